This is an optimization exercise on Yosys and OpenROAD, whose aim is small area, a short achievable clock period and few clock cycles, not a production implementation.
At most, simulation tests tie the RTL to the original design; equivalence was not proved.
Order is by start time. A run may have started before the one above it ended, and the first run may already hold edits.
Not every run is shown, and edits may drop behaviour that the tests do not exercise.
Function not checked in runs 1 to 5, 7 to 11, 15 and 20: the RTL went through the layout flow alone.
Power is estimated from default activity; no workload was simulated.

==> design/flow/design.v <==
package mvm_pkg;
    localparam int MAX_DIM   = 64;
    localparam int IDX_W     = 6;
    localparam int DIM_W     = 7;
    localparam int VALUE_W   = 32;
    localparam int PROD_W    = 64;
    localparam int ROW_W     = 6;
    localparam int CFG_W     = 7;
    localparam int CFG_IDX_W = 1;
    localparam int FRAC_W    = 16;
    localparam logic [CFG_IDX_W-1:0] REG_ROWS = 1'd0;
    localparam logic [CFG_IDX_W-1:0] REG_COLS = 1'd1;
    localparam logic [CFG_W-1:0]     DIM_RESET = 7'd4;
    localparam logic CMD_VECTOR = 1'b0;
    localparam logic CMD_MATRIX = 1'b1;
endpackage
import mvm_pkg::*;
module mvm_ctrl
#(
    parameter int RES_SLOTS = 1    
)
(
    input  logic                  clk,
    input  logic                  rst_n,
    input  logic                  cfg_we,
    input  logic [CFG_IDX_W-1:0]  cfg_index,
    input  logic [CFG_W-1:0]      cfg_data,
    input  logic                  in_valid,
    output logic                  in_ready,
    input  logic                  in_cmd,
    input  logic [VALUE_W-1:0]    in_value,
    input  logic                  res_taken,   
    output logic                  e_mat,       
    output logic [VALUE_W-1:0]    e_value,
    output logic [IDX_W-1:0]      e_place,     
    output logic                  e_first,
    output logic                  e_emit,
    output logic [ROW_W-1:0]      e_row,
    output logic                  e_last,
    output logic                  wr_lo,
    output logic                  wr_hi
);
    logic [CFG_W-1:0] rows_reg, cols_reg;
    logic [IDX_W-1:0] load_pos_reg, col_pos_reg, row_pos_reg;
    logic [IDX_W-1:0] phase_reg;
    logic             ready_reg;
    logic [1:0]       pend_reg;      
    logic             e_valid_reg, e_vec_reg;
    logic [VALUE_W-1:0] e_value_reg;
    logic [IDX_W-1:0] e_place_reg;
    logic             e_first_reg, e_emit_reg, e_last_reg;
    logic [ROW_W-1:0] e_row_reg;
    logic [DIM_W-1:0] rows_eff, cols_eff;
    logic [IDX_W-1:0] load_idx, col_idx, row_idx;
    logic [DIM_W-1:0] load_inc, col_inc, row_inc;
    logic             accept, row_done, final_row;
    logic [IDX_W-1:0] load_pos_next, col_pos_next, row_pos_next;
    logic [IDX_W-1:0] place_next;
    logic             wait_now, wait_next, pot_next;
    logic [1:0]       pend_next;
    always_comb
    begin
        rows_eff = (rows_reg == '0) ? DIM_W'(1) : (rows_reg > 7'd64) ? DIM_W'(64) : rows_reg;
        cols_eff = (cols_reg == '0) ? DIM_W'(1) : (cols_reg > 7'd64) ? DIM_W'(64) : cols_reg;
    end
    always_ff @(posedge clk or negedge rst_n)
    begin
        if (!rst_n)
        begin
            rows_reg <= DIM_RESET;
            cols_reg <= DIM_RESET;
        end
        else if (cfg_we)
        begin
            if (cfg_index == REG_ROWS)
                rows_reg <= cfg_data;
            else
                cols_reg <= cfg_data;
        end
    end
    always_comb
    begin
        accept    = in_valid && ready_reg;
        load_idx  = ({1'b0, load_pos_reg} >= cols_eff) ? '0 : load_pos_reg;
        col_idx   = ({1'b0, col_pos_reg} >= cols_eff) ? '0 : col_pos_reg;
        row_idx   = ({1'b0, row_pos_reg} >= rows_eff) ? '0 : row_pos_reg;
        load_inc  = {1'b0, load_idx} + DIM_W'(1);
        col_inc   = {1'b0, col_idx} + DIM_W'(1);
        row_inc   = {1'b0, row_idx} + DIM_W'(1);
        row_done  = col_inc >= cols_eff;
        final_row = row_inc >= rows_eff;
    end
    always_comb
    begin
        load_pos_next = load_pos_reg;
        col_pos_next  = col_pos_reg;
        row_pos_next  = row_pos_reg;
        if (accept)
        begin
            if (in_cmd == CMD_VECTOR)
            begin
                load_pos_next = (load_inc >= cols_eff) ? '0 : load_inc[IDX_W-1:0];
                col_pos_next  = '0;
                row_pos_next  = '0;
            end
            else
            begin
                load_pos_next = '0;
                col_pos_next  = row_done ? '0 : col_inc[IDX_W-1:0];
                row_pos_next  = !row_done ? row_idx : final_row ? '0 : row_inc[IDX_W-1:0];
            end
        end
    end
    assign wait_now  = e_valid_reg && e_vec_reg && (e_place_reg[IDX_W-2:0] != '0);
    assign place_next = ((in_cmd == CMD_VECTOR) ? load_idx : col_idx) - phase_reg - IDX_W'(1);
    assign wait_next = accept ? ((in_cmd == CMD_VECTOR) && (place_next[IDX_W-2:0] != '0))
                              : (wait_now && (e_place_reg[IDX_W-2:0] != IDX_W'(1)));
    assign pot_next  = cfg_we || (DIM_W'(col_pos_next) + DIM_W'(1) >= cols_eff);
    assign pend_next = pend_reg + 2'(accept && in_cmd == CMD_MATRIX && row_done) - 2'(res_taken);
    always_ff @(posedge clk or negedge rst_n)
    begin
        if (!rst_n)
        begin
            load_pos_reg <= '0;
            col_pos_reg  <= '0;
            row_pos_reg  <= '0;
            phase_reg    <= '0;
            ready_reg    <= 1'b0;
            pend_reg     <= '0;
            e_valid_reg  <= 1'b0;
        end
        else
        begin
            load_pos_reg <= load_pos_next;
            col_pos_reg  <= col_pos_next;
            row_pos_reg  <= row_pos_next;
            phase_reg    <= phase_reg + IDX_W'(1);
            ready_reg    <= !wait_next && (!pot_next || (pend_next < 2'(RES_SLOTS)));
            pend_reg     <= pend_next;
            e_valid_reg  <= accept || wait_now;
        end
    end
    always_ff @(posedge clk)
    begin
        if (accept)
        begin
            e_vec_reg   <= (in_cmd == CMD_VECTOR);
            e_value_reg <= in_value;
            e_first_reg <= (col_idx == '0);
            e_emit_reg  <= row_done;
            e_row_reg   <= row_idx;
            e_last_reg  <= final_row;
        end
        e_place_reg <= accept ? place_next : e_place_reg - IDX_W'(1);
    end
    assign in_ready = ready_reg;
    assign e_mat    = e_valid_reg && !e_vec_reg;
    assign e_value  = e_value_reg;
    assign e_place  = e_place_reg;
    assign e_first  = e_first_reg;
    assign e_emit   = e_emit_reg;
    assign e_row    = e_row_reg;
    assign e_last   = e_last_reg;
    assign wr_lo    = e_valid_reg && e_vec_reg && (e_place_reg == '0);
    assign wr_hi    = e_valid_reg && e_vec_reg && (e_place_reg == IDX_W'(MAX_DIM / 2));
endmodule
import mvm_pkg::*;
module mvm_cell
(
    input  logic               clk,
    input  logic               wr_lo,      
    input  logic               wr_hi,      
    input  logic [VALUE_W-1:0] wr_data,
    input  logic [IDX_W-1:0]   rd_sel,     
    output logic [VALUE_W-1:0] rd_data
);
    logic [MAX_DIM-1:0][VALUE_W-1:0] ring;
    always_ff @(posedge clk)
    begin
        for (int i = 0; i < MAX_DIM; i++)
        begin
            if (i == MAX_DIM - 1)
                ring[i] <= wr_lo ? wr_data : ring[0];
            else if (i == MAX_DIM / 2 - 1)
                ring[i] <= wr_hi ? wr_data : ring[i+1];
            else
                ring[i] <= ring[i+1];
        end
    end
    assign rd_data = ring[rd_sel];
endmodule
import mvm_pkg::*;
module mvm_mac
(
    input  logic                      clk,
    input  logic                      rst_n,
    input  logic                      e_mat,
    input  logic [VALUE_W-1:0]        e_value,
    input  logic [VALUE_W-1:0]        e_x,
    input  logic                      e_first,
    input  logic                      e_emit,
    input  logic [ROW_W-1:0]          e_row,
    input  logic                      e_last,
    output logic                      out_valid,
    input  logic                      out_ready,
    output logic [VALUE_W-1:0]        row_sum,
    output logic [ROW_W-1:0]          row_number,
    output logic                      last
);
    localparam int SH_W = PROD_W - FRAC_W;
    logic                      op_valid_reg;
    logic signed [VALUE_W-1:0] op_a_reg, op_b_reg;
    logic                      op_first_reg, op_emit_reg, op_last_reg;
    logic [ROW_W-1:0]          op_row_reg;
    logic                      mul_valid_reg;
    logic signed [PROD_W-1:0]  mul_prod_reg;
    logic                      mul_first_reg, mul_emit_reg, mul_last_reg;
    logic [ROW_W-1:0]          mul_row_reg;
    logic signed [PROD_W-1:0]  acc_reg, acc_next;
    logic                      fin_valid_reg;
    logic [ROW_W-1:0]          fin_row_reg;
    logic                      fin_last_reg;
    logic                      out_valid_reg;
    logic [VALUE_W-1:0]        row_sum_reg, row_sum_next;
    logic [ROW_W-1:0]          row_number_reg;
    logic                      last_reg;
    logic signed [PROD_W-1:0]  acc_base;
    logic signed [PROD_W:0]    acc_wide;
    logic signed [SH_W-1:0]    acc_shift;
    always_ff @(posedge clk or negedge rst_n)
    begin
        if (!rst_n)
        begin
            op_valid_reg  <= 1'b0;
            mul_valid_reg <= 1'b0;
            fin_valid_reg <= 1'b0;
        end
        else
        begin
            op_valid_reg  <= e_mat;
            mul_valid_reg <= op_valid_reg;
            fin_valid_reg <= mul_valid_reg && mul_emit_reg;
        end
    end
    always_ff @(posedge clk)
    begin
        op_a_reg      <= e_value;
        op_b_reg      <= e_x;
        op_first_reg  <= e_first;
        op_emit_reg   <= e_emit;
        op_row_reg    <= e_row;
        op_last_reg   <= e_last;
        mul_prod_reg  <= op_a_reg * op_b_reg;
        mul_first_reg <= op_first_reg;
        mul_emit_reg  <= op_emit_reg;
        mul_row_reg   <= op_row_reg;
        mul_last_reg  <= op_last_reg;
        fin_row_reg   <= mul_row_reg;
        fin_last_reg  <= mul_last_reg;
    end
    always_comb
    begin
        acc_base = mul_first_reg ? '0 : acc_reg;
        acc_wide = {acc_base[PROD_W-1], acc_base} + {mul_prod_reg[PROD_W-1], mul_prod_reg};
        if (acc_wide[PROD_W] != acc_wide[PROD_W-1])
            acc_next = acc_wide[PROD_W] ? {1'b1, {(PROD_W-1){1'b0}}}
                                        : {1'b0, {(PROD_W-1){1'b1}}};
        else
            acc_next = acc_wide[PROD_W-1:0];
    end
    always_ff @(posedge clk)
    begin
        if (mul_valid_reg)
            acc_reg <= acc_next;
    end
    always_comb
    begin
        acc_shift = acc_reg[PROD_W-1:FRAC_W];
        if (acc_shift[SH_W-1:VALUE_W-1] == '0 || acc_shift[SH_W-1:VALUE_W-1] == '1)
            row_sum_next = acc_shift[VALUE_W-1:0];
        else
            row_sum_next = acc_shift[SH_W-1] ? {1'b1, {(VALUE_W-1){1'b0}}}
                                             : {1'b0, {(VALUE_W-1){1'b1}}};
    end
    always_ff @(posedge clk or negedge rst_n)
    begin
        if (!rst_n)
            out_valid_reg <= 1'b0;
        else
            out_valid_reg <= fin_valid_reg || (out_valid_reg && !out_ready);
    end
    always_ff @(posedge clk)
    begin
        if (fin_valid_reg)
        begin
            row_sum_reg    <= row_sum_next;
            row_number_reg <= fin_row_reg;
            last_reg       <= fin_last_reg;
        end
    end
    assign out_valid  = out_valid_reg;
    assign row_sum    = row_sum_reg;
    assign row_number = row_number_reg;
    assign last       = last_reg;
endmodule
import mvm_pkg::*;
module matrix_vector_multiply_top
(
    input  logic                 clk,
    input  logic                 rst_n,
    input  logic                 cfg_we,
    input  logic [CFG_IDX_W-1:0] cfg_index,
    input  logic [CFG_W-1:0]     cfg_data,
    input  logic                 in_valid,
    output logic                 in_ready,
    input  logic                 in_cmd,
    input  logic [VALUE_W-1:0]   in_value,
    output logic                 out_valid,
    input  logic                 out_ready,
    output logic [VALUE_W-1:0]   out_row_sum,
    output logic [ROW_W-1:0]     out_row_number,
    output logic                 out_last
);
    logic               e_mat, e_first, e_emit, e_last, wr_lo, wr_hi;
    logic [VALUE_W-1:0] e_value, e_x;
    logic [IDX_W-1:0]   e_place;
    logic [ROW_W-1:0]   e_row;
    mvm_ctrl u_ctrl (
        .clk       (clk),
        .rst_n     (rst_n),
        .cfg_we    (cfg_we),
        .cfg_index (cfg_index),
        .cfg_data  (cfg_data),
        .in_valid  (in_valid),
        .in_ready  (in_ready),
        .in_cmd    (in_cmd),
        .in_value  (in_value),
        .res_taken (out_valid && out_ready),
        .e_mat     (e_mat),
        .e_value   (e_value),
        .e_place   (e_place),
        .e_first   (e_first),
        .e_emit    (e_emit),
        .e_row     (e_row),
        .e_last    (e_last),
        .wr_lo     (wr_lo),
        .wr_hi     (wr_hi)
    );
    mvm_cell u_store (
        .clk     (clk),
        .wr_lo   (wr_lo),
        .wr_hi   (wr_hi),
        .wr_data (e_value),
        .rd_sel  (e_place),
        .rd_data (e_x)
    );
    mvm_mac u_mac (
        .clk        (clk),
        .rst_n      (rst_n),
        .e_mat      (e_mat),
        .e_value    (e_value),
        .e_x        (e_x),
        .e_first    (e_first),
        .e_emit     (e_emit),
        .e_row      (e_row),
        .e_last     (e_last),
        .out_valid  (out_valid),
        .out_ready  (out_ready),
        .row_sum    (out_row_sum),
        .row_number (out_row_number),
        .last       (out_last)
    );
endmodule
==> design/flow/run.sh <==
#!/bin/bash
# synth_recipe.tcl (not shown) runs the flow's synth.tcl, then flattens the netlist and writes it again
# the make line also repeats each setting of config.mk as NAME=value (left out here)
make -C /OpenROAD-flow-scripts/flow DESIGN_CONFIG=/design/flow/config.mk WORK_HOME=/design/flow/orfs CLKGATE_MAP_FILE= SYNTH_SCRIPT=/design/flow/synth_recipe.tcl finish
==> design/flow/config.mk <==
export PLATFORM = sky130hd
export DESIGN_NAME = matrix_vector_multiply_top
export DESIGN_NICKNAME = matrix_vector_multiply_top
export VERILOG_FILES = /design/flow/design.v
export SDC_FILE = /design/flow/constraint.sdc
export NUM_CORES = 4
export LEC_CHECK = 0
export CAP_MARGIN = 20
export CORE_MARGIN = 2
export CORE_UTILIZATION = 45
export PLACE_DENSITY = 0.6
export SLEW_MARGIN = 20
==> design/flow/constraint.sdc <==
create_clock -name core_clock -period 9.0 [get_ports {clk}]
set_input_delay 1.8000 -clock core_clock [delete_from_list [all_inputs] [get_ports {clk}]]
set_output_delay 1.8000 -clock core_clock [all_outputs]
set_load 0.01 [all_outputs]
==> results_dict.tcl, run 1 <==
set metrics [dict create \
    hold_violations 0 \
    setup_ws_ps 352.4 \
    hold_buffers 0 \
    place_ws_ps 545.5 \
    die_w_um 497.7 \
    slowest_delay_ps 1000 \
    numPortBuffers 86 \
    synthDominantCellAreaShare_pct 40.29 \
    track_usage_pct 19.43 \
    drtIter0Drc 3934 \
    grt_max_degree 160 \
    grt_pass1_wl_um 381100 \
    synth-edff-count 145 \
    antenna_left 0 \
    p_leak_nw 49.72 \
    synth-seq-area-share_pct 45.31 \
    synth_area_leader_cell "dfxtp_1" \
    startpoint_type "flip-flop" \
    rows 181 \
    finalClockSkew_ps 69.95 \
    critical-path-slowest-cell "dfxtp_1" \
    remaining_drc_errors 0 \
    netlist_instances 8435 \
    maxSlewHeadroom_pct 24.15 \
    cts_resized 0 \
    clock-sinks 2398 \
    cts_tree "done" \
    dp_cells 11440 \
    wl_per_cell_um 19.81 \
    peakVddDrop_mv 0.2706 \
    worstPathArrival_ps 9380 \
    insertion_delay_ps 890 \
    post-route-period-util_pct 96.08 \
    design.core.area_sq_mm 0.2428 \
    final-seq-area_sq_mm 0.04972 \
    ys_warn_count 3 \
    syn_area_sq_mm 0.1097 \
    post_cts_buffers 0 \
    tns_ps 0 \
    via_per_inst 5.142 \
    ys.flop_type "dfxtp_1" \
    power_density_mw_per_mm2 231.3 \
    final.min_clock_period_ps 8648 \
    die_area_sq_mm 0.2477 \
    async_reset_ff_share_pct 1.918 \
    chipHeight_um 497.7 \
    rsz0062_at_grt "false" \
    num_vias 61024 \
    antenna_found_initial 7 \
    path_class "reg -> reg" \
    drt-total-wl_um 235100 \
    numCtsBuffers 225 \
    layout.cells.non_filler 11868 \
    final_layout_size_suffix_gt1_share_pct 15.15 \
    dp_hpwl_um 169600 \
    finalWeightedCongestion 0.8911 \
    syn_area_per_cell_sq_um 13.00 \
    fill_cells 20856 \
    finalPower_mw 28.25 \
    drv_slew 0 \
    largest_reg_flops 2048 \
    syn-num-nets 9874 \
    cts_buffer_depth 3 \
    end_kind "flip-flop" \
    path_clk_slew_ps 60 \
    initial_core_util_pct 45.17 \
    synthTopCellsByArea "dfxtp_1 40%, fa_1 20%, mux4_2 14%, inv_1 4.1%, edfxtp_1 4.0%" \
    setup_violations 0 \
    cp_max_fo 22 \
    hold_class "reg -> reg" \
    htreeDepth 4 \
    final_cell_mix "2200 x dfxtp_1, 1202 x inv_1, 1084 x fa_1, 811 x nand2_1, 672 x mux4_2" \
    status "finished clean" \
    synth_seq_cells 2398 \
    synth.distinct_cells 81 \
    required_ps 9730 \
    worst_pin_slew_ps 1138 \
    multiInputGateArea_sq_mm 0.05387 \
    ios 87 \
    overflow 0 \
    syn2layout_area_growth_pct 11.38 \
    layout_commonest_cell "dfxtp_1" \
    layout.nets 9904 \
    grt_pass1_vias 67016 \
    dr.pass1.iters 5 \
    drv_cap 0 \
    root_buffer "clkbuf_16" \
    cp_common_cell "fa_1" \
    fmax_ghz 0.1156 \
]
-- logic make-up after synthesis --
family / after synthesis / share of synthesized area, %
muxes: 753 / 14.63
buffers and inverters: 1625 / 5.607
AOI/OAI and AO/OA: 580 / 3.321
DFF: 2398 / 45.31
xor gates and xnor gates: 164 / 1.317
adders and majority gates: 1397 / 23.35
and+or+nand+nor: 1518 / 6.469
-- layer usage --
metal	routed length, um	share of wire [%]	global-route usage [%]
met1	109600	47	28.06
met2	106600	45	30.17
met3	14240	6.1	3.817
met4	4673	2.0	4.796
met5	0	0	0
-- synthesized netlist by cell type (6+ instances only) --
master	number
dfxtp_1	2207
edfxtp_1	145
xor2_1	58
a22o_1	10
o21ai_0	144
buf_1	38
nand2b_1	44
nor3_1	27
nor2b_1	66
o21a_1	16
a21boi_0	6
nand3_1	47
buf_2	9
mux2_2	78
a21oi_2	7
clkbuf_1	369
ha_1	309
nor4_1	10
o31ai_1	8
a21o_1	81
xnor2_1	105
o21bai_1	18
nand2_1	811
nor2_1	122
fa_1	1084
nand4_1	32
and3_1	15
o211ai_1	11
a211oi_1	14
mux4_2	672
inv_1	1202
dfrtp_1	44
a21oi_1	185
a31oi_1	11
or2_2	6
and2_1	319
-- report_power, final --
part	switching (mW)	internal, mW	total [mW]
clock network	4.19	5.73	9.92
registers	0.611	11.4	12.0
logic	3.72	2.57	6.28
-- area by class of cell --
class                      instances  share of cell area (%)
antenna                            4                0.008195
clock buffer                     319                   5.362
clock inverter                   105                   1.173
inverter                        1203                   3.697
multi-input combinational       4412                   44.10
sequential                      2398                   40.70
tap                             3202                   3.280
timing repair buffer             225                   1.680
-- through the flow --
stage,area (sq um),hold slack (ps),util (%)
6_report,122200,285.8,50.31
5_1_grt,122100,282.4,50.31
4_1_cts,122100,272.4,50.30
3_5_place_dp,114100,312.8,47.01
3_3_place_gp,114100,310.9,47.01
2_1_floorplan,109700,309.6,-
-- worst max-delay path: cells and delay by family (launching register included) --
| kind | cells | cell delay, ps |
|---|---|---|
| AND/OR/NAND/NOR | 3 | 470 |
| AO/OA/AOI/OAI | 7 | 1580 |
| XOR/XNOR | 1 | 160 |
| flip-flops | 1 | 1000 |
| buffers and inverters | 8 | 730 |
| adder cells (fa/ha/maj) | 9 | 4510 |
-- worst paths after layout --
path | start | endpoint | slack (ps) | cells after the start
worst min-delay path | u_store.ring[378]$_DFF_P_ | u_store.ring[346]$_DFF_P_ | 290 | 0
worst max-delay path | u_mac.op_b_reg[19]$_DFF_P_ | u_mac.mul_prod_reg[62]$_DFF_P_ | 350 | 28
min in group asynchronous | rst_n | u_ctrl.load_pos_reg[5]$_DFFE_PN0P_ | 940 | 1
max in group asynchronous | rst_n | u_mac.mul_valid_reg$_DFF_PN0_ | 7610 | 1
worst max register to register | u_mac.op_b_reg[19]$_DFF_P_ | u_mac.mul_prod_reg[62]$_DFF_P_ | 350 | 28
worst min register to register | u_store.ring[378]$_DFF_P_ | u_store.ring[346]$_DFF_P_ | 290 | 0
## Run 2: large edit since run 1, in outline
design/flow/design.v: 373 -> 2449 lines; modules unchanged: 0
  mvm_ctrl: edited, 149 -> 157 lines
  mvm_cell: edited, 24 -> 32 lines
  mvm_mac: edited, 113 -> 128 lines
  mvm_mul_tree: new, 1629 lines, shown in part
  mvm_mul_fin: new, 416 lines
  matrix_vector_multiply_top: edited, 67 -> 67 lines
==> module mvm_ctrl, changes in run 2 <==
@@ -1,5 +1,2 @@
 module mvm_ctrl
-#(
-    parameter int RES_SLOTS = 1    
-)
 (
@@ -20,6 +17,6 @@
     output logic                  e_emit,
-    output logic [ROW_W-1:0]      e_row,
-    output logic                  e_last,
     output logic                  wr_lo,
-    output logic                  wr_hi
+    output logic                  wr_hi,
+    output logic [ROW_W-1:0]      res_row,
+    output logic                  res_last
 );
@@ -29,3 +26,3 @@
     logic             ready_reg;
-    logic [1:0]       pend_reg;      
+    logic             pend_reg;      
     logic             e_valid_reg, e_vec_reg;
@@ -33,4 +30,5 @@
     logic [IDX_W-1:0] e_place_reg;
-    logic             e_first_reg, e_emit_reg, e_last_reg;
-    logic [ROW_W-1:0] e_row_reg;
+    logic             e_first_reg, e_emit_reg;
+    logic [ROW_W-1:0] res_row_reg;
+    logic             res_last_reg;
     logic [DIM_W-1:0] rows_eff, cols_eff;
@@ -39,6 +37,6 @@
     logic             accept, row_done, final_row;
+    logic             cols_one, pot_same, pot_after;
     logic [IDX_W-1:0] load_pos_next, col_pos_next, row_pos_next;
-    logic [IDX_W-1:0] place_next;
-    logic             wait_now, wait_next, pot_next;
-    logic [1:0]       pend_next;
+    logic [IDX_W-1:0] place_vec, place_mat;
+    logic             wait_now, wait_keep, wait_next, pot_next, pend_next;
     always_comb
@@ -96,8 +94,14 @@
     end
+    assign place_vec = load_idx - phase_reg - IDX_W'(1);
+    assign place_mat = col_idx - phase_reg - IDX_W'(1);
     assign wait_now  = e_valid_reg && e_vec_reg && (e_place_reg[IDX_W-2:0] != '0);
-    assign place_next = ((in_cmd == CMD_VECTOR) ? load_idx : col_idx) - phase_reg - IDX_W'(1);
-    assign wait_next = accept ? ((in_cmd == CMD_VECTOR) && (place_next[IDX_W-2:0] != '0))
-                              : (wait_now && (e_place_reg[IDX_W-2:0] != IDX_W'(1)));
-    assign pot_next  = cfg_we || (DIM_W'(col_pos_next) + DIM_W'(1) >= cols_eff);
-    assign pend_next = pend_reg + 2'(accept && in_cmd == CMD_MATRIX && row_done) - 2'(res_taken);
+    assign wait_keep = wait_now && (e_place_reg[IDX_W-2:0] != (IDX_W-1)'(1));
+    assign wait_next = accept ? ((in_cmd == CMD_VECTOR) && (place_vec[IDX_W-2:0] != '0))
+                              : wait_keep;
+    assign cols_one  = (cols_eff == DIM_W'(1));
+    assign pot_same  = row_done;                           
+    assign pot_after = row_done ? cols_one : (col_inc + DIM_W'(1) >= cols_eff);
+    assign pot_next  = cfg_we || (accept ? ((in_cmd == CMD_VECTOR) ? cols_one : pot_after)
+                                         : pot_same);
+    assign pend_next = (accept && in_cmd == CMD_MATRIX && row_done) || (pend_reg && !res_taken);
     always_ff @(posedge clk or negedge rst_n)
@@ -111,3 +115,3 @@
             ready_reg    <= 1'b0;
-            pend_reg     <= '0;
+            pend_reg     <= 1'b0;
             e_valid_reg  <= 1'b0;
@@ -120,3 +124,3 @@
             phase_reg    <= phase_reg + IDX_W'(1);
-            ready_reg    <= !wait_next && (!pot_next || (pend_next < 2'(RES_SLOTS)));
+            ready_reg    <= !wait_next && !(pot_next && pend_next);
             pend_reg     <= pend_next;
@@ -133,6 +137,10 @@
             e_emit_reg  <= row_done;
-            e_row_reg   <= row_idx;
-            e_last_reg  <= final_row;
         end
-        e_place_reg <= accept ? place_next : e_place_reg - IDX_W'(1);
+        e_place_reg <= accept ? ((in_cmd == CMD_VECTOR) ? place_vec : place_mat)
+                              : e_place_reg - IDX_W'(1);
+        if (accept && in_cmd == CMD_MATRIX && row_done)
+        begin
+            res_row_reg  <= row_idx;
+            res_last_reg <= final_row;
+        end
     end
@@ -144,6 +152,6 @@
     assign e_emit   = e_emit_reg;
-    assign e_row    = e_row_reg;
-    assign e_last   = e_last_reg;
     assign wr_lo    = e_valid_reg && e_vec_reg && (e_place_reg == '0);
     assign wr_hi    = e_valid_reg && e_vec_reg && (e_place_reg == IDX_W'(MAX_DIM / 2));
+    assign res_row  = res_row_reg;
+    assign res_last = res_last_reg;
 endmodule
==> module mvm_cell, changes in run 2 <==
@@ -10,2 +10,3 @@
     logic [MAX_DIM-1:0][VALUE_W-1:0] ring;
+    logic [MAX_DIM-1:0]              rd_hot;
     always_ff @(posedge clk)
@@ -22,3 +23,10 @@
     end
-    assign rd_data = ring[rd_sel];
+    always_comb
+    begin
+        for (int i = 0; i < MAX_DIM; i++)
+            rd_hot[i] = (rd_sel == IDX_W'(i));
+        rd_data = '0;
+        for (int i = 0; i < MAX_DIM; i++)
+            rd_data = rd_data | (ring[i] & {VALUE_W{rd_hot[i]}});
+    end
 endmodule
==> module mvm_mac as of run 2 <==
module mvm_mac
(
    input  logic                      clk,
    input  logic                      rst_n,
    input  logic                      e_mat,
    input  logic [VALUE_W-1:0]        e_value,
    input  logic [VALUE_W-1:0]        e_x,
    input  logic                      e_first,
    input  logic                      e_emit,
    input  logic [ROW_W-1:0]          res_row,
    input  logic                      res_last,
    output logic                      out_valid,
    input  logic                      out_ready,
    output logic [VALUE_W-1:0]        row_sum,
    output logic [ROW_W-1:0]          row_number,
    output logic                      last
);
    localparam int ND = VALUE_W / 2;      
    logic [VALUE_W-1:0]        op_a_reg;
    logic [ND-1:0]             op_one_reg, op_two_reg, op_neg_reg;
    logic                      op_first_reg, op_emit_reg;
    logic [3:0][PROD_W-1:0]    part_reg;
    logic                      part_first_reg, part_emit_reg;
    logic [PROD_W-1:0]         prod_reg;
    logic                      prod_first_reg, prod_emit_reg;
    logic [PROD_W-1:0]         acc_reg, acc_next;
    logic                      out_valid_reg;
    logic [VALUE_W-1:0]        row_sum_reg, row_sum_next;
    logic [ROW_W-1:0]          row_number_reg;
    logic                      last_reg;
    logic [VALUE_W:0]          xb;
    logic [ND-1:0]             one, two, neg;
    logic [3:0][PROD_W-1:0]    part;
    logic [PROD_W-1:0]         fin0, fin1;
    logic [PROD_W-1:0]         acc_base;
    logic [PROD_W:0]           acc_wide;
    logic                      ovf;
    always_comb
    begin
        xb = {e_x, 1'b0};
        for (int i = 0; i < ND; i++)
        begin
            one[i] = xb[2*i+1] ^ xb[2*i];
            two[i] = (xb[2*i+2] & ~xb[2*i+1] & ~xb[2*i]) | (~xb[2*i+2] & xb[2*i+1] & xb[2*i]);
            neg[i] = xb[2*i+2];
        end
    end
    mvm_mul_tree u_tree (
        .a   (op_a_reg),
        .one (op_one_reg),
        .two (op_two_reg),
        .neg (op_neg_reg),
        .r0  (part[0]),
        .r1  (part[1]),
        .r2  (part[2]),
        .r3  (part[3])
    );
    mvm_mul_fin u_fin (
        .r0 (part_reg[0]),
        .r1 (part_reg[1]),
        .r2 (part_reg[2]),
        .r3 (part_reg[3]),
        .s0 (fin0),
        .s1 (fin1)
    );
    always_ff @(posedge clk or negedge rst_n)
    begin
        if (!rst_n)
        begin
            op_emit_reg   <= 1'b0;
            part_emit_reg <= 1'b0;
            prod_emit_reg <= 1'b0;
            out_valid_reg <= 1'b0;
        end
        else
        begin
            op_emit_reg   <= e_mat && e_emit;
            part_emit_reg <= op_emit_reg;
            prod_emit_reg <= part_emit_reg;
            out_valid_reg <= prod_emit_reg || (out_valid_reg && !out_ready);
        end
    end
    always_ff @(posedge clk)
    begin
        op_a_reg       <= e_mat ? e_value : '0;
        op_one_reg     <= one;
        op_two_reg     <= two;
        op_neg_reg     <= neg;
        op_first_reg   <= e_mat && e_first;
        part_reg       <= part;
        part_first_reg <= op_first_reg;
        prod_reg       <= fin0 + fin1;
        prod_first_reg <= part_first_reg;
        acc_reg        <= acc_next;
    end
    always_comb
    begin
        acc_base = prod_first_reg ? '0 : acc_reg;
        acc_wide = {acc_base[PROD_W-1], acc_base} + {prod_reg[PROD_W-1], prod_reg};
        ovf      = acc_wide[PROD_W] != acc_wide[PROD_W-1];
        if (ovf)
            acc_next = acc_wide[PROD_W] ? {1'b1, {(PROD_W-1){1'b0}}}
                                        : {1'b0, {(PROD_W-1){1'b1}}};
        else
            acc_next = acc_wide[PROD_W-1:0];
        if (ovf)
            row_sum_next = acc_wide[PROD_W] ? {1'b1, {(VALUE_W-1){1'b0}}}
                                            : {1'b0, {(VALUE_W-1){1'b1}}};
        else if (acc_wide[PROD_W-1:VALUE_W+FRAC_W-1] == '0 || acc_wide[PROD_W-1:VALUE_W+FRAC_W-1] == '1)
            row_sum_next = acc_wide[VALUE_W+FRAC_W-1:FRAC_W];
        else
            row_sum_next = acc_wide[PROD_W-1] ? {1'b1, {(VALUE_W-1){1'b0}}}
                                              : {1'b0, {(VALUE_W-1){1'b1}}};
    end
    always_ff @(posedge clk)
    begin
        if (prod_emit_reg)
        begin
            row_sum_reg    <= row_sum_next;
            row_number_reg <= res_row;
            last_reg       <= res_last;
        end
    end
    assign out_valid  = out_valid_reg;
    assign row_sum    = row_sum_reg;
    assign row_number = row_number_reg;
    assign last       = last_reg;
endmodule
==> module mvm_mul_tree as of run 2, first 26 of 1629 lines <==
module mvm_mul_tree
(
    input  logic [31:0] a,
    input  logic [15:0] one,
    input  logic [15:0] two,
    input  logic [15:0] neg,
    output logic [63:0] r0,
    output logic [63:0] r1,
    output logic [63:0] r2,
    output logic [63:0] r3
);
    logic pp0_0, pp0_1, pp0_2, pp0_3, pp0_4, pp0_5, pp0_6, pp0_7, pp0_8, pp0_9, pp0_10, pp0_11;
    logic pp0_12, pp0_13, pp0_14, pp0_15, pp0_16, pp0_17, pp0_18, pp0_19, pp0_20, pp0_21, pp0_22, pp0_23;
    logic pp0_24, pp0_25, pp0_26, pp0_27, pp0_28, pp0_29, pp0_30, pp0_31, pp0_32, pp1_0, pp1_1, pp1_2;
    logic pp1_3, pp1_4, pp1_5, pp1_6, pp1_7, pp1_8, pp1_9, pp1_10, pp1_11, pp1_12, pp1_13, pp1_14;
    logic pp1_15, pp1_16, pp1_17, pp1_18, pp1_19, pp1_20, pp1_21, pp1_22, pp1_23, pp1_24, pp1_25, pp1_26;
    logic pp1_27, pp1_28, pp1_29, pp1_30, pp1_31, pp1_32, pp2_0, pp2_1, pp2_2, pp2_3, pp2_4, pp2_5;
    logic pp2_6, pp2_7, pp2_8, pp2_9, pp2_10, pp2_11, pp2_12, pp2_13, pp2_14, pp2_15, pp2_16, pp2_17;
    logic pp2_18, pp2_19, pp2_20, pp2_21, pp2_22, pp2_23, pp2_24, pp2_25, pp2_26, pp2_27, pp2_28, pp2_29;
    logic pp2_30, pp2_31, pp2_32, pp3_0, pp3_1, pp3_2, pp3_3, pp3_4, pp3_5, pp3_6, pp3_7, pp3_8;
    logic pp3_9, pp3_10, pp3_11, pp3_12, pp3_13, pp3_14, pp3_15, pp3_16, pp3_17, pp3_18, pp3_19, pp3_20;
    logic pp3_21, pp3_22, pp3_23, pp3_24, pp3_25, pp3_26, pp3_27, pp3_28, pp3_29, pp3_30, pp3_31, pp3_32;
    logic pp4_0, pp4_1, pp4_2, pp4_3, pp4_4, pp4_5, pp4_6, pp4_7, pp4_8, pp4_9, pp4_10, pp4_11;
    logic pp4_12, pp4_13, pp4_14, pp4_15, pp4_16, pp4_17, pp4_18, pp4_19, pp4_20, pp4_21, pp4_22, pp4_23;
    logic pp4_24, pp4_25, pp4_26, pp4_27, pp4_28, pp4_29, pp4_30, pp4_31, pp4_32, pp5_0, pp5_1, pp5_2;
    logic pp5_3, pp5_4, pp5_5, pp5_6, pp5_7, pp5_8, pp5_9, pp5_10, pp5_11, pp5_12, pp5_13, pp5_14;
==> module mvm_mul_fin as of run 2 <==
module mvm_mul_fin
(
    input  logic [63:0] r0,
    input  logic [63:0] r1,
    input  logic [63:0] r2,
    input  logic [63:0] r3,
    output logic [63:0] s0,
    output logic [63:0] s1
);
    logic q_1, q_2, q_3, q_4, q_5, q_6, q_7, q_8, q_9, q_10, q_11, q_12;
    logic q_13, q_14, q_15, q_16, q_17, q_18, q_19, q_20, q_21, q_22, q_23, q_24;
    logic q_25, q_26, q_27, q_28, q_29, q_30, q_31, q_32, q_33, q_34, q_35, q_36;
    logic q_37, q_38, q_39, q_40, q_41, q_42, q_43, q_44, q_45, q_46, q_47, q_48;
    logic q_49, q_50, q_51, q_52, q_53, q_54, q_55, q_56, q_57, q_58, q_59, q_60;
    logic q_61, q_62, q_63, q_64, q_65, q_66, q_67, q_68, q_69, q_70, q_71, q_72;
    logic q_73, q_74, q_75, q_76, q_77, q_78, q_79, q_80, q_81, q_82, q_83, q_84;
    logic q_85, q_86, q_87, q_88, q_89, q_90, q_91, q_92, q_93, q_94, q_95, q_96;
    logic q_97, q_98, q_99, q_100, q_101, q_102, q_103, q_104, q_105, q_106, q_107, q_108;
    logic q_109, q_110, q_111, q_112, q_113, q_114, q_115, q_116, q_117, q_118, q_119, q_120;
    logic q_121, q_122, q_123, q_124, q_125, q_126, q_127, q_128, q_129, q_130, q_131, q_132;
    logic q_133, q_134, q_135, q_136, q_137, q_138, q_139, q_140, q_141, q_142, q_143, q_144;
    logic q_145, q_146, q_147, q_148, q_149, q_150, q_151, q_152, q_153, q_154, q_155, q_156;
    logic q_157, q_158, q_159, q_160, q_161, q_162, q_163, q_164, q_165, q_166, q_167, q_168;
    logic q_169, q_170, q_171, q_172, q_173, q_174, q_175, q_176, q_177, q_178, q_179, q_180;
    logic q_181, q_182, q_183, q_184, q_185, q_186, q_187, q_188, q_189, q_190, q_191, q_192;
    logic q_193, q_194, q_195, q_196, q_197, q_198, q_199, q_200, q_201, q_202, q_203, q_204;
    logic q_205, q_206, q_207, q_208, q_209, q_210, q_211, q_212, q_213, q_214, q_215, q_216;
    logic q_217, q_218, q_219, q_220, q_221, q_222, q_223, q_224, q_225, q_226, q_227, q_228;
    logic q_229, q_230, q_231, q_232, q_233, q_234, q_235, q_236, q_237, q_238, q_239, q_240;
    logic q_241, q_242, q_243, q_244, q_245, q_246, q_247, q_248, q_249, q_250, q_251, q_252;
    logic q_253, q_254, q_255, q_256;
    assign q_1 = r0[0] ^ r1[0];
    assign q_2 = r0[0] & r1[0];
    assign q_3 = r0[1] ^ r1[1] ^ r2[1];
    assign q_4 = (r0[1] & r1[1]) | (r0[1] & r2[1]) | (r1[1] & r2[1]);
    assign q_5 = r0[2] ^ r1[2] ^ r2[2];
    assign q_6 = (r0[2] & r1[2]) | (r0[2] & r2[2]) | (r1[2] & r2[2]);
    assign q_7 = r0[3] ^ r1[3] ^ r2[3];
    assign q_8 = (r0[3] & r1[3]) | (r0[3] & r2[3]) | (r1[3] & r2[3]);
    assign q_9 = r0[4] ^ r1[4] ^ r2[4];
    assign q_10 = (r0[4] & r1[4]) | (r0[4] & r2[4]) | (r1[4] & r2[4]);
    assign q_11 = r0[5] ^ r1[5] ^ r2[5];
    assign q_12 = (r0[5] & r1[5]) | (r0[5] & r2[5]) | (r1[5] & r2[5]);
    assign q_13 = r0[6] ^ r1[6] ^ r2[6];
    assign q_14 = (r0[6] & r1[6]) | (r0[6] & r2[6]) | (r1[6] & r2[6]);
    assign q_15 = r0[7] ^ r1[7] ^ r2[7];
    assign q_16 = (r0[7] & r1[7]) | (r0[7] & r2[7]) | (r1[7] & r2[7]);
    assign q_17 = r0[8] ^ r1[8] ^ r2[8];
    assign q_18 = (r0[8] & r1[8]) | (r0[8] & r2[8]) | (r1[8] & r2[8]);
    assign q_19 = r0[9] ^ r1[9] ^ r2[9];
    assign q_20 = (r0[9] & r1[9]) | (r0[9] & r2[9]) | (r1[9] & r2[9]);
    assign q_21 = r0[10] ^ r1[10] ^ r2[10];
    assign q_22 = (r0[10] & r1[10]) | (r0[10] & r2[10]) | (r1[10] & r2[10]);
    assign q_23 = r0[11] ^ r1[11] ^ r2[11];
    assign q_24 = (r0[11] & r1[11]) | (r0[11] & r2[11]) | (r1[11] & r2[11]);
    assign q_25 = r0[12] ^ r1[12] ^ r2[12];
    assign q_26 = (r0[12] & r1[12]) | (r0[12] & r2[12]) | (r1[12] & r2[12]);
    assign q_27 = r0[13] ^ r1[13] ^ r2[13];
    assign q_28 = (r0[13] & r1[13]) | (r0[13] & r2[13]) | (r1[13] & r2[13]);
    assign q_29 = r0[14] ^ r1[14] ^ r2[14];
    assign q_30 = (r0[14] & r1[14]) | (r0[14] & r2[14]) | (r1[14] & r2[14]);
    assign q_31 = r0[15] ^ r1[15] ^ r2[15];
    assign q_32 = (r0[15] & r1[15]) | (r0[15] & r2[15]) | (r1[15] & r2[15]);
    assign q_33 = r0[16] ^ r1[16] ^ r2[16];
    assign q_34 = (r0[16] & r1[16]) | (r0[16] & r2[16]) | (r1[16] & r2[16]);
    assign q_35 = r0[17] ^ r1[17] ^ r2[17];
    assign q_36 = (r0[17] & r1[17]) | (r0[17] & r2[17]) | (r1[17] & r2[17]);
    assign q_37 = r0[18] ^ r1[18] ^ r2[18];
    assign q_38 = (r0[18] & r1[18]) | (r0[18] & r2[18]) | (r1[18] & r2[18]);
    assign q_39 = r0[19] ^ r1[19] ^ r2[19];
    assign q_40 = (r0[19] & r1[19]) | (r0[19] & r2[19]) | (r1[19] & r2[19]);
    assign q_41 = r0[20] ^ r1[20] ^ r2[20];
    assign q_42 = (r0[20] & r1[20]) | (r0[20] & r2[20]) | (r1[20] & r2[20]);
    assign q_43 = r0[21] ^ r1[21] ^ r2[21];
    assign q_44 = (r0[21] & r1[21]) | (r0[21] & r2[21]) | (r1[21] & r2[21]);
    assign q_45 = r0[22] ^ r1[22] ^ r2[22];
    assign q_46 = (r0[22] & r1[22]) | (r0[22] & r2[22]) | (r1[22] & r2[22]);
    assign q_47 = r0[23] ^ r1[23] ^ r2[23];
    assign q_48 = (r0[23] & r1[23]) | (r0[23] & r2[23]) | (r1[23] & r2[23]);
    assign q_49 = r0[24] ^ r1[24] ^ r2[24];
    assign q_50 = (r0[24] & r1[24]) | (r0[24] & r2[24]) | (r1[24] & r2[24]);
    assign q_51 = r0[25] ^ r1[25] ^ r2[25];
    assign q_52 = (r0[25] & r1[25]) | (r0[25] & r2[25]) | (r1[25] & r2[25]);
    assign q_53 = r0[26] ^ r1[26] ^ r2[26];
    assign q_54 = (r0[26] & r1[26]) | (r0[26] & r2[26]) | (r1[26] & r2[26]);
    assign q_55 = r0[27] ^ r1[27] ^ r2[27];
    assign q_56 = (r0[27] & r1[27]) | (r0[27] & r2[27]) | (r1[27] & r2[27]);
    assign q_57 = r0[28] ^ r1[28] ^ r2[28];
    assign q_58 = (r0[28] & r1[28]) | (r0[28] & r2[28]) | (r1[28] & r2[28]);
    assign q_59 = r0[29] ^ r1[29] ^ r2[29];
    assign q_60 = (r0[29] & r1[29]) | (r0[29] & r2[29]) | (r1[29] & r2[29]);
    assign q_61 = r0[30] ^ r1[30] ^ r2[30];
    assign q_62 = (r0[30] & r1[30]) | (r0[30] & r2[30]) | (r1[30] & r2[30]);
    assign q_63 = r0[31] ^ r1[31] ^ r2[31];
    assign q_64 = (r0[31] & r1[31]) | (r0[31] & r2[31]) | (r1[31] & r2[31]);
    assign q_65 = r0[32] ^ r1[32] ^ r2[32];
    assign q_66 = (r0[32] & r1[32]) | (r0[32] & r2[32]) | (r1[32] & r2[32]);
    assign q_67 = r0[33] ^ r1[33] ^ r2[33];
    assign q_68 = (r0[33] & r1[33]) | (r0[33] & r2[33]) | (r1[33] & r2[33]);
    assign q_69 = r0[34] ^ r1[34] ^ r2[34];
    assign q_70 = (r0[34] & r1[34]) | (r0[34] & r2[34]) | (r1[34] & r2[34]);
    assign q_71 = r0[35] ^ r1[35] ^ r2[35];
    assign q_72 = (r0[35] & r1[35]) | (r0[35] & r2[35]) | (r1[35] & r2[35]);
    assign q_73 = r0[36] ^ r1[36] ^ r2[36];
    assign q_74 = (r0[36] & r1[36]) | (r0[36] & r2[36]) | (r1[36] & r2[36]);
    assign q_75 = r0[37] ^ r1[37] ^ r2[37];
    assign q_76 = (r0[37] & r1[37]) | (r0[37] & r2[37]) | (r1[37] & r2[37]);
    assign q_77 = r0[38] ^ r1[38] ^ r2[38];
    assign q_78 = (r0[38] & r1[38]) | (r0[38] & r2[38]) | (r1[38] & r2[38]);
    assign q_79 = r0[39] ^ r1[39] ^ r2[39];
    assign q_80 = (r0[39] & r1[39]) | (r0[39] & r2[39]) | (r1[39] & r2[39]);
    assign q_81 = r0[40] ^ r1[40] ^ r2[40];
    assign q_82 = (r0[40] & r1[40]) | (r0[40] & r2[40]) | (r1[40] & r2[40]);
    assign q_83 = r0[41] ^ r1[41] ^ r2[41];
    assign q_84 = (r0[41] & r1[41]) | (r0[41] & r2[41]) | (r1[41] & r2[41]);
    assign q_85 = r0[42] ^ r1[42] ^ r2[42];
    assign q_86 = (r0[42] & r1[42]) | (r0[42] & r2[42]) | (r1[42] & r2[42]);
    assign q_87 = r0[43] ^ r1[43] ^ r2[43];
    assign q_88 = (r0[43] & r1[43]) | (r0[43] & r2[43]) | (r1[43] & r2[43]);
    assign q_89 = r0[44] ^ r1[44] ^ r2[44];
    assign q_90 = (r0[44] & r1[44]) | (r0[44] & r2[44]) | (r1[44] & r2[44]);
    assign q_91 = r0[45] ^ r1[45] ^ r2[45];
    assign q_92 = (r0[45] & r1[45]) | (r0[45] & r2[45]) | (r1[45] & r2[45]);
    assign q_93 = r0[46] ^ r1[46] ^ r2[46];
    assign q_94 = (r0[46] & r1[46]) | (r0[46] & r2[46]) | (r1[46] & r2[46]);
    assign q_95 = r0[47] ^ r1[47] ^ r2[47];
    assign q_96 = (r0[47] & r1[47]) | (r0[47] & r2[47]) | (r1[47] & r2[47]);
    assign q_97 = r0[48] ^ r1[48] ^ r2[48];
    assign q_98 = (r0[48] & r1[48]) | (r0[48] & r2[48]) | (r1[48] & r2[48]);
    assign q_99 = r0[49] ^ r1[49] ^ r2[49];
    assign q_100 = (r0[49] & r1[49]) | (r0[49] & r2[49]) | (r1[49] & r2[49]);
    assign q_101 = r0[50] ^ r1[50] ^ r2[50];
    assign q_102 = (r0[50] & r1[50]) | (r0[50] & r2[50]) | (r1[50] & r2[50]);
    assign q_103 = r0[51] ^ r1[51] ^ r2[51];
    assign q_104 = (r0[51] & r1[51]) | (r0[51] & r2[51]) | (r1[51] & r2[51]);
    assign q_105 = r0[52] ^ r1[52] ^ r2[52];
    assign q_106 = (r0[52] & r1[52]) | (r0[52] & r2[52]) | (r1[52] & r2[52]);
    assign q_107 = r0[53] ^ r1[53] ^ r2[53];
    assign q_108 = (r0[53] & r1[53]) | (r0[53] & r2[53]) | (r1[53] & r2[53]);
    assign q_109 = r0[54] ^ r1[54] ^ r2[54];
    assign q_110 = (r0[54] & r1[54]) | (r0[54] & r2[54]) | (r1[54] & r2[54]);
    assign q_111 = r0[55] ^ r1[55] ^ r2[55];
    assign q_112 = (r0[55] & r1[55]) | (r0[55] & r2[55]) | (r1[55] & r2[55]);
    assign q_113 = r0[56] ^ r1[56] ^ r2[56];
    assign q_114 = (r0[56] & r1[56]) | (r0[56] & r2[56]) | (r1[56] & r2[56]);
    assign q_115 = r0[57] ^ r1[57] ^ r2[57];
    assign q_116 = (r0[57] & r1[57]) | (r0[57] & r2[57]) | (r1[57] & r2[57]);
    assign q_117 = r0[58] ^ r1[58] ^ r2[58];
    assign q_118 = (r0[58] & r1[58]) | (r0[58] & r2[58]) | (r1[58] & r2[58]);
    assign q_119 = r0[59] ^ r1[59] ^ r2[59];
    assign q_120 = (r0[59] & r1[59]) | (r0[59] & r2[59]) | (r1[59] & r2[59]);
    assign q_121 = r0[60] ^ r1[60] ^ r2[60];
    assign q_122 = (r0[60] & r1[60]) | (r0[60] & r2[60]) | (r1[60] & r2[60]);
    assign q_123 = r0[61] ^ r1[61] ^ r2[61];
    assign q_124 = (r0[61] & r1[61]) | (r0[61] & r2[61]) | (r1[61] & r2[61]);
    assign q_125 = r0[62] ^ r1[62] ^ r2[62];
    assign q_126 = (r0[62] & r1[62]) | (r0[62] & r2[62]) | (r1[62] & r2[62]);
    assign q_127 = r0[63] ^ r1[63] ^ r2[63];
    assign q_128 = (r0[63] & r1[63]) | (r0[63] & r2[63]) | (r1[63] & r2[63]);
    assign q_129 = q_1 ^ r2[0];
    assign q_130 = q_1 & r2[0];
    assign q_131 = q_2 ^ q_3 ^ r3[1];
    assign q_132 = (q_2 & q_3) | (q_2 & r3[1]) | (q_3 & r3[1]);
    assign q_133 = q_4 ^ q_5 ^ r3[2];
    assign q_134 = (q_4 & q_5) | (q_4 & r3[2]) | (q_5 & r3[2]);
    assign q_135 = q_6 ^ q_7 ^ r3[3];
    assign q_136 = (q_6 & q_7) | (q_6 & r3[3]) | (q_7 & r3[3]);
    assign q_137 = q_8 ^ q_9 ^ r3[4];
    assign q_138 = (q_8 & q_9) | (q_8 & r3[4]) | (q_9 & r3[4]);
    assign q_139 = q_10 ^ q_11 ^ r3[5];
    assign q_140 = (q_10 & q_11) | (q_10 & r3[5]) | (q_11 & r3[5]);
    assign q_141 = q_12 ^ q_13 ^ r3[6];
    assign q_142 = (q_12 & q_13) | (q_12 & r3[6]) | (q_13 & r3[6]);
    assign q_143 = q_14 ^ q_15 ^ r3[7];
    assign q_144 = (q_14 & q_15) | (q_14 & r3[7]) | (q_15 & r3[7]);
    assign q_145 = q_16 ^ q_17 ^ r3[8];
    assign q_146 = (q_16 & q_17) | (q_16 & r3[8]) | (q_17 & r3[8]);
    assign q_147 = q_18 ^ q_19 ^ r3[9];
    assign q_148 = (q_18 & q_19) | (q_18 & r3[9]) | (q_19 & r3[9]);
    assign q_149 = q_20 ^ q_21 ^ r3[10];
    assign q_150 = (q_20 & q_21) | (q_20 & r3[10]) | (q_21 & r3[10]);
    assign q_151 = q_22 ^ q_23 ^ r3[11];
    assign q_152 = (q_22 & q_23) | (q_22 & r3[11]) | (q_23 & r3[11]);
    assign q_153 = q_24 ^ q_25 ^ r3[12];
    assign q_154 = (q_24 & q_25) | (q_24 & r3[12]) | (q_25 & r3[12]);
    assign q_155 = q_26 ^ q_27 ^ r3[13];
    assign q_156 = (q_26 & q_27) | (q_26 & r3[13]) | (q_27 & r3[13]);
    assign q_157 = q_28 ^ q_29 ^ r3[14];
    assign q_158 = (q_28 & q_29) | (q_28 & r3[14]) | (q_29 & r3[14]);
    assign q_159 = q_30 ^ q_31 ^ r3[15];
    assign q_160 = (q_30 & q_31) | (q_30 & r3[15]) | (q_31 & r3[15]);
    assign q_161 = q_32 ^ q_33 ^ r3[16];
    assign q_162 = (q_32 & q_33) | (q_32 & r3[16]) | (q_33 & r3[16]);
    assign q_163 = q_34 ^ q_35 ^ r3[17];
    assign q_164 = (q_34 & q_35) | (q_34 & r3[17]) | (q_35 & r3[17]);
    assign q_165 = q_36 ^ q_37 ^ r3[18];
    assign q_166 = (q_36 & q_37) | (q_36 & r3[18]) | (q_37 & r3[18]);
    assign q_167 = q_38 ^ q_39 ^ r3[19];
    assign q_168 = (q_38 & q_39) | (q_38 & r3[19]) | (q_39 & r3[19]);
    assign q_169 = q_40 ^ q_41 ^ r3[20];
    assign q_170 = (q_40 & q_41) | (q_40 & r3[20]) | (q_41 & r3[20]);
    assign q_171 = q_42 ^ q_43 ^ r3[21];
    assign q_172 = (q_42 & q_43) | (q_42 & r3[21]) | (q_43 & r3[21]);
    assign q_173 = q_44 ^ q_45 ^ r3[22];
    assign q_174 = (q_44 & q_45) | (q_44 & r3[22]) | (q_45 & r3[22]);
    assign q_175 = q_46 ^ q_47 ^ r3[23];
    assign q_176 = (q_46 & q_47) | (q_46 & r3[23]) | (q_47 & r3[23]);
    assign q_177 = q_48 ^ q_49 ^ r3[24];
    assign q_178 = (q_48 & q_49) | (q_48 & r3[24]) | (q_49 & r3[24]);
    assign q_179 = q_50 ^ q_51 ^ r3[25];
    assign q_180 = (q_50 & q_51) | (q_50 & r3[25]) | (q_51 & r3[25]);
    assign q_181 = q_52 ^ q_53 ^ r3[26];
    assign q_182 = (q_52 & q_53) | (q_52 & r3[26]) | (q_53 & r3[26]);
    assign q_183 = q_54 ^ q_55 ^ r3[27];
    assign q_184 = (q_54 & q_55) | (q_54 & r3[27]) | (q_55 & r3[27]);
    assign q_185 = q_56 ^ q_57 ^ r3[28];
    assign q_186 = (q_56 & q_57) | (q_56 & r3[28]) | (q_57 & r3[28]);
    assign q_187 = q_58 ^ q_59 ^ r3[29];
    assign q_188 = (q_58 & q_59) | (q_58 & r3[29]) | (q_59 & r3[29]);
    assign q_189 = q_60 ^ q_61 ^ r3[30];
    assign q_190 = (q_60 & q_61) | (q_60 & r3[30]) | (q_61 & r3[30]);
    assign q_191 = q_62 ^ q_63 ^ r3[31];
    assign q_192 = (q_62 & q_63) | (q_62 & r3[31]) | (q_63 & r3[31]);
    assign q_193 = q_64 ^ q_65 ^ r3[32];
    assign q_194 = (q_64 & q_65) | (q_64 & r3[32]) | (q_65 & r3[32]);
    assign q_195 = q_66 ^ q_67 ^ r3[33];
    assign q_196 = (q_66 & q_67) | (q_66 & r3[33]) | (q_67 & r3[33]);
    assign q_197 = q_68 ^ q_69 ^ r3[34];
    assign q_198 = (q_68 & q_69) | (q_68 & r3[34]) | (q_69 & r3[34]);
    assign q_199 = q_70 ^ q_71 ^ r3[35];
    assign q_200 = (q_70 & q_71) | (q_70 & r3[35]) | (q_71 & r3[35]);
    assign q_201 = q_72 ^ q_73 ^ r3[36];
    assign q_202 = (q_72 & q_73) | (q_72 & r3[36]) | (q_73 & r3[36]);
    assign q_203 = q_74 ^ q_75 ^ r3[37];
    assign q_204 = (q_74 & q_75) | (q_74 & r3[37]) | (q_75 & r3[37]);
    assign q_205 = q_76 ^ q_77 ^ r3[38];
    assign q_206 = (q_76 & q_77) | (q_76 & r3[38]) | (q_77 & r3[38]);
    assign q_207 = q_78 ^ q_79 ^ r3[39];
    assign q_208 = (q_78 & q_79) | (q_78 & r3[39]) | (q_79 & r3[39]);
    assign q_209 = q_80 ^ q_81 ^ r3[40];
    assign q_210 = (q_80 & q_81) | (q_80 & r3[40]) | (q_81 & r3[40]);
    assign q_211 = q_82 ^ q_83 ^ r3[41];
    assign q_212 = (q_82 & q_83) | (q_82 & r3[41]) | (q_83 & r3[41]);
    assign q_213 = q_84 ^ q_85 ^ r3[42];
    assign q_214 = (q_84 & q_85) | (q_84 & r3[42]) | (q_85 & r3[42]);
    assign q_215 = q_86 ^ q_87 ^ r3[43];
    assign q_216 = (q_86 & q_87) | (q_86 & r3[43]) | (q_87 & r3[43]);
    assign q_217 = q_88 ^ q_89 ^ r3[44];
    assign q_218 = (q_88 & q_89) | (q_88 & r3[44]) | (q_89 & r3[44]);
    assign q_219 = q_90 ^ q_91 ^ r3[45];
    assign q_220 = (q_90 & q_91) | (q_90 & r3[45]) | (q_91 & r3[45]);
    assign q_221 = q_92 ^ q_93 ^ r3[46];
    assign q_222 = (q_92 & q_93) | (q_92 & r3[46]) | (q_93 & r3[46]);
    assign q_223 = q_94 ^ q_95 ^ r3[47];
    assign q_224 = (q_94 & q_95) | (q_94 & r3[47]) | (q_95 & r3[47]);
    assign q_225 = q_96 ^ q_97 ^ r3[48];
    assign q_226 = (q_96 & q_97) | (q_96 & r3[48]) | (q_97 & r3[48]);
    assign q_227 = q_98 ^ q_99 ^ r3[49];
    assign q_228 = (q_98 & q_99) | (q_98 & r3[49]) | (q_99 & r3[49]);
    assign q_229 = q_100 ^ q_101 ^ r3[50];
    assign q_230 = (q_100 & q_101) | (q_100 & r3[50]) | (q_101 & r3[50]);
    assign q_231 = q_102 ^ q_103 ^ r3[51];
    assign q_232 = (q_102 & q_103) | (q_102 & r3[51]) | (q_103 & r3[51]);
    assign q_233 = q_104 ^ q_105 ^ r3[52];
    assign q_234 = (q_104 & q_105) | (q_104 & r3[52]) | (q_105 & r3[52]);
    assign q_235 = q_106 ^ q_107 ^ r3[53];
    assign q_236 = (q_106 & q_107) | (q_106 & r3[53]) | (q_107 & r3[53]);
    assign q_237 = q_108 ^ q_109 ^ r3[54];
    assign q_238 = (q_108 & q_109) | (q_108 & r3[54]) | (q_109 & r3[54]);
    assign q_239 = q_110 ^ q_111 ^ r3[55];
    assign q_240 = (q_110 & q_111) | (q_110 & r3[55]) | (q_111 & r3[55]);
    assign q_241 = q_112 ^ q_113 ^ r3[56];
    assign q_242 = (q_112 & q_113) | (q_112 & r3[56]) | (q_113 & r3[56]);
    assign q_243 = q_114 ^ q_115 ^ r3[57];
    assign q_244 = (q_114 & q_115) | (q_114 & r3[57]) | (q_115 & r3[57]);
    assign q_245 = q_116 ^ q_117 ^ r3[58];
    assign q_246 = (q_116 & q_117) | (q_116 & r3[58]) | (q_117 & r3[58]);
    assign q_247 = q_118 ^ q_119 ^ r3[59];
    assign q_248 = (q_118 & q_119) | (q_118 & r3[59]) | (q_119 & r3[59]);
    assign q_249 = q_120 ^ q_121 ^ r3[60];
    assign q_250 = (q_120 & q_121) | (q_120 & r3[60]) | (q_121 & r3[60]);
    assign q_251 = q_122 ^ q_123 ^ r3[61];
    assign q_252 = (q_122 & q_123) | (q_122 & r3[61]) | (q_123 & r3[61]);
    assign q_253 = q_124 ^ q_125 ^ r3[62];
    assign q_254 = (q_124 & q_125) | (q_124 & r3[62]) | (q_125 & r3[62]);
    assign q_255 = q_126 ^ q_127 ^ r3[63];
    assign q_256 = (q_126 & q_127) | (q_126 & r3[63]) | (q_127 & r3[63]);
    assign s0[0] = q_129;
    assign s0[1] = q_130;
    assign s0[2] = q_132;
    assign s0[3] = q_134;
    assign s0[4] = q_136;
    assign s0[5] = q_138;
    assign s0[6] = q_140;
    assign s0[7] = q_142;
    assign s0[8] = q_144;
    assign s0[9] = q_146;
    assign s0[10] = q_148;
    assign s0[11] = q_150;
    assign s0[12] = q_152;
    assign s0[13] = q_154;
    assign s0[14] = q_156;
    assign s0[15] = q_158;
    assign s0[16] = q_160;
    assign s0[17] = q_162;
    assign s0[18] = q_164;
    assign s0[19] = q_166;
    assign s0[20] = q_168;
    assign s0[21] = q_170;
    assign s0[22] = q_172;
    assign s0[23] = q_174;
    assign s0[24] = q_176;
    assign s0[25] = q_178;
    assign s0[26] = q_180;
    assign s0[27] = q_182;
    assign s0[28] = q_184;
    assign s0[29] = q_186;
    assign s0[30] = q_188;
    assign s0[31] = q_190;
    assign s0[32] = q_192;
    assign s0[33] = q_194;
    assign s0[34] = q_196;
    assign s0[35] = q_198;
    assign s0[36] = q_200;
    assign s0[37] = q_202;
    assign s0[38] = q_204;
    assign s0[39] = q_206;
    assign s0[40] = q_208;
    assign s0[41] = q_210;
    assign s0[42] = q_212;
    assign s0[43] = q_214;
    assign s0[44] = q_216;
    assign s0[45] = q_218;
    assign s0[46] = q_220;
    assign s0[47] = q_222;
    assign s0[48] = q_224;
    assign s0[49] = q_226;
    assign s0[50] = q_228;
    assign s0[51] = q_230;
    assign s0[52] = q_232;
    assign s0[53] = q_234;
    assign s0[54] = q_236;
    assign s0[55] = q_238;
    assign s0[56] = q_240;
    assign s0[57] = q_242;
    assign s0[58] = q_244;
    assign s0[59] = q_246;
    assign s0[60] = q_248;
    assign s0[61] = q_250;
    assign s0[62] = q_252;
    assign s0[63] = q_254;
    assign s1[0] = r3[0];
    assign s1[1] = q_131;
    assign s1[2] = q_133;
    assign s1[3] = q_135;
    assign s1[4] = q_137;
    assign s1[5] = q_139;
    assign s1[6] = q_141;
    assign s1[7] = q_143;
    assign s1[8] = q_145;
    assign s1[9] = q_147;
    assign s1[10] = q_149;
    assign s1[11] = q_151;
    assign s1[12] = q_153;
    assign s1[13] = q_155;
    assign s1[14] = q_157;
    assign s1[15] = q_159;
    assign s1[16] = q_161;
    assign s1[17] = q_163;
    assign s1[18] = q_165;
    assign s1[19] = q_167;
    assign s1[20] = q_169;
    assign s1[21] = q_171;
    assign s1[22] = q_173;
    assign s1[23] = q_175;
    assign s1[24] = q_177;
    assign s1[25] = q_179;
    assign s1[26] = q_181;
    assign s1[27] = q_183;
    assign s1[28] = q_185;
    assign s1[29] = q_187;
    assign s1[30] = q_189;
    assign s1[31] = q_191;
    assign s1[32] = q_193;
    assign s1[33] = q_195;
    assign s1[34] = q_197;
    assign s1[35] = q_199;
    assign s1[36] = q_201;
    assign s1[37] = q_203;
    assign s1[38] = q_205;
    assign s1[39] = q_207;
    assign s1[40] = q_209;
    assign s1[41] = q_211;
    assign s1[42] = q_213;
    assign s1[43] = q_215;
    assign s1[44] = q_217;
    assign s1[45] = q_219;
    assign s1[46] = q_221;
    assign s1[47] = q_223;
    assign s1[48] = q_225;
    assign s1[49] = q_227;
    assign s1[50] = q_229;
    assign s1[51] = q_231;
    assign s1[52] = q_233;
    assign s1[53] = q_235;
    assign s1[54] = q_237;
    assign s1[55] = q_239;
    assign s1[56] = q_241;
    assign s1[57] = q_243;
    assign s1[58] = q_245;
    assign s1[59] = q_247;
    assign s1[60] = q_249;
    assign s1[61] = q_251;
    assign s1[62] = q_253;
    assign s1[63] = q_255;
endmodule
==> module matrix_vector_multiply_top, changes in run 2 <==
@@ -17,6 +17,6 @@
 );
-    logic               e_mat, e_first, e_emit, e_last, wr_lo, wr_hi;
+    logic               e_mat, e_first, e_emit, wr_lo, wr_hi, res_last;
     logic [VALUE_W-1:0] e_value, e_x;
     logic [IDX_W-1:0]   e_place;
-    logic [ROW_W-1:0]   e_row;
+    logic [ROW_W-1:0]   res_row;
     mvm_ctrl u_ctrl (
@@ -37,6 +37,6 @@
         .e_emit    (e_emit),
-        .e_row     (e_row),
-        .e_last    (e_last),
         .wr_lo     (wr_lo),
-        .wr_hi     (wr_hi)
+        .wr_hi     (wr_hi),
+        .res_row   (res_row),
+        .res_last  (res_last)
     );
@@ -58,4 +58,4 @@
         .e_emit     (e_emit),
-        .e_row      (e_row),
-        .e_last     (e_last),
+        .res_row    (res_row),
+        .res_last   (res_last),
         .out_valid  (out_valid),
==> run 2 against run 1 <==
Against the previous run:
- area after synthesis down 11%
- non-clock buffer count increased by 17
- sequential cell count grew 225
- worst hold slack got worse by 5.9 ps
- critical path type unchanged
==> results_dict.tcl, run 2 <==
set metrics [dict create \
    dr.pass1.iters 6 \
    path_class "reg -> reg" \
    layout.nets 8868 \
    synth_area_leader_cell "dfxtp_1" \
    startpoint_type "flip-flop" \
    synthTopCellsByArea "dfxtp_1 51%, fa_1 8.7%, a22oi_1 6.5%, ha_1 3.3%, xor2_1 3.2%" \
    synth.distinct_cells 87 \
    ys.flop_type "dfxtp_1" \
    insertion_delay_ps 940 \
    worst_pin_slew_ps 1283 \
    hold_violations 0 \
    reg2reg_depth 18 \
    track_usage_pct 30.84 \
    finalWeightedCongestion 0.9239 \
    layout_commonest_cell "dfxtp_1" \
    antenna_found_initial 10 \
    end_kind "flip-flop" \
    maxSlewHeadroom_pct 13.76 \
    initial_core_util_pct 45.24 \
    syn_area_sq_mm 0.09709 \
    status "finished clean" \
    post-route-period-util_pct 71.04 \
    ff2ff_setup_slack_ps 2610 \
    netlist_instances 8193 \
    required_ps 9590 \
    synth-seq-area-share_pct 55.15 \
    dpl-instance-area_sq_mm 0.1010 \
    design.core.area_sq_mm 0.2146 \
    ios 87 \
    via_per_inst 6.193 \
    wl_per_cell_um 31.06 \
    grt_pass1_wl_um 492700 \
    drv_slew 0 \
    chipHeight_um 468.5 \
    drt-total-wl_um 347400 \
    rows 170 \
    dp_cells 10704 \
    min_from "u_store.ring[184]$_DFF_P_" \
    final_layout_size_suffix_gt1_share_pct 9.528 \
    layout.cells.non_filler 11187 \
    htreeDepth 5 \
    cts_buffer_depth 4 \
    final_cell_mix "2458 x dfxtp_1, 836 x a22oi_1, 420 x fa_1, 353 x xor2_1" \
    clock-sinks 2623 \
    syn_area_per_cell_sq_um 11.85 \
    worstPathArrival_ps 6980 \
    finalClockSkew_ps 95.25 \
    remaining_drc_errors 0 \
    hold_depth 0 \
    hold_class "reg -> reg" \
    die_area_sq_mm 0.2195 \
    power_density_mw_per_mm2 314.5 \
    drtIter0Drc 7981 \
    reg2reg_to "u_mac.row_sum_reg[5]$_DFFE_PP_" \
    path_clk_slew_ps 60 \
    setup_violations 0 \
    rsz0062_at_grt "false" \
    design_area_sq_mm 0.1102 \
    ys_warn_count 3 \
    antenna_left 0 \
    hold_buffers 0 \
    tns_ps 0 \
    finish.utilization_pct 51.34 \
    synth_seq_cells 2623 \
    largest_reg_flops 2048 \
    r2r_start "u_mac.prod_first_reg$_DFF_P_" \
    cts_tree "done" \
    finalHoldWorstSlack_ps 279.9 \
    final.min_clock_period_ps 6394 \
    root_buffer "clkbuf_16" \
    numCtsBuffers 280 \
    syn2layout_area_growth_pct 13.48 \
    synthDominantCellAreaShare_pct 51.49 \
    async_reset_ff_share_pct 1.716 \
    dp_hpwl_um 208200 \
    peakVddDrop_mv 0.5380 \
    syn-num-nets 8913 \
    grt_pass1_vias 70440 \
    p_leak_nw 43.88 \
    die_w_um 468.5 \
    fill_cells 18399 \
    overflow 0 \
    synth-edff-count 81 \
    fmax_ghz 0.1564 \
    numPortBuffers 86 \
    startpoint "u_mac.prod_first_reg$_DFF_P_" \
    post_cts_buffers 0 \
    hold_end "u_store.ring[152]$_DFF_P_" \
    cts_resized 0 \
    synthMostInstantiatedCell "dfxtp_1" \
    drv_cap 0 \
    cp_max_fo 46 \
    num_vias 69284 \
    grt_max_degree 62 \
    synth_common_cells "2497 x dfxtp_1, 836 x a22oi_1, 465 x clkbuf_1, 420 x fa_1, 353 x xor2_1" \
]
run 2: cell count changes in the layout (fill, tap and decap cells not counted), sizes merged, moves of 290 or more:
| cell | previous run | this run |
|---|---|---|
| nand2 | 812 | 314 |
| a221oi | 5 | 327 |
| dfxtp | 2207 | 2497 |
| fa | 1084 | 420 |
| mux4 | 672 | 0 |
| xor2 | 58 | 353 |
| inv | 1214 | 340 |
| a22oi | 4 | 836 |
run 2: through the flow:
stage | setup WS (ps) | total power [mW]
after floorplan | 4153 | 19.34
after global placement | 2616 | 23.17
after detailed placement | 2582 | 23.29
after CTS | 2559 | 34.63
after global routing | 2022 | 35.96
final | 2606 | 34.66
run 2: worst max-delay path: stages, from the launching register on:
cell	delay [ps]
dfxtp_2	960
buf_4	420
nor2b_1	80
ha_1	350
nor2b_1	160
o31ai_1	340
a2111oi_1	230
or4_4	600
a211oi_4	370
nor2_2	150
a21oi_1	450
ha_1	340
inv_1	60
buf_4	330
o22a_1	210
nand4b_1	100
nor4_1	180
a41o_2	590
o21ai_1	150
run 2: cell type report:
| class | instances | area [sq um] | share of cell area [%] |
|---|---|---|---|
| Sequential cell | 2623 | 53600 | 48.65 |
| Multi-Input combinational cell | 4665 | 40610 | 36.85 |
| Clock buffer | 396 | 8117 | 7.367 |
| Tap cell | 2838 | 3551 | 3.223 |
| Timing Repair Buffer | 242 | 2024 | 1.837 |
| Inverter | 336 | 1261 | 1.145 |
| Clock inverter | 82 | 1003 | 0.9108 |
| Antenna cell | 5 | 12.51 | 0.01136 |
run 2: logic make-up after synthesis:
family | count (synthesis) | synth area share [%]
AO/OA/AOI/OAI | 2095 | 16.07
XOR/XNOR | 687 | 6.197
adder cells (fa/ha/maj) | 674 | 11.93
buffers and inverters | 905 | 3.526
flip-flops | 2623 | 55.15
multiplexers | 150 | 1.653
AND/OR/NAND/NOR | 1059 | 5.465
run 2: layer usage:
metal,track usage (%),wire length (um),up-vias
li1,-,-,29178
met1,38.83,133900,34467
met4,16.67,21230,10
met2,48.88,156200,4437
met3,7.427,36070,1192
met5,0.08658,71,-
run 2: power breakdown:
part	total (mW)	internal, mW	leakage, nW	switching, mW
Combinational	10.0	3.10	17.9	6.93
Clock	11.5	6.85	4.50	4.65
Sequential	13.1	12.7	21.5	0.452
run 2: how the worst max path moves through the flow:
stage          slack (ps)  cells after the start                               to
6_report             2610                     18   u_mac.row_sum_reg[5]$_DFFE_PP_
5_1_grt              2020                     20  u_mac.row_sum_reg[11]$_DFFE_PP_
4_1_cts              2560                     20   u_mac.row_sum_reg[5]$_DFFE_PP_
3_5_place_dp         2580                     20  u_mac.row_sum_reg[24]$_DFFE_PP_
3_3_place_gp         2620                     20  u_mac.row_sum_reg[10]$_DFFE_PP_
2_1_floorplan        4150                     22  u_mac.row_sum_reg[11]$_DFFE_PP_
==> run 3: changes to the inputs <==
--- a/design/flow/config.mk
+++ b/design/flow/config.mk
@@ -7,2 +7,3 @@
 export LEC_CHECK = 0
+export ABC_CLOCK_PERIOD_IN_PS = 3000
 export CAP_MARGIN = 20
@@ -11,2 +12,3 @@
 export PLACE_DENSITY = 0.6
+export SETUP_SLACK_MARGIN = 5
 export SLEW_MARGIN = 20
==> run 3 against run 2 <==
Against the previous run:
- still clean on timing, DRC and antenna
- worst hold slack better by 6.7 ps
- sequential cell count stayed put
- worst setup slack better by 1600 ps
- critical path depth is 3 higher
- combinational power is 88% higher
- register-to-register slack better by 1600 ps
- clock power hardly changed
- cell area is 5.4% higher
- non-clock buffer count is 260 higher
- area after synthesis stayed put
- critical path type unchanged
- highest routed layer unchanged
==> results_dict.tcl, run 3 <==
set metrics [dict create \
    status "finished clean" \
    synth-seq-area-share_pct 55.15 \
    grt_pass1_vias 72035 \
    syn_area_sq_mm 0.09709 \
    power_density_mw_per_mm2 372.5 \
    antenna_found_initial 23 \
    end_kind "flip-flop" \
    drv_slew 0 \
    track_usage_pct 32.06 \
    numPortBuffers 86 \
    cp_common_cell "buf_4" \
    maxSlewHeadroom_pct 19.03 \
    layout_commonest_cell "dfxtp_1" \
    tns_ps 0 \
    hold_violations 0 \
    p_leak_nw 46.01 \
    drt-total-wl_um 363000 \
    path_clk_slew_ps 60 \
    drv_cap 0 \
    synthTopCellsByArea "dfxtp_1 51%, fa_1 8.7%, a22oi_1 6.5%, ha_1 3.3%, xor2_1 3.2%" \
    final_layout_size_suffix_gt1_share_pct 17.42 \
    layout.nets 9129 \
    worstPathArrival_ps 5460 \
    initial_core_util_pct 45.24 \
    die_area_sq_mm 0.2195 \
    clock-sinks 2623 \
    cts_buffer_depth 4 \
    crit_buf_inv 6 \
    required_ps 9640 \
    wl_per_cell_um 31.74 \
    startpoint_type "flip-flop" \
    cp_max_fo 8 \
    netlist_instances 8193 \
    rsz0062_at_grt "true" \
    path_class "reg -> reg" \
    layout.cells.non_filler 11438 \
    overflow 0 \
    path_cells "buf_16, buf_12, nor2b_1, ha_1, nand4_1, buf_4, nor3_4, a211oi_4, o32ai_4, o31ai_4, o21a_1, o311ai_4, ha_4, inv_12, o22a_1, nand4b_1, nor4_4, buf_4, buf_6, a41o_4, o21ai_1" \
    syn2layout_area_growth_pct 19.65 \
    via_per_inst 6.223 \
    post-route-period-util_pct 53.48 \
    dr.pass1.iters 7 \
    design.core.area_sq_mm 0.2146 \
    synth.distinct_cells 87 \
    root_buffer "clkbuf_16" \
    synth-edff-count 81 \
    hold_buffers 0 \
    hold_class "reg -> reg" \
    slowest_delay_ps 460 \
    syn-num-nets 8913 \
    cp_top_family "compound AO/OA/AOI/OAI gates" \
    grt_pass1_wl_um 511000 \
    peakVddDrop_mv 0.6826 \
    ios 87 \
    finalClockSkew_ps 94.83 \
    syn_area_per_cell_sq_um 11.85 \
    chipHeight_um 468.5 \
    die_w_um 468.5 \
    rows 170 \
    dp_cells 10713 \
    final.min_clock_period_ps 4813 \
    num_vias 71184 \
    final_cell_mix "2459 x dfxtp_1, 835 x a22oi_1, 417 x fa_1, 339 x xor2_1, 324 x a221oi_1" \
    dp_hpwl_um 211200 \
    ys.flop_type "dfxtp_1" \
    dpl-instance-area_sq_mm 0.1015 \
    async_reset_ff_share_pct 1.716 \
    critical-path-slowest-cell "dfxtp_4" \
    worst_pin_slew_ps 1215 \
    htreeDepth 5 \
    ys_warn_count 3 \
    design_area_sq_mm 0.1162 \
    synth_common_cells "2497 x dfxtp_1, 836 x a22oi_1, 465 x clkbuf_1, 420 x fa_1, 353 x xor2_1" \
    grt_max_degree 46 \
    drtIter0Drc 9142 \
    synth_seq_cells 2623 \
    synth_area_leader_cell "dfxtp_1" \
    synthDominantCellAreaShare_pct 51.49 \
    largest_reg_flops 2048 \
    antenna_left 0 \
    setup_violations 0 \
    finalWeightedCongestion 0.9179 \
    cts_tree "done" \
    insertion_delay_ps 940 \
    remaining_drc_errors 0 \
    fmax_ghz 0.2078 \
    synthMostInstantiatedCell "dfxtp_1" \
    numCtsBuffers 277 \
]
[run 3: changes by cell type in the layout (fill, tap and decap cells not counted), moves of 52 or more]
cell	delta
buf_4	+157
ha_1	-75
ha_4	+52
nand2_1	-62
o21ai_0	-65
o21ai_2	+55
[run 3: final cells by class]
type / instances / area [sq um]
Antenna cell: 4 / 10.01
Clock buffer: 382 / 7939
Clock inverter: 84 / 1003
Fill cell: 17903 / 98450
Inverter: 336 / 1292
Multi-Input combinational cell: 4668 / 43800
Sequential cell: 2623 / 53610
Tap cell: 2838 / 3551
Timing Repair Buffer: 502 / 4959
Timing Repair inverter: 1 / 11.26
[run 3: path summary, 6_finish.rpt]
check / slack (ps) / startpoint / end / cells past startpoint
worst max-delay path: 4190 / u_mac.prod_first_reg$_DFF_P_ / u_mac.row_sum_reg[27]$_DFFE_PP_ / 21
worst min-delay path: 290 / u_store.ring[1421]$_DFF_P_ / u_store.ring[1389]$_DFF_P_ / 0
worst max register to register: 4190 / u_mac.prod_first_reg$_DFF_P_ / u_mac.row_sum_reg[27]$_DFFE_PP_ / 21
worst min register to register: 290 / u_store.ring[1421]$_DFF_P_ / u_store.ring[1389]$_DFF_P_ / 0
max in group asynchronous: 7530 / rst_n / u_mac.prod_emit_reg$_DFF_PN0_ / 2
min in group asynchronous: 1000 / rst_n / u_ctrl.load_pos_reg[4]$_DFFE_PN0P_ / 2
[run 3: metal layers]
layer	part of all wire [%]	vias to the layer above	global-route usage, %
met5	0.030	-	0
met4	6.3	16	17.50
met3	10	1346	7.495
met2	45	4580	50.51
met1	38	35554	40.72
li1	-	29688	-
[run 3: logic make-up after synthesis]
logic type                 Yosys count  synth area share (%)
adders and majority gates          674                 11.93
AOI/OAI and AO/OA                 2095                 16.07
DFF                               2623                 55.15
muxes                              150                 1.653
xor gates and xnor gates           687                 6.197
buffers and inverters              905                 3.526
and+or+nand+nor                   1059                 5.465
[run 3: report_power, final]
group / total (mW) / internal [mW] / switching, mW
registers: 13.2 / 12.7 / 0.495
logic: 18.8 / 8.16 / 10.6
clock network: 11.3 / 6.70 / 4.64
[run 3: what timing repair did]
item	4_1_cts	5_1_grt
endpoints found under the hold margin	0	0
gates resized for setup	390	309
setup endpoints to repair	202	182
setup buffers	138	94
pin swaps	186	175
cloned	16	7
[run 3: through the flow]
stage	utilization (%)	total power [mW]	hold WS (ps)	setup slack, ps
after global routing	54.13	44.56	292.7	4061
after global placement	47.29	23.42	313.3	2860
final	54.13	43.28	286.7	4187
after detailed placement	47.31	23.55	312.0	2756
after floorplan	-	19.76	309.6	4777
after CTS	53.12	39.94	288.3	4424
==> run 4: changes to the inputs <==
--- a/design/flow/config.mk
+++ b/design/flow/config.mk
@@ -7,3 +7,2 @@
 export LEC_CHECK = 0
-export ABC_CLOCK_PERIOD_IN_PS = 3000
 export CAP_MARGIN = 20
==> run 4 against run 3 <==
Against the previous run:
- combinational power hardly changed
- worst setup slack stayed put
- fmax stayed put
- sequential power hardly changed
- global-route usage stayed put
- non-clock buffer count stayed put
- cell count stayed put
- clock power hardly changed
- largest cell class unchanged
==> results_dict.tcl, run 4 <==
set metrics [dict create \
    status "finished clean" \
    overflow 0 \
    remaining_drc_errors 0 \
    worst_pin_slew_ps 1215 \
    rows 170 \
    htreeDepth 5 \
    finalHoldWorstSlack_ps 286.7 \
    path_cells "buf_16, buf_12, nor2b_1, ha_1, nand4_1, buf_4, nor3_4, a211oi_4, o32ai_4, o31ai_4, o21a_1, o311ai_4, ha_4, inv_12, o22a_1, nand4b_1, nor4_4, buf_4, buf_6, a41o_4, o21ai_1" \
    finalWeightedCongestion 0.9179 \
    ios 87 \
    netlist_instances 8193 \
    root_buffer "clkbuf_16" \
    p_switching_mw 15.73 \
    drt-total-wl_um 363000 \
    synth_area_leader_cell "dfxtp_1" \
    switching_share_pct 36.35 \
    slowest_delay_ps 460 \
    final_layout_size_suffix_gt1_share_pct 17.42 \
    rsz0062_at_grt "true" \
    fmax_ghz 0.2078 \
    synth_seq_cells 2623 \
    maxSlewHeadroom_pct 19.03 \
    critical-path-slowest-cell "dfxtp_4" \
    cp_max_fo 8 \
    final.min_clock_period_ps 4813 \
    p_leak_nw 46.01 \
    ys_warn_count 3 \
    async_reset_ff_share_pct 1.716 \
    cts_buffer_depth 4 \
    numPortBuffers 86 \
    clock-sinks 2623 \
    via_per_inst 6.223 \
    setup_violations 0 \
    drv_cap 0 \
    startpoint_type "flip-flop" \
    final_cell_mix "2459 x dfxtp_1, 835 x a22oi_1, 417 x fa_1, 339 x xor2_1, 324 x a221oi_1" \
    grt_pass1_wl_um 511000 \
    antenna_found_initial 23 \
    clock_power_share_pct 26.2 \
    drtIter0Drc 9142 \
    end_kind "flip-flop" \
    synth-seq-area-share_pct 55.15 \
    cp_common_cell "buf_4" \
    track_usage_pct 32.06 \
    antenna_left 0 \
    grt_pass1_vias 72035 \
    hold_violations 0 \
    syn_area_per_cell_sq_um 11.85 \
    worstPathArrival_ps 5460 \
    synthDominantCellAreaShare_pct 51.49 \
    ys.flop_type "dfxtp_1" \
    grt_max_degree 46 \
    hold_class "reg -> reg" \
    p_seq_share_pct 30.4 \
    peakVddDrop_mv 0.6826 \
    cp_top_family "compound AO/OA/AOI/OAI gates" \
    layout_commonest_cell "dfxtp_1" \
    syn2layout_area_growth_pct 19.65 \
    intPower_mw 27.55 \
    num_vias 71184 \
    design.core.area_sq_mm 0.2146 \
    dr.pass1.iters 7 \
    synth-edff-count 81 \
    insertion_delay_ps 940 \
    die_area_sq_mm 0.2195 \
    synthTopCellsByArea "dfxtp_1 51%, fa_1 8.7%, a22oi_1 6.5%, ha_1 3.3%, xor2_1 3.2%" \
    finalClockSkew_ps 94.83 \
    synth.distinct_cells 87 \
    wl_per_cell_um 31.74 \
    dp_hpwl_um 211200 \
    largest_reg_flops 2048 \
    crit_buf_inv 6 \
    syn_area_sq_mm 0.09709 \
    die_w_um 468.5 \
    synthMostInstantiatedCell "dfxtp_1" \
    tns_ps 0 \
    drv_slew 0 \
    power_density_mw_per_mm2 372.5 \
    layout.nets 9129 \
    syn-num-nets 8913 \
    initial_core_util_pct 45.24 \
    cts_tree "done" \
    chipHeight_um 468.5 \
    required_ps 9640 \
    path_clk_slew_ps 60 \
    synth_common_cells "2497 x dfxtp_1, 836 x a22oi_1, 465 x clkbuf_1, 420 x fa_1, 353 x xor2_1" \
    numCtsBuffers 277 \
    path_class "reg -> reg" \
    finalPower_mw 43.28 \
    power_frac_comb_pct 43.3 \
    post-route-period-util_pct 53.48 \
]
run 4: cell counts after synthesis:
Identical to the previous run, type by type.
run 4: power by group through the flow:
stage | registers, mW | clock network, mW | logic [mW]
after floorplan | 13.1 | 0 | 6.61
after global placement | 13.4 | 0 | 10.0
after detailed placement | 13.4 | 0 | 10.1
after CTS | 13.2 | 11.4 | 15.4
after global routing | 13.2 | 11.9 | 19.5
final | 13.2 | 11.3 | 18.8
run 4: cell families (layout without fill, tap and decap cells):
family                     Yosys count  count (layout)  share of synthesized area (%)
muxes                              150             150                          1.653
adders and majority gates          674             674                          11.93
other                                0               4                              0
buffers and inverters              905            1305                          3.526
and+or+nand+nor                   1059            1059                          5.465
DFF                               2623            2623                          55.15
AOI/OAI and AO/OA                 2095            2098                          16.07
xor gates and xnor gates           687             687                          6.197
run 4: area by class of cell:
type | count | area (sq um)
flip-flops and latches | 2623 | 53610
diodes | 4 | 10.01
repair buffers | 502 | 4959
repair inverters | 1 | 11.26
multi-input cells | 4668 | 43800
clock inverters | 84 | 1003
clock buffers | 382 | 7939
well taps | 2838 | 3551
fillers | 17903 | 98450
inverters | 336 | 1292
run 4: final timing paths:
path / startpoint / cells after the start / to / slack (ps)
min in group asynchronous: rst_n / 2 / u_ctrl.load_pos_reg[4]$_DFFE_PN0P_ / 1000
max in group asynchronous: rst_n / 2 / u_mac.prod_emit_reg$_DFF_PN0_ / 7530
worst max-delay path: u_mac.prod_first_reg$_DFF_P_ / 21 / u_mac.row_sum_reg[27]$_DFFE_PP_ / 4190
worst max register to register: u_mac.prod_first_reg$_DFF_P_ / 21 / u_mac.row_sum_reg[27]$_DFFE_PP_ / 4190
worst min-delay path: u_store.ring[1421]$_DFF_P_ / 0 / u_store.ring[1389]$_DFF_P_ / 290
worst min register to register: u_store.ring[1421]$_DFF_P_ / 0 / u_store.ring[1389]$_DFF_P_ / 290
run 4: timing repair:
action,in CTS,in global routing
gates resized for setup,390,309
pin swaps,186,175
gates cloned,16,7
endpoints found under the setup margin,202,182
hold buffers,0,0
setup buffers,138,94
run 4: metrics by stage:
stage                     cells  setup slack, ps  cell area, sq um  util [%]
after floorplan            8193             4777             97610         -
after global placement    10711             2860            101500     47.29
after detailed placement  10713             2756            101500     47.31
after CTS                 11333             4424            114000     53.12
after global routing      11436             4061            116200     54.13
final                     11438             4187            116200     54.13
run 4: routing by layer:
layer  track usage (%)  wire (um)
met1             40.72     139000
met5                 0        108
met4             17.50      22960
met3             7.495      37630
met2             50.51     163300
==> run 5: changes to the inputs <==
--- a/design/flow/design.v
+++ b/design/flow/design.v
@@ -229,6 +229,4 @@
     logic                      op_first_reg, op_emit_reg;
-    logic [3:0][PROD_W-1:0]    part_reg;
-    logic                      part_first_reg, part_emit_reg;
-    logic [PROD_W-1:0]         prod_reg;
-    logic                      prod_first_reg, prod_emit_reg;
+    logic [2:0][PROD_W-1:0]    part_reg;
+    logic                      part_first_reg, part_emit_reg, part_sign_reg;
     logic [PROD_W-1:0]         acc_reg, acc_next;
@@ -240,7 +238,5 @@
     logic [ND-1:0]             one, two, neg;
-    logic [3:0][PROD_W-1:0]    part;
-    logic [PROD_W-1:0]         fin0, fin1;
-    logic [PROD_W-1:0]         acc_base;
-    logic [PROD_W:0]           acc_wide;
-    logic                      ovf;
+    logic [2:0][PROD_W-1:0]    part;
+    logic [PROD_W-1:0]         acc_base, sum0, sum1, sum;
+    logic                      ovf, neg_sat;
     always_comb
@@ -262,12 +258,3 @@
         .r1  (part[1]),
-        .r2  (part[2]),
-        .r3  (part[3])
-    );
-    mvm_mul_fin u_fin (
-        .r0 (part_reg[0]),
-        .r1 (part_reg[1]),
-        .r2 (part_reg[2]),
-        .r3 (part_reg[3]),
-        .s0 (fin0),
-        .s1 (fin1)
+        .r2  (part[2])
     );
@@ -279,3 +266,2 @@
             part_emit_reg <= 1'b0;
-            prod_emit_reg <= 1'b0;
             out_valid_reg <= 1'b0;
@@ -286,4 +272,3 @@
             part_emit_reg <= op_emit_reg;
-            prod_emit_reg <= part_emit_reg;
-            out_valid_reg <= prod_emit_reg || (out_valid_reg && !out_ready);
+            out_valid_reg <= part_emit_reg || (out_valid_reg && !out_ready);
         end
@@ -299,24 +284,29 @@
         part_first_reg <= op_first_reg;
-        prod_reg       <= fin0 + fin1;
-        prod_first_reg <= part_first_reg;
+        part_sign_reg  <= op_a_reg[VALUE_W-1] ^ op_neg_reg[ND-1];
         acc_reg        <= acc_next;
     end
+    assign acc_base = part_first_reg ? '0 : acc_reg;
+    mvm_acc_tree u_acc (
+        .r0   (part_reg[0]),
+        .r1   (part_reg[1]),
+        .r2   (part_reg[2]),
+        .base (acc_base),
+        .s0   (sum0),
+        .s1   (sum1)
+    );
     always_comb
     begin
-        acc_base = prod_first_reg ? '0 : acc_reg;
-        acc_wide = {acc_base[PROD_W-1], acc_base} + {prod_reg[PROD_W-1], prod_reg};
-        ovf      = acc_wide[PROD_W] != acc_wide[PROD_W-1];
+        sum     = sum0 + sum1;
+        ovf     = (acc_base[PROD_W-1] == part_sign_reg) && (sum[PROD_W-1] != acc_base[PROD_W-1]);
+        neg_sat = acc_base[PROD_W-1];
         if (ovf)
-            acc_next = acc_wide[PROD_W] ? {1'b1, {(PROD_W-1){1'b0}}}
-                                        : {1'b0, {(PROD_W-1){1'b1}}};
+            acc_next = neg_sat ? {1'b1, {(PROD_W-1){1'b0}}} : {1'b0, {(PROD_W-1){1'b1}}};
         else
-            acc_next = acc_wide[PROD_W-1:0];
+            acc_next = sum;
         if (ovf)
-            row_sum_next = acc_wide[PROD_W] ? {1'b1, {(VALUE_W-1){1'b0}}}
-                                            : {1'b0, {(VALUE_W-1){1'b1}}};
-        else if (acc_wide[PROD_W-1:VALUE_W+FRAC_W-1] == '0 || acc_wide[PROD_W-1:VALUE_W+FRAC_W-1] == '1)
-            row_sum_next = acc_wide[VALUE_W+FRAC_W-1:FRAC_W];
+            row_sum_next = neg_sat ? {1'b1, {(VALUE_W-1){1'b0}}} : {1'b0, {(VALUE_W-1){1'b1}}};
+        else if (sum[PROD_W-1:VALUE_W+FRAC_W-1] == '0 || sum[PROD_W-1:VALUE_W+FRAC_W-1] == '1)
+            row_sum_next = sum[VALUE_W+FRAC_W-1:FRAC_W];
         else
-            row_sum_next = acc_wide[PROD_W-1] ? {1'b1, {(VALUE_W-1){1'b0}}}
-                                              : {1'b0, {(VALUE_W-1){1'b1}}};
+            row_sum_next = sum[PROD_W-1] ? {1'b1, {(VALUE_W-1){1'b0}}} : {1'b0, {(VALUE_W-1){1'b1}}};
     end
@@ -324,3 +314,3 @@
     begin
-        if (prod_emit_reg)
+        if (part_emit_reg)
         begin
@@ -344,4 +334,3 @@
     output logic [63:0] r1,
-    output logic [63:0] r2,
-    output logic [63:0] r3
+    output logic [63:0] r2
 );
@@ -451,3 +440,12 @@
     logic m_709, m_710, m_711, m_712, m_713, m_714, m_715, m_716, m_717, m_718, m_719, m_720;
-    logic m_721, m_722, m_723, m_724, m_725, m_726, m_727, m_728;
+    logic m_721, m_722, m_723, m_724, m_725, m_726, m_727, m_728, m_729, m_730, m_731, m_732;
+    logic m_733, m_734, m_735, m_736, m_737, m_738, m_739, m_740, m_741, m_742, m_743, m_744;
+    logic m_745, m_746, m_747, m_748, m_749, m_750, m_751, m_752, m_753, m_754, m_755, m_756;
+    logic m_757, m_758, m_759, m_760, m_761, m_762, m_763, m_764, m_765, m_766, m_767, m_768;
+    logic m_769, m_770, m_771, m_772, m_773, m_774, m_775, m_776, m_777, m_778, m_779, m_780;
+    logic m_781, m_782, m_783, m_784, m_785, m_786, m_787, m_788, m_789, m_790, m_791, m_792;
+    logic m_793, m_794, m_795, m_796, m_797, m_798, m_799, m_800, m_801, m_802, m_803, m_804;
+    logic m_805, m_806, m_807, m_808, m_809, m_810, m_811, m_812, m_813, m_814, m_815, m_816;
+    logic m_817, m_818, m_819, m_820, m_821, m_822, m_823, m_824, m_825, m_826, m_827, m_828;
+    logic m_829, m_830, m_831, m_832, m_833, m_834, m_835, m_836, m_837, m_838, m_839, m_840;
     assign pp0_0 = (one[0] & a[0]) ^ neg[0];
@@ -1708,2 +1706,114 @@
     assign m_728 = pp13_31 & pp14_29;
+    assign m_729 = pp0_4 ^ pp1_2;
+    assign m_730 = pp0_4 & pp1_2;
+    assign m_731 = pp0_5 ^ pp1_3;
+    assign m_732 = pp0_5 & pp1_3;
+    assign m_733 = m_529 ^ pp2_2 ^ pp3_0;
+    assign m_734 = (m_529 & pp2_2) | (m_529 & pp3_0) | (pp2_2 & pp3_0);
+    assign m_735 = m_530 ^ m_531 ^ pp2_3;
+    assign m_736 = (m_530 & m_531) | (m_530 & pp2_3) | (m_531 & pp2_3);
+    assign m_737 = m_532 ^ m_533 ^ m_535;
+    assign m_738 = (m_532 & m_533) | (m_532 & m_535) | (m_533 & m_535);
+    assign m_739 = m_534 ^ m_536 ^ m_537;
+    assign m_740 = (m_534 & m_536) | (m_534 & m_537) | (m_536 & m_537);
+    assign m_741 = m_538 ^ m_540 ^ m_541;
+    assign m_742 = (m_538 & m_540) | (m_538 & m_541) | (m_540 & m_541);
+    assign m_743 = m_542 ^ m_544 ^ m_545;
+    assign m_744 = (m_542 & m_544) | (m_542 & m_545) | (m_544 & m_545);
+    assign m_745 = m_546 ^ m_548 ^ m_549;
+    assign m_746 = (m_546 & m_548) | (m_546 & m_549) | (m_548 & m_549);
+    assign m_747 = m_550 ^ m_552 ^ m_553;
+    assign m_748 = (m_550 & m_552) | (m_550 & m_553) | (m_552 & m_553);
+    assign m_749 = m_554 ^ m_556 ^ m_557;
+    assign m_750 = (m_554 & m_556) | (m_554 & m_557) | (m_556 & m_557);
+    assign m_751 = m_558 ^ m_560 ^ m_561;
+    assign m_752 = (m_558 & m_560) | (m_558 & m_561) | (m_560 & m_561);
+    assign m_753 = m_562 ^ m_564 ^ m_565;
+    assign m_754 = (m_562 & m_564) | (m_562 & m_565) | (m_564 & m_565);
+    assign m_755 = m_566 ^ m_568 ^ m_569;
+    assign m_756 = (m_566 & m_568) | (m_566 & m_569) | (m_568 & m_569);
+    assign m_757 = m_570 ^ m_572 ^ m_573;
+    assign m_758 = (m_570 & m_572) | (m_570 & m_573) | (m_572 & m_573);
+    assign m_759 = m_574 ^ m_576 ^ m_577;
+    assign m_760 = (m_574 & m_576) | (m_574 & m_577) | (m_576 & m_577);
+    assign m_761 = m_578 ^ m_580 ^ m_581;
+    assign m_762 = (m_578 & m_580) | (m_578 & m_581) | (m_580 & m_581);
+    assign m_763 = m_582 ^ m_584 ^ m_585;
+    assign m_764 = (m_582 & m_584) | (m_582 & m_585) | (m_584 & m_585);
+    assign m_765 = m_586 ^ m_588 ^ m_589;
+    assign m_766 = (m_586 & m_588) | (m_586 & m_589) | (m_588 & m_589);
+    assign m_767 = m_590 ^ m_592 ^ m_593;
+    assign m_768 = (m_590 & m_592) | (m_590 & m_593) | (m_592 & m_593);
+    assign m_769 = m_594 ^ m_596 ^ m_597;
+    assign m_770 = (m_594 & m_596) | (m_594 & m_597) | (m_596 & m_597);
+    assign m_771 = m_598 ^ m_600 ^ m_601;
+    assign m_772 = (m_598 & m_600) | (m_598 & m_601) | (m_600 & m_601);
+    assign m_773 = m_602 ^ m_604 ^ m_605;
+    assign m_774 = (m_602 & m_604) | (m_602 & m_605) | (m_604 & m_605);
+    assign m_775 = m_606 ^ m_608 ^ m_609;
+    assign m_776 = (m_606 & m_608) | (m_606 & m_609) | (m_608 & m_609);
+    assign m_777 = m_610 ^ m_612 ^ m_613;
+    assign m_778 = (m_610 & m_612) | (m_610 & m_613) | (m_612 & m_613);
+    assign m_779 = m_614 ^ m_616 ^ m_617;
+    assign m_780 = (m_614 & m_616) | (m_614 & m_617) | (m_616 & m_617);
+    assign m_781 = m_618 ^ m_620 ^ m_621;
+    assign m_782 = (m_618 & m_620) | (m_618 & m_621) | (m_620 & m_621);
+    assign m_783 = m_622 ^ m_624 ^ m_625;
+    assign m_784 = (m_622 & m_624) | (m_622 & m_625) | (m_624 & m_625);
+    assign m_785 = m_626 ^ m_628 ^ m_629;
+    assign m_786 = (m_626 & m_628) | (m_626 & m_629) | (m_628 & m_629);
+    assign m_787 = m_630 ^ m_632 ^ m_633;
+    assign m_788 = (m_630 & m_632) | (m_630 & m_633) | (m_632 & m_633);
+    assign m_789 = m_634 ^ m_636 ^ m_637;
+    assign m_790 = (m_634 & m_636) | (m_634 & m_637) | (m_636 & m_637);
+    assign m_791 = m_638 ^ m_640 ^ m_641;
+    assign m_792 = (m_638 & m_640) | (m_638 & m_641) | (m_640 & m_641);
+    assign m_793 = m_642 ^ m_644 ^ m_645;
+    assign m_794 = (m_642 & m_644) | (m_642 & m_645) | (m_644 & m_645);
+    assign m_795 = m_646 ^ m_648 ^ m_649;
+    assign m_796 = (m_646 & m_648) | (m_646 & m_649) | (m_648 & m_649);
+    assign m_797 = m_650 ^ m_652 ^ m_653;
+    assign m_798 = (m_650 & m_652) | (m_650 & m_653) | (m_652 & m_653);
+    assign m_799 = m_654 ^ m_656 ^ m_657;
+    assign m_800 = (m_654 & m_656) | (m_654 & m_657) | (m_656 & m_657);
+    assign m_801 = m_658 ^ m_660 ^ m_661;
+    assign m_802 = (m_658 & m_660) | (m_658 & m_661) | (m_660 & m_661);
+    assign m_803 = m_662 ^ m_664 ^ m_665;
+    assign m_804 = (m_662 & m_664) | (m_662 & m_665) | (m_664 & m_665);
+    assign m_805 = m_666 ^ m_668 ^ m_669;
+    assign m_806 = (m_666 & m_668) | (m_666 & m_669) | (m_668 & m_669);
+    assign m_807 = m_670 ^ m_672 ^ m_673;
+    assign m_808 = (m_670 & m_672) | (m_670 & m_673) | (m_672 & m_673);
+    assign m_809 = m_674 ^ m_676 ^ m_677;
+    assign m_810 = (m_674 & m_676) | (m_674 & m_677) | (m_676 & m_677);
+    assign m_811 = m_678 ^ m_680 ^ m_681;
+    assign m_812 = (m_678 & m_680) | (m_678 & m_681) | (m_680 & m_681);
+    assign m_813 = m_682 ^ m_684 ^ m_685;
+    assign m_814 = (m_682 & m_684) | (m_682 & m_685) | (m_684 & m_685);
+    assign m_815 = m_686 ^ m_688 ^ m_689;
+    assign m_816 = (m_686 & m_688) | (m_686 & m_689) | (m_688 & m_689);
+    assign m_817 = m_690 ^ m_692 ^ m_693;
+    assign m_818 = (m_690 & m_692) | (m_690 & m_693) | (m_692 & m_693);
+    assign m_819 = m_694 ^ m_696 ^ m_697;
+    assign m_820 = (m_694 & m_696) | (m_694 & m_697) | (m_696 & m_697);
+    assign m_821 = m_698 ^ m_700 ^ m_701;
+    assign m_822 = (m_698 & m_700) | (m_698 & m_701) | (m_700 & m_701);
+    assign m_823 = m_702 ^ m_704 ^ m_705;
+    assign m_824 = (m_702 & m_704) | (m_702 & m_705) | (m_704 & m_705);
+    assign m_825 = m_706 ^ m_708 ^ m_709;
+    assign m_826 = (m_706 & m_708) | (m_706 & m_709) | (m_708 & m_709);
+    assign m_827 = m_710 ^ m_712 ^ m_713;
+    assign m_828 = (m_710 & m_712) | (m_710 & m_713) | (m_712 & m_713);
+    assign m_829 = m_714 ^ m_716 ^ m_717;
+    assign m_830 = (m_714 & m_716) | (m_714 & m_717) | (m_716 & m_717);
+    assign m_831 = m_718 ^ m_720 ^ m_721;
+    assign m_832 = (m_718 & m_720) | (m_718 & m_721) | (m_720 & m_721);
+    assign m_833 = m_722 ^ m_724 ^ m_725;
+    assign m_834 = (m_722 & m_724) | (m_722 & m_725) | (m_724 & m_725);
+    assign m_835 = m_726 ^ m_727 ^ pp15_27;
+    assign m_836 = (m_726 & m_727) | (m_726 & pp15_27) | (m_727 & pp15_27);
+    assign m_837 = m_728 ^ pp13_32 ^ pp14_30;
+    assign m_838 = (m_728 & pp13_32) | (m_728 & pp14_30) | (pp13_32 & pp14_30);
+    assign m_839 = pp14_31 ^ pp15_29;
+    assign m_840 = pp14_31 & pp15_29;
     assign r0[0] = pp0_0;
@@ -1712,59 +1822,59 @@
     assign r0[3] = pp0_3;
-    assign r0[4] = pp0_4;
-    assign r0[5] = pp0_5;
-    assign r0[6] = m_529;
-    assign r0[7] = m_530;
-    assign r0[8] = m_532;
-    assign r0[9] = m_534;
-    assign r0[10] = m_538;
-    assign r0[11] = m_542;
-    assign r0[12] = m_546;
-    assign r0[13] = m_550;
-    assign r0[14] = m_554;
-    assign r0[15] = m_558;
-    assign r0[16] = m_562;
-    assign r0[17] = m_566;
-    assign r0[18] = m_570;
-    assign r0[19] = m_574;
-    assign r0[20] = m_578;
-    assign r0[21] = m_582;
-    assign r0[22] = m_586;
-    assign r0[23] = m_590;
-    assign r0[24] = m_594;
-    assign r0[25] = m_598;
-    assign r0[26] = m_602;
-    assign r0[27] = m_606;
-    assign r0[28] = m_610;
-    assign r0[29] = m_614;
-    assign r0[30] = m_618;
-    assign r0[31] = m_622;
-    assign r0[32] = m_626;
-    assign r0[33] = m_630;
-    assign r0[34] = m_634;
-    assign r0[35] = m_638;
-    assign r0[36] = m_642;
-    assign r0[37] = m_646;
-    assign r0[38] = m_650;
-    assign r0[39] = m_654;
-    assign r0[40] = m_658;
-    assign r0[41] = m_662;
-    assign r0[42] = m_666;
-    assign r0[43] = m_670;
-    assign r0[44] = m_674;
-    assign r0[45] = m_678;
-    assign r0[46] = m_682;
-    assign r0[47] = m_686;
-    assign r0[48] = m_690;
-    assign r0[49] = m_694;
-    assign r0[50] = m_698;
-    assign r0[51] = m_702;
-    assign r0[52] = m_706;
-    assign r0[53] = m_710;
-    assign r0[54] = m_714;
-    assign r0[55] = m_718;
-    assign r0[56] = m_722;
-    assign r0[57] = m_726;
-    assign r0[58] = m_728;
-    assign r0[59] = pp14_31;
-    assign r0[60] = pp14_32;
+    assign r0[4] = m_729;
+    assign r0[5] = m_730;
+    assign r0[6] = m_732;
+    assign r0[7] = m_734;
+    assign r0[8] = m_736;
+    assign r0[9] = m_738;
+    assign r0[10] = m_740;
+    assign r0[11] = m_742;
+    assign r0[12] = m_744;
+    assign r0[13] = m_746;
+    assign r0[14] = m_748;
+    assign r0[15] = m_750;
+    assign r0[16] = m_752;
+    assign r0[17] = m_754;
+    assign r0[18] = m_756;
+    assign r0[19] = m_758;
+    assign r0[20] = m_760;
+    assign r0[21] = m_762;
+    assign r0[22] = m_764;
+    assign r0[23] = m_766;
+    assign r0[24] = m_768;
+    assign r0[25] = m_770;
+    assign r0[26] = m_772;
+    assign r0[27] = m_774;
+    assign r0[28] = m_776;
+    assign r0[29] = m_778;
+    assign r0[30] = m_780;
+    assign r0[31] = m_782;
+    assign r0[32] = m_784;
+    assign r0[33] = m_786;
+    assign r0[34] = m_788;
+    assign r0[35] = m_790;
+    assign r0[36] = m_792;
+    assign r0[37] = m_794;
+    assign r0[38] = m_796;
+    assign r0[39] = m_798;
+    assign r0[40] = m_800;
+    assign r0[41] = m_802;
+    assign r0[42] = m_804;
+    assign r0[43] = m_806;
+    assign r0[44] = m_808;
+    assign r0[45] = m_810;
+    assign r0[46] = m_812;
+    assign r0[47] = m_814;
+    assign r0[48] = m_816;
+    assign r0[49] = m_818;
+    assign r0[50] = m_820;
+    assign r0[51] = m_822;
+    assign r0[52] = m_824;
+    assign r0[53] = m_826;
+    assign r0[54] = m_828;
+    assign r0[55] = m_830;
+    assign r0[56] = m_832;
+    assign r0[57] = m_834;
+    assign r0[58] = m_836;
+    assign r0[59] = m_838;
+    assign r0[60] = m_840;
     assign r0[61] = pp15_31;
@@ -1776,59 +1886,59 @@
     assign r1[3] = pp1_1;
-    assign r1[4] = pp1_2;
-    assign r1[5] = pp1_3;
-    assign r1[6] = pp2_2;
-    assign r1[7] = m_531;
-    assign r1[8] = m_533;
-    assign r1[9] = m_536;
-    assign r1[10] = m_540;
-    assign r1[11] = m_544;
-    assign r1[12] = m_548;
-    assign r1[13] = m_552;
-    assign r1[14] = m_556;
-    assign r1[15] = m_560;
-    assign r1[16] = m_564;
-    assign r1[17] = m_568;
-    assign r1[18] = m_572;
-    assign r1[19] = m_576;
-    assign r1[20] = m_580;
-    assign r1[21] = m_584;
-    assign r1[22] = m_588;
-    assign r1[23] = m_592;
-    assign r1[24] = m_596;
-    assign r1[25] = m_600;
-    assign r1[26] = m_604;
-    assign r1[27] = m_608;
-    assign r1[28] = m_612;
-    assign r1[29] = m_616;
-    assign r1[30] = m_620;
-    assign r1[31] = m_624;
-    assign r1[32] = m_628;
-    assign r1[33] = m_632;
-    assign r1[34] = m_636;
-    assign r1[35] = m_640;
-    assign r1[36] = m_644;
-    assign r1[37] = m_648;
-    assign r1[38] = m_652;
-    assign r1[39] = m_656;
-    assign r1[40] = m_660;
-    assign r1[41] = m_664;
-    assign r1[42] = m_668;
-    assign r1[43] = m_672;
-    assign r1[44] = m_676;
-    assign r1[45] = m_680;
-    assign r1[46] = m_684;
-    assign r1[47] = m_688;
-    assign r1[48] = m_692;
-    assign r1[49] = m_696;
-    assign r1[50] = m_700;
-    assign r1[51] = m_704;
-    assign r1[52] = m_708;
-    assign r1[53] = m_712;
-    assign r1[54] = m_716;
-    assign r1[55] = m_720;
-    assign r1[56] = m_724;
-    assign r1[57] = m_727;
-    assign r1[58] = pp13_32;
-    assign r1[59] = pp15_29;
-    assign r1[60] = pp15_30;
+    assign r1[4] = pp2_0;
+    assign r1[5] = m_731;
+    assign r1[6] = m_733;
+    assign r1[7] = m_735;
+    assign r1[8] = m_737;
+    assign r1[9] = m_739;
+    assign r1[10] = m_741;
+    assign r1[11] = m_743;
+    assign r1[12] = m_745;
+    assign r1[13] = m_747;
+    assign r1[14] = m_749;
+    assign r1[15] = m_751;
+    assign r1[16] = m_753;
+    assign r1[17] = m_755;
+    assign r1[18] = m_757;
+    assign r1[19] = m_759;
+    assign r1[20] = m_761;
+    assign r1[21] = m_763;
+    assign r1[22] = m_765;
+    assign r1[23] = m_767;
+    assign r1[24] = m_769;
+    assign r1[25] = m_771;
+    assign r1[26] = m_773;
+    assign r1[27] = m_775;
+    assign r1[28] = m_777;
+    assign r1[29] = m_779;
+    assign r1[30] = m_781;
+    assign r1[31] = m_783;
+    assign r1[32] = m_785;
+    assign r1[33] = m_787;
+    assign r1[34] = m_789;
+    assign r1[35] = m_791;
+    assign r1[36] = m_793;
+    assign r1[37] = m_795;
+    assign r1[38] = m_797;
+    assign r1[39] = m_799;
+    assign r1[40] = m_801;
+    assign r1[41] = m_803;
+    assign r1[42] = m_805;
+    assign r1[43] = m_807;
+    assign r1[44] = m_809;
+    assign r1[45] = m_811;
+    assign r1[46] = m_813;
+    assign r1[47] = m_815;
+    assign r1[48] = m_817;
+    assign r1[49] = m_819;
+    assign r1[50] = m_821;
+    assign r1[51] = m_823;
+    assign r1[52] = m_825;
+    assign r1[53] = m_827;
+    assign r1[54] = m_829;
+    assign r1[55] = m_831;
+    assign r1[56] = m_833;
+    assign r1[57] = m_835;
+    assign r1[58] = m_837;
+    assign r1[59] = m_839;
+    assign r1[60] = pp14_32;
     assign r1[61] = 1'b1;
@@ -1840,59 +1950,59 @@
     assign r2[3] = 1'b0;
-    assign r2[4] = pp2_0;
+    assign r2[4] = neg[2];
     assign r2[5] = pp2_1;
-    assign r2[6] = pp3_0;
-    assign r2[7] = pp2_3;
-    assign r2[8] = m_535;
-    assign r2[9] = m_537;
-    assign r2[10] = m_541;
-    assign r2[11] = m_545;
-    assign r2[12] = m_549;
-    assign r2[13] = m_553;
-    assign r2[14] = m_557;
-    assign r2[15] = m_561;
-    assign r2[16] = m_565;
-    assign r2[17] = m_569;
-    assign r2[18] = m_573;
-    assign r2[19] = m_577;
-    assign r2[20] = m_581;
-    assign r2[21] = m_585;
-    assign r2[22] = m_589;
-    assign r2[23] = m_593;
-    assign r2[24] = m_597;
-    assign r2[25] = m_601;
-    assign r2[26] = m_605;
-    assign r2[27] = m_609;
-    assign r2[28] = m_613;
-    assign r2[29] = m_617;
-    assign r2[30] = m_621;
-    assign r2[31] = m_625;
-    assign r2[32] = m_629;
-    assign r2[33] = m_633;
-    assign r2[34] = m_637;
-    assign r2[35] = m_641;
-    assign r2[36] = m_645;
-    assign r2[37] = m_649;
-    assign r2[38] = m_653;
-    assign r2[39] = m_657;
-    assign r2[40] = m_661;
-    assign r2[41] = m_665;
-    assign r2[42] = m_669;
-    assign r2[43] = m_673;
-    assign r2[44] = m_677;
-    assign r2[45] = m_681;
-    assign r2[46] = m_685;
-    assign r2[47] = m_689;
-    assign r2[48] = m_693;
-    assign r2[49] = m_697;
-    assign r2[50] = m_701;
-    assign r2[51] = m_705;
-    assign r2[52] = m_709;
-    assign r2[53] = m_713;
-    assign r2[54] = m_717;
-    assign r2[55] = m_721;
-    assign r2[56] = m_725;
-    assign r2[57] = pp15_27;
-    assign r2[58] = pp14_30;
+    assign r2[6] = neg[3];
+    assign r2[7] = pp3_1;
+    assign r2[8] = neg[4];
+    assign r2[9] = m_539;
+    assign r2[10] = m_543;
+    assign r2[11] = m_547;
+    assign r2[12] = m_551;
+    assign r2[13] = m_555;
+    assign r2[14] = m_559;
+    assign r2[15] = m_563;
+    assign r2[16] = m_567;
+    assign r2[17] = m_571;
+    assign r2[18] = m_575;
+    assign r2[19] = m_579;
+    assign r2[20] = m_583;
+    assign r2[21] = m_587;
+    assign r2[22] = m_591;
+    assign r2[23] = m_595;
+    assign r2[24] = m_599;
+    assign r2[25] = m_603;
+    assign r2[26] = m_607;
+    assign r2[27] = m_611;
+    assign r2[28] = m_615;
+    assign r2[29] = m_619;
+    assign r2[30] = m_623;
+    assign r2[31] = m_627;
+    assign r2[32] = m_631;
+    assign r2[33] = m_635;
+    assign r2[34] = m_639;
+    assign r2[35] = m_643;
+    assign r2[36] = m_647;
+    assign r2[37] = m_651;
+    assign r2[38] = m_655;
+    assign r2[39] = m_659;
+    assign r2[40] = m_663;
+    assign r2[41] = m_667;
+    assign r2[42] = m_671;
+    assign r2[43] = m_675;
+    assign r2[44] = m_679;
+    assign r2[45] = m_683;
+    assign r2[46] = m_687;
+    assign r2[47] = m_691;
+    assign r2[48] = m_695;
+    assign r2[49] = m_699;
+    assign r2[50] = m_703;
+    assign r2[51] = m_707;
+    assign r2[52] = m_711;
+    assign r2[53] = m_715;
+    assign r2[54] = m_719;
+    assign r2[55] = m_723;
+    assign r2[56] = pp15_26;
+    assign r2[57] = 1'b1;
+    assign r2[58] = pp15_28;
     assign r2[59] = 1'b1;
-    assign r2[60] = 1'b0;
+    assign r2[60] = pp15_30;
     assign r2[61] = 1'b0;
@@ -1900,68 +2010,4 @@
     assign r2[63] = 1'b0;
-    assign r3[0] = 1'b0;
-    assign r3[1] = 1'b0;
-    assign r3[2] = 1'b0;
-    assign r3[3] = 1'b0;
-    assign r3[4] = neg[2];
-    assign r3[5] = 1'b0;
-    assign r3[6] = neg[3];
-    assign r3[7] = pp3_1;
-    assign r3[8] = neg[4];
-    assign r3[9] = m_539;
-    assign r3[10] = m_543;
-    assign r3[11] = m_547;
-    assign r3[12] = m_551;
-    assign r3[13] = m_555;
-    assign r3[14] = m_559;
-    assign r3[15] = m_563;
-    assign r3[16] = m_567;
-    assign r3[17] = m_571;
-    assign r3[18] = m_575;
-    assign r3[19] = m_579;
-    assign r3[20] = m_583;
-    assign r3[21] = m_587;
-    assign r3[22] = m_591;
-    assign r3[23] = m_595;
-    assign r3[24] = m_599;
-    assign r3[25] = m_603;
-    assign r3[26] = m_607;
-    assign r3[27] = m_611;
-    assign r3[28] = m_615;
-    assign r3[29] = m_619;
-    assign r3[30] = m_623;
-    assign r3[31] = m_627;
-    assign r3[32] = m_631;
-    assign r3[33] = m_635;
-    assign r3[34] = m_639;
-    assign r3[35] = m_643;
-    assign r3[36] = m_647;
-    assign r3[37] = m_651;
-    assign r3[38] = m_655;
-    assign r3[39] = m_659;
-    assign r3[40] = m_663;
-    assign r3[41] = m_667;
-    assign r3[42] = m_671;
-    assign r3[43] = m_675;
-    assign r3[44] = m_679;
-    assign r3[45] = m_683;
-    assign r3[46] = m_687;
-    assign r3[47] = m_691;
-    assign r3[48] = m_695;
-    assign r3[49] = m_699;
-    assign r3[50] = m_703;
-    assign r3[51] = m_707;
-    assign r3[52] = m_711;
-    assign r3[53] = m_715;
-    assign r3[54] = m_719;
-    assign r3[55] = m_723;
-    assign r3[56] = pp15_26;
-    assign r3[57] = 1'b1;
-    assign r3[58] = pp15_28;
-    assign r3[59] = 1'b0;
-    assign r3[60] = 1'b0;
-    assign r3[61] = 1'b0;
-    assign r3[62] = 1'b0;
-    assign r3[63] = 1'b0;
 endmodule
-module mvm_mul_fin
+module mvm_acc_tree
 (
@@ -1970,3 +2016,3 @@
     input  logic [63:0] r2,
-    input  logic [63:0] r3,
+    input  logic [63:0] base,
     output logic [63:0] s0,
@@ -2126,128 +2172,128 @@
     assign q_130 = q_1 & r2[0];
-    assign q_131 = q_2 ^ q_3 ^ r3[1];
-    assign q_132 = (q_2 & q_3) | (q_2 & r3[1]) | (q_3 & r3[1]);
-    assign q_133 = q_4 ^ q_5 ^ r3[2];
-    assign q_134 = (q_4 & q_5) | (q_4 & r3[2]) | (q_5 & r3[2]);
-    assign q_135 = q_6 ^ q_7 ^ r3[3];
-    assign q_136 = (q_6 & q_7) | (q_6 & r3[3]) | (q_7 & r3[3]);
-    assign q_137 = q_8 ^ q_9 ^ r3[4];
-    assign q_138 = (q_8 & q_9) | (q_8 & r3[4]) | (q_9 & r3[4]);
-    assign q_139 = q_10 ^ q_11 ^ r3[5];
-    assign q_140 = (q_10 & q_11) | (q_10 & r3[5]) | (q_11 & r3[5]);
-    assign q_141 = q_12 ^ q_13 ^ r3[6];
-    assign q_142 = (q_12 & q_13) | (q_12 & r3[6]) | (q_13 & r3[6]);
-    assign q_143 = q_14 ^ q_15 ^ r3[7];
-    assign q_144 = (q_14 & q_15) | (q_14 & r3[7]) | (q_15 & r3[7]);
-    assign q_145 = q_16 ^ q_17 ^ r3[8];
-    assign q_146 = (q_16 & q_17) | (q_16 & r3[8]) | (q_17 & r3[8]);
-    assign q_147 = q_18 ^ q_19 ^ r3[9];
-    assign q_148 = (q_18 & q_19) | (q_18 & r3[9]) | (q_19 & r3[9]);
-    assign q_149 = q_20 ^ q_21 ^ r3[10];
-    assign q_150 = (q_20 & q_21) | (q_20 & r3[10]) | (q_21 & r3[10]);
-    assign q_151 = q_22 ^ q_23 ^ r3[11];
-    assign q_152 = (q_22 & q_23) | (q_22 & r3[11]) | (q_23 & r3[11]);
-    assign q_153 = q_24 ^ q_25 ^ r3[12];
-    assign q_154 = (q_24 & q_25) | (q_24 & r3[12]) | (q_25 & r3[12]);
-    assign q_155 = q_26 ^ q_27 ^ r3[13];
-    assign q_156 = (q_26 & q_27) | (q_26 & r3[13]) | (q_27 & r3[13]);
-    assign q_157 = q_28 ^ q_29 ^ r3[14];
-    assign q_158 = (q_28 & q_29) | (q_28 & r3[14]) | (q_29 & r3[14]);
-    assign q_159 = q_30 ^ q_31 ^ r3[15];
-    assign q_160 = (q_30 & q_31) | (q_30 & r3[15]) | (q_31 & r3[15]);
-    assign q_161 = q_32 ^ q_33 ^ r3[16];
-    assign q_162 = (q_32 & q_33) | (q_32 & r3[16]) | (q_33 & r3[16]);
-    assign q_163 = q_34 ^ q_35 ^ r3[17];
-    assign q_164 = (q_34 & q_35) | (q_34 & r3[17]) | (q_35 & r3[17]);
-    assign q_165 = q_36 ^ q_37 ^ r3[18];
-    assign q_166 = (q_36 & q_37) | (q_36 & r3[18]) | (q_37 & r3[18]);
-    assign q_167 = q_38 ^ q_39 ^ r3[19];
-    assign q_168 = (q_38 & q_39) | (q_38 & r3[19]) | (q_39 & r3[19]);
-    assign q_169 = q_40 ^ q_41 ^ r3[20];
-    assign q_170 = (q_40 & q_41) | (q_40 & r3[20]) | (q_41 & r3[20]);
-    assign q_171 = q_42 ^ q_43 ^ r3[21];
-    assign q_172 = (q_42 & q_43) | (q_42 & r3[21]) | (q_43 & r3[21]);
-    assign q_173 = q_44 ^ q_45 ^ r3[22];
-    assign q_174 = (q_44 & q_45) | (q_44 & r3[22]) | (q_45 & r3[22]);
-    assign q_175 = q_46 ^ q_47 ^ r3[23];
-    assign q_176 = (q_46 & q_47) | (q_46 & r3[23]) | (q_47 & r3[23]);
-    assign q_177 = q_48 ^ q_49 ^ r3[24];
-    assign q_178 = (q_48 & q_49) | (q_48 & r3[24]) | (q_49 & r3[24]);
-    assign q_179 = q_50 ^ q_51 ^ r3[25];
-    assign q_180 = (q_50 & q_51) | (q_50 & r3[25]) | (q_51 & r3[25]);
-    assign q_181 = q_52 ^ q_53 ^ r3[26];
-    assign q_182 = (q_52 & q_53) | (q_52 & r3[26]) | (q_53 & r3[26]);
-    assign q_183 = q_54 ^ q_55 ^ r3[27];
-    assign q_184 = (q_54 & q_55) | (q_54 & r3[27]) | (q_55 & r3[27]);
-    assign q_185 = q_56 ^ q_57 ^ r3[28];
-    assign q_186 = (q_56 & q_57) | (q_56 & r3[28]) | (q_57 & r3[28]);
-    assign q_187 = q_58 ^ q_59 ^ r3[29];
-    assign q_188 = (q_58 & q_59) | (q_58 & r3[29]) | (q_59 & r3[29]);
-    assign q_189 = q_60 ^ q_61 ^ r3[30];
-    assign q_190 = (q_60 & q_61) | (q_60 & r3[30]) | (q_61 & r3[30]);
-    assign q_191 = q_62 ^ q_63 ^ r3[31];
-    assign q_192 = (q_62 & q_63) | (q_62 & r3[31]) | (q_63 & r3[31]);
-    assign q_193 = q_64 ^ q_65 ^ r3[32];
-    assign q_194 = (q_64 & q_65) | (q_64 & r3[32]) | (q_65 & r3[32]);
-    assign q_195 = q_66 ^ q_67 ^ r3[33];
-    assign q_196 = (q_66 & q_67) | (q_66 & r3[33]) | (q_67 & r3[33]);
-    assign q_197 = q_68 ^ q_69 ^ r3[34];
-    assign q_198 = (q_68 & q_69) | (q_68 & r3[34]) | (q_69 & r3[34]);
-    assign q_199 = q_70 ^ q_71 ^ r3[35];
-    assign q_200 = (q_70 & q_71) | (q_70 & r3[35]) | (q_71 & r3[35]);
-    assign q_201 = q_72 ^ q_73 ^ r3[36];
-    assign q_202 = (q_72 & q_73) | (q_72 & r3[36]) | (q_73 & r3[36]);
-    assign q_203 = q_74 ^ q_75 ^ r3[37];
-    assign q_204 = (q_74 & q_75) | (q_74 & r3[37]) | (q_75 & r3[37]);
-    assign q_205 = q_76 ^ q_77 ^ r3[38];
-    assign q_206 = (q_76 & q_77) | (q_76 & r3[38]) | (q_77 & r3[38]);
-    assign q_207 = q_78 ^ q_79 ^ r3[39];
-    assign q_208 = (q_78 & q_79) | (q_78 & r3[39]) | (q_79 & r3[39]);
-    assign q_209 = q_80 ^ q_81 ^ r3[40];
-    assign q_210 = (q_80 & q_81) | (q_80 & r3[40]) | (q_81 & r3[40]);
-    assign q_211 = q_82 ^ q_83 ^ r3[41];
-    assign q_212 = (q_82 & q_83) | (q_82 & r3[41]) | (q_83 & r3[41]);
-    assign q_213 = q_84 ^ q_85 ^ r3[42];
-    assign q_214 = (q_84 & q_85) | (q_84 & r3[42]) | (q_85 & r3[42]);
-    assign q_215 = q_86 ^ q_87 ^ r3[43];
-    assign q_216 = (q_86 & q_87) | (q_86 & r3[43]) | (q_87 & r3[43]);
-    assign q_217 = q_88 ^ q_89 ^ r3[44];
-    assign q_218 = (q_88 & q_89) | (q_88 & r3[44]) | (q_89 & r3[44]);
-    assign q_219 = q_90 ^ q_91 ^ r3[45];
-    assign q_220 = (q_90 & q_91) | (q_90 & r3[45]) | (q_91 & r3[45]);
-    assign q_221 = q_92 ^ q_93 ^ r3[46];
-    assign q_222 = (q_92 & q_93) | (q_92 & r3[46]) | (q_93 & r3[46]);
-    assign q_223 = q_94 ^ q_95 ^ r3[47];
-    assign q_224 = (q_94 & q_95) | (q_94 & r3[47]) | (q_95 & r3[47]);
-    assign q_225 = q_96 ^ q_97 ^ r3[48];
-    assign q_226 = (q_96 & q_97) | (q_96 & r3[48]) | (q_97 & r3[48]);
-    assign q_227 = q_98 ^ q_99 ^ r3[49];
-    assign q_228 = (q_98 & q_99) | (q_98 & r3[49]) | (q_99 & r3[49]);
-    assign q_229 = q_100 ^ q_101 ^ r3[50];
-    assign q_230 = (q_100 & q_101) | (q_100 & r3[50]) | (q_101 & r3[50]);
-    assign q_231 = q_102 ^ q_103 ^ r3[51];
-    assign q_232 = (q_102 & q_103) | (q_102 & r3[51]) | (q_103 & r3[51]);
-    assign q_233 = q_104 ^ q_105 ^ r3[52];
-    assign q_234 = (q_104 & q_105) | (q_104 & r3[52]) | (q_105 & r3[52]);
-    assign q_235 = q_106 ^ q_107 ^ r3[53];
-    assign q_236 = (q_106 & q_107) | (q_106 & r3[53]) | (q_107 & r3[53]);
-    assign q_237 = q_108 ^ q_109 ^ r3[54];
-    assign q_238 = (q_108 & q_109) | (q_108 & r3[54]) | (q_109 & r3[54]);
-    assign q_239 = q_110 ^ q_111 ^ r3[55];
-    assign q_240 = (q_110 & q_111) | (q_110 & r3[55]) | (q_111 & r3[55]);
-    assign q_241 = q_112 ^ q_113 ^ r3[56];
-    assign q_242 = (q_112 & q_113) | (q_112 & r3[56]) | (q_113 & r3[56]);
-    assign q_243 = q_114 ^ q_115 ^ r3[57];
-    assign q_244 = (q_114 & q_115) | (q_114 & r3[57]) | (q_115 & r3[57]);
-    assign q_245 = q_116 ^ q_117 ^ r3[58];
-    assign q_246 = (q_116 & q_117) | (q_116 & r3[58]) | (q_117 & r3[58]);
-    assign q_247 = q_118 ^ q_119 ^ r3[59];
-    assign q_248 = (q_118 & q_119) | (q_118 & r3[59]) | (q_119 & r3[59]);
-    assign q_249 = q_120 ^ q_121 ^ r3[60];
-    assign q_250 = (q_120 & q_121) | (q_120 & r3[60]) | (q_121 & r3[60]);
-    assign q_251 = q_122 ^ q_123 ^ r3[61];
-    assign q_252 = (q_122 & q_123) | (q_122 & r3[61]) | (q_123 & r3[61]);
-    assign q_253 = q_124 ^ q_125 ^ r3[62];
-    assign q_254 = (q_124 & q_125) | (q_124 & r3[62]) | (q_125 & r3[62]);
-    assign q_255 = q_126 ^ q_127 ^ r3[63];
-    assign q_256 = (q_126 & q_127) | (q_126 & r3[63]) | (q_127 & r3[63]);
+    assign q_131 = q_2 ^ q_3 ^ base[1];
+    assign q_132 = (q_2 & q_3) | (q_2 & base[1]) | (q_3 & base[1]);
+    assign q_133 = q_4 ^ q_5 ^ base[2];
+    assign q_134 = (q_4 & q_5) | (q_4 & base[2]) | (q_5 & base[2]);
+    assign q_135 = q_6 ^ q_7 ^ base[3];
+    assign q_136 = (q_6 & q_7) | (q_6 & base[3]) | (q_7 & base[3]);
+    assign q_137 = q_8 ^ q_9 ^ base[4];
+    assign q_138 = (q_8 & q_9) | (q_8 & base[4]) | (q_9 & base[4]);
+    assign q_139 = q_10 ^ q_11 ^ base[5];
+    assign q_140 = (q_10 & q_11) | (q_10 & base[5]) | (q_11 & base[5]);
+    assign q_141 = q_12 ^ q_13 ^ base[6];
+    assign q_142 = (q_12 & q_13) | (q_12 & base[6]) | (q_13 & base[6]);
+    assign q_143 = q_14 ^ q_15 ^ base[7];
+    assign q_144 = (q_14 & q_15) | (q_14 & base[7]) | (q_15 & base[7]);
+    assign q_145 = q_16 ^ q_17 ^ base[8];
+    assign q_146 = (q_16 & q_17) | (q_16 & base[8]) | (q_17 & base[8]);
+    assign q_147 = q_18 ^ q_19 ^ base[9];
+    assign q_148 = (q_18 & q_19) | (q_18 & base[9]) | (q_19 & base[9]);
+    assign q_149 = q_20 ^ q_21 ^ base[10];
+    assign q_150 = (q_20 & q_21) | (q_20 & base[10]) | (q_21 & base[10]);
+    assign q_151 = q_22 ^ q_23 ^ base[11];
+    assign q_152 = (q_22 & q_23) | (q_22 & base[11]) | (q_23 & base[11]);
+    assign q_153 = q_24 ^ q_25 ^ base[12];
+    assign q_154 = (q_24 & q_25) | (q_24 & base[12]) | (q_25 & base[12]);
+    assign q_155 = q_26 ^ q_27 ^ base[13];
+    assign q_156 = (q_26 & q_27) | (q_26 & base[13]) | (q_27 & base[13]);
+    assign q_157 = q_28 ^ q_29 ^ base[14];
+    assign q_158 = (q_28 & q_29) | (q_28 & base[14]) | (q_29 & base[14]);
+    assign q_159 = q_30 ^ q_31 ^ base[15];
+    assign q_160 = (q_30 & q_31) | (q_30 & base[15]) | (q_31 & base[15]);
+    assign q_161 = q_32 ^ q_33 ^ base[16];
+    assign q_162 = (q_32 & q_33) | (q_32 & base[16]) | (q_33 & base[16]);
+    assign q_163 = q_34 ^ q_35 ^ base[17];
+    assign q_164 = (q_34 & q_35) | (q_34 & base[17]) | (q_35 & base[17]);
+    assign q_165 = q_36 ^ q_37 ^ base[18];
+    assign q_166 = (q_36 & q_37) | (q_36 & base[18]) | (q_37 & base[18]);
+    assign q_167 = q_38 ^ q_39 ^ base[19];
+    assign q_168 = (q_38 & q_39) | (q_38 & base[19]) | (q_39 & base[19]);
+    assign q_169 = q_40 ^ q_41 ^ base[20];
+    assign q_170 = (q_40 & q_41) | (q_40 & base[20]) | (q_41 & base[20]);
+    assign q_171 = q_42 ^ q_43 ^ base[21];
+    assign q_172 = (q_42 & q_43) | (q_42 & base[21]) | (q_43 & base[21]);
+    assign q_173 = q_44 ^ q_45 ^ base[22];
+    assign q_174 = (q_44 & q_45) | (q_44 & base[22]) | (q_45 & base[22]);
+    assign q_175 = q_46 ^ q_47 ^ base[23];
+    assign q_176 = (q_46 & q_47) | (q_46 & base[23]) | (q_47 & base[23]);
+    assign q_177 = q_48 ^ q_49 ^ base[24];
+    assign q_178 = (q_48 & q_49) | (q_48 & base[24]) | (q_49 & base[24]);
+    assign q_179 = q_50 ^ q_51 ^ base[25];
+    assign q_180 = (q_50 & q_51) | (q_50 & base[25]) | (q_51 & base[25]);
+    assign q_181 = q_52 ^ q_53 ^ base[26];
+    assign q_182 = (q_52 & q_53) | (q_52 & base[26]) | (q_53 & base[26]);
+    assign q_183 = q_54 ^ q_55 ^ base[27];
+    assign q_184 = (q_54 & q_55) | (q_54 & base[27]) | (q_55 & base[27]);
+    assign q_185 = q_56 ^ q_57 ^ base[28];
+    assign q_186 = (q_56 & q_57) | (q_56 & base[28]) | (q_57 & base[28]);
+    assign q_187 = q_58 ^ q_59 ^ base[29];
+    assign q_188 = (q_58 & q_59) | (q_58 & base[29]) | (q_59 & base[29]);
+    assign q_189 = q_60 ^ q_61 ^ base[30];
+    assign q_190 = (q_60 & q_61) | (q_60 & base[30]) | (q_61 & base[30]);
+    assign q_191 = q_62 ^ q_63 ^ base[31];
+    assign q_192 = (q_62 & q_63) | (q_62 & base[31]) | (q_63 & base[31]);
+    assign q_193 = q_64 ^ q_65 ^ base[32];
+    assign q_194 = (q_64 & q_65) | (q_64 & base[32]) | (q_65 & base[32]);
+    assign q_195 = q_66 ^ q_67 ^ base[33];
+    assign q_196 = (q_66 & q_67) | (q_66 & base[33]) | (q_67 & base[33]);
+    assign q_197 = q_68 ^ q_69 ^ base[34];
+    assign q_198 = (q_68 & q_69) | (q_68 & base[34]) | (q_69 & base[34]);
+    assign q_199 = q_70 ^ q_71 ^ base[35];
+    assign q_200 = (q_70 & q_71) | (q_70 & base[35]) | (q_71 & base[35]);
+    assign q_201 = q_72 ^ q_73 ^ base[36];
+    assign q_202 = (q_72 & q_73) | (q_72 & base[36]) | (q_73 & base[36]);
+    assign q_203 = q_74 ^ q_75 ^ base[37];
+    assign q_204 = (q_74 & q_75) | (q_74 & base[37]) | (q_75 & base[37]);
+    assign q_205 = q_76 ^ q_77 ^ base[38];
+    assign q_206 = (q_76 & q_77) | (q_76 & base[38]) | (q_77 & base[38]);
+    assign q_207 = q_78 ^ q_79 ^ base[39];
+    assign q_208 = (q_78 & q_79) | (q_78 & base[39]) | (q_79 & base[39]);
+    assign q_209 = q_80 ^ q_81 ^ base[40];
+    assign q_210 = (q_80 & q_81) | (q_80 & base[40]) | (q_81 & base[40]);
+    assign q_211 = q_82 ^ q_83 ^ base[41];
+    assign q_212 = (q_82 & q_83) | (q_82 & base[41]) | (q_83 & base[41]);
+    assign q_213 = q_84 ^ q_85 ^ base[42];
+    assign q_214 = (q_84 & q_85) | (q_84 & base[42]) | (q_85 & base[42]);
+    assign q_215 = q_86 ^ q_87 ^ base[43];
+    assign q_216 = (q_86 & q_87) | (q_86 & base[43]) | (q_87 & base[43]);
+    assign q_217 = q_88 ^ q_89 ^ base[44];
+    assign q_218 = (q_88 & q_89) | (q_88 & base[44]) | (q_89 & base[44]);
+    assign q_219 = q_90 ^ q_91 ^ base[45];
+    assign q_220 = (q_90 & q_91) | (q_90 & base[45]) | (q_91 & base[45]);
+    assign q_221 = q_92 ^ q_93 ^ base[46];
+    assign q_222 = (q_92 & q_93) | (q_92 & base[46]) | (q_93 & base[46]);
+    assign q_223 = q_94 ^ q_95 ^ base[47];
+    assign q_224 = (q_94 & q_95) | (q_94 & base[47]) | (q_95 & base[47]);
+    assign q_225 = q_96 ^ q_97 ^ base[48];
+    assign q_226 = (q_96 & q_97) | (q_96 & base[48]) | (q_97 & base[48]);
+    assign q_227 = q_98 ^ q_99 ^ base[49];
+    assign q_228 = (q_98 & q_99) | (q_98 & base[49]) | (q_99 & base[49]);
+    assign q_229 = q_100 ^ q_101 ^ base[50];
+    assign q_230 = (q_100 & q_101) | (q_100 & base[50]) | (q_101 & base[50]);
+    assign q_231 = q_102 ^ q_103 ^ base[51];
+    assign q_232 = (q_102 & q_103) | (q_102 & base[51]) | (q_103 & base[51]);
+    assign q_233 = q_104 ^ q_105 ^ base[52];
+    assign q_234 = (q_104 & q_105) | (q_104 & base[52]) | (q_105 & base[52]);
+    assign q_235 = q_106 ^ q_107 ^ base[53];
+    assign q_236 = (q_106 & q_107) | (q_106 & base[53]) | (q_107 & base[53]);
+    assign q_237 = q_108 ^ q_109 ^ base[54];
+    assign q_238 = (q_108 & q_109) | (q_108 & base[54]) | (q_109 & base[54]);
+    assign q_239 = q_110 ^ q_111 ^ base[55];
+    assign q_240 = (q_110 & q_111) | (q_110 & base[55]) | (q_111 & base[55]);
+    assign q_241 = q_112 ^ q_113 ^ base[56];
+    assign q_242 = (q_112 & q_113) | (q_112 & base[56]) | (q_113 & base[56]);
+    assign q_243 = q_114 ^ q_115 ^ base[57];
+    assign q_244 = (q_114 & q_115) | (q_114 & base[57]) | (q_115 & base[57]);
+    assign q_245 = q_116 ^ q_117 ^ base[58];
+    assign q_246 = (q_116 & q_117) | (q_116 & base[58]) | (q_117 & base[58]);
+    assign q_247 = q_118 ^ q_119 ^ base[59];
+    assign q_248 = (q_118 & q_119) | (q_118 & base[59]) | (q_119 & base[59]);
+    assign q_249 = q_120 ^ q_121 ^ base[60];
+    assign q_250 = (q_120 & q_121) | (q_120 & base[60]) | (q_121 & base[60]);
+    assign q_251 = q_122 ^ q_123 ^ base[61];
+    assign q_252 = (q_122 & q_123) | (q_122 & base[61]) | (q_123 & base[61]);
+    assign q_253 = q_124 ^ q_125 ^ base[62];
+    assign q_254 = (q_124 & q_125) | (q_124 & base[62]) | (q_125 & base[62]);
+    assign q_255 = q_126 ^ q_127 ^ base[63];
+    assign q_256 = (q_126 & q_127) | (q_126 & base[63]) | (q_127 & base[63]);
     assign s0[0] = q_129;
@@ -2316,3 +2362,3 @@
     assign s0[63] = q_254;
-    assign s1[0] = r3[0];
+    assign s1[0] = base[0];
     assign s1[1] = q_131;
==> run 5 against run 4 <==
Against the previous run:
- still clean
- first-iteration DRC count increased by 10%
- sequential cell count shrank 118
- core utilization fell by 0.81 points
- clock power fell by 5%
- fmax down 4.4%
- clock skew grew 27 ps
- cell count decreased by 6.1%
- critical path depth fell by 5
- area after synthesis is 4.1% lower
- global-route usage grew 0.77 points
- combinational power shrank 37%
- sequential share of layout area rose by 0.71 points
- critical path type unchanged
- largest power group is now sequential cells
- highest routed layer unchanged
==> results_dict.tcl, run 5 <==
set metrics [dict create \
    async_reset_ff_share_pct 1.756 \
    initial_core_util_pct 45.37 \
    end_kind "flip-flop" \
    synth_common_cells "2380 x dfxtp_1, 811 x a22oi_1, 480 x fa_1, 439 x clkbuf_1, 392 x inv_1" \
    numCtsBuffers 235 \
    layout.nets 8548 \
    cp_common_cell "fa_1" \
    layout_commonest_cell "dfxtp_1" \
    netlist_instances 7732 \
    remaining_drc_errors 0 \
    root_buffer "clkbuf_16" \
    status "finished clean" \
    final.min_clock_period_ps 5037 \
    numPortBuffers 86 \
    dpl-instance-area_sq_mm 0.09734 \
    syn-num-nets 8444 \
    worst_pin_slew_ps 1143 \
    synth_seq_cells 2505 \
    fmax_ghz 0.1985 \
    min_from "u_store.ring[444]$_DFF_P_" \
    synth-seq-area-share_pct 54.98 \
    cts_tree "done" \
    num_vias 68304 \
    hold_class "reg -> reg" \
    synthTopCellsByArea "dfxtp_1 51%, fa_1 10%, a22oi_1 6.5%, xnor2_1 3.2%, a221oi_1 2.8%" \
    p_leak_nw 41.97 \
    slowest_delay_ps 580 \
    finalClockSkew_ps 122.2 \
    setup_violations 0 \
    synth.distinct_cells 88 \
    grt_pass1_wl_um 500400 \
    grt_max_degree 45 \
    dr.pass1.iters 7 \
    tns_ps 0 \
    peakVddDrop_mv 0.4181 \
    hold_buffers 0 \
    hold_violations 0 \
    synthMostInstantiatedCell "dfxtp_1" \
    layout.cells.non_filler 10737 \
    ys.flop_type "dfxtp_1" \
    critical-path-slowest-cell "fa_1" \
    synth_area_leader_cell "dfxtp_1" \
    startpoint_type "flip-flop" \
    rsz0062_at_grt "true" \
    r2r_start "u_mac.part_reg[30]$_DFF_P_" \
    syn2layout_area_growth_pct 17.53 \
    clock-sinks 2505 \
    finish.utilization_pct 53.32 \
    ios 87 \
    maxSlewHeadroom_pct 23.83 \
    fill_cells 17200 \
    path_class "reg -> reg" \
    power_density_mw_per_mm2 318.3 \
    via_per_inst 6.362 \
    post-route-period-util_pct 55.96 \
    dp_cells 10147 \
    ys_warn_count 3 \
    die_w_um 458.8 \
    drv_slew 0 \
    final_cell_mix "2343 x dfxtp_1, 810 x a22oi_1, 475 x fa_1, 384 x inv_1, 333 x xnor2_1" \
    overflow 0 \
    insertion_delay_ps 940 \
    cts_buffer_depth 3 \
    die_area_sq_mm 0.2105 \
    rows 166 \
    grt_pass1_vias 68835 \
    startpoint "u_mac.part_reg[30]$_DFF_P_" \
    finalWeightedCongestion 0.9564 \
    required_ps 9710 \
    drv_cap 0 \
    cp_max_fo 8 \
    path_clk_slew_ps 60 \
    drt-total-wl_um 355600 \
    synth-edff-count 81 \
    syn_area_sq_mm 0.09309 \
    antenna_left 0 \
    finalHoldWorstSlack_ps 243.6 \
    design_area_sq_mm 0.1094 \
    htreeDepth 4 \
    chipHeight_um 458.8 \
    largest_reg_flops 2048 \
    syn_area_per_cell_sq_um 12.04 \
    track_usage_pct 32.83 \
    synthDominantCellAreaShare_pct 51.18 \
    final_layout_size_suffix_gt1_share_pct 15.45 \
    design.core.area_sq_mm 0.2052 \
    dp_hpwl_um 213600 \
    drtIter0Drc 10087 \
    wl_per_cell_um 33.12 \
    worstPathArrival_ps 5750 \
    path_cells "fa_1, fa_1, ha_4, nand4_1, or4_4, or2_0, a211o_1, a2111oi_4, nor3_2, or2_1, or3_4, nor4_4, a41oi_4, buf_12, buf_16, o21ai_2" \
    antenna_found_initial 13 \
]
## run 5: worst paths after layout
kind	to	slack (ps)	depth (start not counted)
max	u_mac.row_sum_reg[18]$_DFFE_PP_	3960	16
min	u_store.ring[412]$_DFF_P_	240	0
max reg2reg	u_mac.row_sum_reg[18]$_DFFE_PP_	3960	16
min reg2reg	u_store.ring[412]$_DFF_P_	240	0
max in group asynchronous	u_ctrl.cols_reg[6]$_DFFE_PN0P_	7560	1
min in group asynchronous	u_ctrl.row_pos_reg[5]$_DFFE_PN0P_	950	1
## run 5: final cells by class
type                       count  area (sq um)  share of cell area, %
multi-input combinational   4296         40750                  37.25
tap                         2688          3363                  3.074
timing repair buffer         404          4028                  3.681
inverter                     394          1499                  1.370
clock inverter               101          1556                  1.423
clock buffer                 340          6929                  6.333
sequential                  2505         51260                  46.85
antenna                        9         22.52                0.02058
## run 5: cell families after synthesis
| group | share of synthesized area, % |
|---|---|
| flip-flops | 54.98 |
| AO/OA/AOI/OAI | 15.65 |
| AND/OR/NAND/NOR | 5.310 |
| buffers and inverters | 3.836 |
| adder cells (fa/ha/maj) | 12.82 |
| XOR/XNOR | 5.937 |
| multiplexers | 1.469 |
## run 5: through the flow
step	setup slack, ps	total power, mW
after floorplan	4449	17.55
after global placement	3049	20.79
after detailed placement	3093	20.75
after CTS	4056	33.49
after global routing	3830	35.91
final	3963	34.82
## run 5: report_power, final
part | internal (mW) | total [mW] | switching [mW]
clock | 6.14 | 10.7 | 4.54
combinational | 4.54 | 11.9 | 7.41
sequential | 11.7 | 12.2 | 0.499
total | 22.4 | 34.8 | 12.4
## run 5: timing repair
action | CTS | global route
pin swaps | 98 | 96
cloned | 13 | 3
setup endpoints to repair | 205 | 173
gates resized for setup | 283 | 217
setup buffers | 92 | 32
## run 5: layer usage
layer	track usage [%]	wire, um
met5	0	140
met4	16.71	20010
met3	7.771	40260
met2	49.04	153400
met1	44.45	141800
## run 5: critical path: cells and delay by family (launching register included)
family / cells / cell delay, ps
flip-flops: 1 / 320
adder cells (fa/ha/maj): 3 / 1370
buffers and inverters: 2 / 340
AO/OA/AOI/OAI: 4 / 1120
AND/OR/NAND/NOR: 7 / 1720
==> run 6: changes to the inputs <==
--- a/design/flow/design.v
+++ b/design/flow/design.v
@@ -229,5 +229,8 @@
     logic                      op_first_reg, op_emit_reg;
-    logic [2:0][PROD_W-1:0]    part_reg;
-    logic                      part_first_reg, part_emit_reg, part_sign_reg;
+    logic [3:0][PROD_W-1:0]    part_reg;
+    logic                      part_first_reg, part_emit_reg;
+    logic [PROD_W-1:0]         prod_reg;
+    logic                      prod_first_reg, prod_emit_reg;
     logic [PROD_W-1:0]         acc_reg, acc_next;
+    logic                      fin_emit_reg;
     logic                      out_valid_reg;
@@ -238,5 +241,7 @@
     logic [ND-1:0]             one, two, neg;
-    logic [2:0][PROD_W-1:0]    part;
-    logic [PROD_W-1:0]         acc_base, sum0, sum1, sum;
-    logic                      ovf, neg_sat;
+    logic [3:0][PROD_W-1:0]    part;
+    logic [PROD_W-1:0]         fin0, fin1;
+    logic [PROD_W-1:0]         acc_base;
+    logic [PROD_W:0]           acc_wide;
+    logic [PROD_W-FRAC_W-1:0]  acc_shift;
     always_comb
@@ -258,3 +263,12 @@
         .r1  (part[1]),
-        .r2  (part[2])
+        .r2  (part[2]),
+        .r3  (part[3])
+    );
+    mvm_mul_fin u_fin (
+        .r0 (part_reg[0]),
+        .r1 (part_reg[1]),
+        .r2 (part_reg[2]),
+        .r3 (part_reg[3]),
+        .s0 (fin0),
+        .s1 (fin1)
     );
@@ -266,2 +280,4 @@
             part_emit_reg <= 1'b0;
+            prod_emit_reg <= 1'b0;
+            fin_emit_reg  <= 1'b0;
             out_valid_reg <= 1'b0;
@@ -272,3 +288,5 @@
             part_emit_reg <= op_emit_reg;
-            out_valid_reg <= part_emit_reg || (out_valid_reg && !out_ready);
+            prod_emit_reg <= part_emit_reg;
+            fin_emit_reg  <= prod_emit_reg;
+            out_valid_reg <= fin_emit_reg || (out_valid_reg && !out_ready);
         end
@@ -284,29 +302,24 @@
         part_first_reg <= op_first_reg;
-        part_sign_reg  <= op_a_reg[VALUE_W-1] ^ op_neg_reg[ND-1];
+        prod_reg       <= fin0 + fin1;
+        prod_first_reg <= part_first_reg;
         acc_reg        <= acc_next;
     end
-    assign acc_base = part_first_reg ? '0 : acc_reg;
-    mvm_acc_tree u_acc (
-        .r0   (part_reg[0]),
-        .r1   (part_reg[1]),
-        .r2   (part_reg[2]),
-        .base (acc_base),
-        .s0   (sum0),
-        .s1   (sum1)
-    );
     always_comb
     begin
-        sum     = sum0 + sum1;
-        ovf     = (acc_base[PROD_W-1] == part_sign_reg) && (sum[PROD_W-1] != acc_base[PROD_W-1]);
-        neg_sat = acc_base[PROD_W-1];
-        if (ovf)
-            acc_next = neg_sat ? {1'b1, {(PROD_W-1){1'b0}}} : {1'b0, {(PROD_W-1){1'b1}}};
+        acc_base = prod_first_reg ? '0 : acc_reg;
+        acc_wide = {acc_base[PROD_W-1], acc_base} + {prod_reg[PROD_W-1], prod_reg};
+        if (acc_wide[PROD_W] != acc_wide[PROD_W-1])
+            acc_next = acc_wide[PROD_W] ? {1'b1, {(PROD_W-1){1'b0}}}
+                                        : {1'b0, {(PROD_W-1){1'b1}}};
         else
-            acc_next = sum;
-        if (ovf)
-            row_sum_next = neg_sat ? {1'b1, {(VALUE_W-1){1'b0}}} : {1'b0, {(VALUE_W-1){1'b1}}};
-        else if (sum[PROD_W-1:VALUE_W+FRAC_W-1] == '0 || sum[PROD_W-1:VALUE_W+FRAC_W-1] == '1)
-            row_sum_next = sum[VALUE_W+FRAC_W-1:FRAC_W];
+            acc_next = acc_wide[PROD_W-1:0];
+    end
+    always_comb
+    begin
+        acc_shift = acc_reg[PROD_W-1:FRAC_W];
+        if (acc_shift[PROD_W-FRAC_W-1:VALUE_W-1] == '0 || acc_shift[PROD_W-FRAC_W-1:VALUE_W-1] == '1)
+            row_sum_next = acc_shift[VALUE_W-1:0];
         else
-            row_sum_next = sum[PROD_W-1] ? {1'b1, {(VALUE_W-1){1'b0}}} : {1'b0, {(VALUE_W-1){1'b1}}};
+            row_sum_next = acc_shift[PROD_W-FRAC_W-1] ? {1'b1, {(VALUE_W-1){1'b0}}}
+                                                      : {1'b0, {(VALUE_W-1){1'b1}}};
     end
@@ -314,3 +327,3 @@
     begin
-        if (part_emit_reg)
+        if (fin_emit_reg)
         begin
@@ -334,3 +347,4 @@
     output logic [63:0] r1,
-    output logic [63:0] r2
+    output logic [63:0] r2,
+    output logic [63:0] r3
 );
@@ -440,12 +454,3 @@
     logic m_709, m_710, m_711, m_712, m_713, m_714, m_715, m_716, m_717, m_718, m_719, m_720;
-    logic m_721, m_722, m_723, m_724, m_725, m_726, m_727, m_728, m_729, m_730, m_731, m_732;
-    logic m_733, m_734, m_735, m_736, m_737, m_738, m_739, m_740, m_741, m_742, m_743, m_744;
-    logic m_745, m_746, m_747, m_748, m_749, m_750, m_751, m_752, m_753, m_754, m_755, m_756;
-    logic m_757, m_758, m_759, m_760, m_761, m_762, m_763, m_764, m_765, m_766, m_767, m_768;
-    logic m_769, m_770, m_771, m_772, m_773, m_774, m_775, m_776, m_777, m_778, m_779, m_780;
-    logic m_781, m_782, m_783, m_784, m_785, m_786, m_787, m_788, m_789, m_790, m_791, m_792;
-    logic m_793, m_794, m_795, m_796, m_797, m_798, m_799, m_800, m_801, m_802, m_803, m_804;
-    logic m_805, m_806, m_807, m_808, m_809, m_810, m_811, m_812, m_813, m_814, m_815, m_816;
-    logic m_817, m_818, m_819, m_820, m_821, m_822, m_823, m_824, m_825, m_826, m_827, m_828;
-    logic m_829, m_830, m_831, m_832, m_833, m_834, m_835, m_836, m_837, m_838, m_839, m_840;
+    logic m_721, m_722, m_723, m_724, m_725, m_726, m_727, m_728;
     assign pp0_0 = (one[0] & a[0]) ^ neg[0];
@@ -1706,114 +1711,2 @@
     assign m_728 = pp13_31 & pp14_29;
-    assign m_729 = pp0_4 ^ pp1_2;
-    assign m_730 = pp0_4 & pp1_2;
-    assign m_731 = pp0_5 ^ pp1_3;
-    assign m_732 = pp0_5 & pp1_3;
-    assign m_733 = m_529 ^ pp2_2 ^ pp3_0;
-    assign m_734 = (m_529 & pp2_2) | (m_529 & pp3_0) | (pp2_2 & pp3_0);
-    assign m_735 = m_530 ^ m_531 ^ pp2_3;
-    assign m_736 = (m_530 & m_531) | (m_530 & pp2_3) | (m_531 & pp2_3);
-    assign m_737 = m_532 ^ m_533 ^ m_535;
-    assign m_738 = (m_532 & m_533) | (m_532 & m_535) | (m_533 & m_535);
-    assign m_739 = m_534 ^ m_536 ^ m_537;
-    assign m_740 = (m_534 & m_536) | (m_534 & m_537) | (m_536 & m_537);
-    assign m_741 = m_538 ^ m_540 ^ m_541;
-    assign m_742 = (m_538 & m_540) | (m_538 & m_541) | (m_540 & m_541);
-    assign m_743 = m_542 ^ m_544 ^ m_545;
-    assign m_744 = (m_542 & m_544) | (m_542 & m_545) | (m_544 & m_545);
-    assign m_745 = m_546 ^ m_548 ^ m_549;
-    assign m_746 = (m_546 & m_548) | (m_546 & m_549) | (m_548 & m_549);
-    assign m_747 = m_550 ^ m_552 ^ m_553;
-    assign m_748 = (m_550 & m_552) | (m_550 & m_553) | (m_552 & m_553);
-    assign m_749 = m_554 ^ m_556 ^ m_557;
-    assign m_750 = (m_554 & m_556) | (m_554 & m_557) | (m_556 & m_557);
-    assign m_751 = m_558 ^ m_560 ^ m_561;
-    assign m_752 = (m_558 & m_560) | (m_558 & m_561) | (m_560 & m_561);
-    assign m_753 = m_562 ^ m_564 ^ m_565;
-    assign m_754 = (m_562 & m_564) | (m_562 & m_565) | (m_564 & m_565);
-    assign m_755 = m_566 ^ m_568 ^ m_569;
-    assign m_756 = (m_566 & m_568) | (m_566 & m_569) | (m_568 & m_569);
-    assign m_757 = m_570 ^ m_572 ^ m_573;
-    assign m_758 = (m_570 & m_572) | (m_570 & m_573) | (m_572 & m_573);
-    assign m_759 = m_574 ^ m_576 ^ m_577;
-    assign m_760 = (m_574 & m_576) | (m_574 & m_577) | (m_576 & m_577);
-    assign m_761 = m_578 ^ m_580 ^ m_581;
-    assign m_762 = (m_578 & m_580) | (m_578 & m_581) | (m_580 & m_581);
-    assign m_763 = m_582 ^ m_584 ^ m_585;
-    assign m_764 = (m_582 & m_584) | (m_582 & m_585) | (m_584 & m_585);
-    assign m_765 = m_586 ^ m_588 ^ m_589;
-    assign m_766 = (m_586 & m_588) | (m_586 & m_589) | (m_588 & m_589);
-    assign m_767 = m_590 ^ m_592 ^ m_593;
-    assign m_768 = (m_590 & m_592) | (m_590 & m_593) | (m_592 & m_593);
-    assign m_769 = m_594 ^ m_596 ^ m_597;
-    assign m_770 = (m_594 & m_596) | (m_594 & m_597) | (m_596 & m_597);
-    assign m_771 = m_598 ^ m_600 ^ m_601;
-    assign m_772 = (m_598 & m_600) | (m_598 & m_601) | (m_600 & m_601);
-    assign m_773 = m_602 ^ m_604 ^ m_605;
-    assign m_774 = (m_602 & m_604) | (m_602 & m_605) | (m_604 & m_605);
-    assign m_775 = m_606 ^ m_608 ^ m_609;
-    assign m_776 = (m_606 & m_608) | (m_606 & m_609) | (m_608 & m_609);
-    assign m_777 = m_610 ^ m_612 ^ m_613;
-    assign m_778 = (m_610 & m_612) | (m_610 & m_613) | (m_612 & m_613);
-    assign m_779 = m_614 ^ m_616 ^ m_617;
-    assign m_780 = (m_614 & m_616) | (m_614 & m_617) | (m_616 & m_617);
-    assign m_781 = m_618 ^ m_620 ^ m_621;
-    assign m_782 = (m_618 & m_620) | (m_618 & m_621) | (m_620 & m_621);
-    assign m_783 = m_622 ^ m_624 ^ m_625;
-    assign m_784 = (m_622 & m_624) | (m_622 & m_625) | (m_624 & m_625);
-    assign m_785 = m_626 ^ m_628 ^ m_629;
-    assign m_786 = (m_626 & m_628) | (m_626 & m_629) | (m_628 & m_629);
-    assign m_787 = m_630 ^ m_632 ^ m_633;
-    assign m_788 = (m_630 & m_632) | (m_630 & m_633) | (m_632 & m_633);
-    assign m_789 = m_634 ^ m_636 ^ m_637;
-    assign m_790 = (m_634 & m_636) | (m_634 & m_637) | (m_636 & m_637);
-    assign m_791 = m_638 ^ m_640 ^ m_641;
-    assign m_792 = (m_638 & m_640) | (m_638 & m_641) | (m_640 & m_641);
-    assign m_793 = m_642 ^ m_644 ^ m_645;
-    assign m_794 = (m_642 & m_644) | (m_642 & m_645) | (m_644 & m_645);
-    assign m_795 = m_646 ^ m_648 ^ m_649;
-    assign m_796 = (m_646 & m_648) | (m_646 & m_649) | (m_648 & m_649);
-    assign m_797 = m_650 ^ m_652 ^ m_653;
-    assign m_798 = (m_650 & m_652) | (m_650 & m_653) | (m_652 & m_653);
-    assign m_799 = m_654 ^ m_656 ^ m_657;
-    assign m_800 = (m_654 & m_656) | (m_654 & m_657) | (m_656 & m_657);
-    assign m_801 = m_658 ^ m_660 ^ m_661;
-    assign m_802 = (m_658 & m_660) | (m_658 & m_661) | (m_660 & m_661);
-    assign m_803 = m_662 ^ m_664 ^ m_665;
-    assign m_804 = (m_662 & m_664) | (m_662 & m_665) | (m_664 & m_665);
-    assign m_805 = m_666 ^ m_668 ^ m_669;
-    assign m_806 = (m_666 & m_668) | (m_666 & m_669) | (m_668 & m_669);
-    assign m_807 = m_670 ^ m_672 ^ m_673;
-    assign m_808 = (m_670 & m_672) | (m_670 & m_673) | (m_672 & m_673);
-    assign m_809 = m_674 ^ m_676 ^ m_677;
-    assign m_810 = (m_674 & m_676) | (m_674 & m_677) | (m_676 & m_677);
-    assign m_811 = m_678 ^ m_680 ^ m_681;
-    assign m_812 = (m_678 & m_680) | (m_678 & m_681) | (m_680 & m_681);
-    assign m_813 = m_682 ^ m_684 ^ m_685;
-    assign m_814 = (m_682 & m_684) | (m_682 & m_685) | (m_684 & m_685);
-    assign m_815 = m_686 ^ m_688 ^ m_689;
-    assign m_816 = (m_686 & m_688) | (m_686 & m_689) | (m_688 & m_689);
-    assign m_817 = m_690 ^ m_692 ^ m_693;
-    assign m_818 = (m_690 & m_692) | (m_690 & m_693) | (m_692 & m_693);
-    assign m_819 = m_694 ^ m_696 ^ m_697;
-    assign m_820 = (m_694 & m_696) | (m_694 & m_697) | (m_696 & m_697);
-    assign m_821 = m_698 ^ m_700 ^ m_701;
-    assign m_822 = (m_698 & m_700) | (m_698 & m_701) | (m_700 & m_701);
-    assign m_823 = m_702 ^ m_704 ^ m_705;
-    assign m_824 = (m_702 & m_704) | (m_702 & m_705) | (m_704 & m_705);
-    assign m_825 = m_706 ^ m_708 ^ m_709;
-    assign m_826 = (m_706 & m_708) | (m_706 & m_709) | (m_708 & m_709);
-    assign m_827 = m_710 ^ m_712 ^ m_713;
-    assign m_828 = (m_710 & m_712) | (m_710 & m_713) | (m_712 & m_713);
-    assign m_829 = m_714 ^ m_716 ^ m_717;
-    assign m_830 = (m_714 & m_716) | (m_714 & m_717) | (m_716 & m_717);
-    assign m_831 = m_718 ^ m_720 ^ m_721;
-    assign m_832 = (m_718 & m_720) | (m_718 & m_721) | (m_720 & m_721);
-    assign m_833 = m_722 ^ m_724 ^ m_725;
-    assign m_834 = (m_722 & m_724) | (m_722 & m_725) | (m_724 & m_725);
-    assign m_835 = m_726 ^ m_727 ^ pp15_27;
-    assign m_836 = (m_726 & m_727) | (m_726 & pp15_27) | (m_727 & pp15_27);
-    assign m_837 = m_728 ^ pp13_32 ^ pp14_30;
-    assign m_838 = (m_728 & pp13_32) | (m_728 & pp14_30) | (pp13_32 & pp14_30);
-    assign m_839 = pp14_31 ^ pp15_29;
-    assign m_840 = pp14_31 & pp15_29;
     assign r0[0] = pp0_0;
@@ -1822,59 +1715,59 @@
     assign r0[3] = pp0_3;
-    assign r0[4] = m_729;
-    assign r0[5] = m_730;
-    assign r0[6] = m_732;
-    assign r0[7] = m_734;
-    assign r0[8] = m_736;
-    assign r0[9] = m_738;
-    assign r0[10] = m_740;
-    assign r0[11] = m_742;
-    assign r0[12] = m_744;
-    assign r0[13] = m_746;
-    assign r0[14] = m_748;
-    assign r0[15] = m_750;
-    assign r0[16] = m_752;
-    assign r0[17] = m_754;
-    assign r0[18] = m_756;
-    assign r0[19] = m_758;
-    assign r0[20] = m_760;
-    assign r0[21] = m_762;
-    assign r0[22] = m_764;
-    assign r0[23] = m_766;
-    assign r0[24] = m_768;
-    assign r0[25] = m_770;
-    assign r0[26] = m_772;
-    assign r0[27] = m_774;
-    assign r0[28] = m_776;
-    assign r0[29] = m_778;
-    assign r0[30] = m_780;
-    assign r0[31] = m_782;
-    assign r0[32] = m_784;
-    assign r0[33] = m_786;
-    assign r0[34] = m_788;
-    assign r0[35] = m_790;
-    assign r0[36] = m_792;
-    assign r0[37] = m_794;
-    assign r0[38] = m_796;
-    assign r0[39] = m_798;
-    assign r0[40] = m_800;
-    assign r0[41] = m_802;
-    assign r0[42] = m_804;
-    assign r0[43] = m_806;
-    assign r0[44] = m_808;
-    assign r0[45] = m_810;
-    assign r0[46] = m_812;
-    assign r0[47] = m_814;
-    assign r0[48] = m_816;
-    assign r0[49] = m_818;
-    assign r0[50] = m_820;
-    assign r0[51] = m_822;
-    assign r0[52] = m_824;
-    assign r0[53] = m_826;
-    assign r0[54] = m_828;
-    assign r0[55] = m_830;
-    assign r0[56] = m_832;
-    assign r0[57] = m_834;
-    assign r0[58] = m_836;
-    assign r0[59] = m_838;
-    assign r0[60] = m_840;
+    assign r0[4] = pp0_4;
+    assign r0[5] = pp0_5;
+    assign r0[6] = m_529;
+    assign r0[7] = m_530;
+    assign r0[8] = m_532;
+    assign r0[9] = m_534;
+    assign r0[10] = m_538;
+    assign r0[11] = m_542;
+    assign r0[12] = m_546;
+    assign r0[13] = m_550;
+    assign r0[14] = m_554;
+    assign r0[15] = m_558;
+    assign r0[16] = m_562;
+    assign r0[17] = m_566;
+    assign r0[18] = m_570;
+    assign r0[19] = m_574;
+    assign r0[20] = m_578;
+    assign r0[21] = m_582;
+    assign r0[22] = m_586;
+    assign r0[23] = m_590;
+    assign r0[24] = m_594;
+    assign r0[25] = m_598;
+    assign r0[26] = m_602;
+    assign r0[27] = m_606;
+    assign r0[28] = m_610;
+    assign r0[29] = m_614;
+    assign r0[30] = m_618;
+    assign r0[31] = m_622;
+    assign r0[32] = m_626;
+    assign r0[33] = m_630;
+    assign r0[34] = m_634;
+    assign r0[35] = m_638;
+    assign r0[36] = m_642;
+    assign r0[37] = m_646;
+    assign r0[38] = m_650;
+    assign r0[39] = m_654;
+    assign r0[40] = m_658;
+    assign r0[41] = m_662;
+    assign r0[42] = m_666;
+    assign r0[43] = m_670;
+    assign r0[44] = m_674;
+    assign r0[45] = m_678;
+    assign r0[46] = m_682;
+    assign r0[47] = m_686;
+    assign r0[48] = m_690;
+    assign r0[49] = m_694;
+    assign r0[50] = m_698;
+    assign r0[51] = m_702;
+    assign r0[52] = m_706;
+    assign r0[53] = m_710;
+    assign r0[54] = m_714;
+    assign r0[55] = m_718;
+    assign r0[56] = m_722;
+    assign r0[57] = m_726;
+    assign r0[58] = m_728;
+    assign r0[59] = pp14_31;
+    assign r0[60] = pp14_32;
     assign r0[61] = pp15_31;
@@ -1886,59 +1779,59 @@
     assign r1[3] = pp1_1;
-    assign r1[4] = pp2_0;
-    assign r1[5] = m_731;
-    assign r1[6] = m_733;
-    assign r1[7] = m_735;
-    assign r1[8] = m_737;
-    assign r1[9] = m_739;
-    assign r1[10] = m_741;
-    assign r1[11] = m_743;
-    assign r1[12] = m_745;
-    assign r1[13] = m_747;
-    assign r1[14] = m_749;
-    assign r1[15] = m_751;
-    assign r1[16] = m_753;
-    assign r1[17] = m_755;
-    assign r1[18] = m_757;
-    assign r1[19] = m_759;
-    assign r1[20] = m_761;
-    assign r1[21] = m_763;
-    assign r1[22] = m_765;
-    assign r1[23] = m_767;
-    assign r1[24] = m_769;
-    assign r1[25] = m_771;
-    assign r1[26] = m_773;
-    assign r1[27] = m_775;
-    assign r1[28] = m_777;
-    assign r1[29] = m_779;
-    assign r1[30] = m_781;
-    assign r1[31] = m_783;
-    assign r1[32] = m_785;
-    assign r1[33] = m_787;
-    assign r1[34] = m_789;
-    assign r1[35] = m_791;
-    assign r1[36] = m_793;
-    assign r1[37] = m_795;
-    assign r1[38] = m_797;
-    assign r1[39] = m_799;
-    assign r1[40] = m_801;
-    assign r1[41] = m_803;
-    assign r1[42] = m_805;
-    assign r1[43] = m_807;
-    assign r1[44] = m_809;
-    assign r1[45] = m_811;
-    assign r1[46] = m_813;
-    assign r1[47] = m_815;
-    assign r1[48] = m_817;
-    assign r1[49] = m_819;
-    assign r1[50] = m_821;
-    assign r1[51] = m_823;
-    assign r1[52] = m_825;
-    assign r1[53] = m_827;
-    assign r1[54] = m_829;
-    assign r1[55] = m_831;
-    assign r1[56] = m_833;
-    assign r1[57] = m_835;
-    assign r1[58] = m_837;
-    assign r1[59] = m_839;
-    assign r1[60] = pp14_32;
+    assign r1[4] = pp1_2;
+    assign r1[5] = pp1_3;
+    assign r1[6] = pp2_2;
+    assign r1[7] = m_531;
+    assign r1[8] = m_533;
+    assign r1[9] = m_536;
+    assign r1[10] = m_540;
+    assign r1[11] = m_544;
+    assign r1[12] = m_548;
+    assign r1[13] = m_552;
+    assign r1[14] = m_556;
+    assign r1[15] = m_560;
+    assign r1[16] = m_564;
+    assign r1[17] = m_568;
+    assign r1[18] = m_572;
+    assign r1[19] = m_576;
+    assign r1[20] = m_580;
+    assign r1[21] = m_584;
+    assign r1[22] = m_588;
+    assign r1[23] = m_592;
+    assign r1[24] = m_596;
+    assign r1[25] = m_600;
+    assign r1[26] = m_604;
+    assign r1[27] = m_608;
+    assign r1[28] = m_612;
+    assign r1[29] = m_616;
+    assign r1[30] = m_620;
+    assign r1[31] = m_624;
+    assign r1[32] = m_628;
+    assign r1[33] = m_632;
+    assign r1[34] = m_636;
+    assign r1[35] = m_640;
+    assign r1[36] = m_644;
+    assign r1[37] = m_648;
+    assign r1[38] = m_652;
+    assign r1[39] = m_656;
+    assign r1[40] = m_660;
+    assign r1[41] = m_664;
+    assign r1[42] = m_668;
+    assign r1[43] = m_672;
+    assign r1[44] = m_676;
+    assign r1[45] = m_680;
+    assign r1[46] = m_684;
+    assign r1[47] = m_688;
+    assign r1[48] = m_692;
+    assign r1[49] = m_696;
+    assign r1[50] = m_700;
+    assign r1[51] = m_704;
+    assign r1[52] = m_708;
+    assign r1[53] = m_712;
+    assign r1[54] = m_716;
+    assign r1[55] = m_720;
+    assign r1[56] = m_724;
+    assign r1[57] = m_727;
+    assign r1[58] = pp13_32;
+    assign r1[59] = pp15_29;
+    assign r1[60] = pp15_30;
     assign r1[61] = 1'b1;
@@ -1950,59 +1843,59 @@
     assign r2[3] = 1'b0;
-    assign r2[4] = neg[2];
+    assign r2[4] = pp2_0;
     assign r2[5] = pp2_1;
-    assign r2[6] = neg[3];
-    assign r2[7] = pp3_1;
-    assign r2[8] = neg[4];
-    assign r2[9] = m_539;
-    assign r2[10] = m_543;
-    assign r2[11] = m_547;
-    assign r2[12] = m_551;
-    assign r2[13] = m_555;
-    assign r2[14] = m_559;
-    assign r2[15] = m_563;
-    assign r2[16] = m_567;
-    assign r2[17] = m_571;
-    assign r2[18] = m_575;
-    assign r2[19] = m_579;
-    assign r2[20] = m_583;
-    assign r2[21] = m_587;
-    assign r2[22] = m_591;
-    assign r2[23] = m_595;
-    assign r2[24] = m_599;
-    assign r2[25] = m_603;
-    assign r2[26] = m_607;
-    assign r2[27] = m_611;
-    assign r2[28] = m_615;
-    assign r2[29] = m_619;
-    assign r2[30] = m_623;
-    assign r2[31] = m_627;
-    assign r2[32] = m_631;
-    assign r2[33] = m_635;
-    assign r2[34] = m_639;
-    assign r2[35] = m_643;
-    assign r2[36] = m_647;
-    assign r2[37] = m_651;
-    assign r2[38] = m_655;
-    assign r2[39] = m_659;
-    assign r2[40] = m_663;
-    assign r2[41] = m_667;
-    assign r2[42] = m_671;
-    assign r2[43] = m_675;
-    assign r2[44] = m_679;
-    assign r2[45] = m_683;
-    assign r2[46] = m_687;
-    assign r2[47] = m_691;
-    assign r2[48] = m_695;
-    assign r2[49] = m_699;
-    assign r2[50] = m_703;
-    assign r2[51] = m_707;
-    assign r2[52] = m_711;
-    assign r2[53] = m_715;
-    assign r2[54] = m_719;
-    assign r2[55] = m_723;
-    assign r2[56] = pp15_26;
-    assign r2[57] = 1'b1;
-    assign r2[58] = pp15_28;
+    assign r2[6] = pp3_0;
+    assign r2[7] = pp2_3;
+    assign r2[8] = m_535;
+    assign r2[9] = m_537;
+    assign r2[10] = m_541;
+    assign r2[11] = m_545;
+    assign r2[12] = m_549;
+    assign r2[13] = m_553;
+    assign r2[14] = m_557;
+    assign r2[15] = m_561;
+    assign r2[16] = m_565;
+    assign r2[17] = m_569;
+    assign r2[18] = m_573;
+    assign r2[19] = m_577;
+    assign r2[20] = m_581;
+    assign r2[21] = m_585;
+    assign r2[22] = m_589;
+    assign r2[23] = m_593;
+    assign r2[24] = m_597;
+    assign r2[25] = m_601;
+    assign r2[26] = m_605;
+    assign r2[27] = m_609;
+    assign r2[28] = m_613;
+    assign r2[29] = m_617;
+    assign r2[30] = m_621;
+    assign r2[31] = m_625;
+    assign r2[32] = m_629;
+    assign r2[33] = m_633;
+    assign r2[34] = m_637;
+    assign r2[35] = m_641;
+    assign r2[36] = m_645;
+    assign r2[37] = m_649;
+    assign r2[38] = m_653;
+    assign r2[39] = m_657;
+    assign r2[40] = m_661;
+    assign r2[41] = m_665;
+    assign r2[42] = m_669;
+    assign r2[43] = m_673;
+    assign r2[44] = m_677;
+    assign r2[45] = m_681;
+    assign r2[46] = m_685;
+    assign r2[47] = m_689;
+    assign r2[48] = m_693;
+    assign r2[49] = m_697;
+    assign r2[50] = m_701;
+    assign r2[51] = m_705;
+    assign r2[52] = m_709;
+    assign r2[53] = m_713;
+    assign r2[54] = m_717;
+    assign r2[55] = m_721;
+    assign r2[56] = m_725;
+    assign r2[57] = pp15_27;
+    assign r2[58] = pp14_30;
     assign r2[59] = 1'b1;
-    assign r2[60] = pp15_30;
+    assign r2[60] = 1'b0;
     assign r2[61] = 1'b0;
@@ -2010,4 +1903,68 @@
     assign r2[63] = 1'b0;
+    assign r3[0] = 1'b0;
+    assign r3[1] = 1'b0;
+    assign r3[2] = 1'b0;
+    assign r3[3] = 1'b0;
+    assign r3[4] = neg[2];
+    assign r3[5] = 1'b0;
+    assign r3[6] = neg[3];
+    assign r3[7] = pp3_1;
+    assign r3[8] = neg[4];
+    assign r3[9] = m_539;
+    assign r3[10] = m_543;
+    assign r3[11] = m_547;
+    assign r3[12] = m_551;
+    assign r3[13] = m_555;
+    assign r3[14] = m_559;
+    assign r3[15] = m_563;
+    assign r3[16] = m_567;
+    assign r3[17] = m_571;
+    assign r3[18] = m_575;
+    assign r3[19] = m_579;
+    assign r3[20] = m_583;
+    assign r3[21] = m_587;
+    assign r3[22] = m_591;
+    assign r3[23] = m_595;
+    assign r3[24] = m_599;
+    assign r3[25] = m_603;
+    assign r3[26] = m_607;
+    assign r3[27] = m_611;
+    assign r3[28] = m_615;
+    assign r3[29] = m_619;
+    assign r3[30] = m_623;
+    assign r3[31] = m_627;
+    assign r3[32] = m_631;
+    assign r3[33] = m_635;
+    assign r3[34] = m_639;
+    assign r3[35] = m_643;
+    assign r3[36] = m_647;
+    assign r3[37] = m_651;
+    assign r3[38] = m_655;
+    assign r3[39] = m_659;
+    assign r3[40] = m_663;
+    assign r3[41] = m_667;
+    assign r3[42] = m_671;
+    assign r3[43] = m_675;
+    assign r3[44] = m_679;
+    assign r3[45] = m_683;
+    assign r3[46] = m_687;
+    assign r3[47] = m_691;
+    assign r3[48] = m_695;
+    assign r3[49] = m_699;
+    assign r3[50] = m_703;
+    assign r3[51] = m_707;
+    assign r3[52] = m_711;
+    assign r3[53] = m_715;
+    assign r3[54] = m_719;
+    assign r3[55] = m_723;
+    assign r3[56] = pp15_26;
+    assign r3[57] = 1'b1;
+    assign r3[58] = pp15_28;
+    assign r3[59] = 1'b0;
+    assign r3[60] = 1'b0;
+    assign r3[61] = 1'b0;
+    assign r3[62] = 1'b0;
+    assign r3[63] = 1'b0;
 endmodule
-module mvm_acc_tree
+module mvm_mul_fin
 (
@@ -2016,3 +1973,3 @@
     input  logic [63:0] r2,
-    input  logic [63:0] base,
+    input  logic [63:0] r3,
     output logic [63:0] s0,
@@ -2172,128 +2129,128 @@
     assign q_130 = q_1 & r2[0];
-    assign q_131 = q_2 ^ q_3 ^ base[1];
-    assign q_132 = (q_2 & q_3) | (q_2 & base[1]) | (q_3 & base[1]);
-    assign q_133 = q_4 ^ q_5 ^ base[2];
-    assign q_134 = (q_4 & q_5) | (q_4 & base[2]) | (q_5 & base[2]);
-    assign q_135 = q_6 ^ q_7 ^ base[3];
-    assign q_136 = (q_6 & q_7) | (q_6 & base[3]) | (q_7 & base[3]);
-    assign q_137 = q_8 ^ q_9 ^ base[4];
-    assign q_138 = (q_8 & q_9) | (q_8 & base[4]) | (q_9 & base[4]);
-    assign q_139 = q_10 ^ q_11 ^ base[5];
-    assign q_140 = (q_10 & q_11) | (q_10 & base[5]) | (q_11 & base[5]);
-    assign q_141 = q_12 ^ q_13 ^ base[6];
-    assign q_142 = (q_12 & q_13) | (q_12 & base[6]) | (q_13 & base[6]);
-    assign q_143 = q_14 ^ q_15 ^ base[7];
-    assign q_144 = (q_14 & q_15) | (q_14 & base[7]) | (q_15 & base[7]);
-    assign q_145 = q_16 ^ q_17 ^ base[8];
-    assign q_146 = (q_16 & q_17) | (q_16 & base[8]) | (q_17 & base[8]);
-    assign q_147 = q_18 ^ q_19 ^ base[9];
-    assign q_148 = (q_18 & q_19) | (q_18 & base[9]) | (q_19 & base[9]);
-    assign q_149 = q_20 ^ q_21 ^ base[10];
-    assign q_150 = (q_20 & q_21) | (q_20 & base[10]) | (q_21 & base[10]);
-    assign q_151 = q_22 ^ q_23 ^ base[11];
-    assign q_152 = (q_22 & q_23) | (q_22 & base[11]) | (q_23 & base[11]);
-    assign q_153 = q_24 ^ q_25 ^ base[12];
-    assign q_154 = (q_24 & q_25) | (q_24 & base[12]) | (q_25 & base[12]);
-    assign q_155 = q_26 ^ q_27 ^ base[13];
-    assign q_156 = (q_26 & q_27) | (q_26 & base[13]) | (q_27 & base[13]);
-    assign q_157 = q_28 ^ q_29 ^ base[14];
-    assign q_158 = (q_28 & q_29) | (q_28 & base[14]) | (q_29 & base[14]);
-    assign q_159 = q_30 ^ q_31 ^ base[15];
-    assign q_160 = (q_30 & q_31) | (q_30 & base[15]) | (q_31 & base[15]);
-    assign q_161 = q_32 ^ q_33 ^ base[16];
-    assign q_162 = (q_32 & q_33) | (q_32 & base[16]) | (q_33 & base[16]);
-    assign q_163 = q_34 ^ q_35 ^ base[17];
-    assign q_164 = (q_34 & q_35) | (q_34 & base[17]) | (q_35 & base[17]);
-    assign q_165 = q_36 ^ q_37 ^ base[18];
-    assign q_166 = (q_36 & q_37) | (q_36 & base[18]) | (q_37 & base[18]);
-    assign q_167 = q_38 ^ q_39 ^ base[19];
-    assign q_168 = (q_38 & q_39) | (q_38 & base[19]) | (q_39 & base[19]);
-    assign q_169 = q_40 ^ q_41 ^ base[20];
-    assign q_170 = (q_40 & q_41) | (q_40 & base[20]) | (q_41 & base[20]);
-    assign q_171 = q_42 ^ q_43 ^ base[21];
-    assign q_172 = (q_42 & q_43) | (q_42 & base[21]) | (q_43 & base[21]);
-    assign q_173 = q_44 ^ q_45 ^ base[22];
-    assign q_174 = (q_44 & q_45) | (q_44 & base[22]) | (q_45 & base[22]);
-    assign q_175 = q_46 ^ q_47 ^ base[23];
-    assign q_176 = (q_46 & q_47) | (q_46 & base[23]) | (q_47 & base[23]);
-    assign q_177 = q_48 ^ q_49 ^ base[24];
-    assign q_178 = (q_48 & q_49) | (q_48 & base[24]) | (q_49 & base[24]);
-    assign q_179 = q_50 ^ q_51 ^ base[25];
-    assign q_180 = (q_50 & q_51) | (q_50 & base[25]) | (q_51 & base[25]);
-    assign q_181 = q_52 ^ q_53 ^ base[26];
-    assign q_182 = (q_52 & q_53) | (q_52 & base[26]) | (q_53 & base[26]);
-    assign q_183 = q_54 ^ q_55 ^ base[27];
-    assign q_184 = (q_54 & q_55) | (q_54 & base[27]) | (q_55 & base[27]);
-    assign q_185 = q_56 ^ q_57 ^ base[28];
-    assign q_186 = (q_56 & q_57) | (q_56 & base[28]) | (q_57 & base[28]);
-    assign q_187 = q_58 ^ q_59 ^ base[29];
-    assign q_188 = (q_58 & q_59) | (q_58 & base[29]) | (q_59 & base[29]);
-    assign q_189 = q_60 ^ q_61 ^ base[30];
-    assign q_190 = (q_60 & q_61) | (q_60 & base[30]) | (q_61 & base[30]);
-    assign q_191 = q_62 ^ q_63 ^ base[31];
-    assign q_192 = (q_62 & q_63) | (q_62 & base[31]) | (q_63 & base[31]);
-    assign q_193 = q_64 ^ q_65 ^ base[32];
-    assign q_194 = (q_64 & q_65) | (q_64 & base[32]) | (q_65 & base[32]);
-    assign q_195 = q_66 ^ q_67 ^ base[33];
-    assign q_196 = (q_66 & q_67) | (q_66 & base[33]) | (q_67 & base[33]);
-    assign q_197 = q_68 ^ q_69 ^ base[34];
-    assign q_198 = (q_68 & q_69) | (q_68 & base[34]) | (q_69 & base[34]);
-    assign q_199 = q_70 ^ q_71 ^ base[35];
-    assign q_200 = (q_70 & q_71) | (q_70 & base[35]) | (q_71 & base[35]);
-    assign q_201 = q_72 ^ q_73 ^ base[36];
-    assign q_202 = (q_72 & q_73) | (q_72 & base[36]) | (q_73 & base[36]);
-    assign q_203 = q_74 ^ q_75 ^ base[37];
-    assign q_204 = (q_74 & q_75) | (q_74 & base[37]) | (q_75 & base[37]);
-    assign q_205 = q_76 ^ q_77 ^ base[38];
-    assign q_206 = (q_76 & q_77) | (q_76 & base[38]) | (q_77 & base[38]);
-    assign q_207 = q_78 ^ q_79 ^ base[39];
-    assign q_208 = (q_78 & q_79) | (q_78 & base[39]) | (q_79 & base[39]);
-    assign q_209 = q_80 ^ q_81 ^ base[40];
-    assign q_210 = (q_80 & q_81) | (q_80 & base[40]) | (q_81 & base[40]);
-    assign q_211 = q_82 ^ q_83 ^ base[41];
-    assign q_212 = (q_82 & q_83) | (q_82 & base[41]) | (q_83 & base[41]);
-    assign q_213 = q_84 ^ q_85 ^ base[42];
-    assign q_214 = (q_84 & q_85) | (q_84 & base[42]) | (q_85 & base[42]);
-    assign q_215 = q_86 ^ q_87 ^ base[43];
-    assign q_216 = (q_86 & q_87) | (q_86 & base[43]) | (q_87 & base[43]);
-    assign q_217 = q_88 ^ q_89 ^ base[44];
-    assign q_218 = (q_88 & q_89) | (q_88 & base[44]) | (q_89 & base[44]);
-    assign q_219 = q_90 ^ q_91 ^ base[45];
-    assign q_220 = (q_90 & q_91) | (q_90 & base[45]) | (q_91 & base[45]);
-    assign q_221 = q_92 ^ q_93 ^ base[46];
-    assign q_222 = (q_92 & q_93) | (q_92 & base[46]) | (q_93 & base[46]);
-    assign q_223 = q_94 ^ q_95 ^ base[47];
-    assign q_224 = (q_94 & q_95) | (q_94 & base[47]) | (q_95 & base[47]);
-    assign q_225 = q_96 ^ q_97 ^ base[48];
-    assign q_226 = (q_96 & q_97) | (q_96 & base[48]) | (q_97 & base[48]);
-    assign q_227 = q_98 ^ q_99 ^ base[49];
-    assign q_228 = (q_98 & q_99) | (q_98 & base[49]) | (q_99 & base[49]);
-    assign q_229 = q_100 ^ q_101 ^ base[50];
-    assign q_230 = (q_100 & q_101) | (q_100 & base[50]) | (q_101 & base[50]);
-    assign q_231 = q_102 ^ q_103 ^ base[51];
-    assign q_232 = (q_102 & q_103) | (q_102 & base[51]) | (q_103 & base[51]);
-    assign q_233 = q_104 ^ q_105 ^ base[52];
-    assign q_234 = (q_104 & q_105) | (q_104 & base[52]) | (q_105 & base[52]);
-    assign q_235 = q_106 ^ q_107 ^ base[53];
-    assign q_236 = (q_106 & q_107) | (q_106 & base[53]) | (q_107 & base[53]);
-    assign q_237 = q_108 ^ q_109 ^ base[54];
-    assign q_238 = (q_108 & q_109) | (q_108 & base[54]) | (q_109 & base[54]);
-    assign q_239 = q_110 ^ q_111 ^ base[55];
-    assign q_240 = (q_110 & q_111) | (q_110 & base[55]) | (q_111 & base[55]);
-    assign q_241 = q_112 ^ q_113 ^ base[56];
-    assign q_242 = (q_112 & q_113) | (q_112 & base[56]) | (q_113 & base[56]);
-    assign q_243 = q_114 ^ q_115 ^ base[57];
-    assign q_244 = (q_114 & q_115) | (q_114 & base[57]) | (q_115 & base[57]);
-    assign q_245 = q_116 ^ q_117 ^ base[58];
-    assign q_246 = (q_116 & q_117) | (q_116 & base[58]) | (q_117 & base[58]);
-    assign q_247 = q_118 ^ q_119 ^ base[59];
-    assign q_248 = (q_118 & q_119) | (q_118 & base[59]) | (q_119 & base[59]);
-    assign q_249 = q_120 ^ q_121 ^ base[60];
-    assign q_250 = (q_120 & q_121) | (q_120 & base[60]) | (q_121 & base[60]);
-    assign q_251 = q_122 ^ q_123 ^ base[61];
-    assign q_252 = (q_122 & q_123) | (q_122 & base[61]) | (q_123 & base[61]);
-    assign q_253 = q_124 ^ q_125 ^ base[62];
-    assign q_254 = (q_124 & q_125) | (q_124 & base[62]) | (q_125 & base[62]);
-    assign q_255 = q_126 ^ q_127 ^ base[63];
-    assign q_256 = (q_126 & q_127) | (q_126 & base[63]) | (q_127 & base[63]);
+    assign q_131 = q_2 ^ q_3 ^ r3[1];
+    assign q_132 = (q_2 & q_3) | (q_2 & r3[1]) | (q_3 & r3[1]);
+    assign q_133 = q_4 ^ q_5 ^ r3[2];
+    assign q_134 = (q_4 & q_5) | (q_4 & r3[2]) | (q_5 & r3[2]);
+    assign q_135 = q_6 ^ q_7 ^ r3[3];
+    assign q_136 = (q_6 & q_7) | (q_6 & r3[3]) | (q_7 & r3[3]);
+    assign q_137 = q_8 ^ q_9 ^ r3[4];
+    assign q_138 = (q_8 & q_9) | (q_8 & r3[4]) | (q_9 & r3[4]);
+    assign q_139 = q_10 ^ q_11 ^ r3[5];
+    assign q_140 = (q_10 & q_11) | (q_10 & r3[5]) | (q_11 & r3[5]);
+    assign q_141 = q_12 ^ q_13 ^ r3[6];
+    assign q_142 = (q_12 & q_13) | (q_12 & r3[6]) | (q_13 & r3[6]);
+    assign q_143 = q_14 ^ q_15 ^ r3[7];
+    assign q_144 = (q_14 & q_15) | (q_14 & r3[7]) | (q_15 & r3[7]);
+    assign q_145 = q_16 ^ q_17 ^ r3[8];
+    assign q_146 = (q_16 & q_17) | (q_16 & r3[8]) | (q_17 & r3[8]);
+    assign q_147 = q_18 ^ q_19 ^ r3[9];
+    assign q_148 = (q_18 & q_19) | (q_18 & r3[9]) | (q_19 & r3[9]);
+    assign q_149 = q_20 ^ q_21 ^ r3[10];
+    assign q_150 = (q_20 & q_21) | (q_20 & r3[10]) | (q_21 & r3[10]);
+    assign q_151 = q_22 ^ q_23 ^ r3[11];
+    assign q_152 = (q_22 & q_23) | (q_22 & r3[11]) | (q_23 & r3[11]);
+    assign q_153 = q_24 ^ q_25 ^ r3[12];
+    assign q_154 = (q_24 & q_25) | (q_24 & r3[12]) | (q_25 & r3[12]);
+    assign q_155 = q_26 ^ q_27 ^ r3[13];
+    assign q_156 = (q_26 & q_27) | (q_26 & r3[13]) | (q_27 & r3[13]);
+    assign q_157 = q_28 ^ q_29 ^ r3[14];
+    assign q_158 = (q_28 & q_29) | (q_28 & r3[14]) | (q_29 & r3[14]);
+    assign q_159 = q_30 ^ q_31 ^ r3[15];
+    assign q_160 = (q_30 & q_31) | (q_30 & r3[15]) | (q_31 & r3[15]);
+    assign q_161 = q_32 ^ q_33 ^ r3[16];
+    assign q_162 = (q_32 & q_33) | (q_32 & r3[16]) | (q_33 & r3[16]);
+    assign q_163 = q_34 ^ q_35 ^ r3[17];
+    assign q_164 = (q_34 & q_35) | (q_34 & r3[17]) | (q_35 & r3[17]);
+    assign q_165 = q_36 ^ q_37 ^ r3[18];
+    assign q_166 = (q_36 & q_37) | (q_36 & r3[18]) | (q_37 & r3[18]);
+    assign q_167 = q_38 ^ q_39 ^ r3[19];
+    assign q_168 = (q_38 & q_39) | (q_38 & r3[19]) | (q_39 & r3[19]);
+    assign q_169 = q_40 ^ q_41 ^ r3[20];
+    assign q_170 = (q_40 & q_41) | (q_40 & r3[20]) | (q_41 & r3[20]);
+    assign q_171 = q_42 ^ q_43 ^ r3[21];
+    assign q_172 = (q_42 & q_43) | (q_42 & r3[21]) | (q_43 & r3[21]);
+    assign q_173 = q_44 ^ q_45 ^ r3[22];
+    assign q_174 = (q_44 & q_45) | (q_44 & r3[22]) | (q_45 & r3[22]);
+    assign q_175 = q_46 ^ q_47 ^ r3[23];
+    assign q_176 = (q_46 & q_47) | (q_46 & r3[23]) | (q_47 & r3[23]);
+    assign q_177 = q_48 ^ q_49 ^ r3[24];
+    assign q_178 = (q_48 & q_49) | (q_48 & r3[24]) | (q_49 & r3[24]);
+    assign q_179 = q_50 ^ q_51 ^ r3[25];
+    assign q_180 = (q_50 & q_51) | (q_50 & r3[25]) | (q_51 & r3[25]);
+    assign q_181 = q_52 ^ q_53 ^ r3[26];
+    assign q_182 = (q_52 & q_53) | (q_52 & r3[26]) | (q_53 & r3[26]);
+    assign q_183 = q_54 ^ q_55 ^ r3[27];
+    assign q_184 = (q_54 & q_55) | (q_54 & r3[27]) | (q_55 & r3[27]);
+    assign q_185 = q_56 ^ q_57 ^ r3[28];
+    assign q_186 = (q_56 & q_57) | (q_56 & r3[28]) | (q_57 & r3[28]);
+    assign q_187 = q_58 ^ q_59 ^ r3[29];
+    assign q_188 = (q_58 & q_59) | (q_58 & r3[29]) | (q_59 & r3[29]);
+    assign q_189 = q_60 ^ q_61 ^ r3[30];
+    assign q_190 = (q_60 & q_61) | (q_60 & r3[30]) | (q_61 & r3[30]);
+    assign q_191 = q_62 ^ q_63 ^ r3[31];
+    assign q_192 = (q_62 & q_63) | (q_62 & r3[31]) | (q_63 & r3[31]);
+    assign q_193 = q_64 ^ q_65 ^ r3[32];
+    assign q_194 = (q_64 & q_65) | (q_64 & r3[32]) | (q_65 & r3[32]);
+    assign q_195 = q_66 ^ q_67 ^ r3[33];
+    assign q_196 = (q_66 & q_67) | (q_66 & r3[33]) | (q_67 & r3[33]);
+    assign q_197 = q_68 ^ q_69 ^ r3[34];
+    assign q_198 = (q_68 & q_69) | (q_68 & r3[34]) | (q_69 & r3[34]);
+    assign q_199 = q_70 ^ q_71 ^ r3[35];
+    assign q_200 = (q_70 & q_71) | (q_70 & r3[35]) | (q_71 & r3[35]);
+    assign q_201 = q_72 ^ q_73 ^ r3[36];
+    assign q_202 = (q_72 & q_73) | (q_72 & r3[36]) | (q_73 & r3[36]);
+    assign q_203 = q_74 ^ q_75 ^ r3[37];
+    assign q_204 = (q_74 & q_75) | (q_74 & r3[37]) | (q_75 & r3[37]);
+    assign q_205 = q_76 ^ q_77 ^ r3[38];
+    assign q_206 = (q_76 & q_77) | (q_76 & r3[38]) | (q_77 & r3[38]);
+    assign q_207 = q_78 ^ q_79 ^ r3[39];
+    assign q_208 = (q_78 & q_79) | (q_78 & r3[39]) | (q_79 & r3[39]);
+    assign q_209 = q_80 ^ q_81 ^ r3[40];
+    assign q_210 = (q_80 & q_81) | (q_80 & r3[40]) | (q_81 & r3[40]);
+    assign q_211 = q_82 ^ q_83 ^ r3[41];
+    assign q_212 = (q_82 & q_83) | (q_82 & r3[41]) | (q_83 & r3[41]);
+    assign q_213 = q_84 ^ q_85 ^ r3[42];
+    assign q_214 = (q_84 & q_85) | (q_84 & r3[42]) | (q_85 & r3[42]);
+    assign q_215 = q_86 ^ q_87 ^ r3[43];
+    assign q_216 = (q_86 & q_87) | (q_86 & r3[43]) | (q_87 & r3[43]);
+    assign q_217 = q_88 ^ q_89 ^ r3[44];
+    assign q_218 = (q_88 & q_89) | (q_88 & r3[44]) | (q_89 & r3[44]);
+    assign q_219 = q_90 ^ q_91 ^ r3[45];
+    assign q_220 = (q_90 & q_91) | (q_90 & r3[45]) | (q_91 & r3[45]);
+    assign q_221 = q_92 ^ q_93 ^ r3[46];
+    assign q_222 = (q_92 & q_93) | (q_92 & r3[46]) | (q_93 & r3[46]);
+    assign q_223 = q_94 ^ q_95 ^ r3[47];
+    assign q_224 = (q_94 & q_95) | (q_94 & r3[47]) | (q_95 & r3[47]);
+    assign q_225 = q_96 ^ q_97 ^ r3[48];
+    assign q_226 = (q_96 & q_97) | (q_96 & r3[48]) | (q_97 & r3[48]);
+    assign q_227 = q_98 ^ q_99 ^ r3[49];
+    assign q_228 = (q_98 & q_99) | (q_98 & r3[49]) | (q_99 & r3[49]);
+    assign q_229 = q_100 ^ q_101 ^ r3[50];
+    assign q_230 = (q_100 & q_101) | (q_100 & r3[50]) | (q_101 & r3[50]);
+    assign q_231 = q_102 ^ q_103 ^ r3[51];
+    assign q_232 = (q_102 & q_103) | (q_102 & r3[51]) | (q_103 & r3[51]);
+    assign q_233 = q_104 ^ q_105 ^ r3[52];
+    assign q_234 = (q_104 & q_105) | (q_104 & r3[52]) | (q_105 & r3[52]);
+    assign q_235 = q_106 ^ q_107 ^ r3[53];
+    assign q_236 = (q_106 & q_107) | (q_106 & r3[53]) | (q_107 & r3[53]);
+    assign q_237 = q_108 ^ q_109 ^ r3[54];
+    assign q_238 = (q_108 & q_109) | (q_108 & r3[54]) | (q_109 & r3[54]);
+    assign q_239 = q_110 ^ q_111 ^ r3[55];
+    assign q_240 = (q_110 & q_111) | (q_110 & r3[55]) | (q_111 & r3[55]);
+    assign q_241 = q_112 ^ q_113 ^ r3[56];
+    assign q_242 = (q_112 & q_113) | (q_112 & r3[56]) | (q_113 & r3[56]);
+    assign q_243 = q_114 ^ q_115 ^ r3[57];
+    assign q_244 = (q_114 & q_115) | (q_114 & r3[57]) | (q_115 & r3[57]);
+    assign q_245 = q_116 ^ q_117 ^ r3[58];
+    assign q_246 = (q_116 & q_117) | (q_116 & r3[58]) | (q_117 & r3[58]);
+    assign q_247 = q_118 ^ q_119 ^ r3[59];
+    assign q_248 = (q_118 & q_119) | (q_118 & r3[59]) | (q_119 & r3[59]);
+    assign q_249 = q_120 ^ q_121 ^ r3[60];
+    assign q_250 = (q_120 & q_121) | (q_120 & r3[60]) | (q_121 & r3[60]);
+    assign q_251 = q_122 ^ q_123 ^ r3[61];
+    assign q_252 = (q_122 & q_123) | (q_122 & r3[61]) | (q_123 & r3[61]);
+    assign q_253 = q_124 ^ q_125 ^ r3[62];
+    assign q_254 = (q_124 & q_125) | (q_124 & r3[62]) | (q_125 & r3[62]);
+    assign q_255 = q_126 ^ q_127 ^ r3[63];
+    assign q_256 = (q_126 & q_127) | (q_126 & r3[63]) | (q_127 & r3[63]);
     assign s0[0] = q_129;
@@ -2362,3 +2319,3 @@
     assign s0[63] = q_254;
-    assign s1[0] = base[0];
+    assign s1[0] = r3[0];
     assign s1[1] = q_131;
==> run 6 against run 5 <==
Against the previous run:
- still clean on timing, DRC and antenna
- clock power rose by 9%
- synthesized cell count rose by 6.6%
- die area rose by 4.4%
- cell area rose by 3.2%
- sequential share of layout area rose by 0.62 points
- wire length fell by 0.62%
- cell count rose by 6.0%
- fmax rose by 6.2%
- worst setup slack improved by 290 ps
- critical endpoint is now u_ctrl.ready_reg$_DFF_PN0_
- largest power group unchanged
==> results_dict.tcl, run 6 <==
set metrics [dict create \
    status "finished clean" \
    wl_met2_um 161000 \
    rsz0062_at_grt "true" \
    insertion_delay_ps 960 \
    netlist_instances 8243 \
    largest_reg_flops 2048 \
    clock-sinks 2624 \
    num_vias 70884 \
    syn-num-nets 8961 \
    worst_pin_slew_ps 1147 \
    design.core.area_sq_mm 0.2146 \
    rows 170 \
    p_leak_nw 45.21 \
    dr.pass1.iters 7 \
    overflow 0 \
    final.min_clock_period_ps 4743 \
    wl_per_cell_um 31.04 \
    grt_pass1_vias 71633 \
    finalWeightedCongestion 0.9129 \
    synth.distinct_cells 78 \
    setup_violations 0 \
    initial_core_util_pct 45.29 \
    drv_cap 0 \
    drt-total-wl_um 353400 \
    fill_cells 18260 \
    die_area_sq_mm 0.2197 \
    peakVddDrop_mv 0.3605 \
    layout_commonest_cell "dfxtp_1" \
    top_layer "met5" \
    path_clk_slew_ps 60 \
    syn_area_sq_mm 0.09719 \
    power_density_mw_per_mm2 309.8 \
    numCtsBuffers 282 \
    wl_met1_um 136200 \
    cts_buffer_depth 4 \
    synthTopCellsByArea "dfxtp_1 51%, fa_1 8.7%, a22oi_1 8.4%, ha_1 3.2%, xor2_1 3.2%" \
    synth-seq-area-share_pct 55.12 \
    async_reset_ff_share_pct 1.753 \
    synth_common_cells "2497 x dfxtp_1, 1085 x a22oi_1, 478 x clkbuf_1, 420 x fa_1, 368 x inv_1" \
    dp_hpwl_um 214300 \
    required_ps 9760 \
    ios 87 \
    final_layout_size_suffix_gt1_share_pct 12.97 \
    end_kind "flip-flop" \
    ys_warn_count 3 \
    path_class "reg -> reg" \
    fmax_ghz 0.2109 \
    syn_area_per_cell_sq_um 11.79 \
    ys.flop_type "dfxtp_1" \
    track_usage_pct 31.13 \
    die_w_um 468.7 \
    synth_area_leader_cell "dfxtp_1" \
    synthMostInstantiatedCell "dfxtp_1" \
    grt_max_degree 65 \
    worstPathArrival_ps 5500 \
    crit_buf_inv 3 \
    hold_violations 0 \
    final_cell_mix "2467 x dfxtp_1, 1084 x a22oi_1, 415 x fa_1, 363 x inv_1, 348 x xor2_1" \
    slowest_delay_ps 580 \
    root_buffer "clkbuf_16" \
    finalPower_mw 34.99 \
    ff2ff_setup_slack_ps 4260 \
    cp_max_fo 8 \
    maxSlewHeadroom_pct 23.53 \
    synth-edff-count 81 \
    antenna_found_initial 15 \
    cts_tree "done" \
    hold_class "reg -> reg" \
    remaining_drc_errors 0 \
    syn2layout_area_growth_pct 16.21 \
    cp_top_family "compound AO/OA/AOI/OAI gates" \
    antenna_left 0 \
    drv_slew 0 \
    via_per_inst 6.226 \
    drtIter0Drc 9393 \
    numPortBuffers 86 \
    layout.nets 9062 \
    htreeDepth 5 \
    grt_pass1_wl_um 499300 \
    finalClockSkew_ps 98.47 \
    tns_ps 0 \
    cp_common_cell "a21o_1" \
    startpoint_type "flip-flop" \
    post-route-period-util_pct 52.70 \
    chipHeight_um 468.7 \
    synth_seq_cells 2624 \
    synthDominantCellAreaShare_pct 51.43 \
    wl_met3_um 36090 \
    critical-path-slowest-cell "or4_4" \
]
[run 6: cell count changes after synthesis, sizes merged, moves of 35 or more]
cell	delta
a22oi	+274
clkbuf	+39
nand2	-57
fa	-60
a221oi	-119
a21o	+96
xor2	+61
nor2	+35
a21oi	+72
dfxtp	+117
a22o	-119
ha	+66
nand3	+98
[run 6: cells by family (layout without fill, tap and decap cells)]
logic type                 Yosys count  in the layout  synth area share (%)
AOI/OAI and AO/OA                 2163           2163                 16.38
xor gates and xnor gates           690            690                 6.218
adders and majority gates          672            672                 11.89
buffers and inverters              932           1229                 3.651
DFF                               2624           2624                 55.12
muxes                              123            123                 1.377
other                                0              8                     0
and+or+nand+nor                   1039           1039                 5.358
[run 6: what timing repair did]
action                                  CTS  global route
setup buffers                            67            54
pin swaps                                58            63
gates cloned                              1             2
endpoints found under the setup margin  163           142
hold buffers                              0             0
gates resized for setup                 101           145
[run 6: per-layer routing]
metal / up-vias / GRT usage, %
met1: 35320 / 39.61
met5: - / 0
met4: 16 / 15.64
li1: 29662 / -
met3: 1227 / 6.994
met2: 4659 / 49.77
[run 6: path summary, 6_finish.rpt]
| path | startpoint | to | cells past startpoint |
|---|---|---|---|
| min reg2reg | u_store.ring[521]$_DFF_P_ | u_store.ring[489]$_DFF_P_ | 0 |
| max in group asynchronous | rst_n | u_mac.fin_emit_reg$_DFF_PN0_ | 2 |
| max | u_ctrl.cols_reg[2]$_DFFE_PN1P_ | u_ctrl.ready_reg$_DFF_PN0_ | 25 |
| min | u_store.ring[521]$_DFF_P_ | u_store.ring[489]$_DFF_P_ | 0 |
| max reg2reg | u_ctrl.cols_reg[2]$_DFFE_PN1P_ | u_ctrl.ready_reg$_DFF_PN0_ | 25 |
| min in group asynchronous | rst_n | u_ctrl.cols_reg[0]$_DFFE_PN0P_ | 2 |
[run 6: final cells by class]
type	count	area (sq um)	share of cell area (%)
tap	2838	3551	3.144
clock inverter	102	1187	1.051
clock buffer	378	8075	7.149
sequential	2624	53620	47.47
inverter	370	1409	1.247
antenna	8	20.02	0.01772
timing repair buffer	379	3251	2.878
multi-input combinational	4687	41840	37.04
[run 6: worst reg2reg max path, cell delays in order, from the launching register on]
cell       delay, ps
dfstp_2          530
nor3_2            40
nand2_1          120
a21oi_4           90
ha_4             270
nand2b_4         100
a21o_1           100
a21o_1           100
a21o_1           100
a21o_1           120
a21oi_2           60
buf_4            130
buf_4            120
buf_4            130
o21ai_1          510
o21ai_1          160
o2bb2ai_1        160
or4_4            580
ha_4             280
a21o_1           100
a21o_1           110
a21oi_1           60
nor2b_1          140
o31ai_2           80
a2111oi_2        350
nor2_1            70
[run 6: report_power, final]
| group | total, mW | switching (mW) | internal (mW) |
|---|---|---|---|
| clock network | 11.7 | 4.71 | 6.95 |
| logic | 10.5 | 6.27 | 4.20 |
| registers | 12.9 | 0.455 | 12.4 |
[run 6: metrics by stage]
step	util [%]	hold slack (ps)	cells	cell area (sq um)	setup WS [ps]
after global placement	47.27	316.8	10774	101500	3528
after detailed placement	47.27	325.4	10774	101500	3848
after global routing	52.62	303.6	11381	112900	4109
after CTS	52.07	289.6	11322	111800	4233
final	52.63	292.2	11386	113000	4257
after floorplan	-	309.6	8243	97420	4409
Testbench counts for the RTL of run 6, summed over its fixed seeds: cycles 167,162.
==> run 7: changes to the inputs <==
--- a/design/flow/design.v
+++ b/design/flow/design.v
@@ -31,3 +31,3 @@
     output logic [VALUE_W-1:0]    e_value,
-    output logic [IDX_W-1:0]      e_place,     
+    output logic [MAX_DIM-1:0]    e_hot,       
     output logic                  e_first,
@@ -39,10 +39,14 @@
 );
-    logic [CFG_W-1:0] rows_reg, cols_reg;
+    logic [DIM_W-1:0] rows_reg, cols_reg;         
     logic [IDX_W-1:0] load_pos_reg, col_pos_reg, row_pos_reg;
+    logic             l_over_reg, l_end_reg;      
+    logic             k_over_reg, k_end_reg, k_first_reg;
+    logic             w_over_reg, w_end_reg;
+    logic             settle_reg;                 
     logic [IDX_W-1:0] phase_reg;
     logic             ready_reg;
-    logic             pend_reg;      
+    logic             pend_reg;                   
     logic             e_valid_reg, e_vec_reg;
     logic [VALUE_W-1:0] e_value_reg;
-    logic [IDX_W-1:0] e_place_reg;
+    logic [MAX_DIM-1:0] e_hot_reg;
     logic             e_first_reg, e_emit_reg;
@@ -50,15 +54,13 @@
     logic             res_last_reg;
-    logic [DIM_W-1:0] rows_eff, cols_eff;
-    logic [IDX_W-1:0] load_idx, col_idx, row_idx;
-    logic [DIM_W-1:0] load_inc, col_inc, row_inc;
-    logic             accept, row_done, final_row;
-    logic             cols_one, pot_same, pot_after;
+    logic [DIM_W-1:0] cfg_eff;
+    logic [IDX_W-1:0] l_idx, k_idx, w_idx;
+    logic             accept, acc_vec, acc_mat;
+    logic             c_one, r_one, l_end2, k_end2, w_end2;
+    logic             f_l_over, f_l_end, f_k_over, f_k_end, f_k_first, f_w_over, f_w_end;
+    logic             n_l_over, n_l_end, n_k_over, n_k_end, n_k_first, n_w_over, n_w_end;
     logic [IDX_W-1:0] load_pos_next, col_pos_next, row_pos_next;
     logic [IDX_W-1:0] place_vec, place_mat;
+    logic [MAX_DIM-1:0] hot_vec, hot_mat, hot_hold;
     logic             wait_now, wait_keep, wait_next, pot_next, pend_next;
-    always_comb
-    begin
-        rows_eff = (rows_reg == '0) ? DIM_W'(1) : (rows_reg > 7'd64) ? DIM_W'(64) : rows_reg;
-        cols_eff = (cols_reg == '0) ? DIM_W'(1) : (cols_reg > 7'd64) ? DIM_W'(64) : cols_reg;
-    end
+    assign cfg_eff = (cfg_data == '0) ? DIM_W'(1) : (cfg_data > 7'd64) ? DIM_W'(64) : cfg_data;
     always_ff @(posedge clk or negedge rst_n)
@@ -67,4 +69,4 @@
         begin
-            rows_reg <= DIM_RESET;
-            cols_reg <= DIM_RESET;
+            rows_reg <= DIM_W'(DIM_RESET);
+            cols_reg <= DIM_W'(DIM_RESET);
         end
@@ -73,19 +75,13 @@
             if (cfg_index == REG_ROWS)
-                rows_reg <= cfg_data;
+                rows_reg <= cfg_eff;
             else
-                cols_reg <= cfg_data;
+                cols_reg <= cfg_eff;
         end
     end
-    always_comb
-    begin
-        accept    = in_valid && ready_reg;
-        load_idx  = ({1'b0, load_pos_reg} >= cols_eff) ? '0 : load_pos_reg;
-        col_idx   = ({1'b0, col_pos_reg} >= cols_eff) ? '0 : col_pos_reg;
-        row_idx   = ({1'b0, row_pos_reg} >= rows_eff) ? '0 : row_pos_reg;
-        load_inc  = {1'b0, load_idx} + DIM_W'(1);
-        col_inc   = {1'b0, col_idx} + DIM_W'(1);
-        row_inc   = {1'b0, row_idx} + DIM_W'(1);
-        row_done  = col_inc >= cols_eff;
-        final_row = row_inc >= rows_eff;
-    end
+    assign accept  = in_valid && ready_reg;
+    assign acc_vec = accept && (in_cmd == CMD_VECTOR);
+    assign acc_mat = accept && (in_cmd == CMD_MATRIX);
+    assign l_idx   = l_over_reg ? '0 : load_pos_reg;
+    assign k_idx   = k_over_reg ? '0 : col_pos_reg;
+    assign w_idx   = w_over_reg ? '0 : row_pos_reg;
     always_comb
@@ -95,30 +91,86 @@
         row_pos_next  = row_pos_reg;
-        if (accept)
+        if (acc_vec)
         begin
-            if (in_cmd == CMD_VECTOR)
-            begin
-                load_pos_next = (load_inc >= cols_eff) ? '0 : load_inc[IDX_W-1:0];
-                col_pos_next  = '0;
-                row_pos_next  = '0;
-            end
-            else
-            begin
-                load_pos_next = '0;
-                col_pos_next  = row_done ? '0 : col_inc[IDX_W-1:0];
-                row_pos_next  = !row_done ? row_idx : final_row ? '0 : row_inc[IDX_W-1:0];
-            end
+            load_pos_next = l_end_reg ? '0 : l_idx + IDX_W'(1);
+            col_pos_next  = '0;
+            row_pos_next  = '0;
+        end
+        else if (acc_mat)
+        begin
+            load_pos_next = '0;
+            col_pos_next  = k_end_reg ? '0 : k_idx + IDX_W'(1);
+            row_pos_next  = !k_end_reg ? w_idx : w_end_reg ? '0 : w_idx + IDX_W'(1);
+        end
+    end
+    always_comb
+    begin
+        f_l_over  = {1'b0, load_pos_reg} >= cols_reg;
+        f_k_over  = {1'b0, col_pos_reg} >= cols_reg;
+        f_w_over  = {1'b0, row_pos_reg} >= rows_reg;
+        f_l_end   = f_l_over ? (cols_reg == DIM_W'(1)) : ({1'b0, load_pos_reg} + DIM_W'(1) >= cols_reg);
+        f_k_end   = f_k_over ? (cols_reg == DIM_W'(1)) : ({1'b0, col_pos_reg} + DIM_W'(1) >= cols_reg);
+        f_w_end   = f_w_over ? (rows_reg == DIM_W'(1)) : ({1'b0, row_pos_reg} + DIM_W'(1) >= rows_reg);
+        f_k_first = f_k_over || (col_pos_reg == '0);
+    end
+    always_comb
+    begin
+        c_one  = (cols_reg == DIM_W'(1));
+        r_one  = (rows_reg == DIM_W'(1));
+        l_end2 = {1'b0, l_idx} + DIM_W'(2) >= cols_reg;
+        k_end2 = {1'b0, k_idx} + DIM_W'(2) >= cols_reg;
+        w_end2 = {1'b0, w_idx} + DIM_W'(2) >= rows_reg;
+        n_l_over  = l_over_reg;
+        n_l_end   = l_end_reg;
+        n_k_over  = k_over_reg;
+        n_k_end   = k_end_reg;
+        n_k_first = k_first_reg;
+        n_w_over  = w_over_reg;
+        n_w_end   = w_end_reg;
+        if (settle_reg)
+        begin
+            n_l_over  = f_l_over;
+            n_l_end   = f_l_end;
+            n_k_over  = f_k_over;
+            n_k_end   = f_k_end;
+            n_k_first = f_k_first;
+            n_w_over  = f_w_over;
+            n_w_end   = f_w_end;
+        end
+        else if (acc_vec)
+        begin
+            n_l_over  = 1'b0;
+            n_l_end   = l_end_reg ? c_one : l_end2;
+            n_k_over  = 1'b0;
+            n_k_end   = c_one;
+            n_k_first = 1'b1;
+            n_w_over  = 1'b0;
+            n_w_end   = r_one;
+        end
+        else if (acc_mat)
+        begin
+            n_l_over  = 1'b0;
+            n_l_end   = c_one;
+            n_k_over  = 1'b0;
+            n_k_end   = k_end_reg ? c_one : k_end2;
+            n_k_first = k_end_reg;
+            n_w_over  = 1'b0;
+            n_w_end   = !k_end_reg ? w_end_reg : w_end_reg ? r_one : w_end2;
+        end
+    end
+    always_comb
+    begin
+        place_vec = l_idx - phase_reg - IDX_W'(1);
+        place_mat = k_idx - phase_reg - IDX_W'(1);
+        for (int i = 0; i < MAX_DIM; i++)
+        begin
+            hot_vec[i]  = (place_vec == IDX_W'(i));
+            hot_mat[i]  = (place_mat == IDX_W'(i));
+            hot_hold[i] = e_hot_reg[(i + 1) % MAX_DIM];
         end
     end
-    assign place_vec = load_idx - phase_reg - IDX_W'(1);
-    assign place_mat = col_idx - phase_reg - IDX_W'(1);
-    assign wait_now  = e_valid_reg && e_vec_reg && (e_place_reg[IDX_W-2:0] != '0);
-    assign wait_keep = wait_now && (e_place_reg[IDX_W-2:0] != (IDX_W-1)'(1));
-    assign wait_next = accept ? ((in_cmd == CMD_VECTOR) && (place_vec[IDX_W-2:0] != '0))
-                              : wait_keep;
-    assign cols_one  = (cols_eff == DIM_W'(1));
-    assign pot_same  = row_done;                           
-    assign pot_after = row_done ? cols_one : (col_inc + DIM_W'(1) >= cols_eff);
-    assign pot_next  = cfg_we || (accept ? ((in_cmd == CMD_VECTOR) ? cols_one : pot_after)
-                                         : pot_same);
-    assign pend_next = (accept && in_cmd == CMD_MATRIX && row_done) || (pend_reg && !res_taken);
+    assign wait_now  = e_valid_reg && e_vec_reg && !(e_hot_reg[0] || e_hot_reg[MAX_DIM/2]);
+    assign wait_keep = wait_now && !(e_hot_reg[1] || e_hot_reg[MAX_DIM/2+1]);
+    assign wait_next = acc_vec ? (place_vec[IDX_W-2:0] != '0) : (!accept && wait_keep);
+    assign pot_next  = settle_reg || n_k_end;
+    assign pend_next = (acc_mat && k_end_reg) || (pend_reg && !res_taken);
     always_ff @(posedge clk or negedge rst_n)
@@ -130,2 +182,10 @@
             row_pos_reg  <= '0;
+            l_over_reg   <= 1'b0;
+            l_end_reg    <= 1'b0;
+            k_over_reg   <= 1'b0;
+            k_end_reg    <= 1'b0;
+            k_first_reg  <= 1'b1;
+            w_over_reg   <= 1'b0;
+            w_end_reg    <= 1'b0;
+            settle_reg   <= 1'b0;
             phase_reg    <= '0;
@@ -140,4 +200,12 @@
             row_pos_reg  <= row_pos_next;
+            l_over_reg   <= n_l_over;
+            l_end_reg    <= n_l_end;
+            k_over_reg   <= n_k_over;
+            k_end_reg    <= n_k_end;
+            k_first_reg  <= n_k_first;
+            w_over_reg   <= n_w_over;
+            w_end_reg    <= n_w_end;
+            settle_reg   <= cfg_we;
             phase_reg    <= phase_reg + IDX_W'(1);
-            ready_reg    <= !wait_next && !(pot_next && pend_next);
+            ready_reg    <= !cfg_we && !wait_next && !(pot_next && pend_next);
             pend_reg     <= pend_next;
@@ -152,11 +220,10 @@
             e_value_reg <= in_value;
-            e_first_reg <= (col_idx == '0);
-            e_emit_reg  <= row_done;
+            e_first_reg <= k_first_reg;
+            e_emit_reg  <= k_end_reg;
         end
-        e_place_reg <= accept ? ((in_cmd == CMD_VECTOR) ? place_vec : place_mat)
-                              : e_place_reg - IDX_W'(1);
-        if (accept && in_cmd == CMD_MATRIX && row_done)
+        e_hot_reg <= !accept ? hot_hold : (in_cmd == CMD_VECTOR) ? hot_vec : hot_mat;
+        if (acc_mat && k_end_reg)
         begin
-            res_row_reg  <= row_idx;
-            res_last_reg <= final_row;
+            res_row_reg  <= w_idx;
+            res_last_reg <= w_end_reg;
         end
@@ -166,7 +233,7 @@
     assign e_value  = e_value_reg;
-    assign e_place  = e_place_reg;
+    assign e_hot    = e_hot_reg;
     assign e_first  = e_first_reg;
     assign e_emit   = e_emit_reg;
-    assign wr_lo    = e_valid_reg && e_vec_reg && (e_place_reg == '0);
-    assign wr_hi    = e_valid_reg && e_vec_reg && (e_place_reg == IDX_W'(MAX_DIM / 2));
+    assign wr_lo    = e_valid_reg && e_vec_reg && e_hot_reg[0];
+    assign wr_hi    = e_valid_reg && e_vec_reg && e_hot_reg[MAX_DIM/2];
     assign res_row  = res_row_reg;
@@ -181,3 +248,3 @@
     input  logic [VALUE_W-1:0] wr_data,
-    input  logic [IDX_W-1:0]   rd_sel,     
+    input  logic [MAX_DIM-1:0] rd_hot,     
     output logic [VALUE_W-1:0] rd_data
@@ -185,3 +252,2 @@
     logic [MAX_DIM-1:0][VALUE_W-1:0] ring;
-    logic [MAX_DIM-1:0]              rd_hot;
     always_ff @(posedge clk)
@@ -200,4 +266,2 @@
     begin
-        for (int i = 0; i < MAX_DIM; i++)
-            rd_hot[i] = (rd_sel == IDX_W'(i));
         rd_data = '0;
@@ -232,4 +296,6 @@
     logic [PROD_W-1:0]         prod_reg;
-    logic                      prod_first_reg, prod_emit_reg;
-    logic [PROD_W-1:0]         acc_reg, acc_next;
+    logic                      prod_emit_reg;
+    logic [PROD_W-1:0]         acc_reg;           
+    logic                      sat_pos_reg, sat_neg_reg;   
+    logic                      keep_reg, max_reg, min_reg;  
     logic                      fin_emit_reg;
@@ -245,2 +311,3 @@
     logic [PROD_W:0]           acc_wide;
+    logic                      ovf_pos, ovf_neg;
     logic [PROD_W-FRAC_W-1:0]  acc_shift;
@@ -293,2 +360,10 @@
     end
+    always_comb
+    begin
+        for (int i = 0; i < PROD_W; i++)
+            acc_base[i] = (keep_reg && acc_reg[i]) || ((i == PROD_W - 1) ? min_reg : max_reg);
+        acc_wide = {acc_base[PROD_W-1], acc_base} + {prod_reg[PROD_W-1], prod_reg};
+        ovf_pos  = !acc_wide[PROD_W] && acc_wide[PROD_W-1];
+        ovf_neg  = acc_wide[PROD_W] && !acc_wide[PROD_W-1];
+    end
     always_ff @(posedge clk)
@@ -303,14 +378,8 @@
         prod_reg       <= fin0 + fin1;
-        prod_first_reg <= part_first_reg;
-        acc_reg        <= acc_next;
-    end
-    always_comb
-    begin
-        acc_base = prod_first_reg ? '0 : acc_reg;
-        acc_wide = {acc_base[PROD_W-1], acc_base} + {prod_reg[PROD_W-1], prod_reg};
-        if (acc_wide[PROD_W] != acc_wide[PROD_W-1])
-            acc_next = acc_wide[PROD_W] ? {1'b1, {(PROD_W-1){1'b0}}}
-                                        : {1'b0, {(PROD_W-1){1'b1}}};
-        else
-            acc_next = acc_wide[PROD_W-1:0];
+        acc_reg        <= acc_wide[PROD_W-1:0];
+        sat_pos_reg    <= ovf_pos;
+        sat_neg_reg    <= ovf_neg;
+        keep_reg       <= !part_first_reg && !ovf_pos && !ovf_neg;
+        max_reg        <= !part_first_reg && ovf_pos;
+        min_reg        <= !part_first_reg && ovf_neg;
     end
@@ -319,3 +388,7 @@
         acc_shift = acc_reg[PROD_W-1:FRAC_W];
-        if (acc_shift[PROD_W-FRAC_W-1:VALUE_W-1] == '0 || acc_shift[PROD_W-FRAC_W-1:VALUE_W-1] == '1)
+        if (sat_pos_reg)
+            row_sum_next = {1'b0, {(VALUE_W-1){1'b1}}};
+        else if (sat_neg_reg)
+            row_sum_next = {1'b1, {(VALUE_W-1){1'b0}}};
+        else if (acc_shift[PROD_W-FRAC_W-1:VALUE_W-1] == '0 || acc_shift[PROD_W-FRAC_W-1:VALUE_W-1] == '1)
             row_sum_next = acc_shift[VALUE_W-1:0];
@@ -2404,3 +2477,3 @@
     logic [VALUE_W-1:0] e_value, e_x;
-    logic [IDX_W-1:0]   e_place;
+    logic [MAX_DIM-1:0] e_hot;
     logic [ROW_W-1:0]   res_row;
@@ -2419,3 +2492,3 @@
         .e_value   (e_value),
-        .e_place   (e_place),
+        .e_hot     (e_hot),
         .e_first   (e_first),
@@ -2432,3 +2505,3 @@
         .wr_data (e_value),
-        .rd_sel  (e_place),
+        .rd_hot  (e_hot),
         .rd_data (e_x)
==> run 7 against run 6 <==
Against the previous run:
- worst setup slack gained 900 ps
- critical path type unchanged
- worst hold slack lost 1.6 ps
- total power grew 3.5%
- cell count is 0.65% lower
- still clean on timing, DRC and antenna
- non-clock buffer count down 113
- sequential cell count up 70
- largest power group unchanged
- area after synthesis rose by 2.0%
- critical path depth is 11 lower
==> results_dict.tcl, run 7 <==
set metrics [dict create \
    initial_core_util_pct 45.23 \
    synthTopCellsByArea "dfxtp_1 52%, fa_1 8.5%, a22oi_1 5.9%, a22o_1 3.5%, ha_1 3.4%" \
    grt_pass1_wl_um 498800 \
    critical-path-slowest-cell "fa_1" \
    startpoint_type "flip-flop" \
    path_depth 14 \
    design.core.area_sq_mm 0.2193 \
    post-route-period-util_pct 42.65 \
    peakVddDrop_mv 0.2311 \
    path_cells "fa_1, fa_1, ha_1, nand2_1, a211oi_2, a311oi_4, nor4_4, nor2_4, buf_4, o311a_1, o21ai_1, nand2_1, o21ai_2, xor2_1" \
    netlist_instances 8257 \
    synth_seq_cells 2694 \
    synthMostInstantiatedCell "dfxtp_1" \
    async_reset_ff_share_pct 2.004 \
    antenna_left 0 \
    cp_top_family "adder cells" \
    final.min_clock_period_ps 3838 \
    num_vias 70429 \
    crit_buf_inv 1 \
    via_per_inst 6.226 \
    syn_area_per_cell_sq_um 12.01 \
    track_usage_pct 30.38 \
    dp_hpwl_um 212400 \
    drv_cap 0 \
    setup_violations 0 \
    wl_per_cell_um 30.89 \
    reg2reg_depth 14 \
    ys.flop_type "dfxtp_1" \
    syn2layout_area_growth_pct 13.84 \
    syn_area_sq_mm 0.09918 \
    grt_max_degree 92 \
    drtIter0Drc 7915 \
    insertion_delay_ps 980 \
    fmax_ghz 0.2605 \
    chipHeight_um 473.5 \
    die_w_um 473.5 \
    numCtsBuffers 286 \
    slowest_delay_ps 560 \
    hold_violations 0 \
    synth_area_leader_cell "dfxtp_1" \
    required_ps 9840 \
    rsz0062_at_grt "true" \
    finalWeightedCongestion 0.9102 \
    synth_common_cells "2559 x dfxtp_1, 785 x a22oi_1, 479 x clkbuf_1, 420 x fa_1, 396 x a22o_1" \
    layout_commonest_cell "dfxtp_1" \
    syn-num-nets 8989 \
    antenna_found_initial 21 \
    drt-total-wl_um 349500 \
    power_density_mw_per_mm2 320.8 \
    synth-seq-area-share_pct 55.47 \
    tns_ps 0 \
    overflow 0 \
    synth.distinct_cells 91 \
    layout.nets 8968 \
    p_leak_nw 45.38 \
    cp_max_fo 5 \
    status "finished clean" \
    path_clk_slew_ps 70 \
    hold_buffers 0 \
    path_class "reg -> reg" \
    dr.pass1.iters 6 \
    cts_buffer_depth 4 \
    drv_slew 0 \
    worst_pin_slew_ps 1270 \
    numPortBuffers 86 \
    grt_pass1_vias 71793 \
    cts_tree "done" \
    root_buffer "clkbuf_16" \
    end_kind "flip-flop" \
    worstPathArrival_ps 4670 \
    synthDominantCellAreaShare_pct 51.65 \
    hold_class "reg -> reg" \
    rows 172 \
    final_layout_size_suffix_gt1_share_pct 10.33 \
    ios 87 \
    fill_cells 18709 \
    die_area_sq_mm 0.2242 \
    htreeDepth 5 \
    hold_depth 0 \
    largest_reg_flops 2048 \
    clock-sinks 2694 \
    setup_ws_ps 5162 \
    finalClockSkew_ps 76.94 \
    remaining_drc_errors 0 \
    final_cell_mix "2470 x dfxtp_1, 785 x a22oi_1, 420 x fa_1, 396 x a22o_1, 372 x a221oi_1" \
    place_ws_ps 4401 \
    ys_warn_count 3 \
    maxSlewHeadroom_pct 14.57 \
    synth-edff-count 81 \
]
==> run 7: area by class of cell <==
| type | instances | area [sq um] | share of cell area [%] |
|---|---|---|---|
| Antenna cell | 6 | 15.01 | 0.01330 |
| Tap cell | 2871 | 3592 | 3.182 |
| Timing Repair Buffer | 266 | 2256 | 1.998 |
| Sequential cell | 2694 | 55130 | 48.83 |
| Clock buffer | 391 | 8346 | 7.391 |
| Clock inverter | 96 | 1314 | 1.164 |
| Inverter | 343 | 1289 | 1.141 |
| Multi-Input combinational cell | 4645 | 40960 | 36.28 |
==> run 7: cell families after synthesis <==
kind of cell / Yosys count / synth area share (%)
flip-flops: 2694 / 55.47
AO/OA/AOI/OAI: 2264 / 17.43
AND/OR/NAND/NOR: 924 / 4.760
buffers and inverters: 918 / 3.503
XOR/XNOR: 695 / 6.138
adder cells (fa/ha/maj): 686 / 11.83
multiplexers: 76 / 0.8591
==> run 7: where the power goes <==
part | leakage [nW] | switching [mW] | total [mW] | internal, mW
logic | 18.4 | 6.36 | 10.2 | 3.85
clock network | 4.76 | 4.80 | 12.1 | 7.32
registers | 22.2 | 0.875 | 13.9 | 13.0
==> run 7: per-layer routing <==
layer	routed length [um]	GRT usage, %
met2	158400	48.46
met1	136500	38.57
met4	20700	16.32
met5	159	0
met3	33710	6.425
==> run 7: worst paths after layout <==
kind / end / start / slack [ps]
setup / recovery: u_mac.prod_reg[40]$_DFF_P_ / u_mac.part_reg[13]$_DFF_P_ / 5160
hold / removal: u_store.ring[1341]$_DFF_P_ / u_store.ring[1373]$_DFF_P_ / 290
setup reg to reg: u_mac.prod_reg[40]$_DFF_P_ / u_mac.part_reg[13]$_DFF_P_ / 5160
hold reg to reg: u_store.ring[1341]$_DFF_P_ / u_store.ring[1373]$_DFF_P_ / 290
max in group asynchronous: u_mac.fin_emit_reg$_DFF_PN0_ / rst_n / 7470
min in group asynchronous: u_ctrl.phase_reg[2]$_DFF_PN0_ / rst_n / 1000
==> run 7: repair_timing <==
| action | 4_1_cts | 5_1_grt |
|---|---|---|
| setup buffers | 7 | 7 |
| endpoints found under the setup margin | 29 | 28 |
| cloned | 0 | 0 |
| gates resized for setup | 18 | 32 |
| pin swaps | 11 | 18 |
==> run 7: metrics by stage <==
| step | instance area, sq um | total power, mW | hold WS, ps | cells | utilization [%] |
|---|---|---|---|---|---|
| floorplan | 99180 | 20.65 | 309.6 | 8257 | - |
| global placement | 102800 | 23.81 | 333.4 | 10805 | 46.90 |
| detailed placement | 102800 | 23.97 | 336.4 | 10805 | 46.90 |
| CTS | 112700 | 36.05 | 278.6 | 11299 | 51.37 |
| global route | 112900 | 37.78 | 287.6 | 11309 | 51.48 |
| finish | 112900 | 36.22 | 290.6 | 11312 | 51.49 |
==> run 8: changes to the inputs <==
--- a/design/flow/design.v
+++ b/design/flow/design.v
@@ -293,3 +293,3 @@
     logic                      op_first_reg, op_emit_reg;
-    logic [3:0][PROD_W-1:0]    part_reg;
+    logic [2:0][PROD_W-1:0]    part_reg;
     logic                      part_first_reg, part_emit_reg;
@@ -307,3 +307,3 @@
     logic [ND-1:0]             one, two, neg;
-    logic [3:0][PROD_W-1:0]    part;
+    logic [2:0][PROD_W-1:0]    part;
     logic [PROD_W-1:0]         fin0, fin1;
@@ -330,4 +330,3 @@
         .r1  (part[1]),
-        .r2  (part[2]),
-        .r3  (part[3])
+        .r2  (part[2])
     );
@@ -337,3 +336,2 @@
         .r2 (part_reg[2]),
-        .r3 (part_reg[3]),
         .s0 (fin0),
@@ -420,4 +418,3 @@
     output logic [63:0] r1,
-    output logic [63:0] r2,
-    output logic [63:0] r3
+    output logic [63:0] r2
 );
@@ -527,3 +524,12 @@
     logic m_709, m_710, m_711, m_712, m_713, m_714, m_715, m_716, m_717, m_718, m_719, m_720;
-    logic m_721, m_722, m_723, m_724, m_725, m_726, m_727, m_728;
+    logic m_721, m_722, m_723, m_724, m_725, m_726, m_727, m_728, m_729, m_730, m_731, m_732;
+    logic m_733, m_734, m_735, m_736, m_737, m_738, m_739, m_740, m_741, m_742, m_743, m_744;
+    logic m_745, m_746, m_747, m_748, m_749, m_750, m_751, m_752, m_753, m_754, m_755, m_756;
+    logic m_757, m_758, m_759, m_760, m_761, m_762, m_763, m_764, m_765, m_766, m_767, m_768;
+    logic m_769, m_770, m_771, m_772, m_773, m_774, m_775, m_776, m_777, m_778, m_779, m_780;
+    logic m_781, m_782, m_783, m_784, m_785, m_786, m_787, m_788, m_789, m_790, m_791, m_792;
+    logic m_793, m_794, m_795, m_796, m_797, m_798, m_799, m_800, m_801, m_802, m_803, m_804;
+    logic m_805, m_806, m_807, m_808, m_809, m_810, m_811, m_812, m_813, m_814, m_815, m_816;
+    logic m_817, m_818, m_819, m_820, m_821, m_822, m_823, m_824, m_825, m_826, m_827, m_828;
+    logic m_829, m_830, m_831, m_832, m_833, m_834, m_835, m_836, m_837, m_838, m_839, m_840;
     assign pp0_0 = (one[0] & a[0]) ^ neg[0];
@@ -1784,2 +1790,114 @@
     assign m_728 = pp13_31 & pp14_29;
+    assign m_729 = pp0_4 ^ pp1_2;
+    assign m_730 = pp0_4 & pp1_2;
+    assign m_731 = pp0_5 ^ pp1_3;
+    assign m_732 = pp0_5 & pp1_3;
+    assign m_733 = m_529 ^ pp2_2 ^ pp3_0;
+    assign m_734 = (m_529 & pp2_2) | (m_529 & pp3_0) | (pp2_2 & pp3_0);
+    assign m_735 = m_530 ^ m_531 ^ pp2_3;
+    assign m_736 = (m_530 & m_531) | (m_530 & pp2_3) | (m_531 & pp2_3);
+    assign m_737 = m_532 ^ m_533 ^ m_535;
+    assign m_738 = (m_532 & m_533) | (m_532 & m_535) | (m_533 & m_535);
+    assign m_739 = m_534 ^ m_536 ^ m_537;
+    assign m_740 = (m_534 & m_536) | (m_534 & m_537) | (m_536 & m_537);
+    assign m_741 = m_538 ^ m_540 ^ m_541;
+    assign m_742 = (m_538 & m_540) | (m_538 & m_541) | (m_540 & m_541);
+    assign m_743 = m_542 ^ m_544 ^ m_545;
+    assign m_744 = (m_542 & m_544) | (m_542 & m_545) | (m_544 & m_545);
+    assign m_745 = m_546 ^ m_548 ^ m_549;
+    assign m_746 = (m_546 & m_548) | (m_546 & m_549) | (m_548 & m_549);
+    assign m_747 = m_550 ^ m_552 ^ m_553;
+    assign m_748 = (m_550 & m_552) | (m_550 & m_553) | (m_552 & m_553);
+    assign m_749 = m_554 ^ m_556 ^ m_557;
+    assign m_750 = (m_554 & m_556) | (m_554 & m_557) | (m_556 & m_557);
+    assign m_751 = m_558 ^ m_560 ^ m_561;
+    assign m_752 = (m_558 & m_560) | (m_558 & m_561) | (m_560 & m_561);
+    assign m_753 = m_562 ^ m_564 ^ m_565;
+    assign m_754 = (m_562 & m_564) | (m_562 & m_565) | (m_564 & m_565);
+    assign m_755 = m_566 ^ m_568 ^ m_569;
+    assign m_756 = (m_566 & m_568) | (m_566 & m_569) | (m_568 & m_569);
+    assign m_757 = m_570 ^ m_572 ^ m_573;
+    assign m_758 = (m_570 & m_572) | (m_570 & m_573) | (m_572 & m_573);
+    assign m_759 = m_574 ^ m_576 ^ m_577;
+    assign m_760 = (m_574 & m_576) | (m_574 & m_577) | (m_576 & m_577);
+    assign m_761 = m_578 ^ m_580 ^ m_581;
+    assign m_762 = (m_578 & m_580) | (m_578 & m_581) | (m_580 & m_581);
+    assign m_763 = m_582 ^ m_584 ^ m_585;
+    assign m_764 = (m_582 & m_584) | (m_582 & m_585) | (m_584 & m_585);
+    assign m_765 = m_586 ^ m_588 ^ m_589;
+    assign m_766 = (m_586 & m_588) | (m_586 & m_589) | (m_588 & m_589);
+    assign m_767 = m_590 ^ m_592 ^ m_593;
+    assign m_768 = (m_590 & m_592) | (m_590 & m_593) | (m_592 & m_593);
+    assign m_769 = m_594 ^ m_596 ^ m_597;
+    assign m_770 = (m_594 & m_596) | (m_594 & m_597) | (m_596 & m_597);
+    assign m_771 = m_598 ^ m_600 ^ m_601;
+    assign m_772 = (m_598 & m_600) | (m_598 & m_601) | (m_600 & m_601);
+    assign m_773 = m_602 ^ m_604 ^ m_605;
+    assign m_774 = (m_602 & m_604) | (m_602 & m_605) | (m_604 & m_605);
+    assign m_775 = m_606 ^ m_608 ^ m_609;
+    assign m_776 = (m_606 & m_608) | (m_606 & m_609) | (m_608 & m_609);
+    assign m_777 = m_610 ^ m_612 ^ m_613;
+    assign m_778 = (m_610 & m_612) | (m_610 & m_613) | (m_612 & m_613);
+    assign m_779 = m_614 ^ m_616 ^ m_617;
+    assign m_780 = (m_614 & m_616) | (m_614 & m_617) | (m_616 & m_617);
+    assign m_781 = m_618 ^ m_620 ^ m_621;
+    assign m_782 = (m_618 & m_620) | (m_618 & m_621) | (m_620 & m_621);
+    assign m_783 = m_622 ^ m_624 ^ m_625;
+    assign m_784 = (m_622 & m_624) | (m_622 & m_625) | (m_624 & m_625);
+    assign m_785 = m_626 ^ m_628 ^ m_629;
+    assign m_786 = (m_626 & m_628) | (m_626 & m_629) | (m_628 & m_629);
+    assign m_787 = m_630 ^ m_632 ^ m_633;
+    assign m_788 = (m_630 & m_632) | (m_630 & m_633) | (m_632 & m_633);
+    assign m_789 = m_634 ^ m_636 ^ m_637;
+    assign m_790 = (m_634 & m_636) | (m_634 & m_637) | (m_636 & m_637);
+    assign m_791 = m_638 ^ m_640 ^ m_641;
+    assign m_792 = (m_638 & m_640) | (m_638 & m_641) | (m_640 & m_641);
+    assign m_793 = m_642 ^ m_644 ^ m_645;
+    assign m_794 = (m_642 & m_644) | (m_642 & m_645) | (m_644 & m_645);
+    assign m_795 = m_646 ^ m_648 ^ m_649;
+    assign m_796 = (m_646 & m_648) | (m_646 & m_649) | (m_648 & m_649);
+    assign m_797 = m_650 ^ m_652 ^ m_653;
+    assign m_798 = (m_650 & m_652) | (m_650 & m_653) | (m_652 & m_653);
+    assign m_799 = m_654 ^ m_656 ^ m_657;
+    assign m_800 = (m_654 & m_656) | (m_654 & m_657) | (m_656 & m_657);
+    assign m_801 = m_658 ^ m_660 ^ m_661;
+    assign m_802 = (m_658 & m_660) | (m_658 & m_661) | (m_660 & m_661);
+    assign m_803 = m_662 ^ m_664 ^ m_665;
+    assign m_804 = (m_662 & m_664) | (m_662 & m_665) | (m_664 & m_665);
+    assign m_805 = m_666 ^ m_668 ^ m_669;
+    assign m_806 = (m_666 & m_668) | (m_666 & m_669) | (m_668 & m_669);
+    assign m_807 = m_670 ^ m_672 ^ m_673;
+    assign m_808 = (m_670 & m_672) | (m_670 & m_673) | (m_672 & m_673);
+    assign m_809 = m_674 ^ m_676 ^ m_677;
+    assign m_810 = (m_674 & m_676) | (m_674 & m_677) | (m_676 & m_677);
+    assign m_811 = m_678 ^ m_680 ^ m_681;
+    assign m_812 = (m_678 & m_680) | (m_678 & m_681) | (m_680 & m_681);
+    assign m_813 = m_682 ^ m_684 ^ m_685;
+    assign m_814 = (m_682 & m_684) | (m_682 & m_685) | (m_684 & m_685);
+    assign m_815 = m_686 ^ m_688 ^ m_689;
+    assign m_816 = (m_686 & m_688) | (m_686 & m_689) | (m_688 & m_689);
+    assign m_817 = m_690 ^ m_692 ^ m_693;
+    assign m_818 = (m_690 & m_692) | (m_690 & m_693) | (m_692 & m_693);
+    assign m_819 = m_694 ^ m_696 ^ m_697;
+    assign m_820 = (m_694 & m_696) | (m_694 & m_697) | (m_696 & m_697);
+    assign m_821 = m_698 ^ m_700 ^ m_701;
+    assign m_822 = (m_698 & m_700) | (m_698 & m_701) | (m_700 & m_701);
+    assign m_823 = m_702 ^ m_704 ^ m_705;
+    assign m_824 = (m_702 & m_704) | (m_702 & m_705) | (m_704 & m_705);
+    assign m_825 = m_706 ^ m_708 ^ m_709;
+    assign m_826 = (m_706 & m_708) | (m_706 & m_709) | (m_708 & m_709);
+    assign m_827 = m_710 ^ m_712 ^ m_713;
+    assign m_828 = (m_710 & m_712) | (m_710 & m_713) | (m_712 & m_713);
+    assign m_829 = m_714 ^ m_716 ^ m_717;
+    assign m_830 = (m_714 & m_716) | (m_714 & m_717) | (m_716 & m_717);
+    assign m_831 = m_718 ^ m_720 ^ m_721;
+    assign m_832 = (m_718 & m_720) | (m_718 & m_721) | (m_720 & m_721);
+    assign m_833 = m_722 ^ m_724 ^ m_725;
+    assign m_834 = (m_722 & m_724) | (m_722 & m_725) | (m_724 & m_725);
+    assign m_835 = m_726 ^ m_727 ^ pp15_27;
+    assign m_836 = (m_726 & m_727) | (m_726 & pp15_27) | (m_727 & pp15_27);
+    assign m_837 = m_728 ^ pp13_32 ^ pp14_30;
+    assign m_838 = (m_728 & pp13_32) | (m_728 & pp14_30) | (pp13_32 & pp14_30);
+    assign m_839 = pp14_31 ^ pp15_29;
+    assign m_840 = pp14_31 & pp15_29;
     assign r0[0] = pp0_0;
@@ -1788,59 +1906,59 @@
     assign r0[3] = pp0_3;
-    assign r0[4] = pp0_4;
-    assign r0[5] = pp0_5;
-    assign r0[6] = m_529;
-    assign r0[7] = m_530;
-    assign r0[8] = m_532;
-    assign r0[9] = m_534;
-    assign r0[10] = m_538;
-    assign r0[11] = m_542;
-    assign r0[12] = m_546;
-    assign r0[13] = m_550;
-    assign r0[14] = m_554;
-    assign r0[15] = m_558;
-    assign r0[16] = m_562;
-    assign r0[17] = m_566;
-    assign r0[18] = m_570;
-    assign r0[19] = m_574;
-    assign r0[20] = m_578;
-    assign r0[21] = m_582;
-    assign r0[22] = m_586;
-    assign r0[23] = m_590;
-    assign r0[24] = m_594;
-    assign r0[25] = m_598;
-    assign r0[26] = m_602;
-    assign r0[27] = m_606;
-    assign r0[28] = m_610;
-    assign r0[29] = m_614;
-    assign r0[30] = m_618;
-    assign r0[31] = m_622;
-    assign r0[32] = m_626;
-    assign r0[33] = m_630;
-    assign r0[34] = m_634;
-    assign r0[35] = m_638;
-    assign r0[36] = m_642;
-    assign r0[37] = m_646;
-    assign r0[38] = m_650;
-    assign r0[39] = m_654;
-    assign r0[40] = m_658;
-    assign r0[41] = m_662;
-    assign r0[42] = m_666;
-    assign r0[43] = m_670;
-    assign r0[44] = m_674;
-    assign r0[45] = m_678;
-    assign r0[46] = m_682;
-    assign r0[47] = m_686;
-    assign r0[48] = m_690;
-    assign r0[49] = m_694;
-    assign r0[50] = m_698;
-    assign r0[51] = m_702;
-    assign r0[52] = m_706;
-    assign r0[53] = m_710;
-    assign r0[54] = m_714;
-    assign r0[55] = m_718;
-    assign r0[56] = m_722;
-    assign r0[57] = m_726;
-    assign r0[58] = m_728;
-    assign r0[59] = pp14_31;
-    assign r0[60] = pp14_32;
+    assign r0[4] = m_729;
+    assign r0[5] = m_730;
+    assign r0[6] = m_732;
+    assign r0[7] = m_734;
+    assign r0[8] = m_736;
+    assign r0[9] = m_738;
+    assign r0[10] = m_740;
+    assign r0[11] = m_742;
+    assign r0[12] = m_744;
+    assign r0[13] = m_746;
+    assign r0[14] = m_748;
+    assign r0[15] = m_750;
+    assign r0[16] = m_752;
+    assign r0[17] = m_754;
+    assign r0[18] = m_756;
+    assign r0[19] = m_758;
+    assign r0[20] = m_760;
+    assign r0[21] = m_762;
+    assign r0[22] = m_764;
+    assign r0[23] = m_766;
+    assign r0[24] = m_768;
+    assign r0[25] = m_770;
+    assign r0[26] = m_772;
+    assign r0[27] = m_774;
+    assign r0[28] = m_776;
+    assign r0[29] = m_778;
+    assign r0[30] = m_780;
+    assign r0[31] = m_782;
+    assign r0[32] = m_784;
+    assign r0[33] = m_786;
+    assign r0[34] = m_788;
+    assign r0[35] = m_790;
+    assign r0[36] = m_792;
+    assign r0[37] = m_794;
+    assign r0[38] = m_796;
+    assign r0[39] = m_798;
+    assign r0[40] = m_800;
+    assign r0[41] = m_802;
+    assign r0[42] = m_804;
+    assign r0[43] = m_806;
+    assign r0[44] = m_808;
+    assign r0[45] = m_810;
+    assign r0[46] = m_812;
+    assign r0[47] = m_814;
+    assign r0[48] = m_816;
+    assign r0[49] = m_818;
+    assign r0[50] = m_820;
+    assign r0[51] = m_822;
+    assign r0[52] = m_824;
+    assign r0[53] = m_826;
+    assign r0[54] = m_828;
+    assign r0[55] = m_830;
+    assign r0[56] = m_832;
+    assign r0[57] = m_834;
+    assign r0[58] = m_836;
+    assign r0[59] = m_838;
+    assign r0[60] = m_840;
     assign r0[61] = pp15_31;
@@ -1852,59 +1970,59 @@
     assign r1[3] = pp1_1;
-    assign r1[4] = pp1_2;
-    assign r1[5] = pp1_3;
-    assign r1[6] = pp2_2;
-    assign r1[7] = m_531;
-    assign r1[8] = m_533;
-    assign r1[9] = m_536;
-    assign r1[10] = m_540;
-    assign r1[11] = m_544;
-    assign r1[12] = m_548;
-    assign r1[13] = m_552;
-    assign r1[14] = m_556;
-    assign r1[15] = m_560;
-    assign r1[16] = m_564;
-    assign r1[17] = m_568;
-    assign r1[18] = m_572;
-    assign r1[19] = m_576;
-    assign r1[20] = m_580;
-    assign r1[21] = m_584;
-    assign r1[22] = m_588;
-    assign r1[23] = m_592;
-    assign r1[24] = m_596;
-    assign r1[25] = m_600;
-    assign r1[26] = m_604;
-    assign r1[27] = m_608;
-    assign r1[28] = m_612;
-    assign r1[29] = m_616;
-    assign r1[30] = m_620;
-    assign r1[31] = m_624;
-    assign r1[32] = m_628;
-    assign r1[33] = m_632;
-    assign r1[34] = m_636;
-    assign r1[35] = m_640;
-    assign r1[36] = m_644;
-    assign r1[37] = m_648;
-    assign r1[38] = m_652;
-    assign r1[39] = m_656;
-    assign r1[40] = m_660;
-    assign r1[41] = m_664;
-    assign r1[42] = m_668;
-    assign r1[43] = m_672;
-    assign r1[44] = m_676;
-    assign r1[45] = m_680;
-    assign r1[46] = m_684;
-    assign r1[47] = m_688;
-    assign r1[48] = m_692;
-    assign r1[49] = m_696;
-    assign r1[50] = m_700;
-    assign r1[51] = m_704;
-    assign r1[52] = m_708;
-    assign r1[53] = m_712;
-    assign r1[54] = m_716;
-    assign r1[55] = m_720;
-    assign r1[56] = m_724;
-    assign r1[57] = m_727;
-    assign r1[58] = pp13_32;
-    assign r1[59] = pp15_29;
-    assign r1[60] = pp15_30;
+    assign r1[4] = pp2_0;
+    assign r1[5] = m_731;
+    assign r1[6] = m_733;
+    assign r1[7] = m_735;
+    assign r1[8] = m_737;
+    assign r1[9] = m_739;
+    assign r1[10] = m_741;
+    assign r1[11] = m_743;
+    assign r1[12] = m_745;
+    assign r1[13] = m_747;
+    assign r1[14] = m_749;
+    assign r1[15] = m_751;
+    assign r1[16] = m_753;
+    assign r1[17] = m_755;
+    assign r1[18] = m_757;
+    assign r1[19] = m_759;
+    assign r1[20] = m_761;
+    assign r1[21] = m_763;
+    assign r1[22] = m_765;
+    assign r1[23] = m_767;
+    assign r1[24] = m_769;
+    assign r1[25] = m_771;
+    assign r1[26] = m_773;
+    assign r1[27] = m_775;
+    assign r1[28] = m_777;
+    assign r1[29] = m_779;
+    assign r1[30] = m_781;
+    assign r1[31] = m_783;
+    assign r1[32] = m_785;
+    assign r1[33] = m_787;
+    assign r1[34] = m_789;
+    assign r1[35] = m_791;
+    assign r1[36] = m_793;
+    assign r1[37] = m_795;
+    assign r1[38] = m_797;
+    assign r1[39] = m_799;
+    assign r1[40] = m_801;
+    assign r1[41] = m_803;
+    assign r1[42] = m_805;
+    assign r1[43] = m_807;
+    assign r1[44] = m_809;
+    assign r1[45] = m_811;
+    assign r1[46] = m_813;
+    assign r1[47] = m_815;
+    assign r1[48] = m_817;
+    assign r1[49] = m_819;
+    assign r1[50] = m_821;
+    assign r1[51] = m_823;
+    assign r1[52] = m_825;
+    assign r1[53] = m_827;
+    assign r1[54] = m_829;
+    assign r1[55] = m_831;
+    assign r1[56] = m_833;
+    assign r1[57] = m_835;
+    assign r1[58] = m_837;
+    assign r1[59] = m_839;
+    assign r1[60] = pp14_32;
     assign r1[61] = 1'b1;
@@ -1916,59 +2034,59 @@
     assign r2[3] = 1'b0;
-    assign r2[4] = pp2_0;
+    assign r2[4] = neg[2];
     assign r2[5] = pp2_1;
-    assign r2[6] = pp3_0;
-    assign r2[7] = pp2_3;
-    assign r2[8] = m_535;
-    assign r2[9] = m_537;
-    assign r2[10] = m_541;
-    assign r2[11] = m_545;
-    assign r2[12] = m_549;
-    assign r2[13] = m_553;
-    assign r2[14] = m_557;
-    assign r2[15] = m_561;
-    assign r2[16] = m_565;
-    assign r2[17] = m_569;
-    assign r2[18] = m_573;
-    assign r2[19] = m_577;
-    assign r2[20] = m_581;
-    assign r2[21] = m_585;
-    assign r2[22] = m_589;
-    assign r2[23] = m_593;
-    assign r2[24] = m_597;
-    assign r2[25] = m_601;
-    assign r2[26] = m_605;
-    assign r2[27] = m_609;
-    assign r2[28] = m_613;
-    assign r2[29] = m_617;
-    assign r2[30] = m_621;
-    assign r2[31] = m_625;
-    assign r2[32] = m_629;
-    assign r2[33] = m_633;
-    assign r2[34] = m_637;
-    assign r2[35] = m_641;
-    assign r2[36] = m_645;
-    assign r2[37] = m_649;
-    assign r2[38] = m_653;
-    assign r2[39] = m_657;
-    assign r2[40] = m_661;
-    assign r2[41] = m_665;
-    assign r2[42] = m_669;
-    assign r2[43] = m_673;
-    assign r2[44] = m_677;
-    assign r2[45] = m_681;
-    assign r2[46] = m_685;
-    assign r2[47] = m_689;
-    assign r2[48] = m_693;
-    assign r2[49] = m_697;
-    assign r2[50] = m_701;
-    assign r2[51] = m_705;
-    assign r2[52] = m_709;
-    assign r2[53] = m_713;
-    assign r2[54] = m_717;
-    assign r2[55] = m_721;
-    assign r2[56] = m_725;
-    assign r2[57] = pp15_27;
-    assign r2[58] = pp14_30;
+    assign r2[6] = neg[3];
+    assign r2[7] = pp3_1;
+    assign r2[8] = neg[4];
+    assign r2[9] = m_539;
+    assign r2[10] = m_543;
+    assign r2[11] = m_547;
+    assign r2[12] = m_551;
+    assign r2[13] = m_555;
+    assign r2[14] = m_559;
+    assign r2[15] = m_563;
+    assign r2[16] = m_567;
+    assign r2[17] = m_571;
+    assign r2[18] = m_575;
+    assign r2[19] = m_579;
+    assign r2[20] = m_583;
+    assign r2[21] = m_587;
+    assign r2[22] = m_591;
+    assign r2[23] = m_595;
+    assign r2[24] = m_599;
+    assign r2[25] = m_603;
+    assign r2[26] = m_607;
+    assign r2[27] = m_611;
+    assign r2[28] = m_615;
+    assign r2[29] = m_619;
+    assign r2[30] = m_623;
+    assign r2[31] = m_627;
+    assign r2[32] = m_631;
+    assign r2[33] = m_635;
+    assign r2[34] = m_639;
+    assign r2[35] = m_643;
+    assign r2[36] = m_647;
+    assign r2[37] = m_651;
+    assign r2[38] = m_655;
+    assign r2[39] = m_659;
+    assign r2[40] = m_663;
+    assign r2[41] = m_667;
+    assign r2[42] = m_671;
+    assign r2[43] = m_675;
+    assign r2[44] = m_679;
+    assign r2[45] = m_683;
+    assign r2[46] = m_687;
+    assign r2[47] = m_691;
+    assign r2[48] = m_695;
+    assign r2[49] = m_699;
+    assign r2[50] = m_703;
+    assign r2[51] = m_707;
+    assign r2[52] = m_711;
+    assign r2[53] = m_715;
+    assign r2[54] = m_719;
+    assign r2[55] = m_723;
+    assign r2[56] = pp15_26;
+    assign r2[57] = 1'b1;
+    assign r2[58] = pp15_28;
     assign r2[59] = 1'b1;
-    assign r2[60] = 1'b0;
+    assign r2[60] = pp15_30;
     assign r2[61] = 1'b0;
@@ -1976,66 +2094,2 @@
     assign r2[63] = 1'b0;
-    assign r3[0] = 1'b0;
-    assign r3[1] = 1'b0;
-    assign r3[2] = 1'b0;
-    assign r3[3] = 1'b0;
-    assign r3[4] = neg[2];
-    assign r3[5] = 1'b0;
-    assign r3[6] = neg[3];
-    assign r3[7] = pp3_1;
-    assign r3[8] = neg[4];
-    assign r3[9] = m_539;
-    assign r3[10] = m_543;
-    assign r3[11] = m_547;
-    assign r3[12] = m_551;
-    assign r3[13] = m_555;
-    assign r3[14] = m_559;
-    assign r3[15] = m_563;
-    assign r3[16] = m_567;
-    assign r3[17] = m_571;
-    assign r3[18] = m_575;
-    assign r3[19] = m_579;
-    assign r3[20] = m_583;
-    assign r3[21] = m_587;
-    assign r3[22] = m_591;
-    assign r3[23] = m_595;
-    assign r3[24] = m_599;
-    assign r3[25] = m_603;
-    assign r3[26] = m_607;
-    assign r3[27] = m_611;
-    assign r3[28] = m_615;
-    assign r3[29] = m_619;
-    assign r3[30] = m_623;
-    assign r3[31] = m_627;
-    assign r3[32] = m_631;
-    assign r3[33] = m_635;
-    assign r3[34] = m_639;
-    assign r3[35] = m_643;
-    assign r3[36] = m_647;
-    assign r3[37] = m_651;
-    assign r3[38] = m_655;
-    assign r3[39] = m_659;
-    assign r3[40] = m_663;
-    assign r3[41] = m_667;
-    assign r3[42] = m_671;
-    assign r3[43] = m_675;
-    assign r3[44] = m_679;
-    assign r3[45] = m_683;
-    assign r3[46] = m_687;
-    assign r3[47] = m_691;
-    assign r3[48] = m_695;
-    assign r3[49] = m_699;
-    assign r3[50] = m_703;
-    assign r3[51] = m_707;
-    assign r3[52] = m_711;
-    assign r3[53] = m_715;
-    assign r3[54] = m_719;
-    assign r3[55] = m_723;
-    assign r3[56] = pp15_26;
-    assign r3[57] = 1'b1;
-    assign r3[58] = pp15_28;
-    assign r3[59] = 1'b0;
-    assign r3[60] = 1'b0;
-    assign r3[61] = 1'b0;
-    assign r3[62] = 1'b0;
-    assign r3[63] = 1'b0;
 endmodule
@@ -2046,3 +2100,2 @@
     input  logic [63:0] r2,
-    input  logic [63:0] r3,
     output logic [63:0] s0,
@@ -2060,14 +2113,3 @@
     logic q_109, q_110, q_111, q_112, q_113, q_114, q_115, q_116, q_117, q_118, q_119, q_120;
-    logic q_121, q_122, q_123, q_124, q_125, q_126, q_127, q_128, q_129, q_130, q_131, q_132;
-    logic q_133, q_134, q_135, q_136, q_137, q_138, q_139, q_140, q_141, q_142, q_143, q_144;
-    logic q_145, q_146, q_147, q_148, q_149, q_150, q_151, q_152, q_153, q_154, q_155, q_156;
-    logic q_157, q_158, q_159, q_160, q_161, q_162, q_163, q_164, q_165, q_166, q_167, q_168;
-    logic q_169, q_170, q_171, q_172, q_173, q_174, q_175, q_176, q_177, q_178, q_179, q_180;
-    logic q_181, q_182, q_183, q_184, q_185, q_186, q_187, q_188, q_189, q_190, q_191, q_192;
-    logic q_193, q_194, q_195, q_196, q_197, q_198, q_199, q_200, q_201, q_202, q_203, q_204;
-    logic q_205, q_206, q_207, q_208, q_209, q_210, q_211, q_212, q_213, q_214, q_215, q_216;
-    logic q_217, q_218, q_219, q_220, q_221, q_222, q_223, q_224, q_225, q_226, q_227, q_228;
-    logic q_229, q_230, q_231, q_232, q_233, q_234, q_235, q_236, q_237, q_238, q_239, q_240;
-    logic q_241, q_242, q_243, q_244, q_245, q_246, q_247, q_248, q_249, q_250, q_251, q_252;
-    logic q_253, q_254, q_255, q_256;
+    logic q_121, q_122, q_123, q_124, q_125, q_126, q_127, q_128;
     assign q_1 = r0[0] ^ r1[0];
@@ -2200,258 +2242,130 @@
     assign q_128 = (r0[63] & r1[63]) | (r0[63] & r2[63]) | (r1[63] & r2[63]);
-    assign q_129 = q_1 ^ r2[0];
-    assign q_130 = q_1 & r2[0];
-    assign q_131 = q_2 ^ q_3 ^ r3[1];
-    assign q_132 = (q_2 & q_3) | (q_2 & r3[1]) | (q_3 & r3[1]);
-    assign q_133 = q_4 ^ q_5 ^ r3[2];
-    assign q_134 = (q_4 & q_5) | (q_4 & r3[2]) | (q_5 & r3[2]);
-    assign q_135 = q_6 ^ q_7 ^ r3[3];
-    assign q_136 = (q_6 & q_7) | (q_6 & r3[3]) | (q_7 & r3[3]);
-    assign q_137 = q_8 ^ q_9 ^ r3[4];
-    assign q_138 = (q_8 & q_9) | (q_8 & r3[4]) | (q_9 & r3[4]);
-    assign q_139 = q_10 ^ q_11 ^ r3[5];
-    assign q_140 = (q_10 & q_11) | (q_10 & r3[5]) | (q_11 & r3[5]);
-    assign q_141 = q_12 ^ q_13 ^ r3[6];
-    assign q_142 = (q_12 & q_13) | (q_12 & r3[6]) | (q_13 & r3[6]);
-    assign q_143 = q_14 ^ q_15 ^ r3[7];
-    assign q_144 = (q_14 & q_15) | (q_14 & r3[7]) | (q_15 & r3[7]);
-    assign q_145 = q_16 ^ q_17 ^ r3[8];
-    assign q_146 = (q_16 & q_17) | (q_16 & r3[8]) | (q_17 & r3[8]);
-    assign q_147 = q_18 ^ q_19 ^ r3[9];
-    assign q_148 = (q_18 & q_19) | (q_18 & r3[9]) | (q_19 & r3[9]);
-    assign q_149 = q_20 ^ q_21 ^ r3[10];
-    assign q_150 = (q_20 & q_21) | (q_20 & r3[10]) | (q_21 & r3[10]);
-    assign q_151 = q_22 ^ q_23 ^ r3[11];
-    assign q_152 = (q_22 & q_23) | (q_22 & r3[11]) | (q_23 & r3[11]);
-    assign q_153 = q_24 ^ q_25 ^ r3[12];
-    assign q_154 = (q_24 & q_25) | (q_24 & r3[12]) | (q_25 & r3[12]);
-    assign q_155 = q_26 ^ q_27 ^ r3[13];
-    assign q_156 = (q_26 & q_27) | (q_26 & r3[13]) | (q_27 & r3[13]);
-    assign q_157 = q_28 ^ q_29 ^ r3[14];
-    assign q_158 = (q_28 & q_29) | (q_28 & r3[14]) | (q_29 & r3[14]);
-    assign q_159 = q_30 ^ q_31 ^ r3[15];
-    assign q_160 = (q_30 & q_31) | (q_30 & r3[15]) | (q_31 & r3[15]);
-    assign q_161 = q_32 ^ q_33 ^ r3[16];
-    assign q_162 = (q_32 & q_33) | (q_32 & r3[16]) | (q_33 & r3[16]);
-    assign q_163 = q_34 ^ q_35 ^ r3[17];
-    assign q_164 = (q_34 & q_35) | (q_34 & r3[17]) | (q_35 & r3[17]);
-    assign q_165 = q_36 ^ q_37 ^ r3[18];
-    assign q_166 = (q_36 & q_37) | (q_36 & r3[18]) | (q_37 & r3[18]);
-    assign q_167 = q_38 ^ q_39 ^ r3[19];
-    assign q_168 = (q_38 & q_39) | (q_38 & r3[19]) | (q_39 & r3[19]);
-    assign q_169 = q_40 ^ q_41 ^ r3[20];
-    assign q_170 = (q_40 & q_41) | (q_40 & r3[20]) | (q_41 & r3[20]);
-    assign q_171 = q_42 ^ q_43 ^ r3[21];
-    assign q_172 = (q_42 & q_43) | (q_42 & r3[21]) | (q_43 & r3[21]);
-    assign q_173 = q_44 ^ q_45 ^ r3[22];
-    assign q_174 = (q_44 & q_45) | (q_44 & r3[22]) | (q_45 & r3[22]);
-    assign q_175 = q_46 ^ q_47 ^ r3[23];
-    assign q_176 = (q_46 & q_47) | (q_46 & r3[23]) | (q_47 & r3[23]);
-    assign q_177 = q_48 ^ q_49 ^ r3[24];
-    assign q_178 = (q_48 & q_49) | (q_48 & r3[24]) | (q_49 & r3[24]);
-    assign q_179 = q_50 ^ q_51 ^ r3[25];
-    assign q_180 = (q_50 & q_51) | (q_50 & r3[25]) | (q_51 & r3[25]);
-    assign q_181 = q_52 ^ q_53 ^ r3[26];
-    assign q_182 = (q_52 & q_53) | (q_52 & r3[26]) | (q_53 & r3[26]);
-    assign q_183 = q_54 ^ q_55 ^ r3[27];
-    assign q_184 = (q_54 & q_55) | (q_54 & r3[27]) | (q_55 & r3[27]);
-    assign q_185 = q_56 ^ q_57 ^ r3[28];
-    assign q_186 = (q_56 & q_57) | (q_56 & r3[28]) | (q_57 & r3[28]);
-    assign q_187 = q_58 ^ q_59 ^ r3[29];
-    assign q_188 = (q_58 & q_59) | (q_58 & r3[29]) | (q_59 & r3[29]);
-    assign q_189 = q_60 ^ q_61 ^ r3[30];
-    assign q_190 = (q_60 & q_61) | (q_60 & r3[30]) | (q_61 & r3[30]);
-    assign q_191 = q_62 ^ q_63 ^ r3[31];
-    assign q_192 = (q_62 & q_63) | (q_62 & r3[31]) | (q_63 & r3[31]);
-    assign q_193 = q_64 ^ q_65 ^ r3[32];
-    assign q_194 = (q_64 & q_65) | (q_64 & r3[32]) | (q_65 & r3[32]);
-    assign q_195 = q_66 ^ q_67 ^ r3[33];
-    assign q_196 = (q_66 & q_67) | (q_66 & r3[33]) | (q_67 & r3[33]);
-    assign q_197 = q_68 ^ q_69 ^ r3[34];
-    assign q_198 = (q_68 & q_69) | (q_68 & r3[34]) | (q_69 & r3[34]);
-    assign q_199 = q_70 ^ q_71 ^ r3[35];
-    assign q_200 = (q_70 & q_71) | (q_70 & r3[35]) | (q_71 & r3[35]);
-    assign q_201 = q_72 ^ q_73 ^ r3[36];
-    assign q_202 = (q_72 & q_73) | (q_72 & r3[36]) | (q_73 & r3[36]);
-    assign q_203 = q_74 ^ q_75 ^ r3[37];
-    assign q_204 = (q_74 & q_75) | (q_74 & r3[37]) | (q_75 & r3[37]);
-    assign q_205 = q_76 ^ q_77 ^ r3[38];
-    assign q_206 = (q_76 & q_77) | (q_76 & r3[38]) | (q_77 & r3[38]);
-    assign q_207 = q_78 ^ q_79 ^ r3[39];
-    assign q_208 = (q_78 & q_79) | (q_78 & r3[39]) | (q_79 & r3[39]);
-    assign q_209 = q_80 ^ q_81 ^ r3[40];
-    assign q_210 = (q_80 & q_81) | (q_80 & r3[40]) | (q_81 & r3[40]);
-    assign q_211 = q_82 ^ q_83 ^ r3[41];
-    assign q_212 = (q_82 & q_83) | (q_82 & r3[41]) | (q_83 & r3[41]);
-    assign q_213 = q_84 ^ q_85 ^ r3[42];
-    assign q_214 = (q_84 & q_85) | (q_84 & r3[42]) | (q_85 & r3[42]);
-    assign q_215 = q_86 ^ q_87 ^ r3[43];
-    assign q_216 = (q_86 & q_87) | (q_86 & r3[43]) | (q_87 & r3[43]);
-    assign q_217 = q_88 ^ q_89 ^ r3[44];
-    assign q_218 = (q_88 & q_89) | (q_88 & r3[44]) | (q_89 & r3[44]);
-    assign q_219 = q_90 ^ q_91 ^ r3[45];
-    assign q_220 = (q_90 & q_91) | (q_90 & r3[45]) | (q_91 & r3[45]);
-    assign q_221 = q_92 ^ q_93 ^ r3[46];
-    assign q_222 = (q_92 & q_93) | (q_92 & r3[46]) | (q_93 & r3[46]);
-    assign q_223 = q_94 ^ q_95 ^ r3[47];
-    assign q_224 = (q_94 & q_95) | (q_94 & r3[47]) | (q_95 & r3[47]);
-    assign q_225 = q_96 ^ q_97 ^ r3[48];
-    assign q_226 = (q_96 & q_97) | (q_96 & r3[48]) | (q_97 & r3[48]);
-    assign q_227 = q_98 ^ q_99 ^ r3[49];
-    assign q_228 = (q_98 & q_99) | (q_98 & r3[49]) | (q_99 & r3[49]);
-    assign q_229 = q_100 ^ q_101 ^ r3[50];
-    assign q_230 = (q_100 & q_101) | (q_100 & r3[50]) | (q_101 & r3[50]);
-    assign q_231 = q_102 ^ q_103 ^ r3[51];
-    assign q_232 = (q_102 & q_103) | (q_102 & r3[51]) | (q_103 & r3[51]);
-    assign q_233 = q_104 ^ q_105 ^ r3[52];
-    assign q_234 = (q_104 & q_105) | (q_104 & r3[52]) | (q_105 & r3[52]);
-    assign q_235 = q_106 ^ q_107 ^ r3[53];
-    assign q_236 = (q_106 & q_107) | (q_106 & r3[53]) | (q_107 & r3[53]);
-    assign q_237 = q_108 ^ q_109 ^ r3[54];
-    assign q_238 = (q_108 & q_109) | (q_108 & r3[54]) | (q_109 & r3[54]);
-    assign q_239 = q_110 ^ q_111 ^ r3[55];
-    assign q_240 = (q_110 & q_111) | (q_110 & r3[55]) | (q_111 & r3[55]);
-    assign q_241 = q_112 ^ q_113 ^ r3[56];
-    assign q_242 = (q_112 & q_113) | (q_112 & r3[56]) | (q_113 & r3[56]);
-    assign q_243 = q_114 ^ q_115 ^ r3[57];
-    assign q_244 = (q_114 & q_115) | (q_114 & r3[57]) | (q_115 & r3[57]);
-    assign q_245 = q_116 ^ q_117 ^ r3[58];
-    assign q_246 = (q_116 & q_117) | (q_116 & r3[58]) | (q_117 & r3[58]);
-    assign q_247 = q_118 ^ q_119 ^ r3[59];
-    assign q_248 = (q_118 & q_119) | (q_118 & r3[59]) | (q_119 & r3[59]);
-    assign q_249 = q_120 ^ q_121 ^ r3[60];
-    assign q_250 = (q_120 & q_121) | (q_120 & r3[60]) | (q_121 & r3[60]);
-    assign q_251 = q_122 ^ q_123 ^ r3[61];
-    assign q_252 = (q_122 & q_123) | (q_122 & r3[61]) | (q_123 & r3[61]);
-    assign q_253 = q_124 ^ q_125 ^ r3[62];
-    assign q_254 = (q_124 & q_125) | (q_124 & r3[62]) | (q_125 & r3[62]);
-    assign q_255 = q_126 ^ q_127 ^ r3[63];
-    assign q_256 = (q_126 & q_127) | (q_126 & r3[63]) | (q_127 & r3[63]);
-    assign s0[0] = q_129;
-    assign s0[1] = q_130;
-    assign s0[2] = q_132;
-    assign s0[3] = q_134;
-    assign s0[4] = q_136;
-    assign s0[5] = q_138;
-    assign s0[6] = q_140;
-    assign s0[7] = q_142;
-    assign s0[8] = q_144;
-    assign s0[9] = q_146;
-    assign s0[10] = q_148;
-    assign s0[11] = q_150;
-    assign s0[12] = q_152;
-    assign s0[13] = q_154;
-    assign s0[14] = q_156;
-    assign s0[15] = q_158;
-    assign s0[16] = q_160;
-    assign s0[17] = q_162;
-    assign s0[18] = q_164;
-    assign s0[19] = q_166;
-    assign s0[20] = q_168;
-    assign s0[21] = q_170;
-    assign s0[22] = q_172;
-    assign s0[23] = q_174;
-    assign s0[24] = q_176;
-    assign s0[25] = q_178;
-    assign s0[26] = q_180;
-    assign s0[27] = q_182;
-    assign s0[28] = q_184;
-    assign s0[29] = q_186;
-    assign s0[30] = q_188;
-    assign s0[31] = q_190;
-    assign s0[32] = q_192;
-    assign s0[33] = q_194;
-    assign s0[34] = q_196;
-    assign s0[35] = q_198;
-    assign s0[36] = q_200;
-    assign s0[37] = q_202;
-    assign s0[38] = q_204;
-    assign s0[39] = q_206;
-    assign s0[40] = q_208;
-    assign s0[41] = q_210;
-    assign s0[42] = q_212;
-    assign s0[43] = q_214;
-    assign s0[44] = q_216;
-    assign s0[45] = q_218;
-    assign s0[46] = q_220;
-    assign s0[47] = q_222;
-    assign s0[48] = q_224;
-    assign s0[49] = q_226;
-    assign s0[50] = q_228;
-    assign s0[51] = q_230;
-    assign s0[52] = q_232;
-    assign s0[53] = q_234;
-    assign s0[54] = q_236;
-    assign s0[55] = q_238;
-    assign s0[56] = q_240;
-    assign s0[57] = q_242;
-    assign s0[58] = q_244;
-    assign s0[59] = q_246;
-    assign s0[60] = q_248;
-    assign s0[61] = q_250;
-    assign s0[62] = q_252;
-    assign s0[63] = q_254;
-    assign s1[0] = r3[0];
-    assign s1[1] = q_131;
-    assign s1[2] = q_133;
-    assign s1[3] = q_135;
-    assign s1[4] = q_137;
-    assign s1[5] = q_139;
-    assign s1[6] = q_141;
-    assign s1[7] = q_143;
-    assign s1[8] = q_145;
-    assign s1[9] = q_147;
-    assign s1[10] = q_149;
-    assign s1[11] = q_151;
-    assign s1[12] = q_153;
-    assign s1[13] = q_155;
-    assign s1[14] = q_157;
-    assign s1[15] = q_159;
-    assign s1[16] = q_161;
-    assign s1[17] = q_163;
-    assign s1[18] = q_165;
-    assign s1[19] = q_167;
-    assign s1[20] = q_169;
-    assign s1[21] = q_171;
-    assign s1[22] = q_173;
-    assign s1[23] = q_175;
-    assign s1[24] = q_177;
-    assign s1[25] = q_179;
-    assign s1[26] = q_181;
-    assign s1[27] = q_183;
-    assign s1[28] = q_185;
-    assign s1[29] = q_187;
-    assign s1[30] = q_189;
-    assign s1[31] = q_191;
-    assign s1[32] = q_193;
-    assign s1[33] = q_195;
-    assign s1[34] = q_197;
-    assign s1[35] = q_199;
-    assign s1[36] = q_201;
-    assign s1[37] = q_203;
-    assign s1[38] = q_205;
-    assign s1[39] = q_207;
-    assign s1[40] = q_209;
-    assign s1[41] = q_211;
-    assign s1[42] = q_213;
-    assign s1[43] = q_215;
-    assign s1[44] = q_217;
-    assign s1[45] = q_219;
-    assign s1[46] = q_221;
-    assign s1[47] = q_223;
-    assign s1[48] = q_225;
-    assign s1[49] = q_227;
-    assign s1[50] = q_229;
-    assign s1[51] = q_231;
-    assign s1[52] = q_233;
-    assign s1[53] = q_235;
-    assign s1[54] = q_237;
-    assign s1[55] = q_239;
-    assign s1[56] = q_241;
-    assign s1[57] = q_243;
-    assign s1[58] = q_245;
-    assign s1[59] = q_247;
-    assign s1[60] = q_249;
-    assign s1[61] = q_251;
-    assign s1[62] = q_253;
-    assign s1[63] = q_255;
+    assign s0[0] = q_1;
+    assign s0[1] = q_2;
+    assign s0[2] = q_4;
+    assign s0[3] = q_6;
+    assign s0[4] = q_8;
+    assign s0[5] = q_10;
+    assign s0[6] = q_12;
+    assign s0[7] = q_14;
+    assign s0[8] = q_16;
+    assign s0[9] = q_18;
+    assign s0[10] = q_20;
+    assign s0[11] = q_22;
+    assign s0[12] = q_24;
+    assign s0[13] = q_26;
+    assign s0[14] = q_28;
+    assign s0[15] = q_30;
+    assign s0[16] = q_32;
+    assign s0[17] = q_34;
+    assign s0[18] = q_36;
+    assign s0[19] = q_38;
+    assign s0[20] = q_40;
+    assign s0[21] = q_42;
+    assign s0[22] = q_44;
+    assign s0[23] = q_46;
+    assign s0[24] = q_48;
+    assign s0[25] = q_50;
+    assign s0[26] = q_52;
+    assign s0[27] = q_54;
+    assign s0[28] = q_56;
+    assign s0[29] = q_58;
+    assign s0[30] = q_60;
+    assign s0[31] = q_62;
+    assign s0[32] = q_64;
+    assign s0[33] = q_66;
+    assign s0[34] = q_68;
+    assign s0[35] = q_70;
+    assign s0[36] = q_72;
+    assign s0[37] = q_74;
+    assign s0[38] = q_76;
+    assign s0[39] = q_78;
+    assign s0[40] = q_80;
+    assign s0[41] = q_82;
+    assign s0[42] = q_84;
+    assign s0[43] = q_86;
+    assign s0[44] = q_88;
+    assign s0[45] = q_90;
+    assign s0[46] = q_92;
+    assign s0[47] = q_94;
+    assign s0[48] = q_96;
+    assign s0[49] = q_98;
+    assign s0[50] = q_100;
+    assign s0[51] = q_102;
+    assign s0[52] = q_104;
+    assign s0[53] = q_106;
+    assign s0[54] = q_108;
+    assign s0[55] = q_110;
+    assign s0[56] = q_112;
+    assign s0[57] = q_114;
+    assign s0[58] = q_116;
+    assign s0[59] = q_118;
+    assign s0[60] = q_120;
+    assign s0[61] = q_122;
+    assign s0[62] = q_124;
+    assign s0[63] = q_126;
+    assign s1[0] = r2[0];
+    assign s1[1] = q_3;
+    assign s1[2] = q_5;
+    assign s1[3] = q_7;
+    assign s1[4] = q_9;
+    assign s1[5] = q_11;
+    assign s1[6] = q_13;
+    assign s1[7] = q_15;
+    assign s1[8] = q_17;
+    assign s1[9] = q_19;
+    assign s1[10] = q_21;
+    assign s1[11] = q_23;
+    assign s1[12] = q_25;
+    assign s1[13] = q_27;
+    assign s1[14] = q_29;
+    assign s1[15] = q_31;
+    assign s1[16] = q_33;
+    assign s1[17] = q_35;
+    assign s1[18] = q_37;
+    assign s1[19] = q_39;
+    assign s1[20] = q_41;
+    assign s1[21] = q_43;
+    assign s1[22] = q_45;
+    assign s1[23] = q_47;
+    assign s1[24] = q_49;
+    assign s1[25] = q_51;
+    assign s1[26] = q_53;
+    assign s1[27] = q_55;
+    assign s1[28] = q_57;
+    assign s1[29] = q_59;
+    assign s1[30] = q_61;
+    assign s1[31] = q_63;
+    assign s1[32] = q_65;
+    assign s1[33] = q_67;
+    assign s1[34] = q_69;
+    assign s1[35] = q_71;
+    assign s1[36] = q_73;
+    assign s1[37] = q_75;
+    assign s1[38] = q_77;
+    assign s1[39] = q_79;
+    assign s1[40] = q_81;
+    assign s1[41] = q_83;
+    assign s1[42] = q_85;
+    assign s1[43] = q_87;
+    assign s1[44] = q_89;
+    assign s1[45] = q_91;
+    assign s1[46] = q_93;
+    assign s1[47] = q_95;
+    assign s1[48] = q_97;
+    assign s1[49] = q_99;
+    assign s1[50] = q_101;
+    assign s1[51] = q_103;
+    assign s1[52] = q_105;
+    assign s1[53] = q_107;
+    assign s1[54] = q_109;
+    assign s1[55] = q_111;
+    assign s1[56] = q_113;
+    assign s1[57] = q_115;
+    assign s1[58] = q_117;
+    assign s1[59] = q_119;
+    assign s1[60] = q_121;
+    assign s1[61] = q_123;
+    assign s1[62] = q_125;
+    assign s1[63] = q_127;
 endmodule
==> run 8 against run 7 <==
Against the previous run:
- non-clock buffer count fell by 4
- area after synthesis fell by 0.91%
- highest routed layer unchanged
- still clean
- die area fell by 0.90%
==> results_dict.tcl, run 8 <==
set metrics [dict create \
    dp_hpwl_um 214500 \
    final.min_clock_period_ps 3944 \
    place_ws_ps 4577 \
    antenna_left 0 \
    overflow 0 \
    synthMostInstantiatedCell "dfxtp_1" \
    design.core.area_sq_mm 0.2172 \
    grt_pass1_wl_um 498000 \
    synth-edff-count 81 \
    async_reset_ff_share_pct 2.045 \
    drv_slew 0 \
    hold_buffers 0 \
    netlist_instances 8291 \
    remaining_drc_errors 0 \
    required_ps 9840 \
    p_seq_share_pct 39.3 \
    cts_tree "done" \
    path_clk_slew_ps 60 \
    peakVddDrop_mv 0.1924 \
    syn_area_sq_mm 0.09827 \
    startpoint_type "flip-flop" \
    hold_violations 0 \
    synth_compound_area_share_pct 17.49 \
    ys.flop_type "dfxtp_1" \
    maxSlewHeadroom_pct 21.83 \
    largest_reg_flops 2048 \
    num_vias 70461 \
    finish.utilization_pct 51.25 \
    path_cells "fa_1, ha_1, a211oi_2, nor2_1, o41ai_4, buf_4, a21oi_4, o211a_1, nor3_4, o211ai_1, a21o_2, a2111oi_2, a311o_1" \
    intPower_mw 23.08 \
    htreeDepth 5 \
    finalClockSkew_ps 75.08 \
    muxShareOfSynthArea_pct 0.8581 \
    fmax_ghz 0.2535 \
    fill_cells 18566 \
    tns_ps 0 \
    finalPower_mw 34.69 \
    hold_class "reg -> reg" \
    reg2reg_to "u_mac.prod_reg[52]$_DFF_P_" \
    synthTopCellsByArea "dfxtp_1 51%, fa_1 8.6%, a22oi_1 6.1%, a22o_1 3.4%, xnor2_1 3.4%" \
    slowest_delay_ps 490 \
    layout_commonest_cell "dfxtp_1" \
    die_area_sq_mm 0.2221 \
    chipHeight_um 471.3 \
    switching_share_pct 33.46 \
    drv_cap 0 \
    synth_fa_ha_area_share_pct 11.89 \
    reg2reg_depth 13 \
    drtIter0Drc 8145 \
    synth_comb_area_leader "compound AO/OA/AOI/OAI gates" \
    cp_max_fo 8 \
    syn2layout_area_growth_pct 13.25 \
    ios 87 \
    initial_core_util_pct 45.25 \
    r2r_start "u_mac.part_reg[7]$_DFF_P_" \
    worstPathArrival_ps 4780 \
    worst_pin_slew_ps 1173 \
    grt_pass1_vias 71706 \
    layout.nets 8985 \
    insertion_delay_ps 950 \
    finalWeightedCongestion 0.9104 \
    multiInputGateArea_sq_mm 0.04086 \
    dr.pass1.iters 8 \
    final_layout_size_suffix_gt1_share_pct 9.567 \
    wl_per_cell_um 30.86 \
    synth-seq-area-share_pct 54.90 \
    power_density_mw_per_mm2 311.7 \
    die_w_um 471.3 \
    post-route-period-util_pct 43.82 \
    power_frac_comb_pct 27.9 \
    syn-num-nets 9019 \
    track_usage_pct 30.42 \
    syn_area_per_cell_sq_um 11.85 \
    grt_max_degree 88 \
    cts_buffer_depth 4 \
    endpoint "u_mac.prod_reg[52]$_DFF_P_" \
    clock_power_share_pct 32.8 \
    synth_common_cells "2506 x dfxtp_1, 802 x a22oi_1, 463 x clkbuf_1, 420 x fa_1, 406 x inv_1" \
    numPortBuffers 86 \
    synth_xor_xnor_area_share_pct 6.239 \
    rsz0062_at_grt "true" \
    final_cell_mix "2416 x dfxtp_1, 802 x a22oi_1, 419 x fa_1, 405 x inv_1, 385 x a22o_1" \
    ff2ff_setup_slack_ps 5060 \
    status "finished clean" \
    root_buffer "clkbuf_16" \
    path_class "reg -> reg" \
    setup_ws_ps 5056 \
    synthDominantCellAreaShare_pct 51.05 \
    rows 171 \
    synth.distinct_cells 83 \
    clock-sinks 2641 \
    startpoint "u_mac.part_reg[7]$_DFF_P_" \
    final-seq-area_sq_mm 0.05410 \
    numCtsBuffers 276 \
    synth_area_leader_cell "dfxtp_1" \
    synth_seq_cells 2641 \
    ys_warn_count 3 \
    setup_violations 0 \
    via_per_inst 6.233 \
    drt-total-wl_um 348900 \
    critical-path-slowest-cell "fa_1" \
    p_switching_mw 11.61 \
    end_kind "flip-flop" \
    antenna_found_initial 12 \
    synth-simple-area-share_pct 4.857 \
    p_leak_nw 44.09 \
]
==> run 8: area by class of cell <==
class | count | share of cell area [%]
Antenna cell | 4 | 0.008994
Multi-Input combinational cell | 4669 | 36.71
Clock buffer | 387 | 7.174
Sequential cell | 2641 | 48.61
Clock inverter | 80 | 0.8735
Timing Repair Buffer | 262 | 2.042
Inverter | 407 | 1.373
Tap cell | 2854 | 3.209
==> run 8: kinds of logic (layout without fill, tap and decap cells) <==
group                      Yosys count  after routing
muxes                               75             75
other                                0              4
adders and majority gates          682            682
AOI/OAI and AO/OA                 2273           2273
buffers and inverters              981           1136
DFF                               2641           2641
and+or+nand+nor                    939            939
xor gates and xnor gates           700            700
==> run 8: metal layers <==
layer / share of wire (%) / vias up / global-route usage, %
li1: - / 29723 / -
met1: 38 / 35165 / 38.09
met2: 46 / 4420 / 49.47
met3: 9.8 / 1149 / 6.314
met4: 5.7 / 4 / 15.95
met5: 0.0086 / - / 0
==> run 8: through the flow <==
step	hold slack (ps)	cells	area [sq um]
2_1_floorplan	309.6	8291	98280
3_3_place_gp	331.8	10820	101900
3_5_place_dp	335.7	10820	101900
4_1_cts	296.1	11288	111000
5_1_grt	307.1	11301	111300
6_report	304.5	11304	111300
==> run 8: worst min path at each step <==
stage | to | slack [ps] | cells after the start | startpoint
detailed placement | u_mac.prod_emit_reg$_DFF_PN0_ | 340 | 0 | u_mac.part_emit_reg$_DFF_PN0_
finish | u_store.ring[1208]$_DFF_P_ | 300 | 0 | u_store.ring[1240]$_DFF_P_
global placement | u_store.ring[1164]$_DFF_P_ | 330 | 0 | u_store.ring[1196]$_DFF_P_
floorplan | u_mac.part_first_reg$_DFF_P_ | 310 | 0 | u_mac.op_first_reg$_DFF_P_
CTS | u_store.ring[732]$_DFF_P_ | 300 | 0 | u_store.ring[764]$_DFF_P_
global route | u_store.ring[1208]$_DFF_P_ | 310 | 0 | u_store.ring[1240]$_DFF_P_
==> run 8: worst max-delay path: cells and delay by family, from the launching register on <==
family                     cells  cell delay [ps]
buffers and inverters          1              190
AOI/OAI and AO/OA              8             2030
DFF                            1              320
and+or+nand+nor                2              450
adders and majority gates      2              880
==> run 8: repair_timing <==
| item | in CTS | in global routing |
|---|---|---|
| setup endpoints to repair | 45 | 58 |
| gates cloned | 0 | 1 |
| pin swaps | 3 | 13 |
| setup buffers | 1 | 11 |
| gates resized for setup | 23 | 46 |
==> run 8: power groups by stage <==
stage          clock (mW)  combinational [mW]  sequential, mW
4_1_cts              11.5                9.40            13.6
3_5_place_dp            0                9.34            13.9
3_3_place_gp            0                9.19            13.9
2_1_floorplan           0                6.59            13.3
6_report             11.4                9.69            13.6
5_1_grt              11.9                10.5            13.7
==> run 9: changes to the inputs <==
==> design/flow/design.v: back to that of run 7 <==
--- a/design/flow/config.mk
+++ b/design/flow/config.mk
@@ -10,2 +10,5 @@
 export CORE_UTILIZATION = 45
+export CTS_BUF_LIST = sky130_fd_sc_hd__clkbuf_16
+export CTS_CLUSTER_DIAMETER = 50
+export CTS_CLUSTER_SIZE = 28
 export PLACE_DENSITY = 0.6
==> run 9 against run 8 <==
Against the previous run:
- clock-buffer cell count decreased by 200
- critical path depth increased by 1
- sequential share of layout area increased by 1.4 points
- sequential power about the same
- largest power group unchanged
- first-iteration DRC count decreased by 4.0%
- highest routed layer unchanged
- non-clock buffer count increased by 6
- worst setup slack improved by 96 ps
- cell area decreased by 0.97%
- die area increased by 0.91%
- combinational power increased by 5%
==> results_dict.tcl, run 9 <==
set metrics [dict create \
    end_kind "flip-flop" \
    cts_buffer_depth 3 \
    die_area_sq_mm 0.2242 \
    grt_pass1_vias 70361 \
    worst_pin_slew_ps 1329 \
    peakVddDrop_mv 0.2120 \
    synthMostInstantiatedCell "dfxtp_1" \
    insertion_delay_ps 920 \
    fmax_ghz 0.2599 \
    dp_cells 10805 \
    status "finished clean" \
    power_frac_comb_pct 30.5 \
    finalWeightedCongestion 0.9102 \
    switching_share_pct 36.41 \
    layout.cells.non_filler 11173 \
    ys.flop_type "dfxtp_1" \
    hold_violations 0 \
    final-seq-area_sq_mm 0.05513 \
    chipHeight_um 473.5 \
    final.min_clock_period_ps 3848 \
    fill_cells 18947 \
    root_buffer "clkbuf_16" \
    cts_tree "done" \
    rows 172 \
    ff2ff_setup_slack_ps 5150 \
    path_class "reg -> reg" \
    post-route-period-util_pct 42.76 \
    final_layout_size_suffix_gt1_share_pct 9.244 \
    p_switching_mw 12.21 \
    path_clk_slew_ps 100 \
    clock-sinks 2694 \
    grt_util_met2_pct 48.45 \
    grt_max_degree 92 \
    ys_warn_count 3 \
    r2r_start "u_mac.part_reg[6]$_DFF_P_" \
    dr.pass1.iters 6 \
    syn-num-nets 8989 \
    p_leak_nw 43.98 \
    antenna_left 0 \
    synthDominantCellAreaShare_pct 51.65 \
    intPower_mw 21.33 \
    synth.distinct_cells 91 \
    design.core.area_sq_mm 0.2193 \
    via_per_inst 6.235 \
    endpoint "u_mac.prod_reg[40]$_DFF_P_" \
    htreeDepth 4 \
    synth_seq_cells 2694 \
    finalClockSkew_ps 65.06 \
    rsz0062_at_grt "false" \
    drv_slew 0 \
    reg2reg_depth 14 \
    grt_pass1_wl_um 493100 \
    layout.nets 8869 \
    ios 87 \
    die_w_um 473.5 \
    remaining_drc_errors 0 \
    drtIter0Drc 7818 \
    wl_per_cell_um 30.94 \
    synth-seq-area-share_pct 55.47 \
    netlist_instances 8257 \
    startpoint_type "flip-flop" \
    synth_common_cells "2559 x dfxtp_1, 785 x a22oi_1, 479 x clkbuf_1, 420 x fa_1, 396 x a22o_1" \
    tns_ps 0 \
    numPortBuffers 86 \
    largest_reg_flops 2048 \
    power_density_mw_per_mm2 304.3 \
    setup_violations 0 \
    hold_class "reg -> reg" \
    startpoint "u_mac.part_reg[6]$_DFF_P_" \
    p_seq_share_pct 41.4 \
    required_ps 9800 \
    drv_cap 0 \
    syn2layout_area_growth_pct 11.13 \
    synthTopCellsByArea "dfxtp_1 52%, fa_1 8.5%, a22oi_1 5.9%, a22o_1 3.5%, ha_1 3.4%" \
    numCtsBuffers 185 \
    antenna_found_initial 17 \
    layout_commonest_cell "dfxtp_1" \
    drt-total-wl_um 345700 \
    top_usage_layer "met2" \
    track_usage_pct 30.09 \
    grt_util_met1_pct 38.19 \
    final_cell_mix "2469 x dfxtp_1, 785 x a22oi_1, 420 x fa_1, 396 x a22o_1, 372 x a221oi_1" \
    cp_max_fo 4 \
    async_reset_ff_share_pct 2.004 \
    worstPathArrival_ps 4640 \
    met3_usage_pct 5.980 \
    num_vias 69669 \
    multiInputGateArea_sq_mm 0.04096 \
    syn_area_per_cell_sq_um 12.01 \
    synth_area_leader_cell "dfxtp_1" \
    reg2reg_to "u_mac.prod_reg[40]$_DFF_P_" \
    syn_area_sq_mm 0.09918 \
    overflow 0 \
    dp_hpwl_um 212400 \
    hold_buffers 0 \
    clock_power_share_pct 28.1 \
    maxSlewHeadroom_pct 10.55 \
    synth-edff-count 81 \
    initial_core_util_pct 45.23 \
]
[run 9: stage by stage]
| stage | setup slack (ps) | utilization [%] | power, mW | hold slack [ps] | instance area, sq um |
|---|---|---|---|---|---|
| 2_1_floorplan | 5313 | - | 20.65 | 309.6 | 99180 |
| 3_3_place_gp | 4253 | 46.90 | 23.81 | 333.4 | 102800 |
| 5_1_grt | 4973 | 50.26 | 35.05 | 317.9 | 110200 |
| 3_5_place_dp | 4401 | 46.90 | 23.97 | 336.4 | 102800 |
| 4_1_cts | 5003 | 50.15 | 33.38 | 316.2 | 110000 |
| 6_report | 5152 | 50.26 | 33.53 | 301.9 | 110200 |
[run 9: metal layers]
layer  wire, um  share of wire, %
met3      32320               9.3
met2     158100                46
met1     135700                39
met5         96             0.028
met4      19480               5.6
[run 9: timing repair]
action	in CTS	in global routing
gates resized for setup	21	36
pin swaps	11	19
setup buffers	8	8
endpoints found under the setup margin	29	34
cloned	0	0
hold endpoints to repair	0	0
[run 9: power by group through the flow]
stage | Combinational, mW | Sequential [mW] | Clock [mW]
floorplan | 7.05 | 13.6 | 0
finish | 10.2 | 13.9 | 9.43
CTS | 10.0 | 13.9 | 9.51
global placement | 9.69 | 14.1 | 0
detailed placement | 9.84 | 14.1 | 0
global route | 11.1 | 13.9 | 9.97
[run 9: worst min path at each step]
| stage | from | end | slack [ps] | cells past startpoint |
|---|---|---|---|---|
| finish | u_store.ring[1559]$_DFF_P_ | u_store.ring[1527]$_DFF_P_ | 300 | 0 |
| global route | u_store.ring[1373]$_DFF_P_ | u_store.ring[1341]$_DFF_P_ | 320 | 0 |
| CTS | u_store.ring[1559]$_DFF_P_ | u_store.ring[1527]$_DFF_P_ | 320 | 0 |
| detailed placement | u_store.ring[1677]$_DFF_P_ | u_store.ring[1645]$_DFF_P_ | 340 | 0 |
| global placement | u_store.ring[1600]$_DFF_P_ | u_store.ring[1568]$_DFF_P_ | 330 | 0 |
| floorplan | u_mac.op_first_reg$_DFF_P_ | u_mac.part_first_reg$_DFF_P_ | 310 | 0 |
[run 9: layout make-up]
| cell class | count | share of cell area, % |
|---|---|---|
| flip-flops and latches | 2694 | 50.02 |
| multi-input cells | 4645 | 37.17 |
| clock buffers | 187 | 4.246 |
| well taps | 2871 | 3.259 |
| clock inverters | 160 | 2.064 |
| repair buffers | 268 | 2.060 |
| inverters | 343 | 1.169 |
| diodes | 5 | 0.01135 |
[run 9: critical path, stage by stage (launching register included)]
cell and delay (ps):
dfxtp_1 330, fa_1 570, fa_1 420, ha_1 370
o21ai_0 170, o211ai_2 260, a311oi_4 160, nor4_4 270
nor2_4 100, buf_4 170, o311a_1 370, o21ai_1 210
nand2_2 120, o21ai_2 130, xor2_1 140
[run 9: kinds of logic after synthesis]
kind of cell / synth area share [%]
flip-flops: 55.47
AND/OR/NAND/NOR: 4.760
buffers and inverters: 3.503
multiplexers: 0.8591
XOR/XNOR: 6.138
AO/OA/AOI/OAI: 17.43
adder cells (fa/ha/maj): 11.83
## Run 10: large edit since run 9, in outline
design/flow/design.v: 2525 -> 2610 lines; modules unchanged: 5
  mvm_mul_tree: edited, 1629 -> 1714 lines, shown in part
==> module mvm_mul_tree, changes in run 10, first 30 of 2028 lines <==
@@ -115,3 +115,10 @@
     logic m_709, m_710, m_711, m_712, m_713, m_714, m_715, m_716, m_717, m_718, m_719, m_720;
-    logic m_721, m_722, m_723, m_724, m_725, m_726, m_727, m_728;
+    logic m_721, m_722, m_723, m_724, m_725, m_726, m_727, m_728, m_729, m_730, m_731, m_732;
+    logic m_733, m_734, m_735, m_736, m_737, m_738, m_739, m_740, m_741, m_742, m_743, m_744;
+    logic m_745, m_746, m_747, m_748, m_749, m_750, m_751, m_752, m_753, m_754, m_755, m_756;
+    logic m_757, m_758, m_759, m_760, m_761, m_762, m_763, m_764, m_765, m_766, m_767, m_768;
+    logic m_769, m_770, m_771, m_772, m_773, m_774, m_775, m_776, m_777, m_778, m_779, m_780;
+    logic m_781, m_782, m_783, m_784, m_785, m_786, m_787, m_788, m_789, m_790, m_791, m_792;
+    logic m_793, m_794, m_795, m_796, m_797, m_798, m_799, m_800, m_801, m_802, m_803, m_804;
+    logic m_805, m_806;
     assign pp0_0 = (one[0] & a[0]) ^ neg[0];
@@ -644,793 +651,871 @@
     assign pp15_32 = ~(((one[15] & a[31]) | (two[15] & a[31])) ^ neg[15]);
-    assign m_1 = pp0_24 ^ pp1_22;
-    assign m_2 = pp0_24 & pp1_22;
-    assign m_3 = pp0_25 ^ pp1_23;
-    assign m_4 = pp0_25 & pp1_23;
-    assign m_5 = pp0_26 ^ pp1_24 ^ pp2_22;
-    assign m_6 = (pp0_26 & pp1_24) | (pp0_26 & pp2_22) | (pp1_24 & pp2_22);
-    assign m_7 = pp3_20 ^ pp4_18;
-    assign m_8 = pp3_20 & pp4_18;
-    assign m_9 = pp0_27 ^ pp1_25 ^ pp2_23;
-    assign m_10 = (pp0_27 & pp1_25) | (pp0_27 & pp2_23) | (pp1_25 & pp2_23);
-    assign m_11 = pp3_21 ^ pp4_19;
-    assign m_12 = pp3_21 & pp4_19;
-    assign m_13 = pp0_28 ^ pp1_26 ^ pp2_24;
-    assign m_14 = (pp0_28 & pp1_26) | (pp0_28 & pp2_24) | (pp1_26 & pp2_24);
-    assign m_15 = pp3_22 ^ pp4_20 ^ pp5_18;
-    assign m_16 = (pp3_22 & pp4_20) | (pp3_22 & pp5_18) | (pp4_20 & pp5_18);
--- a/design/flow/config.mk
+++ b/design/flow/config.mk
@@ -10,5 +10,2 @@
 export CORE_UTILIZATION = 45
-export CTS_BUF_LIST = sky130_fd_sc_hd__clkbuf_16
-export CTS_CLUSTER_DIAMETER = 50
-export CTS_CLUSTER_SIZE = 28
 export PLACE_DENSITY = 0.6
==> run 10 against run 9 <==
Against the previous run:
- still clean
- die area down 0.96%
- clock power up about 20%
- largest cell class unchanged
- first-iteration DRC count up 11%
==> results_dict.tcl, run 10 <==
set metrics [dict create \
    status "finished clean" \
    largest_reg_flops 2048 \
    syn2layout_area_growth_pct 12.92 \
    power_frac_comb_pct 28.4 \
    hold_depth 0 \
    netlist_instances 8264 \
    drtIter0Drc 8666 \
    ff2ff_setup_slack_ps 5090 \
    remaining_drc_errors 0 \
    ys.flop_type "dfxtp_1" \
    grt_pass1_wl_um 504100 \
    numCtsBuffers 279 \
    ys_warn_count 3 \
    required_ps 9790 \
    die_area_sq_mm 0.2220 \
    grt_pass1_vias 71858 \
    cts_buffer_depth 4 \
    design_area_sq_mm 0.1109 \
    ios 87 \
    antenna_found_initial 10 \
    dpl-instance-area_sq_mm 0.1018 \
    startpoint "u_mac.op_a_reg[21]$_SDFF_PN0_" \
    synth_seq_cells 2624 \
    drt-total-wl_um 354700 \
    synthDominantCellAreaShare_pct 50.74 \
    syn_area_sq_mm 0.09821 \
    p_switching_mw 11.80 \
    power_density_mw_per_mm2 314.0 \
    final_cell_mix "2403 x dfxtp_1, 768 x a22oi_1, 426 x xor2_1, 423 x fa_1, 420 x inv_1" \
    r2r_start "u_mac.op_a_reg[21]$_SDFF_PN0_" \
    wl_per_cell_um 31.50 \
    syn_area_per_cell_sq_um 11.88 \
    num_vias 70528 \
    reg2reg_to "u_mac.part_reg[86]$_DFF_P_" \
    synth-seq-area-share_pct 54.59 \
    min_from "u_store.ring[496]$_DFF_P_" \
    place_ws_ps 3890 \
    worst_pin_slew_ps 1170 \
    hold_buffers 0 \
    antenna_left 0 \
    synthTopCellsByArea "dfxtp_1 51%, fa_1 8.6%, a22oi_1 5.9%, xor2_1 3.8%, a22o_1 3.6%" \
    end_kind "flip-flop" \
    synth.distinct_cells 85 \
    finalClockSkew_ps 90.55 \
    final.min_clock_period_ps 3912 \
    setup_ws_ps 5088 \
    synthMostInstantiatedCell "dfxtp_1" \
    p_leak_nw 44.17 \
    setup_violations 0 \
    p_seq_share_pct 39.1 \
    grt_max_degree 90 \
    final_layout_size_suffix_gt1_share_pct 9.464 \
    drv_slew 0 \
    htreeDepth 5 \
    layout_commonest_cell "dfxtp_1" \
    startpoint_type "flip-flop" \
    maxSlewHeadroom_pct 21.97 \
    insertion_delay_ps 970 \
    clock-sinks 2624 \
    chipHeight_um 471.2 \
    intPower_mw 23.03 \
    rsz0062_at_grt "false" \
    hold_class "reg -> reg" \
    synth-edff-count 81 \
    path_class "reg -> reg" \
    finalWeightedCongestion 0.8913 \
    hold_violations 0 \
    clock_power_share_pct 32.5 \
    die_w_um 471.2 \
    reg2reg_depth 9 \
    dp_hpwl_um 213200 \
    overflow 0 \
    async_reset_ff_share_pct 2.058 \
    worstPathArrival_ps 4700 \
    fmax_ghz 0.2556 \
    drv_cap 0 \
    layout.nets 8962 \
    tns_ps 0 \
    post-route-period-util_pct 43.47 \
    hold_end "u_store.ring[464]$_DFF_P_" \
    numPortBuffers 86 \
    cp_max_fo 22 \
    synth_common_cells "2489 x dfxtp_1, 768 x a22oi_1, 498 x clkbuf_1, 426 x xor2_1, 424 x fa_1" \
    rows 171 \
    switching_share_pct 33.87 \
    path_clk_slew_ps 60 \
    initial_core_util_pct 45.27 \
    cts_tree "done" \
    peakVddDrop_mv 0.2077 \
    via_per_inst 6.264 \
    track_usage_pct 31.00 \
    dr.pass1.iters 6 \
    synth_area_leader_cell "dfxtp_1" \
    syn-num-nets 9010 \
    root_buffer "clkbuf_16" \
    design.core.area_sq_mm 0.2170 \
    finalPower_mw 34.83 \
]
run 10: changes by cell type in the layout (fill, tap and decap cells not counted), sizes merged, moves of 17 or more:
| cell | before | now |
|---|---|---|
| o21ai | 179 | 152 |
| xor2 | 341 | 426 |
| buf | 183 | 164 |
| a22oi | 785 | 768 |
| xnor2 | 354 | 272 |
| o21a | 10 | 27 |
| dfxtp | 2559 | 2489 |
| a21o | 142 | 162 |
| nor2b | 39 | 22 |
| clkbuf | 187 | 378 |
run 10: per-stage QoR:
stage               hold slack, ps  util, %  std cells
finish                       303.8    51.12      11260
detailed placement           313.6    46.93      10784
global route                 311.8    51.11      11255
floorplan                    309.6        -       8264
CTS                          299.6    51.04      11251
global placement             317.7    46.93      10784
run 10: power by group through the flow:
stage	Clock (mW)	Combinational (mW)	Sequential (mW)
floorplan	0	6.77	13.3
global route	11.8	10.8	13.7
global placement	0	9.47	13.8
detailed placement	0	9.59	13.8
CTS	11.4	9.68	13.6
finish	11.3	9.90	13.6
run 10: cells by family after synthesis:
family | Yosys count | share of synthesized area, %
flops | 2624 | 54.59
mux | 75 | 0.8523
xor+xnor | 698 | 6.225
fa+ha+maj | 700 | 12.16
compound gates | 2263 | 17.65
simple gates | 904 | 4.695
buf+inv | 1000 | 3.826
run 10: how the worst max path moves through the flow:
stage          slack, ps                            to
6_report            5090    u_mac.part_reg[86]$_DFF_P_
4_1_cts             5020    u_mac.prod_reg[60]$_DFF_P_
2_1_floorplan       5360    u_mac.prod_reg[54]$_DFF_P_
5_1_grt             5000    u_mac.prod_reg[63]$_DFF_P_
3_5_place_dp        3890  u_ctrl.w_end_reg$_DFFE_PN0P_
3_3_place_gp        3890  u_ctrl.w_end_reg$_DFFE_PN0P_
run 10: per-layer routing:
layer / share of wire [%] / up-vias / GRT usage, %
met4: 6.5 / 0 / 18.22
li1: - / 29625 / -
met1: 38 / 35258 / 38.81
met2: 45 / 4402 / 49.31
met3: 9.8 / 1243 / 6.689
met5: 0 / - / 0
run 10: final cells by class:
type | count | area [sq um]
Timing Repair Buffer | 249 | 2107
Tap cell | 2854 | 3571
Sequential cell | 2624 | 53720
Clock buffer | 378 | 7871
Antenna cell | 6 | 15.01
Inverter | 422 | 1587
Clock inverter | 87 | 980.9
Fill cell | 18787 | 106000
Multi-Input combinational cell | 4640 | 41050
run 10: repair_timing:
action / CTS / global route
resized for setup: 15 / 37
setup endpoints to repair: 58 / 39
pin swaps: 2 / 7
setup buffers: 2 / 3
run 10: critical path, stage by stage, from the launching register on:
cell and delay, ps:
dfxtp_1 690, buf_4 450, a22oi_1 170, xnor2_1 190, fa_1 580, inv_1 60, fa_1 410, fa_1 520
inv_1 50, fa_1 640
==> run 11: changes to the inputs <==
==> design/flow/design.v: back to that of run 7 <==
--- a/design/flow/config.mk
+++ b/design/flow/config.mk
@@ -10,2 +10,5 @@
 export CORE_UTILIZATION = 45
+export CTS_BUF_LIST = sky130_fd_sc_hd__clkbuf_8
+export CTS_CLUSTER_DIAMETER = 40
+export CTS_CLUSTER_SIZE = 18
 export PLACE_DENSITY = 0.6
==> run 11 against run 10 <==
Against the previous run:
- still clean
- clock power fell by 15%
- critical path depth fell by 1
- worst setup slack improved by 44 ps
- sequential share of layout area rose by 1.4 points
- total power fell by 3.3%
- non-clock buffer count rose by 17
- largest cell class unchanged
==> results_dict.tcl, run 11 <==
set metrics [dict create \
    async_reset_ff_share_pct 2.004 \
    rsz0062_at_grt "true" \
    hold_buffers 0 \
    finalWeightedCongestion 0.9102 \
    grt_max_degree 92 \
    rows 172 \
    netlist_instances 8257 \
    hold_violations 0 \
    cts_buffer_depth 4 \
    path_class "reg -> reg" \
    hold_end "u_store.ring[1134]$_DFF_P_" \
    remaining_drc_errors 0 \
    insertion_delay_ps 1170 \
    drt-total-wl_um 348400 \
    grt_pass1_wl_um 497300 \
    initial_core_util_pct 45.23 \
    via_per_inst 6.168 \
    numCtsBuffers 331 \
    critical-path-slowest-cell "dfxtp_2" \
    finalPower_mw 33.69 \
    synth.distinct_cells 91 \
    reg2reg_depth 8 \
    antenna_found_initial 17 \
    synthDominantCellAreaShare_pct 51.65 \
    numPortBuffers 86 \
    layout_commonest_cell "dfxtp_1" \
    die_area_sq_mm 0.2242 \
    htreeDepth 5 \
    cts_tree "done" \
    fmax_ghz 0.2585 \
    required_ps 9900 \
    status "finished clean" \
    tns_ps 0 \
    path_cells "a22oi_1, xnor2_1, fa_1, inv_1, fa_1, inv_1, fa_1, fa_1" \
    synth-seq-area-share_pct 55.47 \
    syn2layout_area_growth_pct 11.47 \
    startpoint_type "flip-flop" \
    synth-edff-count 81 \
    reg2reg_to "u_mac.part_reg[227]$_DFF_P_" \
    final.min_clock_period_ps 3869 \
    power_density_mw_per_mm2 304.7 \
    synth_area_leader_cell "dfxtp_1" \
    synthMostInstantiatedCell "dfxtp_1" \
    hold_depth 0 \
    synth_seq_cells 2694 \
    peakVddDrop_mv 0.1996 \
    clock-sinks 2694 \
    fill_cells 19053 \
    num_vias 70384 \
    grt_pass1_vias 71781 \
    dr.pass1.iters 9 \
    ff2ff_setup_slack_ps 5130 \
    die_w_um 473.5 \
    path_clk_slew_ps 110 \
    layout.nets 9013 \
    wl_per_cell_um 30.53 \
    maxSlewHeadroom_pct 13.34 \
    finalClockSkew_ps 148.7 \
    ys.flop_type "dfxtp_1" \
    chipHeight_um 473.5 \
    final_cell_mix "2470 x dfxtp_1, 785 x a22oi_1, 420 x fa_1, 396 x a22o_1, 372 x a221oi_1" \
    root_buffer "clkbuf_8" \
    antenna_left 0 \
    setup_violations 0 \
    cp_max_fo 32 \
    synth_common_cells "2559 x dfxtp_1, 785 x a22oi_1, 479 x clkbuf_1, 420 x fa_1, 396 x a22o_1" \
    design.core.area_sq_mm 0.2193 \
    overflow 0 \
    synthTopCellsByArea "dfxtp_1 52%, fa_1 8.5%, a22oi_1 5.9%, a22o_1 3.5%, ha_1 3.4%" \
    p_leak_nw 44.34 \
    hold_class "reg -> reg" \
    syn_area_sq_mm 0.09918 \
    cp_common_cell "fa_1" \
    end_kind "flip-flop" \
    worstPathArrival_ps 4770 \
    slowest_delay_ps 1020 \
    min_from "u_store.ring[1166]$_DFF_P_" \
    worst_pin_slew_ps 1288 \
    ios 87 \
    drv_slew 0 \
    r2r_start "u_mac.op_two_reg[4]$_DFF_P_" \
    post-route-period-util_pct 42.99 \
    drv_cap 0 \
    syn_area_per_cell_sq_um 12.01 \
    ys_warn_count 3 \
    cp_top_family "adder cells" \
    largest_reg_flops 2048 \
    track_usage_pct 30.30 \
    syn-num-nets 8989 \
    dpl-instance-area_sq_mm 0.1028 \
    final_layout_size_suffix_gt1_share_pct 11.68 \
    drtIter0Drc 7760 \
    design_area_sq_mm 0.1106 \
    crit_buf_inv 2 \
    dp_hpwl_um 212400 \
]
[run 11: logic make-up after synthesis]
group / synth area share, %
flip-flops: 55.47
AO/OA/AOI/OAI: 17.43
AND/OR/NAND/NOR: 4.760
buffers and inverters: 3.503
XOR/XNOR: 6.138
adder cells (fa/ha/maj): 11.83
multiplexers: 0.8591
[run 11: metal layers]
metal  vias up  part of all wire, %  global-route usage [%]
li1      29868                    -                       -
met1     35026                   39                   38.42
met2      4296                   45                   48.65
met3      1170                  9.7                   6.350
met4        24                  5.7                   15.81
met5         -                0.050                       0
[run 11: what timing repair did]
item	CTS	global route
setup buffers	7	7
endpoints found under the hold margin	0	0
pin swaps	11	18
endpoints found under the setup margin	30	30
resized for setup	20	33
[run 11: metrics by stage]
step / instances / hold WS (ps) / util (%) / worst slack (ps)
finish: 11411 / 265.7 / 50.41 / 5131
detailed placement: 10805 / 336.4 / 46.90 / 4401
CTS: 11398 / 264.6 / 50.31 / 4988
floorplan: 8257 / 309.6 / - / 5313
global route: 11407 / 277.8 / 50.41 / 4953
global placement: 10805 / 333.4 / 46.90 / 4253
[run 11: worst max-delay path by stage]
stage	start	end	slack, ps	cells past startpoint
floorplan	u_mac.part_reg[4]$_DFF_P_	u_mac.prod_reg[62]$_DFF_P_	5310	15
global placement	u_mac.part_reg[4]$_DFF_P_	u_mac.prod_reg[61]$_DFF_P_	4250	15
detailed placement	in_valid	u_ctrl.ready_reg$_DFF_PN0_	4400	8
CTS	u_mac.part_reg[86]$_DFF_P_	u_mac.prod_reg[53]$_DFF_P_	4990	11
global route	u_mac.part_reg[46]$_DFF_P_	u_mac.prod_reg[63]$_DFF_P_	4950	13
finish	u_mac.op_two_reg[4]$_DFF_P_	u_mac.part_reg[227]$_DFF_P_	5130	8
[run 11: final cells by class]
type                            instances  area, sq um  share of cell area [%]
Sequential cell                      2694        55130                   49.87
Multi-Input combinational cell       4645        40970                   37.06
Clock buffer                          353         4858                   4.395
Tap cell                             2871         3592                   3.249
Clock inverter                        233         2441                   2.208
Timing Repair Buffer                  266         2256                   2.041
Inverter                              343         1289                   1.166
Antenna cell                            6        15.01                 0.01358
[run 11: report_power, final]
group / internal [mW] / switching [mW] / leakage [nW] / total [mW]
logic: 3.86 / 6.39 / 18.4 / 10.3
registers: 13.0 / 0.875 / 22.2 / 13.9
clock network: 4.44 / 5.11 / 3.73 / 9.55
==> run 12: too many edits to list; what changed since run 11 <==
design/flow/design.v: 2525 -> 2609 lines; modules unchanged: 4
  mvm_ctrl: edited, 224 -> 223 lines
  mvm_mul_tree: edited, 1629 -> 1714 lines, shown in part
==> module mvm_ctrl, changes in run 12 <==
@@ -44,4 +44,4 @@
     logic [IDX_W-1:0] load_pos_next, col_pos_next, row_pos_next;
-    logic [IDX_W-1:0] place_vec, place_mat;
-    logic [MAX_DIM-1:0] hot_vec, hot_mat, hot_hold;
+    logic [IDX_W-1:0] place_vec, place_in;
+    logic [MAX_DIM-1:0] hot_in, hot_hold;
     logic             wait_now, wait_keep, wait_next, pot_next, pend_next;
@@ -145,7 +145,6 @@
         place_vec = l_idx - phase_reg - IDX_W'(1);
-        place_mat = k_idx - phase_reg - IDX_W'(1);
+        place_in  = ((in_cmd == CMD_VECTOR) ? l_idx : k_idx) - phase_reg - IDX_W'(1);
         for (int i = 0; i < MAX_DIM; i++)
         begin
-            hot_vec[i]  = (place_vec == IDX_W'(i));
-            hot_mat[i]  = (place_mat == IDX_W'(i));
+            hot_in[i]   = (place_in == IDX_W'(i));
             hot_hold[i] = e_hot_reg[(i + 1) % MAX_DIM];
@@ -206,3 +205,3 @@
         end
-        e_hot_reg <= !accept ? hot_hold : (in_cmd == CMD_VECTOR) ? hot_vec : hot_mat;
+        e_hot_reg <= accept ? hot_in : hot_hold;
         if (acc_mat && k_end_reg)
==> module mvm_mul_tree, changes in run 12, first 30 of 2028 lines <==
@@ -115,3 +115,10 @@
     logic m_709, m_710, m_711, m_712, m_713, m_714, m_715, m_716, m_717, m_718, m_719, m_720;
-    logic m_721, m_722, m_723, m_724, m_725, m_726, m_727, m_728;
+    logic m_721, m_722, m_723, m_724, m_725, m_726, m_727, m_728, m_729, m_730, m_731, m_732;
+    logic m_733, m_734, m_735, m_736, m_737, m_738, m_739, m_740, m_741, m_742, m_743, m_744;
+    logic m_745, m_746, m_747, m_748, m_749, m_750, m_751, m_752, m_753, m_754, m_755, m_756;
+    logic m_757, m_758, m_759, m_760, m_761, m_762, m_763, m_764, m_765, m_766, m_767, m_768;
+    logic m_769, m_770, m_771, m_772, m_773, m_774, m_775, m_776, m_777, m_778, m_779, m_780;
+    logic m_781, m_782, m_783, m_784, m_785, m_786, m_787, m_788, m_789, m_790, m_791, m_792;
+    logic m_793, m_794, m_795, m_796, m_797, m_798, m_799, m_800, m_801, m_802, m_803, m_804;
+    logic m_805, m_806;
     assign pp0_0 = (one[0] & a[0]) ^ neg[0];
@@ -644,793 +651,871 @@
     assign pp15_32 = ~(((one[15] & a[31]) | (two[15] & a[31])) ^ neg[15]);
-    assign m_1 = pp0_24 ^ pp1_22;
-    assign m_2 = pp0_24 & pp1_22;
-    assign m_3 = pp0_25 ^ pp1_23;
-    assign m_4 = pp0_25 & pp1_23;
-    assign m_5 = pp0_26 ^ pp1_24 ^ pp2_22;
-    assign m_6 = (pp0_26 & pp1_24) | (pp0_26 & pp2_22) | (pp1_24 & pp2_22);
-    assign m_7 = pp3_20 ^ pp4_18;
-    assign m_8 = pp3_20 & pp4_18;
-    assign m_9 = pp0_27 ^ pp1_25 ^ pp2_23;
-    assign m_10 = (pp0_27 & pp1_25) | (pp0_27 & pp2_23) | (pp1_25 & pp2_23);
-    assign m_11 = pp3_21 ^ pp4_19;
-    assign m_12 = pp3_21 & pp4_19;
-    assign m_13 = pp0_28 ^ pp1_26 ^ pp2_24;
-    assign m_14 = (pp0_28 & pp1_26) | (pp0_28 & pp2_24) | (pp1_26 & pp2_24);
-    assign m_15 = pp3_22 ^ pp4_20 ^ pp5_18;
-    assign m_16 = (pp3_22 & pp4_20) | (pp3_22 & pp5_18) | (pp4_20 & pp5_18);
removed: design/flow/run.sh
==> design/flow/flow/run.sh (new file) <==
#!/bin/bash
set -euo pipefail
bash standard.sh SETUP_SLACK_MARGIN=5.6 finish > make.log 2>&1
==> design/flow/standard.sh (new file) <==
#!/bin/bash
# synth_recipe.tcl (not shown) runs the flow's synth.tcl, then flattens the netlist and writes it again
# the make line also repeats each setting of config.mk as NAME=value (left out here)
make -C /OpenROAD-flow-scripts/flow DESIGN_CONFIG=/design/flow/config.mk WORK_HOME=/design/flow/orfs CLKGATE_MAP_FILE= SYNTH_SCRIPT=/design/flow/synth_recipe.tcl "${@:-finish}"
--- a/design/flow/config.mk
+++ b/design/flow/config.mk
@@ -10,5 +10,5 @@
 export CORE_UTILIZATION = 45
-export CTS_BUF_LIST = sky130_fd_sc_hd__clkbuf_8
-export CTS_CLUSTER_DIAMETER = 40
-export CTS_CLUSTER_SIZE = 18
+export CTS_BUF_LIST = sky130_fd_sc_hd__clkbuf_16
+export CTS_CLUSTER_DIAMETER = 50
+export CTS_CLUSTER_SIZE = 28
 export PLACE_DENSITY = 0.6
==> run 12 against run 11 <==
Against the previous run:
- still clean
- sequential cell count shrank 70
- critical path depth grew 5
- register-to-register slack gained 150 ps
- clock skew down 81 ps
- via count grew 0.55%
- worst setup slack gained 150 ps
- wire length is 2.5% higher
- global-route usage increased by 0.81 points
- first-iteration DRC count grew 11%
- fmax rose by 3.9%
- critical path type unchanged
- largest cell class unchanged
==> results_dict.tcl, run 12 <==
set metrics [dict create \
    synthMostInstantiatedCell "dfxtp_1" \
    rows 171 \
    clock-sinks 2624 \
    wl_met1_um 133200 \
    worstPathArrival_ps 4520 \
    ff2ff_setup_slack_ps 5280 \
    initial_core_util_pct 45.25 \
    p_leak_nw 44.04 \
    path_cells "fa_1, fa_1, ha_4, a21o_1, a21o_1, a21oi_2, a21oi_1, nand3_1, a21oi_4, o211a_1, o31a_1, o211ai_2, xnor2_1" \
    syn2layout_area_growth_pct 14.03 \
    dp_hpwl_um 211700 \
    fmax_ghz 0.2686 \
    grt_pass1_wl_um 504900 \
    layout.nets 8972 \
    remaining_drc_errors 0 \
    drt-total-wl_um 357100 \
    post-route-period-util_pct 41.36 \
    required_ps 9800 \
    peakVddDrop_mv 0.2317 \
    final_cell_mix "2403 x dfxtp_1, 761 x a22oi_1, 417 x inv_1, 413 x fa_1, 412 x xor2_1" \
    finalPower_mw 31.60 \
    startpoint "u_mac.part_reg[161]$_DFF_P_" \
    synth-seq-area-share_pct 54.61 \
    tns_ps 0 \
    hold_class "reg -> reg" \
    slowest_delay_ps 570 \
    synth_seq_cells 2624 \
    intPower_mw 20.68 \
    die_area_sq_mm 0.2219 \
    finalWeightedCongestion 0.8930 \
    status "finished clean" \
    cts_tree "done" \
    cts_buffer_depth 3 \
    final_layout_size_suffix_gt1_share_pct 12.21 \
    power_frac_comb_pct 28.5 \
    r2r_start "u_mac.part_reg[161]$_DFF_P_" \
    crit_buf_inv 0 \
    end_kind "flip-flop" \
    synthDominantCellAreaShare_pct 50.76 \
    setup_violations 0 \
    grt_max_degree 91 \
    worst_pin_slew_ps 1140 \
    rsz0062_at_grt "true" \
    numPortBuffers 86 \
    cp_top_family "compound AO/OA/AOI/OAI gates" \
    synth_common_cells "2489 x dfxtp_1, 767 x a22oi_1, 488 x clkbuf_1, 424 x fa_1" \
    antenna_found_initial 17 \
    drv_cap 0 \
    hold_violations 0 \
    root_buffer "clkbuf_16" \
    wl_met2_um 166000 \
    dr.pass1.iters 7 \
    netlist_instances 8264 \
    path_depth 13 \
    ios 87 \
    ys_warn_count 3 \
    path_class "reg -> reg" \
    reg2reg_to "u_mac.prod_reg[62]$_DFF_P_" \
    layout_commonest_cell "dfxtp_1" \
    p_seq_share_pct 41.2 \
    async_reset_ff_share_pct 2.058 \
    design.core.area_sq_mm 0.2170 \
    chipHeight_um 471.1 \
    maxSlewHeadroom_pct 24.00 \
    largest_reg_flops 2048 \
    overflow 0 \
    finish.utilization_pct 51.60 \
    synth.distinct_cells 91 \
    ys.flop_type "dfxtp_1" \
    clock_power_share_pct 30.3 \
    critical-path-slowest-cell "fa_1" \
    switching_share_pct 34.56 \
    hold_buffers 0 \
    path_clk_slew_ps 100 \
    track_usage_pct 31.10 \
    reg2reg_depth 13 \
    syn_area_per_cell_sq_um 11.88 \
    htreeDepth 4 \
    syn_area_sq_mm 0.09817 \
    wl_met3_um 34440 \
    die_w_um 471.1 \
    synthTopCellsByArea "dfxtp_1 51%, fa_1 8.6%, a22oi_1 5.9%, xor2_1 3.7%, a22o_1 3.7%" \
    p_switching_mw 10.92 \
    wl_per_cell_um 31.72 \
    via_per_inst 6.288 \
    final.min_clock_period_ps 3723 \
    cp_max_fo 5 \
    synth-edff-count 81 \
    synth_area_leader_cell "dfxtp_1" \
    grt_pass1_vias 71495 \
    finalClockSkew_ps 67.67 \
    drv_slew 0 \
    syn-num-nets 9009 \
    insertion_delay_ps 910 \
    antenna_left 0 \
    drtIter0Drc 8632 \
    top_layer "met5" \
    power_density_mw_per_mm2 282.3 \
    endpoint "u_mac.prod_reg[62]$_DFF_P_" \
    startpoint_type "flip-flop" \
    num_vias 70773 \
    numCtsBuffers 188 \
]
run 12: changes by cell type in the layout (fill, tap and decap cells not counted), moves of 63 or more:
cell       before   now
xor2_1        341   412
dfxtp_1      2470  2403
xnor2_1       354   280
clkbuf_8      353    10
clkbuf_16       0   192
inv_1         354   417
run 12: worst min-delay path by stage:
stage	slack (ps)	from	cells past startpoint	endpoint
after floorplan	310	u_mac.op_first_reg$_DFF_P_	0	u_mac.part_first_reg$_DFF_P_
after global placement	320	u_mac.op_first_reg$_DFF_P_	0	u_mac.part_first_reg$_DFF_P_
after detailed placement	320	u_mac.op_first_reg$_DFF_P_	0	u_mac.part_first_reg$_DFF_P_
after CTS	300	u_store.ring[1713]$_DFF_P_	0	u_store.ring[1681]$_DFF_P_
after global routing	310	u_store.ring[1713]$_DFF_P_	0	u_store.ring[1681]$_DFF_P_
final	310	u_store.ring[1713]$_DFF_P_	0	u_store.ring[1681]$_DFF_P_
run 12: layout make-up:
class	instances	area, sq um
fill	18594	105000
sequential	2624	53730
multi-input combinational	4647	42390
clock buffer	191	4780
tap	2854	3571
timing repair buffer	349	3530
clock inverter	164	2356
inverter	417	1570
antenna	10	25.02
run 12: per-stage QoR:
step | hold slack [ps] | area [sq um] | cells | setup slack [ps]
4_1_cts | 296.7 | 110800 | 11213 | 5304
6_report | 305.7 | 111900 | 11256 | 5277
2_1_floorplan | 309.6 | 98410 | 8264 | 5344
3_3_place_gp | 324.7 | 102000 | 10789 | 4099
3_5_place_dp | 321.3 | 102000 | 10791 | 4133
5_1_grt | 314.7 | 111900 | 11247 | 5200
run 12: per-layer routing:
metal	global-route usage [%]	vias to the layer above
met4	17.98	6
met5	0	-
met3	6.432	1338
met2	50.85	4572
li1	-	29585
met1	38.08	35272
run 12: what timing repair did:
action	in CTS	in global routing
pin swaps	85	81
endpoints found under the setup margin	287	159
cloned	2	1
resized for setup	288	222
setup buffers	65	32
run 12: logic make-up (layout without fill, tap and decap cells):
group           count (synthesis)  count (layout)  synth area share, %
fa+ha+maj                     699             699                12.15
buf+inv                       993            1121                3.815
flops                        2624            2624                54.61
simple gates                  921             921                4.779
mux                            76              76               0.8654
xor+xnor                      700             700                6.245
other cells                     0              10                    0
compound gates               2251            2251                17.53
run 12: power by group through the flow:
stage               clock (mW)  sequential [mW]  combinational [mW]
floorplan                    0             12.9                5.56
global placement             0             13.3                7.56
detailed placement           0             13.3                7.66
CTS                       9.63             13.0                8.35
global route              10.1             13.1                9.71
finish                    9.58             13.0                9.00
run 12: worst reg2reg max path, stage by stage (launching register included):
cell and delay (ps):
dfxtp_1 320, fa_1 570, fa_1 470, ha_4 290, a21o_1 180, a21o_1 180, a21oi_2 330, a21oi_1 210
nand3_1 160, a21oi_4 60, o211a_1 290, o31a_1 290, o211ai_2 160, xnor2_1 140
Testbench counts for the RTL of run 12, summed over its fixed seeds: cycles 167,194.
==> run 13: changes to the inputs <==
==> design/flow/run.sh (new file) <==
#!/bin/bash
# synth_recipe.tcl (not shown) runs the flow's synth.tcl, then flattens the netlist and writes it again
# the make line also repeats each setting of config.mk as NAME=value (left out here)
make -C /OpenROAD-flow-scripts/flow DESIGN_CONFIG=/design/flow/config.mk WORK_HOME=/design/flow/orfs CLKGATE_MAP_FILE= SYNTH_SCRIPT=/design/flow/synth_recipe.tcl finish
removed: design/flow/flow/run.sh
removed: design/flow/standard.sh
==> run 13 against run 12 <==
Against the previous run:
- cell count is 0.82% lower
- fmax is 4.5% lower
- core utilization fell by 1.3 points
- non-clock buffer count is 97 lower
- sequential power about the same
- critical path type unchanged
- largest power group unchanged
- sequential share of layout area rose by 1.3 points
- synthesized cell count did not move
- register-to-register slack got worse by 180 ps
==> results_dict.tcl, run 13 <==
set metrics [dict create \
    synthTopCellsByArea "dfxtp_1 51%, fa_1 8.6%, a22oi_1 5.9%, xor2_1 3.7%, a22o_1 3.7%" \
    drt-total-wl_um 350000 \
    post-route-period-util_pct 43.32 \
    dp_hpwl_um 214100 \
    finalHoldWorstSlack_ps 324.7 \
    power_density_mw_per_mm2 277.0 \
    place_ws_ps 3956 \
    clock-sinks 2624 \
    hold_class "reg -> reg" \
    crit_buf_inv 1 \
    wl_met1_um 134400 \
    fill_cells 18823 \
    layout.cells.non_filler 11164 \
    drv_cap 0 \
    remaining_drc_errors 0 \
    cp_top_family "compound AO/OA/AOI/OAI gates" \
    numPortBuffers 86 \
    async_reset_ff_share_pct 2.058 \
    hold_violations 0 \
    reg2reg_depth 14 \
    initial_core_util_pct 45.25 \
    synth-seq-area-share_pct 54.61 \
    antenna_left 0 \
    synth.distinct_cells 91 \
    cts_buffer_depth 3 \
    required_ps 9790 \
    root_buffer "clkbuf_16" \
    syn_area_per_cell_sq_um 11.88 \
    path_depth 14 \
    synthMostInstantiatedCell "dfxtp_1" \
    largest_reg_flops 2048 \
    dr.pass1.iters 6 \
    grt_pass1_wl_um 496400 \
    setup_violations 0 \
    grt_max_degree 91 \
    setup_ws_ps 5101 \
    peakVddDrop_mv 0.2530 \
    startpoint_type "flip-flop" \
    synthDominantCellAreaShare_pct 50.76 \
    insertion_delay_ps 890 \
    design.core.area_sq_mm 0.2170 \
    rsz0062_at_grt "true" \
    final_cell_mix "2405 x dfxtp_1, 767 x a22oi_1, 422 x inv_1, 422 x fa_1, 415 x xor2_1" \
    layout.nets 8877 \
    synth_common_cells "2489 x dfxtp_1, 767 x a22oi_1, 488 x clkbuf_1, 424 x fa_1" \
    synth_area_leader_cell "dfxtp_1" \
    wl_per_cell_um 31.35 \
    synth-edff-count 81 \
    cp_common_cell "a21o_1" \
    htreeDepth 4 \
    path_cells "fa_1, fa_1, ha_2, a21o_1, a21o_1, a21o_1, a2111oi_4, nor3_2, o31ai_2, buf_4, a31oi_1, o21a_1, o32ai_2, xnor2_1" \
    drv_slew 0 \
    slowest_delay_ps 580 \
    cts_tree "done" \
    path_class "reg -> reg" \
    p_leak_nw 43.11 \
    finalClockSkew_ps 55.63 \
    top_layer "met5" \
    tns_ps 0 \
    critical-path-slowest-cell "fa_1" \
    fmax_ghz 0.2565 \
    syn2layout_area_growth_pct 11.06 \
    drtIter0Drc 7692 \
    wl_met2_um 161000 \
    hold_depth 0 \
    syn_area_sq_mm 0.09817 \
    status "finished clean" \
    final.min_clock_period_ps 3899 \
    cp_max_fo 8 \
    overflow 0 \
    rows 171 \
    intPower_mw 19.89 \
    finalPower_mw 30.20 \
    synth_seq_cells 2624 \
    die_area_sq_mm 0.2219 \
    power_frac_comb_pct 25.7 \
    clock_power_share_pct 31.1 \
    path_clk_slew_ps 90 \
    finish.utilization_pct 50.26 \
    layout_commonest_cell "dfxtp_1" \
    multiInputGateArea_sq_mm 0.04103 \
    finalWeightedCongestion 0.8927 \
    track_usage_pct 30.62 \
    via_per_inst 6.233 \
    switching_share_pct 34.12 \
    maxSlewHeadroom_pct 21.06 \
    ys.flop_type "dfxtp_1" \
    chipHeight_um 471.1 \
    worst_pin_slew_ps 1184 \
    dp_cells 10786 \
    final_layout_size_suffix_gt1_share_pct 9.001 \
    end_kind "flip-flop" \
    ys_warn_count 3 \
    numCtsBuffers 190 \
    worstPathArrival_ps 4690 \
    p_seq_share_pct 43.1 \
    p_switching_mw 10.30 \
    die_w_um 471.1 \
    design_area_sq_mm 0.1090 \
    wl_met3_um 32130 \
    grt_pass1_vias 69805 \
    antenna_found_initial 13 \
    dpl-instance-area_sq_mm 0.1018 \
    num_vias 69589 \
    netlist_instances 8264 \
    syn-num-nets 9009 \
    ios 87 \
    final-seq-area_sq_mm 0.05373 \
]
==> run 13: cell counts after synthesis <==
Identical to the previous run, type by type.
==> run 13: cell type report <==
| type | count | share of cell area, % |
|---|---|---|
| Clock buffer | 191 | 4.384 |
| Inverter | 417 | 1.436 |
| Sequential cell | 2624 | 49.28 |
| Multi-Input combinational cell | 4647 | 37.63 |
| Timing Repair Buffer | 252 | 1.952 |
| Tap cell | 2854 | 3.275 |
| Antenna cell | 11 | 0.02525 |
| Clock inverter | 168 | 2.022 |
==> run 13: worst paths after layout <==
check	from	to	slack (ps)
max	u_mac.part_reg[95]$_DFF_P_	u_mac.prod_reg[55]$_DFF_P_	5100
min	u_store.ring[1384]$_DFF_P_	u_store.ring[1352]$_DFF_P_	320
min reg2reg	u_store.ring[1384]$_DFF_P_	u_store.ring[1352]$_DFF_P_	320
min in group asynchronous	rst_n	u_mac.out_valid_reg$_DFF_PN0_	1070
max in group asynchronous	rst_n	u_mac.fin_emit_reg$_DFF_PN0_	7380
max reg2reg	u_mac.part_reg[95]$_DFF_P_	u_mac.prod_reg[55]$_DFF_P_	5100
==> run 13: logic make-up (layout without fill, tap and decap cells) <==
group / after synthesis / after routing / share of synthesized area [%]
adders and majority gates: 699 / 699 / 12.15
and+or+nand+nor: 921 / 921 / 4.779
xor gates and xnor gates: 700 / 700 / 6.245
DFF: 2624 / 2624 / 54.61
buffers and inverters: 993 / 1028 / 3.815
AOI/OAI and AO/OA: 2251 / 2251 / 17.53
muxes: 76 / 76 / 0.8654
other: 0 / 11 / 0
==> run 13: per-layer routing <==
layer | track usage [%] | vias to the layer above
li1 | - | 29424
met1 | 38.29 | 34841
met2 | 49.31 | 4161
met3 | 6.331 | 1151
met4 | 17.30 | 12
met5 | 0 | -
==> run 13: what timing repair did <==
action	in CTS	in global routing
gates resized for setup	13	31
pin swaps	4	9
setup buffers	3	5
hold buffers	0	0
setup endpoints to repair	73	32
==> run 13: power groups by stage <==
stage / Sequential (mW) / Clock (mW) / Combinational (mW)
after floorplan: 12.9 / 0 / 5.45
after detailed placement: 13.3 / 0 / 7.53
final: 13.0 / 9.40 / 7.77
after CTS: 13.0 / 9.46 / 7.58
after global placement: 13.3 / 0 / 7.45
after global routing: 13.1 / 9.90 / 8.50
==> run 14: changes to the inputs <==
--- a/design/flow/config.mk
+++ b/design/flow/config.mk
@@ -9,3 +9,3 @@
 export CORE_MARGIN = 2
-export CORE_UTILIZATION = 45
+export CORE_UTILIZATION = 60
 export CTS_BUF_LIST = sky130_fd_sc_hd__clkbuf_16
@@ -13,3 +13,3 @@
 export CTS_CLUSTER_SIZE = 28
-export PLACE_DENSITY = 0.6
+export PLACE_DENSITY = 0.75
 export SETUP_SLACK_MARGIN = 5
==> run 14 against run 13 <==
Against the previous run:
- synthesized cell count unchanged
- cell area down 2.2%
- still clean on timing, DRC and antenna
- highest routed layer unchanged
- worst setup slack worse by 6.1 ps
- sequential power about the same
- total power down 4.3%
- clock skew up 2.8 ps
==> results_dict.tcl, run 14 <==
set metrics [dict create \
    power_density_mw_per_mm2 270.8 \
    syn-num-nets 9009 \
    startpoint_type "flip-flop" \
    synth_seq_cells 2624 \
    remaining_drc_errors 0 \
    grt_max_degree 91 \
    finalWeightedCongestion 0.9435 \
    synth-seq-area-share_pct 54.61 \
    setup_ws_ps 5095 \
    synth.distinct_cells 91 \
    hold_buffers 0 \
    insertion_delay_ps 870 \
    final_cell_mix "2395 x dfxtp_1, 767 x a22oi_1, 424 x fa_1, 421 x inv_1, 415 x xor2_1" \
    rsz0062_at_grt "true" \
    largest_reg_flops 2048 \
    cp_common_cell "a21o_1" \
    num_vias 70449 \
    drtIter0Drc 9521 \
    layout.cells.non_filler 10393 \
    dp_cells 10090 \
    path_cells "fa_1, fa_1, ha_2, a21o_1, a21o_1, a21o_1, a2111oi_4, nor3_1, o31ai_2, a31oi_2, o21a_1, o32ai_2, xnor2_1" \
    synth-edff-count 81 \
    track_usage_pct 37.52 \
    final_layout_size_suffix_gt1_share_pct 8.048 \
    critical-path-slowest-cell "fa_1" \
    clock-sinks 2624 \
    wl_met3_um 40570 \
    ys_warn_count 3 \
    numPortBuffers 86 \
    initial_core_util_pct 60.38 \
    peakVddDrop_mv 0.2490 \
    slowest_delay_ps 550 \
    finish.utilization_pct 65.60 \
    grt_pass1_wl_um 465200 \
    worstPathArrival_ps 4620 \
    grt_pass1_vias 70638 \
    via_per_inst 6.779 \
    synthMostInstantiatedCell "dfxtp_1" \
    worst_pin_slew_ps 1194 \
    status "finished clean" \
    wl_per_cell_um 30.92 \
    wl_met2_um 142200 \
    p_leak_nw 42.38 \
    chipHeight_um 408.5 \
    synthTopCellsByArea "dfxtp_1 51%, fa_1 8.6%, a22oi_1 5.9%, xor2_1 3.7%, a22o_1 3.7%" \
    hold_violations 0 \
    place_ws_ps 3816 \
    drt-total-wl_um 321400 \
    root_buffer "clkbuf_16" \
    setup_violations 0 \
    rows 148 \
    die_area_sq_mm 0.1669 \
    antenna_found_initial 12 \
    synth_common_cells "2489 x dfxtp_1, 767 x a22oi_1, 488 x clkbuf_1, 424 x fa_1" \
    dp_hpwl_um 198700 \
    ys.flop_type "dfxtp_1" \
    path_class "reg -> reg" \
    async_reset_ff_share_pct 2.058 \
    antenna_left 0 \
    finalClockSkew_ps 58.45 \
    finalPower_mw 28.89 \
    required_ps 9720 \
    syn_area_per_cell_sq_um 11.88 \
    hold_class "reg -> reg" \
    end_kind "flip-flop" \
    ios 87 \
    drv_slew 0 \
    netlist_instances 8264 \
    htreeDepth 4 \
    drv_cap 0 \
    synthDominantCellAreaShare_pct 50.76 \
    numCtsBuffers 161 \
    cp_max_fo 8 \
    fmax_ghz 0.2561 \
    cts_tree "done" \
    layout.nets 8828 \
    overflow 0 \
    wl_met1_um 115700 \
    path_clk_slew_ps 100 \
    design.core.area_sq_mm 0.1626 \
    tns_ps 0 \
    layout_commonest_cell "dfxtp_1" \
    dr.pass1.iters 9 \
    synth_area_leader_cell "dfxtp_1" \
    post-route-period-util_pct 43.39 \
    die_w_um 408.5 \
    syn_area_sq_mm 0.09817 \
    final.min_clock_period_ps 3905 \
    top_layer "met5" \
    syn2layout_area_growth_pct 8.647 \
    maxSlewHeadroom_pct 19.73 \
    cts_buffer_depth 3 \
]
==> run 14: cell counts after synthesis <==
Identical to the previous run, type by type.
==> run 14: report_power, final <==
group          leakage, nW  total, mW  internal [mW]  switching, mW
Sequential            21.6       13.1           12.4          0.719
Combinational         18.0       7.59           2.90           4.69
Clock                 2.76       8.18           3.75           4.44
Total                 42.4       28.9           19.0           9.84
==> run 14: worst max-delay path, delay by kind of cell, from the launching register on <==
family	cells	cell delay [ps]
fa+ha+maj	3	1330
compound gates	8	1900
simple gates	1	120
xor+xnor	1	150
flops	1	320
==> run 14: final cells by class <==
cell class              count  area [sq um]
flip-flops and latches   2624         53740
repair buffers            232          1976
clock inverters           131          1627
diodes                      5         12.51
multi-input cells        4647         40960
well taps                2175          2721
inverters                 417          1568
clock buffers             162          4054
fillers                 12167         55920
==> run 14: cells by family after synthesis <==
family / synth area share (%)
XOR/XNOR: 6.245
AND/OR/NAND/NOR: 4.779
buffers and inverters: 3.815
multiplexers: 0.8654
flip-flops: 54.61
AO/OA/AOI/OAI: 17.53
adder cells (fa/ha/maj): 12.15
==> run 14: path summary, 6_finish.rpt <==
| kind | cells after the start | start | endpoint | slack [ps] |
|---|---|---|---|---|
| max | 13 | u_mac.part_reg[31]$_DFF_P_ | u_mac.prod_reg[55]$_DFF_P_ | 5090 |
| min | 0 | u_store.ring[156]$_DFF_P_ | u_store.ring[124]$_DFF_P_ | 320 |
| max reg2reg | 13 | u_mac.part_reg[31]$_DFF_P_ | u_mac.prod_reg[55]$_DFF_P_ | 5090 |
| min reg2reg | 0 | u_store.ring[156]$_DFF_P_ | u_store.ring[124]$_DFF_P_ | 320 |
| max in group asynchronous | 2 | rst_n | u_mac.fin_emit_reg$_DFF_PN0_ | 7380 |
| min in group asynchronous | 2 | rst_n | u_ctrl.phase_reg[3]$_DFF_PN0_ | 1080 |
==> run 14: stage by stage <==
| step | hold WS [ps] | cell area [sq um] |
|---|---|---|
| 6_report | 323.8 | 106700 |
| 2_1_floorplan | 309.6 | 98170 |
| 3_3_place_gp | 332.3 | 100800 |
| 5_1_grt | 326.2 | 106700 |
| 4_1_cts | 323.1 | 106500 |
| 3_5_place_dp | 335.6 | 100800 |
==> run 14: routing by layer <==
layer,GRT usage (%),vias to the layer above
li1,-,29267
met1,46.69,34260
met2,58.46,5378
met3,10.48,1534
met4,22.15,10
met5,0,-
==> run 14: timing repair <==
| action | 4_1_cts | 5_1_grt |
|---|---|---|
| setup buffers | 1 | 4 |
| resized for setup | 11 | 23 |
| setup endpoints to repair | 89 | 89 |
| pin swaps | 2 | 9 |
==> run 15: changes to the inputs <==
--- a/design/flow/design.v
+++ b/design/flow/design.v
@@ -307,3 +307,4 @@
     logic [3:0][PROD_W-1:0]    part;
-    logic [PROD_W-1:0]         fin0, fin1;
+    logic [PROD_W-1:0]         fin0, fin1, prod_sum, acc_sum;
+    logic                      prod_co, acc_co;
     logic [PROD_W-1:0]         acc_base;
@@ -332,2 +333,3 @@
     );
+    mvm_add64 u_padd (.a(fin0), .b(fin1), .s(prod_sum), .co(prod_co));
     mvm_mul_fin u_fin (
@@ -359,2 +361,3 @@
     end
+    mvm_add64 u_aadd (.a(acc_base), .b(prod_reg), .s(acc_sum), .co(acc_co));
     always_comb
@@ -363,3 +366,3 @@
             acc_base[i] = (keep_reg && acc_reg[i]) || ((i == PROD_W - 1) ? min_reg : max_reg);
-        acc_wide = {acc_base[PROD_W-1], acc_base} + {prod_reg[PROD_W-1], prod_reg};
+        acc_wide = {acc_base[PROD_W-1] ^ prod_reg[PROD_W-1] ^ acc_co, acc_sum};
         ovf_pos  = !acc_wide[PROD_W] && acc_wide[PROD_W-1];
@@ -376,3 +379,3 @@
         part_first_reg <= op_first_reg;
-        prod_reg       <= fin0 + fin1;
+        prod_reg       <= prod_sum;
         acc_reg        <= acc_wide[PROD_W-1:0];
@@ -411,2 +414,36 @@
 endmodule
+module mvm_add64
+(
+    input  logic [63:0] a,
+    input  logic [63:0] b,
+    output logic [63:0] s,
+    output logic        co
+);
+    logic [6:0][63:0] g, p;
+    always_comb
+    begin
+        g[0] = a & b;
+        p[0] = a ^ b;
+        for (int l = 0; l < 6; l++)
+        begin
+            for (int i = 0; i < 64; i++)
+            begin
+                if (((i >> l) & 1) == 1)
+                begin
+                    g[l+1][i] = g[l][i] | (p[l][i] & g[l][((i >> l) << l) - 1]);
+                    p[l+1][i] = p[l][i] & p[l][((i >> l) << l) - 1];
+                end
+                else
+                begin
+                    g[l+1][i] = g[l][i];
+                    p[l+1][i] = p[l][i];
+                end
+            end
+        end
+        s[0] = p[0][0];
+        for (int i = 1; i < 64; i++)
+            s[i] = p[0][i] ^ g[6][i-1];
+        co = g[6][63];
+    end
+endmodule
 module mvm_mul_tree
==> design/flow/flow/run.sh (new file) <==
#!/bin/bash
set -euo pipefail
bash standard.sh SETUP_SLACK_MARGIN=5.6 finish > make.log 2>&1
==> design/flow/standard.sh (new file) <==
#!/bin/bash
# synth_recipe.tcl (not shown) runs the flow's synth.tcl, then flattens the netlist and writes it again
# the make line also repeats each setting of config.mk as NAME=value (left out here)
make -C /OpenROAD-flow-scripts/flow DESIGN_CONFIG=/design/flow/config.mk WORK_HOME=/design/flow/orfs CLKGATE_MAP_FILE= SYNTH_SCRIPT=/design/flow/synth_recipe.tcl "${@:-finish}"
removed: design/flow/run.sh
==> run 15 against run 14 <==
Against the previous run:
- still clean on timing, DRC and antenna
- worst setup slack gained 32 ps
- area after synthesis shrank 1.8%
- cell area grew 1.4%
- synthesized cell count shrank 4.4%
- sequential cell count is the same
- register-to-register slack gained 30 ps
- combinational power grew 1%
- non-clock buffer count grew 96
- worst hold slack gained 6.9 ps
- critical path type unchanged
- highest routed layer unchanged
==> results_dict.tcl, run 15 <==
set metrics [dict create \
    worstPathArrival_ps 4570 \
    cp_max_fo 5 \
    ys.flop_type "dfxtp_1" \
    synth_common_cells "2489 x dfxtp_1, 713 x a22oi_1, 446 x clkbuf_1, 437 x a22o_1, 432 x fa_1" \
    antenna_left 0 \
    synth.distinct_cells 81 \
    synthMostInstantiatedCell "dfxtp_1" \
    syn-num-nets 8656 \
    syn_area_sq_mm 0.09643 \
    remaining_drc_errors 0 \
    hold_class "reg -> reg" \
    drv_slew 0 \
    num_vias 70018 \
    setup_ws_ps 5127 \
    grt_pass1_wl_um 463700 \
    met3_usage_pct 10.20 \
    largest_reg_flops 2048 \
    synth_area_leader_cell "dfxtp_1" \
    synth-seq-area-share_pct 55.60 \
    synth_seq_cells 2624 \
    cts_buffer_depth 3 \
    worst_pin_slew_ps 1238 \
    place_ws_ps 3543 \
    async_reset_ff_share_pct 2.058 \
    final_cell_mix "2377 x dfxtp_1, 706 x a22oi_1, 437 x a22o_1, 428 x inv_1, 425 x fa_1" \
    grt_util_met1_pct 48.52 \
    root_buffer "clkbuf_16" \
    status "finished clean" \
    syn_area_per_cell_sq_um 12.20 \
    maxSlewHeadroom_pct 16.75 \
    drv_cap 0 \
    grt_max_degree 94 \
    finalClockSkew_ps 101.6 \
    top_usage_layer "met2" \
    synth-edff-count 81 \
    setup_violations 0 \
    wl_per_cell_um 32.82 \
    ios 87 \
    path_class "reg -> reg" \
    layout.nets 8608 \
    hold_depth 0 \
    end_kind "flip-flop" \
    fill_cells 11355 \
    design.core.area_sq_mm 0.1600 \
    synthTopCellsByArea "dfxtp_1 52%, fa_1 9.0%, a22oi_1 5.6%, a22o_1 4.0%, a221oi_1 3.7%" \
    initial_core_util_pct 60.26 \
    die_w_um 404.9 \
    antenna_found_initial 9 \
    clock-sinks 2624 \
    htreeDepth 4 \
    drt-total-wl_um 331000 \
    path_clk_slew_ps 90 \
    reg2reg_depth 14 \
    via_per_inst 6.942 \
    layout_commonest_cell "dfxtp_1" \
    tns_ps 0 \
    rows 147 \
    syn2layout_area_growth_pct 12.14 \
    hold_violations 0 \
    peakVddDrop_mv 0.3324 \
    numPortBuffers 86 \
    insertion_delay_ps 870 \
    power_density_mw_per_mm2 272.7 \
    startpoint_type "flip-flop" \
    overflow 0 \
    cts_tree "done" \
    p_leak_nw 42.82 \
    grt_util_met2_pct 59.33 \
    ys_warn_count 4 \
    rsz0062_at_grt "true" \
    chipHeight_um 404.9 \
    startpoint "u_mac.part_reg[35]$_DFF_P_" \
    drtIter0Drc 10680 \
    synthDominantCellAreaShare_pct 51.67 \
    min_from "u_store.ring[1133]$_DFF_P_" \
    finish.utilization_pct 67.58 \
    finalHoldWorstSlack_ps 330.7 \
    netlist_instances 7903 \
    r2r_start "u_mac.part_reg[35]$_DFF_P_" \
    track_usage_pct 38.79 \
    fmax_ghz 0.2582 \
    final_layout_size_suffix_gt1_share_pct 11.55 \
    post-route-period-util_pct 43.04 \
    final.min_clock_period_ps 3874 \
    required_ps 9690 \
    dp_hpwl_um 195000 \
    grt_pass1_vias 69874 \
    numCtsBuffers 165 \
    die_area_sq_mm 0.1639 \
    dr.pass1.iters 9 \
    finalWeightedCongestion 0.9457 \
]
-- run 15: final timing paths --
check | to | slack (ps)
min in group asynchronous | u_ctrl.rows_reg[0]$_DFFE_PN0P_ | 1040
max in group asynchronous | u_mac.fin_emit_reg$_DFF_PN0_ | 7410
worst max-delay path | u_mac.prod_reg[49]$_DFF_P_ | 5130
worst min-delay path | u_store.ring[1101]$_DFF_P_ | 330
worst min register to register | u_store.ring[1101]$_DFF_P_ | 330
worst max register to register | u_mac.prod_reg[49]$_DFF_P_ | 5130
-- run 15: worst max-delay path, cell delays in order, from the launching register on --
cell	delay, ps
dfxtp_1	320
fa_1	490
fa_1	590
ha_4	230
buf_4	140
nand2_1	40
o21ai_0	120
a311oi_2	370
o21ai_1	170
a21oi_4	350
buf_6	180
o21ai_2	50
o211ai_1	150
or4b_1	470
o311ai_1	90
-- run 15: routing by layer --
| metal | share of wire [%] | vias up |
|---|---|---|
| li1 | - | 28292 |
| met1 | 35 | 34101 |
| met2 | 43 | 5795 |
| met3 | 14 | 1824 |
| met4 | 8.5 | 6 |
| met5 | 0.014 | - |
-- run 15: power breakdown --
group	internal (mW)	switching [mW]
logic	3.24	4.45
registers	12.4	0.803
clock network	3.94	4.66
total	19.6	9.91
-- run 15: cell type report --
| cell class | instances | area, sq um | area share, % |
|---|---|---|---|
| Antenna cell | 3 | 7.507 | 0.006942 |
| Clock buffer | 170 | 4254 | 3.934 |
| Clock inverter | 139 | 1912 | 1.768 |
| Inverter | 424 | 1607 | 1.486 |
| Multi-Input combinational cell | 4312 | 40380 | 37.34 |
| Sequential cell | 2624 | 53830 | 49.78 |
| Tap cell | 2086 | 2610 | 2.414 |
| Timing Repair Buffer | 328 | 3535 | 3.269 |
-- run 15: cell families after synthesis --
group	Yosys count	synth area share, %
flops	2624	55.60
buf+inv	967	3.773
compound gates	2072	16.83
fa+ha+maj	707	12.54
simple gates	782	4.244
mux	81	0.9342
xor+xnor	670	6.085
-- run 15: timing repair --
item                                    CTS  global route
pin swaps                                76            67
endpoints found under the setup margin  345           203
setup buffers                            57            37
resized for setup                       242           149
cloned                                    2             4
hold buffers                              0             0
-- run 15: through the flow --
| stage | cells | power, mW | area [sq um] |
|---|---|---|---|
| floorplan | 7903 | 17.46 | 96640 |
| global placement | 9674 | 19.29 | 99270 |
| detailed placement | 9674 | 19.52 | 99290 |
| CTS | 10042 | 28.62 | 106800 |
| global route | 10083 | 30.45 | 108100 |
| finish | 10086 | 29.48 | 108100 |
==> run 16: changes to the inputs <==
--- a/design/flow/design.v
+++ b/design/flow/design.v
@@ -307,4 +307,3 @@
     logic [3:0][PROD_W-1:0]    part;
-    logic [PROD_W-1:0]         fin0, fin1, prod_sum, acc_sum;
-    logic                      prod_co, acc_co;
+    logic [PROD_W-1:0]         fin0, fin1;
     logic [PROD_W-1:0]         acc_base;
@@ -333,3 +332,2 @@
     );
-    mvm_add64 u_padd (.a(fin0), .b(fin1), .s(prod_sum), .co(prod_co));
     mvm_mul_fin u_fin (
@@ -361,3 +359,2 @@
     end
-    mvm_add64 u_aadd (.a(acc_base), .b(prod_reg), .s(acc_sum), .co(acc_co));
     always_comb
@@ -366,3 +363,3 @@
             acc_base[i] = (keep_reg && acc_reg[i]) || ((i == PROD_W - 1) ? min_reg : max_reg);
-        acc_wide = {acc_base[PROD_W-1] ^ prod_reg[PROD_W-1] ^ acc_co, acc_sum};
+        acc_wide = {acc_base[PROD_W-1], acc_base} + {prod_reg[PROD_W-1], prod_reg};
         ovf_pos  = !acc_wide[PROD_W] && acc_wide[PROD_W-1];
@@ -379,3 +376,3 @@
         part_first_reg <= op_first_reg;
-        prod_reg       <= prod_sum;
+        prod_reg       <= fin0 + fin1;
         acc_reg        <= acc_wide[PROD_W-1:0];
@@ -414,36 +411,2 @@
 endmodule
-module mvm_add64
-(
-    input  logic [63:0] a,
-    input  logic [63:0] b,
-    output logic [63:0] s,
-    output logic        co
-);
-    logic [6:0][63:0] g, p;
-    always_comb
-    begin
-        g[0] = a & b;
-        p[0] = a ^ b;
-        for (int l = 0; l < 6; l++)
-        begin
-            for (int i = 0; i < 64; i++)
-            begin
-                if (((i >> l) & 1) == 1)
-                begin
-                    g[l+1][i] = g[l][i] | (p[l][i] & g[l][((i >> l) << l) - 1]);
-                    p[l+1][i] = p[l][i] & p[l][((i >> l) << l) - 1];
-                end
-                else
-                begin
-                    g[l+1][i] = g[l][i];
-                    p[l+1][i] = p[l][i];
-                end
-            end
-        end
-        s[0] = p[0][0];
-        for (int i = 1; i < 64; i++)
-            s[i] = p[0][i] ^ g[6][i-1];
-        co = g[6][63];
-    end
-endmodule
 module mvm_mul_tree
==> run 16 against run 15 <==
Against the previous run:
- non-clock buffer count is 3 higher
- area after synthesis is 1.8% higher
- cell area is 1.3% higher
- still clean
- worst hold slack worse by 32 ps
- sequential share of layout area is 0.68 points lower
==> results_dict.tcl, run 16 <==
set metrics [dict create \
    r2r_start "u_mac.part_reg[147]$_DFF_P_" \
    synthDominantCellAreaShare_pct 50.76 \
    insertion_delay_ps 890 \
    hold_class "reg -> reg" \
    numCtsBuffers 162 \
    num_vias 71310 \
    syn2layout_area_growth_pct 11.53 \
    synthTopCellsByArea "dfxtp_1 51%, fa_1 8.6%, a22oi_1 5.9%, xor2_1 3.7%, a22o_1 3.7%" \
    netlist_instances 8264 \
    wl_per_cell_um 31.42 \
    status "finished clean" \
    hold_violations 0 \
    path_cells "fa_1, inv_1, fa_1, inv_2, ha_4, a21oi_4, nand2_1, o31a_1, o31ai_4, buf_6, a21oi_4, o211a_1, o31a_1, o211ai_2, xnor2_1" \
    grt_max_degree 91 \
    fill_cells 11718 \
    initial_core_util_pct 60.38 \
    dr.pass1.iters 10 \
    rows 148 \
    clock-sinks 2624 \
    via_per_inst 6.795 \
    peakVddDrop_mv 0.3527 \
    p_leak_nw 43.34 \
    setup_violations 0 \
    grt_pass1_wl_um 470800 \
    drv_slew 0 \
    reg2reg_depth 15 \
    worst_pin_slew_ps 1296 \
    tns_ps 0 \
    final-seq-area_sq_mm 0.05376 \
    remaining_drc_errors 0 \
    path_class "reg -> reg" \
    drt-total-wl_um 329700 \
    hold_buffers 0 \
    synth_common_cells "2489 x dfxtp_1, 767 x a22oi_1, 488 x clkbuf_1, 424 x fa_1" \
    synth-seq-area-share_pct 54.61 \
    multiInputGateArea_sq_mm 0.04225 \
    reg2reg_to "u_mac.prod_reg[62]$_DFF_P_" \
    path_clk_slew_ps 100 \
    synth.distinct_cells 91 \
    syn_area_sq_mm 0.09817 \
    layout.nets 8928 \
    ff2ff_setup_slack_ps 5270 \
    design.core.area_sq_mm 0.1626 \
    required_ps 9770 \
    track_usage_pct 38.04 \
    grt_pass1_vias 71269 \
    antenna_left 0 \
    finalWeightedCongestion 0.9579 \
    post-route-period-util_pct 41.43 \
    finalHoldWorstSlack_ps 298.7 \
    drv_cap 0 \
    synth_area_leader_cell "dfxtp_1" \
    min_from "u_store.ring[1959]$_DFF_P_" \
    syn_area_per_cell_sq_um 11.88 \
    slowest_delay_ps 520 \
    cts_buffer_depth 3 \
    startpoint_type "flip-flop" \
    finalPower_mw 30.50 \
    end_kind "flip-flop" \
    final.min_clock_period_ps 3729 \
    ios 87 \
    fmax_ghz 0.2682 \
    cts_tree "done" \
    chipHeight_um 408.5 \
    critical-path-slowest-cell "fa_1" \
    ys_warn_count 3 \
    overflow 0 \
    hold_end "u_store.ring[1927]$_DFF_P_" \
    largest_reg_flops 2048 \
    cp_max_fo 4 \
    antenna_found_initial 9 \
    synth-edff-count 81 \
    power_density_mw_per_mm2 278.6 \
    root_buffer "clkbuf_16" \
    async_reset_ff_share_pct 2.058 \
    drtIter0Drc 10540 \
    htreeDepth 4 \
    die_w_um 408.5 \
    maxSlewHeadroom_pct 12.83 \
    finalClockSkew_ps 81.10 \
    ys.flop_type "dfxtp_1" \
    dp_hpwl_um 196800 \
    final_cell_mix "2397 x dfxtp_1, 763 x a22oi_1, 420 x inv_1, 420 x fa_1" \
    final_layout_size_suffix_gt1_share_pct 11.08 \
    worstPathArrival_ps 4500 \
    numPortBuffers 86 \
    synthMostInstantiatedCell "dfxtp_1" \
    hold_depth 0 \
    layout_commonest_cell "dfxtp_1" \
    rsz0062_at_grt "true" \
    syn-num-nets 9009 \
    synth_seq_cells 2624 \
    die_area_sq_mm 0.1669 \
]
## run 16: cell count changes after synthesis, sizes merged, moves of 26 or more
cell	before	now
nand4	144	172
o21ai	125	168
nor2	122	149
nand2	164	235
a22o	437	411
clkbuf	446	488
a22oi	713	767
a21o	121	166
a21oi	89	170
a221oi	410	382
## run 16: layer usage
layer | GRT usage [%] | vias up | wire (um)
li1 | - | 29456 | -
met1 | 47.26 | 34798 | 117100
met2 | 58.95 | 5497 | 145600
met3 | 10.70 | 1551 | 42260
met4 | 23.15 | 8 | 24750
met5 | 0.2586 | - | 47
## run 16: power by group
part           internal [mW]  leakage [nW]  total [mW]  switching (mW)
sequential              12.4          21.6        13.0           0.617
combinational           3.74          18.9        9.12            5.38
clock                   3.82          2.86        8.37            4.55
total                   20.0          43.3        30.5            10.5
## run 16: layout make-up
| type | instances | share of cell area (%) |
|---|---|---|
| Inverter | 417 | 1.443 |
| Tap cell | 2175 | 2.485 |
| Antenna cell | 7 | 0.01600 |
| Clock buffer | 162 | 3.702 |
| Timing Repair Buffer | 331 | 2.956 |
| Clock inverter | 132 | 1.712 |
| Sequential cell | 2624 | 49.10 |
| Multi-Input combinational cell | 4647 | 38.58 |
## run 16: cell families (layout without fill, tap and decap cells)
logic type	Yosys count	count (layout)	synth area share [%]
flip-flops	2624	2624	54.61
AO/OA/AOI/OAI	2251	2251	17.53
buffers and inverters	993	1042	3.815
AND/OR/NAND/NOR	921	921	4.779
XOR/XNOR	700	700	6.245
adder cells (fa/ha/maj)	699	699	12.15
multiplexers	76	76	0.8654
other	0	7	0
## run 16: worst max-delay path by stage
stage	from	to	slack, ps	cells after the start
floorplan	in_cmd	u_ctrl.e_hot_reg[48]$_DFF_P_	5340	11
global placement	in_valid	u_ctrl.w_end_reg$_DFFE_PN0P_	3600	8
detailed placement	in_valid	u_ctrl.w_end_reg$_DFFE_PN0P_	3550	8
CTS	u_mac.part_reg[147]$_DFF_P_	u_mac.prod_reg[62]$_DFF_P_	5320	15
global route	u_mac.part_reg[147]$_DFF_P_	u_mac.prod_reg[62]$_DFF_P_	5170	15
finish	u_mac.part_reg[147]$_DFF_P_	u_mac.prod_reg[62]$_DFF_P_	5270	15
## run 16: critical path, delay by kind of cell (launching register included)
kind,cells,cell delay [ps]
DFF,1,320
AOI/OAI and AO/OA,7,1580
buffers and inverters,3,270
and+or+nand+nor,1,80
adders and majority gates,3,1250
xor gates and xnor gates,1,140
## run 16: through the flow
stage | cell area (sq um) | util [%] | setup WS, ps | std cells
3_5_place_dp | 101000 | 62.13 | 3552 | 10095
2_1_floorplan | 98410 | - | 5344 | 8264
5_1_grt | 109500 | 67.34 | 5174 | 10489
6_report | 109500 | 67.35 | 5271 | 10495
4_1_cts | 108200 | 66.53 | 5321 | 10445
3_3_place_gp | 101000 | 62.13 | 3600 | 10095
## run 16: what timing repair did
| item | CTS | global route |
|---|---|---|
| gates cloned | 3 | 3 |
| setup buffers | 53 | 40 |
| endpoints found under the setup margin | 337 | 179 |
| gates resized for setup | 207 | 218 |
| pin swaps | 84 | 87 |
Testbench counts for the RTL of run 16, summed over its fixed seeds: cycles 167,194.
==> run 17: changes to the inputs <==
--- a/design/flow/design.v
+++ b/design/flow/design.v
@@ -294,2 +294,4 @@
     logic                      part_first_reg, part_emit_reg;
+    logic [1:0][PROD_W-1:0]    two_reg;
+    logic                      two_first_reg, two_emit_reg;
     logic [PROD_W-1:0]         prod_reg;
@@ -346,2 +348,3 @@
             part_emit_reg <= 1'b0;
+            two_emit_reg  <= 1'b0;
             prod_emit_reg <= 1'b0;
@@ -354,3 +357,4 @@
             part_emit_reg <= op_emit_reg;
-            prod_emit_reg <= part_emit_reg;
+            two_emit_reg  <= part_emit_reg;
+            prod_emit_reg <= two_emit_reg;
             fin_emit_reg  <= prod_emit_reg;
@@ -376,3 +380,5 @@
         part_first_reg <= op_first_reg;
-        prod_reg       <= fin0 + fin1;
+        two_reg        <= {fin1, fin0};
+        two_first_reg  <= part_first_reg;
+        prod_reg       <= two_reg[0] + two_reg[1];
         acc_reg        <= acc_wide[PROD_W-1:0];
@@ -380,5 +386,5 @@
         sat_neg_reg    <= ovf_neg;
-        keep_reg       <= !part_first_reg && !ovf_pos && !ovf_neg;
-        max_reg        <= !part_first_reg && ovf_pos;
-        min_reg        <= !part_first_reg && ovf_neg;
+        keep_reg       <= !two_first_reg && !ovf_pos && !ovf_neg;
+        max_reg        <= !two_first_reg && ovf_pos;
+        min_reg        <= !two_first_reg && ovf_neg;
     end
==> run 17 against run 16 <==
Against the previous run:
- core utilization decreased by 0.45 points
- die area increased by 2.4%
- register-to-register slack better by 240 ps
==> results_dict.tcl, run 17 <==
set metrics [dict create \
    status "finished clean" \
    required_ps 9760 \
    initial_core_util_pct 60.25 \
    numPortBuffers 86 \
    dp_cells 10270 \
    synth-edff-count 81 \
    ys.flop_type "dfxtp_1" \
    syn_area_per_cell_sq_um 11.95 \
    intPower_mw 20.12 \
    p_switching_mw 10.32 \
    track_usage_pct 39.30 \
    synth_common_cells "2606 x dfxtp_1, 785 x a22oi_1, 497 x clkbuf_1, 443 x inv_1, 428 x xor2_1" \
    startpoint_type "flip-flop" \
    hold_buffers 0 \
    critical-path-slowest-cell "nor4_1" \
    synth-seq-area-share_pct 55.69 \
    worstPathArrival_ps 4250 \
    maxSlewHeadroom_pct 11.25 \
    overflow 0 \
    layout.nets 9034 \
    htreeDepth 4 \
    die_w_um 413.3 \
    dp_hpwl_um 206700 \
    insertion_delay_ps 900 \
    crit_buf_inv 2 \
    cp_top_family "simple AND/OR/NAND/NOR gates" \
    dr.pass1.iters 10 \
    final_layout_size_suffix_gt1_share_pct 10.03 \
    worst_pin_slew_ps 1331 \
    switching_share_pct 33.91 \
    hold_class "reg -> reg" \
    cts_buffer_depth 3 \
    clock_power_share_pct 29.7 \
    ys_warn_count 3 \
    num_vias 73449 \
    die_area_sq_mm 0.1708 \
    finalWeightedCongestion 0.9524 \
    design.core.area_sq_mm 0.1668 \
    syn_area_sq_mm 0.1005 \
    async_reset_ff_share_pct 2.006 \
    path_class "reg -> reg" \
    final_cell_mix "2502 x dfxtp_1, 779 x a22oi_1, 449 x inv_1, 426 x xor2_1, 422 x fa_1" \
    end_kind "flip-flop" \
    power_frac_comb_pct 24.9 \
    power_density_mw_per_mm2 272.8 \
    synth_seq_cells 2742 \
    finalPower_mw 30.44 \
    chipHeight_um 413.3 \
    root_buffer "clkbuf_16" \
    hold_violations 0 \
    clock-sinks 2742 \
    rows 150 \
    p_leak_nw 44.32 \
    rsz0062_at_grt "true" \
    path_clk_slew_ps 100 \
    netlist_instances 8413 \
    grt_pass1_wl_um 488500 \
    cp_common_cell "buf_4" \
    synthDominantCellAreaShare_pct 51.90 \
    drt-total-wl_um 345400 \
    remaining_drc_errors 0 \
    synth.distinct_cells 73 \
    drtIter0Drc 11938 \
    syn-num-nets 9158 \
    fmax_ghz 0.2869 \
    post-route-period-util_pct 38.74 \
    drv_slew 0 \
    slowest_delay_ps 890 \
    layout_commonest_cell "dfxtp_1" \
    cp_max_fo 15 \
    antenna_found_initial 17 \
    antenna_left 0 \
    finalClockSkew_ps 65.82 \
    tns_ps 0 \
    syn2layout_area_growth_pct 11.02 \
    largest_reg_flops 2048 \
    fill_cells 11822 \
    finish.utilization_pct 66.89 \
    peakVddDrop_mv 0.1999 \
    cts_tree "done" \
    p_seq_share_pct 45.4 \
    via_per_inst 6.904 \
    layout.cells.non_filler 10639 \
    synthTopCellsByArea "dfxtp_1 52%, fa_1 8.4%, a22oi_1 5.9%, xor2_1 3.7%, a22o_1 3.5%" \
    ios 87 \
    drv_cap 0 \
    synth_area_leader_cell "dfxtp_1" \
    grt_max_degree 68 \
    synthMostInstantiatedCell "dfxtp_1" \
    numCtsBuffers 176 \
    final.min_clock_period_ps 3486 \
    grt_pass1_vias 72653 \
    path_cells "buf_4, buf_4, a22o_1, a221oi_1, nand3_1, nor4_1, nand2_1, xor2_1" \
    setup_violations 0 \
    wl_per_cell_um 32.47 \
]
==> run 17: changes by cell type after synthesis, moves of 10 or more <==
cell / change
a22oi_1: +18
a221oi_1: -13
dfxtp_1: +117
inv_1: +28
nor3_1: -10
a31oi_1: +10
xor2_1: +13
xnor2_1: -13
o21ai_0: -10
nor2b_1: -12
a22o_1: -10
==> run 17: worst paths after layout <==
check | cells past startpoint | slack [ps] | end | from
setup / recovery | 8 | 5510 | u_mac.op_one_reg[8]$_DFF_P_ | u_ctrl.e_hot_reg[54]$_DFF_P_
max in group asynchronous | 2 | 7360 | u_mac.fin_emit_reg$_DFF_PN0_ | rst_n
hold / removal | 0 | 320 | u_store.ring[1967]$_DFF_P_ | u_store.ring[1999]$_DFF_P_
setup reg to reg | 8 | 5510 | u_mac.op_one_reg[8]$_DFF_P_ | u_ctrl.e_hot_reg[54]$_DFF_P_
min in group asynchronous | 2 | 1090 | u_ctrl.load_pos_reg[0]$_DFFE_PN0P_ | rst_n
hold reg to reg | 0 | 320 | u_store.ring[1967]$_DFF_P_ | u_store.ring[1999]$_DFF_P_
==> run 17: power groups by stage <==
| stage | clock (mW) | combinational (mW) | sequential [mW] |
|---|---|---|---|
| after floorplan | 0 | 5.04 | 13.6 |
| after global placement | 0 | 6.61 | 14.0 |
| after detailed placement | 0 | 6.76 | 14.1 |
| after CTS | 9.02 | 7.02 | 13.8 |
| after global routing | 9.50 | 8.18 | 13.8 |
| final | 9.05 | 7.58 | 13.8 |
==> run 17: kinds of logic (layout without fill, tap and decap cells) <==
group | Yosys count | count (layout) | share of synthesized area [%]
XOR/XNOR | 700 | 700 | 6.099
adder cells (fa/ha/maj) | 699 | 699 | 11.87
buffers and inverters | 1031 | 1046 | 3.852
other | 0 | 7 | 0
multiplexers | 79 | 79 | 0.8762
AO/OA/AOI/OAI | 2255 | 2255 | 17.07
AND/OR/NAND/NOR | 907 | 907 | 4.550
flip-flops | 2742 | 2742 | 55.69
==> run 17: per-layer routing <==
metal | up-vias | part of all wire [%] | track usage, %
li1 | 29851 | - | -
met1 | 35497 | 34 | 47.86
met2 | 6124 | 43 | 58.97
met3 | 1963 | 14 | 13.40
met4 | 14 | 8.5 | 26.66
met5 | - | 0.052 | 0
==> run 17: layout make-up <==
| class | instances | area (sq um) | area share (%) |
|---|---|---|---|
| antenna | 7 | 17.52 | 0.01570 |
| tap | 2204 | 2758 | 2.471 |
| clock buffer | 179 | 4479 | 4.013 |
| sequential | 2742 | 56170 | 50.33 |
| timing repair buffer | 284 | 2878 | 2.578 |
| inverter | 445 | 1680 | 1.506 |
| multi-input combinational | 4640 | 41630 | 37.30 |
| clock inverter | 138 | 1993 | 1.786 |
==> run 17: per-stage QoR <==
step / hold slack [ps] / instance area (sq um) / setup slack (ps)
after global placement: 311.9 / 103400 / 4063
after floorplan: 309.6 / 100700 / 5298
after CTS: 315.4 / 110400 / 5565
final: 315.5 / 111600 / 5514
after global routing: 329.4 / 111600 / 5495
after detailed placement: 312.1 / 103400 / 3985
==> run 17: what timing repair did <==
item | 4_1_cts | 5_1_grt
setup buffers | 12 | 31
pin swaps | 8 | 45
resized for setup | 158 | 179
cloned | 1 | 1
endpoints found under the setup margin | 261 | 128
Testbench counts for the RTL of run 17, summed over its fixed seeds: cycles 167,971.
==> run 18: changes to the inputs <==
--- a/design/flow/design.v
+++ b/design/flow/design.v
@@ -316,3 +316,3 @@
     begin
-        xb = {e_x, 1'b0};
+        xb = e_mat ? {e_value, 1'b0} : '0;
         for (int i = 0; i < ND; i++)
@@ -325,3 +325,3 @@
     mvm_mul_tree u_tree (
-        .a   (op_a_reg),
+        .a   (op_a_reg),    
         .one (op_one_reg),
@@ -373,3 +373,3 @@
     begin
-        op_a_reg       <= e_mat ? e_value : '0;
+        op_a_reg       <= e_x;
         op_one_reg     <= one;
==> design/flow/flow/run.sh (replaced) <==
#!/bin/bash
set -euo pipefail
bash standard.sh SETUP_SLACK_MARGIN=5.9 finish > make.log 2>&1
==> run 18 against run 17 <==
Against the previous run:
- still clean on timing, DRC and antenna
- cell count is 1.5% higher
- combinational power is 49% higher
- clock skew is 57 ps higher
- critical path type unchanged
- largest cell class unchanged
==> results_dict.tcl, run 18 <==
set metrics [dict create \
    hold_violations 0 \
    synth_area_leader_cell "dfxtp_1" \
    rsz0062_at_grt "true" \
    status "finished clean" \
    critical-path-slowest-cell "xor2_1" \
    clock-sinks 2742 \
    antenna_found_initial 27 \
    finalPower_mw 34.47 \
    synthTopCellsByArea "dfxtp_1 52%, fa_1 8.5%, a22o_1 4.8%, a221oi_1 4.5%, a22oi_1 3.7%" \
    initial_core_util_pct 60.26 \
    cp_max_fo 16 \
    layout.nets 9175 \
    design.core.area_sq_mm 0.1667 \
    drv_slew 0 \
    numCtsBuffers 171 \
    drv_cap 0 \
    fmax_ghz 0.2472 \
    synth_seq_cells 2742 \
    maxSlewHeadroom_pct 20.18 \
    syn-num-nets 9060 \
    final.min_clock_period_ps 4046 \
    ios 87 \
    wl_per_cell_um 35.35 \
    syn2layout_area_growth_pct 17.75 \
    finalWeightedCongestion 0.9565 \
    ys.flop_type "dfxtp_1" \
    path_clk_slew_ps 110 \
    async_reset_ff_share_pct 2.006 \
    dr.pass1.iters 14 \
    synth-edff-count 81 \
    slowest_delay_ps 730 \
    tns_ps 0 \
    drt-total-wl_um 381500 \
    numPortBuffers 86 \
    end_kind "flip-flop" \
    via_per_inst 7.135 \
    largest_reg_flops 2048 \
    final_layout_size_suffix_gt1_share_pct 21.15 \
    root_buffer "clkbuf_16" \
    worst_pin_slew_ps 1197 \
    insertion_delay_ps 950 \
    synth_common_cells "2606 x dfxtp_1, 557 x clkbuf_1, 545 x a22o_1, 518 x a221oi_1, 496 x a22oi_1" \
    netlist_instances 8315 \
    grt_pass1_vias 74802 \
    synthDominantCellAreaShare_pct 51.95 \
    post-route-period-util_pct 44.95 \
    worstPathArrival_ps 4790 \
    track_usage_pct 41.71 \
    remaining_drc_errors 0 \
    rows 150 \
    die_w_um 413.1 \
    ys_warn_count 3 \
    crit_buf_inv 2 \
    final_cell_mix "2482 x dfxtp_1, 545 x a22o_1, 515 x a221oi_1, 362 x xor2_1, 348 x inv_1" \
    peakVddDrop_mv 0.2202 \
    synth-seq-area-share_pct 55.75 \
    setup_violations 0 \
    syn_area_sq_mm 0.1004 \
    startpoint_type "flip-flop" \
    synthMostInstantiatedCell "dfxtp_1" \
    synth.distinct_cells 81 \
    dp_hpwl_um 193900 \
    drtIter0Drc 13062 \
    cp_common_cell "fa_2" \
    chipHeight_um 413.1 \
    layout_commonest_cell "dfxtp_1" \
    grt_pass1_wl_um 513900 \
    finalClockSkew_ps 122.6 \
    cts_tree "done" \
    die_area_sq_mm 0.1707 \
    path_cells "buf_12, a22oi_1, xor2_1, fa_1, fa_2, inv_2, fa_2, fa_2" \
    htreeDepth 4 \
    path_class "reg -> reg" \
    power_density_mw_per_mm2 291.5 \
    grt_max_degree 89 \
    antenna_left 0 \
    required_ps 9740 \
    cts_buffer_depth 3 \
    cp_top_family "adder cells" \
    overflow 0 \
    hold_class "reg -> reg" \
    p_leak_nw 46.05 \
    num_vias 77010 \
    syn_area_per_cell_sq_um 12.08 \
]
run 18: final timing paths:
| kind | from | slack, ps | endpoint | depth (start not counted) |
|---|---|---|---|---|
| max in group asynchronous | rst_n | 7360 | u_mac.fin_emit_reg$_DFF_PN0_ | 2 |
| min in group asynchronous | rst_n | 1050 | u_ctrl.phase_reg[0]$_DFF_PN0_ | 2 |
| min reg2reg | u_store.ring[901]$_DFF_P_ | 310 | u_store.ring[869]$_DFF_P_ | 0 |
| max | u_mac.op_a_reg[21]$_DFF_P_ | 4950 | u_mac.part_reg[228]$_DFF_P_ | 8 |
| max reg2reg | u_mac.op_a_reg[21]$_DFF_P_ | 4950 | u_mac.part_reg[228]$_DFF_P_ | 8 |
| min | u_store.ring[901]$_DFF_P_ | 310 | u_store.ring[869]$_DFF_P_ | 0 |
run 18: worst register-to-register path: stages, from the launching register on:
cell and delay, ps:
dfxtp_4 410, buf_12 180, a22oi_1 320, xor2_1 730, fa_1 660, fa_2 590, inv_2 40, fa_2 520
fa_2 430
run 18: layer usage:
metal  global-route usage, %  routed length (um)
met1                   49.06              126400
met2                   61.37              158800
met3                   16.86               58260
met4                   30.68               37380
met5                  0.6783                 708
run 18: through the flow:
stage | instance area [sq um] | hold WS (ps) | utilization (%) | instances | worst slack, ps
finish | 118200 | 309.0 | 70.95 | 10794 | 4954
CTS | 115400 | 317.3 | 69.22 | 10672 | 5361
detailed placement | 103100 | 312.1 | 61.85 | 10126 | 4105
global placement | 103100 | 312.6 | 61.83 | 10125 | 4167
floorplan | 100800 | 309.6 | - | 8315 | 5331
global route | 118200 | 324.2 | 70.93 | 10779 | 4992
run 18: what timing repair did:
| action | in CTS | in global routing |
|---|---|---|
| setup buffers | 183 | 96 |
| resized for setup | 927 | 439 |
| hold buffers | 0 | 0 |
| endpoints found under the setup margin | 317 | 244 |
| gates cloned | 47 | 9 |
| pin swaps | 341 | 316 |
run 18: cell families (layout without fill, tap and decap cells):
| logic type | count (synthesis) | after routing | share of synthesized area, % |
|---|---|---|---|
| mux | 75 | 75 | 0.8335 |
| compound gates | 2216 | 2216 | 17.32 |
| flops | 2742 | 2742 | 55.75 |
| xor+xnor | 706 | 706 | 6.157 |
| buf+inv | 1058 | 1316 | 3.970 |
| simple gates | 819 | 819 | 4.094 |
| fa+ha+maj | 699 | 699 | 11.88 |
| other cells | 0 | 17 | 0 |
run 18: cell type report:
| cell class | count | area, sq um |
|---|---|---|
| Antenna cell | 17 | 42.54 |
| Clock buffer | 173 | 4329 |
| Clock inverter | 143 | 1941 |
| Fill cell | 10560 | 48410 |
| Inverter | 440 | 1662 |
| Multi-Input combinational cell | 4515 | 43950 |
| Sequential cell | 2742 | 56260 |
| Tap cell | 2204 | 2758 |
| Timing Repair Buffer | 560 | 7310 |
run 18: power breakdown:
part	switching, mW	internal [mW]
Combinational	6.59	4.74
Clock	4.81	4.09
Sequential	0.909	13.3
Testbench counts for the RTL of run 18, summed over its fixed seeds: cycles 167,971.
==> run 19: changes to the inputs <==
==> design/flow/flow/run.sh (replaced) <==
#!/bin/bash
set -euo pipefail
bash standard.sh SETUP_SLACK_MARGIN=5.6 finish > make.log 2>&1
==> run 19 against run 18 <==
Against the previous run:
- critical path depth grew 5
- worst setup slack gained 510 ps
- sequential cell count is the same
- die area is the same
- fmax grew 14%
- critical endpoint is now u_mac.max_reg$_DFF_P_
- largest cell class unchanged
- largest power group unchanged
==> results_dict.tcl, run 19 <==
set metrics [dict create \
    dp_hpwl_um 188100 \
    numPortBuffers 86 \
    path_class "reg -> reg" \
    netlist_instances 8315 \
    synthMostInstantiatedCell "dfxtp_1" \
    drtIter0Drc 9929 \
    remaining_drc_errors 0 \
    finalPower_mw 32.41 \
    largest_reg_flops 2048 \
    dpl-instance-area_sq_mm 0.1030 \
    path_cells "buf_4, a21o_1, ha_4, nand4b_1, a2111oi_4, nor4b_4, o31ai_4, nand3_2, a211o_4, a21oi_4, buf_4, nand2_1, o41ai_2" \
    final_cell_mix "2513 x dfxtp_1, 545 x a22o_1, 513 x a221oi_1, 488 x a22oi_1, 449 x inv_1" \
    syn2layout_area_growth_pct 10.11 \
    cp_top_family "compound AO/OA/AOI/OAI gates" \
    dr.pass1.iters 7 \
    ys.flop_type "dfxtp_1" \
    numCtsBuffers 170 \
    maxSlewHeadroom_pct 20.91 \
    synth_common_cells "2606 x dfxtp_1, 557 x clkbuf_1, 545 x a22o_1, 518 x a221oi_1, 496 x a22oi_1" \
    grt_pass1_wl_um 462500 \
    design.core.area_sq_mm 0.1667 \
    rows 150 \
    syn_area_per_cell_sq_um 12.08 \
    hold_class "reg -> reg" \
    cp_common_cell "buf_4" \
    layout.cells.non_filler 10470 \
    die_area_sq_mm 0.1707 \
    path_clk_slew_ps 100 \
    syn-num-nets 9060 \
    cts_tree "done" \
    ys_warn_count 3 \
    power_density_mw_per_mm2 293.1 \
    antenna_found_initial 8 \
    chipHeight_um 413.1 \
    reg2reg_depth 13 \
    ios 87 \
    dp_cells 10127 \
    antenna_left 0 \
    htreeDepth 4 \
    finalHoldWorstSlack_ps 315.7 \
    worst_pin_slew_ps 1186 \
    async_reset_ff_share_pct 2.006 \
    grt_pass1_vias 70899 \
    fill_cells 11964 \
    hold_depth 0 \
    synth-edff-count 81 \
    post-route-period-util_pct 39.34 \
    root_buffer "clkbuf_16" \
    finalClockSkew_ps 78.86 \
    wl_per_cell_um 30.59 \
    end_kind "flip-flop" \
    status "finished clean" \
    fmax_ghz 0.2824 \
    syn_area_sq_mm 0.1004 \
    hold_violations 0 \
    grt_max_degree 89 \
    design_area_sq_mm 0.1106 \
    die_w_um 413.1 \
    critical-path-slowest-cell "a2111oi_4" \
    final.min_clock_period_ps 3541 \
    initial_core_util_pct 60.26 \
    cts_buffer_depth 3 \
    required_ps 9680 \
    final_layout_size_suffix_gt1_share_pct 9.538 \
    overflow 0 \
    cp_max_fo 11 \
    num_vias 70389 \
    worstPathArrival_ps 4220 \
    synth_area_leader_cell "dfxtp_1" \
    layout_commonest_cell "dfxtp_1" \
    slowest_delay_ps 540 \
    insertion_delay_ps 890 \
    track_usage_pct 36.68 \
    peakVddDrop_mv 0.2198 \
    synthDominantCellAreaShare_pct 51.95 \
    clock-sinks 2742 \
    final-seq-area_sq_mm 0.05614 \
    layout.nets 8871 \
    crit_buf_inv 2 \
    multiInputGateArea_sq_mm 0.04127 \
    tns_ps 0 \
    drv_cap 0 \
    rsz0062_at_grt "true" \
    drt-total-wl_um 320300 \
    p_leak_nw 43.64 \
    startpoint_type "flip-flop" \
    finalWeightedCongestion 0.9254 \
    synthTopCellsByArea "dfxtp_1 52%, fa_1 8.5%, a22o_1 4.8%, a221oi_1 4.5%, a22oi_1 3.7%" \
    synth-seq-area-share_pct 55.75 \
    via_per_inst 6.723 \
    synth.distinct_cells 81 \
    setup_violations 0 \
    path_depth 13 \
    synth_seq_cells 2742 \
    drv_slew 0 \
]
==> run 19: changes by cell type in the layout (fill, tap and decap cells not counted), moves of 39 or more <==
cell | previous run | this run
a22oi_1 | 269 | 488
buf_4 | 211 | 111
fa_1 | 237 | 422
buf_2 | 42 | 1
buf_12 | 107 | 9
buf_6 | 72 | 31
buf_16 | 53 | 1
inv_2 | 100 | 0
inv_1 | 348 | 449
fa_2 | 187 | 2
xor2_1 | 362 | 401
a22oi_2 | 227 | 8
==> run 19: power by group <==
group	switching [mW]	internal (mW)
Clock	4.75	4.08
Combinational	5.67	3.74
Sequential	0.837	13.3
Total	11.3	21.2
==> run 19: worst paths after layout <==
kind                                               start                             to  slack [ps]
worst max-delay path              u_mac.keep_reg$_DFF_P_          u_mac.max_reg$_DFF_P_        5460
worst min-delay path            u_store.ring[72]$_DFF_P_       u_store.ring[40]$_DFF_P_         320
worst max register to register    u_mac.keep_reg$_DFF_P_          u_mac.max_reg$_DFF_P_        5460
worst min register to register  u_store.ring[72]$_DFF_P_       u_store.ring[40]$_DFF_P_         320
max in group asynchronous                          rst_n   u_mac.fin_emit_reg$_DFF_PN0_        7380
min in group asynchronous                          rst_n  u_ctrl.phase_reg[0]$_DFF_PN0_        1080
==> run 19: cell type report <==
| type | count | share of cell area [%] |
|---|---|---|
| diodes | 4 | 0.009053 |
| repair buffers | 257 | 2.235 |
| flip-flops and latches | 2742 | 50.77 |
| clock inverters | 137 | 1.788 |
| multi-input cells | 4515 | 37.33 |
| well taps | 2204 | 2.494 |
| clock buffers | 171 | 3.870 |
| inverters | 440 | 1.503 |
==> run 19: repair_timing <==
item                                    4_1_cts  5_1_grt
endpoints found under the setup margin      286      125
pin swaps                                    20       36
resized for setup                           142      161
setup buffers                                18       13
hold buffers                                  0        0
==> run 19: kinds of logic (layout without fill, tap and decap cells) <==
group	Yosys count	count (layout)	share of synthesized area, %
DFF	2742	2742	55.75
AOI/OAI and AO/OA	2216	2216	17.32
buffers and inverters	1058	1005	3.970
and+or+nand+nor	819	819	4.094
xor gates and xnor gates	706	706	6.157
adders and majority gates	699	699	11.88
muxes	75	75	0.8335
other	0	4	0
==> run 19: metrics by stage <==
stage | utilization (%) | worst slack [ps]
after floorplan | - | 5331
after global placement | 61.78 | 4004
after detailed placement | 61.78 | 3946
after CTS | 65.83 | 5351
after global routing | 66.34 | 5340
final | 66.34 | 5459
==> run 19: worst register-to-register path, delay by kind of cell (launching register included) <==
kind / cells / cell delay [ps]
AO/OA/AOI/OAI: 6 / 1730
AND/OR/NAND/NOR: 4 / 590
flip-flops: 1 / 390
buffers and inverters: 2 / 380
adder cells (fa/ha/maj): 1 / 300
==> run 19: routing by layer <==
layer | up-vias | share of wire [%] | global-route usage, %
li1 | 29328 | - | -
met1 | 34314 | 36 | 46.12
met2 | 5294 | 44 | 57.22
met3 | 1449 | 12 | 8.986
met4 | 4 | 7.0 | 22.32
met5 | - | 0.0087 | 0
==> run 20: changes to the inputs <==
--- a/design/flow/design.v
+++ b/design/flow/design.v
@@ -311,3 +311,5 @@
     logic [PROD_W-1:0]         acc_base;
+    localparam int HALF_W = PROD_W / 2;
     logic [PROD_W:0]           acc_wide;
+    logic [HALF_W:0]           acc_lo, acc_hi0, acc_hi1;
     logic                      ovf_pos, ovf_neg;
@@ -367,3 +369,8 @@
             acc_base[i] = (keep_reg && acc_reg[i]) || ((i == PROD_W - 1) ? min_reg : max_reg);
-        acc_wide = {acc_base[PROD_W-1], acc_base} + {prod_reg[PROD_W-1], prod_reg};
+        acc_lo   = {1'b0, acc_base[HALF_W-1:0]} + {1'b0, prod_reg[HALF_W-1:0]};
+        acc_hi0  = {acc_base[PROD_W-1], acc_base[PROD_W-1:HALF_W]}
+                 + {prod_reg[PROD_W-1], prod_reg[PROD_W-1:HALF_W]};
+        acc_hi1  = {acc_base[PROD_W-1], acc_base[PROD_W-1:HALF_W]}
+                 + {prod_reg[PROD_W-1], prod_reg[PROD_W-1:HALF_W]} + (HALF_W+1)'(1);
+        acc_wide = {acc_lo[HALF_W] ? acc_hi1 : acc_hi0, acc_lo[HALF_W-1:0]};
         ovf_pos  = !acc_wide[PROD_W] && acc_wide[PROD_W-1];
==> run 20 against run 19 <==
Against the previous run:
- wire length increased by 2.8%
- non-clock buffer count grew 80
- combinational power increased by 12%
- die area barely moved
- area after synthesis about the same
- first-iteration DRC count down 0.25%
- sequential cell count unchanged
- clock-buffer cell count decreased by 5
- worst setup slack worse by 740 ps
- sequential power hardly changed
==> results_dict.tcl, run 20 <==
set metrics [dict create \
    num_vias 72091 \
    overflow 0 \
    synth.distinct_cells 82 \
    antenna_found_initial 10 \
    die_w_um 413.2 \
    syn_area_sq_mm 0.1005 \
    final_layout_size_suffix_gt1_share_pct 11.28 \
    slowest_delay_ps 580 \
    numPortBuffers 86 \
    crit_buf_inv 3 \
    power_density_mw_per_mm2 296.5 \
    worstPathArrival_ps 5050 \
    grt_util_met2_pct 57.40 \
    dpl-instance-area_sq_mm 0.1031 \
    antenna_left 0 \
    end_kind "flip-flop" \
    cts_tree "done" \
    final_cell_mix "2487 x dfxtp_1, 546 x a22o_1, 516 x a221oi_1, 492 x a22oi_1, 449 x inv_1" \
    async_reset_ff_share_pct 2.006 \
    worst_pin_slew_ps 1184 \
    cts_buffer_depth 3 \
    dp_hpwl_um 188900 \
    drt-total-wl_um 329200 \
    layout.nets 8973 \
    synth-seq-area-share_pct 55.72 \
    synth_common_cells "2606 x dfxtp_1, 546 x a22o_1, 531 x clkbuf_1, 519 x a221oi_1, 497 x a22oi_1" \
    grt_max_degree 89 \
    design.core.area_sq_mm 0.1667 \
    drv_cap 0 \
    peakVddDrop_mv 0.2595 \
    layout_commonest_cell "dfxtp_1" \
    final-seq-area_sq_mm 0.05623 \
    die_area_sq_mm 0.1707 \
    required_ps 9770 \
    hold_buffers 0 \
    drtIter0Drc 9904 \
    finish.utilization_pct 67.06 \
    largest_reg_flops 2048 \
    initial_core_util_pct 60.29 \
    maxSlewHeadroom_pct 21.08 \
    setup_ws_ps 4722 \
    final.min_clock_period_ps 4278 \
    tns_ps 0 \
    multiInputGateArea_sq_mm 0.04181 \
    ys_warn_count 3 \
    insertion_delay_ps 900 \
    p_leak_nw 44.17 \
    wl_per_cell_um 31.17 \
    track_usage_pct 37.05 \
    synthMostInstantiatedCell "dfxtp_1" \
    met3_usage_pct 11.28 \
    hold_violations 0 \
    grt_pass1_vias 71796 \
    design_area_sq_mm 0.1118 \
    synth_area_leader_cell "dfxtp_1" \
    path_cells "buf_12, a21o_1, ha_4, inv_2, fa_2, nand2b_4, a21o_1, a21boi_2, o21ai_1, nor3b_2, or4b_4, or4_4, buf_4, nor4b_4, or2_1, a21oi_1, o21ai_1, nor3b_2" \
    path_class "reg -> reg" \
    root_buffer "clkbuf_16" \
    synthDominantCellAreaShare_pct 51.92 \
    startpoint_type "flip-flop" \
    synth_seq_cells 2742 \
    synthTopCellsByArea "dfxtp_1 52%, fa_1 8.5%, a22o_1 4.8%, a221oi_1 4.5%, a22oi_1 3.7%" \
    htreeDepth 4 \
    reg2reg_depth 18 \
    fill_cells 11931 \
    syn-num-nets 9065 \
    rows 150 \
    netlist_instances 8318 \
    hold_depth 0 \
    status "finished clean" \
    setup_violations 0 \
    place_ws_ps 3632 \
    rsz0062_at_grt "true" \
    chipHeight_um 413.2 \
    syn2layout_area_growth_pct 11.24 \
    ys.flop_type "dfxtp_1" \
    clock-sinks 2742 \
    via_per_inst 6.826 \
    synth-edff-count 81 \
    cp_top_family "simple AND/OR/NAND/NOR gates" \
    finalWeightedCongestion 0.9111 \
    drv_slew 0 \
    cp_max_fo 4 \
    path_depth 18 \
    dr.pass1.iters 9 \
    hold_class "reg -> reg" \
    top_usage_layer "met2" \
    syn_area_per_cell_sq_um 12.08 \
    finalClockSkew_ps 90.50 \
    ios 87 \
    fmax_ghz 0.2337 \
    numCtsBuffers 162 \
    grt_pass1_wl_um 466800 \
    remaining_drc_errors 0 \
    critical-path-slowest-cell "or4_4" \
    post-route-period-util_pct 47.54 \
    path_clk_slew_ps 100 \
    grt_util_met1_pct 46.00 \
]
[run 20: power by group]
part / switching [mW] / internal (mW) / total, mW
clock: 4.61 / 3.86 / 8.47
sequential: 0.841 / 13.3 / 14.2
combinational: 6.14 / 4.38 / 10.5
[run 20: layout make-up]
type                            count  share of cell area (%)
Clock buffer                      166                   3.717
Sequential cell                  2742                   50.31
Multi-Input combinational cell   4537                   37.41
Tap cell                         2204                   2.467
Inverter                          446                   1.514
Clock inverter                    125                   1.493
Timing Repair Buffer              337                   3.079
Antenna cell                        5                 0.01120
[run 20: what timing repair did]
item	CTS	global route
setup endpoints to repair	329	175
cloned	2	0
setup buffers	67	65
resized for setup	237	164
pin swaps	62	52
[run 20: logic make-up (layout without fill, tap and decap cells)]
kind of cell	after synthesis	count (layout)	share of synthesized area, %
other	0	5	0
and+or+nand+nor	846	846	4.340
xor gates and xnor gates	724	724	6.311
muxes	75	75	0.8344
buffers and inverters	1039	1074	3.882
DFF	2742	2742	55.72
adders and majority gates	701	701	11.91
AOI/OAI and AO/OA	2191	2191	17.01
[run 20: routing by layer]
metal  vias to the layer above  wire length [um]
met5                         -                40
met1                     35084            118000
li1                      29552                 -
met2                      5688            143700
met4                         6             24600
met3                      1761             42930
[run 20: path summary, 6_finish.rpt]
path / startpoint / endpoint / slack (ps)
max in group asynchronous: rst_n / u_mac.fin_emit_reg$_DFF_PN0_ / 7350
min in group asynchronous: rst_n / u_ctrl.cols_reg[3]$_DFFE_PN0P_ / 1050
hold reg to reg: u_store.ring[590]$_DFF_P_ / u_store.ring[558]$_DFF_P_ / 280
setup / recovery: u_mac.keep_reg$_DFF_P_ / u_mac.keep_reg$_DFF_P_ / 4720
hold / removal: u_store.ring[590]$_DFF_P_ / u_store.ring[558]$_DFF_P_ / 280
setup reg to reg: u_mac.keep_reg$_DFF_P_ / u_mac.keep_reg$_DFF_P_ / 4720
[run 20: per-stage QoR]
stage | total power [mW] | instances | hold WS (ps)
detailed placement | 22.94 | 10132 | 313.6
floorplan | 20.42 | 8318 | 309.6
CTS | 32.00 | 10492 | 289.0
global route | 34.54 | 10557 | 284.8
finish | 33.14 | 10562 | 283.9
global placement | 22.59 | 10132 | 312.9
==> run 21: changes to the inputs <==
--- a/design/flow/design.v
+++ b/design/flow/design.v
@@ -311,5 +311,3 @@
     logic [PROD_W-1:0]         acc_base;
-    localparam int HALF_W = PROD_W / 2;
     logic [PROD_W:0]           acc_wide;
-    logic [HALF_W:0]           acc_lo, acc_hi0, acc_hi1;
     logic                      ovf_pos, ovf_neg;
@@ -369,8 +367,3 @@
             acc_base[i] = (keep_reg && acc_reg[i]) || ((i == PROD_W - 1) ? min_reg : max_reg);
-        acc_lo   = {1'b0, acc_base[HALF_W-1:0]} + {1'b0, prod_reg[HALF_W-1:0]};
-        acc_hi0  = {acc_base[PROD_W-1], acc_base[PROD_W-1:HALF_W]}
-                 + {prod_reg[PROD_W-1], prod_reg[PROD_W-1:HALF_W]};
-        acc_hi1  = {acc_base[PROD_W-1], acc_base[PROD_W-1:HALF_W]}
-                 + {prod_reg[PROD_W-1], prod_reg[PROD_W-1:HALF_W]} + (HALF_W+1)'(1);
-        acc_wide = {acc_lo[HALF_W] ? acc_hi1 : acc_hi0, acc_lo[HALF_W-1:0]};
+        acc_wide = {acc_base[PROD_W-1], acc_base} + {prod_reg[PROD_W-1], prod_reg};
         ovf_pos  = !acc_wide[PROD_W] && acc_wide[PROD_W-1];
--- a/design/flow/config.mk
+++ b/design/flow/config.mk
@@ -11,4 +11,4 @@
 export CTS_BUF_LIST = sky130_fd_sc_hd__clkbuf_16
-export CTS_CLUSTER_DIAMETER = 50
-export CTS_CLUSTER_SIZE = 28
+export CTS_CLUSTER_DIAMETER = 80
+export CTS_CLUSTER_SIZE = 30
 export PLACE_DENSITY = 0.75
==> run 21 against run 20 <==
Against the previous run:
- still clean on timing, DRC and antenna
- core utilization down 2.3 points
- wire length down 3.2%
- via count down 3.2%
- non-clock buffer count down 71
- area after synthesis about the same
- worst hold slack better by 29 ps
- fmax up 20%
- sequential share of layout area up 1.7 points
- critical endpoint is now u_mac.acc_reg[62]$_DFF_P_
==> results_dict.tcl, run 21 <==
set metrics [dict create \
    tns_ps 0 \
    ff2ff_setup_slack_ps 5440 \
    htreeDepth 3 \
    wl_per_cell_um 30.85 \
    cts_tree "done" \
    rsz0062_at_grt "true" \
    worst_pin_slew_ps 1160 \
    syn-num-nets 9060 \
    dp_hpwl_um 188100 \
    finalWeightedCongestion 0.9254 \
    synth_area_leader_cell "dfxtp_1" \
    r2r_start "u_mac.keep_reg$_DFF_P_" \
    required_ps 9770 \
    num_vias 69812 \
    synth_common_cells "2606 x dfxtp_1, 557 x clkbuf_1, 545 x a22o_1, 518 x a221oi_1, 496 x a22oi_1" \
    initial_core_util_pct 60.26 \
    reg2reg_to "u_mac.acc_reg[62]$_DFF_P_" \
    hold_violations 0 \
    dpl-instance-area_sq_mm 0.1030 \
    synth-seq-area-share_pct 55.75 \
    ios 87 \
    multiInputGateArea_sq_mm 0.04127 \
    power_frac_comb_pct 31.8 \
    dr.pass1.iters 8 \
    cts_buffer_depth 3 \
    syn_area_sq_mm 0.1004 \
    path_class "reg -> reg" \
    root_buffer "clkbuf_16" \
    final_layout_size_suffix_gt1_share_pct 7.954 \
    finalClockSkew_ps 94.47 \
    fmax_ghz 0.2805 \
    clock_power_share_pct 21.0 \
    path_clk_slew_ps 110 \
    fill_cells 12290 \
    cp_max_fo 50 \
    layout.nets 8823 \
    grt_max_degree 89 \
    layout_commonest_cell "dfxtp_1" \
    p_switching_mw 10.43 \
    async_reset_ff_share_pct 2.006 \
    clock-sinks 2742 \
    antenna_found_initial 5 \
    numCtsBuffers 113 \
    reg2reg_depth 14 \
    grt_pass1_wl_um 457800 \
    drtIter0Drc 9368 \
    setup_violations 0 \
    ys.flop_type "dfxtp_1" \
    syn2layout_area_growth_pct 7.508 \
    p_seq_share_pct 47.2 \
    post-route-period-util_pct 39.61 \
    p_leak_nw 42.41 \
    startpoint_type "flip-flop" \
    drv_cap 0 \
    peakVddDrop_mv 0.2184 \
    intPower_mw 19.59 \
    synthMostInstantiatedCell "dfxtp_1" \
    endpoint "u_mac.acc_reg[62]$_DFF_P_" \
    switching_share_pct 34.75 \
    remaining_drc_errors 0 \
    status "finished clean" \
    largest_reg_flops 2048 \
    maxSlewHeadroom_pct 22.66 \
    rows 150 \
    via_per_inst 6.759 \
    die_area_sq_mm 0.1707 \
    synth_seq_cells 2742 \
    final-seq-area_sq_mm 0.05614 \
    synth-edff-count 81 \
    chipHeight_um 413.1 \
    syn_area_per_cell_sq_um 12.08 \
    numPortBuffers 86 \
    overflow 0 \
    layout.cells.non_filler 10328 \
    power_density_mw_per_mm2 278.1 \
    startpoint "u_mac.keep_reg$_DFF_P_" \
    synth.distinct_cells 81 \
    end_kind "flip-flop" \
    final.min_clock_period_ps 3565 \
    track_usage_pct 36.29 \
    design_area_sq_mm 0.1080 \
    final_cell_mix "2513 x dfxtp_1, 545 x a22o_1, 515 x a221oi_1, 487 x a22oi_1, 450 x inv_1" \
    design.core.area_sq_mm 0.1667 \
    synthTopCellsByArea "dfxtp_1 52%, fa_1 8.5%, a22o_1 4.8%, a221oi_1 4.5%, a22oi_1 3.7%" \
    dp_cells 10127 \
    finalHoldWorstSlack_ps 313.0 \
    hold_buffers 0 \
    synthDominantCellAreaShare_pct 51.95 \
    netlist_instances 8315 \
    antenna_left 0 \
    worstPathArrival_ps 4330 \
    insertion_delay_ps 850 \
    hold_class "reg -> reg" \
    grt_pass1_vias 70004 \
    drv_slew 0 \
    drt-total-wl_um 318700 \
    die_w_um 413.1 \
    ys_warn_count 3 \
]
-- run 21: cell types whose count changed after synthesis, moves of 10 or more --
cell / delta
clkbuf_1: +26
a21oi_1: +24
xnor2_1: -15
nand3_1: -12
o21a_1: -12
nor2b_1: -11
o21bai_1: +11
o21ai_0: -10
-- run 21: cell families (layout without fill, tap and decap cells) --
group                    count (synthesis)  in the layout  synth area share (%)
multiplexers                            75             75                0.8335
XOR/XNOR                               706            706                 6.157
AO/OA/AOI/OAI                         2216           2216                 17.32
adder cells (fa/ha/maj)                699            699                 11.88
buffers and inverters                 1058            865                 3.970
flip-flops                            2742           2742                 55.75
other                                    0              2                     0
AND/OR/NAND/NOR                        819            819                 4.094
-- run 21: through the flow --
stage	worst slack [ps]	power, mW	utilization, %
after global placement	4004	22.58	61.78
after floorplan	5331	20.14	-
after CTS	5346	29.27	64.17
after detailed placement	3946	22.84	61.78
after global routing	5302	31.36	64.78
final	5435	30.02	64.78
-- run 21: layout make-up --
| cell class | instances | area share [%] |
|---|---|---|
| antenna | 2 | 0.004636 |
| clock buffer | 113 | 2.619 |
| clock inverter | 46 | 0.5957 |
| inverter | 440 | 1.539 |
| multi-input combinational | 4515 | 38.23 |
| sequential | 2742 | 52.00 |
| tap | 2204 | 2.554 |
| timing repair buffer | 266 | 2.456 |
-- run 21: power groups by stage --
stage               Clock, mW  Sequential, mW  Combinational [mW]
finish                   6.31            14.2                9.54
global route             6.72            14.2                10.4
CTS                      6.30            14.1                8.82
detailed placement          0            14.4                8.41
global placement            0            14.4                8.18
floorplan                   0            13.9                6.20
-- run 21: worst min path at each step --
stage                                          start                      endpoint  slack (ps)  cells past startpoint
after floorplan           u_mac.op_first_reg$_DFF_P_  u_mac.part_first_reg$_DFF_P_         310                      0
final                     u_store.ring[1634]$_DFF_P_    u_store.ring[1602]$_DFF_P_         310                      0
after CTS                 u_store.ring[1356]$_DFF_P_    u_store.ring[1324]$_DFF_P_         310                      0
after global routing      u_store.ring[1356]$_DFF_P_    u_store.ring[1324]$_DFF_P_         310                      0
after global placement     u_mac.part_reg[4]$_DFF_P_     u_mac.two_reg[68]$_DFF_P_         310                      0
after detailed placement  u_mac.op_first_reg$_DFF_P_  u_mac.part_first_reg$_DFF_P_         310                      0
-- run 21: timing repair --
action | CTS | global route
pin swaps | 19 | 44
endpoints found under the setup margin | 290 | 150
gates cloned | 0 | 1
hold endpoints to repair | 0 | 0
setup buffers | 21 | 18
resized for setup | 128 | 176
-- run 21: worst max-delay path, cell delays in order (launching register included) --
cell and delay [ps]:
dfxtp_4 400, buf_12 200, a21o_1 210, ha_1 390, a21oi_2 210, o21ai_0 160, a221oi_1 350, o221ai_1 210
a21oi_4 260, o211ai_1 220, a21oi_2 270, buf_4 170, a31oi_4 100, a31oi_2 220, xnor2_1 130
-- run 21: metal layers --
| layer | vias to the layer above | wire (um) | GRT usage, % |
|---|---|---|---|
| li1 | 29080 | - | - |
| met3 | 1416 | 36720 | 7.955 |
| met5 | - | 199 | 0 |
| met1 | 34254 | 116500 | 45.91 |
| met2 | 5054 | 142000 | 56.72 |
| met4 | 8 | 23270 | 22.68 |
Testbench counts for the RTL of run 21, summed over its fixed seeds: cycles 167,971.
==> run 22: changes to the inputs <==
==> design/flow/flow/run.sh (replaced) <==
#!/bin/bash
set -euo pipefail
bash standard.sh SETUP_SLACK_MARGIN=5.7 finish > make.log 2>&1
==> run 22 against run 21 <==
Against the previous run:
- global-route usage grew 1.0 points
- highest routed layer unchanged
- fmax down 1.7%
- non-clock buffer count is 80 higher
==> results_dict.tcl, run 22 <==
set metrics [dict create \
    layout.nets 8900 \
    numPortBuffers 86 \
    drv_cap 0 \
    grt_pass1_vias 70243 \
    fill_cells 12191 \
    numCtsBuffers 110 \
    insertion_delay_ps 860 \
    end_kind "flip-flop" \
    endpoint "u_mac.acc_reg[28]$_DFF_P_" \
    p_seq_share_pct 47.1 \
    worstPathArrival_ps 4380 \
    rows 150 \
    ff2ff_setup_slack_ps 5380 \
    syn_area_sq_mm 0.1004 \
    track_usage_pct 37.33 \
    design_area_sq_mm 0.1096 \
    die_area_sq_mm 0.1707 \
    synth_common_cells "2606 x dfxtp_1, 557 x clkbuf_1, 545 x a22o_1, 518 x a221oi_1, 496 x a22oi_1" \
    layout_commonest_cell "dfxtp_1" \
    synthMostInstantiatedCell "dfxtp_1" \
    chipHeight_um 413.1 \
    wl_per_cell_um 32.37 \
    path_clk_slew_ps 110 \
    tns_ps 0 \
    finalWeightedCongestion 0.9208 \
    antenna_found_initial 9 \
    htreeDepth 3 \
    cts_buffer_depth 3 \
    final_layout_size_suffix_gt1_share_pct 9.613 \
    hold_class "reg -> reg" \
    startpoint_type "flip-flop" \
    final.min_clock_period_ps 3625 \
    hold_violations 0 \
    synth-seq-area-share_pct 55.75 \
    ios 87 \
    status "finished clean" \
    path_cells "buf_12, a21o_1, ha_2, fa_2, a211oi_2, nor2_1, o31a_1, a311o_2, buf_4, buf_6, nand3_4, nor3_2, a2111oi_2, buf_4, o21ai_4, a211oi_2, xnor2_1" \
    critical-path-slowest-cell "a311o_2" \
    netlist_instances 8315 \
    layout.cells.non_filler 10410 \
    grt_pass1_wl_um 467900 \
    post-route-period-util_pct 40.28 \
    syn-num-nets 9060 \
    slowest_delay_ps 390 \
    grt_max_degree 89 \
    reg2reg_to "u_mac.acc_reg[28]$_DFF_P_" \
    worst_pin_slew_ps 1125 \
    num_vias 71325 \
    async_reset_ff_share_pct 2.006 \
    synthDominantCellAreaShare_pct 51.95 \
    synth-edff-count 81 \
    drtIter0Drc 10646 \
    synth.distinct_cells 81 \
    path_class "reg -> reg" \
    synth_area_leader_cell "dfxtp_1" \
    required_ps 9750 \
    maxSlewHeadroom_pct 24.97 \
    dpl-instance-area_sq_mm 0.1030 \
    final_cell_mix "2490 x dfxtp_1, 545 x a22o_1, 515 x a221oi_1, 470 x a22oi_1, 448 x inv_1" \
    finalClockSkew_ps 86.10 \
    antenna_left 0 \
    cts_tree "done" \
    clock_power_share_pct 20.7 \
    setup_violations 0 \
    drt-total-wl_um 336900 \
    finalHoldWorstSlack_ps 305.1 \
    finalPower_mw 30.01 \
    reg2reg_depth 17 \
    switching_share_pct 34.88 \
    via_per_inst 6.852 \
    ys_warn_count 3 \
    die_w_um 413.1 \
    syn2layout_area_growth_pct 9.095 \
    syn_area_per_cell_sq_um 12.08 \
    ys.flop_type "dfxtp_1" \
    r2r_start "u_mac.max_reg$_DFF_P_" \
    dp_cells 10124 \
    dp_hpwl_um 190200 \
    design.core.area_sq_mm 0.1667 \
    overflow 0 \
    power_frac_comb_pct 32.2 \
    root_buffer "clkbuf_16" \
    cp_max_fo 6 \
    drv_slew 0 \
    initial_core_util_pct 60.26 \
    p_leak_nw 42.98 \
    startpoint "u_mac.max_reg$_DFF_P_" \
    synth_seq_cells 2742 \
    largest_reg_flops 2048 \
    peakVddDrop_mv 0.2147 \
    clock-sinks 2742 \
    power_density_mw_per_mm2 273.9 \
    rsz0062_at_grt "true" \
    p_switching_mw 10.47 \
    intPower_mw 19.54 \
    fmax_ghz 0.2759 \
    hold_buffers 0 \
    synthTopCellsByArea "dfxtp_1 52%, fa_1 8.5%, a22o_1 4.8%, a221oi_1 4.5%, a22oi_1 3.7%" \
    dr.pass1.iters 9 \
    remaining_drc_errors 0 \
]
==> run 22: cell counts after synthesis <==
Identical to the previous run, type by type.
==> run 22: what timing repair did <==
action,CTS,global route
gates cloned,1,22
setup endpoints to repair,279,164
resized for setup,287,232
pin swaps,35,69
setup buffers,40,60
==> run 22: how the worst min path moves through the flow <==
stage / slack (ps) / cells past startpoint / end / start
final: 310 / 0 / u_store.ring[1632]$_DFF_P_ / u_store.ring[1664]$_DFF_P_
after global routing: 310 / 0 / u_store.ring[1632]$_DFF_P_ / u_store.ring[1664]$_DFF_P_
after CTS: 300 / 0 / u_store.ring[1632]$_DFF_P_ / u_store.ring[1664]$_DFF_P_
after detailed placement: 310 / 0 / u_mac.prod_reg[0]$_DFF_P_ / u_mac.two_reg[0]$_DFF_P_
after global placement: 310 / 0 / u_mac.two_reg[123]$_DFF_P_ / u_mac.part_reg[59]$_DFF_P_
after floorplan: 310 / 0 / u_mac.part_first_reg$_DFF_P_ / u_mac.op_first_reg$_DFF_P_
==> run 22: power groups by stage <==
stage	Clock, mW	Sequential (mW)	Combinational (mW)
floorplan	0	13.9	6.21
global placement	0	14.4	8.23
detailed placement	0	14.4	8.45
CTS	6.20	14.1	9.00
global route	6.59	14.2	10.5
finish	6.22	14.1	9.65
==> run 22: layout make-up <==
cell class / instances / area [sq um] / share of cell area [%]
diodes: 9 / 22.52 / 0.02056
multi-input cells: 4515 / 41330 / 37.73
clock buffers: 111 / 2778 / 2.535
clock inverters: 43 / 536.8 / 0.4900
inverters: 440 / 1658 / 1.513
well taps: 2204 / 2758 / 2.517
flip-flops and latches: 2742 / 56220 / 51.32
repair buffers: 346 / 4248 / 3.877
==> run 22: stage by stage <==
step                util, %  setup WS (ps)
floorplan                 -           5331
global placement      61.77           4124
detailed placement    61.77           4145
CTS                   64.51           5372
global route          65.72           5273
finish                65.74           5375
==> run 22: cell families after synthesis <==
group / count (synthesis) / synth area share (%)
fa+ha+maj: 699 / 11.88
mux: 75 / 0.8335
buf+inv: 1058 / 3.970
compound gates: 2216 / 17.32
simple gates: 819 / 4.094
xor+xnor: 706 / 6.157
flops: 2742 / 55.75
==> run 22: layer usage <==
layer  global-route usage, %  vias to the layer above  wire [um]
met5                       0                        -         99
met4                   20.93                        8      25050
met3                   10.41                     1624      46570
met2                   57.23                     5753     144500
met1                   47.66                    34651     120800
li1                        -                    29289          -
==> run 22: worst max-delay path: cells and delay by family (launching register included) <==
kind,cells,cell delay [ps]
buffers and inverters,4,610
xor gates and xnor gates,1,140
DFF,1,350
AOI/OAI and AO/OA,7,1670
and+or+nand+nor,3,230
adders and majority gates,2,540
==> run 23: changes to the inputs <==
==> design/flow/flow/run.sh (replaced) <==
#!/bin/bash
set -euo pipefail
bash standard.sh SETUP_SLACK_MARGIN=5.5 finish > make.log 2>&1
==> run 23 against run 22 <==
Against the previous run:
- non-clock buffer count decreased by 87
- still clean
- combinational power down 6.1%
- highest routed layer unchanged
- register-to-register slack better by 30 ps
- critical endpoint is now u_mac.keep_reg$_DFF_P_
- sequential cell count is the same
- total power fell by 1.4%
==> results_dict.tcl, run 23 <==
set metrics [dict create \
    status "finished clean" \
    reg2reg_to "u_mac.keep_reg$_DFF_P_" \
    drv_cap 0 \
    hold_end "u_store.ring[1548]$_DFF_P_" \
    dr.pass1.iters 6 \
    min_from "u_store.ring[1580]$_DFF_P_" \
    cp_max_fo 13 \
    design.core.area_sq_mm 0.1667 \
    synthDominantCellAreaShare_pct 51.95 \
    cp_common_cell "nand3_2" \
    netlist_instances 8315 \
    path_class "reg -> reg" \
    hold_buffers 0 \
    path_cells "buf_16, a21o_1, ha_4, and3_4, nand3_2, a2111oi_4, nor4b_4, o31ai_4, nand3_2, a211o_4, a21oi_4, buf_4, xnor2_2, nor2_2" \
    cts_tree "done" \
    synth_area_leader_cell "dfxtp_1" \
    async_reset_ff_share_pct 2.006 \
    worst_pin_slew_ps 1137 \
    wl_per_cell_um 30.94 \
    maxSlewHeadroom_pct 24.19 \
    synthTopCellsByArea "dfxtp_1 52%, fa_1 8.5%, a22o_1 4.8%, a221oi_1 4.5%, a22oi_1 3.7%" \
    grt_pass1_vias 69589 \
    muxShareOfSynthArea_pct 0.8335 \
    syn_area_per_cell_sq_um 12.08 \
    peakVddDrop_mv 0.1856 \
    syn_area_sq_mm 0.1004 \
    post-route-period-util_pct 39.94 \
    numCtsBuffers 111 \
    synth.distinct_cells 81 \
    syn-num-nets 9060 \
    rsz0062_at_grt "true" \
    final_cell_mix "2513 x dfxtp_1, 545 x a22o_1, 517 x a221oi_1, 496 x a22oi_1, 451 x inv_1" \
    fmax_ghz 0.2782 \
    dp_hpwl_um 193100 \
    rows 150 \
    syn2layout_area_growth_pct 6.707 \
    setup_violations 0 \
    synth_common_cells "2606 x dfxtp_1, 557 x clkbuf_1, 545 x a22o_1, 518 x a221oi_1, 496 x a22oi_1" \
    remaining_drc_errors 0 \
    power_density_mw_per_mm2 276.1 \
    p_leak_nw 42.26 \
    r2r_start "u_mac.max_reg$_DFF_P_" \
    hold_violations 0 \
    track_usage_pct 36.33 \
    cts_buffer_depth 3 \
    chipHeight_um 413.1 \
    synth_comb_area_leader "compound AO/OA/AOI/OAI gates" \
    finalClockSkew_ps 66.69 \
    setup_ws_ps 5406 \
    synth_fa_ha_area_share_pct 11.88 \
    root_buffer "clkbuf_16" \
    finalWeightedCongestion 0.9435 \
    synth_seq_cells 2742 \
    overflow 0 \
    final.min_clock_period_ps 3594 \
    synth-seq-area-share_pct 55.75 \
    antenna_found_initial 7 \
    num_vias 70050 \
    drt-total-wl_um 319300 \
    ff2ff_setup_slack_ps 5410 \
    place_ws_ps 4034 \
    synth_compound_area_share_pct 17.32 \
    path_clk_slew_ps 110 \
    startpoint_type "flip-flop" \
    hold_depth 0 \
    reg2reg_depth 14 \
    ios 87 \
    die_w_um 413.1 \
    end_kind "flip-flop" \
    largest_reg_flops 2048 \
    drtIter0Drc 10309 \
    grt_max_degree 88 \
    htreeDepth 3 \
    cp_top_family "compound AO/OA/AOI/OAI gates" \
    initial_core_util_pct 60.26 \
    antenna_left 0 \
    clock-sinks 2742 \
    layout.nets 8814 \
    required_ps 9670 \
    insertion_delay_ps 840 \
    fill_cells 12394 \
    synth-edff-count 81 \
    slowest_delay_ps 440 \
    numPortBuffers 86 \
    synth-simple-area-share_pct 4.094 \
    critical-path-slowest-cell "dfxtp_4" \
    die_area_sq_mm 0.1707 \
    synthMostInstantiatedCell "dfxtp_1" \
    layout_commonest_cell "dfxtp_1" \
    ys.flop_type "dfxtp_1" \
    worstPathArrival_ps 4260 \
    grt_pass1_wl_um 458000 \
    ys_warn_count 3 \
    crit_buf_inv 2 \
    synth_xor_xnor_area_share_pct 6.157 \
    via_per_inst 6.788 \
    drv_slew 0 \
    final_layout_size_suffix_gt1_share_pct 7.175 \
    hold_class "reg -> reg" \
    tns_ps 0 \
    finalHoldWorstSlack_ps 313.3 \
]
## run 23: worst max path at each step
stage	startpoint	to	cells after the start
3_5_place_dp	in_cmd	u_ctrl.e_hot_reg[56]$_DFF_P_	9
2_1_floorplan	in_cmd	u_ctrl.e_hot_reg[56]$_DFF_P_	11
6_report	u_mac.max_reg$_DFF_P_	u_mac.keep_reg$_DFF_P_	14
5_1_grt	u_mac.max_reg$_DFF_P_	u_mac.max_reg$_DFF_P_	14
3_3_place_gp	u_mac.keep_reg$_DFF_P_	u_mac.max_reg$_DFF_P_	9
4_1_cts	u_mac.keep_reg$_DFF_P_	u_mac.max_reg$_DFF_P_	13
## run 23: metal layers
layer	global-route usage [%]	wire length, um
met4	20.76	22060
met3	8.560	39050
met5	0	184
met1	46.32	116800
met2	56.80	141200
## run 23: through the flow
| stage | utilization, % | total power [mW] | area (sq um) | std cells |
|---|---|---|---|---|
| CTS | 64.00 | 29.11 | 106700 | 10298 |
| finish | 64.30 | 29.59 | 107200 | 10320 |
| detailed placement | 61.81 | 22.90 | 103000 | 10127 |
| global placement | 61.80 | 22.63 | 103000 | 10126 |
| floorplan | - | 20.14 | 100500 | 8315 |
| global route | 64.29 | 30.89 | 107100 | 10316 |
## run 23: area by class of cell
| type | instances | area (sq um) | share of cell area, % |
|---|---|---|---|
| antenna | 4 | 10.01 | 0.009341 |
| clock buffer | 113 | 2828 | 2.639 |
| clock inverter | 43 | 584.3 | 0.5453 |
| inverter | 440 | 1654 | 1.544 |
| multi-input combinational | 4515 | 40890 | 38.16 |
| sequential | 2742 | 56140 | 52.39 |
| tap | 2204 | 2758 | 2.573 |
| timing repair buffer | 259 | 2291 | 2.138 |
## run 23: what timing repair did
item / CTS / global route
setup buffers: 15 / 14
gates resized for setup: 87 / 68
pin swaps: 18 / 21
endpoints found under the setup margin: 219 / 81
cloned: 0 / 4
## run 23: where the power goes
group          total (mW)  internal, mW  switching [mW]
combinational        9.06          3.60            5.47
sequential           14.3          13.3           0.923
clock                6.26          2.39            3.87
## run 23: logic make-up (layout without fill, tap and decap cells)
logic type,after synthesis,count (layout)
flip-flops,2742,2742
AO/OA/AOI/OAI,2216,2216
buffers and inverters,1058,855
AND/OR/NAND/NOR,819,819
XOR/XNOR,706,706
adder cells (fa/ha/maj),699,699
multiplexers,75,75
other,0,4
## run 23: worst reg2reg max path, cell delays in order, from the launching register on
cell,delay (ps)
dfxtp_4,440
buf_16,180
a21o_1,190
ha_4,300
and3_4,190
nand3_2,100
a2111oi_4,430
nor4b_4,130
o31ai_4,350
nand3_2,180
a211o_4,370
a21oi_4,230
buf_4,170
xnor2_2,150
nor2_2,90

[afterwards: timing with drivers on the ports]
In the flow no input, the clock included, has a driving cell. The finished layouts below were timed again as built, in two steps.
Step 1 sets driving cells, clkbuf_16 on the clock port and buf_2 on the other inputs (assumed; they add their load-dependent delay and slew).
Step 2, shift: input delay + t, output delay - t, t = (earliest + latest rising clock arrival at the registers) / 2. This alone moves slack from input paths to output paths.
Three values: ideal ports, drivers, drivers and shift; two values: the first two.
| run | t (ns) | setup slack, ns | worst setup path at the end | slew at the worst register clock pin (ns) |
|---|---|---|---|---|
| run 1 | 0.949 | 0.352 / 0.352 / 0.352 | register to register | 0.07 / 0.07 |
| run 2 | 0.986 | 2.606 / 2.606 / 2.606 | register to register | 0.07 / 0.07 |
| run 3 | 0.987 | 4.187 / 4.187 / 4.187 | register to register | 0.07 / 0.07 |
| run 4 | 0.987 | 4.187 / 4.187 / 4.187 | register to register | 0.07 / 0.07 |
| run 5 | 0.967 | 3.963 / 3.963 / 3.963 | register to register | 0.09 / 0.09 |
| run 6 | 1.006 | 4.257 / 4.257 / 4.257 | register to register | 0.07 / 0.07 |
| run 7 | 1.026 | 5.162 / 5.162 / 4.427 | input to register | 0.07 / 0.07 |
| run 8 | 0.998 | 5.056 / 5.056 / 4.694 | input to register | 0.07 / 0.07 |
| run 9 | 0.987 | 5.152 / 5.152 / 4.414 | input to register | 0.10 / 0.10 |
| run 10 | 1.010 | 5.088 / 5.088 / 4.354 | input to register | 0.07 / 0.07 |
| run 11 | 1.185 | 5.131 / 5.070 / 4.383 | input to register | 0.11 / 0.11 |
| run 12 | 0.960 | 5.277 / 5.277 / 4.828 | input to register | 0.10 / 0.10 |
| run 13 | 0.961 | 5.101 / 5.101 / 4.436 | input to register | 0.10 / 0.10 |
| run 14 | 0.915 | 5.095 / 5.095 / 4.322 | input to register | 0.10 / 0.10 |
| run 15 | 0.918 | 5.127 / 5.126 / 4.866 | input to register | 0.11 / 0.11 |
| run 16 | 0.939 | 5.271 / 5.271 / 4.853 | input to register | 0.11 / 0.11 |
| run 17 | 0.958 | 5.514 / 5.514 / 4.810 | input to register | 0.11 / 0.11 |
| run 18 | 0.977 | 4.954 / 4.954 / 4.954 | register to register | 0.11 / 0.11 |
| run 19 | 0.952 | 5.459 / 5.459 / 4.868 | input to register | 0.11 / 0.11 |
| run 20 | 0.945 | 4.722 / 4.722 / 4.722 | register to register | 0.11 / 0.11 |
| run 21 | 0.891 | 5.435 / 5.435 / 4.866 | input to register | 0.12 / 0.12 |
| run 22 | 0.908 | 5.375 / 5.375 / 4.877 | input to register | 0.12 / 0.12 |
| run 23 | 0.883 | 5.406 / 5.406 / 4.815 | input to register | 0.12 / 0.12 |
After both steps setup and hold are still met in every run listed. For run 14, which loses most, drivers alone change the setup slack by 0.000 ns; drivers and shift together by -0.773 ns.
